Source: an optimization exercise on an open RTL-to-GDS flow (aim: small area and a short achievable clock period). Production flows keep margins and buffers that such runs may drop. In this exercise RTL edits were held to simulation tests only and were not proved equivalent to the original. Order is by start time. A run may have started before the one above it ended, and the first run may already hold edits. Not every run is shown, and edits may drop behaviour that the tests do not exercise. Power figures rest on the tool's default switching activity, not on a simulated workload.

`design.v`:
```
module ifft_tf_mult #(
  parameter int DW   = 16,
  parameter int TW   = 12,
  parameter bit CONJ = 1'b1
) (
  input  logic                 clk,
  input  logic                 rst,
  input  logic                 in_valid,
  input  logic                 in_sop,
  input  logic                 in_tw_en,
  input  logic signed [DW-1:0] in_real,
  input  logic signed [DW-1:0] in_imag,
  output logic [2:0]           tf_addr,
  input  logic signed [TW-1:0] tf_real,
  input  logic signed [TW-1:0] tf_imag,
  output logic                 out_valid,
  output logic                 out_sop,
  output logic signed [DW-1:0] out_real,
  output logic signed [DW-1:0] out_imag,
  output logic                 ovf
);
  localparam int PW = DW + TW;
  localparam int SW = PW + 1;
  localparam logic signed [TW-1:0] ONE  = TW'(1024);
  localparam logic signed [SW-1:0] HALF = SW'(512);
  localparam logic signed [SW-1:0] MAXV = SW'((1 << (DW - 1)) - 1);
  localparam logic signed [SW-1:0] MINV = ~MAXV;
  logic [2:0]           cnt_q, cnt_d;
  logic                 s1_valid_q, s1_valid_d, s1_sop_q, s1_sop_d;
  logic signed [DW-1:0] s1_a_q, s1_a_d, s1_b_q, s1_b_d;
  logic signed [TW-1:0] s1_c_q, s1_c_d, s1_d_q, s1_d_d;
  logic                 s2_valid_q, s2_valid_d, s2_sop_q, s2_sop_d;
  logic signed [PW-1:0] s2_ac_q, s2_ac_d, s2_bd_q, s2_bd_d;
  logic signed [PW-1:0] s2_ad_q, s2_ad_d, s2_bc_q, s2_bc_d;
  logic                 s3_valid_q, s3_valid_d, s3_sop_q, s3_sop_d;
  logic signed [SW-1:0] s3_re_q, s3_re_d, s3_im_q, s3_im_d;
  logic                 out_valid_q, out_valid_d, out_sop_q, out_sop_d;
  logic signed [DW-1:0] out_real_q, out_real_d, out_imag_q, out_imag_d;
  logic                 ovf_q, ovf_d;
  logic [2:0]           eff_addr;
  logic                 use_unity;
  logic signed [SW-1:0] re_rnd, im_rnd;
  logic                 re_sat, im_sat;
  always_comb begin
    eff_addr  = in_sop ? 3'd0 : cnt_q;
    use_unity = !in_tw_en || in_sop;
    cnt_d     = cnt_q;
    if (in_valid) begin
      if (in_tw_en)
        cnt_d = eff_addr + 3'd1;
      else if (in_sop)
        cnt_d = 3'd0;
    end
    s1_valid_d = in_valid;
    s1_sop_d   = in_valid && in_sop;
    s1_a_d     = in_real;
    s1_b_d     = in_imag;
    s1_c_d     = use_unity ? ONE : tf_real;
    s1_d_d     = use_unity ? '0 : (CONJ ? -tf_imag : tf_imag);
    s2_valid_d = s1_valid_q;
    s2_sop_d   = s1_sop_q;
    s2_ac_d    = PW'(s1_a_q) * PW'(s1_c_q);
    s2_bd_d    = PW'(s1_b_q) * PW'(s1_d_q);
    s2_ad_d    = PW'(s1_a_q) * PW'(s1_d_q);
    s2_bc_d    = PW'(s1_b_q) * PW'(s1_c_q);
    s3_valid_d = s2_valid_q;
    s3_sop_d   = s2_sop_q;
    s3_re_d    = SW'(s2_ac_q) - SW'(s2_bd_q);
    s3_im_d    = SW'(s2_ad_q) + SW'(s2_bc_q);
    re_rnd = (s3_re_q + HALF) >>> 10;
    im_rnd = (s3_im_q + HALF) >>> 10;
    re_sat = (re_rnd > MAXV) || (re_rnd < MINV);
    im_sat = (im_rnd > MAXV) || (im_rnd < MINV);
    out_valid_d = s3_valid_q;
    out_sop_d   = s3_sop_q;
    out_real_d  = out_real_q;
    out_imag_d  = out_imag_q;
    ovf_d       = ovf_q;
    if (s3_valid_q) begin
      out_real_d = (re_rnd > MAXV) ? DW'(MAXV) : ((re_rnd < MINV) ? DW'(MINV) : re_rnd[DW-1:0]);
      out_imag_d = (im_rnd > MAXV) ? DW'(MAXV) : ((im_rnd < MINV) ? DW'(MINV) : im_rnd[DW-1:0]);
      if (re_sat || im_sat)
        ovf_d = 1'b1;
      else if (s3_sop_q)
        ovf_d = 1'b0;
    end
  end
  always_ff @(posedge clk or posedge rst) begin
    if (rst) begin
      cnt_q       <= '0;
      s1_valid_q  <= 1'b0;
      s1_sop_q    <= 1'b0;
      s1_a_q      <= '0;
      s1_b_q      <= '0;
      s1_c_q      <= '0;
      s1_d_q      <= '0;
      s2_valid_q  <= 1'b0;
      s2_sop_q    <= 1'b0;
      s2_ac_q     <= '0;
      s2_bd_q     <= '0;
      s2_ad_q     <= '0;
      s2_bc_q     <= '0;
      s3_valid_q  <= 1'b0;
      s3_sop_q    <= 1'b0;
      s3_re_q     <= '0;
      s3_im_q     <= '0;
      out_valid_q <= 1'b0;
      out_sop_q   <= 1'b0;
      out_real_q  <= '0;
      out_imag_q  <= '0;
      ovf_q       <= 1'b0;
    end else begin
      cnt_q       <= cnt_d;
      s1_valid_q  <= s1_valid_d;
      s1_sop_q    <= s1_sop_d;
      s1_a_q      <= s1_a_d;
      s1_b_q      <= s1_b_d;
      s1_c_q      <= s1_c_d;
      s1_d_q      <= s1_d_d;
      s2_valid_q  <= s2_valid_d;
      s2_sop_q    <= s2_sop_d;
      s2_ac_q     <= s2_ac_d;
      s2_bd_q     <= s2_bd_d;
      s2_ad_q     <= s2_ad_d;
      s2_bc_q     <= s2_bc_d;
      s3_valid_q  <= s3_valid_d;
      s3_sop_q    <= s3_sop_d;
      s3_re_q     <= s3_re_d;
      s3_im_q     <= s3_im_d;
      out_valid_q <= out_valid_d;
      out_sop_q   <= out_sop_d;
      out_real_q  <= out_real_d;
      out_imag_q  <= out_imag_d;
      ovf_q       <= ovf_d;
    end
  end
  assign tf_addr   = cnt_q;
  assign out_valid = out_valid_q;
  assign out_sop   = out_sop_q;
  assign out_real  = out_real_q;
  assign out_imag  = out_imag_q;
  assign ovf       = ovf_q;
endmodule
```
`run.sh`:
```
#!/bin/bash
# synth_recipe.tcl (not shown) runs the flow's synth.tcl, then flattens the netlist and writes it again
# the make line also repeats each setting of config.mk as NAME=value (left out here)
make -C /OpenROAD-flow-scripts/flow DESIGN_CONFIG=/design/flow/config.mk WORK_HOME=/design/flow/orfs CLKGATE_MAP_FILE= SYNTH_SCRIPT=/design/flow/synth_recipe.tcl finish
```
`config.mk`:
```
export PLATFORM = sky130hd
export DESIGN_NAME = ifft_tf_mult
export DESIGN_NICKNAME = ifft_tf_mult
export VERILOG_FILES = /design/flow/design.v
export SDC_FILE = /design/flow/constraint.sdc
export NUM_CORES = 4
export LEC_CHECK = 0
export CAP_MARGIN = 20
export CORE_MARGIN = 2
export CORE_UTILIZATION = 40
export SLEW_MARGIN = 20
```
`constraint.sdc`:
```
create_clock -name core_clock -period 6.5 [get_ports {clk}]
set_input_delay 1.3000 -clock core_clock [delete_from_list [all_inputs] [get_ports {clk}]]
set_output_delay 1.3000 -clock core_clock [all_outputs]
set_load 0.01 [all_outputs]
```
==> results of run 1 <==
[per-stage QoR]
step	hold WS [ns]	power [W]	std cells	utilization	setup WS, ns
after floorplan	0.331	0.00709	3969	-	1.08
after global placement	0.334	0.00867	5271	0.433	0.486
after detailed placement	0.335	0.00876	5271	0.433	0.424
after CTS	0.348	0.0108	5331	0.445	0.417
after global routing	0.365	0.0117	5331	0.445	0.0768
final	0.347	0.0106	5331	0.445	0.322
[registers in the layout, summed over array words and instances (netlist names), 16 cells and up]
name / flops
s2_ac_q: 28
s3_re_q: 20
out_imag_q: 16
s2_ad_q: 28
s1_b_q: 16
out_real_q: 16
s2_bd_q: 28
s3_im_q: 20
s1_a_q: 16
s2_bc_q: 28
[worst min-delay path by stage]
| stage | endpoint | slack [ns] | from |
|---|---|---|---|
| after CTS | s3_sop_q$_DFF_PP0_ | 0.35 | s2_sop_q$_DFF_PP0_ |
| after global placement | s3_sop_q$_DFF_PP0_ | 0.33 | s2_sop_q$_DFF_PP0_ |
| final | s3_sop_q$_DFF_PP0_ | 0.35 | s2_sop_q$_DFF_PP0_ |
| after detailed placement | s3_sop_q$_DFF_PP0_ | 0.33 | s2_sop_q$_DFF_PP0_ |
| after global routing | s3_valid_q$_DFF_PP0_ | 0.36 | s2_valid_q$_DFF_PP0_ |
| after floorplan | s2_sop_q$_DFF_PP0_ | 0.33 | s1_sop_q$_DFF_PP0_ |
[layout make-up]
cell class | instances | share of cell area
multi-input combinational | 2675 | 0.656
sequential | 252 | 0.152
inverter | 892 | 0.0810
timing repair buffer | 198 | 0.0452
tap | 1254 | 0.0379
clock buffer | 47 | 0.0242
clock inverter | 13 | 0.00336
[power breakdown]
group          switching, W  internal, W  total (W)
registers          0.000391      0.00216    0.00255
clock network      0.000767      0.00116    0.00193
logic               0.00344      0.00271    0.00615
total               0.00460      0.00603     0.0106
[cell families (layout without fill, tap and decap cells)]
family                   Yosys count  count (layout)  synth area share
multiplexers                       2               2          0.000536
flip-flops                       252             252             0.169
adder cells (fa/ha/maj)         1006            1006             0.480
AO/OA/AOI/OAI                    337             337            0.0594
AND/OR/NAND/NOR                 1165            1165             0.148
XOR/XNOR                         165             165            0.0387
buffers and inverters           1042            1150             0.105
[synthesized netlist by cell type (10+ instances only)]
cell type / count / share of area
nor3_1: 37 / 0.0050
and3_1: 15 / 0.0025
inv_1: 890 / 0.089
o21a_1: 19 / 0.0038
a211oi_1: 14 / 0.0028
nand2b_1: 27 / 0.0045
a21oi_1: 107 / 0.014
nor2_1: 183 / 0.018
xor2_1: 47 / 0.011
xnor2_1: 118 / 0.028
or3_1: 10 / 0.0017
o21ai_0: 44 / 0.0059
and2_1: 268 / 0.045
nand3_1: 33 / 0.0044
o22a_1: 15 / 0.0035
o211ai_1: 11 / 0.0022
a21o_1: 35 / 0.0070
o21ai_1: 11 / 0.0015
dfrtp_1: 252 / 0.17
a31oi_1: 13 / 0.0022
nor2b_1: 23 / 0.0039
nand2_1: 523 / 0.053
o21bai_1: 10 / 0.0020
ha_1: 294 / 0.098
clkbuf_1: 144 / 0.014
fa_1: 712 / 0.38
nand4_1: 10 / 0.0017
[metal layers]
layer | track usage | vias to the layer above
li1 | - | 12070
met1 | 0.286 | 13335
met2 | 0.301 | 581
met3 | 0.0260 | 83
met4 | 0.0368 | 2
met5 | 0 | -
[worst max-delay path, stage by stage (launching register included)]
cell and delay, ns:
dfrtp_1 1.00, buf_4 0.31, nand2_1 0.09, fa_1 0.51, inv_1 0.05, fa_1 0.58
fa_1 0.44, fa_1 0.49, inv_1 0.05, fa_1 0.47, inv_1 0.04, ha_1 0.36
o21ai_0 0.17, o221ai_1 0.18, o211ai_1 0.22, a31oi_1 0.42, a21oi_1 0.18, a21oi_1 0.20
o21a_1 0.14, nor2_1 0.05, xnor2_1 0.12
[timing repair]
| action | in CTS | in global routing |
|---|---|---|
| hold buffers | 0 | 0 |
| setup buffers | 0 | 0 |
| resized for setup | 0 | 1 |
| endpoints found under the setup margin | 0 | 1 |
==> out/qor.txt, run 1 <==
Largest net degree at the start of global routing: 151
R2R Path Start: s1_d_q[7]$_DFF_PP0_
Cell variety after synth: 76
Slew at the pin closest to its max-slew limit: 1.01 ns
Htree depth: 2
Area grow syn2layout: 10.7%
Commonest non-fill, non-tap cell in the layout: inv_1
First DRT Iteration DRCs: 1570
F_max: 162 MHz
Setup-failing EPs final: 0
Maxcap violations: 0
CTS tree: done
Clk buf depth: 3
First-pass GRT wire length: 146 mm
Async set or reset register ratio after synthesis: 1.00
Multi-input logic area: 0.0271 mm²
Lkg Pwr: 20.7 nW
Syn avg cell area: 9.41 µm²
Critical R2R Capture: s2_bd_q[26]$_DFF_PP0_
Fin crit period: 6.18 ns
Design area: 0.0414 mm²
Initial Util: 0.402
CTS clk-pin slew, worst paths: 0.07 ns
Filler cells: 8957
Crit start category: flip-flop
Arr. time, crit path: 6.63 ns
Initial antenna violation count: 1
Yosys warns: 1
Hold path depth: 0
Overflow after GRT: 0
Pwr per Cell Area: 257 mW/mm²
CTS root buf: clkbuf_16
DR WL met2: 39.0 mm
Vias post-DR: 26071
Critical Path RT: 6.95 ns
All-Layer GR Usage: 0.192
Gpl congestion: 0.846
RSZ-0062 raised after global routing: false
Max Used Layer: met5
Layout Nets: 5121
Die Width: 310 µm
HPWL after DPL: 68.4 mm
Fin crit share: 0.950
Routed WL: 86.0 mm
Main synth FF type: dfrtp_1
Metal-1 WL: 40.4 mm
Clock sinks: 252
Total CTS buffers: 35
DR WL/cell: 16.1 µm
Register area: 0.00631 mm²
Max Fanout on Critical Path: 16
Router iterations before antenna repair: 6
Die H: 310 µm
Via/cell ratio: 4.89
Slew HR: 0.329
Layout cell share with drive strength beyond 1: 0.0446
Synthesized Nets: 5036
Crit path to: s2_bd_q[26]$_DFF_PP0_
Max VDD drop: 0.181 mV
Antenna diodes: 0
Final ANT Viol Nets: 0
R2R Setup Slk: 0.32 ns
Number of flops mapped to enable cells by yosys: 0
CP endpoint kind: flip-flop
Setup skew after layout: 0.0254 ns
Crit path kind: flip-flop to flip-flop
Seq/Total Area, Yosys: 0.169
Reg2Reg Depth: 20
Top-Level Pins: 99
Worst Hold Class: flip-flop to flip-flop
Rows: 112
Clock Latency Late Sink: 0.56 ns
Syn Std Cell Area: 0.0374 mm²
Dpl cell area: 0.0402 mm²
Synthesis-stage register bit count: 252
Worst Setup SP: s1_d_q[7]$_DFF_PP0_
Post-Route Setup TNS: 0 ns
Die area: 0.0959 mm²
Final hold violations: 0
Core area: 0.0929 mm²
Cells after Synth: 3969
PortBufs: 98
Post-route DRC violation count: 0
Commonest cells after routing, fill and taps aside: 889 x inv_1, 712 x fa_1, 523 x nand2_1
Final Max Slew Viols: 0
DR WL met3: 5.00 mm
Status: no timing/DRC/antenna violations
Number of global-route vias before repair: 27163
--- run 2: outline of the changes from run 1 ---
design.v: 143 -> 1714 lines; modules unchanged: 0
  ifft_tf_mult: edited, 143 -> 1714 lines, shown in part
==> module ifft_tf_mult as of run 2, first 53 of 1714 lines <==
module ifft_tf_mult #(
  parameter int DW   = 16,
  parameter int TW   = 12,
  parameter bit CONJ = 1'b1
) (
  input  logic                 clk,
  input  logic                 rst,
  input  logic                 in_valid,
  input  logic                 in_sop,
  input  logic                 in_tw_en,
  input  logic signed [DW-1:0] in_real,
  input  logic signed [DW-1:0] in_imag,
  output logic [2:0]           tf_addr,
  input  logic signed [TW-1:0] tf_real,
  input  logic signed [TW-1:0] tf_imag,
  output logic                 out_valid,
  output logic                 out_sop,
  output logic signed [DW-1:0] out_real,
  output logic signed [DW-1:0] out_imag,
  output logic                 ovf
);
  logic [2:0] cnt_q, cnt_d;
  logic       use_unity;
  always_comb begin
    use_unity = !in_tw_en || in_sop;
    cnt_d     = cnt_q;
    if (in_valid) begin
      if (in_tw_en)
        cnt_d = (in_sop ? 3'd0 : cnt_q) + 3'd1;
      else if (in_sop)
        cnt_d = 3'd0;
    end
  end
  logic [11:0] tc, te;
  assign tc = use_unity ? 12'd1024 : tf_real;
  assign te = use_unity ? 12'd0 : tf_imag;
  logic        s1_valid_q, s1_sop_q;
  logic [15:0] s1_a_q, s1_b_q;
  logic [5:0]  s1_cn_q, s1_c1_q, s1_en_q, s1_e1_q;
  logic [4:0]  s1_c2_q, s1_e2_q;
  logic [5:0]  cn_d, c1_d, en_d, e1_d;
  logic [4:0]  c2_d, e2_d;
  assign cn_d[0] = tc[1];
  assign c1_d[0] = (tc[0] ^ 1'b0);
  assign c2_d[0] = ((tc[1] & ~tc[0] & ~1'b0) | (~tc[1] & tc[0] & 1'b0));
  assign cn_d[1] = tc[3];
  assign c1_d[1] = (tc[2] ^ tc[1]);
  assign c2_d[1] = ((tc[3] & ~tc[2] & ~tc[1]) | (~tc[3] & tc[2] & tc[1]));
  assign cn_d[2] = tc[5];
  assign c1_d[2] = (tc[4] ^ tc[3]);
  assign c2_d[2] = ((tc[5] & ~tc[4] & ~tc[3]) | (~tc[5] & tc[4] & tc[3]));
  assign cn_d[3] = tc[7];
  assign c1_d[3] = (tc[6] ^ tc[5]);
==> run 2 against run 1 <==
Net effect:
- non-clock buffer count decreased by 55
- clock skew increased by 0.0027 ns
- setup slack improved by 2.0 ns
- largest power group unchanged
- critical path depth decreased by 10
- highest routed layer unchanged
==> out/qor.txt, run 2 <==
Utilization after layout: 0.452
Hold path depth: 0
Htree depth: 2
DR WL/cell: 20.1 µm
CTS clk-pin slew, worst paths: 0.06 ns
Dpl cell area: 0.0270 mm²
Compound-Gate Fraction of Synth Area: 0.148
Dpl cells: 3400
CP endpoint kind: flip-flop
Initial antenna violation count: 1
Final ANT Viol Nets: 0
Layout Nets: 3066
Post-synth top cells: 418 x inv_1, 304 x fa_1, 301 x a22oi_1, 274 x dfxtp_1, 225 x xor2_1
Multi-input logic area: 0.0164 mm²
Synthesized-area fraction occupied by adder cells: 0.293
Switching portion of total power: 0.447
Max VDD drop: 0.499 mV
Synthesized Nets: 3090
Slew at the pin closest to its max-slew limit: 1.22 ns
Final Max Slew Viols: 0
Fin crit period: 4.15 ns
Post-CTS Hold Fix Bufs: 0
Cell variety after synth: 61
Most common cell in the netlist: inv_1
Commonest cells after routing, fill and taps aside: 417 x inv_1, 304 x fa_1, 301 x a22oi_1
Clk buf depth: 3
Critical Path RT: 6.93 ns
Xor-xnor portion of the synthesized cell area: 0.154
Design area: 0.0284 mm²
F_max: 241 MHz
Clock Latency Late Sink: 0.57 ns
Initial Util: 0.404
Multiplexer share of the synthesized area: 0.00597
Clock power frac: 0.161
WHS: 0.347 ns
Cells after Synth: 2618
Comb power frac: 0.627
Overflow after GRT: 0
R2R Path Start: s1_a_q[6]$_DFF_P_
HPWL after DPL: 49.4 mm
Die H: 256 µm
Final hold violations: 0
First-pass GRT wire length: 111 mm
Lkg Pwr: 12.0 nW
Main synth FF type: dfxtp_1
Register area: 0.00661 mm²
Routed WL: 69.7 mm
Fin crit share: 0.638
Maxcap violations: 0
Crit start category: flip-flop
Pwr per Cell Area: 507 mW/mm²
Via/cell ratio: 5.30
Reg2Reg Depth: 10
CTS root buf: clkbuf_16
Vias post-DR: 18390
Setup-failing EPs final: 0
Post-Route Setup TNS: 0 ns
Status: no timing/DRC/antenna violations
Max Fanout on Critical Path: 22
Simple-Gate Fraction of Synth Area: 0.0473
Filler cells: 6029
RSZ-0062 raised after global routing: false
Syn Std Cell Area: 0.0254 mm²
Total CTS buffers: 38
Area grow syn2layout: 11.8%
Ranking of synthesized cells by area: fa_1 24%, dfxtp_1 22%, a22oi_1 8.9%
Async set or reset register ratio after synthesis: 0.138
Syn avg cell area: 9.69 µm²
Seq/Total Area, Yosys: 0.260
NetSw: 0.00643 W
Postcts setup bufs: 0
Critical R2R Capture: s2_re_c9_1_q$_DFF_P_
Yosys warns: 1
PortBufs: 98
Hold wc startpoint: s2_sop_q$_DFF_PP0_
Die area: 0.0655 mm²
Router iterations before antenna repair: 7
Setup skew after layout: 0.0281 ns
Number of global-route vias before repair: 19489
Int Power: 0.00797 W
Biggest regs: s3_im_q (18), s3_re_q (18)
Top cell type's share of synthesized area: 0.240
Core area: 0.0629 mm²
Fin cells: 3470
Crit path kind: flip-flop to flip-flop
CTS tree: done
CTS resizes: 0
Rows: 92
Post-route DRC violation count: 0
Commonest non-fill, non-tap cell in the layout: inv_1
Largest family of logic cells by synthesized area: adder cells
Arr. time, crit path: 4.58 ns
All-Layer GR Usage: 0.215
First DRT Iteration DRCs: 1682
Post-synth top area cell: fa_1
Gpl congestion: 0.858
Layout cell share with drive strength beyond 1: 0.0557
Clock sinks: 318
Top-Level Pins: 99
Flop pwr share: 0.212
Synthesis-stage register bit count: 318
R2R Setup Slk: 2.35 ns
Die Width: 256 µm
Number of flops mapped to enable cells by yosys: 0
Worst Hold Path EP: s3_sop_q$_DFF_PP0_
Worst Hold Class: flip-flop to flip-flop
Largest net degree at the start of global routing: 66
Slew HR: 0.186
## run 2: changes by cell type in the layout (fill, tap and decap cells not counted), sizes merged, moves of 187 or more
cell   change
inv      -467
fa       -408
nand2    -392
a22oi    +300
dfxtp    +274
and2     -250
dfrtp    -208
ha       -187
## run 2: per-stage QoR
step	total power, W	setup WS (ns)
2_1_floorplan	0.00976	2.66
3_3_place_gp	0.0120	2.40
3_5_place_dp	0.0121	2.33
4_1_cts	0.0145	2.30
5_1_grt	0.0158	2.23
6_report	0.0144	2.35
## run 2: power by group through the flow
stage / logic [W] / clock network, W / registers [W]
floorplan: 0.00677 / 0 / 0.00299
global placement: 0.00893 / 0 / 0.00308
detailed placement: 0.00903 / 0 / 0.00310
CTS: 0.00909 / 0.00238 / 0.00306
global route: 0.0103 / 0.00246 / 0.00312
finish: 0.00903 / 0.00231 / 0.00305
## run 2: worst max-delay path by stage
stage	start	endpoint	slack [ns]
after floorplan	s1_en_q[3]$_DFF_P_	s2_re_c8_1_q$_DFF_P_	2.66
after global placement	s1_c2_q[0]$_DFF_P_	s2_im_c9_1_q$_DFF_P_	2.40
after detailed placement	s1_c2_q[0]$_DFF_P_	s2_im_c9_1_q$_DFF_P_	2.33
after CTS	s1_c2_q[0]$_DFF_P_	s2_re_c9_1_q$_DFF_P_	2.30
after global routing	s1_a_q[6]$_DFF_P_	s2_re_c9_1_q$_DFF_P_	2.23
final	s1_a_q[6]$_DFF_P_	s2_re_c9_1_q$_DFF_P_	2.35
## run 2: layout make-up
cell class / count / share of cell area
Timing Repair Buffer: 143 / 0.0465
Clock inverter: 19 / 0.0101
Sequential cell: 318 / 0.233
Clock buffer: 50 / 0.0380
Antenna cell: 1 / 0.0000882
Inverter: 420 / 0.0556
Tap cell: 846 / 0.0373
Multi-Input combinational cell: 1673 / 0.579
## run 2: layer usage
| metal | up-vias | GRT usage | share of wire |
|---|---|---|---|
| li1 | 8336 | - | - |
| met1 | 9106 | 0.292 | 0.42 |
| met2 | 820 | 0.348 | 0.47 |
| met3 | 126 | 0.0395 | 0.077 |
| met4 | 2 | 0.0699 | 0.032 |
| met5 | - | 0 | 0.00014 |
## run 2: logic make-up after synthesis
kind of cell             Yosys count
flip-flops                       318
buffers and inverters            627
adder cells (fa/ha/maj)          411
XOR/XNOR                         447
AND/OR/NAND/NOR                  269
multiplexers                      14
AO/OA/AOI/OAI                    532
## run 2: critical path: stages, from the launching register on
cell and delay [ns]:
dfxtp_1 1.00, a22oi_1 0.24, xor2_1 0.22, fa_1 0.54, fa_1 0.55, inv_1 0.05, fa_1 0.48, inv_1 0.06
fa_1 0.35, inv_1 0.09, fa_1 0.42
## Run 3: large edit since run 2, in outline
design.v: 1714 -> 1658 lines; modules unchanged: 0
  ifft_tf_mult: edited, 1714 -> 1658 lines, shown in part
==> module ifft_tf_mult as of run 3, first 53 of 1658 lines <==
module ifft_tf_mult #(
  parameter int DW   = 16,
  parameter int TW   = 12,
  parameter bit CONJ = 1'b1
) (
  input  logic                 clk,
  input  logic                 rst,
  input  logic                 in_valid,
  input  logic                 in_sop,
  input  logic                 in_tw_en,
  input  logic signed [DW-1:0] in_real,
  input  logic signed [DW-1:0] in_imag,
  output logic [2:0]           tf_addr,
  input  logic signed [TW-1:0] tf_real,
  input  logic signed [TW-1:0] tf_imag,
  output logic                 out_valid,
  output logic                 out_sop,
  output logic signed [DW-1:0] out_real,
  output logic signed [DW-1:0] out_imag,
  output logic                 ovf
);
  logic [2:0] cnt_q, cnt_d;
  logic       use_unity;
  always_comb begin
    use_unity = !in_tw_en || in_sop;
    cnt_d     = cnt_q;
    if (in_valid) begin
      if (in_tw_en)
        cnt_d = (in_sop ? 3'd0 : cnt_q) + 3'd1;
      else if (in_sop)
        cnt_d = 3'd0;
    end
  end
  logic [11:0] tc, te;
  assign tc = use_unity ? 12'd1024 : tf_real;
  assign te = use_unity ? 12'd0 : tf_imag;
  logic        s1_valid_q, s1_sop_q;
  logic [15:0] s1_a_q, s1_b_q;
  logic [5:0]  s1_cn_q, s1_c1_q, s1_en_q, s1_e1_q;
  logic [4:0]  s1_c2_q, s1_e2_q;
  logic [5:0]  cn_d, c1_d, en_d, e1_d;
  logic [4:0]  c2_d, e2_d;
  assign cn_d[0] = tc[1];
  assign c1_d[0] = (tc[0] ^ 1'b0);
  assign c2_d[0] = ((tc[1] & ~tc[0] & ~1'b0) | (~tc[1] & tc[0] & 1'b0));
  assign cn_d[1] = tc[3];
  assign c1_d[1] = (tc[2] ^ tc[1]);
  assign c2_d[1] = ((tc[3] & ~tc[2] & ~tc[1]) | (~tc[3] & tc[2] & tc[1]));
  assign cn_d[2] = tc[5];
  assign c1_d[2] = (tc[4] ^ tc[3]);
  assign c2_d[2] = ((tc[5] & ~tc[4] & ~tc[3]) | (~tc[5] & tc[4] & tc[3]));
  assign cn_d[3] = tc[7];
  assign c1_d[3] = (tc[6] ^ tc[5]);
==> run 3 against run 2 <==
Net effect:
- synthesized cell count decreased by 3.6%
- still clean
- area after synthesis fell by 3.7%
- sequential share of layout area is 1.1 points lower
- core utilization barely moved
- critical path type unchanged
- clock skew fell by 0.0021 ns
- global-route usage rose by 0.68 points
- via count down 3.0%
- highest routed layer is now met4
- largest power group unchanged
==> out/qor.txt, run 3 <==
R2R Path Start: s1_c2_q[4]$_DFF_P_
Pwr per Cell Area: 412 mW/mm²
Status: no timing/DRC/antenna violations
Main synth FF type: dfxtp_1
Commonest cells after routing, fill and taps aside: 321 x inv_1, 306 x fa_1, 301 x a22oi_1
Top-Level Pins: 99
Slowest CP cell: dfxtp_1
Die area: 0.0631 mm²
Rows: 90
Reg2Reg Depth: 11
Post-synth top cells: 322 x inv_1, 306 x fa_1, 301 x a22oi_1, 246 x dfxtp_1, 238 x xnor2_1
CTS resizes: 0
Ranking of synthesized cells by area: fa_1 25%, dfxtp_1 20%, a22oi_1 9.2%
First DRT Iteration DRCs: 1539
R2R Setup Slk: 2.45 ns
Die Width: 251 µm
Syn Std Cell Area: 0.0244 mm²
All-Layer GR Usage: 0.222
Crit start category: flip-flop
Most common cell in the netlist: inv_1
CP endpoint kind: flip-flop
Layout Nets: 2965
PortBufs: 98
Crit path top cell by count: fa_1
Vias post-DR: 17844
Dpl cell area: 0.0260 mm²
CTS root buf: clkbuf_16
Register area: 0.00605 mm²
Final hold violations: 0
Crit path kind: flip-flop to flip-flop
Yosys warns: 1
Cells after Synth: 2525
Hold path depth: 0
Critical Path RT: 6.93 ns
Routed WL: 68.7 mm
F_max: 247 MHz
Post-synth top area cell: fa_1
Max Fanout on Critical Path: 18
Htree depth: 2
Die H: 251 µm
Antenna diodes: 0
Initial antenna violation count: 1
Post-CTS Hold Fix Bufs: 0
Gpl congestion: 0.901
Filler cells: 5711
Final Max Slew Viols: 0
Slew HR: 0.223
Seq/Total Area, Yosys: 0.246
Layout cell share with drive strength beyond 1: 0.0635
CTS clk-pin slew, worst paths: 0.06 ns
Arr. time, crit path: 4.48 ns
Post-Route Setup TNS: 0 ns
HPWL after DPL: 49.0 mm
Worst Hold Path EP: s2_sop_q$_DFF_PP0_
CTS tree: done
Number of flops mapped to enable cells by yosys: 0
Critical R2R Capture: s2_re_c14_2_q$_DFF_P_
Max VDD drop: 0.218 mV
Slowest stage delay, CP: 0.83 ns
Overflow after GRT: 0
Multi-input logic area: 0.0164 mm²
Syn avg cell area: 9.68 µm²
Clock sinks: 290
DR WL/cell: 20.8 µm
Final ANT Viol Nets: 0
Critical-path cell list: buf_4, a22oi_1, xor2_1, fa_1, inv_1, fa_1, inv_1, fa_1, fa_1, inv_1, ha_1
Post-route DRC violation count: 0
Setup skew after layout: 0.0260 ns
Initial Util: 0.405
Core area: 0.0604 mm²
Slew at the pin closest to its max-slew limit: 1.17 ns
Via/cell ratio: 5.40
Clk buf depth: 3
Commonest non-fill, non-tap cell in the layout: inv_1
Fin crit share: 0.624
Hold wc startpoint: s1_sop_q$_DFF_PP0_
Largest net degree at the start of global routing: 66
Worst Hold Class: flip-flop to flip-flop
Top cell type's share of synthesized area: 0.251
Maxcap violations: 0
Router iterations before antenna repair: 6
Synthesized Nets: 2995
Area grow syn2layout: 11.4%
RSZ-0062 raised after global routing: false
Clock Latency Late Sink: 0.55 ns
Number of global-route vias before repair: 18895
Design area: 0.0272 mm²
Synthesis-stage register bit count: 290
Postcts setup bufs: 0
Cell variety after synth: 58
Fin crit period: 4.05 ns
Async set or reset register ratio after synthesis: 0.152
Biggest regs: s3_im_q (18), s3_re_q (18)
First-pass GRT wire length: 109 mm
Lkg Pwr: 11.4 nW
Total CTS buffers: 37
Setup-failing EPs final: 0
==> run 3: final cells by class <==
| cell class | count | area share |
|---|---|---|
| clock inverters | 14 | 0.00519 |
| multi-input cells | 1696 | 0.602 |
| repair buffers | 146 | 0.0497 |
| inverters | 324 | 0.0446 |
| well taps | 782 | 0.0359 |
| clock buffers | 51 | 0.0404 |
| flip-flops and latches | 290 | 0.222 |
==> run 3: cell families (layout without fill, tap and decap cells) <==
family,count (synthesis),in the layout,synth area share
flops,290,290,0.246
simple gates,344,344,0.0625
compound gates,481,481,0.138
xor+xnor,447,447,0.160
fa+ha+maj,409,409,0.303
buf+inv,539,535,0.0828
mux,15,15,0.00660
==> run 3: metrics by stage <==
step / cells / hold slack [ns] / utilization / setup slack [ns] / total power [W]
floorplan: 2525 / 0.329 / - / 2.66 / 0.00737
CTS: 3302 / 0.348 / 0.451 / 2.45 / 0.0114
global placement: 3237 / 0.338 / 0.430 / 2.54 / 0.00906
global route: 3303 / 0.365 / 0.451 / 2.31 / 0.0123
detailed placement: 3237 / 0.336 / 0.430 / 2.47 / 0.00921
finish: 3303 / 0.346 / 0.451 / 2.45 / 0.0112
==> run 3: metal layers <==
| metal | global-route usage | share of wire |
|---|---|---|
| met1 | 0.296 | 0.43 |
| met2 | 0.361 | 0.46 |
| met3 | 0.0319 | 0.068 |
| met4 | 0.0959 | 0.043 |
| met5 | 0 | 0 |
==> run 3: worst max-delay path: cells and delay by family, from the launching register on <==
kind                       cells  cell delay [ns]
AOI/OAI and AO/OA              1             0.12
DFF                            1             0.83
buffers and inverters          4             0.59
adders and majority gates      5             2.17
xor gates and xnor gates       1             0.21
==> run 3: where the power goes <==
group | internal (W) | switching (W) | total [W]
sequential | 0.00251 | 0.000552 | 0.00306
clock | 0.00124 | 0.000827 | 0.00206
combinational | 0.00275 | 0.00335 | 0.00609
==> run 3: worst max path at each step <==
stage                            start               endpoint  slack [ns]  depth (start not counted)
global placement    s1_c2_q[4]$_DFF_P_  s2_re_c14_2_q$_DFF_P_        2.54                         11
floorplan           s1_en_q[3]$_DFF_P_   s2_re_c8_1_q$_DFF_P_        2.66                         11
finish              s1_c2_q[4]$_DFF_P_  s2_re_c14_2_q$_DFF_P_        2.45                         11
CTS                 s1_c2_q[2]$_DFF_P_   s2_re_c9_1_q$_DFF_P_        2.45                         10
detailed placement  s1_c2_q[2]$_DFF_P_   s2_re_c9_1_q$_DFF_P_        2.47                          9
global route        s1_e2_q[1]$_DFF_P_   s2_im_c9_1_q$_DFF_P_        2.31                         11
==> run 4: too many edits to list; what changed since run 3 <==
design.v: 1658 -> 1666 lines; modules unchanged: 0
  ifft_tf_mult: edited, 1658 -> 1658 lines, shown in part
  ifft_tf_mult_fa: new, 4 lines
  ifft_tf_mult_ha: new, 4 lines
==> module ifft_tf_mult as of run 4, first 53 of 1658 lines <==
module ifft_tf_mult #(
  parameter int DW   = 16,
  parameter int TW   = 12,
  parameter bit CONJ = 1'b1
) (
  input  logic                 clk,
  input  logic                 rst,
  input  logic                 in_valid,
  input  logic                 in_sop,
  input  logic                 in_tw_en,
  input  logic signed [DW-1:0] in_real,
  input  logic signed [DW-1:0] in_imag,
  output logic [2:0]           tf_addr,
  input  logic signed [TW-1:0] tf_real,
  input  logic signed [TW-1:0] tf_imag,
  output logic                 out_valid,
  output logic                 out_sop,
  output logic signed [DW-1:0] out_real,
  output logic signed [DW-1:0] out_imag,
  output logic                 ovf
);
  logic [2:0] cnt_q, cnt_d;
  logic       use_unity;
  always_comb begin
    use_unity = !in_tw_en || in_sop;
    cnt_d     = cnt_q;
    if (in_valid) begin
      if (in_tw_en)
        cnt_d = (in_sop ? 3'd0 : cnt_q) + 3'd1;
      else if (in_sop)
        cnt_d = 3'd0;
    end
  end
  logic [11:0] tc, te;
  assign tc = use_unity ? 12'd1024 : tf_real;
  assign te = use_unity ? 12'd0 : tf_imag;
  logic        s1_valid_q, s1_sop_q;
  logic [15:0] s1_a_q, s1_b_q;
  logic [5:0]  s1_cn_q, s1_c1_q, s1_en_q, s1_e1_q;
  logic [4:0]  s1_c2_q, s1_e2_q;
  logic [5:0]  cn_d, c1_d, en_d, e1_d;
  logic [4:0]  c2_d, e2_d;
  assign cn_d[0] = tc[1];
  assign c1_d[0] = (tc[0] ^ 1'b0);
  assign c2_d[0] = ((tc[1] & ~tc[0] & ~1'b0) | (~tc[1] & tc[0] & 1'b0));
  assign cn_d[1] = tc[3];
  assign c1_d[1] = (tc[2] ^ tc[1]);
  assign c2_d[1] = ((tc[3] & ~tc[2] & ~tc[1]) | (~tc[3] & tc[2] & tc[1]));
  assign cn_d[2] = tc[5];
  assign c1_d[2] = (tc[4] ^ tc[3]);
  assign c2_d[2] = ((tc[5] & ~tc[4] & ~tc[3]) | (~tc[5] & tc[4] & tc[3]));
  assign cn_d[3] = tc[7];
  assign c1_d[3] = (tc[6] ^ tc[5]);
==> module ifft_tf_mult_fa as of run 4 <==
module ifft_tf_mult_fa (input logic a, b, c, output logic s, co);
  assign s  = a ^ b ^ c;
  assign co = (a & b) | (a & c) | (b & c);
endmodule
==> module ifft_tf_mult_ha as of run 4 <==
module ifft_tf_mult_ha (input logic a, b, output logic s, co);
  assign s  = a ^ b;
  assign co = a & b;
endmodule
--- a/config.mk
+++ b/config.mk
@@ -9,3 +9,6 @@
 export CORE_MARGIN = 2
 export CORE_UTILIZATION = 40
+export SETUP_SLACK_MARGIN = 0
 export SLEW_MARGIN = 20
+export SYNTH_HIERARCHICAL = 1
+export SYNTH_MINIMUM_KEEP_SIZE = 0
==> run 4 against run 3 <==
Net effect:
- still clean on timing, DRC and antenna
- count of clock-buffer cells in the layout decreased by 10
- global-route usage increased by 1.5 points
- sequential power is 5% lower
- flip-flop and latch count unchanged
==> out/qor.txt, run 4 <==
Overflow after GRT: 0
R2R Setup Slk: 2.39 ns
CTS root buf: clkbuf_16
Routed WL: 71.0 mm
F_max: 243 MHz
Post-synth top area cell: fa_1
Synthesis-stage register bit count: 290
Top cell type's share of synthesized area: 0.275
Max VDD drop: 0.396 mV
Cell variety after synth: 68
Die area: 0.0606 mm²
CTS tree: done
Final Max Slew Viols: 0
WHS: 0.348 ns
Lkg Pwr: 10.0 nW
Register area: 0.00605 mm²
Clk buf depth: 3
Worst Setup SP: s1_e1_q[4]$_DFF_P_
Critical R2R Capture: s2_im_c14_2_q$_DFF_P_
Slowest stage delay, CP: 1.08 ns
HPWL after DPL: 50.8 mm
Layout Nets: 2658
Arr. time, crit path: 4.53 ns
Worst Hold Class: flip-flop to flip-flop
Die H: 246 µm
Largest net degree at the start of global routing: 66
Worst Hold Path EP: s3_valid_q$_DFF_PP0_
Post-Route Setup TNS: 0 ns
Worst Path Buf+Inv: 1
Power consumption: 0.0118 W
Vias post-DR: 17016
Final ANT Viol Nets: 0
All-Layer GR Usage: 0.237
Commonest non-fill, non-tap cell in the layout: xnor2_1
Crit path top cell by count: fa_1
Clock Latency Late Sink: 0.55 ns
Postcts setup bufs: 0
Fin crit share: 0.632
Critical-path cell list: buf_4, a22oi_1, xnor2_1, fa_1, fa_1, fa_1, fa_1, ha_1
Setup skew after layout: 0.0200 ns
Maxcap violations: 0
First-pass GRT wire length: 109 mm
Slew at the pin closest to its max-slew limit: 1.19 ns
Hold wc startpoint: s2_valid_q$_DFF_PP0_
Biggest regs: s3_im_q (18), s3_re_q (18)
Synthesized Nets: 2670
Commonest cells after routing, fill and taps aside: 413 x xnor2_1, 322 x fa_1, 300 x a22oi_1
Dpl cell area: 0.0251 mm²
Initial Util: 0.406
CTS resizes: 0
Router iterations before antenna repair: 6
Pwr per Cell Area: 447 mW/mm²
Fin crit period: 4.11 ns
Hold path depth: 0
Design area: 0.0264 mm²
Post-CTS Hold Fix Bufs: 0
Syn avg cell area: 10.7 µm²
Most common cell in the netlist: xnor2_1
Utilization after layout: 0.456
Post-route DRC violation count: 0
Clock sinks: 290
Reg2Reg Depth: 8
Number of global-route vias before repair: 18116
Post-synth top cells: 413 x xnor2_1, 322 x fa_1, 300 x a22oi_1, 246 x dfxtp_1, 151 x clkbuf_1
Yosys warns: 7
Initial antenna violation count: 1
Die Width: 246 µm
PortBufs: 98
Filler cells: 5433
RSZ-0062 raised after global routing: false
Number of flops mapped to enable cells by yosys: 0
Status: no timing/DRC/antenna violations
Via/cell ratio: 5.74
Syn Std Cell Area: 0.0235 mm²
Crit start category: flip-flop
Slowest CP cell: dfxtp_1
Seq/Total Area, Yosys: 0.257
CTS clk-pin slew, worst paths: 0.06 ns
Total CTS buffers: 35
Cells after Synth: 2184
Gpl congestion: 0.905
Main synth FF type: dfxtp_1
Core area: 0.0578 mm²
DR WL/cell: 24.0 µm
CP endpoint kind: flip-flop
Critical Path RT: 6.92 ns
Area grow syn2layout: 12.4%
Multi-input logic area: 0.0164 mm²
Ranking of synthesized cells by area: fa_1 27%, dfxtp_1 21%, xnor2_1 15%
Rows: 88
First DRT Iteration DRCs: 1628
Setup-failing EPs final: 0
CP top delay family: adder cells
Final hold violations: 0
R2R Path Start: s1_e1_q[4]$_DFF_P_
Async set or reset register ratio after synthesis: 0.152
Max Fanout on Critical Path: 20
Slew HR: 0.203
Layout cell share with drive strength beyond 1: 0.0755
Top-Level Pins: 99
Crit path kind: flip-flop to flip-flop
Htree depth: 2
## run 4: power breakdown
group          total [W]  internal [W]  switching [W]
Combinational    0.00669       0.00291        0.00378
Clock            0.00218       0.00138       0.000799
Sequential       0.00291       0.00252       0.000392
## run 4: how the worst max path moves through the flow
stage | endpoint | slack (ns) | depth (start not counted)
2_1_floorplan | s2_im_c9_1_q$_DFF_P_ | 2.75 | 9
3_3_place_gp | s2_im_c15_2_q$_DFF_P_ | 2.53 | 8
3_5_place_dp | s2_im_c16_2_q$_DFF_P_ | 2.50 | 8
4_1_cts | s2_im_c14_2_q$_DFF_P_ | 2.49 | 8
5_1_grt | s2_im_c15_2_q$_DFF_P_ | 2.32 | 8
6_report | s2_im_c14_2_q$_DFF_P_ | 2.39 | 8
## run 4: per-layer routing
metal	vias up	share of wire	global-route usage	routed length, µm
met5	-	0	0.00490	0
met2	902	0.46	0.376	32400
met3	217	0.086	0.0521	6130
met4	0	0.044	0.103	3140
met1	8539	0.41	0.310	29300
li1	7358	-	-	-
## run 4: worst reg2reg max path, stage by stage, from the launching register on
cell	delay, ns
dfxtp_1	1.08
buf_4	0.40
a22oi_1	0.12
xnor2_1	0.19
fa_1	0.51
fa_1	0.55
fa_1	0.41
fa_1	0.43
ha_1	0.31
## run 4: per-module statistics from Yosys, one instance, submodules excluded
module           area [µm²]  flops+latches  copies in the design  cells
ifft_tf_mult          16500            290                     1   1824
ifft_tf_mult_ha        12.5              0                    38      1
ifft_tf_mult_fa        20.0              0                   322      1
## run 4: cells by family (layout without fill, tap and decap cells)
| logic type | count (synthesis) | count (layout) | synth area share |
|---|---|---|---|
| AOI/OAI and AO/OA | 503 | 503 | 0.154 |
| DFF | 290 | 290 | 0.257 |
| muxes | 3 | 3 | 0.00144 |
| xor gates and xnor gates | 445 | 445 | 0.166 |
| buffers and inverters | 276 | 290 | 0.0444 |
| other | 0 | 1 | 0 |
| and+or+nand+nor | 242 | 242 | 0.0479 |
| adders and majority gates | 425 | 425 | 0.330 |
## run 4: cell type report
class	instances	area share
repair buffers	153	0.0529
clock inverters	22	0.0130
multi-input cells	1618	0.622
inverters	74	0.0105
flip-flops and latches	290	0.229
well taps	765	0.0363
clock buffers	41	0.0364
diodes	1	0.0000949
## run 4: stage by stage
stage	setup WS [ns]	cells
after global placement	2.53	2900
final	2.39	2964
after CTS	2.49	2963
after floorplan	2.75	2184
after global routing	2.32	2963
after detailed placement	2.50	2900
==> run 5: changes to the inputs <==
--- a/config.mk
+++ b/config.mk
@@ -9,5 +9,5 @@
 export CORE_MARGIN = 2
 export CORE_UTILIZATION = 40
-export SETUP_SLACK_MARGIN = 0
+export SETUP_SLACK_MARGIN = 3
 export SLEW_MARGIN = 20
 export SYNTH_HIERARCHICAL = 1
==> run 5 against run 4 <==
Net effect:
- die area did not move
- setup slack improved by 0.62 ns
- maximum frequency rose by 18%
- sequential share of layout area fell by 0.17 points
- area after synthesis did not move
- routed wire length rose by 6.5%
- via count rose by 3.7%
- non-clock buffer count rose by 53
- combinational power fell by 0.9%
- critical path depth fell by 1
- largest power group unchanged
- highest routed layer unchanged
==> out/qor.txt, run 5 <==
Layout cell share with drive strength beyond 1: 0.105
Clk buf depth: 3
Critical Path RT: 6.93 ns
Syn avg cell area: 10.7 µm²
Ranking of synthesized cells by area: fa_1 27%, dfxtp_1 21%, xnor2_1 15%
Rows: 88
Number of flops mapped to enable cells by yosys: 0
Final ANT Viol Nets: 0
Slowest stage delay, CP: 0.71 ns
Post-synth top cells: 413 x xnor2_1, 322 x fa_1, 300 x a22oi_1, 246 x dfxtp_1, 151 x clkbuf_1
Crit path top cell by count: fa_1
Flop pwr share: 0.254
Setup skew after layout: 0.0199 ns
Post-route DRC violation count: 0
Cell variety after synth: 68
Top-Level Pins: 99
Fin crit period: 3.49 ns
Critical-path cell list: nand2_1, xnor2_1, fa_1, fa_1, fa_1, fa_1, ha_1
Seq/Total Area, Yosys: 0.257
Int Power: 0.00650 W
Critical R2R Capture: s2_re_c13_2_q$_DFF_P_
Status: no timing/DRC/antenna violations
Die area: 0.0606 mm²
NetSw: 0.00488 W
Die Width: 246 µm
Arr. time, crit path: 3.92 ns
Syn Std Cell Area: 0.0235 mm²
Number of global-route vias before repair: 18324
Synthesis-stage register bit count: 290
Largest family of logic cells by synthesized area: adder cells
Total CTS buffers: 35
Post-Route Setup TNS: 0 ns
Slew at the pin closest to its max-slew limit: 1.05 ns
Clock sinks: 290
Commonest cells after routing, fill and taps aside: 411 x xnor2_1, 322 x fa_1, 300 x a22oi_1
Commonest non-fill, non-tap cell in the layout: xnor2_1
Overflow after GRT: 0
Area grow syn2layout: 15.6%
Crit path kind: flip-flop to flip-flop
First DRT Iteration DRCs: 2021
PortBufs: 98
CTS tree: done
Hold path depth: 0
Slew HR: 0.294
Async set or reset register ratio after synthesis: 0.152
Biggest regs: s3_im_q (18), s3_re_q (18)
First-pass GRT wire length: 110 mm
R2R Path Start: s1_c1_q[5]$_DFF_P_
Simple-Gate Fraction of Synth Area: 0.0479
Initial Util: 0.406
Synthesized-area fraction occupied by adder cells: 0.330
Largest net degree at the start of global routing: 66
Multiplexer share of the synthesized area: 0.00144
CP endpoint kind: flip-flop
Slowest CP cell: dfxtp_4
Layout Nets: 2711
Hold wc startpoint: s2_valid_q$_DFF_PP0_
Final Max Slew Viols: 0
Gpl congestion: 0.903
CTS clk-pin slew, worst paths: 0.06 ns
Comb power frac: 0.583
Final hold violations: 0
Yosys warns: 7
Via/cell ratio: 5.85
Cells after Synth: 2184
Maxcap violations: 0
Max Fanout on Critical Path: 32
Worst Hold Class: flip-flop to flip-flop
R2R Setup Slk: 3.01 ns
Switching portion of total power: 0.429
Router iterations before antenna repair: 6
Worst Hold Path EP: s3_valid_q$_DFF_PP0_
HPWL after DPL: 50.5 mm
Max VDD drop: 0.340 mV
Initial antenna violation count: 2
Fin crit share: 0.536
Most common cell in the netlist: xnor2_1
Post-synth top area cell: fa_1
Synthesized Nets: 2670
Reg2Reg Depth: 7
DR WL/cell: 25.1 µm
Crit start category: flip-flop
Die H: 246 µm
Clock Latency Late Sink: 0.56 ns
Compound-Gate Fraction of Synth Area: 0.154
Main synth FF type: dfxtp_1
F_max: 287 MHz
Clock power frac: 0.164
Setup-failing EPs final: 0
Top cell type's share of synthesized area: 0.275
Routed WL: 75.6 mm
Core area: 0.0578 mm²
Xor-xnor portion of the synthesized cell area: 0.166
CTS root buf: clkbuf_16
All-Layer GR Usage: 0.242
Vias post-DR: 17641
Htree depth: 2
Pwr per Cell Area: 420 mW/mm²
Utilization after layout: 0.469
Lkg Pwr: 10.4 nW
RSZ-0062 raised after global routing: true
run 5: cell count changes in the layout (fill, tap and decap cells not counted), sizes merged:
cell,before,now
bufinv,8,0
inv,78,80
clkbuf,41,50
clkinv,8,7
buf,55,107
run 5: power by group through the flow:
| stage | Clock (W) | Combinational [W] | Sequential (W) |
|---|---|---|---|
| floorplan | 0 | 0.00459 | 0.00283 |
| global placement | 0 | 0.00638 | 0.00294 |
| detailed placement | 0 | 0.00650 | 0.00296 |
| CTS | 0.00192 | 0.00658 | 0.00291 |
| global route | 0.00199 | 0.00741 | 0.00295 |
| finish | 0.00186 | 0.00663 | 0.00289 |
run 5: per-stage QoR:
stage	hold slack (ns)	area [µm²]	std cells	total power (W)	worst slack [ns]
after CTS	0.347	26400	2973	0.0114	2.95
after detailed placement	0.335	25100	2900	0.00946	2.27
final	0.346	27100	3018	0.0114	3.01
after global placement	0.332	25100	2900	0.00932	2.37
after global routing	0.359	27100	3017	0.0123	2.96
after floorplan	0.330	23500	2184	0.00742	3.00
run 5: layout make-up:
cell class,instances,area (µm²)
Tap cell,765,957
Antenna cell,1,2.50
Fill cell,5285,30700
Inverter,74,295
Multi-Input combinational cell,1618,16400
Sequential cell,290,6170
Clock inverter,15,106
Clock buffer,49,978
Timing Repair Buffer,206,2190
run 5: what timing repair did:
action | 4_1_cts | 5_1_grt
pin swaps | 0 | 4
gates resized for setup | 71 | 49
endpoints found under the setup margin | 81 | 15
setup buffers | 9 | 44
hold buffers | 0 | 0
run 5: modules after synthesis, one instance, submodules excluded:
| module | flip-flops and latches | copies in the design |
|---|---|---|
| ifft_tf_mult | 290 | 1 |
| ifft_tf_mult_ha | 0 | 38 |
| ifft_tf_mult_fa | 0 | 322 |
run 5: how the worst max path moves through the flow:
stage	start	to	slack, ns	cells past startpoint
after floorplan	s1_cn_q[0]$_DFF_P_	s2_re_c9_1_q$_DFF_P_	3.00	8
after global placement	s1_en_q[4]$_DFF_P_	s2_im_c19_2_q$_DFF_P_	2.37	7
after detailed placement	s1_en_q[4]$_DFF_P_	s2_im_c19_2_q$_DFF_P_	2.27	7
after CTS	s1_e2_q[4]$_DFF_P_	s2_im_c19_2_q$_DFF_P_	2.95	8
after global routing	s1_b_q[9]$_DFF_P_	s2_im_c19_2_q$_DFF_P_	2.96	8
final	s1_c1_q[5]$_DFF_P_	s2_re_c13_2_q$_DFF_P_	3.01	7
run 5: logic make-up after synthesis:
family | Yosys count
compound gates | 503
xor+xnor | 445
fa+ha+maj | 425
buf+inv | 276
flops | 290
mux | 3
simple gates | 242
run 5: metal layers:
layer / track usage / up-vias / share of wire
met5: 0 / - / 0
met3: 0.0551 / 277 / 0.12
met1: 0.324 / 8753 / 0.40
met2: 0.368 / 1141 / 0.43
li1: - / 7470 / -
met4: 0.116 / 0 / 0.053
run 5: critical path: cells and delay by family (launching register included):
family	cells	cell delay [ns]
xor+xnor	1	0.23
flops	1	0.71
fa+ha+maj	5	2.26
simple gates	1	0.15
--- run 6: outline of the changes from run 5 ---
design.v: 1666 -> 1945 lines; modules unchanged: 2
  ifft_tf_mult: edited, 1658 -> 1937 lines, shown in part
==> module ifft_tf_mult, changes in run 6, first 33 of 2022 lines <==
@@ -96,4 +96,10 @@
     s1_e2_q <= e2_d;
   end
+  logic s1_qre_q, s1_pre_q, s1_pim_q;
+  always_ff @(posedge clk) begin
+    s1_qre_q <= cn_d[5] ^ en_d[5];
+    s1_pre_q <= cn_d[5] & en_d[5];
+    s1_pim_q <= cn_d[5] & ~en_d[5];
+  end
   wire pprac1_n = s1_cn_q[0];
   wire [16:0] pprac1;
@@ -553,828 +559,748 @@
   assign ppiae24[16] = ~((s1_e1_q[5] & s1_a_q[15]) ^ ppiae24_n);
   wire re1s25, re1c26;
-  ifft_tf_mult_fa u_re1s25 (.a(pprac1[0]), .b(pprac1_n), .c(pprbe7[0]), .s(re1s25), .co(re1c26));
+  ifft_tf_mult_ha u_re1s25 (.a(pprac1[6]), .b(pprac2[4]), .s(re1s25), .co(re1c26));
   wire re1s27, re1c28;
-  ifft_tf_mult_ha u_re1s27 (.a(pprac1[1]), .b(pprbe7[1]), .s(re1s27), .co(re1c28));
+  ifft_tf_mult_fa u_re1s27 (.a(pprac1[8]), .b(pprac2[6]), .c(pprac3[4]), .s(re1s27), .co(re1c28));
   wire re1s29, re1c30;
-  ifft_tf_mult_fa u_re1s29 (.a(pprac1[2]), .b(pprac2[0]), .c(pprac2_n), .s(re1s29), .co(re1c30));
-  wire re1s31, re1c32;
-  ifft_tf_mult_fa u_re1s31 (.a(pprbe7[2]), .b(pprbe8[0]), .c(pprbe8_n), .s(re1s31), .co(re1c32));
+  ifft_tf_mult_ha u_re1s29 (.a(pprac4[2]), .b(pprac5[0]), .s(re1s29), .co(re1c30));
+  wire re1s31 = 1'b1 ^ pprac1[9] ^ pprac2[7];
+  wire re1c32 = (1'b1 & pprac1[9]) | (1'b1 & pprac2[7]) | (pprac1[9] & pprac2[7]);
   wire re1s33, re1c34;
-  ifft_tf_mult_ha u_re1s33 (.a(re1c28), .b(re1s29), .s(re1s33), .co(re1c34));
+  ifft_tf_mult_fa u_re1s33 (.a(pprac3[5]), .b(pprac4[3]), .c(pprac5[1]), .s(re1s33), .co(re1c34));
   wire re1s35, re1c36;
-  ifft_tf_mult_fa u_re1s35 (.a(pprac1[3]), .b(pprac2[1]), .c(pprbe7[3]), .s(re1s35), .co(re1c36));
+  ifft_tf_mult_fa u_re1s35 (.a(pprac1[10]), .b(pprac2[8]), .c(pprac3[6]), .s(re1s35), .co(re1c36));
   wire re1s37, re1c38;
--- a/config.mk
+++ b/config.mk
@@ -9,5 +9,5 @@
 export CORE_MARGIN = 2
 export CORE_UTILIZATION = 40
-export SETUP_SLACK_MARGIN = 3
+export SETUP_SLACK_MARGIN = 3.5
 export SLEW_MARGIN = 20
 export SYNTH_HIERARCHICAL = 1
==> run 6 against run 5 <==
Net effect:
- final cell count rose by 4.8%
- maximum frequency increased by 15%
- largest power group unchanged
- first-iteration DRC count fell by 25%
- still clean
- die area rose by 8.3%
- via count is 1.1% higher
- combinational power shrank 14%
==> out/qor.txt, run 6 <==
Status: no timing/DRC/antenna violations
Crit path kind: flip-flop to flip-flop
Crit start category: flip-flop
Fin crit period: 3.03 ns
Syn Std Cell Area: 0.0254 mm²
Initial Util: 0.404
NetSw: 0.00461 W
Flop pwr share: 0.305
Maxcap violations: 0
Synthesized Nets: 2755
Final Max Slew Viols: 0
RSZ-0062 raised after global routing: true
Via/cell ratio: 5.64
Slew HR: 0.351
Dpl ws: 3.22 ns
Post-CTS Hold Fix Bufs: 0
Arr. time, crit path: 3.48 ns
Post-Route Setup TNS: 0 ns
First DRT Iteration DRCs: 1516
Final ANT Viol Nets: 0
Hold wc startpoint: s2_valid_q$_DFF_PP0_
Clock power frac: 0.224
Number of flops mapped to enable cells by yosys: 0
Comb power frac: 0.471
Worst Hold Path EP: s3_valid_q$_DFF_PP0_
CTS clk-pin slew, worst paths: 0.06 ns
All-Layer GR Usage: 0.223
Post-synth top area cell: dfxtp_1
Reg2Reg Depth: 13
Slowest CP cell: fa_2
Worst Hold Class: flip-flop to flip-flop
Lkg Pwr: 11.1 nW
Max Fanout on Critical Path: 6
Clk buf depth: 3
Vias post-DR: 17842
CP endpoint kind: flip-flop
Rows: 92
Top-Level Pins: 99
Clock Latency Late Sink: 0.59 ns
Post-route DRC violation count: 0
Final hold violations: 0
Core area: 0.0630 mm²
Synthesis-stage register bit count: 394
Die Width: 256 µm
Main synth FF type: dfxtp_1
Commonest non-fill, non-tap cell in the layout: xnor2_1
Die area: 0.0656 mm²
Overflow after GRT: 0
Setup skew after layout: 0.0279 ns
Slew at the pin closest to its max-slew limit: 0.973 ns
Int Power: 0.00750 W
Initial antenna violation count: 2
Number of global-route vias before repair: 19191
Fin crit share: 0.466
Ranking of synthesized cells by area: dfxtp_1 28%, fa_1 26%, xnor2_1 14%
Layout Nets: 2768
First-pass GRT wire length: 113 mm
PortBufs: 98
Yosys warns: 7
Htree depth: 2
Antenna diodes: 0
Routed WL: 73.8 mm
Most common cell in the netlist: xnor2_1
CTS root buf: clkbuf_16
Final WS setup: 3.47 ns
CTS tree: done
Switching portion of total power: 0.381
Async set or reset register ratio after synthesis: 0.112
Die H: 256 µm
Critical-path cell list: inv_2, fa_2, inv_2, fa_2, a21o_1, a221oi_4, a21oi_2, o21a_2, or3_4, a21oi_4, nor3_4, clkbuf_16, a221o_1
Critical Path RT: 6.95 ns
Router iterations before antenna repair: 8
Total CTS buffers: 45
Setup-failing EPs final: 0
Hold path depth: 0
Layout cell share with drive strength beyond 1: 0.0907
Pwr per Cell Area: 416 mW/mm²
Clock sinks: 394
Post-synth top cells: 398 x xnor2_1, 350 x dfxtp_1, 328 x fa_1, 301 x a22oi_1, 132 x nand2_1
Slowest stage delay, CP: 0.36 ns
F_max: 330 MHz
R2R Setup Slk: 3.47 ns
Gpl congestion: 0.863
Cell variety after synth: 64
Critical R2R Capture: out_imag_q[3]$_DFFE_PP0P_
R2R Path Start: s3_im_cy_q$_DFF_P_
Max VDD drop: 0.207 mV
Area grow syn2layout: 14.3%
Commonest cells after routing, fill and taps aside: 397 x xnor2_1, 325 x fa_1, 323 x dfxtp_1
Filler cells: 5775
DR WL/cell: 23.3 µm
Largest net degree at the start of global routing: 45
HPWL after DPL: 47.2 mm
Syn avg cell area: 11.2 µm²
Seq/Total Area, Yosys: 0.319
Cells after Synth: 2267
Top cell type's share of synthesized area: 0.275
[run 6: stage by stage]
step	hold WS [ns]	power, W	instance area (µm²)	std cells	utilization
after global routing	0.359	0.0130	29100	3162	0.462
final	0.348	0.0121	29100	3162	0.462
after global placement	0.332	0.00888	27100	3067	0.431
after floorplan	0.329	0.00725	25400	2267	-
after CTS	0.351	0.0119	28900	3153	0.458
after detailed placement	0.337	0.00903	27100	3067	0.431
[run 6: layer usage]
metal / share of wire / global-route usage / wire length, µm
met1: 0.41 / 0.291 / 29900
met5: 0 / 0 / 0
met3: 0.096 / 0.0489 / 7090
met4: 0.041 / 0.103 / 3040
met2: 0.46 / 0.353 / 33700
[run 6: power groups by stage]
stage | clock network [W] | logic, W | registers, W
CTS | 0.00279 | 0.00542 | 0.00370
global route | 0.00288 | 0.00640 | 0.00376
detailed placement | 0 | 0.00529 | 0.00374
finish | 0.00272 | 0.00570 | 0.00369
floorplan | 0 | 0.00361 | 0.00363
global placement | 0 | 0.00515 | 0.00374
[run 6: worst max path at each step]
stage / from / endpoint / slack [ns] / cells after the start
floorplan: s3_im_a10_q$_DFF_P_ / out_imag_q[3]$_DFFE_PP0P_ / 3.56 / 13
finish: s3_im_cy_q$_DFF_P_ / out_imag_q[3]$_DFFE_PP0P_ / 3.47 / 13
global placement: s1_e1_q[2]$_DFF_P_ / s2_re_c16_3_q$_DFF_P_ / 3.26 / 6
global route: s3_im_cy_q$_DFF_P_ / out_imag_q[4]$_DFFE_PP0P_ / 3.39 / 13
detailed placement: s1_e1_q[2]$_DFF_P_ / s2_re_c17_3_q$_DFF_P_ / 3.22 / 6
CTS: s3_im_a10_q$_DFF_P_ / out_imag_q[14]$_DFFE_PP0P_ / 3.50 / 13
[run 6: cells by family after synthesis]
group           Yosys count  synth area share
mux                       3           0.00123
flops                   394             0.319
simple gates            271            0.0473
buf+inv                 250            0.0377
xor+xnor                438             0.151
fa+ha+maj               427             0.307
compound gates          484             0.138
[run 6: critical path: cells and delay by family (launching register included)]
kind / cells / cell delay [ns]
AO/OA/AOI/OAI: 6 / 1.29
adder cells (fa/ha/maj): 2 / 0.57
flip-flops: 1 / 0.31
AND/OR/NAND/NOR: 2 / 0.44
buffers and inverters: 3 / 0.27
[run 6: repair_timing]
| item | 4_1_cts | 5_1_grt |
|---|---|---|
| endpoints found under the setup margin | 96 | 63 |
| pin swaps | 3 | 18 |
| resized for setup | 22 | 33 |
| cloned | 0 | 3 |
| setup buffers | 3 | 6 |
[run 6: modules after synthesis (local to each module, per instance)]
| module | cells | cell area (µm²) | flops+latches | times used |
|---|---|---|---|---|
| ifft_tf_mult | 1907 | 18500 | 394 | 1 |
| ifft_tf_mult_fa | 1 | 20.0 | 0 | 324 |
| ifft_tf_mult_ha | 1 | 12.5 | 0 | 36 |
[run 6: cell type report]
| type | count | area, µm² | area share |
|---|---|---|---|
| multi-input combinational | 1625 | 16500 | 0.569 |
| sequential | 394 | 8170 | 0.281 |
| timing repair buffer | 159 | 1490 | 0.0511 |
| clock buffer | 62 | 1360 | 0.0466 |
| tap | 846 | 1060 | 0.0364 |
| clock inverter | 21 | 269 | 0.00925 |
| inverter | 55 | 209 | 0.00718 |
==> run 7: changes to the inputs <==
--- a/config.mk
+++ b/config.mk
@@ -9,5 +9,5 @@
 export CORE_MARGIN = 2
 export CORE_UTILIZATION = 40
-export SETUP_SLACK_MARGIN = 3.5
+export SETUP_SLACK_MARGIN = 4.5
 export SLEW_MARGIN = 20
 export SYNTH_HIERARCHICAL = 1
==> run 7 against run 6 <==
Net effect:
- non-clock buffer count rose by 251
- clock skew rose by 0.010 ns
- core utilization rose by 11 points
- synthesized cell count did not move
- clock power fell by 2%
- die area did not move
- global-route usage rose by 5.8 points
- count of clock-buffer cells in the layout did not move
- setup slack improved by 0.0027 ns
- hold slack got worse by 0.00094 ns
- combinational power rose by 17%
- total power rose by 7.4%
- critical endpoint is now out_imag_q[2]$_DFFE_PP0P_
==> out/qor.txt, run 7 <==
Status: no timing/DRC/antenna violations
Largest net degree at the start of global routing: 45
DR WL/cell: 27.3 µm
Vias post-DR: 19874
Die Width: 256 µm
Compound-Gate Fraction of Synth Area: 0.138
Final WS setup: 3.47 ns
Post-CTS Hold Fix Bufs: 0
Slowest stage delay, CP: 0.37 ns
Largest family of logic cells by synthesized area: adder cells
Final ANT Viol Nets: 0
Crit start category: flip-flop
Pwr per Cell Area: 363 mW/mm²
Commonest non-fill, non-tap cell in the layout: dfxtp_1
Dpl ws: 3.04 ns
Filler cells: 4908
Layout Nets: 3019
Router iterations before antenna repair: 7
Critical Path RT: 6.96 ns
Slew HR: 0.382
CTS clk-pin slew, worst paths: 0.06 ns
Fin crit period: 3.03 ns
Max VDD drop: 0.183 mV
Post-synth top area cell: dfxtp_1
Routed WL: 93.1 mm
All-Layer GR Usage: 0.281
First-pass GRT wire length: 138 mm
Initial Util: 0.404
Fin crit share: 0.466
Setup skew after layout: 0.0383 ns
Layout cell share with drive strength beyond 1: 0.424
First DRT Iteration DRCs: 1763
Via/cell ratio: 5.82
Arr. time, crit path: 3.49 ns
Post-route DRC violation count: 0
Slew at the pin closest to its max-slew limit: 0.925 ns
Critical-path cell list: inv_2, fa_2, inv_2, fa_2, a21o_1, a221oi_4, a21oi_2, o21a_2, or3_4, a21oi_4, nor3_4, buf_12, a221o_1
Clock sinks: 394
Syn Std Cell Area: 0.0254 mm²
Design area: 0.0358 mm²
Main synth FF type: dfxtp_1
RSZ-0062 raised after global routing: true
Core area: 0.0630 mm²
PortBufs: 98
CP endpoint kind: flip-flop
Top-Level Pins: 99
Most common cell in the netlist: xnor2_1
Synthesis-stage register bit count: 394
Synthesized Nets: 2755
Die area: 0.0656 mm²
Syn avg cell area: 11.2 µm²
Worst Hold Class: flip-flop to flip-flop
Overflow after GRT: 0
Cells after Synth: 2267
Slowest CP cell: or3_4
CTS root buf: clkbuf_16
Area grow syn2layout: 40.6%
HPWL after DPL: 48.8 mm
Worst Path Buf+Inv: 3
Setup-failing EPs final: 0
Final Max Slew Viols: 0
Commonest cells after routing, fill and taps aside: 291 x dfxtp_1, 275 x xnor2_1, 208 x a22oi_2
Post-synth top cells: 398 x xnor2_1, 350 x dfxtp_1, 328 x fa_1, 301 x a22oi_1, 132 x nand2_1
Initial antenna violation count: 0
F_max: 330 MHz
Crit path kind: flip-flop to flip-flop
Htree depth: 2
Xor-xnor portion of the synthesized cell area: 0.151
Yosys warns: 7
Clk buf depth: 3
CP top delay family: compound AO/OA/AOI/OAI gates
Dpl cell area: 0.0285 mm²
Number of global-route vias before repair: 21061
Async set or reset register ratio after synthesis: 0.112
Top cell type's share of synthesized area: 0.275
Multiplexer share of the synthesized area: 0.00123
Synthesized-area fraction occupied by adder cells: 0.307
Seq/Total Area, Yosys: 0.319
Maxcap violations: 0
Gpl congestion: 0.823
Ranking of synthesized cells by area: dfxtp_1 28%, fa_1 26%, xnor2_1 14%
Lkg Pwr: 13.9 nW
Post-Route Setup TNS: 0 ns
Cell variety after synth: 64
Number of flops mapped to enable cells by yosys: 0
Power consumption: 0.0130 W
Final hold violations: 0
Rows: 92
Total CTS buffers: 46
Max Fanout on Critical Path: 11
Clock Latency Late Sink: 0.60 ns
CTS tree: done
Die H: 256 µm
Simple-Gate Fraction of Synth Area: 0.0473
==> run 7: path summary, 6_finish.rpt <==
path	slack (ns)	to	startpoint	depth (start not counted)
max	3.47	out_imag_q[2]$_DFFE_PP0P_	s3_im_cy_q$_DFF_P_	13
min	0.35	s3_valid_q$_DFF_PP0_	s2_valid_q$_DFF_PP0_	0
max reg2reg	3.47	out_imag_q[2]$_DFFE_PP0P_	s3_im_cy_q$_DFF_P_	13
min reg2reg	0.35	s3_valid_q$_DFF_PP0_	s2_valid_q$_DFF_PP0_	0
max in group asynchronous	4.73	out_real_q[4]$_DFFE_PP0P_	rst	2
min in group asynchronous	1.25	out_imag_q[4]$_DFFE_PP0P_	rst	2
==> run 7: routing by layer <==
layer,global-route usage,routed length [µm],vias to the layer above
met5,0,0,-
met1,0.360,35500,9958
li1,-,-,8215
met4,0.156,6130,0
met2,0.424,40400,1306
met3,0.0851,11100,395
==> run 7: cells by family (layout without fill, tap and decap cells) <==
| group | count (synthesis) | in the layout |
|---|---|---|
| AOI/OAI and AO/OA | 484 | 485 |
| xor gates and xnor gates | 438 | 438 |
| adders and majority gates | 427 | 427 |
| buffers and inverters | 250 | 546 |
| DFF | 394 | 394 |
| muxes | 3 | 3 |
| other | 0 | 2 |
| and+or+nand+nor | 271 | 271 |
==> run 7: report_power, final <==
part	switching, W	internal, W	leakage, nW	total, W
Combinational	0.00348	0.00318	9.66	0.00666
Clock	0.00107	0.00159	0.759	0.00267
Sequential	0.000437	0.00324	3.46	0.00368
Total	0.00499	0.00801	13.9	0.0130
==> run 7: metrics by stage <==
| stage | hold WS, ns | instances | utilization |
|---|---|---|---|
| floorplan | 0.330 | 2267 | - |
| global placement | 0.333 | 3073 | 0.452 |
| detailed placement | 0.335 | 3073 | 0.452 |
| CTS | 0.348 | 3373 | 0.554 |
| global route | 0.348 | 3410 | 0.568 |
| finish | 0.347 | 3412 | 0.568 |
==> run 7: layout make-up <==
cell class,instances,area [µm²],share of cell area
Antenna cell,2,5.00,0.000140
Clock buffer,62,1320,0.0370
Clock inverter,19,229,0.00640
Inverter,55,248,0.00692
Multi-Input combinational cell,1624,19200,0.537
Sequential cell,394,8280,0.231
Tap cell,846,1060,0.0296
Timing Repair Buffer,410,5440,0.152
==> run 7: repair_timing <==
item | 4_1_cts | 5_1_grt
gates cloned | 51 | 3
setup buffers | 168 | 34
pin swaps | 309 | 178
endpoints found under the setup margin | 267 | 218
resized for setup | 707 | 110
==> run 7: Yosys stat by module (local to each module, per instance) <==
module           flops+latches  cells
ifft_tf_mult               394   1907
ifft_tf_mult_fa              0      1
ifft_tf_mult_ha              0      1
==> run 8: changes to the inputs <==
--- a/design.v
+++ b/design.v
@@ -1705,5 +1705,6 @@
     s3_re_cy_q <= re_lowc_sum[10];
   end
-  wire [17:0] re_rnd = {s3_re_a27_q, s3_re_a26_q, s3_re_a25_q, s3_re_a24_q, s3_re_a23_q, s3_re_a22_q, s3_re_a21_q, s3_re_a20_q, s3_re_a19_q, s3_re_a18_q, s3_re_a17_q, s3_re_a16_q, s3_re_a15_q, s3_re_a14_q, s3_re_a13_q, s3_re_a12_q, s3_re_a11_q, s3_re_a10_q} + {s3_re_b27_q, s3_re_b26_q, s3_re_b25_q, s3_re_b24_q, s3_re_b23_q, s3_re_b22_q, s3_re_b21_q, s3_re_b20_q, s3_re_b19_q, s3_re_b18_q, s3_re_b17_q, s3_re_b16_q, s3_re_b15_q, s3_re_b14_q, s3_re_b13_q, s3_re_b12_q, s3_re_b11_q, s3_re_b10_q} + {17'd0, s3_re_cy_q};
+  wire [18:0] re_rsum = {s3_re_a27_q, s3_re_a26_q, s3_re_a25_q, s3_re_a24_q, s3_re_a23_q, s3_re_a22_q, s3_re_a21_q, s3_re_a20_q, s3_re_a19_q, s3_re_a18_q, s3_re_a17_q, s3_re_a16_q, s3_re_a15_q, s3_re_a14_q, s3_re_a13_q, s3_re_a12_q, s3_re_a11_q, s3_re_a10_q, 1'b1} + {s3_re_b27_q, s3_re_b26_q, s3_re_b25_q, s3_re_b24_q, s3_re_b23_q, s3_re_b22_q, s3_re_b21_q, s3_re_b20_q, s3_re_b19_q, s3_re_b18_q, s3_re_b17_q, s3_re_b16_q, s3_re_b15_q, s3_re_b14_q, s3_re_b13_q, s3_re_b12_q, s3_re_b11_q, s3_re_b10_q, s3_re_cy_q};
+  wire [17:0] re_rnd = re_rsum[18:1];
   wire im2s667, im2c668;
   ifft_tf_mult_ha u_im2s667 (.a(s2_im_c0_0_q), .b(s2_im_c0_1_q), .s(im2s667), .co(im2c668));
@@ -1889,5 +1890,6 @@
     s3_im_cy_q <= im_lowc_sum[10];
   end
-  wire [17:0] im_rnd = {s3_im_a27_q, s3_im_a26_q, s3_im_a25_q, s3_im_a24_q, s3_im_a23_q, s3_im_a22_q, s3_im_a21_q, s3_im_a20_q, s3_im_a19_q, s3_im_a18_q, s3_im_a17_q, s3_im_a16_q, s3_im_a15_q, s3_im_a14_q, s3_im_a13_q, s3_im_a12_q, s3_im_a11_q, s3_im_a10_q} + {s3_im_b27_q, s3_im_b26_q, s3_im_b25_q, s3_im_b24_q, s3_im_b23_q, s3_im_b22_q, s3_im_b21_q, s3_im_b20_q, s3_im_b19_q, s3_im_b18_q, s3_im_b17_q, s3_im_b16_q, s3_im_b15_q, s3_im_b14_q, s3_im_b13_q, s3_im_b12_q, s3_im_b11_q, s3_im_b10_q} + {17'd0, s3_im_cy_q};
+  wire [18:0] im_rsum = {s3_im_a27_q, s3_im_a26_q, s3_im_a25_q, s3_im_a24_q, s3_im_a23_q, s3_im_a22_q, s3_im_a21_q, s3_im_a20_q, s3_im_a19_q, s3_im_a18_q, s3_im_a17_q, s3_im_a16_q, s3_im_a15_q, s3_im_a14_q, s3_im_a13_q, s3_im_a12_q, s3_im_a11_q, s3_im_a10_q, 1'b1} + {s3_im_b27_q, s3_im_b26_q, s3_im_b25_q, s3_im_b24_q, s3_im_b23_q, s3_im_b22_q, s3_im_b21_q, s3_im_b20_q, s3_im_b19_q, s3_im_b18_q, s3_im_b17_q, s3_im_b16_q, s3_im_b15_q, s3_im_b14_q, s3_im_b13_q, s3_im_b12_q, s3_im_b11_q, s3_im_b10_q, s3_im_cy_q};
+  wire [17:0] im_rnd = im_rsum[18:1];
   logic s3_valid_q, s3_sop_q;
   always_ff @(posedge clk or posedge rst) begin
--- a/config.mk
+++ b/config.mk
@@ -9,5 +9,6 @@
 export CORE_MARGIN = 2
 export CORE_UTILIZATION = 40
-export SETUP_SLACK_MARGIN = 4.5
+export CTS_BUF_LIST = sky130_fd_sc_hd__clkbuf_8
+export SETUP_SLACK_MARGIN = 3.5
 export SLEW_MARGIN = 20
 export SYNTH_HIERARCHICAL = 1
==> run 8 against run 7 <==
Net effect:
- via count shrank 11%
- setup slack improved by 0.089 ns
- core utilization is 11 points lower
- final cell count down 5.7%
- critical path depth fell by 12
- maximum frequency rose by 3.0%
- hold slack gained 0.0027 ns
- total power down 12%
- global-route usage is 6.6 points lower
- cell area decreased by 20%
- routed wire length decreased by 25%
- register-to-register slack better by 0.097 ns
- largest power group unchanged
==> out/qor.txt, run 8 <==
Syn Std Cell Area: 0.0254 mm²
Max VDD drop: 0.264 mV
Comb power frac: 0.478
Synthesis-stage register bit count: 394
Htree depth: 3
Ranking of synthesized cells by area: dfxtp_1 28%, fa_1 26%, xnor2_1 14%
Clock sinks: 394
Setup-failing EPs final: 0
Initial antenna violation count: 3
Largest net degree at the start of global routing: 45
Max Fanout on Critical Path: 3
Core area: 0.0630 mm²
Main synth FF type: dfxtp_1
Worst Setup SP: ovf_q$_DFFE_PP0P_
Die area: 0.0656 mm²
Die Width: 256 µm
All-Layer GR Usage: 0.215
Critical Path RT: 5.20 ns
Die H: 256 µm
Slowest CP cell: clkdlybuf4s50_1
Fin crit period: 2.94 ns
Layout cell share with drive strength beyond 1: 0.0906
Worst Hold Class: flip-flop to flip-flop
Reg2Reg Depth: 5
Stages on the worst setup path: 1
Async set or reset register ratio after synthesis: 0.112
Cells after Synth: 2287
Clk buf depth: 3
Dpl ws: 3.15 ns
Clock Latency Late Sink: 0.69 ns
Router iterations before antenna repair: 6
First-pass GRT wire length: 110 mm
HPWL after DPL: 45.7 mm
Lkg Pwr: 11.0 nW
Final Max Slew Viols: 0
Routed WL: 69.7 mm
Syn avg cell area: 11.1 µm²
Post-synth top cells: 403 x xnor2_1, 350 x dfxtp_1, 326 x fa_1, 301 x a22oi_1, 129 x nand2_1
Crit path to: ovf
Crit start category: flip-flop
DR WL/cell: 21.7 µm
Rows: 92
First DRT Iteration DRCs: 1621
WHS: 0.349 ns
Post-synth top area cell: dfxtp_1
R2R Setup Slk: 3.57 ns
CTS clk-pin slew, worst paths: 0.06 ns
Number of flops mapped to enable cells by yosys: 0
Post-CTS Hold Fix Bufs: 0
Final hold violations: 0
Pwr per Cell Area: 399 mW/mm²
Post-route DRC violation count: 0
Area grow syn2layout: 13.3%
Status: no timing/DRC/antenna violations
Initial Util: 0.404
Final WS setup: 3.56 ns
Flop pwr share: 0.320
Critical R2R Capture: s2_re_c16_3_q$_DFF_P_
Slew at the pin closest to its max-slew limit: 1.12 ns
Switching portion of total power: 0.385
Seq/Total Area, Yosys: 0.319
Total CTS buffers: 68
R2R Path Start: s1_c1_q[1]$_DFF_P_
Number of global-route vias before repair: 19259
Commonest non-fill, non-tap cell in the layout: xnor2_1
Fin crit share: 0.452
Slowest stage delay, CP: 0.57 ns
Yosys warns: 7
Clock power frac: 0.202
Vias post-DR: 17616
Maxcap violations: 0
NetSw: 0.00443 W
CP endpoint kind: output pin
Commonest cells after routing, fill and taps aside: 401 x xnor2_1, 334 x dfxtp_1, 325 x fa_1
CTS root buf: clkbuf_8
Crit path kind: flip-flop to output pin
PortBufs: 98
CP top delay family: buffers and inverters
Setup skew after layout: 0.0553 ns
Post-Route Setup TNS: 0 ns
Via/cell ratio: 5.47
Int Power: 0.00707 W
Top cell type's share of synthesized area: 0.276
Cell variety after synth: 64
Top-Level Pins: 99
Worst Path Buf+Inv: 1
Slew HR: 0.250
Final ANT Viol Nets: 0
F_max: 340 MHz
Arr. time, crit path: 1.64 ns
Synthesized Nets: 2775
Layout Nets: 2809
Gpl congestion: 0.918
CTS tree: done
RSZ-0062 raised after global routing: false
Most common cell in the netlist: xnor2_1
Overflow after GRT: 0
Critical-path cell list: clkdlybuf4s50_1
[run 8: cell count changes after synthesis, moves of 4 or more]
cell	before	now
o21ai_0	38	53
nand3_1	8	12
a21oi_1	53	76
nor2_1	70	87
xnor2_1	398	403
o21a_1	10	6
a21o_1	15	6
a221o_1	17	0
[run 8: kinds of logic (layout without fill, tap and decap cells)]
group	Yosys count	count (layout)	synth area share
AND/OR/NAND/NOR	289	289	0.0499
multiplexers	2	2	0.000837
XOR/XNOR	443	443	0.153
adder cells (fa/ha/maj)	427	427	0.307
buffers and inverters	251	335	0.0384
other	0	1	0
flip-flops	394	394	0.319
AO/OA/AOI/OAI	481	482	0.133
[run 8: routing by layer]
layer / vias to the layer above / track usage / part of all wire
li1: 7725 / - / -
met4: 0 / 0.108 / 0.038
met2: 864 / 0.349 / 0.47
met1: 8848 / 0.275 / 0.41
met3: 179 / 0.0417 / 0.084
met5: - / 0 / 0
[run 8: final cells by class]
cell class | instances | area, µm²
clock buffers | 85 | 1170
multi-input cells | 1643 | 16500
well taps | 846 | 1060
inverters | 54 | 211
flip-flops and latches | 394 | 8140
repair buffers | 160 | 1490
diodes | 1 | 2.50
fillers | 5742 | 34200
clock inverters | 36 | 246
[run 8: worst min-delay path by stage]
| stage | slack (ns) | endpoint | startpoint | cells past startpoint |
|---|---|---|---|---|
| after CTS | 0.35 | s3_valid_q$_DFF_PP0_ | s2_valid_q$_DFF_PP0_ | 0 |
| after floorplan | 0.33 | s2_im_c0_1_q$_DFF_P_ | s1_cn_q[0]$_DFF_P_ | 0 |
| after global placement | 0.33 | s3_valid_q$_DFF_PP0_ | s2_valid_q$_DFF_PP0_ | 0 |
| after detailed placement | 0.34 | s3_valid_q$_DFF_PP0_ | s2_valid_q$_DFF_PP0_ | 0 |
| after global routing | 0.36 | s3_im_b27_q$_DFF_P_ | s2_im_c26_1_q$_DFF_P_ | 0 |
| final | 0.35 | s3_valid_q$_DFF_PP0_ | s2_valid_q$_DFF_PP0_ | 0 |
[run 8: Yosys stat by module, one instance, submodules excluded]
module	cell area [µm²]	times used	flops+latches
ifft_tf_mult_ha	12.5	36	0
ifft_tf_mult_fa	20.0	324	0
ifft_tf_mult	18500	1	394
[run 8: power by group through the flow]
stage	clock network [W]	registers, W	logic, W
after floorplan	0	0.00363	0.00371
after global placement	0	0.00371	0.00503
after detailed placement	0	0.00373	0.00515
after CTS	0.00240	0.00368	0.00528
after global routing	0.00251	0.00376	0.00626
final	0.00232	0.00368	0.00549
[run 8: stage by stage]
step	util	cells	total power [W]	instance area [µm²]
global placement	0.431	3091	0.00875	27100
global route	0.457	3219	0.0125	28800
floorplan	-	2287	0.00734	25400
CTS	0.455	3213	0.0114	28600
detailed placement	0.431	3091	0.00888	27100
finish	0.457	3219	0.0115	28800
[run 8: what timing repair did]
item                                    4_1_cts  5_1_grt
resized for setup                            17       18
pin swaps                                     3       11
setup buffers                                 1        4
hold endpoints to repair                      0        0
cloned                                        0        1
endpoints found under the setup margin       74       47
==> run 9: changes to the inputs <==
--- a/config.mk
+++ b/config.mk
@@ -9,5 +9,5 @@
 export CORE_MARGIN = 2
 export CORE_UTILIZATION = 40
-export CTS_BUF_LIST = sky130_fd_sc_hd__clkbuf_8
+export CTS_BUF_LIST = sky130_fd_sc_hd__clkbuf_4
 export SETUP_SLACK_MARGIN = 3.5
 export SLEW_MARGIN = 20
==> run 9 against run 8 <==
Net effect:
- critical path type is now flip-flop to flip-flop
- sequential share of layout area is 0.092 points higher
- largest cell class unchanged
- hold slack worse by 0.00080 ns
- sequential power hardly changed
- clock skew up 0.010 ns
- non-clock buffer count grew 2
- critical path depth grew 4
- global-route usage is essentially flat
- highest routed layer unchanged
- flip-flop and latch count is the same
- clock power down 9.5%
- area after synthesis unchanged
==> out/qor.txt, run 9 <==
Status: no timing/DRC/antenna violations
First DRT Iteration DRCs: 1728
Lkg Pwr: 11.1 nW
Critical R2R Capture: s2_re_c16_3_q$_DFF_P_
Pwr per Cell Area: 395 mW/mm²
Final Max Slew Viols: 0
Die H: 256 µm
Routed WL: 69.8 mm
Top-Level Pins: 99
Vias post-DR: 17707
Worst Setup SP: s1_cn_q[1]$_DFF_P_
R2R Setup Slk: 3.55 ns
Worst Hold Path EP: s3_valid_q$_DFF_PP0_
Via/cell ratio: 5.38
Clock sinks: 394
Initial antenna violation count: 2
Max VDD drop: 0.240 mV
Synthesized Nets: 2775
Design area: 0.0287 mm²
Syn avg cell area: 11.1 µm²
Yosys warns: 7
Cell variety after synth: 64
Top cell type's share of synthesized area: 0.276
PortBufs: 98
Arr. time, crit path: 3.64 ns
Post-synth top cells: 403 x xnor2_1, 350 x dfxtp_1, 326 x fa_1, 301 x a22oi_1, 129 x nand2_1
DR WL/cell: 21.2 µm
Critical Path RT: 7.18 ns
Syn Std Cell Area: 0.0254 mm²
Filler cells: 5853
Reg2Reg Depth: 5
Fin crit share: 0.454
HPWL after DPL: 45.7 mm
Main synth FF type: dfxtp_1
Commonest non-fill, non-tap cell in the layout: xnor2_1
Crit start category: flip-flop
Fin crit period: 2.95 ns
Commonest cells after routing, fill and taps aside: 401 x xnor2_1, 331 x dfxtp_1, 325 x fa_1
Layout Nets: 2847
Number of flops mapped to enable cells by yosys: 0
CTS root buf: clkbuf_4
Largest net degree at the start of global routing: 45
Crit path kind: flip-flop to flip-flop
Htree depth: 3
Clock Latency Late Sink: 0.86 ns
Hold path depth: 0
R2R Path Start: s1_cn_q[1]$_DFF_P_
Total CTS buffers: 104
All-Layer GR Usage: 0.215
Final hold violations: 0
Die area: 0.0656 mm²
Seq/Total Area, Yosys: 0.319
Gpl congestion: 0.918
Final ANT Viol Nets: 0
Async set or reset register ratio after synthesis: 0.112
Slew HR: 0.256
Post-Route Setup TNS: 0 ns
Maxcap violations: 0
Ranking of synthesized cells by area: dfxtp_1 28%, fa_1 26%, xnor2_1 14%
Register area: 0.00814 mm²
Number of global-route vias before repair: 19553
Cells after Synth: 2287
Multi-input logic area: 0.0165 mm²
Router iterations before antenna repair: 5
Core area: 0.0630 mm²
F_max: 339 MHz
Setup-failing EPs final: 0
RSZ-0062 raised after global routing: true
Hold wc startpoint: s2_valid_q$_DFF_PP0_
Area grow syn2layout: 12.9%
Overflow after GRT: 0
CTS tree: done
Rows: 92
Worst Hold Class: flip-flop to flip-flop
Post-route DRC violation count: 0
CTS clk-pin slew, worst paths: 0.06 ns
Initial Util: 0.404
Post-synth top area cell: dfxtp_1
Clk buf depth: 3
Most common cell in the netlist: xnor2_1
Layout cell share with drive strength beyond 1: 0.120
Setup skew after layout: 0.0658 ns
Slew at the pin closest to its max-slew limit: 1.12 ns
Dpl cell area: 0.0271 mm²
CP endpoint kind: flip-flop
Max Fanout on Critical Path: 36
Synthesis-stage register bit count: 394
First-pass GRT wire length: 110 mm
Die Width: 256 µm
run 9: changes by cell type in the layout (fill, tap and decap cells not counted), sizes merged, moves of 5 or more:
cell,change
clkbuf,+61
clkdlybuf4s50,-38
inv,-19
clkinv,+31
dlygate4sd2,+38
clkinvlp,-5
run 9: cells by family after synthesis:
| group | Yosys count | share of synthesized area |
|---|---|---|
| AND/OR/NAND/NOR | 289 | 0.0499 |
| XOR/XNOR | 443 | 0.153 |
| adder cells (fa/ha/maj) | 427 | 0.307 |
| flip-flops | 394 | 0.319 |
| AO/OA/AOI/OAI | 481 | 0.133 |
| buffers and inverters | 251 | 0.0384 |
| multiplexers | 2 | 0.000837 |
run 9: worst max-delay path, cell delays in order, from the launching register on:
cell and delay, ns:
dfxtp_2 0.31, buf_4 0.61, xnor2_1 0.21, fa_1 0.54, fa_1 0.62, fa_1 0.48
run 9: layout make-up:
cell class	instances	area share
multi-input cells	1643	0.576
flip-flops and latches	394	0.284
repair buffers	162	0.0510
clock buffers	146	0.0382
well taps	846	0.0369
inverters	54	0.00745
clock inverters	41	0.00671
diodes	4	0.000349
run 9: per-stage QoR:
step / hold WS (ns) / total power, W / std cells / util / worst slack, ns
after detailed placement: 0.336 / 0.00888 / 3091 / 0.431 / 3.15
after global placement: 0.335 / 0.00875 / 3091 / 0.431 / 3.15
after global routing: 0.360 / 0.0124 / 3290 / 0.456 / 3.43
final: 0.348 / 0.0113 / 3290 / 0.456 / 3.55
after CTS: 0.351 / 0.0111 / 3280 / 0.452 / 3.51
after floorplan: 0.329 / 0.00734 / 2287 / - / 3.58
run 9: metal layers:
layer,part of all wire,track usage,vias up
li1,-,-,7857
met1,0.41,0.272,8836
met2,0.47,0.349,832
met3,0.082,0.0451,182
met4,0.041,0.110,0
met5,0,0,-
run 9: Yosys stat by module (local to each module, per instance):
module / copies in the design / flip-flops and latches / cell area, µm² / cells
ifft_tf_mult: 1 / 394 / 18500 / 1927
ifft_tf_mult_ha: 36 / 0 / 12.5 / 1
ifft_tf_mult_fa: 324 / 0 / 20.0 / 1
run 9: worst max path at each step:
| stage | slack (ns) | cells after the start | to |
|---|---|---|---|
| final | 3.55 | 5 | s2_re_c16_3_q$_DFF_P_ |
| after CTS | 3.51 | 11 | out_real_q[1]$_DFFE_PP0P_ |
| after global placement | 3.15 | 5 | s1_qre_q$_DFF_P_ |
| after global routing | 3.43 | 11 | out_imag_q[10]$_DFFE_PP0P_ |
| after detailed placement | 3.15 | 11 | out_real_q[2]$_DFFE_PP0P_ |
| after floorplan | 3.58 | 7 | s2_re_c16_3_q$_DFF_P_ |
run 9: power breakdown:
group | switching [W] | total (W) | internal (W)
clock network | 0.00103 | 0.00210 | 0.00108
registers | 0.000428 | 0.00367 | 0.00324
logic | 0.00303 | 0.00556 | 0.00253
total | 0.00449 | 0.0113 | 0.00684
run 9: repair_timing:
item	CTS	global route
endpoints found under the setup margin	115	38
resized for setup	57	41
gates cloned	0	1
hold buffers	0	0
setup buffers	2	5
pin swaps	4	19
==> run 10: changes to the inputs <==
==> flow/run.sh (new file) <==
#!/bin/bash
# The standard layout, with the port buffers made of plain buf_2 cells instead of the
# delay-buffer cell buffer_ports picks by default. Every port still gets its own buffer.
set -euo pipefail
export BUFFER_PORTS_ARGS="-buffer_cell sky130_fd_sc_hd__buf_2"
bash standard.sh synth > synth.log 2>&1
bash standard.sh > layout.log 2>&1
==> standard.sh (new file) <==
#!/bin/bash
# synth_recipe.tcl (not shown) runs the flow's synth.tcl, then flattens the netlist and writes it again
# the make line also repeats each setting of config.mk as NAME=value (left out here)
make -C /OpenROAD-flow-scripts/flow DESIGN_CONFIG=/design/flow/config.mk WORK_HOME=/design/flow/orfs CLKGATE_MAP_FILE= SYNTH_SCRIPT=/design/flow/synth_recipe.tcl "${@:-finish}"
--- a/config.mk
+++ b/config.mk
@@ -9,5 +9,5 @@
 export CORE_MARGIN = 2
 export CORE_UTILIZATION = 40
-export CTS_BUF_LIST = sky130_fd_sc_hd__clkbuf_4
+export CTS_BUF_LIST = sky130_fd_sc_hd__clkbuf_8
 export SETUP_SLACK_MARGIN = 3.5
 export SLEW_MARGIN = 20
removed: run.sh
==> run 10 against run 9 <==
Net effect:
- final cell count is 2.1% lower
- clock power up 27%
- area after synthesis did not move
- still clean
- maximum frequency up 0.68%
- core utilization shrank 0.31 points
- largest power group unchanged
==> out/qor.txt, run 10 <==
Dpl cell area: 0.0266 mm²
Critical Path RT: 7.01 ns
Filler cells: 5811
Post-route DRC violation count: 0
Initial antenna violation count: 1
Cells after Synth: 2287
Max VDD drop: 0.189 mV
Crit path kind: flip-flop to flip-flop
Synthesis-stage register bit count: 394
Fin crit period: 2.93 ns
Maxcap violations: 0
Clock power frac: 0.226
Slowest stage delay, CP: 0.54 ns
CTS root buf: clkbuf_8
DR WL/cell: 21.7 µm
Router iterations before antenna repair: 8
CTS tree: done
Max Fanout on Critical Path: 19
Gpl congestion: 0.908
Seq/Total Area, Yosys: 0.319
Clock Latency Late Sink: 0.67 ns
Rows: 92
Final WS setup: 3.57 ns
Met1 Resource Use GR: 0.266
Crit path top cell by count: fa_1
F_max: 341 MHz
Dpl ws: 3.08 ns
Largest net degree at the start of global routing: 45
Flop pwr share: 0.315
Die Width: 256 µm
Yosys warns: 7
Initial Util: 0.404
Synthesized Nets: 2775
Crit start category: flip-flop
Commonest non-fill, non-tap cell in the layout: xnor2_1
Syn Std Cell Area: 0.0254 mm²
Die H: 256 µm
Vias post-DR: 17550
Async set or reset register ratio after synthesis: 0.112
Final ANT Viol Nets: 0
Switching portion of total power: 0.382
First DRT Iteration DRCs: 1501
Final Max Slew Viols: 0
Clk buf depth: 3
Via/cell ratio: 5.45
Post-Route Setup TNS: 0 ns
Pwr per Cell Area: 413 mW/mm²
HPWL after DPL: 46.6 mm
Met2 usage: 0.349
Post-synth top area cell: dfxtp_1
All-Layer GR Usage: 0.213
Lkg Pwr: 11.1 nW
Post-CTS Hold Fix Bufs: 0
Top cell type's share of synthesized area: 0.276
Htree depth: 3
Comb power frac: 0.459
Worst Hold Class: flip-flop to flip-flop
Slowest CP cell: fa_1
Top-Level Pins: 99
Commonest cells after routing, fill and taps aside: 401 x xnor2_1, 326 x fa_1, 325 x dfxtp_1
Fin crit share: 0.451
Slew HR: 0.278
Setup skew after layout: 0.0266 ns
First-pass GRT wire length: 108 mm
CP top delay family: adder cells
Clock sinks: 394
Status: no timing/DRC/antenna violations
Critical-path cell list: buf_4, inv_4, xnor2_1, fa_1, fa_1, fa_1
CP endpoint kind: flip-flop
Int Power: 0.00729 W
Number of flops mapped to enable cells by yosys: 0
RSZ-0062 raised after global routing: false
Number of global-route vias before repair: 19062
GRT busiest layer: met2
Utilization after layout: 0.453
Post-synth top cells: 403 x xnor2_1, 350 x dfxtp_1, 326 x fa_1, 301 x a22oi_1, 129 x nand2_1
Arr. time, crit path: 3.44 ns
Worst Path Buf+Inv: 2
Total CTS buffers: 71
Core area: 0.0630 mm²
Met3 Track Usage GR: 0.0460
Setup-failing EPs final: 0
Overflow after GRT: 0
Cell variety after synth: 64
Ranking of synthesized cells by area: dfxtp_1 28%, fa_1 26%, xnor2_1 14%
NetSw: 0.00450 W
WHS: 0.345 ns
Slew at the pin closest to its max-slew limit: 1.08 ns
Routed WL: 69.9 mm
Area grow syn2layout: 12.2%
Main synth FF type: dfxtp_1
Die area: 0.0656 mm²
Most common cell in the netlist: xnor2_1
CTS clk-pin slew, worst paths: 0.06 ns
Design area: 0.0285 mm²
Syn avg cell area: 11.1 µm²
Final hold violations: 0
PortBufs: 98
Layout cell share with drive strength beyond 1: 0.138
Layout Nets: 2807
==> run 10: worst paths after layout <==
kind                                            from                         end  slack (ns)  cells past startpoint
max in group asynchronous                        rst        cnt_q[2]$_DFFE_PP0P_        5.21                      2
worst max register to register    s1_en_q[2]$_DFF_P_       s2_im_c18_3_q$_DFF_P_        3.57                      6
worst min register to register  s2_valid_q$_DFF_PP0_        s3_valid_q$_DFF_PP0_        0.34                      0
worst max-delay path              s1_en_q[2]$_DFF_P_       s2_im_c18_3_q$_DFF_P_        3.57                      6
min in group asynchronous                        rst  out_imag_q[12]$_DFFE_PP0P_        0.77                      2
worst min-delay path            s2_valid_q$_DFF_PP0_        s3_valid_q$_DFF_PP0_        0.34                      0
==> run 10: final cells by class <==
class                      instances  area, µm²  area share
antenna                            1       2.50   0.0000878
clock buffer                      91       1250      0.0439
clock inverter                    37        400      0.0140
inverter                          54        209     0.00733
multi-input combinational       1643      16500       0.578
sequential                       394       8150       0.286
tap                              846       1060      0.0371
timing repair buffer             155        956      0.0335
==> run 10: worst register-to-register path, stage by stage (launching register included) <==
cell	delay [ns]
dfxtp_1	0.30
buf_4	0.40
inv_4	0.29
xnor2_1	0.32
fa_1	0.49
fa_1	0.43
fa_1	0.54
==> run 10: kinds of logic (layout without fill, tap and decap cells) <==
logic type               Yosys count  count (layout)  synth area share
AO/OA/AOI/OAI                    481             482             0.133
XOR/XNOR                         443             443             0.153
adder cells (fa/ha/maj)          427             427             0.307
flip-flops                       394             394             0.319
AND/OR/NAND/NOR                  289             289            0.0499
buffers and inverters            251             337            0.0384
multiplexers                       2               2          0.000837
other                              0               1                 0
==> run 10: power by group through the flow <==
stage / logic (W) / registers, W / clock network [W]
after detailed placement: 0.00503 / 0.00376 / 0
final: 0.00541 / 0.00371 / 0.00267
after global routing: 0.00612 / 0.00379 / 0.00285
after floorplan: 0.00371 / 0.00363 / 0
after global placement: 0.00488 / 0.00375 / 0
after CTS: 0.00520 / 0.00372 / 0.00275
==> run 10: through the flow <==
stage	cells	power (W)
floorplan	2287	0.00734
global placement	3085	0.00863
detailed placement	3085	0.00879
CTS	3215	0.0117
global route	3221	0.0128
finish	3221	0.0118
==> run 10: per-module statistics from Yosys (local to each module, per instance) <==
module | flip-flops and latches | cells inside | area [µm²]
ifft_tf_mult | 394 | 1927 | 18500
ifft_tf_mult_fa | 0 | 1 | 20.0
ifft_tf_mult_ha | 0 | 1 | 12.5
==> run 10: timing repair <==
item	CTS	global route
gates cloned	0	1
endpoints found under the setup margin	105	42
setup buffers	2	4
resized for setup	27	18
pin swaps	1	9
==> run 10: routing by layer <==
metal,wire (µm),part of all wire,up-vias
met5,0,0,-
met2,33200,0.47,809
li1,-,-,7721
met3,5530,0.079,183
met1,28200,0.40,8837
met4,2930,0.042,0
==> run 11: changes to the inputs <==
==> run.sh (new file) <==
#!/bin/bash
# synth_recipe.tcl (not shown) runs the flow's synth.tcl, then flattens the netlist and writes it again
# the make line also repeats each setting of config.mk as NAME=value (left out here)
make -C /OpenROAD-flow-scripts/flow DESIGN_CONFIG=/design/flow/config.mk WORK_HOME=/design/flow/orfs CLKGATE_MAP_FILE= SYNTH_SCRIPT=/design/flow/synth_recipe.tcl finish
--- a/config.mk
+++ b/config.mk
@@ -10,4 +10,6 @@
 export CORE_UTILIZATION = 40
 export CTS_BUF_LIST = sky130_fd_sc_hd__clkbuf_8
+export CTS_CLUSTER_DIAMETER = 60
+export CTS_CLUSTER_SIZE = 24
 export SETUP_SLACK_MARGIN = 3.5
 export SLEW_MARGIN = 20
removed: flow/run.sh
removed: standard.sh
==> run 11 against run 10 <==
Net effect:
- area after synthesis stayed put
- synthesized cell count stayed put
- critical path type is now flip-flop to output pin
- final cell count is 1.9% lower
- clock skew is 0.0018 ns higher
- global-route usage is 0.22 points lower
- setup slack better by 0.0078 ns
==> out/qor.txt, run 11 <==
Status: no timing/DRC/antenna violations
Router iterations before antenna repair: 6
Largest net degree at the start of global routing: 45
Worst Path Buf+Inv: 1
Post-CTS Hold Fix Bufs: 0
CTS tree: done
Fin crit share: 0.450
HPWL after DPL: 45.7 mm
Yosys warns: 7
Final hold violations: 0
Arr. time, crit path: 1.62 ns
Fin crit period: 2.92 ns
Dpl cell area: 0.0271 mm²
Lkg Pwr: 10.6 nW
Clock sinks: 394
Post-synth top area cell: dfxtp_1
Hold wc startpoint: s2_im_c26_1_q$_DFF_P_
Initial antenna violation count: 2
Async set or reset register ratio after synthesis: 0.112
Worst Setup SP: ovf_q$_DFFE_PP0P_
Via/cell ratio: 5.47
Pwr per Cell Area: 382 mW/mm²
Register area: 0.00814 mm²
F_max: 342 MHz
Critical Path RT: 5.20 ns
Fin cells: 3160
Layout cell share with drive strength beyond 1: 0.0765
Core area: 0.0630 mm²
Critical-path cell list: clkdlybuf4s50_1
Crit path kind: flip-flop to output pin
Routed WL: 68.6 mm
Slew HR: 0.244
PortBufs: 98
Post-Route Setup TNS: 0 ns
Vias post-DR: 17281
Filler cells: 5786
DR WL/cell: 21.7 µm
Multi-input logic area: 0.0164 mm²
Clock Latency Late Sink: 0.63 ns
Ranking of synthesized cells by area: dfxtp_1 28%, fa_1 26%, xnor2_1 14%
Post-route DRC violation count: 0
Cells after Synth: 2287
Die H: 256 µm
CP endpoint kind: output pin
Commonest non-fill, non-tap cell in the layout: xnor2_1
Syn Std Cell Area: 0.0254 mm²
CTS root buf: clkbuf_8
Dpl cells: 3091
Main synth FF type: dfxtp_1
RSZ-0062 raised after global routing: false
CTS clk-pin slew, worst paths: 0.11 ns
Worst Hold Class: flip-flop to flip-flop
Syn avg cell area: 11.1 µm²
Overflow after GRT: 0
Clock power frac: 0.158
Number of global-route vias before repair: 18896
Design area: 0.0282 mm²
Utilization after layout: 0.448
Setup-failing EPs final: 0
First-pass GRT wire length: 108 mm
Gpl congestion: 0.918
Switching portion of total power: 0.404
CP top delay family: buffers and inverters
WHS: 0.359 ns
Htree depth: 2
Total CTS buffers: 36
Rows: 92
Synthesized Nets: 2775
Clk buf depth: 3
Commonest cells after routing, fill and taps aside: 402 x xnor2_1, 331 x dfxtp_1, 325 x fa_1
Top-Level Pins: 99
Setup skew after layout: 0.0283 ns
Area grow syn2layout: 11.0%
First DRT Iteration DRCs: 1580
Int Power: 0.00642 W
Most common cell in the netlist: xnor2_1
Final Max Slew Viols: 0
Flop pwr share: 0.341
Number of flops mapped to enable cells by yosys: 0
Max VDD drop: 0.228 mV
Die Width: 256 µm
Final ANT Viol Nets: 0
Post-synth top cells: 403 x xnor2_1, 350 x dfxtp_1, 326 x fa_1, 301 x a22oi_1, 129 x nand2_1
Max Fanout on Critical Path: 3
Slowest stage delay, CP: 0.57 ns
All-Layer GR Usage: 0.210
Synthesis-stage register bit count: 394
Layout Nets: 2775
Top cell type's share of synthesized area: 0.276
NetSw: 0.00435 W
Initial Util: 0.404
Maxcap violations: 0
Die area: 0.0656 mm²
Slew at the pin closest to its max-slew limit: 1.13 ns
Crit start category: flip-flop
Slowest CP cell: clkdlybuf4s50_1
Cell variety after synth: 64
R2R Path Start: s1_cn_q[1]$_DFF_P_
Seq/Total Area, Yosys: 0.319
Comb power frac: 0.501
-- run 11: what timing repair did --
item,CTS,global route
setup buffers,1,3
pin swaps,4,12
gates resized for setup,17,21
cloned,0,0
endpoints found under the setup margin,73,49
-- run 11: area by class of cell --
type | count | share of cell area
Antenna cell | 1 | 0.0000887
Clock buffer | 40 | 0.0195
Clock inverter | 24 | 0.0112
Inverter | 54 | 0.00750
Multi-Input combinational cell | 1642 | 0.583
Sequential cell | 394 | 0.289
Tap cell | 846 | 0.0375
Timing Repair Buffer | 159 | 0.0525
-- run 11: power groups by stage --
| stage | combinational, W | clock (W) | sequential, W |
|---|---|---|---|
| final | 0.00539 | 0.00170 | 0.00367 |
| after global routing | 0.00617 | 0.00186 | 0.00375 |
| after CTS | 0.00529 | 0.00176 | 0.00367 |
| after detailed placement | 0.00515 | 0 | 0.00373 |
| after global placement | 0.00503 | 0 | 0.00371 |
| after floorplan | 0.00371 | 0 | 0.00363 |
-- run 11: path summary, 6_finish.rpt --
kind	depth (start not counted)	endpoint	slack (ns)
max in group asynchronous	2	cnt_q[0]$_DFFE_PP0P_	4.84
setup reg to reg	5	s2_re_c16_3_q$_DFF_P_	3.59
setup / recovery	1	ovf	3.58
hold reg to reg	0	s3_im_b27_q$_DFF_P_	0.36
min in group asynchronous	2	s2_sop_q$_DFF_PP0_	1.14
hold / removal	0	s3_im_b27_q$_DFF_P_	0.36
-- run 11: logic make-up after synthesis --
kind of cell | synth area share
AOI/OAI and AO/OA | 0.133
xor gates and xnor gates | 0.153
adders and majority gates | 0.307
buffers and inverters | 0.0384
DFF | 0.319
muxes | 0.000837
and+or+nand+nor | 0.0499
-- run 11: metrics by stage --
step / total power (W) / setup WS, ns
final: 0.0108 / 3.58
after global routing: 0.0118 / 3.49
after CTS: 0.0107 / 3.50
after detailed placement: 0.00888 / 3.15
after global placement: 0.00875 / 3.15
after floorplan: 0.00734 / 3.58
-- run 11: layer usage --
metal,vias to the layer above,GRT usage,share of wire
li1,7639,-,-
met1,8631,0.272,0.41
met2,824,0.344,0.46
met3,187,0.0408,0.089
met4,0,0.0908,0.041
met5,-,0,0
-- run 11: modules after synthesis (local to each module, per instance) --
module           flip-flops and latches  cell area, µm²  times used  cells
ifft_tf_mult                        394           18500           1   1927
ifft_tf_mult_fa                       0            20.0         324      1
ifft_tf_mult_ha                       0            12.5          36      1
==> run 12: too many edits to list; what changed since run 11 <==
design.v: 1947 -> 1951 lines; modules unchanged: 2
  ifft_tf_mult: edited, 1939 -> 1943 lines, shown in part
==> module ifft_tf_mult as of run 12, first 53 of 1943 lines <==
module ifft_tf_mult #(
  parameter int DW   = 16,
  parameter int TW   = 12,
  parameter bit CONJ = 1'b1
) (
  input  logic                 clk,
  input  logic                 rst,
  input  logic                 in_valid,
  input  logic                 in_sop,
  input  logic                 in_tw_en,
  input  logic signed [DW-1:0] in_real,
  input  logic signed [DW-1:0] in_imag,
  output logic [2:0]           tf_addr,
  input  logic signed [TW-1:0] tf_real,
  input  logic signed [TW-1:0] tf_imag,
  output logic                 out_valid,
  output logic                 out_sop,
  output logic signed [DW-1:0] out_real,
  output logic signed [DW-1:0] out_imag,
  output logic                 ovf
);
  logic [2:0] cnt_q, cnt_d;
  logic       use_unity;
  always_comb begin
    use_unity = !in_tw_en || in_sop;
    cnt_d     = cnt_q;
    if (in_valid) begin
      if (in_tw_en)
        cnt_d = (in_sop ? 3'd0 : cnt_q) + 3'd1;
      else if (in_sop)
        cnt_d = 3'd0;
    end
  end
  logic [11:0] tc, te;
  assign tc = use_unity ? 12'd1024 : tf_real;
  assign te = use_unity ? 12'd0 : tf_imag;
  logic        s1_valid_q, s1_sop_q;
  logic [15:0] s1_a_q, s1_b_q;
  logic [5:0]  s1_cn_q, s1_c1_q, s1_en_q, s1_e1_q;
  logic [4:0]  s1_c2_q, s1_e2_q;
  logic [5:0]  cn_d, c1_d, en_d, e1_d;
  logic [4:0]  c2_d, e2_d;
  assign cn_d[0] = tc[1];
  assign c1_d[0] = (tc[0] ^ 1'b0);
  assign c2_d[0] = ((tc[1] & ~tc[0] & ~1'b0) | (~tc[1] & tc[0] & 1'b0));
  assign cn_d[1] = tc[3];
  assign c1_d[1] = (tc[2] ^ tc[1]);
  assign c2_d[1] = ((tc[3] & ~tc[2] & ~tc[1]) | (~tc[3] & tc[2] & tc[1]));
  assign cn_d[2] = tc[5];
  assign c1_d[2] = (tc[4] ^ tc[3]);
  assign c2_d[2] = ((tc[5] & ~tc[4] & ~tc[3]) | (~tc[5] & tc[4] & tc[3]));
  assign cn_d[3] = tc[7];
  assign c1_d[3] = (tc[6] ^ tc[5]);
removed: run.sh
==> flow/run.sh (new file) <==
#!/bin/bash
# The standard layout, with the port buffers made of plain buf_2 cells instead of the
# delay-buffer cell buffer_ports picks by default. Every port still gets its own buffer.
set -euo pipefail
export BUFFER_PORTS_ARGS="-buffer_cell sky130_fd_sc_hd__buf_2"
bash standard.sh synth > synth.log 2>&1
bash standard.sh > layout.log 2>&1
==> standard.sh (new file) <==
#!/bin/bash
# synth_recipe.tcl (not shown) runs the flow's synth.tcl, then flattens the netlist and writes it again
# the make line also repeats each setting of config.mk as NAME=value (left out here)
make -C /OpenROAD-flow-scripts/flow DESIGN_CONFIG=/design/flow/config.mk WORK_HOME=/design/flow/orfs CLKGATE_MAP_FILE= SYNTH_SCRIPT=/design/flow/synth_recipe.tcl "${@:-finish}"
--- a/config.mk
+++ b/config.mk
@@ -10,7 +10,7 @@
 export CORE_UTILIZATION = 40
 export CTS_BUF_LIST = sky130_fd_sc_hd__clkbuf_8
-export CTS_CLUSTER_DIAMETER = 60
-export CTS_CLUSTER_SIZE = 24
-export SETUP_SLACK_MARGIN = 3.5
+export CTS_CLUSTER_DIAMETER = 50
+export CTS_CLUSTER_SIZE = 16
+export SETUP_SLACK_MARGIN = 3.6
 export SLEW_MARGIN = 20
 export SYNTH_HIERARCHICAL = 1
==> run 12 against run 11 <==
Net effect:
- still clean
- cell area is essentially flat
- total power grew 11%
- core utilization grew 0.11 points
- count of clock-buffer cells in the layout grew 12
- flip-flop and latch count shrank 35
- hold slack lost 0.022 ns
- global-route usage grew 0.49 points
- setup slack lost 0.027 ns
- maximum frequency shrank 0.92%
- critical path type is now flip-flop to flip-flop
==> out/qor.txt, run 12 <==
Status: no timing/DRC/antenna violations
Clk buf depth: 3
Router iterations before antenna repair: 6
Top cell type's share of synthesized area: 0.259
Lkg Pwr: 10.9 nW
Setup-failing EPs final: 0
Arr. time, crit path: 3.49 ns
Layout Nets: 2824
Ranking of synthesized cells by area: fa_1 26%, dfxtp_1 25%, xnor2_1 14%
HPWL after DPL: 45.7 mm
Die H: 256 µm
Fin crit share: 0.454
Cells after Synth: 2283
Via/cell ratio: 5.55
Number of flops mapped to enable cells by yosys: 0
Critical Path RT: 7.03 ns
Register area: 0.00748 mm²
CTS tree: done
Filler cells: 5909
Syn avg cell area: 11.1 µm²
Final ANT Viol Nets: 0
Die Width: 256 µm
Die area: 0.0653 mm²
Slew HR: 0.390
Crit path kind: flip-flop to flip-flop
Number of global-route vias before repair: 19305
Maxcap violations: 0
Post-route DRC violation count: 0
Clock Latency Late Sink: 0.68 ns
Largest net degree at the start of global routing: 49
Pwr per Cell Area: 422 mW/mm²
Area grow syn2layout: 11.4%
Post-Route Setup TNS: 0 ns
Rows: 92
Yosys warns: 7
Setup skew after layout: 0.0444 ns
PortBufs: 98
Top-Level Pins: 99
Crit start category: flip-flop
RSZ-0062 raised after global routing: true
Async set or reset register ratio after synthesis: 0.123
Synthesis-stage register bit count: 359
Max Fanout on Critical Path: 3
F_max: 339 MHz
Max VDD drop: 0.261 mV
Final WS setup: 3.55 ns
Layout cell share with drive strength beyond 1: 0.144
Syn Std Cell Area: 0.0253 mm²
Final Max Slew Viols: 0
First DRT Iteration DRCs: 1580
Worst Hold Class: flip-flop to flip-flop
Slew at the pin closest to its max-slew limit: 0.914 ns
Cell variety after synth: 69
First-pass GRT wire length: 111 mm
Clock sinks: 359
Total CTS buffers: 51
Vias post-DR: 17697
DR WL/cell: 22.0 µm
CTS clk-pin slew, worst paths: 0.09 ns
Most common cell in the netlist: xnor2_1
Dpl ws: 2.75 ns
CP endpoint kind: flip-flop
Gpl congestion: 0.853
CTS root buf: clkbuf_8
Post-synth top area cell: fa_1
Routed WL: 70.3 mm
Commonest non-fill, non-tap cell in the layout: xnor2_1
Seq/Total Area, Yosys: 0.292
Synthesized Nets: 2807
Initial Util: 0.403
Fin crit period: 2.95 ns
Multi-input logic area: 0.0171 mm²
Initial antenna violation count: 2
Post-synth top cells: 393 x xnor2_1, 328 x fa_1, 315 x dfxtp_1, 300 x a22oi_1, 139 x clkbuf_1
Commonest cells after routing, fill and taps aside: 393 x xnor2_1, 327 x fa_1, 300 x a22oi_1
Final hold violations: 0
Overflow after GRT: 0
Core area: 0.0629 mm²
Htree depth: 2
Main synth FF type: dfxtp_1
All-Layer GR Usage: 0.215
[run 12: cell types whose count changed after synthesis, sizes merged, moves of 6 or more]
| cell | delta |
|---|---|
| nor2 | -23 |
| ha | +34 |
| dfxtp | -35 |
| and3 | +6 |
| o22a | +15 |
| xnor2 | -10 |
| buf | -8 |
| clkbuf | +10 |
| o21ai | -7 |
[run 12: cell families after synthesis]
| logic type | count (synthesis) | synth area share |
|---|---|---|
| and+or+nand+nor | 272 | 0.0496 |
| muxes | 5 | 0.00208 |
| adders and majority gates | 463 | 0.326 |
| buffers and inverters | 247 | 0.0375 |
| DFF | 359 | 0.292 |
| xor gates and xnor gates | 436 | 0.151 |
| AOI/OAI and AO/OA | 501 | 0.142 |
[run 12: what timing repair did]
| action | 4_1_cts | 5_1_grt |
|---|---|---|
| setup buffers | 7 | 11 |
| pin swaps | 7 | 26 |
| cloned | 1 | 0 |
| hold buffers | 0 | 0 |
| gates resized for setup | 43 | 33 |
| setup endpoints to repair | 142 | 61 |
[run 12: area by class of cell]
class,count,area share
Sequential cell,359,0.265
Timing Repair Buffer,162,0.0374
Tap cell,846,0.0375
Clock inverter,43,0.0214
Clock buffer,52,0.0254
Antenna cell,1,0.0000887
Multi-Input combinational cell,1677,0.606
Inverter,49,0.00692
[run 12: path summary, 6_finish.rpt]
kind	startpoint	end	slack, ns	depth (start not counted)
min in group asynchronous	rst	out_real_q[10]$_DFFE_PP0P_	0.80	2
min reg2reg	s2_re_c27_0_q$_DFF_P_	s3_re_b27_q$_DFF_P_	0.34	0
max	s3_im_a13_q$_DFF_P_	ovf_q$_DFFE_PP0P_	3.55	11
min	s2_re_c27_0_q$_DFF_P_	s3_re_b27_q$_DFF_P_	0.34	0
max reg2reg	s3_im_a13_q$_DFF_P_	ovf_q$_DFFE_PP0P_	3.55	11
max in group asynchronous	rst	s3_valid_q$_DFF_PP0_	5.09	2
[run 12: power by group]
part	leakage [nW]	switching, W	total, W	internal, W
Clock	0.646	0.00115	0.00225	0.00110
Combinational	7.15	0.00333	0.00614	0.00281
Sequential	3.14	0.000445	0.00351	0.00307
[run 12: routing by layer]
metal | GRT usage | wire length [µm] | vias up
li1 | - | - | 7779
met1 | 0.294 | 30400 | 8964
met2 | 0.341 | 32300 | 804
met3 | 0.0388 | 5140 | 150
met4 | 0.0817 | 2440 | 0
met5 | 0 | 0 | -
[run 12: modules after synthesis, one instance, submodules excluded]
module / flip-flops and latches / times used / cell area (µm²) / cells inside
ifft_tf_mult_fa: 0 / 326 / 20.0 / 1
ifft_tf_mult: 359 / 1 / 17900 / 1885
ifft_tf_mult_ha: 0 / 72 / 12.5 / 1
[run 12: worst max-delay path: stages, from the launching register on]
cell      delay, ns
dfxtp_1        0.32
ha_1           0.27
a21oi_4        0.16
nor3b_4        0.25
a211oi_4       0.10
o2111a_2       0.30
buf_6          0.13
o2111a_2       0.26
a311oi_4       0.31
buf_6          0.17
mux2i_4        0.38
a41oi_2        0.16
[run 12: per-stage QoR]
step                 util  power [W]  instance area [µm²]  cells  hold WS, ns
floorplan               -    0.00748                25300   2283        0.310
global placement    0.421    0.00906                26500   3074        0.315
detailed placement  0.421    0.00918                26500   3074        0.318
CTS                 0.446     0.0118                28000   3177        0.339
global route        0.449     0.0129                28200   3189        0.341
finish              0.449     0.0119                28200   3189        0.336
==> run 13: too many edits to list; what changed since run 12 <==
design.v: 1951 -> 2063 lines; modules unchanged: 2
  ifft_tf_mult: edited, 1943 -> 2055 lines, shown in part
==> module ifft_tf_mult as of run 13, first 53 of 2055 lines <==
module ifft_tf_mult #(
  parameter int DW   = 16,
  parameter int TW   = 12,
  parameter bit CONJ = 1'b1
) (
  input  logic                 clk,
  input  logic                 rst,
  input  logic                 in_valid,
  input  logic                 in_sop,
  input  logic                 in_tw_en,
  input  logic signed [DW-1:0] in_real,
  input  logic signed [DW-1:0] in_imag,
  output logic [2:0]           tf_addr,
  input  logic signed [TW-1:0] tf_real,
  input  logic signed [TW-1:0] tf_imag,
  output logic                 out_valid,
  output logic                 out_sop,
  output logic signed [DW-1:0] out_real,
  output logic signed [DW-1:0] out_imag,
  output logic                 ovf
);
  logic [2:0] cnt_q, cnt_d;
  logic       use_unity;
  always_comb begin
    use_unity = !in_tw_en || in_sop;
    cnt_d     = cnt_q;
    if (in_valid) begin
      if (in_tw_en)
        cnt_d = (in_sop ? 3'd0 : cnt_q) + 3'd1;
      else if (in_sop)
        cnt_d = 3'd0;
    end
  end
  logic [11:0] tc, te;
  assign tc = use_unity ? 12'd1024 : tf_real;
  assign te = use_unity ? 12'd0 : tf_imag;
  logic        s1_valid_q, s1_sop_q;
  logic [15:0] s1_a_q, s1_b_q;
  logic [5:0]  s1_cn_q, s1_c1_q, s1_en_q, s1_e1_q;
  logic [4:0]  s1_c2_q, s1_e2_q;
  logic [5:0]  cn_d, c1_d, en_d, e1_d;
  logic [4:0]  c2_d, e2_d;
  assign cn_d[0] = tc[1];
  assign c1_d[0] = (tc[0] ^ 1'b0);
  assign c2_d[0] = ((tc[1] & ~tc[0] & ~1'b0) | (~tc[1] & tc[0] & 1'b0));
  assign cn_d[1] = tc[3];
  assign c1_d[1] = (tc[2] ^ tc[1]);
  assign c2_d[1] = ((tc[3] & ~tc[2] & ~tc[1]) | (~tc[3] & tc[2] & tc[1]));
  assign cn_d[2] = tc[5];
  assign c1_d[2] = (tc[4] ^ tc[3]);
  assign c2_d[2] = ((tc[5] & ~tc[4] & ~tc[3]) | (~tc[5] & tc[4] & tc[3]));
  assign cn_d[3] = tc[7];
  assign c1_d[3] = (tc[6] ^ tc[5]);
--- a/config.mk
+++ b/config.mk
@@ -12,5 +12,5 @@
 export CTS_CLUSTER_DIAMETER = 50
 export CTS_CLUSTER_SIZE = 16
-export SETUP_SLACK_MARGIN = 3.6
+export SETUP_SLACK_MARGIN = 3.8
 export SLEW_MARGIN = 20
 export SYNTH_HIERARCHICAL = 1
==> run 13 against run 12 <==
Net effect:
- still clean
- register-to-register slack gained 0.19 ns
- die area grew 5.2%
- synthesized cell count increased by 4.6%
- total power up 5.0%
- largest power group unchanged
- highest routed layer unchanged
==> out/qor.txt, run 13 <==
Status: no timing/DRC/antenna violations
Critical Path RT: 7.01 ns
Post-synth top cells: 397 x xnor2_1, 383 x dfxtp_1, 326 x fa_1, 300 x a22oi_1, 136 x nand2_1
RSZ-0062 raised after global routing: true
Critical-path cell list: inv_4, fa_2, nor2b_2, o2111ai_2, nand2_2, o41ai_4, buf_4, a221o_1, or2_4, o31ai_4, a41oi_2
Core area: 0.0659 mm²
Slowest CP cell: dfxtp_4
Cells after Synth: 2387
Design area: 0.0292 mm²
Reg2Reg Depth: 11
Seq/Total Area, Yosys: 0.329
Largest net degree at the start of global routing: 45
HPWL after DPL: 49.4 mm
Slowest stage delay, CP: 0.41 ns
Syn avg cell area: 11.2 µm²
Routed WL: 76.8 mm
CTS root buf: clkbuf_8
Top-Level Pins: 99
Critical R2R Capture: ovf_q$_DFFE_PP0P_
Lkg Pwr: 11.3 nW
Most common cell in the netlist: xnor2_1
R2R Path Start: s3_im_cy_q$_DFF_P_
Crit start category: flip-flop
Syn Std Cell Area: 0.0267 mm²
Synthesis-stage register bit count: 427
Slew at the pin closest to its max-slew limit: 1.10 ns
Post-Route Setup TNS: 0 ns
Total CTS buffers: 47
Number of flops mapped to enable cells by yosys: 0
Async set or reset register ratio after synthesis: 0.103
Max VDD drop: 0.201 mV
Initial antenna violation count: 4
Arr. time, crit path: 3.27 ns
Worst Hold Class: flip-flop to flip-flop
First DRT Iteration DRCs: 1844
Setup skew after layout: 0.0449 ns
DR WL/cell: 23.3 µm
Hold wc startpoint: s2_im_c27_0_q$_DFF_P_
Commonest non-fill, non-tap cell in the layout: xnor2_1
CTS clk-pin slew, worst paths: 0.09 ns
Maxcap violations: 0
Slew HR: 0.268
Pwr per Cell Area: 428 mW/mm²
Rows: 94
Commonest cells after routing, fill and taps aside: 396 x xnor2_1, 352 x dfxtp_1, 324 x fa_1
Final hold violations: 0
Die area: 0.0687 mm²
All-Layer GR Usage: 0.225
Initial Util: 0.405
Layout cell share with drive strength beyond 1: 0.133
Hold path depth: 0
Htree depth: 2
Dpl cell area: 0.0278 mm²
First-pass GRT wire length: 118 mm
Post-route DRC violation count: 0
F_max: 362 MHz
Post-CTS Hold Fix Bufs: 0
Clock Latency Late Sink: 0.68 ns
Post-synth top area cell: dfxtp_1
Area grow syn2layout: 9.55%
Worst Hold Path EP: s3_im_b27_q$_DFF_P_
Setup-failing EPs final: 0
Number of global-route vias before repair: 19624
Ranking of synthesized cells by area: dfxtp_1 29%, fa_1 24%, xnor2_1 13%
PortBufs: 98
Clk buf depth: 3
Gpl congestion: 0.849
Final ANT Viol Nets: 0
Max Fanout on Critical Path: 4
Yosys warns: 7
Vias post-DR: 18588
Synthesized Nets: 2901
Top cell type's share of synthesized area: 0.288
Cell variety after synth: 68
Final WS setup: 3.73 ns
Layout Nets: 2909
Final Max Slew Viols: 0
Dpl ws: 3.14 ns
Overflow after GRT: 0
R2R Setup Slk: 3.73 ns
Crit path kind: flip-flop to flip-flop
CTS tree: done
Die Width: 262 µm
CP endpoint kind: flip-flop
Main synth FF type: dfxtp_1
Router iterations before antenna repair: 6
Die H: 262 µm
Fin crit period: 2.77 ns
Clock sinks: 427
Via/cell ratio: 5.64
Fin crit share: 0.426
==> run 13: Yosys stat by module, one instance, submodules excluded <==
| module | flops+latches | cells |
|---|---|---|
| ifft_tf_mult | 427 | 2001 |
| ifft_tf_mult_fa | 0 | 1 |
| ifft_tf_mult_ha | 0 | 1 |
==> run 13: per-layer routing <==
layer | track usage | up-vias | part of all wire
li1 | - | 8056 | -
met1 | 0.311 | 9369 | 0.43
met2 | 0.347 | 981 | 0.44
met3 | 0.0412 | 182 | 0.086
met4 | 0.0913 | 0 | 0.038
met5 | 0 | - | 0
==> run 13: worst max path at each step <==
stage / startpoint / to / depth (start not counted)
3_3_place_gp: s3_im_cy_q$_DFF_P_ / ovf_q$_DFFE_PP0P_ / 10
2_1_floorplan: s1_en_q[2]$_DFF_P_ / s2_re_c20_3_q$_DFF_P_ / 6
6_report: s3_im_cy_q$_DFF_P_ / ovf_q$_DFFE_PP0P_ / 11
3_5_place_dp: s3_im_cy_q$_DFF_P_ / ovf_q$_DFFE_PP0P_ / 10
5_1_grt: s3_im_cy_q$_DFF_P_ / ovf_q$_DFFE_PP0P_ / 11
4_1_cts: s3_im_a10_q$_DFF_P_ / ovf_q$_DFFE_PP0P_ / 10
==> run 13: kinds of logic (layout without fill, tap and decap cells) <==
| group | Yosys count | after routing | share of synthesized area |
|---|---|---|---|
| multiplexers | 2 | 2 | 0.000798 |
| flip-flops | 427 | 427 | 0.329 |
| XOR/XNOR | 435 | 435 | 0.143 |
| AND/OR/NAND/NOR | 315 | 317 | 0.0523 |
| adder cells (fa/ha/maj) | 453 | 453 | 0.304 |
| other | 0 | 2 | 0 |
| buffers and inverters | 253 | 292 | 0.0371 |
| AO/OA/AOI/OAI | 502 | 503 | 0.134 |
==> run 13: power by group <==
group	internal, W	switching [W]	total [W]
sequential	0.00347	0.000448	0.00392
combinational	0.00288	0.00366	0.00654
clock	0.000928	0.00112	0.00205
==> run 13: area by class of cell <==
type | instances | area [µm²]
fillers | 6160 | 36700
inverters | 52 | 198
clock inverters | 34 | 397
well taps | 864 | 1080
repair buffers | 157 | 946
multi-input cells | 1710 | 17100
clock buffers | 49 | 674
flip-flops and latches | 427 | 8810
diodes | 2 | 5.00
==> run 13: stage by stage <==
stage / std cells / power, W / util / hold WS (ns)
after detailed placement: 3196 / 0.0100 / 0.422 / 0.318
after floorplan: 2387 / 0.00808 / - / 0.310
after CTS: 3284 / 0.0123 / 0.440 / 0.339
after global routing: 3294 / 0.0136 / 0.443 / 0.345
after global placement: 3196 / 0.00992 / 0.422 / 0.311
final: 3295 / 0.0125 / 0.444 / 0.334
==> run 13: repair_timing <==
action,in CTS,in global routing
setup buffers,5,6
resized for setup,15,34
pin swaps,6,13
gates cloned,0,3
endpoints found under the setup margin,62,58
==> run 13: critical path, delay by kind of cell, from the launching register on <==
family / cells / cell delay, ns
adders and majority gates: 1 / 0.39
buffers and inverters: 2 / 0.21
DFF: 1 / 0.41
and+or+nand+nor: 3 / 0.55
AOI/OAI and AO/OA: 5 / 1.05
==> run 14: changes to the inputs <==
--- a/config.mk
+++ b/config.mk
@@ -12,5 +12,5 @@
 export CTS_CLUSTER_DIAMETER = 50
 export CTS_CLUSTER_SIZE = 16
-export SETUP_SLACK_MARGIN = 3.8
+export SETUP_SLACK_MARGIN = 4.0
 export SLEW_MARGIN = 20
 export SYNTH_HIERARCHICAL = 1
==> run 14 against run 13 <==
Net effect:
- still clean on timing, DRC and antenna
- flip-flop and latch count did not move
- sequential power barely moved
- synthesized cell count did not move
- first-iteration DRC count fell by 4.4%
- core utilization rose by 1.4 points
- combinational power rose by 19%
- largest power group unchanged
==> out/qor.txt, run 14 <==
Async set or reset register ratio after synthesis: 0.103
Syn avg cell area: 11.2 µm²
Die H: 262 µm
CP endpoint kind: flip-flop
First DRT Iteration DRCs: 1762
Crit start category: flip-flop
Met1 Resource Use GR: 0.306
CTS clk-pin slew, worst paths: 0.09 ns
Max Fanout on Critical Path: 8
Largest family of logic cells by synthesized area: adder cells
Post-CTS Hold Fix Bufs: 0
Max VDD drop: 0.287 mV
Gpl congestion: 0.859
Critical-path cell list: ha_1, a21oi_1, o21ai_0, or4_4, and3_4, a21boi_4, buf_12, a21oi_1
Synthesized-area fraction occupied by adder cells: 0.304
Commonest cells after routing, fill and taps aside: 396 x xnor2_1, 341 x dfxtp_1, 324 x fa_1
Commonest non-fill, non-tap cell in the layout: xnor2_1
Seq/Total Area, Yosys: 0.329
Most common cell in the netlist: xnor2_1
Setup skew after layout: 0.0433 ns
Status: no timing/DRC/antenna violations
Slew at the pin closest to its max-slew limit: 1.01 ns
Fin crit share: 0.391
Fin cells: 3348
Met3 Track Usage GR: 0.0431
Dpl ws: 3.55 ns
Critical Path RT: 7.04 ns
Post-synth top area cell: dfxtp_1
Number of global-route vias before repair: 20069
Lkg Pwr: 11.7 nW
Overflow after GRT: 0
Slowest stage delay, CP: 0.58 ns
Arr. time, crit path: 3.08 ns
Die area: 0.0687 mm²
Xor-xnor portion of the synthesized cell area: 0.143
Clock sinks: 427
Crit path top cell by count: a21oi_1
DR WL/cell: 23.6 µm
Final ANT Viol Nets: 0
CTS root buf: clkbuf_8
Post-route DRC violation count: 0
Cell variety after synth: 68
Final WS setup: 3.96 ns
Synthesized Nets: 2901
Rows: 94
Vias post-DR: 18857
Core area: 0.0659 mm²
Die Width: 262 µm
Total CTS buffers: 46
Cells after Synth: 2387
Clock Latency Late Sink: 0.69 ns
F_max: 393 MHz
RSZ-0062 raised after global routing: true
Number of flops mapped to enable cells by yosys: 0
Syn Std Cell Area: 0.0267 mm²
Slowest CP cell: or4_4
Main synth FF type: dfxtp_1
CP top delay family: compound AO/OA/AOI/OAI gates
Routed WL: 79.0 mm
Initial Util: 0.405
Largest net degree at the start of global routing: 45
Htree depth: 2
Slew HR: 0.327
First-pass GRT wire length: 119 mm
Area grow syn2layout: 13.1%
Dpl cell area: 0.0278 mm²
Ranking of synthesized cells by area: dfxtp_1 29%, fa_1 24%, xnor2_1 13%
WHS: 0.336 ns
Compound-Gate Fraction of Synth Area: 0.134
Final hold violations: 0
Router iterations before antenna repair: 7
Design area: 0.0302 mm²
HPWL after DPL: 49.8 mm
Yosys warns: 7
Post-Route Setup TNS: 0 ns
Initial antenna violation count: 2
Dpl cells: 3195
Post-synth top cells: 397 x xnor2_1, 383 x dfxtp_1, 326 x fa_1, 300 x a22oi_1, 136 x nand2_1
Final Max Slew Viols: 0
Clk buf depth: 3
Layout cell share with drive strength beyond 1: 0.182
Pwr per Cell Area: 454 mW/mm²
Top-Level Pins: 99
Multiplexer share of the synthesized area: 0.000798
Register area: 0.00885 mm²
Crit path kind: flip-flop to flip-flop
Top cell type's share of synthesized area: 0.288
Multi-input logic area: 0.0175 mm²
Fin crit period: 2.54 ns
Maxcap violations: 0
Synthesis-stage register bit count: 427
PortBufs: 98
Filler cells: 6040
Via/cell ratio: 5.63
Worst Hold Class: flip-flop to flip-flop
All-Layer GR Usage: 0.229
Layout Nets: 2960
Met2 usage: 0.363
Simple-Gate Fraction of Synth Area: 0.0523
Setup-failing EPs final: 0
GRT busiest layer: met2
Worst Path Buf+Inv: 1
CTS tree: done
-- run 14: cell counts after synthesis --
Identical to the previous run, type by type.
-- run 14: routing by layer --
layer	share of wire	vias to the layer above
met5	0	-
met4	0.041	0
met3	0.081	219
met2	0.45	911
met1	0.42	9565
li1	-	8162
-- run 14: per-module statistics from Yosys, one instance, submodules excluded --
module,cell area [µm²],flip-flops and latches
ifft_tf_mult_fa,20.0,0
ifft_tf_mult_ha,12.5,0
ifft_tf_mult,19400,427
-- run 14: final timing paths --
kind                                            start                   endpoint  slack [ns]  depth (start not counted)
worst min register to register  s2_re_c27_0_q$_DFF_P_        s3_re_b27_q$_DFF_P_        0.34                          0
worst min-delay path            s2_re_c27_0_q$_DFF_P_        s3_re_b27_q$_DFF_P_        0.34                          0
min in group asynchronous                         rst  out_imag_q[8]$_DFFE_PP0P_        0.82                          2
worst max-delay path              s3_re_a24_q$_DFF_P_  out_real_q[4]$_DFFE_PP0P_        3.96                          8
worst max register to register    s3_re_a24_q$_DFF_P_  out_real_q[4]$_DFFE_PP0P_        3.96                          8
max in group asynchronous                         rst  out_real_q[4]$_DFFE_PP0P_        5.06                          2
-- run 14: repair_timing --
item                       4_1_cts  5_1_grt
gates cloned                     4        1
setup buffers                   38       24
pin swaps                       22       40
gates resized for setup        103       95
setup endpoints to repair      181       96
-- run 14: kinds of logic (layout without fill, tap and decap cells) --
logic type	count (synthesis)	in the layout
XOR/XNOR	435	435
adder cells (fa/ha/maj)	453	453
flip-flops	427	427
buffers and inverters	253	344
AO/OA/AOI/OAI	502	504
AND/OR/NAND/NOR	315	317
other	0	2
multiplexers	2	2
-- run 14: final cells by class --
class	instances	share of cell area
diodes	2	0.000166
clock buffers	49	0.0224
clock inverters	35	0.0114
inverters	52	0.00689
multi-input cells	1711	0.581
flip-flops and latches	427	0.294
well taps	864	0.0358
repair buffers	208	0.0492
-- run 14: stage by stage --
stage / power, W / util
finish: 0.0137 / 0.458
global route: 0.0148 / 0.458
CTS: 0.0129 / 0.449
detailed placement: 0.0101 / 0.422
global placement: 0.00995 / 0.422
floorplan: 0.00808 / -
-- run 14: where the power goes --
part | switching [W] | internal, W
Clock | 0.00115 | 0.000818
Combinational | 0.00418 | 0.00359
Sequential | 0.000475 | 0.00347
Total | 0.00580 | 0.00788
==> run 15: changes to the inputs <==
--- a/config.mk
+++ b/config.mk
@@ -12,5 +12,5 @@
 export CTS_CLUSTER_DIAMETER = 50
 export CTS_CLUSTER_SIZE = 16
-export SETUP_SLACK_MARGIN = 4.0
+export SETUP_SLACK_MARGIN = 4.2
 export SLEW_MARGIN = 20
 export SYNTH_HIERARCHICAL = 1
==> run 15 against run 14 <==
Net effect:
- still clean on timing, DRC and antenna
- synthesized cell count unchanged
- critical path depth increased by 6
- clock power rose by 14%
- core utilization grew 0.73 points
- area after synthesis did not move
- combinational power about the same
- clock skew decreased by 0.011 ns
- cell area up 1.6%
- flip-flop and latch count unchanged
- sequential power is essentially flat
- critical path type unchanged
- critical endpoint is now out_real_q[5]$_DFFE_PP0P_
- largest cell class unchanged
- largest power group unchanged
==> out/qor.txt, run 15 <==
Status: no timing/DRC/antenna violations
Area grow syn2layout: 14.9%
CTS root buf: clkbuf_8
All-Layer GR Usage: 0.234
Htree depth: 2
Post-synth top cells: 397 x xnor2_1, 383 x dfxtp_1, 326 x fa_1, 300 x a22oi_1, 136 x nand2_1
Die H: 262 µm
F_max: 388 MHz
Post-synth top area cell: dfxtp_1
DR WL/cell: 24.1 µm
Ranking of synthesized cells by area: dfxtp_1 29%, fa_1 24%, xnor2_1 13%
Overflow after GRT: 0
Core area: 0.0659 mm²
PortBufs: 98
First DRT Iteration DRCs: 1723
Max VDD drop: 0.276 mV
Initial antenna violation count: 2
Number of flops mapped to enable cells by yosys: 0
Number of global-route vias before repair: 20224
Power consumption: 0.0139 W
Routed WL: 81.1 mm
Fin crit period: 2.58 ns
Top cell type's share of synthesized area: 0.288
Top-Level Pins: 99
CTS tree: done
Largest net degree at the start of global routing: 45
Clock Latency Late Sink: 0.68 ns
CP endpoint kind: flip-flop
RSZ-0062 raised after global routing: true
Final hold violations: 0
Filler cells: 6018
Setup-failing EPs final: 0
Total CTS buffers: 49
Post-route DRC violation count: 0
Clk buf depth: 3
Final Max Slew Viols: 0
Die Width: 262 µm
Post-CTS Hold Fix Bufs: 0
Crit start category: flip-flop
Lkg Pwr: 11.9 nW
Maxcap violations: 0
Post-Route Setup TNS: 0 ns
Seq/Total Area, Yosys: 0.329
Die area: 0.0687 mm²
Hold wc startpoint: s2_im_c27_0_q$_DFF_P_
Max Fanout on Critical Path: 8
Router iterations before antenna repair: 6
Layout cell share with drive strength beyond 1: 0.187
Vias post-DR: 18964
Commonest non-fill, non-tap cell in the layout: xnor2_1
Most common cell in the netlist: xnor2_1
Worst Hold Class: flip-flop to flip-flop
Main synth FF type: dfxtp_1
Syn Std Cell Area: 0.0267 mm²
Rows: 94
Gpl congestion: 0.846
Crit path kind: flip-flop to flip-flop
Pwr per Cell Area: 455 mW/mm²
Cell variety after synth: 68
Slew HR: 0.293
Layout Nets: 2971
Setup skew after layout: 0.0322 ns
Synthesis-stage register bit count: 427
Yosys warns: 7
HPWL after DPL: 49.6 mm
Critical Path RT: 7.10 ns
Slew at the pin closest to its max-slew limit: 1.06 ns
Cells after Synth: 2387
Worst Setup SP: s3_re_cy_q$_DFF_P_
CTS clk-pin slew, worst paths: 0.09 ns
Via/cell ratio: 5.64
Syn avg cell area: 11.2 µm²
Fin crit share: 0.397
Initial Util: 0.405
Clock sinks: 427
Final ANT Viol Nets: 0
First-pass GRT wire length: 122 mm
Commonest cells after routing, fill and taps aside: 396 x xnor2_1, 341 x dfxtp_1, 323 x fa_1
Arr. time, crit path: 3.17 ns
Async set or reset register ratio after synthesis: 0.103
R2R Path Start: s3_re_cy_q$_DFF_P_
Synthesized Nets: 2901
[run 15: what timing repair did]
action	4_1_cts	5_1_grt
resized for setup	138	68
pin swaps	37	23
setup buffers	49	21
setup endpoints to repair	252	116
cloned	5	0
[run 15: area by class of cell]
class | count | area [µm²] | area share
repair buffers | 216 | 1780 | 0.0580
clock buffers | 52 | 716 | 0.0234
clock inverters | 39 | 497 | 0.0162
diodes | 2 | 5.00 | 0.000163
flip-flops and latches | 427 | 8870 | 0.290
multi-input cells | 1711 | 17500 | 0.571
inverters | 52 | 209 | 0.00682
well taps | 864 | 1080 | 0.0353
[run 15: power by group]
group	internal (W)	total, W	leakage (nW)	switching (W)
combinational	0.00359	0.00778	7.54	0.00419
clock	0.00103	0.00223	0.598	0.00120
sequential	0.00347	0.00393	3.72	0.000460
total	0.00809	0.0139	11.9	0.00585
[run 15: path summary, 6_finish.rpt]
check / to / slack [ns] / cells past startpoint
max reg2reg: out_real_q[5]$_DFFE_PP0P_ / 3.92 / 14
min reg2reg: s3_im_b27_q$_DFF_P_ / 0.33 / 0
max: out_real_q[5]$_DFFE_PP0P_ / 3.92 / 14
min in group asynchronous: out_imag_q[1]$_DFFE_PP0P_ / 0.82 / 2
min: s3_im_b27_q$_DFF_P_ / 0.33 / 0
max in group asynchronous: s1_valid_q$_DFF_PP0_ / 5.17 / 2
[run 15: cell families (layout without fill, tap and decap cells)]
| group | after synthesis | after routing | share of synthesized area |
|---|---|---|---|
| flops | 427 | 427 | 0.329 |
| simple gates | 315 | 317 | 0.0523 |
| compound gates | 502 | 504 | 0.134 |
| buf+inv | 253 | 359 | 0.0371 |
| fa+ha+maj | 453 | 453 | 0.304 |
| mux | 2 | 2 | 0.000798 |
| xor+xnor | 435 | 435 | 0.143 |
| other cells | 0 | 2 | 0 |
[run 15: critical path: stages (launching register included)]
cell      delay (ns)
dfxtp_4         0.42
inv_2           0.05
fa_2            0.36
nor2b_4         0.13
o31a_4          0.14
o21bai_4        0.07
buf_6           0.13
a211oi_4        0.28
nor3_4          0.09
buf_6           0.13
o21ai_4         0.19
a21boi_4        0.09
buf_6           0.12
buf_12          0.13
a21oi_1         0.12
[run 15: modules after synthesis, one instance, submodules excluded]
module	cell area (µm²)	flip-flops and latches
ifft_tf_mult	19400	427
ifft_tf_mult_fa	20.0	0
ifft_tf_mult_ha	12.5	0
[run 15: metrics by stage]
step / instance area (µm²) / instances / util / hold WS, ns / setup WS, ns
after CTS: 30100 / 3340 / 0.456 / 0.338 / 3.92
after global routing: 30600 / 3362 / 0.465 / 0.353 / 3.84
after global placement: 27900 / 3195 / 0.423 / 0.313 / 3.57
final: 30600 / 3363 / 0.465 / 0.334 / 3.92
after floorplan: 26800 / 2387 / - / 0.310 / 3.99
after detailed placement: 27900 / 3195 / 0.424 / 0.315 / 3.49
[run 15: layer usage]
layer  global-route usage  wire, µm  vias up
li1                     -         -     8196
met1                0.311     33300     9606
met2                0.368     36700      960
met3               0.0540      7740      202
met4               0.0976      3300        0
met5                    0         0        -
==> run 16: changes to the inputs <==
--- a/design.v
+++ b/design.v
@@ -96,4 +96,14 @@
     s1_e2_q <= e2_d;
   end
+  logic [5:0]  s1_cnx_q, s1_c1x_q, s1_enx_q, s1_e1x_q;
+  logic [4:0]  s1_c2x_q, s1_e2x_q;
+  always_ff @(posedge clk) begin
+    s1_cnx_q <= ~cn_d;
+    s1_c1x_q <= ~c1_d;
+    s1_c2x_q <= ~c2_d;
+    s1_enx_q <= ~en_d;
+    s1_e1x_q <= ~e1_d;
+    s1_e2x_q <= ~e2_d;
+  end
   logic s1_qre_q, s1_pre_q, s1_pim_q;
   always_ff @(posedge clk) begin
@@ -330,232 +340,232 @@
   assign pprbe12[15] = (s1_e1_q[5] & s1_b_q[15]) ^ pprbe12_n;
   assign pprbe12[16] = ~((s1_e1_q[5] & s1_b_q[15]) ^ pprbe12_n);
-  wire ppibc13_n = s1_cn_q[0];
+  wire ppibc13_n = ~s1_cnx_q[0];
   wire [16:0] ppibc13;
-  assign ppibc13[0] = (s1_c1_q[0] & s1_b_q[0]) ^ ppibc13_n;
-  assign ppibc13[1] = ((s1_c1_q[0] & s1_b_q[1]) | (s1_c2_q[0] & s1_b_q[0])) ^ ppibc13_n;
-  assign ppibc13[2] = ((s1_c1_q[0] & s1_b_q[2]) | (s1_c2_q[0] & s1_b_q[1])) ^ ppibc13_n;
-  assign ppibc13[3] = ((s1_c1_q[0] & s1_b_q[3]) | (s1_c2_q[0] & s1_b_q[2])) ^ ppibc13_n;
-  assign ppibc13[4] = ((s1_c1_q[0] & s1_b_q[4]) | (s1_c2_q[0] & s1_b_q[3])) ^ ppibc13_n;
-  assign ppibc13[5] = ((s1_c1_q[0] & s1_b_q[5]) | (s1_c2_q[0] & s1_b_q[4])) ^ ppibc13_n;
-  assign ppibc13[6] = ((s1_c1_q[0] & s1_b_q[6]) | (s1_c2_q[0] & s1_b_q[5])) ^ ppibc13_n;
-  assign ppibc13[7] = ((s1_c1_q[0] & s1_b_q[7]) | (s1_c2_q[0] & s1_b_q[6])) ^ ppibc13_n;
-  assign ppibc13[8] = ((s1_c1_q[0] & s1_b_q[8]) | (s1_c2_q[0] & s1_b_q[7])) ^ ppibc13_n;
-  assign ppibc13[9] = ((s1_c1_q[0] & s1_b_q[9]) | (s1_c2_q[0] & s1_b_q[8])) ^ ppibc13_n;
-  assign ppibc13[10] = ((s1_c1_q[0] & s1_b_q[10]) | (s1_c2_q[0] & s1_b_q[9])) ^ ppibc13_n;
-  assign ppibc13[11] = ((s1_c1_q[0] & s1_b_q[11]) | (s1_c2_q[0] & s1_b_q[10])) ^ ppibc13_n;
-  assign ppibc13[12] = ((s1_c1_q[0] & s1_b_q[12]) | (s1_c2_q[0] & s1_b_q[11])) ^ ppibc13_n;
-  assign ppibc13[13] = ((s1_c1_q[0] & s1_b_q[13]) | (s1_c2_q[0] & s1_b_q[12])) ^ ppibc13_n;
-  assign ppibc13[14] = ((s1_c1_q[0] & s1_b_q[14]) | (s1_c2_q[0] & s1_b_q[13])) ^ ppibc13_n;
-  assign ppibc13[15] = ((s1_c1_q[0] & s1_b_q[15]) | (s1_c2_q[0] & s1_b_q[14])) ^ ppibc13_n;
-  assign ppibc13[16] = ~(((s1_c1_q[0] & s1_b_q[15]) | (s1_c2_q[0] & s1_b_q[15])) ^ ppibc13_n);
-  wire ppibc14_n = s1_cn_q[1];
+  assign ppibc13[0] = (~s1_c1x_q[0] & s1_b_q[0]) ^ ppibc13_n;
+  assign ppibc13[1] = ((~s1_c1x_q[0] & s1_b_q[1]) | (~s1_c2x_q[0] & s1_b_q[0])) ^ ppibc13_n;
+  assign ppibc13[2] = ((~s1_c1x_q[0] & s1_b_q[2]) | (~s1_c2x_q[0] & s1_b_q[1])) ^ ppibc13_n;
+  assign ppibc13[3] = ((~s1_c1x_q[0] & s1_b_q[3]) | (~s1_c2x_q[0] & s1_b_q[2])) ^ ppibc13_n;
+  assign ppibc13[4] = ((~s1_c1x_q[0] & s1_b_q[4]) | (~s1_c2x_q[0] & s1_b_q[3])) ^ ppibc13_n;
+  assign ppibc13[5] = ((~s1_c1x_q[0] & s1_b_q[5]) | (~s1_c2x_q[0] & s1_b_q[4])) ^ ppibc13_n;
+  assign ppibc13[6] = ((~s1_c1x_q[0] & s1_b_q[6]) | (~s1_c2x_q[0] & s1_b_q[5])) ^ ppibc13_n;
+  assign ppibc13[7] = ((~s1_c1x_q[0] & s1_b_q[7]) | (~s1_c2x_q[0] & s1_b_q[6])) ^ ppibc13_n;
+  assign ppibc13[8] = ((~s1_c1x_q[0] & s1_b_q[8]) | (~s1_c2x_q[0] & s1_b_q[7])) ^ ppibc13_n;
+  assign ppibc13[9] = ((~s1_c1x_q[0] & s1_b_q[9]) | (~s1_c2x_q[0] & s1_b_q[8])) ^ ppibc13_n;
+  assign ppibc13[10] = ((~s1_c1x_q[0] & s1_b_q[10]) | (~s1_c2x_q[0] & s1_b_q[9])) ^ ppibc13_n;
+  assign ppibc13[11] = ((~s1_c1x_q[0] & s1_b_q[11]) | (~s1_c2x_q[0] & s1_b_q[10])) ^ ppibc13_n;
+  assign ppibc13[12] = ((~s1_c1x_q[0] & s1_b_q[12]) | (~s1_c2x_q[0] & s1_b_q[11])) ^ ppibc13_n;
+  assign ppibc13[13] = ((~s1_c1x_q[0] & s1_b_q[13]) | (~s1_c2x_q[0] & s1_b_q[12])) ^ ppibc13_n;
+  assign ppibc13[14] = ((~s1_c1x_q[0] & s1_b_q[14]) | (~s1_c2x_q[0] & s1_b_q[13])) ^ ppibc13_n;
+  assign ppibc13[15] = ((~s1_c1x_q[0] & s1_b_q[15]) | (~s1_c2x_q[0] & s1_b_q[14])) ^ ppibc13_n;
+  assign ppibc13[16] = ~(((~s1_c1x_q[0] & s1_b_q[15]) | (~s1_c2x_q[0] & s1_b_q[15])) ^ ppibc13_n);
+  wire ppibc14_n = ~s1_cnx_q[1];
   wire [16:0] ppibc14;
-  assign ppibc14[0] = (s1_c1_q[1] & s1_b_q[0]) ^ ppibc14_n;
-  assign ppibc14[1] = ((s1_c1_q[1] & s1_b_q[1]) | (s1_c2_q[1] & s1_b_q[0])) ^ ppibc14_n;
-  assign ppibc14[2] = ((s1_c1_q[1] & s1_b_q[2]) | (s1_c2_q[1] & s1_b_q[1])) ^ ppibc14_n;
-  assign ppibc14[3] = ((s1_c1_q[1] & s1_b_q[3]) | (s1_c2_q[1] & s1_b_q[2])) ^ ppibc14_n;
-  assign ppibc14[4] = ((s1_c1_q[1] & s1_b_q[4]) | (s1_c2_q[1] & s1_b_q[3])) ^ ppibc14_n;
-  assign ppibc14[5] = ((s1_c1_q[1] & s1_b_q[5]) | (s1_c2_q[1] & s1_b_q[4])) ^ ppibc14_n;
-  assign ppibc14[6] = ((s1_c1_q[1] & s1_b_q[6]) | (s1_c2_q[1] & s1_b_q[5])) ^ ppibc14_n;
-  assign ppibc14[7] = ((s1_c1_q[1] & s1_b_q[7]) | (s1_c2_q[1] & s1_b_q[6])) ^ ppibc14_n;
-  assign ppibc14[8] = ((s1_c1_q[1] & s1_b_q[8]) | (s1_c2_q[1] & s1_b_q[7])) ^ ppibc14_n;
-  assign ppibc14[9] = ((s1_c1_q[1] & s1_b_q[9]) | (s1_c2_q[1] & s1_b_q[8])) ^ ppibc14_n;
-  assign ppibc14[10] = ((s1_c1_q[1] & s1_b_q[10]) | (s1_c2_q[1] & s1_b_q[9])) ^ ppibc14_n;
-  assign ppibc14[11] = ((s1_c1_q[1] & s1_b_q[11]) | (s1_c2_q[1] & s1_b_q[10])) ^ ppibc14_n;
-  assign ppibc14[12] = ((s1_c1_q[1] & s1_b_q[12]) | (s1_c2_q[1] & s1_b_q[11])) ^ ppibc14_n;
-  assign ppibc14[13] = ((s1_c1_q[1] & s1_b_q[13]) | (s1_c2_q[1] & s1_b_q[12])) ^ ppibc14_n;
-  assign ppibc14[14] = ((s1_c1_q[1] & s1_b_q[14]) | (s1_c2_q[1] & s1_b_q[13])) ^ ppibc14_n;
-  assign ppibc14[15] = ((s1_c1_q[1] & s1_b_q[15]) | (s1_c2_q[1] & s1_b_q[14])) ^ ppibc14_n;
-  assign ppibc14[16] = ~(((s1_c1_q[1] & s1_b_q[15]) | (s1_c2_q[1] & s1_b_q[15])) ^ ppibc14_n);
-  wire ppibc15_n = s1_cn_q[2];
+  assign ppibc14[0] = (~s1_c1x_q[1] & s1_b_q[0]) ^ ppibc14_n;
+  assign ppibc14[1] = ((~s1_c1x_q[1] & s1_b_q[1]) | (~s1_c2x_q[1] & s1_b_q[0])) ^ ppibc14_n;
+  assign ppibc14[2] = ((~s1_c1x_q[1] & s1_b_q[2]) | (~s1_c2x_q[1] & s1_b_q[1])) ^ ppibc14_n;
+  assign ppibc14[3] = ((~s1_c1x_q[1] & s1_b_q[3]) | (~s1_c2x_q[1] & s1_b_q[2])) ^ ppibc14_n;
+  assign ppibc14[4] = ((~s1_c1x_q[1] & s1_b_q[4]) | (~s1_c2x_q[1] & s1_b_q[3])) ^ ppibc14_n;
+  assign ppibc14[5] = ((~s1_c1x_q[1] & s1_b_q[5]) | (~s1_c2x_q[1] & s1_b_q[4])) ^ ppibc14_n;
+  assign ppibc14[6] = ((~s1_c1x_q[1] & s1_b_q[6]) | (~s1_c2x_q[1] & s1_b_q[5])) ^ ppibc14_n;
+  assign ppibc14[7] = ((~s1_c1x_q[1] & s1_b_q[7]) | (~s1_c2x_q[1] & s1_b_q[6])) ^ ppibc14_n;
+  assign ppibc14[8] = ((~s1_c1x_q[1] & s1_b_q[8]) | (~s1_c2x_q[1] & s1_b_q[7])) ^ ppibc14_n;
+  assign ppibc14[9] = ((~s1_c1x_q[1] & s1_b_q[9]) | (~s1_c2x_q[1] & s1_b_q[8])) ^ ppibc14_n;
+  assign ppibc14[10] = ((~s1_c1x_q[1] & s1_b_q[10]) | (~s1_c2x_q[1] & s1_b_q[9])) ^ ppibc14_n;
+  assign ppibc14[11] = ((~s1_c1x_q[1] & s1_b_q[11]) | (~s1_c2x_q[1] & s1_b_q[10])) ^ ppibc14_n;
+  assign ppibc14[12] = ((~s1_c1x_q[1] & s1_b_q[12]) | (~s1_c2x_q[1] & s1_b_q[11])) ^ ppibc14_n;
+  assign ppibc14[13] = ((~s1_c1x_q[1] & s1_b_q[13]) | (~s1_c2x_q[1] & s1_b_q[12])) ^ ppibc14_n;
+  assign ppibc14[14] = ((~s1_c1x_q[1] & s1_b_q[14]) | (~s1_c2x_q[1] & s1_b_q[13])) ^ ppibc14_n;
+  assign ppibc14[15] = ((~s1_c1x_q[1] & s1_b_q[15]) | (~s1_c2x_q[1] & s1_b_q[14])) ^ ppibc14_n;
+  assign ppibc14[16] = ~(((~s1_c1x_q[1] & s1_b_q[15]) | (~s1_c2x_q[1] & s1_b_q[15])) ^ ppibc14_n);
+  wire ppibc15_n = ~s1_cnx_q[2];
   wire [16:0] ppibc15;
-  assign ppibc15[0] = (s1_c1_q[2] & s1_b_q[0]) ^ ppibc15_n;
-  assign ppibc15[1] = ((s1_c1_q[2] & s1_b_q[1]) | (s1_c2_q[2] & s1_b_q[0])) ^ ppibc15_n;
-  assign ppibc15[2] = ((s1_c1_q[2] & s1_b_q[2]) | (s1_c2_q[2] & s1_b_q[1])) ^ ppibc15_n;
-  assign ppibc15[3] = ((s1_c1_q[2] & s1_b_q[3]) | (s1_c2_q[2] & s1_b_q[2])) ^ ppibc15_n;
-  assign ppibc15[4] = ((s1_c1_q[2] & s1_b_q[4]) | (s1_c2_q[2] & s1_b_q[3])) ^ ppibc15_n;
-  assign ppibc15[5] = ((s1_c1_q[2] & s1_b_q[5]) | (s1_c2_q[2] & s1_b_q[4])) ^ ppibc15_n;
-  assign ppibc15[6] = ((s1_c1_q[2] & s1_b_q[6]) | (s1_c2_q[2] & s1_b_q[5])) ^ ppibc15_n;
-  assign ppibc15[7] = ((s1_c1_q[2] & s1_b_q[7]) | (s1_c2_q[2] & s1_b_q[6])) ^ ppibc15_n;
-  assign ppibc15[8] = ((s1_c1_q[2] & s1_b_q[8]) | (s1_c2_q[2] & s1_b_q[7])) ^ ppibc15_n;
-  assign ppibc15[9] = ((s1_c1_q[2] & s1_b_q[9]) | (s1_c2_q[2] & s1_b_q[8])) ^ ppibc15_n;
-  assign ppibc15[10] = ((s1_c1_q[2] & s1_b_q[10]) | (s1_c2_q[2] & s1_b_q[9])) ^ ppibc15_n;
-  assign ppibc15[11] = ((s1_c1_q[2] & s1_b_q[11]) | (s1_c2_q[2] & s1_b_q[10])) ^ ppibc15_n;
-  assign ppibc15[12] = ((s1_c1_q[2] & s1_b_q[12]) | (s1_c2_q[2] & s1_b_q[11])) ^ ppibc15_n;
-  assign ppibc15[13] = ((s1_c1_q[2] & s1_b_q[13]) | (s1_c2_q[2] & s1_b_q[12])) ^ ppibc15_n;
-  assign ppibc15[14] = ((s1_c1_q[2] & s1_b_q[14]) | (s1_c2_q[2] & s1_b_q[13])) ^ ppibc15_n;
-  assign ppibc15[15] = ((s1_c1_q[2] & s1_b_q[15]) | (s1_c2_q[2] & s1_b_q[14])) ^ ppibc15_n;
-  assign ppibc15[16] = ~(((s1_c1_q[2] & s1_b_q[15]) | (s1_c2_q[2] & s1_b_q[15])) ^ ppibc15_n);
-  wire ppibc16_n = s1_cn_q[3];
+  assign ppibc15[0] = (~s1_c1x_q[2] & s1_b_q[0]) ^ ppibc15_n;
+  assign ppibc15[1] = ((~s1_c1x_q[2] & s1_b_q[1]) | (~s1_c2x_q[2] & s1_b_q[0])) ^ ppibc15_n;
+  assign ppibc15[2] = ((~s1_c1x_q[2] & s1_b_q[2]) | (~s1_c2x_q[2] & s1_b_q[1])) ^ ppibc15_n;
+  assign ppibc15[3] = ((~s1_c1x_q[2] & s1_b_q[3]) | (~s1_c2x_q[2] & s1_b_q[2])) ^ ppibc15_n;
+  assign ppibc15[4] = ((~s1_c1x_q[2] & s1_b_q[4]) | (~s1_c2x_q[2] & s1_b_q[3])) ^ ppibc15_n;
+  assign ppibc15[5] = ((~s1_c1x_q[2] & s1_b_q[5]) | (~s1_c2x_q[2] & s1_b_q[4])) ^ ppibc15_n;
+  assign ppibc15[6] = ((~s1_c1x_q[2] & s1_b_q[6]) | (~s1_c2x_q[2] & s1_b_q[5])) ^ ppibc15_n;
+  assign ppibc15[7] = ((~s1_c1x_q[2] & s1_b_q[7]) | (~s1_c2x_q[2] & s1_b_q[6])) ^ ppibc15_n;
+  assign ppibc15[8] = ((~s1_c1x_q[2] & s1_b_q[8]) | (~s1_c2x_q[2] & s1_b_q[7])) ^ ppibc15_n;
+  assign ppibc15[9] = ((~s1_c1x_q[2] & s1_b_q[9]) | (~s1_c2x_q[2] & s1_b_q[8])) ^ ppibc15_n;
+  assign ppibc15[10] = ((~s1_c1x_q[2] & s1_b_q[10]) | (~s1_c2x_q[2] & s1_b_q[9])) ^ ppibc15_n;
+  assign ppibc15[11] = ((~s1_c1x_q[2] & s1_b_q[11]) | (~s1_c2x_q[2] & s1_b_q[10])) ^ ppibc15_n;
+  assign ppibc15[12] = ((~s1_c1x_q[2] & s1_b_q[12]) | (~s1_c2x_q[2] & s1_b_q[11])) ^ ppibc15_n;
+  assign ppibc15[13] = ((~s1_c1x_q[2] & s1_b_q[13]) | (~s1_c2x_q[2] & s1_b_q[12])) ^ ppibc15_n;
+  assign ppibc15[14] = ((~s1_c1x_q[2] & s1_b_q[14]) | (~s1_c2x_q[2] & s1_b_q[13])) ^ ppibc15_n;
+  assign ppibc15[15] = ((~s1_c1x_q[2] & s1_b_q[15]) | (~s1_c2x_q[2] & s1_b_q[14])) ^ ppibc15_n;
+  assign ppibc15[16] = ~(((~s1_c1x_q[2] & s1_b_q[15]) | (~s1_c2x_q[2] & s1_b_q[15])) ^ ppibc15_n);
+  wire ppibc16_n = ~s1_cnx_q[3];
   wire [16:0] ppibc16;
-  assign ppibc16[0] = (s1_c1_q[3] & s1_b_q[0]) ^ ppibc16_n;
-  assign ppibc16[1] = ((s1_c1_q[3] & s1_b_q[1]) | (s1_c2_q[3] & s1_b_q[0])) ^ ppibc16_n;
-  assign ppibc16[2] = ((s1_c1_q[3] & s1_b_q[2]) | (s1_c2_q[3] & s1_b_q[1])) ^ ppibc16_n;
-  assign ppibc16[3] = ((s1_c1_q[3] & s1_b_q[3]) | (s1_c2_q[3] & s1_b_q[2])) ^ ppibc16_n;
-  assign ppibc16[4] = ((s1_c1_q[3] & s1_b_q[4]) | (s1_c2_q[3] & s1_b_q[3])) ^ ppibc16_n;
-  assign ppibc16[5] = ((s1_c1_q[3] & s1_b_q[5]) | (s1_c2_q[3] & s1_b_q[4])) ^ ppibc16_n;
-  assign ppibc16[6] = ((s1_c1_q[3] & s1_b_q[6]) | (s1_c2_q[3] & s1_b_q[5])) ^ ppibc16_n;
-  assign ppibc16[7] = ((s1_c1_q[3] & s1_b_q[7]) | (s1_c2_q[3] & s1_b_q[6])) ^ ppibc16_n;
-  assign ppibc16[8] = ((s1_c1_q[3] & s1_b_q[8]) | (s1_c2_q[3] & s1_b_q[7])) ^ ppibc16_n;
-  assign ppibc16[9] = ((s1_c1_q[3] & s1_b_q[9]) | (s1_c2_q[3] & s1_b_q[8])) ^ ppibc16_n;
-  assign ppibc16[10] = ((s1_c1_q[3] & s1_b_q[10]) | (s1_c2_q[3] & s1_b_q[9])) ^ ppibc16_n;
-  assign ppibc16[11] = ((s1_c1_q[3] & s1_b_q[11]) | (s1_c2_q[3] & s1_b_q[10])) ^ ppibc16_n;
-  assign ppibc16[12] = ((s1_c1_q[3] & s1_b_q[12]) | (s1_c2_q[3] & s1_b_q[11])) ^ ppibc16_n;
-  assign ppibc16[13] = ((s1_c1_q[3] & s1_b_q[13]) | (s1_c2_q[3] & s1_b_q[12])) ^ ppibc16_n;
-  assign ppibc16[14] = ((s1_c1_q[3] & s1_b_q[14]) | (s1_c2_q[3] & s1_b_q[13])) ^ ppibc16_n;
-  assign ppibc16[15] = ((s1_c1_q[3] & s1_b_q[15]) | (s1_c2_q[3] & s1_b_q[14])) ^ ppibc16_n;
-  assign ppibc16[16] = ~(((s1_c1_q[3] & s1_b_q[15]) | (s1_c2_q[3] & s1_b_q[15])) ^ ppibc16_n);
-  wire ppibc17_n = s1_cn_q[4];
+  assign ppibc16[0] = (~s1_c1x_q[3] & s1_b_q[0]) ^ ppibc16_n;
+  assign ppibc16[1] = ((~s1_c1x_q[3] & s1_b_q[1]) | (~s1_c2x_q[3] & s1_b_q[0])) ^ ppibc16_n;
+  assign ppibc16[2] = ((~s1_c1x_q[3] & s1_b_q[2]) | (~s1_c2x_q[3] & s1_b_q[1])) ^ ppibc16_n;
+  assign ppibc16[3] = ((~s1_c1x_q[3] & s1_b_q[3]) | (~s1_c2x_q[3] & s1_b_q[2])) ^ ppibc16_n;
+  assign ppibc16[4] = ((~s1_c1x_q[3] & s1_b_q[4]) | (~s1_c2x_q[3] & s1_b_q[3])) ^ ppibc16_n;
+  assign ppibc16[5] = ((~s1_c1x_q[3] & s1_b_q[5]) | (~s1_c2x_q[3] & s1_b_q[4])) ^ ppibc16_n;
+  assign ppibc16[6] = ((~s1_c1x_q[3] & s1_b_q[6]) | (~s1_c2x_q[3] & s1_b_q[5])) ^ ppibc16_n;
+  assign ppibc16[7] = ((~s1_c1x_q[3] & s1_b_q[7]) | (~s1_c2x_q[3] & s1_b_q[6])) ^ ppibc16_n;
+  assign ppibc16[8] = ((~s1_c1x_q[3] & s1_b_q[8]) | (~s1_c2x_q[3] & s1_b_q[7])) ^ ppibc16_n;
+  assign ppibc16[9] = ((~s1_c1x_q[3] & s1_b_q[9]) | (~s1_c2x_q[3] & s1_b_q[8])) ^ ppibc16_n;
+  assign ppibc16[10] = ((~s1_c1x_q[3] & s1_b_q[10]) | (~s1_c2x_q[3] & s1_b_q[9])) ^ ppibc16_n;
+  assign ppibc16[11] = ((~s1_c1x_q[3] & s1_b_q[11]) | (~s1_c2x_q[3] & s1_b_q[10])) ^ ppibc16_n;
+  assign ppibc16[12] = ((~s1_c1x_q[3] & s1_b_q[12]) | (~s1_c2x_q[3] & s1_b_q[11])) ^ ppibc16_n;
+  assign ppibc16[13] = ((~s1_c1x_q[3] & s1_b_q[13]) | (~s1_c2x_q[3] & s1_b_q[12])) ^ ppibc16_n;
+  assign ppibc16[14] = ((~s1_c1x_q[3] & s1_b_q[14]) | (~s1_c2x_q[3] & s1_b_q[13])) ^ ppibc16_n;
+  assign ppibc16[15] = ((~s1_c1x_q[3] & s1_b_q[15]) | (~s1_c2x_q[3] & s1_b_q[14])) ^ ppibc16_n;
+  assign ppibc16[16] = ~(((~s1_c1x_q[3] & s1_b_q[15]) | (~s1_c2x_q[3] & s1_b_q[15])) ^ ppibc16_n);
+  wire ppibc17_n = ~s1_cnx_q[4];
   wire [16:0] ppibc17;
-  assign ppibc17[0] = (s1_c1_q[4] & s1_b_q[0]) ^ ppibc17_n;
-  assign ppibc17[1] = ((s1_c1_q[4] & s1_b_q[1]) | (s1_c2_q[4] & s1_b_q[0])) ^ ppibc17_n;
-  assign ppibc17[2] = ((s1_c1_q[4] & s1_b_q[2]) | (s1_c2_q[4] & s1_b_q[1])) ^ ppibc17_n;
-  assign ppibc17[3] = ((s1_c1_q[4] & s1_b_q[3]) | (s1_c2_q[4] & s1_b_q[2])) ^ ppibc17_n;
-  assign ppibc17[4] = ((s1_c1_q[4] & s1_b_q[4]) | (s1_c2_q[4] & s1_b_q[3])) ^ ppibc17_n;
-  assign ppibc17[5] = ((s1_c1_q[4] & s1_b_q[5]) | (s1_c2_q[4] & s1_b_q[4])) ^ ppibc17_n;
-  assign ppibc17[6] = ((s1_c1_q[4] & s1_b_q[6]) | (s1_c2_q[4] & s1_b_q[5])) ^ ppibc17_n;
-  assign ppibc17[7] = ((s1_c1_q[4] & s1_b_q[7]) | (s1_c2_q[4] & s1_b_q[6])) ^ ppibc17_n;
-  assign ppibc17[8] = ((s1_c1_q[4] & s1_b_q[8]) | (s1_c2_q[4] & s1_b_q[7])) ^ ppibc17_n;
-  assign ppibc17[9] = ((s1_c1_q[4] & s1_b_q[9]) | (s1_c2_q[4] & s1_b_q[8])) ^ ppibc17_n;
-  assign ppibc17[10] = ((s1_c1_q[4] & s1_b_q[10]) | (s1_c2_q[4] & s1_b_q[9])) ^ ppibc17_n;
-  assign ppibc17[11] = ((s1_c1_q[4] & s1_b_q[11]) | (s1_c2_q[4] & s1_b_q[10])) ^ ppibc17_n;
-  assign ppibc17[12] = ((s1_c1_q[4] & s1_b_q[12]) | (s1_c2_q[4] & s1_b_q[11])) ^ ppibc17_n;
-  assign ppibc17[13] = ((s1_c1_q[4] & s1_b_q[13]) | (s1_c2_q[4] & s1_b_q[12])) ^ ppibc17_n;
-  assign ppibc17[14] = ((s1_c1_q[4] & s1_b_q[14]) | (s1_c2_q[4] & s1_b_q[13])) ^ ppibc17_n;
-  assign ppibc17[15] = ((s1_c1_q[4] & s1_b_q[15]) | (s1_c2_q[4] & s1_b_q[14])) ^ ppibc17_n;
-  assign ppibc17[16] = ~(((s1_c1_q[4] & s1_b_q[15]) | (s1_c2_q[4] & s1_b_q[15])) ^ ppibc17_n);
-  wire ppibc18_n = s1_cn_q[5];
+  assign ppibc17[0] = (~s1_c1x_q[4] & s1_b_q[0]) ^ ppibc17_n;
+  assign ppibc17[1] = ((~s1_c1x_q[4] & s1_b_q[1]) | (~s1_c2x_q[4] & s1_b_q[0])) ^ ppibc17_n;
+  assign ppibc17[2] = ((~s1_c1x_q[4] & s1_b_q[2]) | (~s1_c2x_q[4] & s1_b_q[1])) ^ ppibc17_n;
+  assign ppibc17[3] = ((~s1_c1x_q[4] & s1_b_q[3]) | (~s1_c2x_q[4] & s1_b_q[2])) ^ ppibc17_n;
+  assign ppibc17[4] = ((~s1_c1x_q[4] & s1_b_q[4]) | (~s1_c2x_q[4] & s1_b_q[3])) ^ ppibc17_n;
+  assign ppibc17[5] = ((~s1_c1x_q[4] & s1_b_q[5]) | (~s1_c2x_q[4] & s1_b_q[4])) ^ ppibc17_n;
+  assign ppibc17[6] = ((~s1_c1x_q[4] & s1_b_q[6]) | (~s1_c2x_q[4] & s1_b_q[5])) ^ ppibc17_n;
+  assign ppibc17[7] = ((~s1_c1x_q[4] & s1_b_q[7]) | (~s1_c2x_q[4] & s1_b_q[6])) ^ ppibc17_n;
+  assign ppibc17[8] = ((~s1_c1x_q[4] & s1_b_q[8]) | (~s1_c2x_q[4] & s1_b_q[7])) ^ ppibc17_n;
+  assign ppibc17[9] = ((~s1_c1x_q[4] & s1_b_q[9]) | (~s1_c2x_q[4] & s1_b_q[8])) ^ ppibc17_n;
+  assign ppibc17[10] = ((~s1_c1x_q[4] & s1_b_q[10]) | (~s1_c2x_q[4] & s1_b_q[9])) ^ ppibc17_n;
+  assign ppibc17[11] = ((~s1_c1x_q[4] & s1_b_q[11]) | (~s1_c2x_q[4] & s1_b_q[10])) ^ ppibc17_n;
+  assign ppibc17[12] = ((~s1_c1x_q[4] & s1_b_q[12]) | (~s1_c2x_q[4] & s1_b_q[11])) ^ ppibc17_n;
+  assign ppibc17[13] = ((~s1_c1x_q[4] & s1_b_q[13]) | (~s1_c2x_q[4] & s1_b_q[12])) ^ ppibc17_n;
+  assign ppibc17[14] = ((~s1_c1x_q[4] & s1_b_q[14]) | (~s1_c2x_q[4] & s1_b_q[13])) ^ ppibc17_n;
+  assign ppibc17[15] = ((~s1_c1x_q[4] & s1_b_q[15]) | (~s1_c2x_q[4] & s1_b_q[14])) ^ ppibc17_n;
+  assign ppibc17[16] = ~(((~s1_c1x_q[4] & s1_b_q[15]) | (~s1_c2x_q[4] & s1_b_q[15])) ^ ppibc17_n);
+  wire ppibc18_n = ~s1_cnx_q[5];
   wire [16:0] ppibc18;
-  assign ppibc18[0] = (s1_c1_q[5] & s1_b_q[0]) ^ ppibc18_n;
-  assign ppibc18[1] = (s1_c1_q[5] & s1_b_q[1]) ^ ppibc18_n;
-  assign ppibc18[2] = (s1_c1_q[5] & s1_b_q[2]) ^ ppibc18_n;
-  assign ppibc18[3] = (s1_c1_q[5] & s1_b_q[3]) ^ ppibc18_n;
-  assign ppibc18[4] = (s1_c1_q[5] & s1_b_q[4]) ^ ppibc18_n;
-  assign ppibc18[5] = (s1_c1_q[5] & s1_b_q[5]) ^ ppibc18_n;
-  assign ppibc18[6] = (s1_c1_q[5] & s1_b_q[6]) ^ ppibc18_n;
-  assign ppibc18[7] = (s1_c1_q[5] & s1_b_q[7]) ^ ppibc18_n;
-  assign ppibc18[8] = (s1_c1_q[5] & s1_b_q[8]) ^ ppibc18_n;
-  assign ppibc18[9] = (s1_c1_q[5] & s1_b_q[9]) ^ ppibc18_n;
-  assign ppibc18[10] = (s1_c1_q[5] & s1_b_q[10]) ^ ppibc18_n;
-  assign ppibc18[11] = (s1_c1_q[5] & s1_b_q[11]) ^ ppibc18_n;
-  assign ppibc18[12] = (s1_c1_q[5] & s1_b_q[12]) ^ ppibc18_n;
-  assign ppibc18[13] = (s1_c1_q[5] & s1_b_q[13]) ^ ppibc18_n;
-  assign ppibc18[14] = (s1_c1_q[5] & s1_b_q[14]) ^ ppibc18_n;
-  assign ppibc18[15] = (s1_c1_q[5] & s1_b_q[15]) ^ ppibc18_n;
-  assign ppibc18[16] = ~((s1_c1_q[5] & s1_b_q[15]) ^ ppibc18_n);
-  wire ppiae19_n = ~s1_en_q[0];
+  assign ppibc18[0] = (~s1_c1x_q[5] & s1_b_q[0]) ^ ppibc18_n;
+  assign ppibc18[1] = (~s1_c1x_q[5] & s1_b_q[1]) ^ ppibc18_n;
+  assign ppibc18[2] = (~s1_c1x_q[5] & s1_b_q[2]) ^ ppibc18_n;
+  assign ppibc18[3] = (~s1_c1x_q[5] & s1_b_q[3]) ^ ppibc18_n;
+  assign ppibc18[4] = (~s1_c1x_q[5] & s1_b_q[4]) ^ ppibc18_n;
+  assign ppibc18[5] = (~s1_c1x_q[5] & s1_b_q[5]) ^ ppibc18_n;
+  assign ppibc18[6] = (~s1_c1x_q[5] & s1_b_q[6]) ^ ppibc18_n;
+  assign ppibc18[7] = (~s1_c1x_q[5] & s1_b_q[7]) ^ ppibc18_n;
+  assign ppibc18[8] = (~s1_c1x_q[5] & s1_b_q[8]) ^ ppibc18_n;
+  assign ppibc18[9] = (~s1_c1x_q[5] & s1_b_q[9]) ^ ppibc18_n;
+  assign ppibc18[10] = (~s1_c1x_q[5] & s1_b_q[10]) ^ ppibc18_n;
+  assign ppibc18[11] = (~s1_c1x_q[5] & s1_b_q[11]) ^ ppibc18_n;
+  assign ppibc18[12] = (~s1_c1x_q[5] & s1_b_q[12]) ^ ppibc18_n;
+  assign ppibc18[13] = (~s1_c1x_q[5] & s1_b_q[13]) ^ ppibc18_n;
+  assign ppibc18[14] = (~s1_c1x_q[5] & s1_b_q[14]) ^ ppibc18_n;
+  assign ppibc18[15] = (~s1_c1x_q[5] & s1_b_q[15]) ^ ppibc18_n;
+  assign ppibc18[16] = ~((~s1_c1x_q[5] & s1_b_q[15]) ^ ppibc18_n);
+  wire ppiae19_n = s1_enx_q[0];
   wire [16:0] ppiae19;
-  assign ppiae19[0] = (s1_e1_q[0] & s1_a_q[0]) ^ ppiae19_n;
-  assign ppiae19[1] = ((s1_e1_q[0] & s1_a_q[1]) | (s1_e2_q[0] & s1_a_q[0])) ^ ppiae19_n;
-  assign ppiae19[2] = ((s1_e1_q[0] & s1_a_q[2]) | (s1_e2_q[0] & s1_a_q[1])) ^ ppiae19_n;
-  assign ppiae19[3] = ((s1_e1_q[0] & s1_a_q[3]) | (s1_e2_q[0] & s1_a_q[2])) ^ ppiae19_n;
-  assign ppiae19[4] = ((s1_e1_q[0] & s1_a_q[4]) | (s1_e2_q[0] & s1_a_q[3])) ^ ppiae19_n;
-  assign ppiae19[5] = ((s1_e1_q[0] & s1_a_q[5]) | (s1_e2_q[0] & s1_a_q[4])) ^ ppiae19_n;
-  assign ppiae19[6] = ((s1_e1_q[0] & s1_a_q[6]) | (s1_e2_q[0] & s1_a_q[5])) ^ ppiae19_n;
-  assign ppiae19[7] = ((s1_e1_q[0] & s1_a_q[7]) | (s1_e2_q[0] & s1_a_q[6])) ^ ppiae19_n;
-  assign ppiae19[8] = ((s1_e1_q[0] & s1_a_q[8]) | (s1_e2_q[0] & s1_a_q[7])) ^ ppiae19_n;
-  assign ppiae19[9] = ((s1_e1_q[0] & s1_a_q[9]) | (s1_e2_q[0] & s1_a_q[8])) ^ ppiae19_n;
-  assign ppiae19[10] = ((s1_e1_q[0] & s1_a_q[10]) | (s1_e2_q[0] & s1_a_q[9])) ^ ppiae19_n;
-  assign ppiae19[11] = ((s1_e1_q[0] & s1_a_q[11]) | (s1_e2_q[0] & s1_a_q[10])) ^ ppiae19_n;
-  assign ppiae19[12] = ((s1_e1_q[0] & s1_a_q[12]) | (s1_e2_q[0] & s1_a_q[11])) ^ ppiae19_n;
-  assign ppiae19[13] = ((s1_e1_q[0] & s1_a_q[13]) | (s1_e2_q[0] & s1_a_q[12])) ^ ppiae19_n;
-  assign ppiae19[14] = ((s1_e1_q[0] & s1_a_q[14]) | (s1_e2_q[0] & s1_a_q[13])) ^ ppiae19_n;
-  assign ppiae19[15] = ((s1_e1_q[0] & s1_a_q[15]) | (s1_e2_q[0] & s1_a_q[14])) ^ ppiae19_n;
-  assign ppiae19[16] = ~(((s1_e1_q[0] & s1_a_q[15]) | (s1_e2_q[0] & s1_a_q[15])) ^ ppiae19_n);
-  wire ppiae20_n = ~s1_en_q[1];
+  assign ppiae19[0] = (~s1_e1x_q[0] & s1_a_q[0]) ^ ppiae19_n;
+  assign ppiae19[1] = ((~s1_e1x_q[0] & s1_a_q[1]) | (~s1_e2x_q[0] & s1_a_q[0])) ^ ppiae19_n;
+  assign ppiae19[2] = ((~s1_e1x_q[0] & s1_a_q[2]) | (~s1_e2x_q[0] & s1_a_q[1])) ^ ppiae19_n;
+  assign ppiae19[3] = ((~s1_e1x_q[0] & s1_a_q[3]) | (~s1_e2x_q[0] & s1_a_q[2])) ^ ppiae19_n;
+  assign ppiae19[4] = ((~s1_e1x_q[0] & s1_a_q[4]) | (~s1_e2x_q[0] & s1_a_q[3])) ^ ppiae19_n;
+  assign ppiae19[5] = ((~s1_e1x_q[0] & s1_a_q[5]) | (~s1_e2x_q[0] & s1_a_q[4])) ^ ppiae19_n;
+  assign ppiae19[6] = ((~s1_e1x_q[0] & s1_a_q[6]) | (~s1_e2x_q[0] & s1_a_q[5])) ^ ppiae19_n;
+  assign ppiae19[7] = ((~s1_e1x_q[0] & s1_a_q[7]) | (~s1_e2x_q[0] & s1_a_q[6])) ^ ppiae19_n;
+  assign ppiae19[8] = ((~s1_e1x_q[0] & s1_a_q[8]) | (~s1_e2x_q[0] & s1_a_q[7])) ^ ppiae19_n;
+  assign ppiae19[9] = ((~s1_e1x_q[0] & s1_a_q[9]) | (~s1_e2x_q[0] & s1_a_q[8])) ^ ppiae19_n;
+  assign ppiae19[10] = ((~s1_e1x_q[0] & s1_a_q[10]) | (~s1_e2x_q[0] & s1_a_q[9])) ^ ppiae19_n;
+  assign ppiae19[11] = ((~s1_e1x_q[0] & s1_a_q[11]) | (~s1_e2x_q[0] & s1_a_q[10])) ^ ppiae19_n;
+  assign ppiae19[12] = ((~s1_e1x_q[0] & s1_a_q[12]) | (~s1_e2x_q[0] & s1_a_q[11])) ^ ppiae19_n;
+  assign ppiae19[13] = ((~s1_e1x_q[0] & s1_a_q[13]) | (~s1_e2x_q[0] & s1_a_q[12])) ^ ppiae19_n;
+  assign ppiae19[14] = ((~s1_e1x_q[0] & s1_a_q[14]) | (~s1_e2x_q[0] & s1_a_q[13])) ^ ppiae19_n;
+  assign ppiae19[15] = ((~s1_e1x_q[0] & s1_a_q[15]) | (~s1_e2x_q[0] & s1_a_q[14])) ^ ppiae19_n;
+  assign ppiae19[16] = ~(((~s1_e1x_q[0] & s1_a_q[15]) | (~s1_e2x_q[0] & s1_a_q[15])) ^ ppiae19_n);
+  wire ppiae20_n = s1_enx_q[1];
   wire [16:0] ppiae20;
-  assign ppiae20[0] = (s1_e1_q[1] & s1_a_q[0]) ^ ppiae20_n;
-  assign ppiae20[1] = ((s1_e1_q[1] & s1_a_q[1]) | (s1_e2_q[1] & s1_a_q[0])) ^ ppiae20_n;
-  assign ppiae20[2] = ((s1_e1_q[1] & s1_a_q[2]) | (s1_e2_q[1] & s1_a_q[1])) ^ ppiae20_n;
-  assign ppiae20[3] = ((s1_e1_q[1] & s1_a_q[3]) | (s1_e2_q[1] & s1_a_q[2])) ^ ppiae20_n;
-  assign ppiae20[4] = ((s1_e1_q[1] & s1_a_q[4]) | (s1_e2_q[1] & s1_a_q[3])) ^ ppiae20_n;
-  assign ppiae20[5] = ((s1_e1_q[1] & s1_a_q[5]) | (s1_e2_q[1] & s1_a_q[4])) ^ ppiae20_n;
-  assign ppiae20[6] = ((s1_e1_q[1] & s1_a_q[6]) | (s1_e2_q[1] & s1_a_q[5])) ^ ppiae20_n;
-  assign ppiae20[7] = ((s1_e1_q[1] & s1_a_q[7]) | (s1_e2_q[1] & s1_a_q[6])) ^ ppiae20_n;
-  assign ppiae20[8] = ((s1_e1_q[1] & s1_a_q[8]) | (s1_e2_q[1] & s1_a_q[7])) ^ ppiae20_n;
-  assign ppiae20[9] = ((s1_e1_q[1] & s1_a_q[9]) | (s1_e2_q[1] & s1_a_q[8])) ^ ppiae20_n;
-  assign ppiae20[10] = ((s1_e1_q[1] & s1_a_q[10]) | (s1_e2_q[1] & s1_a_q[9])) ^ ppiae20_n;
-  assign ppiae20[11] = ((s1_e1_q[1] & s1_a_q[11]) | (s1_e2_q[1] & s1_a_q[10])) ^ ppiae20_n;
-  assign ppiae20[12] = ((s1_e1_q[1] & s1_a_q[12]) | (s1_e2_q[1] & s1_a_q[11])) ^ ppiae20_n;
-  assign ppiae20[13] = ((s1_e1_q[1] & s1_a_q[13]) | (s1_e2_q[1] & s1_a_q[12])) ^ ppiae20_n;
-  assign ppiae20[14] = ((s1_e1_q[1] & s1_a_q[14]) | (s1_e2_q[1] & s1_a_q[13])) ^ ppiae20_n;
-  assign ppiae20[15] = ((s1_e1_q[1] & s1_a_q[15]) | (s1_e2_q[1] & s1_a_q[14])) ^ ppiae20_n;
-  assign ppiae20[16] = ~(((s1_e1_q[1] & s1_a_q[15]) | (s1_e2_q[1] & s1_a_q[15])) ^ ppiae20_n);
-  wire ppiae21_n = ~s1_en_q[2];
+  assign ppiae20[0] = (~s1_e1x_q[1] & s1_a_q[0]) ^ ppiae20_n;
+  assign ppiae20[1] = ((~s1_e1x_q[1] & s1_a_q[1]) | (~s1_e2x_q[1] & s1_a_q[0])) ^ ppiae20_n;
+  assign ppiae20[2] = ((~s1_e1x_q[1] & s1_a_q[2]) | (~s1_e2x_q[1] & s1_a_q[1])) ^ ppiae20_n;
+  assign ppiae20[3] = ((~s1_e1x_q[1] & s1_a_q[3]) | (~s1_e2x_q[1] & s1_a_q[2])) ^ ppiae20_n;
+  assign ppiae20[4] = ((~s1_e1x_q[1] & s1_a_q[4]) | (~s1_e2x_q[1] & s1_a_q[3])) ^ ppiae20_n;
+  assign ppiae20[5] = ((~s1_e1x_q[1] & s1_a_q[5]) | (~s1_e2x_q[1] & s1_a_q[4])) ^ ppiae20_n;
+  assign ppiae20[6] = ((~s1_e1x_q[1] & s1_a_q[6]) | (~s1_e2x_q[1] & s1_a_q[5])) ^ ppiae20_n;
+  assign ppiae20[7] = ((~s1_e1x_q[1] & s1_a_q[7]) | (~s1_e2x_q[1] & s1_a_q[6])) ^ ppiae20_n;
+  assign ppiae20[8] = ((~s1_e1x_q[1] & s1_a_q[8]) | (~s1_e2x_q[1] & s1_a_q[7])) ^ ppiae20_n;
+  assign ppiae20[9] = ((~s1_e1x_q[1] & s1_a_q[9]) | (~s1_e2x_q[1] & s1_a_q[8])) ^ ppiae20_n;
+  assign ppiae20[10] = ((~s1_e1x_q[1] & s1_a_q[10]) | (~s1_e2x_q[1] & s1_a_q[9])) ^ ppiae20_n;
+  assign ppiae20[11] = ((~s1_e1x_q[1] & s1_a_q[11]) | (~s1_e2x_q[1] & s1_a_q[10])) ^ ppiae20_n;
+  assign ppiae20[12] = ((~s1_e1x_q[1] & s1_a_q[12]) | (~s1_e2x_q[1] & s1_a_q[11])) ^ ppiae20_n;
+  assign ppiae20[13] = ((~s1_e1x_q[1] & s1_a_q[13]) | (~s1_e2x_q[1] & s1_a_q[12])) ^ ppiae20_n;
+  assign ppiae20[14] = ((~s1_e1x_q[1] & s1_a_q[14]) | (~s1_e2x_q[1] & s1_a_q[13])) ^ ppiae20_n;
+  assign ppiae20[15] = ((~s1_e1x_q[1] & s1_a_q[15]) | (~s1_e2x_q[1] & s1_a_q[14])) ^ ppiae20_n;
+  assign ppiae20[16] = ~(((~s1_e1x_q[1] & s1_a_q[15]) | (~s1_e2x_q[1] & s1_a_q[15])) ^ ppiae20_n);
+  wire ppiae21_n = s1_enx_q[2];
   wire [16:0] ppiae21;
-  assign ppiae21[0] = (s1_e1_q[2] & s1_a_q[0]) ^ ppiae21_n;
-  assign ppiae21[1] = ((s1_e1_q[2] & s1_a_q[1]) | (s1_e2_q[2] & s1_a_q[0])) ^ ppiae21_n;
-  assign ppiae21[2] = ((s1_e1_q[2] & s1_a_q[2]) | (s1_e2_q[2] & s1_a_q[1])) ^ ppiae21_n;
-  assign ppiae21[3] = ((s1_e1_q[2] & s1_a_q[3]) | (s1_e2_q[2] & s1_a_q[2])) ^ ppiae21_n;
-  assign ppiae21[4] = ((s1_e1_q[2] & s1_a_q[4]) | (s1_e2_q[2] & s1_a_q[3])) ^ ppiae21_n;
-  assign ppiae21[5] = ((s1_e1_q[2] & s1_a_q[5]) | (s1_e2_q[2] & s1_a_q[4])) ^ ppiae21_n;
-  assign ppiae21[6] = ((s1_e1_q[2] & s1_a_q[6]) | (s1_e2_q[2] & s1_a_q[5])) ^ ppiae21_n;
-  assign ppiae21[7] = ((s1_e1_q[2] & s1_a_q[7]) | (s1_e2_q[2] & s1_a_q[6])) ^ ppiae21_n;
-  assign ppiae21[8] = ((s1_e1_q[2] & s1_a_q[8]) | (s1_e2_q[2] & s1_a_q[7])) ^ ppiae21_n;
-  assign ppiae21[9] = ((s1_e1_q[2] & s1_a_q[9]) | (s1_e2_q[2] & s1_a_q[8])) ^ ppiae21_n;
-  assign ppiae21[10] = ((s1_e1_q[2] & s1_a_q[10]) | (s1_e2_q[2] & s1_a_q[9])) ^ ppiae21_n;
-  assign ppiae21[11] = ((s1_e1_q[2] & s1_a_q[11]) | (s1_e2_q[2] & s1_a_q[10])) ^ ppiae21_n;
-  assign ppiae21[12] = ((s1_e1_q[2] & s1_a_q[12]) | (s1_e2_q[2] & s1_a_q[11])) ^ ppiae21_n;
-  assign ppiae21[13] = ((s1_e1_q[2] & s1_a_q[13]) | (s1_e2_q[2] & s1_a_q[12])) ^ ppiae21_n;
-  assign ppiae21[14] = ((s1_e1_q[2] & s1_a_q[14]) | (s1_e2_q[2] & s1_a_q[13])) ^ ppiae21_n;
-  assign ppiae21[15] = ((s1_e1_q[2] & s1_a_q[15]) | (s1_e2_q[2] & s1_a_q[14])) ^ ppiae21_n;
-  assign ppiae21[16] = ~(((s1_e1_q[2] & s1_a_q[15]) | (s1_e2_q[2] & s1_a_q[15])) ^ ppiae21_n);
-  wire ppiae22_n = ~s1_en_q[3];
+  assign ppiae21[0] = (~s1_e1x_q[2] & s1_a_q[0]) ^ ppiae21_n;
+  assign ppiae21[1] = ((~s1_e1x_q[2] & s1_a_q[1]) | (~s1_e2x_q[2] & s1_a_q[0])) ^ ppiae21_n;
+  assign ppiae21[2] = ((~s1_e1x_q[2] & s1_a_q[2]) | (~s1_e2x_q[2] & s1_a_q[1])) ^ ppiae21_n;
+  assign ppiae21[3] = ((~s1_e1x_q[2] & s1_a_q[3]) | (~s1_e2x_q[2] & s1_a_q[2])) ^ ppiae21_n;
+  assign ppiae21[4] = ((~s1_e1x_q[2] & s1_a_q[4]) | (~s1_e2x_q[2] & s1_a_q[3])) ^ ppiae21_n;
+  assign ppiae21[5] = ((~s1_e1x_q[2] & s1_a_q[5]) | (~s1_e2x_q[2] & s1_a_q[4])) ^ ppiae21_n;
+  assign ppiae21[6] = ((~s1_e1x_q[2] & s1_a_q[6]) | (~s1_e2x_q[2] & s1_a_q[5])) ^ ppiae21_n;
+  assign ppiae21[7] = ((~s1_e1x_q[2] & s1_a_q[7]) | (~s1_e2x_q[2] & s1_a_q[6])) ^ ppiae21_n;
+  assign ppiae21[8] = ((~s1_e1x_q[2] & s1_a_q[8]) | (~s1_e2x_q[2] & s1_a_q[7])) ^ ppiae21_n;
+  assign ppiae21[9] = ((~s1_e1x_q[2] & s1_a_q[9]) | (~s1_e2x_q[2] & s1_a_q[8])) ^ ppiae21_n;
+  assign ppiae21[10] = ((~s1_e1x_q[2] & s1_a_q[10]) | (~s1_e2x_q[2] & s1_a_q[9])) ^ ppiae21_n;
+  assign ppiae21[11] = ((~s1_e1x_q[2] & s1_a_q[11]) | (~s1_e2x_q[2] & s1_a_q[10])) ^ ppiae21_n;
+  assign ppiae21[12] = ((~s1_e1x_q[2] & s1_a_q[12]) | (~s1_e2x_q[2] & s1_a_q[11])) ^ ppiae21_n;
+  assign ppiae21[13] = ((~s1_e1x_q[2] & s1_a_q[13]) | (~s1_e2x_q[2] & s1_a_q[12])) ^ ppiae21_n;
+  assign ppiae21[14] = ((~s1_e1x_q[2] & s1_a_q[14]) | (~s1_e2x_q[2] & s1_a_q[13])) ^ ppiae21_n;
+  assign ppiae21[15] = ((~s1_e1x_q[2] & s1_a_q[15]) | (~s1_e2x_q[2] & s1_a_q[14])) ^ ppiae21_n;
+  assign ppiae21[16] = ~(((~s1_e1x_q[2] & s1_a_q[15]) | (~s1_e2x_q[2] & s1_a_q[15])) ^ ppiae21_n);
+  wire ppiae22_n = s1_enx_q[3];
   wire [16:0] ppiae22;
-  assign ppiae22[0] = (s1_e1_q[3] & s1_a_q[0]) ^ ppiae22_n;
-  assign ppiae22[1] = ((s1_e1_q[3] & s1_a_q[1]) | (s1_e2_q[3] & s1_a_q[0])) ^ ppiae22_n;
-  assign ppiae22[2] = ((s1_e1_q[3] & s1_a_q[2]) | (s1_e2_q[3] & s1_a_q[1])) ^ ppiae22_n;
-  assign ppiae22[3] = ((s1_e1_q[3] & s1_a_q[3]) | (s1_e2_q[3] & s1_a_q[2])) ^ ppiae22_n;
-  assign ppiae22[4] = ((s1_e1_q[3] & s1_a_q[4]) | (s1_e2_q[3] & s1_a_q[3])) ^ ppiae22_n;
-  assign ppiae22[5] = ((s1_e1_q[3] & s1_a_q[5]) | (s1_e2_q[3] & s1_a_q[4])) ^ ppiae22_n;
-  assign ppiae22[6] = ((s1_e1_q[3] & s1_a_q[6]) | (s1_e2_q[3] & s1_a_q[5])) ^ ppiae22_n;
-  assign ppiae22[7] = ((s1_e1_q[3] & s1_a_q[7]) | (s1_e2_q[3] & s1_a_q[6])) ^ ppiae22_n;
-  assign ppiae22[8] = ((s1_e1_q[3] & s1_a_q[8]) | (s1_e2_q[3] & s1_a_q[7])) ^ ppiae22_n;
-  assign ppiae22[9] = ((s1_e1_q[3] & s1_a_q[9]) | (s1_e2_q[3] & s1_a_q[8])) ^ ppiae22_n;
-  assign ppiae22[10] = ((s1_e1_q[3] & s1_a_q[10]) | (s1_e2_q[3] & s1_a_q[9])) ^ ppiae22_n;
-  assign ppiae22[11] = ((s1_e1_q[3] & s1_a_q[11]) | (s1_e2_q[3] & s1_a_q[10])) ^ ppiae22_n;
-  assign ppiae22[12] = ((s1_e1_q[3] & s1_a_q[12]) | (s1_e2_q[3] & s1_a_q[11])) ^ ppiae22_n;
-  assign ppiae22[13] = ((s1_e1_q[3] & s1_a_q[13]) | (s1_e2_q[3] & s1_a_q[12])) ^ ppiae22_n;
-  assign ppiae22[14] = ((s1_e1_q[3] & s1_a_q[14]) | (s1_e2_q[3] & s1_a_q[13])) ^ ppiae22_n;
-  assign ppiae22[15] = ((s1_e1_q[3] & s1_a_q[15]) | (s1_e2_q[3] & s1_a_q[14])) ^ ppiae22_n;
-  assign ppiae22[16] = ~(((s1_e1_q[3] & s1_a_q[15]) | (s1_e2_q[3] & s1_a_q[15])) ^ ppiae22_n);
-  wire ppiae23_n = ~s1_en_q[4];
+  assign ppiae22[0] = (~s1_e1x_q[3] & s1_a_q[0]) ^ ppiae22_n;
+  assign ppiae22[1] = ((~s1_e1x_q[3] & s1_a_q[1]) | (~s1_e2x_q[3] & s1_a_q[0])) ^ ppiae22_n;
+  assign ppiae22[2] = ((~s1_e1x_q[3] & s1_a_q[2]) | (~s1_e2x_q[3] & s1_a_q[1])) ^ ppiae22_n;
+  assign ppiae22[3] = ((~s1_e1x_q[3] & s1_a_q[3]) | (~s1_e2x_q[3] & s1_a_q[2])) ^ ppiae22_n;
+  assign ppiae22[4] = ((~s1_e1x_q[3] & s1_a_q[4]) | (~s1_e2x_q[3] & s1_a_q[3])) ^ ppiae22_n;
+  assign ppiae22[5] = ((~s1_e1x_q[3] & s1_a_q[5]) | (~s1_e2x_q[3] & s1_a_q[4])) ^ ppiae22_n;
+  assign ppiae22[6] = ((~s1_e1x_q[3] & s1_a_q[6]) | (~s1_e2x_q[3] & s1_a_q[5])) ^ ppiae22_n;
+  assign ppiae22[7] = ((~s1_e1x_q[3] & s1_a_q[7]) | (~s1_e2x_q[3] & s1_a_q[6])) ^ ppiae22_n;
+  assign ppiae22[8] = ((~s1_e1x_q[3] & s1_a_q[8]) | (~s1_e2x_q[3] & s1_a_q[7])) ^ ppiae22_n;
+  assign ppiae22[9] = ((~s1_e1x_q[3] & s1_a_q[9]) | (~s1_e2x_q[3] & s1_a_q[8])) ^ ppiae22_n;
+  assign ppiae22[10] = ((~s1_e1x_q[3] & s1_a_q[10]) | (~s1_e2x_q[3] & s1_a_q[9])) ^ ppiae22_n;
+  assign ppiae22[11] = ((~s1_e1x_q[3] & s1_a_q[11]) | (~s1_e2x_q[3] & s1_a_q[10])) ^ ppiae22_n;
+  assign ppiae22[12] = ((~s1_e1x_q[3] & s1_a_q[12]) | (~s1_e2x_q[3] & s1_a_q[11])) ^ ppiae22_n;
+  assign ppiae22[13] = ((~s1_e1x_q[3] & s1_a_q[13]) | (~s1_e2x_q[3] & s1_a_q[12])) ^ ppiae22_n;
+  assign ppiae22[14] = ((~s1_e1x_q[3] & s1_a_q[14]) | (~s1_e2x_q[3] & s1_a_q[13])) ^ ppiae22_n;
+  assign ppiae22[15] = ((~s1_e1x_q[3] & s1_a_q[15]) | (~s1_e2x_q[3] & s1_a_q[14])) ^ ppiae22_n;
+  assign ppiae22[16] = ~(((~s1_e1x_q[3] & s1_a_q[15]) | (~s1_e2x_q[3] & s1_a_q[15])) ^ ppiae22_n);
+  wire ppiae23_n = s1_enx_q[4];
   wire [16:0] ppiae23;
-  assign ppiae23[0] = (s1_e1_q[4] & s1_a_q[0]) ^ ppiae23_n;
-  assign ppiae23[1] = ((s1_e1_q[4] & s1_a_q[1]) | (s1_e2_q[4] & s1_a_q[0])) ^ ppiae23_n;
-  assign ppiae23[2] = ((s1_e1_q[4] & s1_a_q[2]) | (s1_e2_q[4] & s1_a_q[1])) ^ ppiae23_n;
-  assign ppiae23[3] = ((s1_e1_q[4] & s1_a_q[3]) | (s1_e2_q[4] & s1_a_q[2])) ^ ppiae23_n;
-  assign ppiae23[4] = ((s1_e1_q[4] & s1_a_q[4]) | (s1_e2_q[4] & s1_a_q[3])) ^ ppiae23_n;
-  assign ppiae23[5] = ((s1_e1_q[4] & s1_a_q[5]) | (s1_e2_q[4] & s1_a_q[4])) ^ ppiae23_n;
-  assign ppiae23[6] = ((s1_e1_q[4] & s1_a_q[6]) | (s1_e2_q[4] & s1_a_q[5])) ^ ppiae23_n;
-  assign ppiae23[7] = ((s1_e1_q[4] & s1_a_q[7]) | (s1_e2_q[4] & s1_a_q[6])) ^ ppiae23_n;
-  assign ppiae23[8] = ((s1_e1_q[4] & s1_a_q[8]) | (s1_e2_q[4] & s1_a_q[7])) ^ ppiae23_n;
-  assign ppiae23[9] = ((s1_e1_q[4] & s1_a_q[9]) | (s1_e2_q[4] & s1_a_q[8])) ^ ppiae23_n;
-  assign ppiae23[10] = ((s1_e1_q[4] & s1_a_q[10]) | (s1_e2_q[4] & s1_a_q[9])) ^ ppiae23_n;
-  assign ppiae23[11] = ((s1_e1_q[4] & s1_a_q[11]) | (s1_e2_q[4] & s1_a_q[10])) ^ ppiae23_n;
-  assign ppiae23[12] = ((s1_e1_q[4] & s1_a_q[12]) | (s1_e2_q[4] & s1_a_q[11])) ^ ppiae23_n;
-  assign ppiae23[13] = ((s1_e1_q[4] & s1_a_q[13]) | (s1_e2_q[4] & s1_a_q[12])) ^ ppiae23_n;
-  assign ppiae23[14] = ((s1_e1_q[4] & s1_a_q[14]) | (s1_e2_q[4] & s1_a_q[13])) ^ ppiae23_n;
-  assign ppiae23[15] = ((s1_e1_q[4] & s1_a_q[15]) | (s1_e2_q[4] & s1_a_q[14])) ^ ppiae23_n;
-  assign ppiae23[16] = ~(((s1_e1_q[4] & s1_a_q[15]) | (s1_e2_q[4] & s1_a_q[15])) ^ ppiae23_n);
-  wire ppiae24_n = ~s1_en_q[5];
+  assign ppiae23[0] = (~s1_e1x_q[4] & s1_a_q[0]) ^ ppiae23_n;
+  assign ppiae23[1] = ((~s1_e1x_q[4] & s1_a_q[1]) | (~s1_e2x_q[4] & s1_a_q[0])) ^ ppiae23_n;
+  assign ppiae23[2] = ((~s1_e1x_q[4] & s1_a_q[2]) | (~s1_e2x_q[4] & s1_a_q[1])) ^ ppiae23_n;
+  assign ppiae23[3] = ((~s1_e1x_q[4] & s1_a_q[3]) | (~s1_e2x_q[4] & s1_a_q[2])) ^ ppiae23_n;
+  assign ppiae23[4] = ((~s1_e1x_q[4] & s1_a_q[4]) | (~s1_e2x_q[4] & s1_a_q[3])) ^ ppiae23_n;
+  assign ppiae23[5] = ((~s1_e1x_q[4] & s1_a_q[5]) | (~s1_e2x_q[4] & s1_a_q[4])) ^ ppiae23_n;
+  assign ppiae23[6] = ((~s1_e1x_q[4] & s1_a_q[6]) | (~s1_e2x_q[4] & s1_a_q[5])) ^ ppiae23_n;
+  assign ppiae23[7] = ((~s1_e1x_q[4] & s1_a_q[7]) | (~s1_e2x_q[4] & s1_a_q[6])) ^ ppiae23_n;
+  assign ppiae23[8] = ((~s1_e1x_q[4] & s1_a_q[8]) | (~s1_e2x_q[4] & s1_a_q[7])) ^ ppiae23_n;
+  assign ppiae23[9] = ((~s1_e1x_q[4] & s1_a_q[9]) | (~s1_e2x_q[4] & s1_a_q[8])) ^ ppiae23_n;
+  assign ppiae23[10] = ((~s1_e1x_q[4] & s1_a_q[10]) | (~s1_e2x_q[4] & s1_a_q[9])) ^ ppiae23_n;
+  assign ppiae23[11] = ((~s1_e1x_q[4] & s1_a_q[11]) | (~s1_e2x_q[4] & s1_a_q[10])) ^ ppiae23_n;
+  assign ppiae23[12] = ((~s1_e1x_q[4] & s1_a_q[12]) | (~s1_e2x_q[4] & s1_a_q[11])) ^ ppiae23_n;
+  assign ppiae23[13] = ((~s1_e1x_q[4] & s1_a_q[13]) | (~s1_e2x_q[4] & s1_a_q[12])) ^ ppiae23_n;
+  assign ppiae23[14] = ((~s1_e1x_q[4] & s1_a_q[14]) | (~s1_e2x_q[4] & s1_a_q[13])) ^ ppiae23_n;
+  assign ppiae23[15] = ((~s1_e1x_q[4] & s1_a_q[15]) | (~s1_e2x_q[4] & s1_a_q[14])) ^ ppiae23_n;
+  assign ppiae23[16] = ~(((~s1_e1x_q[4] & s1_a_q[15]) | (~s1_e2x_q[4] & s1_a_q[15])) ^ ppiae23_n);
+  wire ppiae24_n = s1_enx_q[5];
   wire [16:0] ppiae24;
-  assign ppiae24[0] = (s1_e1_q[5] & s1_a_q[0]) ^ ppiae24_n;
-  assign ppiae24[1] = (s1_e1_q[5] & s1_a_q[1]) ^ ppiae24_n;
-  assign ppiae24[2] = (s1_e1_q[5] & s1_a_q[2]) ^ ppiae24_n;
-  assign ppiae24[3] = (s1_e1_q[5] & s1_a_q[3]) ^ ppiae24_n;
-  assign ppiae24[4] = (s1_e1_q[5] & s1_a_q[4]) ^ ppiae24_n;
-  assign ppiae24[5] = (s1_e1_q[5] & s1_a_q[5]) ^ ppiae24_n;
-  assign ppiae24[6] = (s1_e1_q[5] & s1_a_q[6]) ^ ppiae24_n;
-  assign ppiae24[7] = (s1_e1_q[5] & s1_a_q[7]) ^ ppiae24_n;
-  assign ppiae24[8] = (s1_e1_q[5] & s1_a_q[8]) ^ ppiae24_n;
-  assign ppiae24[9] = (s1_e1_q[5] & s1_a_q[9]) ^ ppiae24_n;
-  assign ppiae24[10] = (s1_e1_q[5] & s1_a_q[10]) ^ ppiae24_n;
-  assign ppiae24[11] = (s1_e1_q[5] & s1_a_q[11]) ^ ppiae24_n;
-  assign ppiae24[12] = (s1_e1_q[5] & s1_a_q[12]) ^ ppiae24_n;
-  assign ppiae24[13] = (s1_e1_q[5] & s1_a_q[13]) ^ ppiae24_n;
-  assign ppiae24[14] = (s1_e1_q[5] & s1_a_q[14]) ^ ppiae24_n;
-  assign ppiae24[15] = (s1_e1_q[5] & s1_a_q[15]) ^ ppiae24_n;
-  assign ppiae24[16] = ~((s1_e1_q[5] & s1_a_q[15]) ^ ppiae24_n);
+  assign ppiae24[0] = (~s1_e1x_q[5] & s1_a_q[0]) ^ ppiae24_n;
+  assign ppiae24[1] = (~s1_e1x_q[5] & s1_a_q[1]) ^ ppiae24_n;
+  assign ppiae24[2] = (~s1_e1x_q[5] & s1_a_q[2]) ^ ppiae24_n;
+  assign ppiae24[3] = (~s1_e1x_q[5] & s1_a_q[3]) ^ ppiae24_n;
+  assign ppiae24[4] = (~s1_e1x_q[5] & s1_a_q[4]) ^ ppiae24_n;
+  assign ppiae24[5] = (~s1_e1x_q[5] & s1_a_q[5]) ^ ppiae24_n;
+  assign ppiae24[6] = (~s1_e1x_q[5] & s1_a_q[6]) ^ ppiae24_n;
+  assign ppiae24[7] = (~s1_e1x_q[5] & s1_a_q[7]) ^ ppiae24_n;
+  assign ppiae24[8] = (~s1_e1x_q[5] & s1_a_q[8]) ^ ppiae24_n;
+  assign ppiae24[9] = (~s1_e1x_q[5] & s1_a_q[9]) ^ ppiae24_n;
+  assign ppiae24[10] = (~s1_e1x_q[5] & s1_a_q[10]) ^ ppiae24_n;
+  assign ppiae24[11] = (~s1_e1x_q[5] & s1_a_q[11]) ^ ppiae24_n;
+  assign ppiae24[12] = (~s1_e1x_q[5] & s1_a_q[12]) ^ ppiae24_n;
+  assign ppiae24[13] = (~s1_e1x_q[5] & s1_a_q[13]) ^ ppiae24_n;
+  assign ppiae24[14] = (~s1_e1x_q[5] & s1_a_q[14]) ^ ppiae24_n;
+  assign ppiae24[15] = (~s1_e1x_q[5] & s1_a_q[15]) ^ ppiae24_n;
+  assign ppiae24[16] = ~((~s1_e1x_q[5] & s1_a_q[15]) ^ ppiae24_n);
   wire re1s25, re1c26;
   ifft_tf_mult_ha u_re1s25 (.a(pprac1[6]), .b(pprac2[4]), .s(re1s25), .co(re1c26));
--- a/config.mk
+++ b/config.mk
@@ -12,5 +12,5 @@
 export CTS_CLUSTER_DIAMETER = 50
 export CTS_CLUSTER_SIZE = 16
-export SETUP_SLACK_MARGIN = 4.2
+export SETUP_SLACK_MARGIN = 4.0
 export SLEW_MARGIN = 20
 export SYNTH_HIERARCHICAL = 1
==> run 16 against run 15 <==
Net effect:
- hold slack better by 0.00057 ns
- non-clock buffer count down 8
- critical endpoint is now ovf_q$_DFFE_PP0P_
- core utilization up 0.26 points
- count of clock-buffer cells in the layout up 10
- via count down 1.3%
- sequential power up 7.6%
- synthesized cell count up 2.8%
- still clean on timing, DRC and antenna
- global-route usage down 2.2 points
- largest cell class unchanged
- setup slack worse by 0.12 ns
- flip-flop and latch count up 34
- die area up 2.5%
==> out/qor.txt, run 16 <==
PortBufs: 98
Switching portion of total power: 0.409
Main synth FF type: dfxtp_1
Worst Hold Class: flip-flop to flip-flop
Total CTS buffers: 57
NetSw: 0.00605 W
First-pass GRT wire length: 116 mm
Async set or reset register ratio after synthesis: 0.0954
Clock sinks: 461
Cell variety after synth: 68
HPWL after DPL: 54.2 mm
Fin crit period: 2.69 ns
Area grow syn2layout: 15.3%
WHS: 0.334 ns
Arr. time, crit path: 3.23 ns
Top cell type's share of synthesized area: 0.305
Initial Util: 0.406
Final hold violations: 0
Maxcap violations: 0
CTS tree: done
DR WL/cell: 21.6 µm
Crit path kind: flip-flop to flip-flop
Post-CTS Hold Fix Bufs: 0
Clock Latency Late Sink: 0.68 ns
F_max: 371 MHz
Post-synth top area cell: dfxtp_1
CTS clk-pin slew, worst paths: 0.09 ns
Rows: 95
Layout cell share with drive strength beyond 1: 0.211
Fin crit share: 0.414
Clk buf depth: 3
Clock power frac: 0.160
Seq/Total Area, Yosys: 0.346
Vias post-DR: 18723
Setup-failing EPs final: 0
Most common cell in the netlist: dfxtp_1
Filler cells: 6129
Hold path depth: 0
Slew at the pin closest to its max-slew limit: 0.882 ns
Critical Path RT: 7.04 ns
First DRT Iteration DRCs: 1522
Gpl congestion: 0.889
Crit start category: flip-flop
Post-route DRC violation count: 0
Post-Route Setup TNS: 0 ns
Final Max Slew Viols: 0
Synthesized Nets: 2967
Initial antenna violation count: 6
Comb power frac: 0.554
Syn Std Cell Area: 0.0273 mm²
Max VDD drop: 0.347 mV
Reg2Reg Depth: 10
Post-synth top cells: 417 x dfxtp_1, 328 x xnor2_1, 326 x fa_1, 178 x clkbuf_1, 153 x o22ai_1
Die area: 0.0704 mm²
Final ANT Viol Nets: 0
Setup skew after layout: 0.0205 ns
Status: no timing/DRC/antenna violations
Pwr per Cell Area: 469 mW/mm²
Die Width: 265 µm
CP endpoint kind: flip-flop
Flop pwr share: 0.286
Slew HR: 0.411
Yosys warns: 7
Layout Nets: 3046
Largest net degree at the start of global routing: 45
Via/cell ratio: 5.42
Router iterations before antenna repair: 8
Commonest cells after routing, fill and taps aside: 345 x dfxtp_1, 327 x xnor2_1, 323 x fa_1
RSZ-0062 raised after global routing: true
Cells after Synth: 2453
Commonest non-fill, non-tap cell in the layout: dfxtp_1
Overflow after GRT: 0
Number of flops mapped to enable cells by yosys: 0
Int Power: 0.00874 W
Core area: 0.0674 mm²
Ranking of synthesized cells by area: dfxtp_1 31%, fa_1 24%, xnor2_1 11%
Top-Level Pins: 99
Max Fanout on Critical Path: 3
Die H: 265 µm
Synthesis-stage register bit count: 461
Number of global-route vias before repair: 20028
Htree depth: 2
All-Layer GR Usage: 0.212
Lkg Pwr: 12.6 nW
CTS root buf: clkbuf_8
Routed WL: 74.6 mm
Syn avg cell area: 11.1 µm²
-- run 16: cell count changes after synthesis, sizes merged, moves of 34 or more --
| cell | before | now |
|---|---|---|
| a22oi | 300 | 150 |
| dfxtp | 383 | 417 |
| inv | 52 | 102 |
| xor2 | 38 | 110 |
| o22ai | 4 | 153 |
| clkbuf | 131 | 178 |
| xnor2 | 397 | 328 |
| buf | 70 | 12 |
-- run 16: final cells by class --
| type | count | area [µm²] | area share |
|---|---|---|---|
| Clock inverter | 44 | 489 | 0.0155 |
| Clock buffer | 62 | 853 | 0.0271 |
| Timing Repair Buffer | 208 | 1510 | 0.0480 |
| Antenna cell | 1 | 2.50 | 0.0000794 |
| Tap cell | 873 | 1090 | 0.0346 |
| Inverter | 117 | 498 | 0.0158 |
| Timing Repair inverter | 1 | 7.51 | 0.000238 |
| Multi-Input combinational cell | 1686 | 17500 | 0.555 |
| Sequential cell | 461 | 9570 | 0.304 |
-- run 16: per-module statistics from Yosys, one instance, submodules excluded --
module           flip-flops and latches  area, µm²  cells inside
ifft_tf_mult_fa                       0       20.0             1
ifft_tf_mult                        461      20100          2067
ifft_tf_mult_ha                       0       12.5             1
-- run 16: power by group through the flow --
| stage | sequential, W | combinational, W | clock (W) |
|---|---|---|---|
| after CTS | 0.00420 | 0.00730 | 0.00244 |
| final | 0.00423 | 0.00820 | 0.00236 |
| after detailed placement | 0.00424 | 0.00604 | 0 |
| after global placement | 0.00420 | 0.00597 | 0 |
| after floorplan | 0.00407 | 0.00425 | 0 |
| after global routing | 0.00431 | 0.00910 | 0.00256 |
-- run 16: logic make-up (layout without fill, tap and decap cells) --
kind of cell / Yosys count / after routing / share of synthesized area
other cells: 0 / 1 / 0
buf+inv: 307 / 432 / 0.0433
flops: 461 / 461 / 0.346
fa+ha+maj: 453 / 453 / 0.297
xor+xnor: 438 / 438 / 0.140
mux: 5 / 5 / 0.00192
compound gates: 501 / 501 / 0.123
simple gates: 288 / 289 / 0.0487
-- run 16: path summary, 6_finish.rpt --
path,startpoint,end,slack (ns)
max,s3_re_cy_q$_DFF_P_,ovf_q$_DFFE_PP0P_,3.81
min,s2_im_c27_0_q$_DFF_P_,s3_im_b27_q$_DFF_P_,0.33
max reg2reg,s3_re_cy_q$_DFF_P_,ovf_q$_DFFE_PP0P_,3.81
min reg2reg,s2_im_c27_0_q$_DFF_P_,s3_im_b27_q$_DFF_P_,0.33
max in group asynchronous,rst,out_imag_q[3]$_DFFE_PP0P_,5.22
min in group asynchronous,rst,out_sop_q$_DFF_PP0_,0.76
-- run 16: critical path, stage by stage, from the launching register on --
cell and delay, ns:
dfxtp_4 0.38, inv_2 0.04, fa_2 0.39, nor2b_2 0.13, o31a_1 0.22, o21ai_4 0.08
or3_4 0.34, and3_4 0.20, or4_4 0.43, mux2i_4 0.23, a31oi_1 0.11
-- run 16: through the flow --
stage	setup slack [ns]	power, W	cells	util	instance area, µm²
floorplan	4.00	0.00832	2453	-	27400
global placement	3.24	0.0102	3256	0.421	28400
detailed placement	3.13	0.0103	3256	0.421	28400
CTS	3.83	0.0139	3414	0.455	30700
global route	3.72	0.0160	3453	0.468	31500
finish	3.81	0.0148	3453	0.468	31500
-- run 16: timing repair --
action | CTS | global route
pin swaps | 40 | 49
setup buffers | 48 | 36
setup endpoints to repair | 165 | 121
cloned | 4 | 2
gates resized for setup | 120 | 154
-- run 16: metal layers --
| metal | GRT usage | part of all wire |
|---|---|---|
| met1 | 0.294 | 0.43 |
| met2 | 0.338 | 0.47 |
| met3 | 0.0316 | 0.070 |
| met4 | 0.0786 | 0.031 |
| met5 | 0 | 0.00028 |
==> run 17: changes to the inputs <==
--- a/config.mk
+++ b/config.mk
@@ -12,5 +12,5 @@
 export CTS_CLUSTER_DIAMETER = 50
 export CTS_CLUSTER_SIZE = 16
-export SETUP_SLACK_MARGIN = 4.0
+export SETUP_SLACK_MARGIN = 4.3
 export SLEW_MARGIN = 20
 export SYNTH_HIERARCHICAL = 1
==> run 17 against run 16 <==
Net effect:
- core utilization is 1.2 points higher
- die area stayed put
- count of clock-buffer cells in the layout is 4 lower
- global-route usage is 0.52 points higher
- hold slack worse by 0.0018 ns
- synthesized cell count stayed put
- critical endpoint unchanged
- largest power group unchanged
==> out/qor.txt, run 17 <==
Status: no timing/DRC/antenna violations
Die Width: 265 µm
Critical Path RT: 7.07 ns
Max VDD drop: 0.232 mV
Async set or reset register ratio after synthesis: 0.0954
Fin crit period: 2.66 ns
Router iterations before antenna repair: 6
Die area: 0.0704 mm²
Initial antenna violation count: 6
Synthesis-stage register bit count: 461
Rows: 95
First-pass GRT wire length: 118 mm
Most common cell in the netlist: dfxtp_1
Post-synth top area cell: dfxtp_1
CTS tree: done
Commonest non-fill, non-tap cell in the layout: xnor2_1
Gpl congestion: 0.894
Overflow after GRT: 0
Setup skew after layout: 0.0394 ns
RSZ-0062 raised after global routing: true
CP endpoint kind: flip-flop
First DRT Iteration DRCs: 1485
Slowest stage delay, CP: 0.52 ns
Slew at the pin closest to its max-slew limit: 0.857 ns
Top cell type's share of synthesized area: 0.305
Top-Level Pins: 99
CTS clk-pin slew, worst paths: 0.09 ns
Dpl cell area: 0.0285 mm²
Pwr per Cell Area: 450 mW/mm²
Number of global-route vias before repair: 20001
Arr. time, crit path: 3.23 ns
Crit start category: flip-flop
Syn Std Cell Area: 0.0273 mm²
DR WL/cell: 22.0 µm
Layout cell share with drive strength beyond 1: 0.244
Layout Nets: 3108
Initial Util: 0.406
Critical-path cell list: ha_4, a211oi_4, nor2_1, a221oi_2, o21ai_2, a41o_1, or4_4, mux2i_4, a31oi_1
Final hold violations: 0
HPWL after DPL: 54.9 mm
Reg2Reg Depth: 9
F_max: 376 MHz
Clock sinks: 461
Cell variety after synth: 68
Clk buf depth: 3
Slew HR: 0.424
Vias post-DR: 19056
Seq/Total Area, Yosys: 0.346
Total CTS buffers: 53
Core area: 0.0674 mm²
Final ANT Viol Nets: 0
Final Max Slew Viols: 0
Routed WL: 77.2 mm
Die H: 265 µm
Maxcap violations: 0
Design area: 0.0323 mm²
Setup-failing EPs final: 0
Lkg Pwr: 12.9 nW
Area grow syn2layout: 18.3%
Worst Hold Class: flip-flop to flip-flop
Post-route DRC violation count: 0
Syn avg cell area: 11.1 µm²
Max Fanout on Critical Path: 4
Crit path kind: flip-flop to flip-flop
Post-synth top cells: 417 x dfxtp_1, 328 x xnor2_1, 326 x fa_1, 178 x clkbuf_1, 153 x o22ai_1
Number of flops mapped to enable cells by yosys: 0
Power consumption: 0.0146 W
Filler cells: 6015
Via/cell ratio: 5.43
Clock Latency Late Sink: 0.69 ns
PortBufs: 98
Post-CTS Hold Fix Bufs: 0
Synthesized Nets: 2967
Largest net degree at the start of global routing: 45
Post-Route Setup TNS: 0 ns
Slowest CP cell: or4_4
Htree depth: 2
CTS root buf: clkbuf_8
All-Layer GR Usage: 0.217
Hold path depth: 0
Commonest cells after routing, fill and taps aside: 324 x xnor2_1, 318 x fa_1, 317 x dfxtp_1
Cells after Synth: 2453
Main synth FF type: dfxtp_1
Ranking of synthesized cells by area: dfxtp_1 31%, fa_1 24%, xnor2_1 11%
Yosys warns: 7
Fin crit share: 0.410
[run 17: cells by family after synthesis]
logic type | share of synthesized area
multiplexers | 0.00192
flip-flops | 0.346
AO/OA/AOI/OAI | 0.123
AND/OR/NAND/NOR | 0.0487
buffers and inverters | 0.0433
adder cells (fa/ha/maj) | 0.297
XOR/XNOR | 0.140
[run 17: area by class of cell]
| type | count | area, µm² | area share |
|---|---|---|---|
| Multi-Input combinational cell | 1687 | 17600 | 0.543 |
| Sequential cell | 461 | 9710 | 0.300 |
| Timing Repair Buffer | 272 | 2120 | 0.0655 |
| Tap cell | 873 | 1090 | 0.0338 |
| Clock buffer | 58 | 798 | 0.0247 |
| Inverter | 117 | 566 | 0.0175 |
| Clock inverter | 40 | 460 | 0.0142 |
| Timing Repair inverter | 2 | 15.0 | 0.000464 |
| Antenna cell | 1 | 2.50 | 0.0000774 |
[run 17: path summary, 6_finish.rpt]
check                                             endpoint                   from  slack [ns]
worst max-delay path                     ovf_q$_DFFE_PP0P_    s3_re_b10_q$_DFF_P_        3.84
worst min-delay path                   s3_re_b27_q$_DFF_P_  s2_re_c27_0_q$_DFF_P_        0.33
worst max register to register           ovf_q$_DFFE_PP0P_    s3_re_b10_q$_DFF_P_        3.84
worst min register to register         s3_re_b27_q$_DFF_P_  s2_re_c27_0_q$_DFF_P_        0.33
max in group asynchronous       out_imag_q[14]$_DFFE_PP0P_                    rst        5.43
min in group asynchronous        out_real_q[1]$_DFFE_PP0P_                    rst        0.58
[run 17: timing repair]
action / CTS / global route
endpoints found under the setup margin: 250 / 135
pin swaps: 48 / 46
setup buffers: 96 / 53
gates cloned: 4 / 3
resized for setup: 241 / 122
[run 17: per-layer routing]
layer / wire length, µm / track usage / vias up
met5: 0 / 0 / -
met4: 2840 / 0.0722 / 0
met3: 5120 / 0.0371 / 161
met2: 35700 / 0.350 / 800
met1: 33600 / 0.298 / 9604
li1: - / - / 8491
[run 17: per-module statistics from Yosys (local to each module, per instance)]
| module | copies in the design | flip-flops and latches |
|---|---|---|
| ifft_tf_mult_ha | 62 | 0 |
| ifft_tf_mult | 1 | 461 |
| ifft_tf_mult_fa | 324 | 0 |
[run 17: metrics by stage]
stage	util	worst slack (ns)	std cells	hold WS, ns
floorplan	-	4.03	2453	0.310
global placement	0.423	3.40	3255	0.312
detailed placement	0.423	3.31	3255	0.312
CTS	0.465	3.89	3453	0.335
global route	0.480	3.75	3511	0.350
finish	0.480	3.84	3511	0.333
[run 17: critical path, delay by kind of cell (launching register included)]
family / cells / cell delay (ns)
AOI/OAI and AO/OA: 5 / 1.11
and+or+nand+nor: 2 / 0.61
DFF: 1 / 0.37
adders and majority gates: 1 / 0.25
muxes: 1 / 0.20
[run 17: power breakdown]
group | internal [W] | switching [W] | total (W)
sequential | 0.00368 | 0.000519 | 0.00420
clock | 0.00104 | 0.00127 | 0.00231
combinational | 0.00390 | 0.00415 | 0.00804
total | 0.00862 | 0.00594 | 0.0146
==> run 18: changes to the inputs <==
==> design.v: back to that of run 13 <==
--- a/config.mk
+++ b/config.mk
@@ -8,9 +8,10 @@
 export CAP_MARGIN = 20
 export CORE_MARGIN = 2
-export CORE_UTILIZATION = 40
+export CORE_UTILIZATION = 55
 export CTS_BUF_LIST = sky130_fd_sc_hd__clkbuf_8
 export CTS_CLUSTER_DIAMETER = 50
 export CTS_CLUSTER_SIZE = 16
-export SETUP_SLACK_MARGIN = 4.3
+export PLACE_DENSITY = 0.7
+export SETUP_SLACK_MARGIN = 4.0
 export SLEW_MARGIN = 20
 export SYNTH_HIERARCHICAL = 1
==> run 18 against run 17 <==
Net effect:
- synthesized cell count is 2.7% lower
- global-route usage is 8.4 points higher
- combinational power fell by 11%
- clock skew grew 0.010 ns
- critical path type unchanged
- via count decreased by 0.13%
- area after synthesis shrank 2.5%
- highest routed layer unchanged
- still clean on timing, DRC and antenna
- critical path depth up 2
- first-iteration DRC count rose by 45%
- critical endpoint is now out_real_q[7]$_DFFE_PP0P_
- count of clock-buffer cells in the layout fell by 10
- final cell count decreased by 12%
==> out/qor.txt, run 18 <==
Overflow after GRT: 0
Filler cells: 3739
Hold wc startpoint: s2_re_c27_0_q$_DFF_P_
Lkg Pwr: 11.6 nW
Fin crit share: 0.395
Design area: 0.0295 mm²
PortBufs: 98
Commonest non-fill, non-tap cell in the layout: xnor2_1
DR WL/cell: 24.2 µm
Final Max Slew Viols: 0
Final WS setup: 3.93 ns
Via/cell ratio: 6.17
HPWL after DPL: 47.7 mm
Status: no timing/DRC/antenna violations
Slowest stage delay, CP: 0.43 ns
Antenna diodes: 0
CTS root buf: clkbuf_8
Post-CTS Hold Fix Bufs: 0
Number of flops mapped to enable cells by yosys: 0
Clock Latency Late Sink: 0.67 ns
Final ANT Viol Nets: 0
Slew HR: 0.347
Critical-path cell list: ha_4, nor2b_4, o31a_4, o21bai_4, a21oi_2, or4_4, and3_4, a21boi_4, buf_6, buf_12, a21oi_2
Synthesized Nets: 2901
Vias post-DR: 19031
Cells after Synth: 2387
Gpl congestion: 0.881
All-Layer GR Usage: 0.302
Main synth FF type: dfxtp_1
First-pass GRT wire length: 116 mm
First DRT Iteration DRCs: 2157
Layout Nets: 2948
Async set or reset register ratio after synthesis: 0.103
Most common cell in the netlist: xnor2_1
Initial Util: 0.558
Critical R2R Capture: out_real_q[7]$_DFFE_PP0P_
Dpl ws: 3.53 ns
Max VDD drop: 0.225 mV
Fin crit period: 2.57 ns
Ranking of synthesized cells by area: dfxtp_1 29%, fa_1 24%, xnor2_1 13%
R2R Setup Slk: 3.93 ns
Crit path kind: flip-flop to flip-flop
Worst Hold Path EP: s3_re_b27_q$_DFF_P_
Dpl cell area: 0.0275 mm²
Post-synth top cells: 397 x xnor2_1, 383 x dfxtp_1, 326 x fa_1, 300 x a22oi_1, 136 x nand2_1
Die H: 224 µm
Clock sinks: 427
Slowest CP cell: or4_4
Max Fanout on Critical Path: 8
RSZ-0062 raised after global routing: true
Hold path depth: 0
Setup-failing EPs final: 0
Post-route DRC violation count: 0
Slew at the pin closest to its max-slew limit: 0.979 ns
Synthesis-stage register bit count: 427
Worst Hold Class: flip-flop to flip-flop
Htree depth: 2
Largest net degree at the start of global routing: 45
Router iterations before antenna repair: 8
F_max: 389 MHz
Pwr per Cell Area: 443 mW/mm²
CTS clk-pin slew, worst paths: 0.09 ns
CTS tree: done
R2R Path Start: s3_re_a11_q$_DFF_P_
Syn avg cell area: 11.2 µm²
Number of global-route vias before repair: 20222
CP endpoint kind: flip-flop
Top-Level Pins: 99
Top cell type's share of synthesized area: 0.288
Seq/Total Area, Yosys: 0.329
Yosys warns: 7
Area grow syn2layout: 10.5%
Rows: 80
Crit path top cell by count: a21oi_2
Commonest cells after routing, fill and taps aside: 396 x xnor2_1, 343 x dfxtp_1, 324 x fa_1
Critical Path RT: 7.01 ns
Reg2Reg Depth: 11
Post-Route Setup TNS: 0 ns
Die Width: 224 µm
Total CTS buffers: 46
Core area: 0.0477 mm²
Cell variety after synth: 68
Clk buf depth: 3
Layout cell share with drive strength beyond 1: 0.166
Routed WL: 74.8 mm
Final hold violations: 0
Initial antenna violation count: 3
Syn Std Cell Area: 0.0267 mm²
Crit start category: flip-flop
Arr. time, crit path: 3.08 ns
Die area: 0.0503 mm²
Post-synth top area cell: dfxtp_1
Setup skew after layout: 0.0499 ns
Maxcap violations: 0
-- run 18: final cells by class --
cell class                 count  area, µm²  area share
timing repair buffer         197       1320      0.0447
clock buffer                  48        661      0.0224
multi-input combinational   1710      17300       0.587
sequential                   427       8840       0.300
tap                          615        769      0.0261
inverter                      52        208     0.00705
clock inverter                35        359      0.0122
-- run 18: what timing repair did --
action	in CTS	in global routing
setup buffers	40	12
endpoints found under the setup margin	175	85
pin swaps	19	20
endpoints found under the hold margin	0	0
cloned	4	0
resized for setup	93	49
-- run 18: cells by family after synthesis --
logic type | Yosys count | share of synthesized area
compound gates | 502 | 0.134
fa+ha+maj | 453 | 0.304
xor+xnor | 435 | 0.143
flops | 427 | 0.329
simple gates | 315 | 0.0523
buf+inv | 253 | 0.0371
mux | 2 | 0.000798
-- run 18: per-module statistics from Yosys, one instance, submodules excluded --
module	cell area, µm²	copies in the design
ifft_tf_mult_ha	12.5	62
ifft_tf_mult_fa	20.0	324
ifft_tf_mult	19400	1
-- run 18: where the power goes --
group / internal (W) / total, W / switching, W / leakage [nW]
combinational: 0.00327 / 0.00717 / 0.00390 / 7.32
clock: 0.000838 / 0.00195 / 0.00111 / 0.528
sequential: 0.00347 / 0.00394 / 0.000472 / 3.72
-- run 18: critical path: cells and delay by family, from the launching register on --
| family | cells | cell delay, ns |
|---|---|---|
| adder cells (fa/ha/maj) | 1 | 0.23 |
| buffers and inverters | 2 | 0.25 |
| AND/OR/NAND/NOR | 3 | 0.76 |
| AO/OA/AOI/OAI | 5 | 0.81 |
| flip-flops | 1 | 0.38 |
-- run 18: stage by stage --
step | utilization | hold slack [ns] | instances | total power, W
after floorplan | - | 0.310 | 2387 | 0.00808
after global placement | 0.576 | 0.313 | 2945 | 0.00982
after detailed placement | 0.576 | 0.312 | 2945 | 0.0100
after CTS | 0.611 | 0.335 | 3072 | 0.0127
after global routing | 0.617 | 0.341 | 3084 | 0.0141
final | 0.617 | 0.334 | 3084 | 0.0131
-- run 18: per-layer routing --
metal | vias up | wire, µm | GRT usage
li1 | 8140 | - | -
met1 | 9455 | 29600 | 0.399
met2 | 1160 | 33600 | 0.475
met3 | 276 | 7630 | 0.0637
met4 | 0 | 3960 | 0.146
met5 | - | 0 | 0
-- run 18: how the worst max path moves through the flow --
stage	startpoint	end	slack, ns	cells after the start
detailed placement	s3_im_a10_q$_DFF_P_	ovf_q$_DFFE_PP0P_	3.53	10
global route	s3_re_a22_q$_DFF_P_	out_real_q[10]$_DFFE_PP0P_	3.79	10
global placement	s3_im_a10_q$_DFF_P_	ovf_q$_DFFE_PP0P_	3.60	10
finish	s3_re_a11_q$_DFF_P_	out_real_q[7]$_DFFE_PP0P_	3.93	11
floorplan	s3_re_a11_q$_DFF_P_	out_real_q[10]$_DFFE_PP0P_	3.99	11
CTS	out_imag_q[2]$_DFFE_PP0P_	out_imag[2]	3.94	1
--- run 19: outline of the changes from run 18 ---
design.v: 2063 -> 2027 lines; modules unchanged: 2
  ifft_tf_mult: edited, 2055 -> 2019 lines, shown in part
==> module ifft_tf_mult as of run 19, first 53 of 2019 lines <==
module ifft_tf_mult #(
  parameter int DW   = 16,
  parameter int TW   = 12,
  parameter bit CONJ = 1'b1
) (
  input  logic                 clk,
  input  logic                 rst,
  input  logic                 in_valid,
  input  logic                 in_sop,
  input  logic                 in_tw_en,
  input  logic signed [DW-1:0] in_real,
  input  logic signed [DW-1:0] in_imag,
  output logic [2:0]           tf_addr,
  input  logic signed [TW-1:0] tf_real,
  input  logic signed [TW-1:0] tf_imag,
  output logic                 out_valid,
  output logic                 out_sop,
  output logic signed [DW-1:0] out_real,
  output logic signed [DW-1:0] out_imag,
  output logic                 ovf
);
  logic [2:0] cnt_q, cnt_d;
  logic       use_unity;
  always_comb begin
    use_unity = !in_tw_en || in_sop;
    cnt_d     = cnt_q;
    if (in_valid) begin
      if (in_tw_en)
        cnt_d = (in_sop ? 3'd0 : cnt_q) + 3'd1;
      else if (in_sop)
        cnt_d = 3'd0;
    end
  end
  logic [11:0] tc, te;
  assign tc = use_unity ? 12'd1024 : tf_real;
  assign te = use_unity ? 12'd0 : tf_imag;
  logic        s1_valid_q, s1_sop_q;
  logic [15:0] s1_a_q, s1_b_q;
  logic [5:0]  s1_cn_q, s1_c1_q, s1_en_q, s1_e1_q;
  logic [4:0]  s1_c2_q, s1_e2_q;
  logic [5:0]  cn_d, c1_d, en_d, e1_d;
  logic [4:0]  c2_d, e2_d;
  assign cn_d[0] = tc[1];
  assign c1_d[0] = (tc[0] ^ 1'b0);
  assign c2_d[0] = ((tc[1] & ~tc[0] & ~1'b0) | (~tc[1] & tc[0] & 1'b0));
  assign cn_d[1] = tc[3];
  assign c1_d[1] = (tc[2] ^ tc[1]);
  assign c2_d[1] = ((tc[3] & ~tc[2] & ~tc[1]) | (~tc[3] & tc[2] & tc[1]));
  assign cn_d[2] = tc[5];
  assign c1_d[2] = (tc[4] ^ tc[3]);
  assign c2_d[2] = ((tc[5] & ~tc[4] & ~tc[3]) | (~tc[5] & tc[4] & tc[3]));
  assign cn_d[3] = tc[7];
  assign c1_d[3] = (tc[6] ^ tc[5]);
--- a/config.mk
+++ b/config.mk
@@ -8,10 +8,9 @@
 export CAP_MARGIN = 20
 export CORE_MARGIN = 2
-export CORE_UTILIZATION = 55
+export CORE_UTILIZATION = 40
 export CTS_BUF_LIST = sky130_fd_sc_hd__clkbuf_8
 export CTS_CLUSTER_DIAMETER = 50
 export CTS_CLUSTER_SIZE = 16
-export PLACE_DENSITY = 0.7
-export SETUP_SLACK_MARGIN = 4.0
+export SETUP_SLACK_MARGIN = 3.9
 export SLEW_MARGIN = 20
 export SYNTH_HIERARCHICAL = 1
==> run 19 against run 18 <==
Net effect:
- still clean on timing, DRC and antenna
- first-iteration DRC count down 23%
- clock skew about the same
- non-clock buffer count decreased by 16
- sequential share of layout area is 2.1 points lower
- combinational power fell by 1%
- area after synthesis fell by 1.7%
- final cell count grew 6.0%
- largest power group unchanged
==> out/qor.txt, run 19 <==
Status: no timing/DRC/antenna violations
Routed WL: 74.7 mm
Post-Route Setup TNS: 0 ns
Commonest cells after routing, fill and taps aside: 404 x xnor2_1, 326 x fa_1, 318 x dfxtp_1
Final hold violations: 0
First DRT Iteration DRCs: 1662
CP endpoint kind: flip-flop
Dpl cell area: 0.0274 mm²
First-pass GRT wire length: 115 mm
HPWL after DPL: 46.8 mm
Utilization after layout: 0.460
Cell variety after synth: 72
Setup skew after layout: 0.0501 ns
Initial antenna violation count: 5
Area grow syn2layout: 13.4%
Syn avg cell area: 11.2 µm²
Htree depth: 2
RSZ-0062 raised after global routing: true
Arr. time, crit path: 3.35 ns
Layout cell share with drive strength beyond 1: 0.171
Clk buf depth: 3
Layout Nets: 2893
CTS root buf: clkbuf_8
DR WL/cell: 22.8 µm
Final Max Slew Viols: 0
Syn Std Cell Area: 0.0262 mm²
Setup-failing EPs final: 0
Max VDD drop: 0.228 mV
Via/cell ratio: 5.59
Design area: 0.0297 mm²
Critical Path RT: 7.05 ns
Most common cell in the netlist: xnor2_1
Number of global-route vias before repair: 19839
Power consumption: 0.0131 W
Dpl ws: 3.06 ns
Largest net degree at the start of global routing: 52
Clock Latency Late Sink: 0.69 ns
Gpl congestion: 0.823
Synthesized Nets: 2858
Die H: 260 µm
Fin crit period: 2.80 ns
Critical-path cell list: inv_2, fa_2, nand2b_4, a21oi_4, o21ai_2, a21bo_1, a211oi_4, xor2_2, mux2i_4, nand3b_1, a22o_1
Lkg Pwr: 11.5 nW
Clock sinks: 399
Cells after Synth: 2336
Max Fanout on Critical Path: 2
Worst Hold Class: flip-flop to flip-flop
Top-Level Pins: 99
Core area: 0.0646 mm²
Maxcap violations: 0
Crit start category: flip-flop
CTS tree: done
Slew at the pin closest to its max-slew limit: 1.02 ns
Post-synth top cells: 404 x xnor2_1, 355 x dfxtp_1, 328 x fa_1, 300 x a22oi_1, 135 x nand2_1
Commonest non-fill, non-tap cell in the layout: xnor2_1
Number of flops mapped to enable cells by yosys: 0
CTS clk-pin slew, worst paths: 0.09 ns
Fin crit share: 0.430
Yosys warns: 7
F_max: 358 MHz
Pwr per Cell Area: 440 mW/mm²
Top cell type's share of synthesized area: 0.271
Initial Util: 0.406
Seq/Total Area, Yosys: 0.313
Die area: 0.0676 mm²
Worst Path Buf+Inv: 1
Die Width: 260 µm
Rows: 93
Slowest CP cell: mux2i_4
Final ANT Viol Nets: 0
Slowest stage delay, CP: 0.39 ns
Main synth FF type: dfxtp_1
Total CTS buffers: 50
Vias post-DR: 18260
Slew HR: 0.322
Synthesis-stage register bit count: 399
Router iterations before antenna repair: 7
Async set or reset register ratio after synthesis: 0.110
PortBufs: 98
Post-synth top area cell: dfxtp_1
All-Layer GR Usage: 0.220
Crit path kind: flip-flop to flip-flop
Final WS setup: 3.70 ns
Overflow after GRT: 0
Ranking of synthesized cells by area: dfxtp_1 27%, fa_1 25%, xnor2_1 14%
CP top delay family: compound AO/OA/AOI/OAI gates
Post-route DRC violation count: 0
[run 19: cell count changes in the layout (fill, tap and decap cells not counted), sizes merged, moves of 7 or more]
cell / before / now
and3: 11 / 3
nor2: 93 / 82
xnor2: 397 / 404
nand3: 16 / 9
a21oi: 75 / 95
o21ai: 57 / 46
buf: 197 / 180
dfxtp: 383 / 355
[run 19: per-module statistics from Yosys (local to each module, per instance)]
module / flip-flops and latches / copies in the design
ifft_tf_mult_ha: 0 / 70
ifft_tf_mult: 399 / 1
ifft_tf_mult_fa: 0 / 326
[run 19: where the power goes]
| part | switching [W] | internal (W) |
|---|---|---|
| registers | 0.000424 | 0.00333 |
| clock network | 0.00113 | 0.00112 |
| logic | 0.00384 | 0.00325 |
| total | 0.00539 | 0.00770 |
[run 19: cell type report]
type,count,area [µm²]
well taps,855,1070
multi-input cells,1690,17400
clock buffers,53,729
flip-flops and latches,399,8300
clock inverters,41,546
repair buffers,181,1450
fillers,5922,34900
diodes,1,2.50
inverters,49,195
[run 19: routing by layer]
layer | share of wire | vias to the layer above | GRT usage
met4 | 0.047 | 0 | 0.0979
li1 | - | 7927 | -
met3 | 0.088 | 214 | 0.0435
met2 | 0.46 | 895 | 0.352
met1 | 0.41 | 9224 | 0.289
met5 | 0 | - | 0
[run 19: cell families (layout without fill, tap and decap cells)]
| logic type | count (synthesis) | in the layout | share of synthesized area |
|---|---|---|---|
| buf+inv | 247 | 324 | 0.0362 |
| other cells | 0 | 1 | 0 |
| simple gates | 285 | 285 | 0.0490 |
| flops | 399 | 399 | 0.313 |
| fa+ha+maj | 461 | 461 | 0.314 |
| xor+xnor | 443 | 443 | 0.148 |
| mux | 5 | 5 | 0.00201 |
| compound gates | 496 | 496 | 0.137 |
[run 19: per-stage QoR]
stage | hold WS (ns) | instances
2_1_floorplan | 0.310 | 2336
3_3_place_gp | 0.316 | 3140
3_5_place_dp | 0.318 | 3140
4_1_cts | 0.338 | 3250
5_1_grt | 0.348 | 3269
6_report | 0.335 | 3269
[run 19: path summary, 6_finish.rpt]
path	startpoint	to	slack, ns	cells past startpoint
min in group asynchronous	rst	out_imag_q[2]$_DFFE_PP0P_	0.77	2
worst max register to register	s3_im_cy_q$_DFF_P_	ovf_q$_DFFE_PP0P_	3.70	11
max in group asynchronous	rst	s3_valid_q$_DFF_PP0_	5.18	2
worst min-delay path	s2_im_c27_0_q$_DFF_P_	s3_im_b27_q$_DFF_P_	0.34	0
worst min register to register	s2_im_c27_0_q$_DFF_P_	s3_im_b27_q$_DFF_P_	0.34	0
worst max-delay path	s3_im_cy_q$_DFF_P_	ovf_q$_DFFE_PP0P_	3.70	11
[run 19: what timing repair did]
action                     4_1_cts  5_1_grt
gates resized for setup         76       77
cloned                           1        0
pin swaps                       32       23
setup buffers                   15       18
hold buffers                     0        0
setup endpoints to repair      123       64
==> run 20: changes to the inputs <==
==> design.v: back to that of run 13 <==
--- a/config.mk
+++ b/config.mk
@@ -6,12 +6,13 @@
 export NUM_CORES = 4
 export LEC_CHECK = 0
-export CAP_MARGIN = 20
+export CAP_MARGIN = 5
 export CORE_MARGIN = 2
-export CORE_UTILIZATION = 40
+export CORE_UTILIZATION = 55
 export CTS_BUF_LIST = sky130_fd_sc_hd__clkbuf_8
 export CTS_CLUSTER_DIAMETER = 50
 export CTS_CLUSTER_SIZE = 16
-export SETUP_SLACK_MARGIN = 3.9
-export SLEW_MARGIN = 20
+export PLACE_DENSITY = 0.7
+export SETUP_SLACK_MARGIN = 4.0
+export SLEW_MARGIN = 5
 export SYNTH_HIERARCHICAL = 1
 export SYNTH_MINIMUM_KEEP_SIZE = 0
==> run 20 against run 19 <==
Net effect:
- still clean
- global-route usage rose by 8.2 points
- area after synthesis increased by 1.8%
- flip-flop and latch count rose by 28
- total power is 0.18% lower
- clock skew about the same
- non-clock buffer count up 16
- first-iteration DRC count rose by 30%
- critical path type unchanged
- largest power group unchanged
==> out/qor.txt, run 20 <==
CP endpoint kind: flip-flop
Worst Hold Path EP: s3_re_b27_q$_DFF_P_
Number of global-route vias before repair: 20222
Int Power: 0.00758 W
DR WL/cell: 24.2 µm
Commonest non-fill, non-tap cell in the layout: xnor2_1
Largest net degree at the start of global routing: 45
Slowest CP cell: or4_4
NetSw: 0.00548 W
Syn Std Cell Area: 0.0267 mm²
Crit path kind: flip-flop to flip-flop
CTS tree: done
Setup-failing EPs final: 0
Pwr per Cell Area: 443 mW/mm²
Vias post-DR: 19031
Cells after Synth: 2387
Synthesized Nets: 2901
Hold path depth: 0
Post-CTS Hold Fix Bufs: 0
Fin crit period: 2.57 ns
Final hold violations: 0
Total CTS buffers: 46
Antenna diodes: 0
Layout cell share with drive strength beyond 1: 0.166
Power consumption: 0.0131 W
HPWL after DPL: 47.7 mm
Number of flops mapped to enable cells by yosys: 0
CTS clk-pin slew, worst paths: 0.09 ns
Simple-Gate Fraction of Synth Area: 0.0523
Max VDD drop: 0.225 mV
Top cell type's share of synthesized area: 0.288
Switching portion of total power: 0.420
Reg2Reg Depth: 11
Router iterations before antenna repair: 8
Main synth FF type: dfxtp_1
Utilization after layout: 0.617
Clock power frac: 0.149
Seq/Total Area, Yosys: 0.329
Compound-Gate Fraction of Synth Area: 0.134
Syn avg cell area: 11.2 µm²
Comb power frac: 0.549
Final ANT Viol Nets: 0
Maxcap violations: 0
Largest family of logic cells by synthesized area: adder cells
Final Max Slew Viols: 0
Commonest cells after routing, fill and taps aside: 396 x xnor2_1, 343 x dfxtp_1, 324 x fa_1
Flop pwr share: 0.302
Gpl congestion: 0.881
Slew at the pin closest to its max-slew limit: 0.979 ns
Core area: 0.0477 mm²
Yosys warns: 7
Most common cell in the netlist: xnor2_1
Clk buf depth: 3
Routed WL: 74.8 mm
Via/cell ratio: 6.17
Worst Hold Class: flip-flop to flip-flop
R2R Path Start: s3_re_a11_q$_DFF_P_
Cell variety after synth: 68
Top-Level Pins: 99
Htree depth: 2
Status: no timing/DRC/antenna violations
Initial Util: 0.558
Xor-xnor portion of the synthesized cell area: 0.143
Setup skew after layout: 0.0499 ns
Ranking of synthesized cells by area: dfxtp_1 29%, fa_1 24%, xnor2_1 13%
Synthesis-stage register bit count: 427
Area grow syn2layout: 10.5%
Post-synth top cells: 397 x xnor2_1, 383 x dfxtp_1, 326 x fa_1, 300 x a22oi_1, 136 x nand2_1
Arr. time, crit path: 3.08 ns
First-pass GRT wire length: 116 mm
First DRT Iteration DRCs: 2157
Hold wc startpoint: s2_re_c27_0_q$_DFF_P_
Crit start category: flip-flop
Die area: 0.0503 mm²
Final WS setup: 3.93 ns
Slowest stage delay, CP: 0.43 ns
Lkg Pwr: 11.6 nW
PortBufs: 98
Rows: 80
Critical Path RT: 7.01 ns
R2R Setup Slk: 3.93 ns
Post-route DRC violation count: 0
Critical R2R Capture: out_real_q[7]$_DFFE_PP0P_
Fin crit share: 0.395
Layout Nets: 2948
RSZ-0062 raised after global routing: true
Initial antenna violation count: 3
Slew HR: 0.347
Die H: 224 µm
Async set or reset register ratio after synthesis: 0.103
Post-synth top area cell: dfxtp_1
Die Width: 224 µm
CTS root buf: clkbuf_8
F_max: 389 MHz
All-Layer GR Usage: 0.302
Clock Latency Late Sink: 0.67 ns
Max Fanout on Critical Path: 8
Dpl ws: 3.53 ns
Critical-path cell list: ha_4, nor2b_4, o31a_4, o21bai_4, a21oi_2, or4_4, and3_4, a21boi_4, buf_6, buf_12, a21oi_2
Synthesized-area fraction occupied by adder cells: 0.304
Multiplexer share of the synthesized area: 0.000798
Clock sinks: 427
Crit path top cell by count: a21oi_2
Post-Route Setup TNS: 0 ns
Overflow after GRT: 0
==> run 20: cell count changes after synthesis, moves of 4 or more <==
cell,before,now
o211ai_1,3,7
nor3_1,7,11
dfxtp_1,355,383
a21oi_2,22,3
and3_1,1,9
o221ai_1,0,4
o21ai_0,42,56
ha_1,133,127
xnor2_1,404,397
nand3_1,9,16
nor2_1,81,93
==> run 20: metrics by stage <==
step	cells	hold slack (ns)	area, µm²
global placement	2945	0.313	27500
global route	3084	0.341	29500
floorplan	2387	0.310	26700
detailed placement	2945	0.312	27500
CTS	3072	0.335	29200
finish	3084	0.334	29500
==> run 20: worst max path at each step <==
| stage | start | end | slack (ns) | cells past startpoint |
|---|---|---|---|---|
| final | s3_re_a11_q$_DFF_P_ | out_real_q[7]$_DFFE_PP0P_ | 3.93 | 11 |
| after global routing | s3_re_a22_q$_DFF_P_ | out_real_q[10]$_DFFE_PP0P_ | 3.79 | 10 |
| after CTS | out_imag_q[2]$_DFFE_PP0P_ | out_imag[2] | 3.94 | 1 |
| after detailed placement | s3_im_a10_q$_DFF_P_ | ovf_q$_DFFE_PP0P_ | 3.53 | 10 |
| after global placement | s3_im_a10_q$_DFF_P_ | ovf_q$_DFFE_PP0P_ | 3.60 | 10 |
| after floorplan | s3_re_a11_q$_DFF_P_ | out_real_q[10]$_DFFE_PP0P_ | 3.99 | 11 |
==> run 20: cell families after synthesis <==
| family | count (synthesis) |
|---|---|
| mux | 2 |
| buf+inv | 253 |
| simple gates | 315 |
| fa+ha+maj | 453 |
| compound gates | 502 |
| xor+xnor | 435 |
| flops | 427 |
==> run 20: layout make-up <==
type,count,area (µm²)
Clock buffer,48,661
Clock inverter,35,359
Fill cell,3739,18300
Inverter,52,208
Multi-Input combinational cell,1710,17300
Sequential cell,427,8840
Tap cell,615,769
Timing Repair Buffer,197,1320
==> run 20: power groups by stage <==
stage	clock network [W]	registers, W	logic, W
after detailed placement	0	0.00398	0.00603
after CTS	0.00200	0.00392	0.00677
final	0.00195	0.00394	0.00717
after floorplan	0	0.00385	0.00423
after global placement	0	0.00395	0.00587
after global routing	0.00209	0.00401	0.00797
==> run 20: critical path: cells and delay by family, from the launching register on <==
family                   cells  cell delay (ns)
AO/OA/AOI/OAI                5             0.81
adder cells (fa/ha/maj)      1             0.23
buffers and inverters        2             0.25
flip-flops                   1             0.38
AND/OR/NAND/NOR              3             0.76
==> run 20: routing by layer <==
layer	global-route usage	up-vias	wire, µm
met1	0.399	9455	29600
li1	-	8140	-
met5	0	-	0
met3	0.0637	276	7630
met4	0.146	0	3960
met2	0.475	1160	33600
==> run 20: timing repair <==
| item | in CTS | in global routing |
|---|---|---|
| hold endpoints to repair | 0 | 0 |
| gates cloned | 4 | 0 |
| pin swaps | 19 | 20 |
| setup endpoints to repair | 176 | 85 |
| setup buffers | 40 | 12 |
| resized for setup | 94 | 49 |
==> run 20: per-module statistics from Yosys, one instance, submodules excluded <==
| module | flops+latches | copies in the design | area [µm²] | cells inside |
|---|---|---|---|---|
| ifft_tf_mult | 427 | 1 | 19400 | 2001 |
| ifft_tf_mult_ha | 0 | 62 | 12.5 | 1 |
| ifft_tf_mult_fa | 0 | 324 | 20.0 | 1 |
==> run 21: changes to the inputs <==
--- a/config.mk
+++ b/config.mk
@@ -6,13 +6,13 @@
 export NUM_CORES = 4
 export LEC_CHECK = 0
-export CAP_MARGIN = 5
+export CAP_MARGIN = 20
 export CORE_MARGIN = 2
-export CORE_UTILIZATION = 55
+export CORE_UTILIZATION = 65
 export CTS_BUF_LIST = sky130_fd_sc_hd__clkbuf_8
 export CTS_CLUSTER_DIAMETER = 50
 export CTS_CLUSTER_SIZE = 16
-export PLACE_DENSITY = 0.7
+export PLACE_DENSITY = 0.8
 export SETUP_SLACK_MARGIN = 4.0
-export SLEW_MARGIN = 5
+export SLEW_MARGIN = 20
 export SYNTH_HIERARCHICAL = 1
 export SYNTH_MINIMUM_KEEP_SIZE = 0
==> run 21 against run 20 <==
Net effect:
- hold slack improved by 0.0069 ns
- critical path type unchanged
- register-to-register slack improved by 0.02 ns
- flip-flop and latch count unchanged
- clock skew increased by 0.025 ns
- final cell count decreased by 2.7%
- setup slack better by 0.021 ns
- via count rose by 2.6%
- clock power grew 6%
- maximum frequency is 0.81% higher
- die area down 15%
- count of clock-buffer cells in the layout grew 3
==> out/qor.txt, run 21 <==
Async set or reset register ratio after synthesis: 0.103
Slowest CP cell: fa_2
Post-route DRC violation count: 0
Slew HR: 0.219
Pwr per Cell Area: 465 mW/mm²
Final WS setup: 3.95 ns
Synthesized Nets: 2901
Syn avg cell area: 11.2 µm²
Final hold violations: 0
Crit path kind: flip-flop to flip-flop
Routed WL: 75.0 mm
DR WL met3: 9.62 mm
Top-Level Pins: 99
Router iterations before antenna repair: 10
Synthesis-stage register bit count: 427
Layout cell share with drive strength beyond 1: 0.170
First DRT Iteration DRCs: 2403
Total CTS buffers: 45
F_max: 393 MHz
Metal-1 WL: 27.3 mm
Antenna diodes: 0
Layout Nets: 2946
Cells after Synth: 2387
Largest net degree at the start of global routing: 45
Register area: 0.00885 mm²
Initial antenna violation count: 3
Crit start category: flip-flop
Die Width: 207 µm
RSZ-0062 raised after global routing: true
PortBufs: 98
Yosys warns: 7
Vias post-DR: 19519
Htree depth: 2
Post-synth top cells: 397 x xnor2_1, 383 x dfxtp_1, 326 x fa_1, 300 x a22oi_1, 136 x nand2_1
Cell variety after synth: 68
Number of global-route vias before repair: 20845
CTS root buf: clkbuf_8
Initial Util: 0.656
Filler cells: 2758
Critical-path cell list: inv_2, fa_2, nor2b_4, o2111ai_2, nand2_2, o41ai_4, a221o_1, or2_4, o31ai_4, a41oi_2
Post-synth top area cell: dfxtp_1
Worst Hold Class: flip-flop to flip-flop
Power consumption: 0.0138 W
Commonest cells after routing, fill and taps aside: 396 x xnor2_1, 342 x dfxtp_1, 323 x fa_1
Most common cell in the netlist: xnor2_1
Core area: 0.0406 mm²
CTS clk-pin slew, worst paths: 0.10 ns
Clock sinks: 427
Maxcap violations: 0
Utilization after layout: 0.730
Commonest non-fill, non-tap cell in the layout: xnor2_1
Arr. time, crit path: 3.07 ns
Seq/Total Area, Yosys: 0.329
Dpl ws: 3.55 ns
Max Used Layer: met5
Overflow after GRT: 0
Clk buf depth: 3
Clock Latency Late Sink: 0.69 ns
HPWL after DPL: 47.2 mm
CP endpoint kind: flip-flop
Flop pwr share: 0.288
Clock power frac: 0.150
Status: no timing/DRC/antenna violations
Int Power: 0.00802 W
Top cell type's share of synthesized area: 0.288
Die area: 0.0427 mm²
Ranking of synthesized cells by area: dfxtp_1 29%, fa_1 24%, xnor2_1 13%
Rows: 74
Die H: 207 µm
Max VDD drop: 0.264 mV
Gpl congestion: 0.887
Setup skew after layout: 0.0748 ns
Final ANT Viol Nets: 0
Multi-input logic area: 0.0175 mm²
Main synth FF type: dfxtp_1
Syn Std Cell Area: 0.0267 mm²
Worst Path Buf+Inv: 1
Via/cell ratio: 6.51
NetSw: 0.00576 W
Max Fanout on Critical Path: 4
CP top delay family: compound AO/OA/AOI/OAI gates
Setup-failing EPs final: 0
Number of flops mapped to enable cells by yosys: 0
All-Layer GR Usage: 0.357
Slowest stage delay, CP: 0.41 ns
Post-Route Setup TNS: 0 ns
Final Max Slew Viols: 0
Comb power frac: 0.562
Lkg Pwr: 11.6 nW
Critical Path RT: 7.02 ns
Fin crit share: 0.392
Area grow syn2layout: 11.3%
Fin crit period: 2.55 ns
Slew at the pin closest to its max-slew limit: 1.17 ns
Switching portion of total power: 0.418
First-pass GRT wire length: 115 mm
CTS tree: done
DR WL/cell: 25.0 µm
DR WL met2: 33.5 mm
-- run 21: cell counts after synthesis --
Identical to the previous run, type by type.
-- run 21: final cells by class --
class	instances	area share
inverter	52	0.00683
timing repair buffer	195	0.0469
clock inverter	32	0.0127
multi-input combinational	1711	0.589
sequential	427	0.298
clock buffer	51	0.0237
tap	532	0.0224
-- run 21: cell families (layout without fill, tap and decap cells) --
| group | after synthesis | in the layout | share of synthesized area |
|---|---|---|---|
| xor gates and xnor gates | 435 | 435 | 0.143 |
| adders and majority gates | 453 | 453 | 0.304 |
| muxes | 2 | 2 | 0.000798 |
| AOI/OAI and AO/OA | 502 | 504 | 0.134 |
| buffers and inverters | 253 | 330 | 0.0371 |
| and+or+nand+nor | 315 | 317 | 0.0523 |
| DFF | 427 | 427 | 0.329 |
-- run 21: modules after synthesis, one instance, submodules excluded --
| module | copies in the design | flops+latches |
|---|---|---|
| ifft_tf_mult | 1 | 427 |
| ifft_tf_mult_fa | 324 | 0 |
| ifft_tf_mult_ha | 62 | 0 |
-- run 21: power groups by stage --
stage	Sequential [W]	Clock [W]	Combinational (W)
2_1_floorplan	0.00385	0	0.00423
6_report	0.00397	0.00207	0.00775
3_3_place_gp	0.00394	0	0.00591
4_1_cts	0.00392	0.00209	0.00697
5_1_grt	0.00404	0.00219	0.00849
3_5_place_dp	0.00397	0	0.00610
-- run 21: worst paths after layout --
path	depth (start not counted)	start	end	slack, ns
worst max-delay path	10	s3_im_cy_q$_DFF_P_	ovf_q$_DFFE_PP0P_	3.95
worst max register to register	10	s3_im_cy_q$_DFF_P_	ovf_q$_DFFE_PP0P_	3.95
min in group asynchronous	2	rst	ovf_q$_DFFE_PP0P_	0.87
worst min-delay path	0	s2_re_c27_0_q$_DFF_P_	s3_re_b27_q$_DFF_P_	0.34
worst min register to register	0	s2_re_c27_0_q$_DFF_P_	s3_re_b27_q$_DFF_P_	0.34
max in group asynchronous	2	rst	out_real_q[1]$_DFFE_PP0P_	5.06
-- run 21: through the flow --
stage                     std cells  area (µm²)  hold slack [ns]
after floorplan                2387       26700            0.310
after global placement         2860       27400            0.312
after detailed placement       2860       27400            0.321
after CTS                      2986       29200            0.344
after global routing           3000       29700            0.346
final                          3000       29700            0.341
-- run 21: worst register-to-register path, stage by stage, from the launching register on --
cell and delay (ns):
dfxtp_2 0.35, inv_2 0.04, fa_2 0.41, nor2b_4 0.14
o2111ai_2 0.14, nand2_2 0.13, o41ai_4 0.09, a221o_1 0.39
or2_4 0.29, o31ai_4 0.33, a41oi_2 0.14
-- run 21: metal layers --
metal / track usage / vias to the layer above
met5: 0.0115 / -
met4: 0.188 / 8
met3: 0.110 / 398
met2: 0.556 / 1428
met1: 0.448 / 9557
li1: - / 8128
-- run 21: timing repair --
item                                    in CTS  in global routing
cloned                                       5                  0
pin swaps                                   22                 44
endpoints found under the setup margin     168                 95
hold endpoints to repair                     0                  0
setup buffers                               38                 14
hold buffers                                 0                  0
gates resized for setup                     88                 87
==> run 22: changes to the inputs <==
--- a/design.v
+++ b/design.v
@@ -1759,6 +1759,13 @@
     s3_re_cy_q <= re_lowc_sum[10];
   end
-  wire [18:0] re_rsum = {s3_re_a27_q, s3_re_a26_q, s3_re_a25_q, s3_re_a24_q, s3_re_a23_q, s3_re_a22_q, s3_re_a21_q, s3_re_a20_q, s3_re_a19_q, s3_re_a18_q, s3_re_a17_q, s3_re_a16_q, s3_re_a15_q, s3_re_a14_q, s3_re_a13_q, s3_re_a12_q, s3_re_a11_q, s3_re_a10_q, 1'b1} + {s3_re_b27_q, s3_re_b26_q, s3_re_b25_q, s3_re_b24_q, s3_re_b23_q, s3_re_b22_q, s3_re_b21_q, s3_re_b20_q, s3_re_b19_q, s3_re_b18_q, s3_re_b17_q, s3_re_b16_q, s3_re_b15_q, s3_re_b14_q, s3_re_b13_q, s3_re_b12_q, s3_re_b11_q, s3_re_b10_q, s3_re_cy_q};
-  wire [17:0] re_rnd = re_rsum[18:1];
+  wire [16:0] re_ls = {1'b0, s3_re_a24_q, s3_re_a23_q, s3_re_a22_q, s3_re_a21_q, s3_re_a20_q, s3_re_a19_q, s3_re_a18_q, s3_re_a17_q, s3_re_a16_q, s3_re_a15_q, s3_re_a14_q, s3_re_a13_q, s3_re_a12_q, s3_re_a11_q, s3_re_a10_q, 1'b1} + {1'b0, s3_re_b24_q, s3_re_b23_q, s3_re_b22_q, s3_re_b21_q, s3_re_b20_q, s3_re_b19_q, s3_re_b18_q, s3_re_b17_q, s3_re_b16_q, s3_re_b15_q, s3_re_b14_q, s3_re_b13_q, s3_re_b12_q, s3_re_b11_q, s3_re_b10_q, s3_re_cy_q};
+  wire [2:0] re_t0 = {s3_re_a27_q, s3_re_a26_q, s3_re_a25_q} + {s3_re_b27_q, s3_re_b26_q, s3_re_b25_q};
+  wire [2:0] re_t1 = {s3_re_a27_q, s3_re_a26_q, s3_re_a25_q} + {s3_re_b27_q, s3_re_b26_q, s3_re_b25_q} + 3'd1;
+  wire re_f0 = !(re_t0 == 3'b000 || re_t0 == 3'b111);
+  wire re_f1 = !(re_t1 == 3'b000 || re_t1 == 3'b111);
+  wire re_c15 = re_ls[16];
+  wire re_sat = re_c15 ? re_f1 : re_f0;
+  wire [2:0] re_top = re_c15 ? re_t1 : re_t0;
+  wire [15:0] re_fin = re_sat ? {re_top[2], {15{~re_top[2]}}} : {re_top[0], re_ls[15:1]};
   wire im2s657, im2c658;
   ifft_tf_mult_ha u_im2s657 (.a(s2_im_c10_0_q), .b(s2_im_c10_1_q), .s(im2s657), .co(im2c658));
@@ -2006,6 +2013,13 @@
     s3_im_cy_q <= im_lowc_sum[10];
   end
-  wire [18:0] im_rsum = {s3_im_a27_q, s3_im_a26_q, s3_im_a25_q, s3_im_a24_q, s3_im_a23_q, s3_im_a22_q, s3_im_a21_q, s3_im_a20_q, s3_im_a19_q, s3_im_a18_q, s3_im_a17_q, s3_im_a16_q, s3_im_a15_q, s3_im_a14_q, s3_im_a13_q, s3_im_a12_q, s3_im_a11_q, s3_im_a10_q, 1'b1} + {s3_im_b27_q, s3_im_b26_q, s3_im_b25_q, s3_im_b24_q, s3_im_b23_q, s3_im_b22_q, s3_im_b21_q, s3_im_b20_q, s3_im_b19_q, s3_im_b18_q, s3_im_b17_q, s3_im_b16_q, s3_im_b15_q, s3_im_b14_q, s3_im_b13_q, s3_im_b12_q, s3_im_b11_q, s3_im_b10_q, s3_im_cy_q};
-  wire [17:0] im_rnd = im_rsum[18:1];
+  wire [16:0] im_ls = {1'b0, s3_im_a24_q, s3_im_a23_q, s3_im_a22_q, s3_im_a21_q, s3_im_a20_q, s3_im_a19_q, s3_im_a18_q, s3_im_a17_q, s3_im_a16_q, s3_im_a15_q, s3_im_a14_q, s3_im_a13_q, s3_im_a12_q, s3_im_a11_q, s3_im_a10_q, 1'b1} + {1'b0, s3_im_b24_q, s3_im_b23_q, s3_im_b22_q, s3_im_b21_q, s3_im_b20_q, s3_im_b19_q, s3_im_b18_q, s3_im_b17_q, s3_im_b16_q, s3_im_b15_q, s3_im_b14_q, s3_im_b13_q, s3_im_b12_q, s3_im_b11_q, s3_im_b10_q, s3_im_cy_q};
+  wire [2:0] im_t0 = {s3_im_a27_q, s3_im_a26_q, s3_im_a25_q} + {s3_im_b27_q, s3_im_b26_q, s3_im_b25_q};
+  wire [2:0] im_t1 = {s3_im_a27_q, s3_im_a26_q, s3_im_a25_q} + {s3_im_b27_q, s3_im_b26_q, s3_im_b25_q} + 3'd1;
+  wire im_f0 = !(im_t0 == 3'b000 || im_t0 == 3'b111);
+  wire im_f1 = !(im_t1 == 3'b000 || im_t1 == 3'b111);
+  wire im_c15 = im_ls[16];
+  wire im_sat = im_c15 ? im_f1 : im_f0;
+  wire [2:0] im_top = im_c15 ? im_t1 : im_t0;
+  wire [15:0] im_fin = im_sat ? {im_top[2], {15{~im_top[2]}}} : {im_top[0], im_ls[15:1]};
   logic s3_valid_q, s3_sop_q;
   always_ff @(posedge clk or posedge rst) begin
@@ -2018,10 +2032,4 @@
     end
   end
-  wire [17:0] s3_re_q = re_rnd;
-  wire [17:0] s3_im_q = im_rnd;
-  wire re_sat = !(s3_re_q[17:15] == 3'b000 || s3_re_q[17:15] == 3'b111);
-  wire im_sat = !(s3_im_q[17:15] == 3'b000 || s3_im_q[17:15] == 3'b111);
-  wire [15:0] re_fin = re_sat ? {s3_re_q[17], {15{~s3_re_q[17]}}} : s3_re_q[15:0];
-  wire [15:0] im_fin = im_sat ? {s3_im_q[17], {15{~s3_im_q[17]}}} : s3_im_q[15:0];
   wire        any_sat = re_sat | im_sat;
   logic        out_valid_q, out_sop_q, ovf_q;
--- a/config.mk
+++ b/config.mk
@@ -8,9 +8,9 @@
 export CAP_MARGIN = 20
 export CORE_MARGIN = 2
-export CORE_UTILIZATION = 65
+export CORE_UTILIZATION = 55
 export CTS_BUF_LIST = sky130_fd_sc_hd__clkbuf_8
 export CTS_CLUSTER_DIAMETER = 50
 export CTS_CLUSTER_SIZE = 16
-export PLACE_DENSITY = 0.8
+export PLACE_DENSITY = 0.7
 export SETUP_SLACK_MARGIN = 4.0
 export SLEW_MARGIN = 20
==> run 22 against run 21 <==
Net effect:
- first-iteration DRC count shrank 17%
- still clean
- final cell count shrank 0.87%
- largest power group unchanged
- cell area shrank 3.3%
- total power fell by 13%
- die area is 16% higher
==> out/qor.txt, run 22 <==
First-pass GRT wire length: 111 mm
Commonest non-fill, non-tap cell in the layout: xnor2_1
All-Layer GR Usage: 0.293
Synthesis-stage register bit count: 427
Most common cell in the netlist: xnor2_1
Layout cell share with drive strength beyond 1: 0.147
Top-Level Pins: 99
Simple-Gate Fraction of Synth Area: 0.0446
CTS clk-pin slew, worst paths: 0.10 ns
Number of flops mapped to enable cells by yosys: 0
Setup-failing EPs final: 0
Metal-1 WL: 28.0 mm
Flop pwr share: 0.330
Comb power frac: 0.518
Vias post-DR: 18253
CP endpoint kind: flip-flop
Setup skew after layout: 0.0571 ns
CTS root buf: clkbuf_8
Hold path depth: 0
Top cell type's share of synthesized area: 0.292
DR WL met3: 8.18 mm
Area grow syn2layout: 9.42%
Synthesized-area fraction occupied by adder cells: 0.310
Lkg Pwr: 11.3 nW
Core area: 0.0474 mm²
Slew HR: 0.346
Int Power: 0.00707 W
Max Used Layer: met4
Crit path kind: flip-flop to flip-flop
Final WS setup: 3.96 ns
Die Width: 222 µm
F_max: 394 MHz
DR WL met2: 32.4 mm
Clock Latency Late Sink: 0.68 ns
Arr. time, crit path: 3.06 ns
Cell variety after synth: 60
Clock sinks: 427
Compound-Gate Fraction of Synth Area: 0.125
Syn avg cell area: 11.4 µm²
Number of global-route vias before repair: 19456
Die H: 222 µm
Htree depth: 2
Router iterations before antenna repair: 6
Filler cells: 3814
WHS: 0.338 ns
NetSw: 0.00490 W
Via/cell ratio: 6.14
Dpl ws: 3.40 ns
Post-route DRC violation count: 0
HPWL after DPL: 45.8 mm
Initial antenna violation count: 0
Die area: 0.0494 mm²
Synthesized Nets: 2817
Total CTS buffers: 44
Pwr per Cell Area: 417 mW/mm²
Max Fanout on Critical Path: 5
Largest family of logic cells by synthesized area: adder cells
Multiplexer share of the synthesized area: 0.00196
Utilization after layout: 0.605
Reg2Reg Depth: 9
Overflow after GRT: 0
Clock power frac: 0.152
RSZ-0062 raised after global routing: true
Xor-xnor portion of the synthesized cell area: 0.148
Post-synth top cells: 401 x xnor2_1, 383 x dfxtp_1, 328 x fa_1, 301 x a22oi_1, 131 x clkbuf_1
Ranking of synthesized cells by area: dfxtp_1 29%, fa_1 25%, xnor2_1 13%
Slew at the pin closest to its max-slew limit: 0.981 ns
Critical Path RT: 7.02 ns
PortBufs: 98
Cells after Synth: 2303
Commonest cells after routing, fill and taps aside: 400 x xnor2_1, 347 x dfxtp_1, 325 x fa_1
Final Max Slew Viols: 0
Seq/Total Area, Yosys: 0.334
Post-synth top area cell: dfxtp_1
Rows: 80
Status: no timing/DRC/antenna violations
Initial Util: 0.553
Post-Route Setup TNS: 0 ns
CTS tree: done
Async set or reset register ratio after synthesis: 0.103
Routed WL: 72.1 mm
Post-CTS Hold Fix Bufs: 0
Fin crit share: 0.390
Final ANT Viol Nets: 0
Gpl congestion: 0.882
Final hold violations: 0
Worst Hold Class: flip-flop to flip-flop
Syn Std Cell Area: 0.0262 mm²
DR WL/cell: 24.2 µm
Max VDD drop: 0.230 mV
Main synth FF type: dfxtp_1
Clk buf depth: 3
Switching portion of total power: 0.409
Fin crit period: 2.54 ns
Layout Nets: 2841
Yosys warns: 7
Largest net degree at the start of global routing: 54
First DRT Iteration DRCs: 1994
Maxcap violations: 0
Crit start category: flip-flop
[run 22: cell type report]
| type | count | area (µm²) | share of cell area |
|---|---|---|---|
| Sequential cell | 427 | 8850 | 0.308 |
| Clock buffer | 48 | 661 | 0.0230 |
| Timing Repair Buffer | 174 | 1140 | 0.0399 |
| Inverter | 45 | 179 | 0.00624 |
| Multi-Input combinational cell | 1635 | 16800 | 0.586 |
| Antenna cell | 1 | 2.50 | 0.0000872 |
| Tap cell | 615 | 769 | 0.0268 |
| Clock inverter | 29 | 273 | 0.00951 |
[run 22: final timing paths]
| kind | start | to | slack, ns |
|---|---|---|---|
| worst max-delay path | s3_im_a13_q$_DFF_P_ | out_imag_q[12]$_DFFE_PP0P_ | 3.96 |
| worst min-delay path | s2_im_c27_0_q$_DFF_P_ | s3_im_b27_q$_DFF_P_ | 0.34 |
| worst max register to register | s3_im_a13_q$_DFF_P_ | out_imag_q[12]$_DFFE_PP0P_ | 3.96 |
| worst min register to register | s2_im_c27_0_q$_DFF_P_ | s3_im_b27_q$_DFF_P_ | 0.34 |
| max in group asynchronous | rst | s3_valid_q$_DFF_PP0_ | 5.05 |
| min in group asynchronous | rst | out_imag_q[14]$_DFFE_PP0P_ | 0.84 |
[run 22: repair_timing]
item / in CTS / in global routing
pin swaps: 9 / 17
setup endpoints to repair: 170 / 68
cloned: 0 / 1
setup buffers: 13 / 17
resized for setup: 55 / 55
[run 22: per-module statistics from Yosys (local to each module, per instance)]
module	times used	flops+latches	cells	cell area [µm²]
ifft_tf_mult	1	427	1917	19000
ifft_tf_mult_ha	62	0	1	12.5
ifft_tf_mult_fa	324	0	1	20.0
[run 22: power groups by stage]
stage                     logic [W]  registers, W  clock network [W]
after global placement      0.00524       0.00395                  0
final                       0.00619       0.00395            0.00182
after detailed placement    0.00537       0.00397                  0
after floorplan             0.00373       0.00385                  0
after global routing        0.00684       0.00402            0.00196
after CTS                   0.00570       0.00392            0.00186
[run 22: layer usage]
metal | global-route usage | vias up
met1 | 0.382 | 9045
met2 | 0.460 | 1179
li1 | - | 7759
met3 | 0.0719 | 270
met5 | 0 | -
met4 | 0.143 | 0
[run 22: cell families (layout without fill, tap and decap cells)]
kind of cell    Yosys count  in the layout
fa+ha+maj               453            453
simple gates            265            265
xor+xnor                443            443
compound gates          469            469
mux                       5              5
flops                   427            427
buf+inv                 241            296
other cells               0              1
[run 22: stage by stage]
step           instance area, µm²  instances  power (W)
4_1_cts                     28300       2955     0.0115
3_3_place_gp                27100       2865    0.00919
5_1_grt                     28700       2973     0.0128
2_1_floorplan               26200       2303    0.00758
6_report                    28700       2974     0.0120
3_5_place_dp                27100       2865    0.00935
[run 22: worst max-delay path, cell delays in order, from the launching register on]
cell     delay, ns
dfxtp_2       0.34
ha_4          0.26
or4_4         0.48
o21ai_2       0.10
nor3_2        0.09
o41a_1        0.36
o21a_1        0.19
or3_1         0.32
a31oi_1       0.15
a21oi_1       0.09
==> run 23: changes to the inputs <==
--- a/config.mk
+++ b/config.mk
@@ -17,2 +17,3 @@
 export SYNTH_HIERARCHICAL = 1
 export SYNTH_MINIMUM_KEEP_SIZE = 0
+export TNS_END_PERCENT = 10
==> run 23 against run 22 <==
Net effect:
- largest power group unchanged
- critical endpoint unchanged
- clock skew down 0.020 ns
- setup slack got worse by 0.0051 ns
- non-clock buffer count decreased by 12
- sequential share of layout area hardly changed
- first-iteration DRC count fell by 0.80%
- still clean on timing, DRC and antenna
- final cell count shrank 0.34%
- die area stayed put
- hold slack got worse by 0.0016 ns
- flip-flop and latch count did not move
- count of clock-buffer cells in the layout is 1 higher
- critical path depth stayed put
==> out/qor.txt, run 23 <==
Status: no timing/DRC/antenna violations
Final Max Slew Viols: 0
Top-Level Pins: 99
Slowest CP cell: or4_4
Async set or reset register ratio after synthesis: 0.103
Core area: 0.0474 mm²
Htree depth: 2
Fin crit share: 0.391
RSZ-0062 raised after global routing: true
Clk buf depth: 3
Largest family of logic cells by synthesized area: adder cells
Commonest non-fill, non-tap cell in the layout: xnor2_1
Die area: 0.0494 mm²
Main synth FF type: dfxtp_1
Hold path depth: 0
Maxcap violations: 0
Critical Path RT: 6.97 ns
Crit start category: flip-flop
Pwr per Cell Area: 422 mW/mm²
Xor-xnor portion of the synthesized cell area: 0.148
Antenna diodes: 0
Cells after Synth: 2303
First-pass GRT wire length: 110 mm
Met2 usage: 0.458
Met1 Resource Use GR: 0.379
Number of flops mapped to enable cells by yosys: 0
Initial antenna violation count: 1
Max Fanout on Critical Path: 4
Setup-failing EPs final: 0
Via/cell ratio: 6.14
Die Width: 222 µm
Overflow after GRT: 0
Max VDD drop: 0.253 mV
Dpl ws: 3.35 ns
CP endpoint kind: flip-flop
Post-route DRC violation count: 0
Post-CTS Hold Fix Bufs: 0
CTS clk-pin slew, worst paths: 0.10 ns
Slowest stage delay, CP: 0.49 ns
Seq/Total Area, Yosys: 0.334
F_max: 393 MHz
Worst Hold Path EP: s3_re_b27_q$_DFF_P_
Routed WL: 72.0 mm
Reg2Reg Depth: 9
First DRT Iteration DRCs: 1978
Largest net degree at the start of global routing: 54
Filler cells: 3819
Final hold violations: 0
Arr. time, crit path: 3.01 ns
Setup skew after layout: 0.0375 ns
Clock Latency Late Sink: 0.64 ns
Slew at the pin closest to its max-slew limit: 0.932 ns
Synthesized Nets: 2817
PortBufs: 98
Final WS setup: 3.96 ns
Initial Util: 0.553
Syn Std Cell Area: 0.0262 mm²
R2R Path Start: s3_im_b13_q$_DFF_P_
R2R Setup Slk: 3.96 ns
HPWL after DPL: 45.8 mm
Compound-Gate Fraction of Synth Area: 0.125
Total CTS buffers: 44
Die H: 222 µm
Crit path kind: flip-flop to flip-flop
Post-synth top area cell: dfxtp_1
Synthesized-area fraction occupied by adder cells: 0.310
DR WL/cell: 24.3 µm
Rows: 80
Simple-Gate Fraction of Synth Area: 0.0446
Multiplexer share of the synthesized area: 0.00196
Top cell type's share of synthesized area: 0.292
All-Layer GR Usage: 0.291
Syn avg cell area: 11.4 µm²
Final ANT Viol Nets: 0
Ranking of synthesized cells by area: dfxtp_1 29%, fa_1 25%, xnor2_1 13%
Number of global-route vias before repair: 19291
Yosys warns: 7
Layout cell share with drive strength beyond 1: 0.146
Post-synth top cells: 401 x xnor2_1, 383 x dfxtp_1, 328 x fa_1, 301 x a22oi_1, 131 x clkbuf_1
Lkg Pwr: 11.3 nW
Layout Nets: 2830
CTS root buf: clkbuf_8
Area grow syn2layout: 9.54%
Post-Route Setup TNS: 0 ns
Router iterations before antenna repair: 6
Vias post-DR: 18190
Clock sinks: 427
Hold wc startpoint: s2_re_c27_0_q$_DFF_P_
Commonest cells after routing, fill and taps aside: 400 x xnor2_1, 342 x dfxtp_1, 325 x fa_1
Gpl congestion: 0.892
Critical-path cell list: ha_4, or4_4, o21ai_4, nor3_4, o41a_1, o21a_1, or3_1, a31oi_1, a21oi_1
Fin crit period: 2.54 ns
Worst Hold Class: flip-flop to flip-flop
Critical R2R Capture: out_imag_q[12]$_DFFE_PP0P_
Most common cell in the netlist: xnor2_1
Slew HR: 0.378
Met3 Track Usage GR: 0.0756
Synthesis-stage register bit count: 427
Utilization after layout: 0.605
CTS tree: done
GRT busiest layer: met2
Cell variety after synth: 60
[run 23: changes by cell type in the layout (fill, tap and decap cells not counted), moves of 4 or more]
cell     before  now
buf_4        71   58
dfxtp_1     347  342
dfxtp_2      22   27
ha_4          3    8
a21oi_1      60   64
a21oi_2      10    6
buf_2        94   98
[run 23: area by class of cell]
class                      instances  area (µm²)  share of cell area
clock buffer                      49         674              0.0235
clock inverter                    30         328              0.0114
inverter                          45         176             0.00614
multi-input combinational       1636       16900               0.588
sequential                       427        8860               0.308
tap                              615         769              0.0268
timing repair buffer             162        1040              0.0361
[run 23: logic make-up (layout without fill, tap and decap cells)]
kind of cell / Yosys count / count (layout)
AOI/OAI and AO/OA: 469 / 469
xor gates and xnor gates: 443 / 443
adders and majority gates: 453 / 453
buffers and inverters: 241 / 286
DFF: 427 / 427
muxes: 5 / 5
and+or+nand+nor: 265 / 266
[run 23: worst max-delay path: cells and delay by family, from the launching register on]
family,cells,cell delay [ns]
flip-flops,1,0.34
AND/OR/NAND/NOR,3,0.86
adder cells (fa/ha/maj),1,0.25
AO/OA/AOI/OAI,5,0.92
[run 23: where the power goes]
group / internal, W / switching [W] / leakage (nW) / total (W)
clock: 0.000873 / 0.00106 / 0.513 / 0.00193
combinational: 0.00288 / 0.00334 / 7.01 / 0.00622
sequential: 0.00347 / 0.000502 / 3.73 / 0.00397
total: 0.00722 / 0.00490 / 11.3 / 0.0121
[run 23: Yosys stat by module, one instance, submodules excluded]
module	times used	cell area, µm²
ifft_tf_mult	1	19000
ifft_tf_mult_fa	324	20.0
ifft_tf_mult_ha	62	12.5
[run 23: worst max-delay path by stage]
stage / slack, ns / from / cells past startpoint / endpoint
floorplan: 3.96 / s1_en_q[2]$_DFF_P_ / 6 / s2_re_c20_3_q$_DFF_P_
global placement: 3.47 / s3_re_a10_q$_DFF_P_ / 9 / ovf_q$_DFFE_PP0P_
detailed placement: 3.35 / s3_re_a10_q$_DFF_P_ / 9 / ovf_q$_DFFE_PP0P_
CTS: 3.83 / s1_b_q[11]$_DFF_P_ / 4 / s2_re_c12_5_q$_DFF_P_
global route: 3.88 / s3_re_a10_q$_DFF_P_ / 12 / out_real_q[11]$_DFFE_PP0P_
finish: 3.96 / s3_im_b13_q$_DFF_P_ / 9 / out_imag_q[12]$_DFFE_PP0P_
[run 23: per-layer routing]
metal / vias to the layer above / routed length, µm
met5: - / 0
met4: 0 / 3400
met3: 266 / 8180
met2: 1178 / 32300
met1: 9003 / 28200
li1: 7743 / -
[run 23: per-stage QoR]
step / hold WS (ns) / std cells / power [W] / area, µm²
2_1_floorplan: 0.310 / 2303 / 0.00758 / 26200
3_3_place_gp: 0.312 / 2861 / 0.00921 / 27100
3_5_place_dp: 0.314 / 2861 / 0.00937 / 27100
4_1_cts: 0.336 / 2954 / 0.0116 / 28300
5_1_grt: 0.353 / 2964 / 0.0130 / 28700
6_report: 0.336 / 2964 / 0.0121 / 28700
[run 23: repair_timing]
action,in CTS,in global routing
setup endpoints to repair,154,168
gates resized for setup,27,86
hold endpoints to repair,0,0
pin swaps,10,32
setup buffers,13,8
cloned,1,2
==> run 24: changes to the inputs <==
--- a/config.mk
+++ b/config.mk
@@ -13,7 +13,6 @@
 export CTS_CLUSTER_SIZE = 16
 export PLACE_DENSITY = 0.7
-export SETUP_SLACK_MARGIN = 4.0
+export SETUP_SLACK_MARGIN = 4.1
 export SLEW_MARGIN = 20
 export SYNTH_HIERARCHICAL = 1
 export SYNTH_MINIMUM_KEEP_SIZE = 0
-export TNS_END_PERCENT = 10
==> run 24 against run 23 <==
Net effect:
- non-clock buffer count is 35 higher
- synthesized cell count stayed put
- flip-flop and latch count stayed put
- critical path type unchanged
- total power is 2.3% higher
- maximum frequency is 0.90% higher
- setup slack better by 0.023 ns
- critical path depth is 2 higher
- via count is 0.60% higher
- sequential power hardly changed
- hold slack hardly changed
- core utilization is 0.79 points higher
==> out/qor.txt, run 24 <==
Status: no timing/DRC/antenna violations
Max Fanout on Critical Path: 15
Cell variety after synth: 60
All-Layer GR Usage: 0.296
First DRT Iteration DRCs: 2073
Total CTS buffers: 43
Gpl congestion: 0.862
Worst Hold Class: flip-flop to flip-flop
Clk buf depth: 3
Slowest stage delay, CP: 0.42 ns
Yosys warns: 7
CP endpoint kind: flip-flop
F_max: 397 MHz
Main synth FF type: dfxtp_1
CP top delay family: compound AO/OA/AOI/OAI gates
Int Power: 0.00731 W
Router iterations before antenna repair: 7
Commonest cells after routing, fill and taps aside: 398 x xnor2_1, 338 x dfxtp_1, 323 x fa_1
Slew HR: 0.331
Multi-input logic area: 0.0171 mm²
Register area: 0.00887 mm²
Htree depth: 2
Arr. time, crit path: 3.08 ns
Lkg Pwr: 11.4 nW
Critical Path RT: 7.06 ns
Post-synth top area cell: dfxtp_1
Clock sinks: 427
R2R Path Start: s3_re_b10_q$_DFF_P_
Fin crit share: 0.388
Vias post-DR: 18299
Post-Route Setup TNS: 0 ns
Synthesized Nets: 2817
Async set or reset register ratio after synthesis: 0.103
Critical-path cell list: fa_2, a211oi_4, o21ai_2, nand3_2, o31ai_4, buf_6, a21o_1, a221oi_4, nor2b_4, buf_12, a211oi_2
Max VDD drop: 0.224 mV
Cells after Synth: 2303
Worst Path Buf+Inv: 2
Crit path kind: flip-flop to flip-flop
Slowest CP cell: fa_2
CTS root buf: clkbuf_8
Area grow syn2layout: 11.0%
Overflow after GRT: 0
Die H: 222 µm
Most common cell in the netlist: xnor2_1
Commonest non-fill, non-tap cell in the layout: xnor2_1
Number of flops mapped to enable cells by yosys: 0
Syn avg cell area: 11.4 µm²
Final Max Slew Viols: 0
Top cell type's share of synthesized area: 0.292
NetSw: 0.00508 W
Die area: 0.0494 mm²
Number of global-route vias before repair: 19560
HPWL after DPL: 46.1 mm
Worst Hold Path EP: s3_im_b27_q$_DFF_P_
RSZ-0062 raised after global routing: true
Clock power frac: 0.144
Post-synth top cells: 401 x xnor2_1, 383 x dfxtp_1, 328 x fa_1, 301 x a22oi_1, 131 x clkbuf_1
Setup-failing EPs final: 0
CTS tree: done
Clock Latency Late Sink: 0.66 ns
Via/cell ratio: 6.11
Critical R2R Capture: out_real_q[14]$_DFFE_PP0P_
Synthesis-stage register bit count: 427
CTS clk-pin slew, worst paths: 0.09 ns
Post-CTS Hold Fix Bufs: 0
Routed WL: 72.3 mm
Post-route DRC violation count: 0
Initial antenna violation count: 0
Ranking of synthesized cells by area: dfxtp_1 29%, fa_1 25%, xnor2_1 13%
DR WL/cell: 24.1 µm
Final ANT Viol Nets: 0
Slew at the pin closest to its max-slew limit: 1.00 ns
Crit start category: flip-flop
Maxcap violations: 0
Hold wc startpoint: s2_im_c27_0_q$_DFF_P_
Flop pwr share: 0.320
R2R Setup Slk: 3.98 ns
Switching portion of total power: 0.410
Layout Nets: 2863
Pwr per Cell Area: 426 mW/mm²
Reg2Reg Depth: 11
Comb power frac: 0.537
Seq/Total Area, Yosys: 0.334
Layout cell share with drive strength beyond 1: 0.168
Hold path depth: 0
Syn Std Cell Area: 0.0262 mm²
Initial Util: 0.553
Fin crit period: 2.52 ns
Top-Level Pins: 99
First-pass GRT wire length: 112 mm
Setup skew after layout: 0.0379 ns
Rows: 80
Filler cells: 3755
Final hold violations: 0
PortBufs: 98
Die Width: 222 µm
Largest net degree at the start of global routing: 54
Core area: 0.0474 mm²
WHS: 0.336 ns
-- run 24: cell types whose count changed in the layout (fill, tap and decap cells not counted), sizes merged --
cell      delta
bufinv       -2
nor2b        -1
clkinv       +5
buf         +36
inv          -3
clkinvlp     +2
diode        +1
clkbuf       -5
-- run 24: worst max-delay path by stage --
stage,from,endpoint,cells after the start
after floorplan,s1_cn_q[0]$_DFF_P_,s2_re_c10_6_q$_DFF_P_,5
after global placement,s3_re_a10_q$_DFF_P_,ovf_q$_DFFE_PP0P_,9
after detailed placement,s3_re_a10_q$_DFF_P_,ovf_q$_DFFE_PP0P_,9
after CTS,out_imag_q[1]$_DFFE_PP0P_,out_imag[1],1
after global routing,s3_re_a10_q$_DFF_P_,out_real_q[14]$_DFFE_PP0P_,11
final,s3_re_b10_q$_DFF_P_,out_real_q[14]$_DFFE_PP0P_,11
-- run 24: timing repair --
| action | 4_1_cts | 5_1_grt |
|---|---|---|
| gates resized for setup | 94 | 65 |
| pin swaps | 29 | 28 |
| setup endpoints to repair | 212 | 84 |
| setup buffers | 35 | 18 |
| gates cloned | 0 | 1 |
-- run 24: per-module statistics from Yosys, one instance, submodules excluded --
module           area, µm²  times used  flops+latches
ifft_tf_mult         19000           1            427
ifft_tf_mult_fa       20.0         324              0
ifft_tf_mult_ha       12.5          62              0
-- run 24: routing by layer --
layer	track usage	vias to the layer above	part of all wire
met5	0	-	0
met4	0.118	0	0.045
met3	0.0800	259	0.11
met2	0.465	1133	0.45
met1	0.392	9103	0.39
li1	-	7804	-
-- run 24: cell families (layout without fill, tap and decap cells) --
kind of cell,count (synthesis),after routing,synth area share
buffers and inverters,241,319,0.0359
DFF,427,427,0.334
xor gates and xnor gates,443,443,0.148
AOI/OAI and AO/OA,469,469,0.125
muxes,5,5,0.00196
other,0,1,0
and+or+nand+nor,265,265,0.0446
adders and majority gates,453,453,0.310
-- run 24: power groups by stage --
stage                     clock [W]  combinational (W)  sequential, W
after global routing        0.00193            0.00734        0.00403
after CTS                   0.00182            0.00617        0.00392
after floorplan                   0            0.00375        0.00386
final                       0.00178            0.00665        0.00396
after detailed placement          0            0.00550        0.00397
after global placement            0            0.00529        0.00394
-- run 24: cell type report --
type / instances / area share
multi-input combinational: 1635 / 0.586
clock inverter: 32 / 0.00963
sequential: 427 / 0.305
antenna: 1 / 0.0000860
timing repair buffer: 197 / 0.0454
clock buffer: 45 / 0.0213
tap: 615 / 0.0264
inverter: 45 / 0.00623
-- run 24: worst register-to-register path: cells and delay by family, from the launching register on --
family / cells / cell delay (ns)
AOI/OAI and AO/OA: 6 / 1.20
adders and majority gates: 1 / 0.42
buffers and inverters: 2 / 0.30
DFF: 1 / 0.34
and+or+nand+nor: 2 / 0.19
-- run 24: through the flow --
| stage | instance area, µm² | utilization | setup WS (ns) | cells | power [W] |
|---|---|---|---|---|---|
| finish | 29100 | 0.613 | 3.98 | 2997 | 0.0124 |
| global route | 29100 | 0.613 | 3.90 | 2996 | 0.0133 |
| CTS | 28700 | 0.604 | 3.97 | 2977 | 0.0119 |
| detailed placement | 27100 | 0.571 | 3.47 | 2865 | 0.00947 |
| global placement | 27100 | 0.571 | 3.56 | 2865 | 0.00924 |
| floorplan | 26300 | - | 4.09 | 2303 | 0.00760 |
==> run 25: changes to the inputs <==
--- a/config.mk
+++ b/config.mk
@@ -13,6 +13,6 @@
 export CTS_CLUSTER_SIZE = 16
 export PLACE_DENSITY = 0.7
-export SETUP_SLACK_MARGIN = 4.1
-export SLEW_MARGIN = 20
+export SETUP_SLACK_MARGIN = 4.0
+export SLEW_MARGIN = 60
 export SYNTH_HIERARCHICAL = 1
 export SYNTH_MINIMUM_KEEP_SIZE = 0
==> run 25 against run 24 <==
Net effect:
- still clean on timing, DRC and antenna
- routed wire length fell by 0.19%
- area after synthesis stayed put
- synthesized cell count did not move
- setup slack lost 0.042 ns
- first-iteration DRC count is 1.4% lower
- sequential share of layout area up 0.24 points
- non-clock buffer count is 14 lower
- die area unchanged
- global-route usage is 0.38 points lower
- final cell count shrank 0.50%
- critical path type unchanged
- critical endpoint is now out_real_q[5]$_DFFE_PP0P_
- largest cell class unchanged
==> out/qor.txt, run 25 <==
All-Layer GR Usage: 0.292
Synthesized Nets: 2817
Maxcap violations: 0
CTS root buf: clkbuf_8
Antenna diodes: 0
Worst Path Buf+Inv: 3
Crit path kind: flip-flop to flip-flop
Status: no timing/DRC/antenna violations
CTS clk-pin slew, worst paths: 0.09 ns
Slowest CP cell: fa_2
RSZ-0062 raised after global routing: true
Crit path top cell by count: buf_4
Syn Std Cell Area: 0.0262 mm²
Rows: 80
CP top delay family: compound AO/OA/AOI/OAI gates
CP endpoint kind: flip-flop
Slew HR: 0.583
Setup skew after layout: 0.0205 ns
Worst Hold Class: flip-flop to flip-flop
Die H: 222 µm
Critical-path cell list: fa_2, a211oi_4, o21ai_2, nand3_2, o31ai_4, a211oi_2, buf_4, mux2i_4, buf_4, clkbuf_16, nand2_1, a21oi_1
Arr. time, crit path: 3.12 ns
Post-synth top area cell: dfxtp_1
Worst Setup SP: s3_re_b10_q$_DFF_P_
Crit path to: out_real_q[5]$_DFFE_PP0P_
Slew at the pin closest to its max-slew limit: 0.625 ns
Post-synth top cells: 401 x xnor2_1, 383 x dfxtp_1, 328 x fa_1, 301 x a22oi_1, 131 x clkbuf_1
Number of global-route vias before repair: 19124
Layout Nets: 2850
Vias post-DR: 18296
Most common cell in the netlist: xnor2_1
Final Max Slew Viols: 0
Register area: 0.00886 mm²
Number of flops mapped to enable cells by yosys: 0
Crit start category: flip-flop
Final hold violations: 0
Synthesis-stage register bit count: 427
Fin crit period: 2.56 ns
Max Fanout on Critical Path: 7
WHS: 0.334 ns
Clock Latency Late Sink: 0.65 ns
Gpl congestion: 0.882
Final ANT Viol Nets: 0
Top cell type's share of synthesized area: 0.292
Initial Util: 0.553
Htree depth: 2
CTS tree: done
Via/cell ratio: 6.14
Total CTS buffers: 43
Core area: 0.0474 mm²
Slowest stage delay, CP: 0.42 ns
Largest net degree at the start of global routing: 54
DR WL/cell: 24.2 µm
Clk buf depth: 3
Async set or reset register ratio after synthesis: 0.103
Yosys warns: 7
Hold wc startpoint: s2_re_c27_0_q$_DFF_P_
Top-Level Pins: 99
Area grow syn2layout: 10.0%
Cells after Synth: 2303
First DRT Iteration DRCs: 2044
Die Width: 222 µm
HPWL after DPL: 45.9 mm
Fin cells: 2982
Seq/Total Area, Yosys: 0.334
Main synth FF type: dfxtp_1
Setup-failing EPs final: 0
Critical R2R Capture: out_real_q[5]$_DFFE_PP0P_
PortBufs: 98
F_max: 391 MHz
Ranking of synthesized cells by area: dfxtp_1 29%, fa_1 25%, xnor2_1 13%
First-pass GRT wire length: 111 mm
Reg2Reg Depth: 12
Multi-input logic area: 0.0168 mm²
Dpl cells: 2866
Post-CTS Hold Fix Bufs: 0
Routed WL: 72.2 mm
Syn avg cell area: 11.4 µm²
Utilization after layout: 0.608
Post-Route Setup TNS: 0 ns
Max VDD drop: 0.280 mV
Post-route DRC violation count: 0
Fin crit share: 0.394
Overflow after GRT: 0
Clock sinks: 427
Stages on the worst setup path: 12
Pwr per Cell Area: 418 mW/mm²
Filler cells: 3778
Router iterations before antenna repair: 6
Die area: 0.0494 mm²
Critical Path RT: 7.06 ns
Cell variety after synth: 60
Layout cell share with drive strength beyond 1: 0.146
Commonest cells after routing, fill and taps aside: 400 x xnor2_1, 350 x dfxtp_1, 326 x fa_1
R2R Path Start: s3_re_b10_q$_DFF_P_
Initial antenna violation count: 0
Commonest non-fill, non-tap cell in the layout: xnor2_1
Lkg Pwr: 11.4 nW
R2R Setup Slk: 3.94 ns
Power consumption: 0.0121 W
==> run 25: cell counts after synthesis <==
No cell type changed its count.
==> run 25: Yosys stat by module (local to each module, per instance) <==
module / cells / cell area, µm² / flip-flops and latches
ifft_tf_mult: 1917 / 19000 / 427
ifft_tf_mult_fa: 1 / 20.0 / 0
ifft_tf_mult_ha: 1 / 12.5 / 0
==> run 25: final cells by class <==
type,instances,share of cell area
clock buffers,47,0.0224
clock inverters,29,0.0123
inverters,45,0.00646
multi-input cells,1636,0.582
flip-flops and latches,427,0.307
well taps,615,0.0267
repair buffers,183,0.0429
==> run 25: worst min-delay path by stage <==
| stage | to | slack, ns | cells past startpoint |
|---|---|---|---|
| floorplan | s3_im_b27_q$_DFF_P_ | 0.31 | 0 |
| global placement | s3_re_b27_q$_DFF_P_ | 0.31 | 0 |
| detailed placement | s3_re_b27_q$_DFF_P_ | 0.32 | 0 |
| CTS | s3_re_b27_q$_DFF_P_ | 0.34 | 0 |
| global route | s3_im_b27_q$_DFF_P_ | 0.35 | 0 |
| finish | s3_re_b27_q$_DFF_P_ | 0.33 | 0 |
==> run 25: cells by family (layout without fill, tap and decap cells) <==
group,after synthesis,after routing,synth area share
simple gates,265,266,0.0446
fa+ha+maj,453,453,0.310
mux,5,5,0.00196
compound gates,469,469,0.125
buf+inv,241,304,0.0359
flops,427,427,0.334
xor+xnor,443,443,0.148
==> run 25: through the flow <==
step                      setup slack [ns]  instance area, µm²
after global placement                3.47               27100
after floorplan                       4.02               26200
after CTS                             3.93               28500
after global routing                  3.81               28800
final                                 3.94               28800
after detailed placement              3.58               27200
==> run 25: what timing repair did <==
action	in CTS	in global routing
gates resized for setup	28	40
gates cloned	0	2
setup endpoints to repair	61	106
setup buffers	17	21
pin swaps	8	17
==> run 25: report_power, final <==
| part | switching [W] | internal, W | leakage (nW) |
|---|---|---|---|
| clock network | 0.00102 | 0.000944 | 0.520 |
| logic | 0.00333 | 0.00283 | 7.11 |
| registers | 0.000475 | 0.00346 | 3.73 |
==> run 25: routing by layer <==
| metal | share of wire | vias to the layer above | global-route usage |
|---|---|---|---|
| met3 | 0.12 | 272 | 0.0738 |
| met1 | 0.39 | 9016 | 0.388 |
| li1 | - | 7779 | - |
| met2 | 0.44 | 1229 | 0.450 |
| met4 | 0.050 | 0 | 0.142 |
| met5 | 0 | - | 0 |
==> run 26: changes to the inputs <==
--- a/config.mk
+++ b/config.mk
@@ -14,5 +14,5 @@
 export PLACE_DENSITY = 0.7
 export SETUP_SLACK_MARGIN = 4.0
-export SLEW_MARGIN = 60
+export SLEW_MARGIN = 75
 export SYNTH_HIERARCHICAL = 1
 export SYNTH_MINIMUM_KEEP_SIZE = 0
==> run 26 against run 25 <==
Net effect:
- combinational power increased by 3.2%
- still clean on timing, DRC and antenna
- flip-flop and latch count unchanged
- die area unchanged
- largest cell class unchanged
- cell area increased by 3.3%
- global-route usage increased by 0.34 points
- via count increased by 0.89%
- routed wire length increased by 0.42%
==> out/qor.txt, run 26 <==
Final Max Slew Viols: 0
Cells after Synth: 2303
Post-synth top cells: 401 x xnor2_1, 383 x dfxtp_1, 328 x fa_1, 301 x a22oi_1, 131 x clkbuf_1
F_max: 396 MHz
Arr. time, crit path: 3.09 ns
Switching portion of total power: 0.402
Core area: 0.0474 mm²
Slowest CP cell: fa_2
Layout cell share with drive strength beyond 1: 0.168
Crit path kind: flip-flop to flip-flop
Fin crit share: 0.389
CP endpoint kind: flip-flop
Worst Hold Class: flip-flop to flip-flop
Power consumption: 0.0123 W
Pwr per Cell Area: 413 mW/mm²
Initial Util: 0.553
Setup skew after layout: 0.0352 ns
Htree depth: 2
CTS tree: done
Worst Setup SP: s3_re_a10_q$_DFF_P_
Filler cells: 3715
Area grow syn2layout: 13.7%
Layout Nets: 2884
Syn Std Cell Area: 0.0262 mm²
Die Width: 222 µm
Max Fanout on Critical Path: 6
PortBufs: 98
Met1 Resource Use GR: 0.388
Critical-path cell list: fa_2, a211oi_2, o21ai_2, nand3_2, o31ai_4, a211oi_4, mux2i_4, buf_6, buf_8, nand2_1, a21oi_1
Post-CTS Hold Fix Bufs: 0
Comb power frac: 0.516
Slew at the pin closest to its max-slew limit: 0.402 ns
Post-route DRC violation count: 0
Met3 Track Usage GR: 0.0725
Seq/Total Area, Yosys: 0.334
Critical Path RT: 7.06 ns
Initial antenna violation count: 2
Ranking of synthesized cells by area: dfxtp_1 29%, fa_1 25%, xnor2_1 13%
WHS: 0.334 ns
Largest net degree at the start of global routing: 54
Number of flops mapped to enable cells by yosys: 0
Syn avg cell area: 11.4 µm²
Vias post-DR: 18459
Flop pwr share: 0.316
Final hold violations: 0
Main synth FF type: dfxtp_1
Clk buf depth: 3
Crit start category: flip-flop
Max VDD drop: 0.242 mV
Most common cell in the netlist: xnor2_1
Yosys warns: 7
Clock sinks: 427
Synthesis-stage register bit count: 427
Synthesized Nets: 2817
Die H: 222 µm
Slew HR: 0.731
NetSw: 0.00495 W
Number of global-route vias before repair: 19686
Top-Level Pins: 99
Die area: 0.0494 mm²
Hold wc startpoint: s2_re_c27_0_q$_DFF_P_
Met2 usage: 0.458
Via/cell ratio: 6.11
Cell variety after synth: 60
Clock Latency Late Sink: 0.67 ns
Top cell type's share of synthesized area: 0.292
Utilization after layout: 0.628
Gpl congestion: 0.882
RSZ-0062 raised after global routing: true
Clock power frac: 0.168
Router iterations before antenna repair: 6
Overflow after GRT: 0
Setup-failing EPs final: 0
Int Power: 0.00737 W
Post-synth top area cell: dfxtp_1
Commonest non-fill, non-tap cell in the layout: xnor2_1
GRT busiest layer: met2
R2R Path Start: s3_re_a10_q$_DFF_P_
Async set or reset register ratio after synthesis: 0.103
Lkg Pwr: 11.8 nW
Routed WL: 72.5 mm
Status: no timing/DRC/antenna violations
First-pass GRT wire length: 112 mm
HPWL after DPL: 49.4 mm
Fin crit period: 2.53 ns
First DRT Iteration DRCs: 2136
CTS root buf: clkbuf_8
Commonest cells after routing, fill and taps aside: 396 x xnor2_1, 348 x dfxtp_1, 326 x fa_1
Post-Route Setup TNS: 0 ns
Total CTS buffers: 44
All-Layer GR Usage: 0.296
CTS clk-pin slew, worst paths: 0.09 ns
DR WL/cell: 24.0 µm
Rows: 80
Maxcap violations: 0
Slowest stage delay, CP: 0.39 ns
Final ANT Viol Nets: 0
[run 26: per-module statistics from Yosys, one instance, submodules excluded]
module / flops+latches / area, µm² / times used
ifft_tf_mult_fa: 0 / 20.0 / 324
ifft_tf_mult_ha: 0 / 12.5 / 62
ifft_tf_mult: 427 / 19000 / 1
[run 26: per-layer routing]
layer	share of wire	up-vias
li1	-	7853
met1	0.39	9094
met2	0.45	1219
met3	0.11	293
met4	0.049	0
met5	0	-
[run 26: critical path: cells and delay by family (launching register included)]
kind,cells,cell delay (ns)
mux,1,0.31
simple gates,2,0.17
fa+ha+maj,1,0.39
flops,1,0.34
buf+inv,2,0.27
compound gates,5,0.95
[run 26: repair_timing]
| action | CTS | global route |
|---|---|---|
| resized for setup | 30 | 43 |
| pin swaps | 14 | 21 |
| setup endpoints to repair | 66 | 69 |
| setup buffers | 22 | 9 |
| gates cloned | 0 | 1 |
[run 26: cell type report]
type,count,area [µm²],area share
clock buffers,48,661,0.0222
inverters,45,196,0.00659
diodes,2,5.00,0.000168
well taps,615,769,0.0258
flip-flops and latches,427,8870,0.298
clock inverters,33,423,0.0142
multi-input cells,1635,16900,0.567
repair buffers,217,1980,0.0663
[run 26: final timing paths]
path                                             end  slack (ns)  cells after the start
min reg2reg                      s3_re_b27_q$_DFF_P_        0.33                      0
max reg2reg                out_real_q[1]$_DFFE_PP0P_        3.97                     11
min in group asynchronous       cnt_q[2]$_DFFE_PP0P_        0.60                      2
min                              s3_re_b27_q$_DFF_P_        0.33                      0
max in group asynchronous  out_real_q[2]$_DFFE_PP0P_        5.63                      2
max                        out_real_q[1]$_DFFE_PP0P_        3.97                     11
[run 26: cell families after synthesis]
kind of cell	share of synthesized area
muxes	0.00196
and+or+nand+nor	0.0446
DFF	0.334
AOI/OAI and AO/OA	0.125
buffers and inverters	0.0359
adders and majority gates	0.310
xor gates and xnor gates	0.148
[run 26: through the flow]
step,worst slack (ns),instances,instance area (µm²)
floorplan,4.02,2303,26200
global placement,3.47,2865,27100
detailed placement,3.45,2905,28000
CTS,3.93,3008,29400
global route,3.83,3020,29800
finish,3.97,3022,29800
[run 26: power by group through the flow]
stage | combinational, W | clock (W) | sequential, W
2_1_floorplan | 0.00373 | 0 | 0.00385
4_1_cts | 0.00590 | 0.00212 | 0.00388
3_3_place_gp | 0.00524 | 0 | 0.00395
6_report | 0.00636 | 0.00207 | 0.00389
3_5_place_dp | 0.00560 | 0 | 0.00393
5_1_grt | 0.00704 | 0.00221 | 0.00396
==> run 27: changes to the inputs <==
--- a/design.v
+++ b/design.v
@@ -1759,5 +1759,134 @@
     s3_re_cy_q <= re_lowc_sum[10];
   end
-  wire [16:0] re_ls = {1'b0, s3_re_a24_q, s3_re_a23_q, s3_re_a22_q, s3_re_a21_q, s3_re_a20_q, s3_re_a19_q, s3_re_a18_q, s3_re_a17_q, s3_re_a16_q, s3_re_a15_q, s3_re_a14_q, s3_re_a13_q, s3_re_a12_q, s3_re_a11_q, s3_re_a10_q, 1'b1} + {1'b0, s3_re_b24_q, s3_re_b23_q, s3_re_b22_q, s3_re_b21_q, s3_re_b20_q, s3_re_b19_q, s3_re_b18_q, s3_re_b17_q, s3_re_b16_q, s3_re_b15_q, s3_re_b14_q, s3_re_b13_q, s3_re_b12_q, s3_re_b11_q, s3_re_b10_q, s3_re_cy_q};
+  wire [14:0] re_pa = {s3_re_a24_q, s3_re_a23_q, s3_re_a22_q, s3_re_a21_q, s3_re_a20_q, s3_re_a19_q, s3_re_a18_q, s3_re_a17_q, s3_re_a16_q, s3_re_a15_q, s3_re_a14_q, s3_re_a13_q, s3_re_a12_q, s3_re_a11_q, s3_re_a10_q};
+  wire [14:0] re_pb = {s3_re_b24_q, s3_re_b23_q, s3_re_b22_q, s3_re_b21_q, s3_re_b20_q, s3_re_b19_q, s3_re_b18_q, s3_re_b17_q, s3_re_b16_q, s3_re_b15_q, s3_re_b14_q, s3_re_b13_q, s3_re_b12_q, s3_re_b11_q, s3_re_b10_q};
+  wire [14:0] re_g0 = re_pa & re_pb;
+  wire [14:0] re_p0 = re_pa ^ re_pb;
+  wire [14:0] re_g1, re_p1;
+  assign re_g1[0] = re_g0[0];
+  assign re_p1[0] = re_p0[0];
+  assign re_g1[1] = re_g0[1] | (re_p0[1] & re_g0[0]);
+  assign re_p1[1] = re_p0[1] & re_p0[0];
+  assign re_g1[2] = re_g0[2] | (re_p0[2] & re_g0[1]);
+  assign re_p1[2] = re_p0[2] & re_p0[1];
+  assign re_g1[3] = re_g0[3] | (re_p0[3] & re_g0[2]);
+  assign re_p1[3] = re_p0[3] & re_p0[2];
+  assign re_g1[4] = re_g0[4] | (re_p0[4] & re_g0[3]);
+  assign re_p1[4] = re_p0[4] & re_p0[3];
+  assign re_g1[5] = re_g0[5] | (re_p0[5] & re_g0[4]);
+  assign re_p1[5] = re_p0[5] & re_p0[4];
+  assign re_g1[6] = re_g0[6] | (re_p0[6] & re_g0[5]);
+  assign re_p1[6] = re_p0[6] & re_p0[5];
+  assign re_g1[7] = re_g0[7] | (re_p0[7] & re_g0[6]);
+  assign re_p1[7] = re_p0[7] & re_p0[6];
+  assign re_g1[8] = re_g0[8] | (re_p0[8] & re_g0[7]);
+  assign re_p1[8] = re_p0[8] & re_p0[7];
+  assign re_g1[9] = re_g0[9] | (re_p0[9] & re_g0[8]);
+  assign re_p1[9] = re_p0[9] & re_p0[8];
+  assign re_g1[10] = re_g0[10] | (re_p0[10] & re_g0[9]);
+  assign re_p1[10] = re_p0[10] & re_p0[9];
+  assign re_g1[11] = re_g0[11] | (re_p0[11] & re_g0[10]);
+  assign re_p1[11] = re_p0[11] & re_p0[10];
+  assign re_g1[12] = re_g0[12] | (re_p0[12] & re_g0[11]);
+  assign re_p1[12] = re_p0[12] & re_p0[11];
+  assign re_g1[13] = re_g0[13] | (re_p0[13] & re_g0[12]);
+  assign re_p1[13] = re_p0[13] & re_p0[12];
+  assign re_g1[14] = re_g0[14] | (re_p0[14] & re_g0[13]);
+  assign re_p1[14] = re_p0[14] & re_p0[13];
+  wire [14:0] re_g2, re_p2;
+  assign re_g2[0] = re_g1[0];
+  assign re_p2[0] = re_p1[0];
+  assign re_g2[1] = re_g1[1];
+  assign re_p2[1] = re_p1[1];
+  assign re_g2[2] = re_g1[2] | (re_p1[2] & re_g1[0]);
+  assign re_p2[2] = re_p1[2] & re_p1[0];
+  assign re_g2[3] = re_g1[3] | (re_p1[3] & re_g1[1]);
+  assign re_p2[3] = re_p1[3] & re_p1[1];
+  assign re_g2[4] = re_g1[4] | (re_p1[4] & re_g1[2]);
+  assign re_p2[4] = re_p1[4] & re_p1[2];
+  assign re_g2[5] = re_g1[5] | (re_p1[5] & re_g1[3]);
+  assign re_p2[5] = re_p1[5] & re_p1[3];
+  assign re_g2[6] = re_g1[6] | (re_p1[6] & re_g1[4]);
+  assign re_p2[6] = re_p1[6] & re_p1[4];
+  assign re_g2[7] = re_g1[7] | (re_p1[7] & re_g1[5]);
+  assign re_p2[7] = re_p1[7] & re_p1[5];
+  assign re_g2[8] = re_g1[8] | (re_p1[8] & re_g1[6]);
+  assign re_p2[8] = re_p1[8] & re_p1[6];
+  assign re_g2[9] = re_g1[9] | (re_p1[9] & re_g1[7]);
+  assign re_p2[9] = re_p1[9] & re_p1[7];
+  assign re_g2[10] = re_g1[10] | (re_p1[10] & re_g1[8]);
+  assign re_p2[10] = re_p1[10] & re_p1[8];
+  assign re_g2[11] = re_g1[11] | (re_p1[11] & re_g1[9]);
+  assign re_p2[11] = re_p1[11] & re_p1[9];
+  assign re_g2[12] = re_g1[12] | (re_p1[12] & re_g1[10]);
+  assign re_p2[12] = re_p1[12] & re_p1[10];
+  assign re_g2[13] = re_g1[13] | (re_p1[13] & re_g1[11]);
+  assign re_p2[13] = re_p1[13] & re_p1[11];
+  assign re_g2[14] = re_g1[14] | (re_p1[14] & re_g1[12]);
+  assign re_p2[14] = re_p1[14] & re_p1[12];
+  wire [14:0] re_g3, re_p3;
+  assign re_g3[0] = re_g2[0];
+  assign re_p3[0] = re_p2[0];
+  assign re_g3[1] = re_g2[1];
+  assign re_p3[1] = re_p2[1];
+  assign re_g3[2] = re_g2[2];
+  assign re_p3[2] = re_p2[2];
+  assign re_g3[3] = re_g2[3];
+  assign re_p3[3] = re_p2[3];
+  assign re_g3[4] = re_g2[4] | (re_p2[4] & re_g2[0]);
+  assign re_p3[4] = re_p2[4] & re_p2[0];
+  assign re_g3[5] = re_g2[5] | (re_p2[5] & re_g2[1]);
+  assign re_p3[5] = re_p2[5] & re_p2[1];
+  assign re_g3[6] = re_g2[6] | (re_p2[6] & re_g2[2]);
+  assign re_p3[6] = re_p2[6] & re_p2[2];
+  assign re_g3[7] = re_g2[7] | (re_p2[7] & re_g2[3]);
+  assign re_p3[7] = re_p2[7] & re_p2[3];
+  assign re_g3[8] = re_g2[8] | (re_p2[8] & re_g2[4]);
+  assign re_p3[8] = re_p2[8] & re_p2[4];
+  assign re_g3[9] = re_g2[9] | (re_p2[9] & re_g2[5]);
+  assign re_p3[9] = re_p2[9] & re_p2[5];
+  assign re_g3[10] = re_g2[10] | (re_p2[10] & re_g2[6]);
+  assign re_p3[10] = re_p2[10] & re_p2[6];
+  assign re_g3[11] = re_g2[11] | (re_p2[11] & re_g2[7]);
+  assign re_p3[11] = re_p2[11] & re_p2[7];
+  assign re_g3[12] = re_g2[12] | (re_p2[12] & re_g2[8]);
+  assign re_p3[12] = re_p2[12] & re_p2[8];
+  assign re_g3[13] = re_g2[13] | (re_p2[13] & re_g2[9]);
+  assign re_p3[13] = re_p2[13] & re_p2[9];
+  assign re_g3[14] = re_g2[14] | (re_p2[14] & re_g2[10]);
+  assign re_p3[14] = re_p2[14] & re_p2[10];
+  wire [14:0] re_g4, re_p4;
+  assign re_g4[0] = re_g3[0];
+  assign re_p4[0] = re_p3[0];
+  assign re_g4[1] = re_g3[1];
+  assign re_p4[1] = re_p3[1];
+  assign re_g4[2] = re_g3[2];
+  assign re_p4[2] = re_p3[2];
+  assign re_g4[3] = re_g3[3];
+  assign re_p4[3] = re_p3[3];
+  assign re_g4[4] = re_g3[4];
+  assign re_p4[4] = re_p3[4];
+  assign re_g4[5] = re_g3[5];
+  assign re_p4[5] = re_p3[5];
+  assign re_g4[6] = re_g3[6];
+  assign re_p4[6] = re_p3[6];
+  assign re_g4[7] = re_g3[7];
+  assign re_p4[7] = re_p3[7];
+  assign re_g4[8] = re_g3[8] | (re_p3[8] & re_g3[0]);
+  assign re_p4[8] = re_p3[8] & re_p3[0];
+  assign re_g4[9] = re_g3[9] | (re_p3[9] & re_g3[1]);
+  assign re_p4[9] = re_p3[9] & re_p3[1];
+  assign re_g4[10] = re_g3[10] | (re_p3[10] & re_g3[2]);
+  assign re_p4[10] = re_p3[10] & re_p3[2];
+  assign re_g4[11] = re_g3[11] | (re_p3[11] & re_g3[3]);
+  assign re_p4[11] = re_p3[11] & re_p3[3];
+  assign re_g4[12] = re_g3[12] | (re_p3[12] & re_g3[4]);
+  assign re_p4[12] = re_p3[12] & re_p3[4];
+  assign re_g4[13] = re_g3[13] | (re_p3[13] & re_g3[5]);
+  assign re_p4[13] = re_p3[13] & re_p3[5];
+  assign re_g4[14] = re_g3[14] | (re_p3[14] & re_g3[6]);
+  assign re_p4[14] = re_p3[14] & re_p3[6];
+  wire [15:0] re_cc = {re_g4 | (re_p4 & {15{s3_re_cy_q}}), s3_re_cy_q};
+  wire [16:0] re_ls = {re_cc[15], re_p0 ^ re_cc[14:0], 1'b0};
   wire [2:0] re_t0 = {s3_re_a27_q, s3_re_a26_q, s3_re_a25_q} + {s3_re_b27_q, s3_re_b26_q, s3_re_b25_q};
   wire [2:0] re_t1 = {s3_re_a27_q, s3_re_a26_q, s3_re_a25_q} + {s3_re_b27_q, s3_re_b26_q, s3_re_b25_q} + 3'd1;
@@ -2013,5 +2142,134 @@
     s3_im_cy_q <= im_lowc_sum[10];
   end
-  wire [16:0] im_ls = {1'b0, s3_im_a24_q, s3_im_a23_q, s3_im_a22_q, s3_im_a21_q, s3_im_a20_q, s3_im_a19_q, s3_im_a18_q, s3_im_a17_q, s3_im_a16_q, s3_im_a15_q, s3_im_a14_q, s3_im_a13_q, s3_im_a12_q, s3_im_a11_q, s3_im_a10_q, 1'b1} + {1'b0, s3_im_b24_q, s3_im_b23_q, s3_im_b22_q, s3_im_b21_q, s3_im_b20_q, s3_im_b19_q, s3_im_b18_q, s3_im_b17_q, s3_im_b16_q, s3_im_b15_q, s3_im_b14_q, s3_im_b13_q, s3_im_b12_q, s3_im_b11_q, s3_im_b10_q, s3_im_cy_q};
+  wire [14:0] im_pa = {s3_im_a24_q, s3_im_a23_q, s3_im_a22_q, s3_im_a21_q, s3_im_a20_q, s3_im_a19_q, s3_im_a18_q, s3_im_a17_q, s3_im_a16_q, s3_im_a15_q, s3_im_a14_q, s3_im_a13_q, s3_im_a12_q, s3_im_a11_q, s3_im_a10_q};
+  wire [14:0] im_pb = {s3_im_b24_q, s3_im_b23_q, s3_im_b22_q, s3_im_b21_q, s3_im_b20_q, s3_im_b19_q, s3_im_b18_q, s3_im_b17_q, s3_im_b16_q, s3_im_b15_q, s3_im_b14_q, s3_im_b13_q, s3_im_b12_q, s3_im_b11_q, s3_im_b10_q};
+  wire [14:0] im_g0 = im_pa & im_pb;
+  wire [14:0] im_p0 = im_pa ^ im_pb;
+  wire [14:0] im_g1, im_p1;
+  assign im_g1[0] = im_g0[0];
+  assign im_p1[0] = im_p0[0];
+  assign im_g1[1] = im_g0[1] | (im_p0[1] & im_g0[0]);
+  assign im_p1[1] = im_p0[1] & im_p0[0];
+  assign im_g1[2] = im_g0[2] | (im_p0[2] & im_g0[1]);
+  assign im_p1[2] = im_p0[2] & im_p0[1];
+  assign im_g1[3] = im_g0[3] | (im_p0[3] & im_g0[2]);
+  assign im_p1[3] = im_p0[3] & im_p0[2];
+  assign im_g1[4] = im_g0[4] | (im_p0[4] & im_g0[3]);
+  assign im_p1[4] = im_p0[4] & im_p0[3];
+  assign im_g1[5] = im_g0[5] | (im_p0[5] & im_g0[4]);
+  assign im_p1[5] = im_p0[5] & im_p0[4];
+  assign im_g1[6] = im_g0[6] | (im_p0[6] & im_g0[5]);
+  assign im_p1[6] = im_p0[6] & im_p0[5];
+  assign im_g1[7] = im_g0[7] | (im_p0[7] & im_g0[6]);
+  assign im_p1[7] = im_p0[7] & im_p0[6];
+  assign im_g1[8] = im_g0[8] | (im_p0[8] & im_g0[7]);
+  assign im_p1[8] = im_p0[8] & im_p0[7];
+  assign im_g1[9] = im_g0[9] | (im_p0[9] & im_g0[8]);
+  assign im_p1[9] = im_p0[9] & im_p0[8];
+  assign im_g1[10] = im_g0[10] | (im_p0[10] & im_g0[9]);
+  assign im_p1[10] = im_p0[10] & im_p0[9];
+  assign im_g1[11] = im_g0[11] | (im_p0[11] & im_g0[10]);
+  assign im_p1[11] = im_p0[11] & im_p0[10];
+  assign im_g1[12] = im_g0[12] | (im_p0[12] & im_g0[11]);
+  assign im_p1[12] = im_p0[12] & im_p0[11];
+  assign im_g1[13] = im_g0[13] | (im_p0[13] & im_g0[12]);
+  assign im_p1[13] = im_p0[13] & im_p0[12];
+  assign im_g1[14] = im_g0[14] | (im_p0[14] & im_g0[13]);
+  assign im_p1[14] = im_p0[14] & im_p0[13];
+  wire [14:0] im_g2, im_p2;
+  assign im_g2[0] = im_g1[0];
+  assign im_p2[0] = im_p1[0];
+  assign im_g2[1] = im_g1[1];
+  assign im_p2[1] = im_p1[1];
+  assign im_g2[2] = im_g1[2] | (im_p1[2] & im_g1[0]);
+  assign im_p2[2] = im_p1[2] & im_p1[0];
+  assign im_g2[3] = im_g1[3] | (im_p1[3] & im_g1[1]);
+  assign im_p2[3] = im_p1[3] & im_p1[1];
+  assign im_g2[4] = im_g1[4] | (im_p1[4] & im_g1[2]);
+  assign im_p2[4] = im_p1[4] & im_p1[2];
+  assign im_g2[5] = im_g1[5] | (im_p1[5] & im_g1[3]);
+  assign im_p2[5] = im_p1[5] & im_p1[3];
+  assign im_g2[6] = im_g1[6] | (im_p1[6] & im_g1[4]);
+  assign im_p2[6] = im_p1[6] & im_p1[4];
+  assign im_g2[7] = im_g1[7] | (im_p1[7] & im_g1[5]);
+  assign im_p2[7] = im_p1[7] & im_p1[5];
+  assign im_g2[8] = im_g1[8] | (im_p1[8] & im_g1[6]);
+  assign im_p2[8] = im_p1[8] & im_p1[6];
+  assign im_g2[9] = im_g1[9] | (im_p1[9] & im_g1[7]);
+  assign im_p2[9] = im_p1[9] & im_p1[7];
+  assign im_g2[10] = im_g1[10] | (im_p1[10] & im_g1[8]);
+  assign im_p2[10] = im_p1[10] & im_p1[8];
+  assign im_g2[11] = im_g1[11] | (im_p1[11] & im_g1[9]);
+  assign im_p2[11] = im_p1[11] & im_p1[9];
+  assign im_g2[12] = im_g1[12] | (im_p1[12] & im_g1[10]);
+  assign im_p2[12] = im_p1[12] & im_p1[10];
+  assign im_g2[13] = im_g1[13] | (im_p1[13] & im_g1[11]);
+  assign im_p2[13] = im_p1[13] & im_p1[11];
+  assign im_g2[14] = im_g1[14] | (im_p1[14] & im_g1[12]);
+  assign im_p2[14] = im_p1[14] & im_p1[12];
+  wire [14:0] im_g3, im_p3;
+  assign im_g3[0] = im_g2[0];
+  assign im_p3[0] = im_p2[0];
+  assign im_g3[1] = im_g2[1];
+  assign im_p3[1] = im_p2[1];
+  assign im_g3[2] = im_g2[2];
+  assign im_p3[2] = im_p2[2];
+  assign im_g3[3] = im_g2[3];
+  assign im_p3[3] = im_p2[3];
+  assign im_g3[4] = im_g2[4] | (im_p2[4] & im_g2[0]);
+  assign im_p3[4] = im_p2[4] & im_p2[0];
+  assign im_g3[5] = im_g2[5] | (im_p2[5] & im_g2[1]);
+  assign im_p3[5] = im_p2[5] & im_p2[1];
+  assign im_g3[6] = im_g2[6] | (im_p2[6] & im_g2[2]);
+  assign im_p3[6] = im_p2[6] & im_p2[2];
+  assign im_g3[7] = im_g2[7] | (im_p2[7] & im_g2[3]);
+  assign im_p3[7] = im_p2[7] & im_p2[3];
+  assign im_g3[8] = im_g2[8] | (im_p2[8] & im_g2[4]);
+  assign im_p3[8] = im_p2[8] & im_p2[4];
+  assign im_g3[9] = im_g2[9] | (im_p2[9] & im_g2[5]);
+  assign im_p3[9] = im_p2[9] & im_p2[5];
+  assign im_g3[10] = im_g2[10] | (im_p2[10] & im_g2[6]);
+  assign im_p3[10] = im_p2[10] & im_p2[6];
+  assign im_g3[11] = im_g2[11] | (im_p2[11] & im_g2[7]);
+  assign im_p3[11] = im_p2[11] & im_p2[7];
+  assign im_g3[12] = im_g2[12] | (im_p2[12] & im_g2[8]);
+  assign im_p3[12] = im_p2[12] & im_p2[8];
+  assign im_g3[13] = im_g2[13] | (im_p2[13] & im_g2[9]);
+  assign im_p3[13] = im_p2[13] & im_p2[9];
+  assign im_g3[14] = im_g2[14] | (im_p2[14] & im_g2[10]);
+  assign im_p3[14] = im_p2[14] & im_p2[10];
+  wire [14:0] im_g4, im_p4;
+  assign im_g4[0] = im_g3[0];
+  assign im_p4[0] = im_p3[0];
+  assign im_g4[1] = im_g3[1];
+  assign im_p4[1] = im_p3[1];
+  assign im_g4[2] = im_g3[2];
+  assign im_p4[2] = im_p3[2];
+  assign im_g4[3] = im_g3[3];
+  assign im_p4[3] = im_p3[3];
+  assign im_g4[4] = im_g3[4];
+  assign im_p4[4] = im_p3[4];
+  assign im_g4[5] = im_g3[5];
+  assign im_p4[5] = im_p3[5];
+  assign im_g4[6] = im_g3[6];
+  assign im_p4[6] = im_p3[6];
+  assign im_g4[7] = im_g3[7];
+  assign im_p4[7] = im_p3[7];
+  assign im_g4[8] = im_g3[8] | (im_p3[8] & im_g3[0]);
+  assign im_p4[8] = im_p3[8] & im_p3[0];
+  assign im_g4[9] = im_g3[9] | (im_p3[9] & im_g3[1]);
+  assign im_p4[9] = im_p3[9] & im_p3[1];
+  assign im_g4[10] = im_g3[10] | (im_p3[10] & im_g3[2]);
+  assign im_p4[10] = im_p3[10] & im_p3[2];
+  assign im_g4[11] = im_g3[11] | (im_p3[11] & im_g3[3]);
+  assign im_p4[11] = im_p3[11] & im_p3[3];
+  assign im_g4[12] = im_g3[12] | (im_p3[12] & im_g3[4]);
+  assign im_p4[12] = im_p3[12] & im_p3[4];
+  assign im_g4[13] = im_g3[13] | (im_p3[13] & im_g3[5]);
+  assign im_p4[13] = im_p3[13] & im_p3[5];
+  assign im_g4[14] = im_g3[14] | (im_p3[14] & im_g3[6]);
+  assign im_p4[14] = im_p3[14] & im_p3[6];
+  wire [15:0] im_cc = {im_g4 | (im_p4 & {15{s3_im_cy_q}}), s3_im_cy_q};
+  wire [16:0] im_ls = {im_cc[15], im_p0 ^ im_cc[14:0], 1'b0};
   wire [2:0] im_t0 = {s3_im_a27_q, s3_im_a26_q, s3_im_a25_q} + {s3_im_b27_q, s3_im_b26_q, s3_im_b25_q};
   wire [2:0] im_t1 = {s3_im_a27_q, s3_im_a26_q, s3_im_a25_q} + {s3_im_b27_q, s3_im_b26_q, s3_im_b25_q} + 3'd1;
--- a/config.mk
+++ b/config.mk
@@ -13,6 +13,6 @@
 export CTS_CLUSTER_SIZE = 16
 export PLACE_DENSITY = 0.7
-export SETUP_SLACK_MARGIN = 4.0
-export SLEW_MARGIN = 75
+export SETUP_SLACK_MARGIN = 4.1
+export SLEW_MARGIN = 60
 export SYNTH_HIERARCHICAL = 1
 export SYNTH_MINIMUM_KEEP_SIZE = 0
==> run 27 against run 26 <==
Net effect:
- flip-flop and latch count unchanged
- setup slack better by 0.050 ns
- sequential share of layout area up 0.69 points
- maximum frequency up 2.0%
- critical path type is now flip-flop to output pin
- largest cell class unchanged
- highest routed layer unchanged
==> out/qor.txt, run 27 <==
DR WL/cell: 24.2 µm
Commonest cells after routing, fill and taps aside: 392 x xnor2_1, 344 x dfxtp_1, 326 x fa_1
Crit path kind: flip-flop to output pin
F_max: 404 MHz
CP endpoint kind: output pin
Max Fanout on Critical Path: 2
Synthesized Nets: 2809
CP top delay family: flip-flops
Top-Level Pins: 99
Number of global-route vias before repair: 19502
Slowest CP cell: dfrtp_1
DR WL met2: 32.0 mm
Antenna diodes: 0
Syn avg cell area: 11.5 µm²
Pwr per Cell Area: 417 mW/mm²
CTS tree: done
PortBufs: 98
Post-route DRC violation count: 0
DR WL met3: 8.16 mm
Via/cell ratio: 6.14
Maxcap violations: 0
Design area: 0.0291 mm²
Seq/Total Area, Yosys: 0.332
Post-Route Setup TNS: 0 ns
Htree depth: 2
Post-synth top cells: 393 x xnor2_1, 383 x dfxtp_1, 328 x fa_1, 300 x a22oi_1, 137 x clkbuf_1
Lkg Pwr: 11.5 nW
Die area: 0.0497 mm²
Metal-1 WL: 28.6 mm
Crit start category: flip-flop
Worst Path Buf+Inv: 1
Slew at the pin closest to its max-slew limit: 0.643 ns
Layout cell share with drive strength beyond 1: 0.169
Gpl congestion: 0.891
Main synth FF type: dfxtp_1
Fin crit share: 0.381
Dpl cell area: 0.0274 mm²
Core area: 0.0475 mm²
RSZ-0062 raised after global routing: true
Final WS setup: 4.02 ns
Final ANT Viol Nets: 0
Arr. time, crit path: 1.18 ns
Critical Path RT: 5.20 ns
Setup skew after layout: 0.0470 ns
Filler cells: 3788
Power consumption: 0.0122 W
All-Layer GR Usage: 0.291
Slew HR: 0.571
Vias post-DR: 18315
Clock Latency Late Sink: 0.66 ns
Synthesis-stage register bit count: 427
Routed WL: 72.1 mm
Syn Std Cell Area: 0.0264 mm²
Initial antenna violation count: 1
Final Max Slew Viols: 0
CTS root buf: clkbuf_8
Max VDD drop: 0.246 mV
Clock sinks: 427
Post-synth top area cell: dfxtp_1
Yosys warns: 7
Most common cell in the netlist: xnor2_1
Fin crit period: 2.48 ns
Clk buf depth: 3
Max Used Layer: met4
Cells after Synth: 2295
Initial Util: 0.555
Rows: 80
Overflow after GRT: 0
Setup-failing EPs final: 0
Worst Hold Class: flip-flop to flip-flop
Async set or reset register ratio after synthesis: 0.103
Cell variety after synth: 75
Critical-path cell list: buf_2
Commonest non-fill, non-tap cell in the layout: xnor2_1
Slowest stage delay, CP: 0.41 ns
Dpl ws: 3.83 ns
Layout Nets: 2850
Die Width: 223 µm
Total CTS buffers: 44
HPWL after DPL: 46.3 mm
Number of flops mapped to enable cells by yosys: 0
Top cell type's share of synthesized area: 0.291
Ranking of synthesized cells by area: dfxtp_1 29%, fa_1 25%, xnor2_1 13%
Die H: 223 µm
First-pass GRT wire length: 111 mm
CTS clk-pin slew, worst paths: 0.10 ns
First DRT Iteration DRCs: 2089
Final hold violations: 0
Area grow syn2layout: 10.4%
Router iterations before antenna repair: 6
Status: no timing/DRC/antenna violations
Largest net degree at the start of global routing: 48
[run 27: cell count changes after synthesis, sizes merged, moves of 6 or more]
cell    change
o211ai     +10
nor2        -9
nand2       -6
xnor2       -8
inv        +19
a21oi      -34
o221ai     +13
[run 27: cell families (layout without fill, tap and decap cells)]
logic type	Yosys count	in the layout	synth area share
DFF	427	427	0.332
and+or+nand+nor	249	250	0.0432
buffers and inverters	262	333	0.0389
AOI/OAI and AO/OA	467	467	0.132
muxes	2	2	0.000949
xor gates and xnor gates	435	435	0.144
adders and majority gates	453	453	0.308
[run 27: worst register-to-register path: stages, from the launching register on]
cell and delay [ns]:
dfxtp_2 0.33, ha_4 0.24, a21o_4 0.19, a21o_4 0.23, o41ai_4 0.41, nand4_1 0.25, mux2i_4 0.33, buf_6 0.17
nand4_1 0.11, a21oi_1 0.15
[run 27: worst paths after layout]
kind / start / endpoint / slack (ns) / cells after the start
max in group asynchronous: rst / out_real_q[4]$_DFFE_PP0P_ / 5.53 / 2
worst min register to register: s2_re_c27_0_q$_DFF_P_ / s3_re_b27_q$_DFF_P_ / 0.34 / 0
worst max-delay path: out_real_q[15]$_DFFE_PP0P_ / out_real[15] / 4.02 / 1
worst min-delay path: s2_re_c27_0_q$_DFF_P_ / s3_re_b27_q$_DFF_P_ / 0.34 / 0
min in group asynchronous: rst / out_sop_q$_DFF_PP0_ / 0.67 / 2
worst max register to register: s3_re_a13_q$_DFF_P_ / out_real_q[14]$_DFFE_PP0P_ / 4.04 / 9
[run 27: what timing repair did]
| action | 4_1_cts | 5_1_grt |
|---|---|---|
| setup buffers | 32 | 14 |
| cloned | 1 | 1 |
| pin swaps | 17 | 28 |
| resized for setup | 29 | 50 |
| hold buffers | 0 | 0 |
| setup endpoints to repair | 71 | 77 |
[run 27: power by group]
| part | internal [W] | total [W] | switching, W |
|---|---|---|---|
| Sequential | 0.00346 | 0.00392 | 0.000460 |
| Clock | 0.000862 | 0.00192 | 0.00106 |
| Combinational | 0.00290 | 0.00631 | 0.00341 |
[run 27: Yosys stat by module (local to each module, per instance)]
module,cells,copies in the design,flip-flops and latches,area (µm²)
ifft_tf_mult,1909,1,427,19100
ifft_tf_mult_fa,1,324,0,20.0
ifft_tf_mult_ha,1,62,0,12.5
[run 27: cell type report]
type | instances | area, µm² | area share
clock buffer | 48 | 661 | 0.0227
clock inverter | 29 | 334 | 0.0115
inverter | 64 | 258 | 0.00885
multi-input combinational | 1607 | 16900 | 0.582
sequential | 427 | 8870 | 0.305
tap | 615 | 769 | 0.0264
timing repair buffer | 192 | 1280 | 0.0439
[run 27: metal layers]
metal  track usage  vias up
met2         0.447     1119
li1              -     7792
met5             0        -
met3        0.0760      245
met1         0.385     9159
met4         0.139        0
[run 27: metrics by stage]
step	instances	util	hold slack, ns
2_1_floorplan	2295	-	0.310
3_3_place_gp	2854	0.572	0.313
3_5_place_dp	2857	0.576	0.314
4_1_cts	2967	0.605	0.339
5_1_grt	2982	0.612	0.342
6_report	2982	0.612	0.336
==> run 28: changes to the inputs <==
--- a/config.mk
+++ b/config.mk
@@ -13,5 +13,5 @@
 export CTS_CLUSTER_SIZE = 16
 export PLACE_DENSITY = 0.7
-export SETUP_SLACK_MARGIN = 4.1
+export SETUP_SLACK_MARGIN = 4.2
 export SLEW_MARGIN = 60
 export SYNTH_HIERARCHICAL = 1
==> run 28 against run 27 <==
Net effect:
- global-route usage increased by 0.46 points
- cell area increased by 2.7%
- clock skew decreased by 0.0048 ns
- die area unchanged
- register-to-register slack got worse by 0.11 ns
- count of clock-buffer cells in the layout unchanged
- area after synthesis unchanged
- critical path depth increased by 5
- maximum frequency decreased by 3.7%
- first-iteration DRC count decreased by 0.62%
- final cell count increased by 0.94%
==> out/qor.txt, run 28 <==
CTS tree: done
Top-Level Pins: 99
Vias post-DR: 18688
All-Layer GR Usage: 0.295
F_max: 389 MHz
CTS clk-pin slew, worst paths: 0.10 ns
Final ANT Viol Nets: 0
Final Max Slew Viols: 0
Filler cells: 3610
Largest net degree at the start of global routing: 48
Number of flops mapped to enable cells by yosys: 0
Syn avg cell area: 11.5 µm²
CP endpoint kind: flip-flop
Overflow after GRT: 0
Max Fanout on Critical Path: 3
Most common cell in the netlist: xnor2_1
Post-Route Setup TNS: 0 ns
Worst Hold Class: flip-flop to flip-flop
Area grow syn2layout: 13.4%
Layout cell share with drive strength beyond 1: 0.188
PortBufs: 98
Worst Path Buf+Inv: 0
Cells after Synth: 2295
Multi-input logic area: 0.0172 mm²
Total CTS buffers: 45
HPWL after DPL: 46.2 mm
Dpl ws: 3.78 ns
Final WS setup: 3.93 ns
Die area: 0.0497 mm²
Crit path kind: flip-flop to flip-flop
Number of global-route vias before repair: 19812
Dpl cells: 2860
Main synth FF type: dfxtp_1
Lkg Pwr: 11.8 nW
CTS root buf: clkbuf_8
Antenna diodes: 0
Slew at the pin closest to its max-slew limit: 0.617 ns
Seq/Total Area, Yosys: 0.332
Initial Util: 0.555
DR WL/cell: 24.8 µm
Slew HR: 0.589
Cell variety after synth: 75
Post-route DRC violation count: 0
Die Width: 223 µm
First-pass GRT wire length: 113 mm
Critical-path cell list: fa_1, fa_1, fa_1, ha_1, nor4_2, nor3_2
Maxcap violations: 0
Arr. time, crit path: 3.12 ns
Slowest CP cell: fa_1
Crit start category: flip-flop
Layout Nets: 2873
Final hold violations: 0
Router iterations before antenna repair: 9
First DRT Iteration DRCs: 2076
Status: no timing/DRC/antenna violations
Syn Std Cell Area: 0.0264 mm²
Register area: 0.00888 mm²
Critical Path RT: 7.05 ns
Slowest stage delay, CP: 0.53 ns
Clk buf depth: 3
Synthesized Nets: 2809
Synthesis-stage register bit count: 427
Fin crit period: 2.57 ns
RSZ-0062 raised after global routing: true
Ranking of synthesized cells by area: dfxtp_1 29%, fa_1 25%, xnor2_1 13%
Routed WL: 74.5 mm
Pwr per Cell Area: 422 mW/mm²
Core area: 0.0475 mm²
Async set or reset register ratio after synthesis: 0.103
R2R Setup Slk: 3.93 ns
Fin cells: 3010
Gpl congestion: 0.900
Htree depth: 2
Initial antenna violation count: 1
Via/cell ratio: 6.21
CP top delay family: adder cells
Commonest non-fill, non-tap cell in the layout: xnor2_1
Commonest cells after routing, fill and taps aside: 390 x xnor2_1, 342 x dfxtp_1, 328 x fa_1
Die H: 223 µm
Setup-failing EPs final: 0
Post-synth top cells: 393 x xnor2_1, 383 x dfxtp_1, 328 x fa_1, 300 x a22oi_1, 137 x clkbuf_1
Clock Latency Late Sink: 0.68 ns
Crit path top cell by count: fa_1
Setup skew after layout: 0.0421 ns
Post-synth top area cell: dfxtp_1
Fin crit share: 0.396
Rows: 80
Yosys warns: 7
Clock sinks: 427
Top cell type's share of synthesized area: 0.291
Max VDD drop: 0.257 mV
[run 28: power by group]
part / internal (W) / switching (W)
clock network: 0.000914 / 0.00109
logic: 0.00312 / 0.00352
registers: 0.00346 / 0.000490
total: 0.00750 / 0.00511
[run 28: worst reg2reg max path: stages, from the launching register on]
cell and delay (ns):
dfxtp_1 0.32, fa_1 0.44, fa_1 0.49, fa_1 0.53, ha_1 0.22, nor4_2 0.07
nor3_2 0.37
[run 28: what timing repair did]
item                                    4_1_cts  5_1_grt
hold buffers                                  0        0
pin swaps                                    31       27
gates cloned                                  2        2
setup buffers                                30       32
resized for setup                            69       68
endpoints found under the setup margin       86      102
[run 28: area by class of cell]
class                      instances  area share
tap                              615      0.0257
clock buffer                      48      0.0221
sequential                       427       0.297
timing repair buffer             214      0.0583
inverter                          64     0.00857
multi-input combinational       1607       0.575
clock inverter                    35      0.0131
[run 28: final timing paths]
kind,to,from,cells after the start
worst max-delay path,s3_im_cy_q$_DFF_P_,s2_im_c8_0_q$_DFF_P_,6
worst min-delay path,s3_re_b27_q$_DFF_P_,s2_re_c27_0_q$_DFF_P_,0
worst max register to register,s3_im_cy_q$_DFF_P_,s2_im_c8_0_q$_DFF_P_,6
worst min register to register,s3_re_b27_q$_DFF_P_,s2_re_c27_0_q$_DFF_P_,0
max in group asynchronous,out_real_q[0]$_DFFE_PP0P_,rst,4
min in group asynchronous,out_imag_q[8]$_DFFE_PP0P_,rst,2
[run 28: Yosys stat by module, one instance, submodules excluded]
module	cells inside	flip-flops and latches
ifft_tf_mult	1909	427
ifft_tf_mult_ha	1	0
ifft_tf_mult_fa	1	0
[run 28: cells by family (layout without fill, tap and decap cells)]
group           count (synthesis)  after routing  synth area share
mux                             2              2          0.000949
buf+inv                       262            361            0.0389
fa+ha+maj                     453            453             0.308
xor+xnor                      435            435             0.144
simple gates                  249            250            0.0432
compound gates                467            467             0.132
flops                         427            427             0.332
[run 28: routing by layer]
metal | vias up | global-route usage | wire, µm
met1 | 9287 | 0.394 | 28700
met5 | - | 0 | 0
met3 | 323 | 0.0795 | 9350
met4 | 0 | 0.122 | 3690
met2 | 1225 | 0.458 | 32800
li1 | 7853 | - | -
[run 28: stage by stage]
step                      hold slack, ns   util  total power (W)  instance area (µm²)
after detailed placement           0.324  0.577          0.00939                27400
final                              0.341  0.629           0.0126                29900
after global placement             0.314  0.572          0.00914                27200
after CTS                          0.347  0.612           0.0120                29100
after floorplan                    0.310      -          0.00760                26400
after global routing               0.351  0.629           0.0135                29900
==> run 29: changes to the inputs <==
--- a/config.mk
+++ b/config.mk
@@ -13,5 +13,5 @@
 export CTS_CLUSTER_SIZE = 16
 export PLACE_DENSITY = 0.7
-export SETUP_SLACK_MARGIN = 4.2
+export SETUP_SLACK_MARGIN = 4.15
 export SLEW_MARGIN = 60
 export SYNTH_HIERARCHICAL = 1
==> run 29 against run 28 <==
Net effect:
- clock skew shrank 0.0013 ns
- sequential power about the same
- final cell count shrank 0.23%
- first-iteration DRC count fell by 2.3%
- global-route usage decreased by 0.48 points
- total power is essentially flat
- clock power is essentially flat
- critical path depth down 5
- critical endpoint is now out_imag[15]
==> out/qor.txt, run 29 <==
Power consumption: 0.0126 W
Compound-Gate Fraction of Synth Area: 0.132
RSZ-0062 raised after global routing: true
Clk buf depth: 3
Post-Route Setup TNS: 0 ns
Final hold violations: 0
First-pass GRT wire length: 110 mm
Worst Path Buf+Inv: 1
Core area: 0.0475 mm²
Slowest stage delay, CP: 0.41 ns
All-Layer GR Usage: 0.291
Top-Level Pins: 99
Seq/Total Area, Yosys: 0.332
Synthesis-stage register bit count: 427
Post-synth top area cell: dfxtp_1
Most common cell in the netlist: xnor2_1
Die area: 0.0497 mm²
Simple-Gate Fraction of Synth Area: 0.0432
Max Fanout on Critical Path: 2
Rows: 80
Lkg Pwr: 11.6 nW
Critical-path cell list: buf_2
Router iterations before antenna repair: 7
Gpl congestion: 0.892
Fin crit share: 0.387
Number of flops mapped to enable cells by yosys: 0
Largest family of logic cells by synthesized area: adder cells
Cells after Synth: 2295
Slew HR: 0.582
Layout cell share with drive strength beyond 1: 0.186
Largest net degree at the start of global routing: 48
CTS root buf: clkbuf_8
Setup-failing EPs final: 0
Syn Std Cell Area: 0.0264 mm²
Crit path kind: flip-flop to output pin
R2R Path Start: s2_im_c8_1_q$_DFF_P_
Synthesized-area fraction occupied by adder cells: 0.308
Top cell type's share of synthesized area: 0.291
CP top delay family: flip-flops
Number of global-route vias before repair: 19251
Hold path depth: 0
Maxcap violations: 0
Max VDD drop: 0.315 mV
Fin crit period: 2.52 ns
Die Width: 223 µm
Setup skew after layout: 0.0409 ns
Arr. time, crit path: 1.22 ns
Comb power frac: 0.527
Reg2Reg Depth: 6
Commonest non-fill, non-tap cell in the layout: xnor2_1
Post-route DRC violation count: 0
CP endpoint kind: output pin
Xor-xnor portion of the synthesized cell area: 0.144
Main synth FF type: dfxtp_1
Hold wc startpoint: s2_im_c27_0_q$_DFF_P_
CTS tree: done
Final Max Slew Viols: 0
Area grow syn2layout: 12.6%
Htree depth: 2
Status: no timing/DRC/antenna violations
Stages on the worst setup path: 1
Worst Hold Class: flip-flop to flip-flop
Slowest CP cell: dfrtp_1
Total CTS buffers: 44
CTS clk-pin slew, worst paths: 0.10 ns
Cell variety after synth: 75
Die H: 223 µm
Post-synth top cells: 393 x xnor2_1, 383 x dfxtp_1, 328 x fa_1, 300 x a22oi_1, 137 x clkbuf_1
Final ANT Viol Nets: 0
Flop pwr share: 0.314
PortBufs: 98
Slew at the pin closest to its max-slew limit: 0.627 ns
Layout Nets: 2868
Vias post-DR: 18454
Clock Latency Late Sink: 0.67 ns
Async set or reset register ratio after synthesis: 0.103
Critical Path RT: 5.20 ns
Synthesized Nets: 2809
Syn avg cell area: 11.5 µm²
F_max: 397 MHz
Int Power: 0.00752 W
Pwr per Cell Area: 424 mW/mm²
Commonest cells after routing, fill and taps aside: 391 x xnor2_1, 341 x dfxtp_1, 325 x fa_1
Ranking of synthesized cells by area: dfxtp_1 29%, fa_1 25%, xnor2_1 13%
Switching portion of total power: 0.403
DR WL/cell: 24.4 µm
Overflow after GRT: 0
Multiplexer share of the synthesized area: 0.000949
Routed WL: 73.3 mm
Clock power frac: 0.160
Via/cell ratio: 6.15
Antenna diodes: 0
First DRT Iteration DRCs: 2029
Initial Util: 0.555
Initial antenna violation count: 1
Yosys warns: 7
Worst Setup SP: out_imag_q[15]$_DFFE_PP0P_
Crit start category: flip-flop
HPWL after DPL: 46.0 mm
NetSw: 0.00507 W
Clock sinks: 427
## run 29: cell counts after synthesis
Identical to the previous run, type by type.
## run 29: Yosys stat by module (local to each module, per instance)
module / cells inside / copies in the design
ifft_tf_mult: 1909 / 1
ifft_tf_mult_fa: 1 / 324
ifft_tf_mult_ha: 1 / 62
## run 29: layer usage
metal / wire [µm] / track usage / vias up
li1: - / - / 7831
met1: 28600 / 0.387 / 9169
met2: 32100 / 0.443 / 1200
met3: 8970 / 0.0827 / 252
met4: 3560 / 0.133 / 2
met5: 18 / 0 / -
## run 29: cell type report
cell class / instances / area, µm²
inverter: 64 / 258
clock inverter: 33 / 408
multi-input combinational: 1607 / 17200
clock buffer: 47 / 647
fill: 3636 / 17800
timing repair buffer: 210 / 1570
tap: 615 / 769
sequential: 427 / 8890
## run 29: power groups by stage
stage                     sequential (W)  combinational [W]  clock, W
after floorplan                  0.00385            0.00375         0
after global placement           0.00393            0.00519         0
after detailed placement         0.00396            0.00542         0
after CTS                        0.00391            0.00587   0.00205
after global routing             0.00402            0.00736   0.00214
final                            0.00395            0.00664   0.00201
## run 29: final timing paths
| kind | to | slack, ns |
|---|---|---|
| worst max-delay path | out_imag[15] | 3.98 |
| worst min-delay path | s3_im_b27_q$_DFF_P_ | 0.33 |
| worst max register to register | s3_im_cy_q$_DFF_P_ | 4.01 |
| worst min register to register | s3_im_b27_q$_DFF_P_ | 0.33 |
| max in group asynchronous | out_real_q[4]$_DFFE_PP0P_ | 5.56 |
| min in group asynchronous | out_imag_q[0]$_DFFE_PP0P_ | 0.64 |
## run 29: per-stage QoR
step / cells / setup slack [ns] / instance area (µm²) / util / hold slack, ns
2_1_floorplan: 2295 / 4.10 / 26400 / - / 0.310
3_3_place_gp: 2853 / 3.43 / 27200 / 0.572 / 0.313
3_5_place_dp: 2857 / 3.73 / 27400 / 0.576 / 0.314
4_1_cts: 2971 / 3.95 / 28900 / 0.608 / 0.337
5_1_grt: 3003 / 3.95 / 29700 / 0.625 / 0.349
6_report: 3003 / 3.98 / 29700 / 0.625 / 0.334
## run 29: cells by family (layout without fill, tap and decap cells)
group,after synthesis,in the layout
multiplexers,2,2
buffers and inverters,262,354
AND/OR/NAND/NOR,249,250
adder cells (fa/ha/maj),453,453
flip-flops,427,427
AO/OA/AOI/OAI,467,467
XOR/XNOR,435,435
## run 29: worst register-to-register path, stage by stage, from the launching register on
cell	delay [ns]
dfxtp_2	0.34
fa_2	0.41
fa_2	0.58
fa_1	0.47
ha_4	0.29
nor2_2	0.05
nor3_4	0.27
## run 29: what timing repair did
item	4_1_cts	5_1_grt
setup endpoints to repair	87	95
pin swaps	27	35
gates resized for setup	48	87
cloned	1	2
hold buffers	0	0
setup buffers	33	30
==> run 30: changes to the inputs <==
--- a/config.mk
+++ b/config.mk
@@ -9,9 +9,9 @@
 export CORE_MARGIN = 2
 export CORE_UTILIZATION = 55
-export CTS_BUF_LIST = sky130_fd_sc_hd__clkbuf_8
+export CTS_BUF_LIST = sky130_fd_sc_hd__clkbuf_16
 export CTS_CLUSTER_DIAMETER = 50
 export CTS_CLUSTER_SIZE = 16
 export PLACE_DENSITY = 0.7
-export SETUP_SLACK_MARGIN = 4.15
+export SETUP_SLACK_MARGIN = 4.1
 export SLEW_MARGIN = 60
 export SYNTH_HIERARCHICAL = 1
==> run 30 against run 29 <==
Net effect:
- non-clock buffer count fell by 19
- maximum frequency is 2.1% higher
- setup slack better by 0.051 ns
- still clean
- area after synthesis stayed put
- largest power group unchanged
- combinational power fell by 6.5%
- critical path type is now flip-flop to flip-flop
- clock power increased by 28%
- core utilization shrank 0.33 points
- clock skew down 0.019 ns
==> out/qor.txt, run 30 <==
Critical R2R Capture: out_real_q[14]$_DFFE_PP0P_
Largest net degree at the start of global routing: 48
Commonest cells after routing, fill and taps aside: 391 x xnor2_1, 345 x dfxtp_1, 326 x fa_1
R2R Setup Slk: 4.03 ns
Syn avg cell area: 11.5 µm²
R2R Path Start: s3_re_b10_q$_DFF_P_
Clock sinks: 427
Cell variety after synth: 75
Setup-failing EPs final: 0
CP endpoint kind: flip-flop
HPWL after DPL: 46.3 mm
Pwr per Cell Area: 430 mW/mm²
Initial Util: 0.555
Crit path top cell by count: nand4_1
Ranking of synthesized cells by area: dfxtp_1 29%, fa_1 25%, xnor2_1 13%
F_max: 405 MHz
Multiplexer share of the synthesized area: 0.000949
Initial antenna violation count: 2
All-Layer GR Usage: 0.292
Async set or reset register ratio after synthesis: 0.103
Largest family of logic cells by synthesized area: adder cells
Slowest stage delay, CP: 0.41 ns
Die H: 223 µm
Router iterations before antenna repair: 6
First-pass GRT wire length: 111 mm
Reg2Reg Depth: 9
Htree depth: 2
Top-Level Pins: 99
Seq/Total Area, Yosys: 0.332
Routed WL: 72.3 mm
Vias post-DR: 18366
Syn Std Cell Area: 0.0264 mm²
Yosys warns: 7
Antenna diodes: 0
Power consumption: 0.0127 W
Layout cell share with drive strength beyond 1: 0.164
Top cell type's share of synthesized area: 0.291
Lkg Pwr: 11.7 nW
Simple-Gate Fraction of Synth Area: 0.0432
Max Fanout on Critical Path: 5
Setup skew after layout: 0.0219 ns
Clk buf depth: 3
Rows: 80
Number of global-route vias before repair: 19498
Status: no timing/DRC/antenna violations
DR WL/cell: 24.3 µm
Worst Hold Path EP: s3_re_b27_q$_DFF_P_
Number of flops mapped to enable cells by yosys: 0
Core area: 0.0475 mm²
Arr. time, crit path: 2.97 ns
Via/cell ratio: 6.16
Max VDD drop: 0.228 mV
Maxcap violations: 0
Slowest CP cell: o41ai_4
Die Width: 223 µm
Main synth FF type: dfxtp_1
Slew at the pin closest to its max-slew limit: 0.638 ns
Synthesized Nets: 2809
Fin crit share: 0.380
Clock Latency Late Sink: 0.57 ns
First DRT Iteration DRCs: 1998
Die area: 0.0497 mm²
Hold wc startpoint: s2_re_c27_0_q$_DFF_P_
Filler cells: 3735
Crit start category: flip-flop
Post-Route Setup TNS: 0 ns
Overflow after GRT: 0
Xor-xnor portion of the synthesized cell area: 0.144
Final hold violations: 0
Cells after Synth: 2295
Worst Hold Class: flip-flop to flip-flop
Post-route DRC violation count: 0
Gpl congestion: 0.891
Post-synth top area cell: dfxtp_1
Crit path kind: flip-flop to flip-flop
CTS tree: done
Fin crit period: 2.47 ns
Post-synth top cells: 393 x xnor2_1, 383 x dfxtp_1, 328 x fa_1, 300 x a22oi_1, 137 x clkbuf_1
Most common cell in the netlist: xnor2_1
Hold path depth: 0
Synthesis-stage register bit count: 427
Slew HR: 0.575
Layout Nets: 2849
CTS root buf: clkbuf_16
Total CTS buffers: 44
Critical-path cell list: ha_4, a211oi_4, nor3_4, o41ai_4, nand4_1, mux2i_4, buf_6, nand4_1, a21oi_1
PortBufs: 98
Final Max Slew Viols: 0
Area grow syn2layout: 12.0%
Final ANT Viol Nets: 0
Commonest non-fill, non-tap cell in the layout: xnor2_1
RSZ-0062 raised after global routing: true
CTS clk-pin slew, worst paths: 0.07 ns
Critical Path RT: 7.00 ns
Synthesized-area fraction occupied by adder cells: 0.308
Compound-Gate Fraction of Synth Area: 0.132
## run 30: cell counts after synthesis
Identical to the previous run, type by type.
## run 30: layout make-up
type                            instances  area (µm²)  area share
Timing Repair Buffer                  191        1260      0.0428
Sequential cell                       427        8870       0.300
Clock buffer                           45        1130      0.0381
Clock inverter                         32         345      0.0117
Tap cell                              615         769      0.0261
Multi-Input combinational cell       1607       16900       0.572
Inverter                               64         258     0.00873
## run 30: kinds of logic (layout without fill, tap and decap cells)
family / Yosys count / in the layout
buffers and inverters: 262 / 332
adders and majority gates: 453 / 453
xor gates and xnor gates: 435 / 435
DFF: 427 / 427
muxes: 2 / 2
AOI/OAI and AO/OA: 467 / 467
and+or+nand+nor: 249 / 250
## run 30: worst max path at each step
stage / startpoint / endpoint / slack (ns) / depth (start not counted)
floorplan: s1_en_q[2]$_DFF_P_ / s2_re_c20_3_q$_DFF_P_ / 4.06 / 6
global placement: s3_re_a10_q$_DFF_P_ / out_real_q[12]$_DFFE_PP0P_ / 3.43 / 8
detailed placement: s3_re_a10_q$_DFF_P_ / out_real_q[5]$_DFFE_PP0P_ / 3.83 / 9
CTS: out_real_q[15]$_DFFE_PP0P_ / out_real[15] / 4.04 / 1
global route: s3_re_a11_q$_DFF_P_ / ovf_q$_DFFE_PP0P_ / 3.88 / 9
finish: s3_re_b10_q$_DFF_P_ / out_real_q[14]$_DFFE_PP0P_ / 4.03 / 9
## run 30: power by group
group          switching (W)  internal (W)  total, W
Sequential          0.000456       0.00346   0.00392
Clock                0.00115       0.00143   0.00257
Combinational        0.00337       0.00284   0.00621
## run 30: metal layers
| layer | GRT usage | up-vias | routed length, µm |
|---|---|---|---|
| met4 | 0.141 | 2 | 3550 |
| li1 | - | 7801 | - |
| met3 | 0.0738 | 276 | 8340 |
| met2 | 0.450 | 1175 | 32000 |
| met1 | 0.386 | 9112 | 28400 |
| met5 | 0 | - | 13 |
## run 30: through the flow
stage               hold WS (ns)  cells  setup slack, ns  utilization  area (µm²)
finish                     0.330   2981             4.03        0.621       29500
global placement           0.313   2854             3.43        0.572       27200
global route               0.333   2981             3.88        0.621       29500
detailed placement         0.314   2857             3.83        0.576       27400
floorplan                  0.310   2295             4.06            -       26400
CTS                        0.331   2961             4.04        0.614       29200
## run 30: worst max-delay path: cells and delay by family, from the launching register on
kind | cells | cell delay, ns
simple gates | 3 | 0.44
mux | 1 | 0.33
fa+ha+maj | 1 | 0.25
buf+inv | 1 | 0.17
flops | 1 | 0.35
compound gates | 3 | 0.85
## run 30: per-module statistics from Yosys, one instance, submodules excluded
module	cells inside	flip-flops and latches	copies in the design
ifft_tf_mult_fa	1	0	324
ifft_tf_mult_ha	1	0	62
ifft_tf_mult	1909	427	1
## run 30: repair_timing
action | in CTS | in global routing
pin swaps | 15 | 31
hold buffers | 0 | 0
gates cloned | 1 | 1
setup buffers | 26 | 19
resized for setup | 28 | 39
setup endpoints to repair | 69 | 73
==> run 31: changes to the inputs <==
==> run.sh (new file) <==
#!/bin/bash
# synth_recipe.tcl (not shown) runs the flow's synth.tcl, then flattens the netlist and writes it again
# the make line also repeats each setting of config.mk as NAME=value (left out here)
make -C /OpenROAD-flow-scripts/flow DESIGN_CONFIG=/design/flow/config.mk WORK_HOME=/design/flow/orfs CLKGATE_MAP_FILE= SYNTH_SCRIPT=/design/flow/synth_recipe.tcl finish
--- a/config.mk
+++ b/config.mk
@@ -9,9 +9,9 @@
 export CORE_MARGIN = 2
 export CORE_UTILIZATION = 55
-export CTS_BUF_LIST = sky130_fd_sc_hd__clkbuf_16
+export CTS_BUF_LIST = sky130_fd_sc_hd__clkbuf_8
 export CTS_CLUSTER_DIAMETER = 50
 export CTS_CLUSTER_SIZE = 16
 export PLACE_DENSITY = 0.7
-export SETUP_SLACK_MARGIN = 4.1
+export SETUP_SLACK_MARGIN = 3.6
 export SLEW_MARGIN = 60
 export SYNTH_HIERARCHICAL = 1
removed: flow/run.sh
removed: standard.sh
==> run 31 against run 30 <==
Net effect:
- final cell count down 1.6%
- count of clock-buffer cells in the layout up 8
- total power down 9.8%
- combinational power down 12%
- area after synthesis unchanged
- critical endpoint is now out_imag[11]
- critical path type is now flip-flop to output pin
- highest routed layer is now met4
- largest power group unchanged
- sequential share of layout area up 0.73 points
- still clean on timing, DRC and antenna
- hold slack about the same
==> out/qor.txt, run 31 <==
Initial Util: 0.555
Arr. time, crit path: 1.55 ns
Htree depth: 2
Via/cell ratio: 6.15
Slowest CP cell: clkdlybuf4s50_1
Dpl ws: 3.60 ns
Final Max Slew Viols: 0
Setup skew after layout: 0.0484 ns
Post-CTS Hold Fix Bufs: 0
Most common cell in the netlist: xnor2_1
Maxcap violations: 0
Status: no timing/DRC/antenna violations
CP endpoint kind: output pin
Clock sinks: 427
Fin crit period: 2.85 ns
PortBufs: 98
Pwr per Cell Area: 396 mW/mm²
Overflow after GRT: 0
Post-synth top cells: 393 x xnor2_1, 383 x dfxtp_1, 328 x fa_1, 300 x a22oi_1, 137 x clkbuf_1
Fin crit share: 0.438
Area grow syn2layout: 9.64%
Core area: 0.0475 mm²
HPWL after DPL: 46.0 mm
Number of flops mapped to enable cells by yosys: 0
Setup-failing EPs final: 0
CTS root buf: clkbuf_8
Post-route DRC violation count: 0
CTS clk-pin slew, worst paths: 0.09 ns
RSZ-0062 raised after global routing: false
Fin cells: 2932
First DRT Iteration DRCs: 1930
Max VDD drop: 0.191 mV
Utilization after layout: 0.608
Ranking of synthesized cells by area: dfxtp_1 29%, fa_1 25%, xnor2_1 13%
Yosys warns: 7
Commonest cells after routing, fill and taps aside: 392 x xnor2_1, 342 x dfxtp_1, 328 x fa_1
Worst Path Buf+Inv: 1
Cells after Synth: 2295
Total CTS buffers: 47
Dpl cells: 2846
Critical R2R Capture: s2_im_c14_5_q$_DFF_P_
CP top delay family: buffers and inverters
Crit path kind: flip-flop to output pin
Final WS setup: 3.65 ns
Post-Route Setup TNS: 0 ns
Slew at the pin closest to its max-slew limit: 0.632 ns
Layout cell share with drive strength beyond 1: 0.0924
Layout Nets: 2795
Final hold violations: 0
Die H: 223 µm
F_max: 351 MHz
Lkg Pwr: 11.2 nW
CTS tree: done
Largest net degree at the start of global routing: 48
Syn Std Cell Area: 0.0264 mm²
Die area: 0.0497 mm²
WHS: 0.329 ns
Rows: 80
Commonest non-fill, non-tap cell in the layout: xnor2_1
DR WL/cell: 24.6 µm
Critical Path RT: 5.20 ns
Synthesis-stage register bit count: 427
Slowest stage delay, CP: 0.54 ns
Gpl congestion: 0.882
R2R Setup Slk: 3.77 ns
Worst Setup SP: out_imag_q[11]$_DFFE_PP0P_
Reg2Reg Depth: 5
Vias post-DR: 18032
Critical-path cell list: clkdlybuf4s50_1
Postcts setup bufs: 0
Clk buf depth: 3
Crit path to: out_imag[11]
Router iterations before antenna repair: 6
Post-synth top area cell: dfxtp_1
Hold path depth: 0
Worst Hold Class: flip-flop to flip-flop
Seq/Total Area, Yosys: 0.332
R2R Path Start: s1_en_q[0]$_DFF_P_
Number of global-route vias before repair: 19411
Clock Latency Late Sink: 0.67 ns
Syn avg cell area: 11.5 µm²
Async set or reset register ratio after synthesis: 0.103
Final ANT Viol Nets: 0
All-Layer GR Usage: 0.296
Cell variety after synth: 75
Routed WL: 72.1 mm
Top cell type's share of synthesized area: 0.291
First-pass GRT wire length: 112 mm
Slew HR: 0.579
Top-Level Pins: 99
Initial antenna violation count: 0
Stages on the worst setup path: 1
Die Width: 223 µm
Main synth FF type: dfxtp_1
Synthesized Nets: 2809
Max Fanout on Critical Path: 2
Crit start category: flip-flop
## run 31: cell count changes in the layout (fill, tap and decap cells not counted), sizes merged, moves of 2 or more
cell / before / now
buf: 191 / 37
clkinvlp: 5 / 2
clkinv: 10 / 12
dlymetal6s2s: 0 / 2
dlygate4sd2: 0 / 17
clkbuf: 45 / 53
clkdlybuf4s50: 0 / 79
## run 31: layout make-up
type                       count  area, µm²
inverter                      64        256
multi-input combinational   1606      16600
tap                          615        769
clock buffer                  53        729
fill                        3810      18600
antenna                        1       2.50
sequential                   427       8900
clock inverter                31        363
timing repair buffer         135       1280
## run 31: what timing repair did
item / 4_1_cts / 5_1_grt
setup endpoints to repair: 17 / 12
endpoints found under the hold margin: 0 / 0
resized for setup: 17 / 3
## run 31: power by group
part           internal, W  switching, W
sequential         0.00345      0.000483
clock             0.000938       0.00111
combinational      0.00245       0.00301
## run 31: Yosys stat by module (local to each module, per instance)
module	cells	flip-flops and latches	times used	cell area (µm²)
ifft_tf_mult_fa	1	0	324	20.0
ifft_tf_mult	1909	427	1	19100
ifft_tf_mult_ha	1	0	62	12.5
## run 31: how the worst min path moves through the flow
stage	start	to	slack, ns
finish	s2_re_c27_0_q$_DFF_P_	s3_re_b27_q$_DFF_P_	0.33
global route	s2_re_c27_0_q$_DFF_P_	s3_re_b27_q$_DFF_P_	0.35
CTS	s2_re_c27_0_q$_DFF_P_	s3_re_b27_q$_DFF_P_	0.33
detailed placement	s2_re_c27_0_q$_DFF_P_	s3_re_b27_q$_DFF_P_	0.32
global placement	s2_re_c27_0_q$_DFF_P_	s3_re_b27_q$_DFF_P_	0.31
floorplan	s2_im_c27_0_q$_DFF_P_	s3_im_b27_q$_DFF_P_	0.31
## run 31: layer usage
layer,vias up,part of all wire,global-route usage
li1,7682,-,-
met1,8896,0.39,0.389
met2,1151,0.44,0.457
met3,303,0.11,0.0843
met4,0,0.052,0.136
met5,-,0,0
## run 31: cell families (layout without fill, tap and decap cells)
family | Yosys count | after routing | share of synthesized area
AO/OA/AOI/OAI | 467 | 467 | 0.132
XOR/XNOR | 435 | 435 | 0.144
adder cells (fa/ha/maj) | 453 | 453 | 0.308
buffers and inverters | 262 | 283 | 0.0389
flip-flops | 427 | 427 | 0.332
multiplexers | 2 | 2 | 0.000949
other | 0 | 1 | 0
AND/OR/NAND/NOR | 249 | 249 | 0.0432
## run 31: metrics by stage
stage / total power, W / area (µm²)
2_1_floorplan: 0.00759 / 26400
3_3_place_gp: 0.00922 / 27600
3_5_place_dp: 0.00944 / 27800
4_1_cts: 0.0115 / 28900
5_1_grt: 0.0124 / 28900
6_report: 0.0115 / 28900

re-timing with driven ports:
In the flow no input, the clock included, has a driving cell. The finished layouts below were timed again as built, in two steps.
Step 1 (the two cells are an assumption about what drives the block):
set clk [get_ports {clk}]
set_driving_cell -lib_cell sky130_fd_sc_hd__clkbuf_16 $clk
set_driving_cell -lib_cell sky130_fd_sc_hd__buf_2 [delete_from_list [all_inputs] $clk]
Step 2 also shifts input and output timing later by t, the mid clock arrival at the registers, as if the neighbouring blocks saw the same clock.
Slacks: no drivers / after step 1 / after step 2; pairs: no drivers / after step 1.
| run | shift t [ns] | slack for setup (ns) | clock arrival spread, ns | slew at the worst register clock pin (ns) | worst data-port slew with drivers (ns) |
|---|---|---|---|---|---|
| run 1 | 0.614 | 0.322 / 0.322 / 0.322 | 0.026 / 0.026 | 0.07 / 0.07 | 0.07 |
| run 2 | 0.622 | 2.351 / 2.351 / 2.351 | 0.029 / 0.028 | 0.07 / 0.07 | 0.05 |
| run 3 | 0.595 | 2.446 / 2.446 / 2.446 | 0.027 / 0.026 | 0.06 / 0.06 | 0.07 |
| run 4 | 0.600 | 2.392 / 2.392 / 2.392 | 0.021 / 0.020 | 0.06 / 0.06 | 0.04 |
| run 5 | 0.600 | 3.015 / 3.015 / 3.015 | 0.020 / 0.020 | 0.07 / 0.07 | 0.05 |
| run 6 | 0.639 | 3.470 / 3.470 / 3.404 | 0.028 / 0.029 | 0.06 / 0.06 | 0.04 |
| run 7 | 0.642 | 3.473 / 3.473 / 3.473 | 0.040 / 0.040 | 0.07 / 0.07 | 0.04 |
| run 8 | 0.724 | 3.561 / 3.502 / 3.229 | 0.057 / 0.056 | 0.07 / 0.07 | 0.04 |
| run 9 | 0.885 | 3.548 / 3.548 / 3.242 | 0.071 / 0.071 | 0.08 / 0.08 | 0.04 |
| run 10 | 0.722 | 3.568 / 3.568 / 3.568 | 0.027 / 0.027 | 0.07 / 0.07 | 0.04 |
| run 11 | 0.670 | 3.576 / 3.518 / 3.202 | 0.034 / 0.034 | 0.12 / 0.12 | 0.04 |
| run 12 | 0.718 | 3.549 / 3.549 / 3.507 | 0.045 / 0.045 | 0.10 / 0.10 | 0.04 |
| run 13 | 0.718 | 3.734 / 3.734 / 3.734 | 0.052 / 0.052 | 0.10 / 0.10 | 0.04 |
| run 14 | 0.732 | 3.956 / 3.910 / 3.950 | 0.043 / 0.043 | 0.10 / 0.10 | 0.04 |
| run 15 | 0.728 | 3.922 / 3.915 / 3.899 | 0.041 / 0.041 | 0.10 / 0.10 | 0.04 |
| run 16 | 0.722 | 3.806 / 3.806 / 3.806 | 0.027 / 0.028 | 0.10 / 0.10 | 0.15 |
| run 17 | 0.729 | 3.838 / 3.838 / 3.838 | 0.047 / 0.046 | 0.10 / 0.10 | 0.08 |
| run 18 | 0.699 | 3.932 / 3.932 / 3.932 | 0.051 / 0.051 | 0.10 / 0.10 | 0.03 |
| run 19 | 0.725 | 3.703 / 3.703 / 3.703 | 0.050 / 0.050 | 0.10 / 0.10 | 0.04 |
| run 20 | 0.699 | 3.932 / 3.932 / 3.932 | 0.051 / 0.051 | 0.10 / 0.10 | 0.03 |
| run 21 | 0.709 | 3.953 / 3.927 / 3.878 | 0.075 / 0.075 | 0.10 / 0.10 | 0.04 |
| run 22 | 0.705 | 3.963 / 3.933 / 3.946 | 0.067 / 0.066 | 0.10 / 0.10 | 0.04 |
| run 23 | 0.672 | 3.958 / 3.958 / 3.954 | 0.039 / 0.040 | 0.10 / 0.10 | 0.04 |
| run 24 | 0.700 | 3.981 / 3.948 / 3.931 | 0.039 / 0.039 | 0.10 / 0.10 | 0.04 |
| run 25 | 0.695 | 3.940 / 3.936 / 3.940 | 0.033 / 0.032 | 0.10 / 0.10 | 0.03 |
| run 26 | 0.708 | 3.973 / 3.922 / 3.973 | 0.036 / 0.036 | 0.10 / 0.10 | 0.04 |
| run 27 | 0.687 | 4.022 / 3.968 / 3.967 | 0.050 / 0.050 | 0.10 / 0.10 | 0.05 |
| run 28 | 0.710 | 3.927 / 3.927 / 3.927 | 0.044 / 0.044 | 0.10 / 0.10 | 0.03 |
| run 29 | 0.711 | 3.982 / 3.924 / 4.011 | 0.043 / 0.044 | 0.10 / 0.10 | 0.03 |
| run 30 | 0.623 | 4.033 / 4.028 / 3.980 | 0.026 / 0.025 | 0.07 / 0.07 | 0.04 |
| run 31 | 0.706 | 3.654 / 3.597 / 3.579 | 0.049 / 0.049 | 0.10 / 0.10 | 0.06 |
After both steps setup and hold are still met in every run listed. The setup slack of run 11, which loses most, moves by -0.058 ns with the drivers and by -0.374 ns with both steps.
